This is an optimization exercise on Yosys and OpenROAD, whose aim is small area, a short achievable clock period and few clock cycles, not a production implementation.
RTL that was checked went through simulation tests only; none was proved equivalent to the original.
Runs are listed by start time; runs that overlapped did not see each other's results, and the first one shown may already differ from the original design.
The series may have gaps, and a smaller design here may also do less where the tests do not look.
Function not checked in runs 2, 6 and 8 to 20: the RTL went through the layout flow alone.
Power is estimated from default activity; no workload was simulated.

[config.mk]
export PLATFORM = sky130hd
export DESIGN_NAME = rms_level_meter_peak_hold
export DESIGN_NICKNAME = rms_level_meter_peak_hold
export VERILOG_FILES = /design/flow/design.v
export SDC_FILE = /design/flow/constraint.sdc
export NUM_CORES = 4
export LEC_CHECK = 0
export CAP_MARGIN = 20
export CORE_MARGIN = 2
export CORE_UTILIZATION = 40
export SLEW_MARGIN = 20
[constraint.sdc]
create_clock -name core_clock -period 10.0 [get_ports {i_clk}]
set_input_delay 2.0000 -clock core_clock [delete_from_list [all_inputs] [get_ports {i_clk}]]
set_output_delay 2.0000 -clock core_clock [all_outputs]
set_load 0.01 [all_outputs]
[design.v]
`timescale 1ns / 1ps
package rlm_pkg;
    localparam int RLM_MAX_FRAMES = 256;
    localparam int SAMPLE_W = 16;
    localparam int LEVEL_W  = 7;
    localparam int SQ_W       = 31;
    localparam int FULL_SHIFT = 30;
    localparam int LEVEL_MAX = 100;
    localparam int SCALE_MUL = 10000;
    localparam int SCALE_W   = 14;
    typedef enum logic [2:0] {
        ST_IDLE,
        ST_SCALE,
        ST_SQUARE,
        ST_COMPARE,
        ST_EMIT
    } t_state;
    typedef struct packed {
        logic acc;
        logic scale;
        logic square;
        logic compare;
        logic emit;
    } t_dp_cmd;
    typedef struct packed {
        logic closes;
        logic bit_zero;
        logic out_free;
    } t_dp_sts;
endpackage
`timescale 1ns / 1ps
module rlm_ctrl (
    input  logic            i_clk,
    input  logic            i_rst_n,
    input  logic            i_in_valid,
    output logic            o_in_ready,
    input  rlm_pkg::t_dp_sts i_sts,
    output rlm_pkg::t_dp_cmd o_cmd
);
    rlm_pkg::t_state r_state;
    rlm_pkg::t_state n_state;
    always_ff @(posedge i_clk) begin
        if (!i_rst_n) begin
            r_state <= rlm_pkg::ST_IDLE;
        end else begin
            r_state <= n_state;
        end
    end
    always_comb begin
        n_state = r_state;
        unique case (r_state)
            rlm_pkg::ST_IDLE: begin
                if (i_in_valid && i_sts.closes) begin
                    n_state = rlm_pkg::ST_SCALE;
                end
            end
            rlm_pkg::ST_SCALE:   n_state = rlm_pkg::ST_SQUARE;
            rlm_pkg::ST_SQUARE:  n_state = rlm_pkg::ST_COMPARE;
            rlm_pkg::ST_COMPARE: begin
                if (i_sts.bit_zero) begin
                    n_state = rlm_pkg::ST_EMIT;
                end else begin
                    n_state = rlm_pkg::ST_SQUARE;
                end
            end
            rlm_pkg::ST_EMIT: begin
                if (i_sts.out_free) begin
                    n_state = rlm_pkg::ST_IDLE;
                end
            end
            default: n_state = rlm_pkg::ST_IDLE;
        endcase
    end
    always_comb begin
        o_in_ready    = 1'b0;
        o_cmd         = '0;
        unique case (r_state)
            rlm_pkg::ST_IDLE: begin
                o_in_ready = 1'b1;
                o_cmd.acc  = i_in_valid;
            end
            rlm_pkg::ST_SCALE:   o_cmd.scale   = 1'b1;
            rlm_pkg::ST_SQUARE:  o_cmd.square  = 1'b1;
            rlm_pkg::ST_COMPARE: o_cmd.compare = 1'b1;
            rlm_pkg::ST_EMIT:    o_cmd.emit    = i_sts.out_free;
            default: begin
                o_in_ready = 1'b0;
            end
        endcase
    end
endmodule
`timescale 1ns / 1ps
module rlm_dp #(
    parameter int MAX_FRAMES = rlm_pkg::RLM_MAX_FRAMES
) (
    input  logic                          i_clk,
    input  logic                          i_rst_n,
    input  logic signed [rlm_pkg::SAMPLE_W-1:0] i_sample,
    input  logic                          i_last_sample,
    input  rlm_pkg::t_dp_cmd              i_cmd,
    output rlm_pkg::t_dp_sts              o_sts,
    output logic                          o_out_valid,
    input  logic                          i_out_ready,
    output logic [rlm_pkg::LEVEL_W-1:0]   o_level,
    output logic [rlm_pkg::LEVEL_W-1:0]   o_peak_level
);
    localparam int CW  = $clog2(MAX_FRAMES + 1);
    localparam int SW  = rlm_pkg::FULL_SHIFT + CW;
    localparam int MW  = SW + rlm_pkg::SCALE_W;
    localparam int QW  = CW + rlm_pkg::SCALE_W;
    localparam int LSW = 2 * rlm_pkg::LEVEL_W;
    localparam int BW  = $clog2(rlm_pkg::LEVEL_W);
    logic [SW-1:0]      r_sum;
    logic [CW-1:0]      r_cnt;
    logic [QW-1:0]      r_q;
    logic [rlm_pkg::LEVEL_W-1:0] r_lvl;
    logic [BW-1:0]      r_bit;
    logic [LSW-1:0]     r_sq;
    logic               r_trial_ok;
    logic [rlm_pkg::LEVEL_W-1:0] r_peak;
    logic               r_out_valid;
    logic [rlm_pkg::LEVEL_W-1:0] r_level_out;
    logic [rlm_pkg::LEVEL_W-1:0] r_peak_out;
    logic signed [2*rlm_pkg::SAMPLE_W-1:0] w_prod;
    logic [rlm_pkg::SQ_W-1:0]    w_sq;
    logic [MW-1:0]      w_scaled;
    logic [rlm_pkg::LEVEL_W-1:0] w_trial;
    logic [QW-1:0]      w_need;
    logic               w_keep;
    logic [rlm_pkg::LEVEL_W-1:0] w_peak_next;
    assign w_prod = i_sample * i_sample;
    assign w_sq   = w_prod[rlm_pkg::SQ_W-1:0];
    assign w_scaled = MW'(r_sum) * MW'(rlm_pkg::SCALE_MUL);
    assign w_trial = r_lvl | (rlm_pkg::LEVEL_W'(1) << r_bit);
    assign w_need  = QW'(r_sq) * QW'(r_cnt);
    assign w_keep  = r_trial_ok && (w_need <= r_q);
    assign w_peak_next = (r_lvl > r_peak) ? r_lvl : r_peak;
    assign o_sts.closes   = i_last_sample || (r_cnt == CW'(MAX_FRAMES - 1));
    assign o_sts.bit_zero = (r_bit == '0);
    assign o_sts.out_free = !r_out_valid || i_out_ready;
    always_ff @(posedge i_clk) begin
        if (!i_rst_n) begin
            r_sum <= '0;
            r_cnt <= '0;
        end else if (i_cmd.emit) begin
            r_sum <= '0;
            r_cnt <= '0;
        end else if (i_cmd.acc) begin
            r_sum <= r_sum + SW'(w_sq);
            r_cnt <= r_cnt + CW'(1);
        end
    end
    always_ff @(posedge i_clk) begin
        if (!i_rst_n) begin
            r_lvl <= '0;
            r_bit <= '0;
        end else if (i_cmd.scale) begin
            r_lvl <= '0;
            r_bit <= BW'(rlm_pkg::LEVEL_W - 1);
        end else if (i_cmd.compare) begin
            if (w_keep) begin
                r_lvl <= w_trial;
            end
            r_bit <= r_bit - BW'(1);
        end
    end
    always_ff @(posedge i_clk) begin
        if (i_cmd.scale) begin
            r_q <= w_scaled[MW-1:rlm_pkg::FULL_SHIFT];
        end
        if (i_cmd.square) begin
            r_sq       <= LSW'(w_trial) * LSW'(w_trial);
            r_trial_ok <= (w_trial <= rlm_pkg::LEVEL_W'(rlm_pkg::LEVEL_MAX));
        end
    end
    always_ff @(posedge i_clk) begin
        if (!i_rst_n) begin
            r_peak      <= '0;
            r_out_valid <= 1'b0;
        end else if (i_cmd.emit) begin
            r_peak      <= w_peak_next;
            r_out_valid <= 1'b1;
        end else if (i_out_ready) begin
            r_out_valid <= 1'b0;
        end
    end
    always_ff @(posedge i_clk) begin
        if (i_cmd.emit) begin
            r_level_out <= r_lvl;
            r_peak_out  <= w_peak_next;
        end
    end
    assign o_out_valid  = r_out_valid;
    assign o_level      = r_level_out;
    assign o_peak_level = r_peak_out;
endmodule
`timescale 1ns / 1ps
module rms_level_meter_peak_hold #(
    parameter int MAX_FRAMES = rlm_pkg::RLM_MAX_FRAMES
) (
    input  logic                                i_clk,
    input  logic                                i_rst_n,
    input  logic                                i_in_valid,
    output logic                                o_in_ready,
    input  logic signed [rlm_pkg::SAMPLE_W-1:0] i_sample,
    input  logic                                i_last_sample,
    output logic                                o_out_valid,
    input  logic                                i_out_ready,
    output logic [rlm_pkg::LEVEL_W-1:0]         o_level,
    output logic [rlm_pkg::LEVEL_W-1:0]         o_peak_level
);
    rlm_pkg::t_dp_cmd w_cmd;
    rlm_pkg::t_dp_sts w_sts;
    rlm_ctrl u_ctrl (
        .i_clk      (i_clk),
        .i_rst_n    (i_rst_n),
        .i_in_valid (i_in_valid),
        .o_in_ready (o_in_ready),
        .i_sts      (w_sts),
        .o_cmd      (w_cmd)
    );
    rlm_dp #(
        .MAX_FRAMES (MAX_FRAMES)
    ) u_dp (
        .i_clk         (i_clk),
        .i_rst_n       (i_rst_n),
        .i_sample      (i_sample),
        .i_last_sample (i_last_sample),
        .i_cmd         (w_cmd),
        .o_sts         (w_sts),
        .o_out_valid   (o_out_valid),
        .i_out_ready   (i_out_ready),
        .o_level       (o_level),
        .o_peak_level  (o_peak_level)
    );
endmodule
[run.sh]
#!/bin/bash
# synth_recipe.tcl (not shown) runs the flow's synth.tcl, then flattens the netlist and writes it again
# the make line also repeats each setting of config.mk as NAME=value (left out here)
make -C /OpenROAD-flow-scripts/flow DESIGN_CONFIG=/design/flow/config.mk WORK_HOME=/design/flow/orfs CLKGATE_MAP_FILE= SYNTH_SCRIPT=/design/flow/synth_recipe.tcl finish
==> results of run 1 <==
## cells by family after synthesis
kind of cell	count (synthesis)	share of synthesized area [%]
buffers and inverters	872	12.6
adder cells (fa/ha/maj)	792	49.8
AND/OR/NAND/NOR	684	12.3
AO/OA/AOI/OAI	373	9.82
flip-flops	120	11.1
XOR/XNOR	117	3.91
multiplexers	9	0.353
other	2	0.0286
## metal layers
layer  track usage (%)  vias to the layer above
met5                 0                        -
met4              2.48                        2
met3              1.99                       38
met2              29.3                      200
met1              23.9                     9216
li1                  -                     9295
## state kept, by name, summed over array words and instances (netlist names)
| name | count |
|---|---|
| u_dp.r_sum | 39 |
| u_dp.r_q | 23 |
| u_dp.r_sq | 13 |
| u_dp.r_cnt | 9 |
| u_dp.r_level_out | 7 |
| u_dp.r_lvl | 7 |
| u_dp.r_peak | 7 |
| u_dp.r_peak_out | 7 |
| u_ctrl.r_state | 3 |
| u_dp.r_bit | 3 |
| u_dp.r_out_valid | 1 |
| u_dp.r_trial_ok | 1 |
## timing repair
item,4_1_cts,5_1_grt
endpoints found under the setup margin,0,6
resized for setup,0,6
hold endpoints to repair,0,0
## stage by stage
stage | setup slack, ps | hold slack (ps) | cells
floorplan | 732 | 479 | 2969
global placement | 59.0 | 497 | 3847
detailed placement | 48.2 | 508 | 3847
CTS | 494 | 528 | 3879
global route | 16.8 | 553 | 3879
finish | 518 | 520 | 3879
## worst paths after layout
| check | start | slack, ps | depth (start not counted) | endpoint |
|---|---|---|---|---|
| worst max-delay path | i_sample[11] | 520 | 31 | u_dp.r_sum[32] |
| worst min-delay path | u_dp.r_peak[2] | 520 | 2 | u_dp.r_peak[2] |
| worst max register to register | u_dp.r_cnt[2] | 2500 | 27 | u_dp.r_lvl[2] |
| worst min register to register | u_dp.r_peak[2] | 520 | 2 | u_dp.r_peak[2] |
## worst min-delay path: stages, from the launching register on
cell,delay (ps)
dfxtp_1,330
mux2i_1,60
nor2b_1,100
## cells in the mapped netlist, types with 5 or more instances
cell	n	share of area [%]
o21bai_1	6	0.17
edfxtp_1	51	5.8
nor4_1	5	0.12
nor3_1	31	0.59
a21o_1	49	1.4
ha_1	370	18
dfxtp_1	69	5.3
nand4_1	21	0.50
a31oi_1	10	0.24
xnor2_1	84	2.8
a211oi_1	12	0.34
clkbuf_1	62	0.89
o21ai_0	56	1.1
and3_1	16	0.38
a21oi_1	116	2.2
nor2_1	146	2.1
o21ai_1	5	0.095
o21a_1	33	0.94
nand2b_1	21	0.50
o211a_1	5	0.19
a41o_1	6	0.23
a211o_1	5	0.17
or3_1	10	0.24
nand2_1	248	3.5
nor2b_1	28	0.67
fa_1	422	32
o211ai_1	7	0.20
nand3_1	44	0.84
inv_1	803	11
mux2i_1	7	0.27
xor2_1	33	1.1
a21boi_0	6	0.17
a31o_2	5	0.17
and2_1	93	2.2
## cell usage in the layout (no fill, tap or decap), types with 33 or more instances in the layout
cell type        instances
dfxtp_1                 69
fa_1                   422
o21a_1                  33
edfxtp_1                51
nor2_1                 145
nand3_1                 44
clkdlybuf4s50_1         33
a21o_1                  49
buf_4                   53
xnor2_1                 84
o21ai_0                 56
ha_1                   370
a21oi_1                116
and2_1                  92
inv_1                  803
xor2_1                  33
nand2_1                248
## final cells by class
cell class,instances,share of cell area (%)
Clock buffer,17,1.50
Multi-Input combinational cell,1977,70.5
Timing Repair Buffer,90,2.76
Clock inverter,15,0.625
Sequential cell,120,10.2
Inverter,805,10.6
Tap cell,855,3.76
==> results.yml, run 1 <==
cts:
  clkLatencyLatePin_ps: 450
  cts_root_buf: "clkbuf_16"
  cts-buffers-inserted: 17
  cts_hold_buf: 0
  htreeDepth: 4
  cts_tree: "done"
  clk_path_buf_depth: 2
  clock-sinks: 120
  cts_setup_buffers: 0
  clk_pin_slew_ps: 70
global_routing:
  track_usage_pct: 17.2
  gr-total-overflow: 0
  grt_pass1_wl_mm: 95.2
  antenna_found_initial: 1
  grt_max_degree: 45
  grt_pass1_vias: 19926
worst_setup_path:
  cpMostUsedCell: "fa_1"
  critPathKind: "input port to flop"
  cp_max_fo: 7
  cp-start-kind: "input port"
  worst_setup_path_end_kind: "flop"
  required_ps: 10350
  cp_slowest_cell: "clkdlybuf4s50_1"
  path_buf_inv: 6
  max_stage_delay_ps: 600
  critPathTopFamily: "adder cells"
  crit_arrival_ps: 9830
cells_and_area:
  fin_util_pct: 44.0
  nFillCells: 6507
  syn_to_final_growth_pct: 8.41
  multi_input_area_um2: 20000
  fin_nets: 3824
  design_area_um2: 28400
  seq_area_um2: 2910
  antenna_cells: 0
  layout-drive-gt1-share_pct: 4.37
routing:
  routed.top_layer: "met5"
  dr_total_vias: 18751
  wirelength_met1_mm: 25.7
  drtIter0Drc: 698
  viasPerCell: 4.83
  ant_nets: 0
  wl_per_cell_um: 13.5
  wl_met2_mm: 24.7
  wirelength_mm: 52.5
  met3WireLength_mm: 1.55
  drc: 0
  firstDrtPassIters: 5
timing:
  setup-tns-final_ps: 0
  slew_viol_final: 0
  period_minus_slack_ps: 9480
  rsz0062_at_grt: "no"
  fmax_ghz: 0.105
  finalHoldViolations: 0
  finalCritPeriodShare_pct: 94.8
  tightest_slew_ps: 1010
  clock_skew_ps: 13.6
  setup_viol_count_final: 0
  max_slew_margin_pct: 32.3
logic_synthesis:
  ys.flop_type: "dfxtp_1"
  syn_area_um2: 26200
  yosysUniqueCellTypes: 83
  ys.warnings.count: 2
  synthArstFlopShare_pct: 0
  ys_seq_elements: 120
  synth_edf_count: 51
  synth_seq_area_share_pct: 11.1
  syn_inst: 2969
  avgSynthCellArea_um2: 8.84
flow_run:
  maxCapViolations: 0
floorplanning:
  design.core.area_um2: 64700
  num_rows: 93
  die_area_um2: 67700
  start_util_pct: 40.6
  die_h_um: 260
  io_pins: 37
  fp.dieW_um: 260
run_status:
  outcome: "finished clean"
placement:
  place_area_um2: 27800
  gp_congestion: 0.831
  hpwlAfterDp_mm: 44.8
  io_buffers: 36
hold_path:
  min_path_type: "flop to flop"
Testbench counts, summed over its fixed seeds: cycles 33,998.
Power of run 1 is not shown: default switching activity piles up to over one toggle a cycle in this logic, so the estimate is an artifact.
==> inputs of run 2 (changes only) <==
==> design.v (replaced) <==
`timescale 1ns / 1ps
package rlm_pkg;
    localparam int RLM_MAX_FRAMES = 256;
    localparam int SAMPLE_W = 16;
    localparam int LEVEL_W  = 7;
    localparam int SUM_W = 39;
endpackage
`timescale 1ns / 1ps
module rlm_ctrl (
    input  logic        i_clk,
    input  logic        i_rst_n,
    input  logic        i_load,
    input  logic [38:0] i_sum,
    input  logic [7:0]  i_nm1,
    input  logic        i_take,
    output logic        o_busy,
    output logic        o_ready,
    output logic [6:0]  o_level
);
    logic [5:0]  r_step;
    logic        r_busy;
    logic [39:0] r_r;
    logic [9:0]  r_c;
    wire ph_mul  = (r_step < 6'd12);
    wire ph_div  = (r_step >= 6'd12) && (r_step < 6'd26);
    wire ph_sqrt = (r_step >= 6'd26) && (r_step < 6'd33);
    wire [3:0]  w_dig = (r_step < 6'd10) ? r_r[3:0] : 4'd0;
    wire [13:0] w_t   = 14'(w_dig * 10'd625) + 14'(r_c);
    wire [7:0]  w_rem = (r_step == 6'd26) ? 8'd0 : r_r[39:32];
    wire [9:0]  w_a   = ph_div ? {1'b0, r_r[39:32], r_r[31]} : {w_rem, r_r[31:30]};
    wire [9:0]  w_b   = ph_div ? {2'b00, i_nm1} : {1'b0, r_c[6:0], 2'b00};
    wire [10:0] w_sum = {1'b0, w_a} + {1'b0, ~w_b};
    wire        w_ge  = w_sum[10];
    wire [7:0]  w_new = w_ge ? w_sum[7:0] : w_a[7:0];
    always_ff @(posedge i_clk) begin
        if (!i_rst_n) begin
            r_busy <= 1'b0;
        end else if (i_load) begin
            r_busy <= 1'b1;
        end else if (i_take) begin
            r_busy <= 1'b0;
        end
    end
    always_ff @(posedge i_clk) begin
        if (i_load) begin
            r_step <= 6'd0;
            r_r    <= {1'b0, i_sum};
            r_c    <= 10'd0;
        end else begin
            if (r_step != 6'd33) begin
                r_step <= r_step + 6'd1;
            end
            if (ph_mul) begin
                r_r <= {w_t[3:0], r_r[39:4]};
                r_c <= w_t[13:4];
            end else if (ph_div) begin
                r_r[39:32] <= w_new;
                r_r[31:18] <= {r_r[30:18], w_ge};
            end else if (ph_sqrt) begin
                r_r[39:32] <= w_new;
                r_r[31:18] <= {r_r[29:18], 2'b00};
                r_c[6:0]   <= {r_c[5:0], w_ge};
            end
        end
    end
    assign o_busy  = r_busy;
    assign o_ready = r_busy && (r_step == 6'd33);
    assign o_level = r_c[6:0];
endmodule
`timescale 1ns / 1ps
module rlm_csa (
    input  logic [14:0] y,
    input  logic        s,
    input  logic [38:0] as_,
    input  logic [38:0] ac,
    output logic [38:0] os_,
    output logic [38:0] oc
);
    wire w0 = y[0] & y[1];
    wire w1 = y[0] & y[2];
    wire w2 = y[0] & y[3];
    wire w3 = y[0] & y[4];
    wire w4 = y[0] & y[5];
    wire w5 = y[0] & y[6];
    wire w6 = y[0] & y[7];
    wire w7 = y[0] & y[8];
    wire w8 = y[0] & y[9];
    wire w9 = y[0] & y[10];
    wire w10 = y[0] & y[11];
    wire w11 = y[0] & y[12];
    wire w12 = y[0] & y[13];
    wire w13 = y[0] & y[14];
    wire w14 = y[1] & y[2];
    wire w15 = y[1] & y[3];
    wire w16 = y[1] & y[4];
    wire w17 = y[1] & y[5];
    wire w18 = y[1] & y[6];
    wire w19 = y[1] & y[7];
    wire w20 = y[1] & y[8];
    wire w21 = y[1] & y[9];
    wire w22 = y[1] & y[10];
    wire w23 = y[1] & y[11];
    wire w24 = y[1] & y[12];
    wire w25 = y[1] & y[13];
    wire w26 = y[1] & y[14];
    wire w27 = y[2] & y[3];
    wire w28 = y[2] & y[4];
    wire w29 = y[2] & y[5];
    wire w30 = y[2] & y[6];
    wire w31 = y[2] & y[7];
    wire w32 = y[2] & y[8];
    wire w33 = y[2] & y[9];
    wire w34 = y[2] & y[10];
    wire w35 = y[2] & y[11];
    wire w36 = y[2] & y[12];
    wire w37 = y[2] & y[13];
    wire w38 = y[2] & y[14];
    wire w39 = y[3] & y[4];
    wire w40 = y[3] & y[5];
    wire w41 = y[3] & y[6];
    wire w42 = y[3] & y[7];
    wire w43 = y[3] & y[8];
    wire w44 = y[3] & y[9];
    wire w45 = y[3] & y[10];
    wire w46 = y[3] & y[11];
    wire w47 = y[3] & y[12];
    wire w48 = y[3] & y[13];
    wire w49 = y[3] & y[14];
    wire w50 = y[4] & y[5];
    wire w51 = y[4] & y[6];
    wire w52 = y[4] & y[7];
    wire w53 = y[4] & y[8];
    wire w54 = y[4] & y[9];
    wire w55 = y[4] & y[10];
    wire w56 = y[4] & y[11];
    wire w57 = y[4] & y[12];
    wire w58 = y[4] & y[13];
    wire w59 = y[4] & y[14];
    wire w60 = y[5] & y[6];
    wire w61 = y[5] & y[7];
    wire w62 = y[5] & y[8];
    wire w63 = y[5] & y[9];
    wire w64 = y[5] & y[10];
    wire w65 = y[5] & y[11];
    wire w66 = y[5] & y[12];
    wire w67 = y[5] & y[13];
    wire w68 = y[5] & y[14];
    wire w69 = y[6] & y[7];
    wire w70 = y[6] & y[8];
    wire w71 = y[6] & y[9];
    wire w72 = y[6] & y[10];
    wire w73 = y[6] & y[11];
    wire w74 = y[6] & y[12];
    wire w75 = y[6] & y[13];
    wire w76 = y[6] & y[14];
    wire w77 = y[7] & y[8];
    wire w78 = y[7] & y[9];
    wire w79 = y[7] & y[10];
    wire w80 = y[7] & y[11];
    wire w81 = y[7] & y[12];
    wire w82 = y[7] & y[13];
    wire w83 = y[7] & y[14];
    wire w84 = y[8] & y[9];
    wire w85 = y[8] & y[10];
    wire w86 = y[8] & y[11];
    wire w87 = y[8] & y[12];
    wire w88 = y[8] & y[13];
    wire w89 = y[8] & y[14];
    wire w90 = y[9] & y[10];
    wire w91 = y[9] & y[11];
    wire w92 = y[9] & y[12];
    wire w93 = y[9] & y[13];
    wire w94 = y[9] & y[14];
    wire w95 = y[10] & y[11];
    wire w96 = y[10] & y[12];
    wire w97 = y[10] & y[13];
    wire w98 = y[10] & y[14];
    wire w99 = y[11] & y[12];
    wire w100 = y[11] & y[13];
    wire w101 = y[11] & y[14];
    wire w102 = y[12] & y[13];
    wire w103 = y[12] & y[14];
    wire w104 = y[13] & y[14];
    wire w105 = s & y[0];
    wire w106 = s & y[1];
    wire w107 = s & y[2];
    wire w108 = s & y[3];
    wire w109 = s & y[4];
    wire w110 = s & y[5];
    wire w111 = s & y[6];
    wire w112 = s & y[7];
    wire w113 = s & y[8];
    wire w114 = s & y[9];
    wire w115 = s & y[10];
    wire w116 = s & y[11];
    wire w117 = s & y[12];
    wire w118 = s & y[13];
    wire w119 = s & y[14];
    wire w120 = y[6] ^ w10;
    wire w121 = y[6] & w10;
    wire w122 = w11 ^ w23;
    wire w123 = w11 & w23;
    wire w124 = y[7] ^ w12 ^ w24;
    wire w125 = (y[7] & w12) | (y[7] & w24) | (w12 & w24);
    wire w126 = w35 ^ w45;
    wire w127 = w35 & w45;
    wire w128 = w13 ^ w25 ^ w36;
    wire w129 = (w13 & w25) | (w13 & w36) | (w25 & w36);
    wire w130 = w46 ^ w55;
    wire w131 = w46 & w55;
    wire w132 = y[8] ^ w26 ^ w37;
    wire w133 = (y[8] & w26) | (y[8] & w37) | (w26 & w37);
    wire w134 = w47 ^ w56;
    wire w135 = w47 & w56;
    wire w136 = w38 ^ w48;
    wire w137 = w38 & w48;
    wire w138 = y[9] ^ w49;
    wire w139 = y[9] & w49;
    wire w140 = y[3] ^ w4;
    wire w141 = y[3] & w4;
    wire w142 = w5 ^ w17;
    wire w143 = w5 & w17;
    wire w144 = y[4] ^ w6 ^ w18;
    wire w145 = (y[4] & w6) | (y[4] & w18) | (w6 & w18);
    wire w146 = w29 ^ w39;
    wire w147 = w29 & w39;
    wire w148 = w7 ^ w19 ^ w30;
    wire w149 = (w7 & w19) | (w7 & w30) | (w19 & w30);
    wire w150 = w40 ^ w113;
    wire w151 = w40 & w113;
    wire w152 = y[5] ^ w8 ^ w20;
    wire w153 = (y[5] & w8) | (y[5] & w20) | (w8 & w20);
    wire w154 = w31 ^ w41 ^ w50;
    wire w155 = (w31 & w41) | (w31 & w50) | (w41 & w50);
    wire w156 = w114 ^ as_[10];
    wire w157 = w114 & as_[10];
    wire w158 = w9 ^ w21 ^ w32;
    wire w159 = (w9 & w21) | (w9 & w32) | (w21 & w32);
    wire w160 = w42 ^ w51 ^ w115;
    wire w161 = (w42 & w51) | (w42 & w115) | (w51 & w115);
    wire w162 = as_[11] ^ ac[11];
    wire w163 = as_[11] & ac[11];
    wire w164 = w22 ^ w33 ^ w43;
    wire w165 = (w22 & w33) | (w22 & w43) | (w33 & w43);
    wire w166 = w52 ^ w60 ^ w116;
    wire w167 = (w52 & w60) | (w52 & w116) | (w60 & w116);
    wire w168 = as_[12] ^ ac[12] ^ w120;
    wire w169 = (as_[12] & ac[12]) | (as_[12] & w120) | (ac[12] & w120);
    wire w170 = w34 ^ w44 ^ w53;
    wire w171 = (w34 & w44) | (w34 & w53) | (w44 & w53);
    wire w172 = w61 ^ w117 ^ as_[13];
    wire w173 = (w61 & w117) | (w61 & as_[13]) | (w117 & as_[13]);
    wire w174 = ac[13] ^ w121 ^ w122;
    wire w175 = (ac[13] & w121) | (ac[13] & w122) | (w121 & w122);
    wire w176 = w54 ^ w62 ^ w69;
    wire w177 = (w54 & w62) | (w54 & w69) | (w62 & w69);
    wire w178 = w118 ^ as_[14] ^ ac[14];
    wire w179 = (w118 & as_[14]) | (w118 & ac[14]) | (as_[14] & ac[14]);
    wire w180 = w123 ^ w126 ^ w124;
    wire w181 = (w123 & w126) | (w123 & w124) | (w126 & w124);
    wire w182 = w63 ^ w70 ^ w119;
    wire w183 = (w63 & w70) | (w63 & w119) | (w70 & w119);
    wire w184 = as_[15] ^ ac[15] ^ w127;
    wire w185 = (as_[15] & ac[15]) | (as_[15] & w127) | (ac[15] & w127);
    wire w186 = w130 ^ w125 ^ w128;
    wire w187 = (w130 & w125) | (w130 & w128) | (w125 & w128);
    wire w188 = w64 ^ w71 ^ w77;
    wire w189 = (w64 & w71) | (w64 & w77) | (w71 & w77);
    wire w190 = as_[16] ^ ac[16] ^ w131;
    wire w191 = (as_[16] & ac[16]) | (as_[16] & w131) | (ac[16] & w131);
    wire w192 = w134 ^ w129 ^ w132;
    wire w193 = (w134 & w129) | (w134 & w132) | (w129 & w132);
    wire w194 = w57 ^ w65 ^ w72;
    wire w195 = (w57 & w65) | (w57 & w72) | (w65 & w72);
    wire w196 = w78 ^ as_[17] ^ ac[17];
    wire w197 = (w78 & as_[17]) | (w78 & ac[17]) | (as_[17] & ac[17]);
    wire w198 = w135 ^ w136 ^ w133;
    wire w199 = (w135 & w136) | (w135 & w133) | (w136 & w133);
    wire w200 = w58 ^ w66 ^ w73;
    wire w201 = (w58 & w66) | (w58 & w73) | (w66 & w73);
    wire w202 = w79 ^ w84 ^ as_[18];
    wire w203 = (w79 & w84) | (w79 & as_[18]) | (w84 & as_[18]);
    wire w204 = ac[18] ^ w137 ^ w138;
    wire w205 = (ac[18] & w137) | (ac[18] & w138) | (w137 & w138);
    wire w206 = w59 ^ w67 ^ w74;
    wire w207 = (w59 & w67) | (w59 & w74) | (w67 & w74);
    wire w208 = w80 ^ w85 ^ as_[19];
    wire w209 = (w80 & w85) | (w80 & as_[19]) | (w85 & as_[19]);
    wire w210 = ac[19] ^ w139;
    wire w211 = ac[19] & w139;
    wire w212 = y[10] ^ w68 ^ w75;
    wire w213 = (y[10] & w68) | (y[10] & w75) | (w68 & w75);
    wire w214 = w81 ^ w86 ^ w90;
    wire w215 = (w81 & w86) | (w81 & w90) | (w86 & w90);
    wire w216 = as_[20] ^ ac[20];
    wire w217 = as_[20] & ac[20];
    wire w218 = w76 ^ w82 ^ w87;
    wire w219 = (w76 & w82) | (w76 & w87) | (w82 & w87);
    wire w220 = w91 ^ as_[21];
    wire w221 = w91 & as_[21];
    wire w222 = y[11] ^ w83 ^ w88;
    wire w223 = (y[11] & w83) | (y[11] & w88) | (w83 & w88);
    wire w224 = w92 ^ w95;
    wire w225 = w92 & w95;
    wire w226 = w89 ^ w93;
    wire w227 = w89 & w93;
    wire w228 = y[12] ^ w94;
    wire w229 = y[12] & w94;
    wire w230 = y[1] ^ w0;
    wire w231 = y[1] & w0;
    wire w232 = w1 ^ w107;
    wire w233 = w1 & w107;
    wire w234 = y[2] ^ w2 ^ w14;
    wire w235 = (y[2] & w2) | (y[2] & w14) | (w2 & w14);
    wire w236 = w108 ^ as_[4];
    wire w237 = w108 & as_[4];
    wire w238 = w3 ^ w15 ^ w109;
    wire w239 = (w3 & w15) | (w3 & w109) | (w15 & w109);
    wire w240 = as_[5] ^ ac[5];
    wire w241 = as_[5] & ac[5];
    wire w242 = w16 ^ w27 ^ w110;
    wire w243 = (w16 & w27) | (w16 & w110) | (w27 & w110);
    wire w244 = as_[6] ^ ac[6] ^ w140;
    wire w245 = (as_[6] & ac[6]) | (as_[6] & w140) | (ac[6] & w140);
    wire w246 = w28 ^ w111 ^ as_[7];
    wire w247 = (w28 & w111) | (w28 & as_[7]) | (w111 & as_[7]);
    wire w248 = ac[7] ^ w141 ^ w142;
    wire w249 = (ac[7] & w141) | (ac[7] & w142) | (w141 & w142);
    wire w250 = w112 ^ as_[8] ^ ac[8];
    wire w251 = (w112 & as_[8]) | (w112 & ac[8]) | (as_[8] & ac[8]);
    wire w252 = w143 ^ w146 ^ w144;
    wire w253 = (w143 & w146) | (w143 & w144) | (w146 & w144);
    wire w254 = as_[9] ^ ac[9] ^ w147;
    wire w255 = (as_[9] & ac[9]) | (as_[9] & w147) | (ac[9] & w147);
    wire w256 = w150 ^ w145 ^ w148;
    wire w257 = (w150 & w145) | (w150 & w148) | (w145 & w148);
    wire w258 = ac[10] ^ w151 ^ w156;
    wire w259 = (ac[10] & w151) | (ac[10] & w156) | (w151 & w156);
    wire w260 = w149 ^ w152 ^ w154;
    wire w261 = (w149 & w152) | (w149 & w154) | (w152 & w154);
    wire w262 = w157 ^ w162 ^ w153;
    wire w263 = (w157 & w162) | (w157 & w153) | (w162 & w153);
    wire w264 = w155 ^ w158 ^ w160;
    wire w265 = (w155 & w158) | (w155 & w160) | (w158 & w160);
    wire w266 = w163 ^ w159 ^ w161;
    wire w267 = (w163 & w159) | (w163 & w161) | (w159 & w161);
    wire w268 = w164 ^ w166 ^ w168;
    wire w269 = (w164 & w166) | (w164 & w168) | (w166 & w168);
    wire w270 = w165 ^ w167 ^ w170;
    wire w271 = (w165 & w167) | (w165 & w170) | (w167 & w170);
    wire w272 = w172 ^ w169 ^ w174;
    wire w273 = (w172 & w169) | (w172 & w174) | (w169 & w174);
    wire w274 = w171 ^ w173 ^ w176;
    wire w275 = (w171 & w173) | (w171 & w176) | (w173 & w176);
    wire w276 = w178 ^ w175 ^ w180;
    wire w277 = (w178 & w175) | (w178 & w180) | (w175 & w180);
    wire w278 = w177 ^ w179 ^ w182;
    wire w279 = (w177 & w179) | (w177 & w182) | (w179 & w182);
    wire w280 = w184 ^ w181 ^ w186;
    wire w281 = (w184 & w181) | (w184 & w186) | (w181 & w186);
    wire w282 = w183 ^ w188 ^ w185;
    wire w283 = (w183 & w188) | (w183 & w185) | (w188 & w185);
    wire w284 = w190 ^ w187 ^ w192;
    wire w285 = (w190 & w187) | (w190 & w192) | (w187 & w192);
    wire w286 = w189 ^ w194 ^ w196;
    wire w287 = (w189 & w194) | (w189 & w196) | (w194 & w196);
    wire w288 = w191 ^ w193 ^ w198;
    wire w289 = (w191 & w193) | (w191 & w198) | (w193 & w198);
    wire w290 = w195 ^ w197 ^ w200;
    wire w291 = (w195 & w197) | (w195 & w200) | (w197 & w200);
    wire w292 = w202 ^ w204 ^ w199;
    wire w293 = (w202 & w204) | (w202 & w199) | (w204 & w199);
    wire w294 = w201 ^ w203 ^ w206;
    wire w295 = (w201 & w203) | (w201 & w206) | (w203 & w206);
    wire w296 = w208 ^ w210 ^ w205;
    wire w297 = (w208 & w210) | (w208 & w205) | (w210 & w205);
    wire w298 = w216 ^ w207 ^ w209;
    wire w299 = (w216 & w207) | (w216 & w209) | (w207 & w209);
    wire w300 = w211 ^ w212 ^ w214;
    wire w301 = (w211 & w212) | (w211 & w214) | (w212 & w214);
    wire w302 = ac[21] ^ w217 ^ w220;
    wire w303 = (ac[21] & w217) | (ac[21] & w220) | (w217 & w220);
    wire w304 = w213 ^ w215 ^ w218;
    wire w305 = (w213 & w215) | (w213 & w218) | (w215 & w218);
    wire w306 = as_[22] ^ ac[22] ^ w221;
    wire w307 = (as_[22] & ac[22]) | (as_[22] & w221) | (ac[22] & w221);
    wire w308 = w224 ^ w219 ^ w222;
    wire w309 = (w224 & w219) | (w224 & w222) | (w219 & w222);
    wire w310 = w96 ^ as_[23] ^ ac[23];
    wire w311 = (w96 & as_[23]) | (w96 & ac[23]) | (as_[23] & ac[23]);
    wire w312 = w225 ^ w226 ^ w223;
    wire w313 = (w225 & w226) | (w225 & w223) | (w226 & w223);
    wire w314 = w97 ^ w99 ^ as_[24];
    wire w315 = (w97 & w99) | (w97 & as_[24]) | (w99 & as_[24]);
    wire w316 = ac[24] ^ w227 ^ w228;
    wire w317 = (ac[24] & w227) | (ac[24] & w228) | (w227 & w228);
    wire w318 = w98 ^ w100 ^ as_[25];
    wire w319 = (w98 & w100) | (w98 & as_[25]) | (w100 & as_[25]);
    wire w320 = ac[25] ^ w229;
    wire w321 = ac[25] & w229;
    wire w322 = y[13] ^ w101 ^ w102;
    wire w323 = (y[13] & w101) | (y[13] & w102) | (w101 & w102);
    wire w324 = as_[26] ^ ac[26];
    wire w325 = as_[26] & ac[26];
    wire w326 = w103 ^ as_[27];
    wire w327 = w103 & as_[27];
    wire w328 = y[14] ^ w104;
    wire w329 = y[14] & w104;
    wire w330 = y[0] ^ s;
    wire w331 = y[0] & s;
    wire w332 = w105 ^ as_[1];
    wire w333 = w105 & as_[1];
    wire w334 = w106 ^ as_[2] ^ ac[2];
    wire w335 = (w106 & as_[2]) | (w106 & ac[2]) | (as_[2] & ac[2]);
    wire w336 = as_[3] ^ ac[3] ^ w231;
    wire w337 = (as_[3] & ac[3]) | (as_[3] & w231) | (ac[3] & w231);
    wire w338 = ac[4] ^ w233 ^ w236;
    wire w339 = (ac[4] & w233) | (ac[4] & w236) | (w233 & w236);
    wire w340 = w237 ^ w240 ^ w235;
    wire w341 = (w237 & w240) | (w237 & w235) | (w240 & w235);
    wire w342 = w241 ^ w239 ^ w242;
    wire w343 = (w241 & w239) | (w241 & w242) | (w239 & w242);
    wire w344 = w243 ^ w246 ^ w245;
    wire w345 = (w243 & w246) | (w243 & w245) | (w246 & w245);
    wire w346 = w247 ^ w250 ^ w249;
    wire w347 = (w247 & w250) | (w247 & w249) | (w250 & w249);
    wire w348 = w251 ^ w254 ^ w253;
    wire w349 = (w251 & w254) | (w251 & w253) | (w254 & w253);
    wire w350 = w255 ^ w258 ^ w257;
    wire w351 = (w255 & w258) | (w255 & w257) | (w258 & w257);
    wire w352 = w259 ^ w261 ^ w262;
    wire w353 = (w259 & w261) | (w259 & w262) | (w261 & w262);
    wire w354 = w263 ^ w265 ^ w266;
    wire w355 = (w263 & w265) | (w263 & w266) | (w265 & w266);
    wire w356 = w267 ^ w270 ^ w269;
    wire w357 = (w267 & w270) | (w267 & w269) | (w270 & w269);
    wire w358 = w271 ^ w274 ^ w273;
    wire w359 = (w271 & w274) | (w271 & w273) | (w274 & w273);
    wire w360 = w275 ^ w278 ^ w277;
    wire w361 = (w275 & w278) | (w275 & w277) | (w278 & w277);
    wire w362 = w279 ^ w282 ^ w281;
    wire w363 = (w279 & w282) | (w279 & w281) | (w282 & w281);
    wire w364 = w286 ^ w283 ^ w285;
    wire w365 = (w286 & w283) | (w286 & w285) | (w283 & w285);
    wire w366 = w287 ^ w290 ^ w289;
    wire w367 = (w287 & w290) | (w287 & w289) | (w290 & w289);
    wire w368 = w291 ^ w294 ^ w293;
    wire w369 = (w291 & w294) | (w291 & w293) | (w294 & w293);
    wire w370 = w295 ^ w298 ^ w300;
    wire w371 = (w295 & w298) | (w295 & w300) | (w298 & w300);
    wire w372 = w302 ^ w299 ^ w301;
    wire w373 = (w302 & w299) | (w302 & w301) | (w299 & w301);
    wire w374 = w303 ^ w306 ^ w305;
    wire w375 = (w303 & w306) | (w303 & w305) | (w306 & w305);
    wire w376 = w310 ^ w307 ^ w309;
    wire w377 = (w310 & w307) | (w310 & w309) | (w307 & w309);
    wire w378 = w311 ^ w314 ^ w316;
    wire w379 = (w311 & w314) | (w311 & w316) | (w314 & w316);
    wire w380 = w315 ^ w318 ^ w320;
    wire w381 = (w315 & w318) | (w315 & w320) | (w318 & w320);
    wire w382 = w324 ^ w319 ^ w321;
    wire w383 = (w324 & w319) | (w324 & w321) | (w319 & w321);
    wire w384 = ac[27] ^ w325 ^ w326;
    wire w385 = (ac[27] & w325) | (ac[27] & w326) | (w325 & w326);
    wire w386 = as_[28] ^ ac[28] ^ w327;
    wire w387 = (as_[28] & ac[28]) | (as_[28] & w327) | (ac[28] & w327);
    wire w388 = as_[29] ^ ac[29];
    wire w389 = as_[29] & ac[29];
    wire w390 = as_[0] ^ ac[0];
    wire w391 = as_[0] & ac[0];
    wire w392 = ac[1] ^ w331 ^ w332;
    wire w393 = (ac[1] & w331) | (ac[1] & w332) | (w331 & w332);
    wire w394 = w333 ^ w230 ^ w334;
    wire w395 = (w333 & w230) | (w333 & w334) | (w230 & w334);
    wire w396 = w232 ^ w335 ^ w336;
    wire w397 = (w232 & w335) | (w232 & w336) | (w335 & w336);
    wire w398 = w234 ^ w337 ^ w338;
    wire w399 = (w234 & w337) | (w234 & w338) | (w337 & w338);
    wire w400 = w238 ^ w339 ^ w340;
    wire w401 = (w238 & w339) | (w238 & w340) | (w339 & w340);
    wire w402 = w244 ^ w341 ^ w342;
    wire w403 = (w244 & w341) | (w244 & w342) | (w341 & w342);
    wire w404 = w248 ^ w343 ^ w344;
    wire w405 = (w248 & w343) | (w248 & w344) | (w343 & w344);
    wire w406 = w252 ^ w345 ^ w346;
    wire w407 = (w252 & w345) | (w252 & w346) | (w345 & w346);
    wire w408 = w256 ^ w347 ^ w348;
    wire w409 = (w256 & w347) | (w256 & w348) | (w347 & w348);
    wire w410 = w260 ^ w349 ^ w350;
    wire w411 = (w260 & w349) | (w260 & w350) | (w349 & w350);
    wire w412 = w264 ^ w351 ^ w352;
    wire w413 = (w264 & w351) | (w264 & w352) | (w351 & w352);
    wire w414 = w268 ^ w353 ^ w354;
    wire w415 = (w268 & w353) | (w268 & w354) | (w353 & w354);
    wire w416 = w272 ^ w355 ^ w356;
    wire w417 = (w272 & w355) | (w272 & w356) | (w355 & w356);
    wire w418 = w276 ^ w357 ^ w358;
    wire w419 = (w276 & w357) | (w276 & w358) | (w357 & w358);
    wire w420 = w280 ^ w359 ^ w360;
    wire w421 = (w280 & w359) | (w280 & w360) | (w359 & w360);
    wire w422 = w284 ^ w361 ^ w362;
    wire w423 = (w284 & w361) | (w284 & w362) | (w361 & w362);
    wire w424 = w288 ^ w363 ^ w364;
    wire w425 = (w288 & w363) | (w288 & w364) | (w363 & w364);
    wire w426 = w292 ^ w365 ^ w366;
    wire w427 = (w292 & w365) | (w292 & w366) | (w365 & w366);
    wire w428 = w296 ^ w367 ^ w368;
    wire w429 = (w296 & w367) | (w296 & w368) | (w367 & w368);
    wire w430 = w297 ^ w370 ^ w369;
    wire w431 = (w297 & w370) | (w297 & w369) | (w370 & w369);
    wire w432 = w304 ^ w371 ^ w372;
    wire w433 = (w304 & w371) | (w304 & w372) | (w371 & w372);
    wire w434 = w308 ^ w373 ^ w374;
    wire w435 = (w308 & w373) | (w308 & w374) | (w373 & w374);
    wire w436 = w312 ^ w375 ^ w376;
    wire w437 = (w312 & w375) | (w312 & w376) | (w375 & w376);
    wire w438 = w313 ^ w378 ^ w377;
    wire w439 = (w313 & w378) | (w313 & w377) | (w378 & w377);
    wire w440 = w317 ^ w380 ^ w379;
    wire w441 = (w317 & w380) | (w317 & w379) | (w380 & w379);
    wire w442 = w322 ^ w381 ^ w382;
    wire w443 = (w322 & w381) | (w322 & w382) | (w381 & w382);
    wire w444 = w323 ^ w384 ^ w383;
    wire w445 = (w323 & w384) | (w323 & w383) | (w384 & w383);
    wire w446 = w328 ^ w385 ^ w386;
    wire w447 = (w328 & w385) | (w328 & w386) | (w385 & w386);
    wire w448 = w329 ^ w388 ^ w387;
    wire w449 = (w329 & w388) | (w329 & w387) | (w388 & w387);
    wire w450 = as_[30] ^ ac[30] ^ w389;
    wire w451 = (as_[30] & ac[30]) | (as_[30] & w389) | (ac[30] & w389);
    wire w452 = as_[31] ^ ac[31];
    wire w453 = as_[31] & ac[31];
    wire w454 = as_[32] ^ ac[32];
    wire w455 = as_[32] & ac[32];
    wire w456 = as_[33] ^ ac[33];
    wire w457 = as_[33] & ac[33];
    wire w458 = as_[34] ^ ac[34];
    wire w459 = as_[34] & ac[34];
    wire w460 = as_[35] ^ ac[35];
    wire w461 = as_[35] & ac[35];
    wire w462 = as_[36] ^ ac[36];
    wire w463 = as_[36] & ac[36];
    wire w464 = as_[37] ^ ac[37];
    wire w465 = as_[37] & ac[37];
    wire w466 = as_[38] ^ ac[38];
    wire w467 = as_[38] & ac[38];
    assign os_[0] = w390;
    assign oc[0] = w330;
    assign os_[1] = w391;
    assign oc[1] = w392;
    assign os_[2] = w393;
    assign oc[2] = w394;
    assign os_[3] = w395;
    assign oc[3] = w396;
    assign os_[4] = w397;
    assign oc[4] = w398;
    assign os_[5] = w399;
    assign oc[5] = w400;
    assign os_[6] = w401;
    assign oc[6] = w402;
    assign os_[7] = w403;
    assign oc[7] = w404;
    assign os_[8] = w405;
    assign oc[8] = w406;
    assign os_[9] = w407;
    assign oc[9] = w408;
    assign os_[10] = w409;
    assign oc[10] = w410;
    assign os_[11] = w411;
    assign oc[11] = w412;
    assign os_[12] = w413;
    assign oc[12] = w414;
    assign os_[13] = w415;
    assign oc[13] = w416;
    assign os_[14] = w417;
    assign oc[14] = w418;
    assign os_[15] = w419;
    assign oc[15] = w420;
    assign os_[16] = w421;
    assign oc[16] = w422;
    assign os_[17] = w423;
    assign oc[17] = w424;
    assign os_[18] = w425;
    assign oc[18] = w426;
    assign os_[19] = w427;
    assign oc[19] = w428;
    assign os_[20] = w429;
    assign oc[20] = w430;
    assign os_[21] = w431;
    assign oc[21] = w432;
    assign os_[22] = w433;
    assign oc[22] = w434;
    assign os_[23] = w435;
    assign oc[23] = w436;
    assign os_[24] = w437;
    assign oc[24] = w438;
    assign os_[25] = w439;
    assign oc[25] = w440;
    assign os_[26] = w441;
    assign oc[26] = w442;
    assign os_[27] = w443;
    assign oc[27] = w444;
    assign os_[28] = w445;
    assign oc[28] = w446;
    assign os_[29] = w447;
    assign oc[29] = w448;
    assign os_[30] = w449;
    assign oc[30] = w450;
    assign os_[31] = w451;
    assign oc[31] = w452;
    assign os_[32] = w453;
    assign oc[32] = w454;
    assign os_[33] = w455;
    assign oc[33] = w456;
    assign os_[34] = w457;
    assign oc[34] = w458;
    assign os_[35] = w459;
    assign oc[35] = w460;
    assign os_[36] = w461;
    assign oc[36] = w462;
    assign os_[37] = w463;
    assign oc[37] = w464;
    assign os_[38] = w465;
    assign oc[38] = w466;
endmodule
`timescale 1ns / 1ps
module rms_level_meter_peak_hold #(
    parameter int MAX_FRAMES = rlm_pkg::RLM_MAX_FRAMES
) (
    input  logic                                i_clk,
    input  logic                                i_rst_n,
    input  logic                                i_in_valid,
    output logic                                o_in_ready,
    input  logic signed [rlm_pkg::SAMPLE_W-1:0] i_sample,
    input  logic                                i_last_sample,
    output logic                                o_out_valid,
    input  logic                                i_out_ready,
    output logic [rlm_pkg::LEVEL_W-1:0]         o_level,
    output logic [rlm_pkg::LEVEL_W-1:0]         o_peak_level
);
    localparam int SW = rlm_pkg::SUM_W;
    logic          r_rdy;      
    logic [7:0]    r_cnt;      
    logic [7:0]    r_ncap;     
    logic [14:0]   r_y;        
    logic          r_s;        
    logic          r_cl;       
    logic          r_done;     
    logic          r_clr;      
    logic [SW-1:0] r_as;
    logic [SW-1:0] r_ac;
    logic          r_ov;
    logic [6:0]    r_lvl;
    logic [6:0]    r_pk;
    wire       w_busy;
    wire       w_ready;
    wire [6:0] w_level;
    wire w_take_in = i_in_valid & r_rdy & i_rst_n;
    wire w_closing = i_last_sample | (&r_cnt);
    wire w_close   = w_take_in & w_closing;
    wire w_xfer    = r_done & ~w_busy;
    wire w_block   = r_cl | r_done | w_busy;
    wire w_ncap_ld = (w_close & ~w_block) | (w_xfer & ~r_rdy & ~r_cl);
    wire w_take    = w_ready & ~r_ov;
    always_ff @(posedge i_clk) begin
        if (!i_rst_n) begin
            r_rdy  <= 1'b1;
            r_cnt  <= 8'd0;
            r_cl   <= 1'b0;
            r_done <= 1'b0;
        end else begin
            if (r_rdy) begin
                r_rdy <= ~(w_close & w_block);
            end else begin
                r_rdy <= w_xfer & ~r_cl;
            end
            if (w_ncap_ld) begin
                r_cnt <= 8'd0;
            end else if (w_take_in & ~w_closing) begin
                r_cnt <= r_cnt + 8'd1;
            end
            r_cl   <= w_close;
            r_done <= r_cl | (r_done & ~w_xfer);
        end
    end
    always_ff @(posedge i_clk) begin
        if (w_ncap_ld) begin
            r_ncap <= r_cnt;
        end
    end
    always_ff @(posedge i_clk) begin
        r_y   <= w_take_in ? (i_sample[14:0] ^ {15{i_sample[15]}}) : 15'd0;
        r_s   <= w_take_in & i_sample[15];
        r_clr <= ~i_rst_n;
    end
    wire          w_keep = ~(w_xfer | r_clr);
    wire [SW-1:0] w_as;
    wire [SW-1:0] w_ac;
    rlm_csa u_csa (
        .y   (r_y),
        .s   (r_s),
        .as_ (r_as & {SW{w_keep}}),
        .ac  (r_ac & {SW{w_keep}}),
        .os_ (w_as),
        .oc  (w_ac)
    );
    always_ff @(posedge i_clk) begin
        r_as <= w_as;
        r_ac <= w_ac;
    end
    wire [SW-1:0] w_sum = r_as + r_ac;
    rlm_ctrl u_lvl (
        .i_clk   (i_clk),
        .i_rst_n (i_rst_n),
        .i_load  (w_xfer),
        .i_sum   (w_sum),
        .i_nm1   (r_ncap),
        .i_take  (w_take),
        .o_busy  (w_busy),
        .o_ready (w_ready),
        .o_level (w_level)
    );
    always_ff @(posedge i_clk) begin
        if (!i_rst_n) begin
            r_ov <= 1'b0;
            r_pk <= 7'd0;
        end else begin
            if (w_take) begin
                r_ov <= 1'b1;
                if (w_level > r_pk) begin
                    r_pk <= w_level;
                end
            end else if (i_out_ready) begin
                r_ov <= 1'b0;
            end
        end
    end
    always_ff @(posedge i_clk) begin
        if (w_take) begin
            r_lvl <= w_level;
        end
    end
    assign o_in_ready   = r_rdy;
    assign o_out_valid  = r_ov;
    assign o_level      = r_lvl;
    assign o_peak_level = r_pk;
endmodule
--- a/config.mk
+++ b/config.mk
@@ -5,6 +5,7 @@
 export SDC_FILE = /design/flow/constraint.sdc
 export NUM_CORES = 4
 export LEC_CHECK = 0
+export ABC_CLOCK_PERIOD_IN_PS = 3000
 export CAP_MARGIN = 20
 export CORE_MARGIN = 2
 export CORE_UTILIZATION = 40
==> run 2 against run 1 <==
Compared with the run above: still clean; routed wire length decreased by 43%; clock-buffer cell count did not move; clock skew rose by 6.5 ps; flip-flop and latch count grew 66; non-clock buffer count down 49; design area down 44%; via count down 46%; hold slack got worse by 32 ps; critical path type unchanged.
==> results.yml, run 2 <==
logic_synthesis:
  ys.warnings.count: 2
  synth_edf_count: 54
  synthArstFlopShare_pct: 0
  yosysUniqueCellTypes: 70
  syn_area_um2: 14600
  syn_inst: 1532
  synth.most_common_cell: "inv_1"
  ys_top_cells_by_count: "inv_1, and2_1, fa_1"
  yosys.area.top_type: "fa_1"
  netlist_top_cells_area: "fa_1, dfxtp_1, edfxtp_1"
  ys_seq_elements: 186
  ys.flop_type: "dfxtp_1"
  synth_top_cell_area_share_pct: 19.1
  avgSynthCellArea_um2: 9.51
  synth_seq_area_share_pct: 29.3
cells_and_area:
  top_regs: "u_lvl.r_r x40, r_ac x39, r_as x39"
  fin_nets: 1813
  fin_cells: 2005
  layout-drive-gt1-share_pct: 4.02
  layout_common_cells: "inv_1, and2_1, fa_1"
  largest-register: "u_lvl.r_r"
  layout_commonest_cell: "inv_1"
  nFillCells: 3530
  multi_input_area_um2: 9350
  syn_to_final_growth_pct: 9.50
  seq_area_um2: 4260
  largest_reg_flops: 40
  antenna_cells: 0
cts:
  clk_path_buf_depth: 2
  cts_root_buf: "clkbuf_16"
  htreeDepth: 4
  clock-sinks: 186
  clkLatencyLatePin_ps: 450
  cts_tree: "done"
  cts-buffers-inserted: 17
  cts_hold_buf: 0
  postCtsResizedCells: 0
  clk_pin_slew_ps: 80
  cts_setup_buffers: 0
worst_setup_path:
  worst_setup_path_end_kind: "flop"
  rrSetupSlack_ps: 5470
  cp_max_fo: 18
  crit_arrival_ps: 4880
  required_ps: 10330
  cp-start-kind: "input port"
  crit-reg2reg-launch: "u_lvl.r_step[1]"
  ff2ff_path_depth: 18
  r2r-end: "u_lvl.r_c[6]"
  critPathKind: "input port to flop"
timing:
  tightest_slew_ps: 882
  setup_viol_count_final: 0
  period_minus_slack_ps: 4550
  whs_ps: 488
  finalHoldViolations: 0
  finalCritPeriodShare_pct: 45.5
  slew_viol_final: 0
  max_slew_margin_pct: 41.1
  clock_skew_ps: 20.0
  fmax_ghz: 0.220
  setup-tns-final_ps: 0
  rsz0062_at_grt: "no"
flow_run:
  maxCapViolations: 0
global_routing:
  grt_pass1_wl_mm: 52.1
  grt_pass1_vias: 10611
  track_usage_pct: 16.8
  grt_max_degree: 77
  antenna_found_initial: 0
  gr-total-overflow: 0
hold_path:
  min_delay_path_depth: 2
  hold_start: "u_lvl.r_c[7]"
  min_path_type: "flop to flop"
  hold_path_end: "u_lvl.r_c[7]"
routing:
  wl_per_cell_um: 15.0
  dr_total_vias: 10197
  drc: 0
  ant_nets: 0
  drtIter0Drc: 472
  firstDrtPassIters: 5
  wirelength_mm: 30.2
  viasPerCell: 5.09
power:
  p_leak_nw: 7.45
  ir_drop_mv: 0.156
  p_per_area_nw_per_um2: 228
floorplanning:
  start_util_pct: 40.8
  design.core.area_um2: 35700
  die_h_um: 195
  io_pins: 37
  fp.dieW_um: 195
  die_area_um2: 38000
  num_rows: 69
placement:
  io_buffers: 36
  placedCellCount: 1973
  hpwlAfterDp_mm: 23.0
  gp_congestion: 0.823
run_status:
  outcome: "finished clean"
run 2: changes by cell type in the layout (fill, tap and decap cells not counted), sizes merged, moves of 63 or more:
| cell | change |
|---|---|
| dfxtp | +63 |
| nand2 | -111 |
| inv | -606 |
| ha | -248 |
| nor2 | -67 |
| fa | -283 |
run 2: worst max path at each step:
stage / start / end / slack, ps
2_1_floorplan: u_lvl.r_step[2] / u_lvl.r_r[36] / 6080
3_3_place_gp: i_rst_n / r_cnt[6] / 4780
3_5_place_dp: i_rst_n / r_cnt[0] / 4600
4_1_cts: i_rst_n / r_cnt[3] / 5070
5_1_grt: u_lvl.r_step[1] / u_lvl.r_c[6] / 5210
6_report: i_rst_n / r_cnt[0] / 5450
run 2: layout make-up:
cell class | count | share of cell area [%]
clock buffer | 17 | 2.67
clock inverter | 15 | 1.28
inverter | 198 | 4.66
multi-input combinational | 1087 | 58.6
sequential | 186 | 26.7
tap | 461 | 3.61
timing repair buffer | 41 | 2.49
run 2: metrics by stage:
step	instance area [um2]	setup slack, ps	utilization (%)	total power (W)
after floorplan	14600	6080	-	0.00258
after global placement	15300	4780	42.9	0.00291
after detailed placement	15300	4600	42.9	0.00294
after CTS	16000	5070	44.6	0.00367
after global routing	16000	5210	44.7	0.00396
final	16000	5450	44.7	0.00363
run 2: routing by layer:
layer  vias to the layer above  global-route usage (%)  wire, um
met5                         -                       0         0
met2                       116                    29.7     14700
li1                       5039                       -         -
met1                      5008                    21.4     14100
met4                         0                    4.27       548
met3                        34                    2.78       808
run 2: logic make-up after synthesis:
kind of cell | after synthesis | share of synthesized area, %
AOI/OAI and AO/OA | 268 | 12.3
xor gates and xnor gates | 77 | 4.63
adders and majority gates | 261 | 29.6
buffers and inverters | 259 | 6.81
DFF | 186 | 29.3
muxes | 22 | 1.54
and+or+nand+nor | 459 | 15.9
run 2: power breakdown:
group	total (W)	switching, W	leakage [nW]	internal, W
clock network	0.000710	0.000363	0.303	0.000347
logic	0.00176	0.000986	5.52	0.000778
registers	0.00116	0.000154	1.63	0.00101
total	0.00363	0.00150	7.45	0.00213
run 2: worst max-delay path, stage by stage:
cell             delay [ps]
clkdlybuf4s50_1         570
nand3_1                 590
nand2b_1                420
mux2_2                  290
nor3_2                  530
nand2b_1                380
nor2_1                  100
--- run 3: outline of the changes from run 2 ---
design.v: 747 -> 782 lines; modules unchanged: 0
  rlm_ctrl: edited, 61 -> 88 lines, not shown
  rlm_csa: edited, 555 -> 555 lines, shown in part
  rms_level_meter_peak_hold: edited, 121 -> 129 lines, not shown
==> module rlm_csa, changes in run 3, first 54 of 627 lines <==
@@ -126,42 +126,42 @@
     wire w117 = s & y[12];
     wire w118 = s & y[13];
     wire w119 = s & y[14];
-    wire w120 = y[6] ^ w10;
-    wire w121 = y[6] & w10;
+    wire w120 = w10 ^ w22;
+    wire w121 = w10 & w22;
     wire w122 = w11 ^ w23;
     wire w123 = w11 & w23;
-    wire w124 = y[7] ^ w12 ^ w24;
-    wire w125 = (y[7] & w12) | (y[7] & w24) | (w12 & w24);
-    wire w126 = w35 ^ w45;
-    wire w127 = w35 & w45;
+    wire w124 = w12 ^ w24 ^ w35;
+    wire w125 = (w12 & w24) | (w12 & w35) | (w24 & w35);
+    wire w126 = w45 ^ w54;
+    wire w127 = w45 & w54;
     wire w128 = w13 ^ w25 ^ w36;
     wire w129 = (w13 & w25) | (w13 & w36) | (w25 & w36);
     wire w130 = w46 ^ w55;
     wire w131 = w46 & w55;
-    wire w132 = y[8] ^ w26 ^ w37;
-    wire w133 = (y[8] & w26) | (y[8] & w37) | (w26 & w37);
-    wire w134 = w47 ^ w56;
-    wire w135 = w47 & w56;
+    wire w132 = w26 ^ w37 ^ w47;
+    wire w133 = (w26 & w37) | (w26 & w47) | (w37 & w47);
+    wire w134 = w56 ^ w64;
+    wire w135 = w56 & w64;
     wire w136 = w38 ^ w48;
     wire w137 = w38 & w48;
-    wire w138 = y[9] ^ w49;
-    wire w139 = y[9] & w49;
-    wire w140 = y[3] ^ w4;
-    wire w141 = y[3] & w4;
+    wire w138 = w49 ^ w58;
+    wire w139 = w49 & w58;
+    wire w140 = w4 ^ w16;
+    wire w141 = w4 & w16;
     wire w142 = w5 ^ w17;
     wire w143 = w5 & w17;
-    wire w144 = y[4] ^ w6 ^ w18;
-    wire w145 = (y[4] & w6) | (y[4] & w18) | (w6 & w18);
-    wire w146 = w29 ^ w39;
-    wire w147 = w29 & w39;
+    wire w144 = w6 ^ w18 ^ w29;
+    wire w145 = (w6 & w18) | (w6 & w29) | (w18 & w29);
+    wire w146 = w39 ^ y[4];
+    wire w147 = w39 & y[4];
     wire w148 = w7 ^ w19 ^ w30;
     wire w149 = (w7 & w19) | (w7 & w30) | (w19 & w30);
     wire w150 = w40 ^ w113;
     wire w151 = w40 & w113;
==> run 3 against run 2 <==
Compared with the run above: still clean; via count grew 4.1%; routed wire length grew 4.7%; synthesized area grew 4.2%; first-iteration DRC count grew 6.4%; clock-buffer cell count is the same; highest routed layer unchanged.
==> results.yml, run 3 <==
cells_and_area:
  fin_nets: 1875
  largest-register: "u_lvl.r_r"
  layout-drive-gt1-share_pct: 4.78
  top_regs: "u_lvl.r_r x40, r_ac x39, r_as x39"
  fin_cells: 2121
  seq_area_um2: 4390
  largest_reg_flops: 40
  layout_common_cells: "inv_1, dfxtp_1, fa_1"
  layout_commonest_cell: "inv_1"
  design_area_um2: 16500
  syn_to_final_growth_pct: 8.75
  antenna_cells: 0
  nFillCells: 3707
  multi_input_area_um2: 9710
timing:
  period_minus_slack_ps: 4020
  setup-tns-final_ps: 0
  finalCritPeriodShare_pct: 40.2
  max_slew_margin_pct: 31.3
  tightest_slew_ps: 1020
  fin_ws_ps: 5980
  setup_viol_count_final: 0
  whs_ps: 485
  clock_skew_ps: 13.1
  fmax_ghz: 0.249
  finalHoldViolations: 0
  rsz0062_at_grt: "no"
  slew_viol_final: 0
floorplanning:
  fp.dieW_um: 199
  die_h_um: 199
  start_util_pct: 40.5
  die_area_um2: 39500
  num_rows: 71
  design.core.area_um2: 37500
  io_pins: 37
logic_synthesis:
  synth_seq_area_share_pct: 28.9
  synth.most_common_cell: "inv_1"
  netlist_top_cells_area: "dfxtp_1, fa_1, edfxtp_1"
  synth_top_cell_area_share_pct: 18.2
  ys_top_cells_by_count: "inv_1, dfxtp_1, fa_1"
  avgSynthCellArea_um2: 9.46
  syn_area_um2: 15200
  yosysUniqueCellTypes: 78
  syn_inst: 1604
  synth_edf_count: 54
  yosys.area.top_type: "dfxtp_1"
  ys.flop_type: "dfxtp_1"
  ys_seq_elements: 192
  ys.warnings.count: 2
  synthArstFlopShare_pct: 0
cts:
  clk_path_buf_depth: 2
  postCtsResizedCells: 0
  clk_pin_slew_ps: 80
  clkLatencyLatePin_ps: 450
  cts_hold_buf: 0
  clock-sinks: 192
  cts_setup_buffers: 0
  htreeDepth: 4
  cts_root_buf: "clkbuf_16"
  cts-buffers-inserted: 17
  cts_tree: "done"
global_routing:
  antenna_found_initial: 0
  track_usage_pct: 17.1
  gr-total-overflow: 0
  grt_pass1_wl_mm: 54.1
  grt_pass1_vias: 10907
  grt_max_degree: 57
placement:
  placedCellCount: 2089
  place_area_um2: 15900
  place_ws_ps: 5810
  gp_congestion: 0.856
  hpwlAfterDp_mm: 24.4
  io_buffers: 36
worst_setup_path:
  required_ps: 10180
  cp-start-kind: "flop"
  crit_arrival_ps: 4200
  critPathKind: "flop to flop"
  worst_setup_path_end_kind: "flop"
  cp_max_fo: 29
power:
  p_per_area_nw_per_um2: 158
  p_leak_nw: 7.44
  pwr-share-seq_pct: 38.5
  clkPwrFrac_pct: 26.0
  ir_drop_mv: 0.125
  switching_share_pct: 37.0
  internal-power_w: 0.00165
  power_switching_w: 0.000969
  combPwrFrac_pct: 35.4
routing:
  wl_per_cell_um: 14.9
  ant_nets: 0
  dr_total_vias: 10610
  drc: 0
  viasPerCell: 5.00
  drtIter0Drc: 502
  wirelength_mm: 31.6
  firstDrtPassIters: 7
flow_run:
  maxCapViolations: 0
run_status:
  outcome: "finished clean"
hold_path:
  min_path_type: "flop to flop"
run 3: cell types whose count changed after synthesis, moves of 10 or more:
cell / change
o21ai_0: -15
mux2_2: +18
nor2b_1: +58
a221o_1: -11
inv_1: +17
nand2_1: -28
nor2_1: +10
nand2b_1: +39
and2_1: -60
mux2i_1: +12
run 3: worst paths after layout:
check | start | slack (ps) | cells past startpoint | end
worst max-delay path | u_lvl.r_div | 5980 | 12 | u_lvl.r_r[37]
worst min-delay path | r_ac[0] | 480 | 1 | r_ac[0]
worst max register to register | u_lvl.r_div | 5980 | 12 | u_lvl.r_r[37]
worst min register to register | r_ac[0] | 480 | 1 | r_ac[0]
run 3: worst max-delay path: stages (launching register included):
cell and delay, ps:
dfxtp_1 760, buf_4 440, nand2_1 100, ha_1 240, fa_1 400, a21oi_1 160, o21bai_1 120, a211o_1 350
a21oi_1 360, nor2_1 230, mux2_2 320, mux2i_1 150, a22oi_1 100
run 3: logic make-up (layout without fill, tap and decap cells):
family / count (synthesis) / count (layout) / synth area share (%)
AOI/OAI and AO/OA: 263 / 263 / 11.5
xor gates and xnor gates: 73 / 73 / 4.21
adders and majority gates: 257 / 257 / 27.8
buffers and inverters: 281 / 287 / 7.15
DFF: 192 / 192 / 28.9
muxes: 52 / 52 / 3.60
and+or+nand+nor: 486 / 486 / 16.8
run 3: area by class of cell:
cell class	count	share of cell area, %
clock buffers	17	2.58
inverters	214	4.87
well taps	511	3.87
multi-input cells	1131	58.8
clock inverters	15	0.864
flip-flops and latches	192	26.6
repair buffers	41	2.41
run 3: metrics by stage:
stage / utilization [%] / total power (W)
final: 44.0 / 0.00262
after global routing: 44.0 / 0.00282
after CTS: 44.0 / 0.00264
after detailed placement: 42.5 / 0.00195
after global placement: 42.5 / 0.00193
after floorplan: - / 0.00172
run 3: power by group through the flow:
| stage | sequential, W | clock (W) | combinational, W |
|---|---|---|---|
| 2_1_floorplan | 0.000971 | 0 | 0.000753 |
| 3_3_place_gp | 0.00102 | 0 | 0.000905 |
| 3_5_place_dp | 0.00103 | 0 | 0.000924 |
| 4_1_cts | 0.00101 | 0.000699 | 0.000932 |
| 5_1_grt | 0.00102 | 0.000730 | 0.00106 |
| 6_report | 0.00101 | 0.000681 | 0.000927 |
run 3: per-layer routing:
layer | up-vias | wire, um | global-route usage, %
met2 | 147 | 15600 | 30.2
met3 | 24 | 719 | 2.46
met5 | - | 0 | 0
li1 | 5273 | - | -
met4 | 0 | 372 | 4.53
met1 | 5166 | 14900 | 21.9
Testbench counts for the RTL of run 3, summed over its fixed seeds: cycles 31,858.
==> inputs of run 4 (changes only) <==
==> flow/run.sh (new file) <==
#!/bin/bash
# The standard layout, with repair_timing aiming well past the 10 ns clock so that the
# resizer sizes gates and buffers for the period this design can reach. Constraints unchanged.
set -euo pipefail
MARGIN=$(cat flow/margin.txt)
bash standard.sh SETUP_SLACK_MARGIN=$MARGIN finish > standard_flow.log 2>&1
==> flow/margin.txt (new file) <==
7.0
==> standard.sh (new file) <==
#!/bin/bash
# synth_recipe.tcl (not shown) runs the flow's synth.tcl, then flattens the netlist and writes it again
# the make line also repeats each setting of config.mk as NAME=value (left out here)
make -C /OpenROAD-flow-scripts/flow DESIGN_CONFIG=/design/flow/config.mk WORK_HOME=/design/flow/orfs CLKGATE_MAP_FILE= SYNTH_SCRIPT=/design/flow/synth_recipe.tcl "${@:-finish}"
removed: run.sh
==> run 4 against run 3 <==
Compared with the run above: largest power group is now combinational logic; register-to-register slack better by 840 ps; synthesized cell count unchanged; fmax increased by 27%; design area increased by 5.9%; non-clock buffer count up 56; flip-flop and latch count unchanged; critical path depth is 2 higher; routed wire length increased by 3.3%; first-iteration DRC count down 4.8%.
==> results.yml, run 4 <==
placement:
  io_buffers: 36
  place_area_um2: 16000
  hpwlAfterDp_mm: 24.1
  gp_congestion: 0.832
hold_path:
  min_delay_path_depth: 1
  min_path_type: "flop to flop"
cells_and_area:
  antenna_cells: 0
  layout-drive-gt1-share_pct: 16.1
  syn_to_final_growth_pct: 15.2
  layout_common_cells: "inv_1, fa_1, dfxtp_1"
  fin_nets: 1931
  largest-register: "u_lvl.r_r"
  largest_reg_flops: 40
  layout_commonest_cell: "inv_1"
  top_regs: "u_lvl.r_r x40, r_ac x39, r_as x39"
  nFillCells: 3567
  design_area_um2: 17500
  fin_util_pct: 46.6
floorplanning:
  die_h_um: 199
  die_area_um2: 39500
  design.core.area_um2: 37500
  io_pins: 37
  fp.dieW_um: 199
  num_rows: 71
  start_util_pct: 40.5
timing:
  tightest_slew_ps: 937
  clock_skew_ps: 14.5
  fmax_ghz: 0.315
  period_minus_slack_ps: 3170
  rsz0062_at_grt: "yes"
  max_slew_margin_pct: 37.5
  setup_viol_count_final: 0
  finalHoldViolations: 0
  finalCritPeriodShare_pct: 31.7
  setup-tns-final_ps: 0
  slew_viol_final: 0
power:
  p_per_area_nw_per_um2: 168
  ir_drop_mv: 0.115
  p_leak_nw: 7.83
logic_synthesis:
  synth_top_cell_area_share_pct: 18.2
  syn_area_um2: 15200
  ys.warnings.count: 2
  avgSynthCellArea_um2: 9.46
  synth_seq_area_share_pct: 28.9
  synthArstFlopShare_pct: 0
  ys_top_cells_by_count: "inv_1, dfxtp_1, fa_1"
  syn_inst: 1604
  synth.most_common_cell: "inv_1"
  synth_edf_count: 54
  yosysUniqueCellTypes: 78
  ys_seq_elements: 192
  ys.flop_type: "dfxtp_1"
  netlist_top_cells_area: "dfxtp_1, fa_1, edfxtp_1"
  yosys.area.top_type: "dfxtp_1"
worst_setup_path:
  crit_arrival_ps: 3520
  path_buf_inv: 4
  crit_chain: "nand2_2 -> inv_2 -> ha_4 -> inv_4 -> ha_4 -> ha_4 -> inv_2 -> fa_1 -> inv_2 -> ha_4 -> a21boi_4 -> o2111a_1 -> or4_4 -> o311ai_4"
  cp_slowest_cell: "fa_1"
  critPathTopFamily: "adder cells"
  critPathKind: "flop to flop"
  max_stage_delay_ps: 510
  worst_setup_path_end_kind: "flop"
  cp_max_fo: 2
  required_ps: 10350
  ff2ff_path_depth: 14
  cpMostUsedCell: "ha_4"
  cp-start-kind: "flop"
  cp_num_cells: 14
routing:
  ant_nets: 0
  drtIter0Drc: 478
  wl_per_cell_um: 15.0
  dr_total_vias: 10841
  wirelength_mm: 32.6
  viasPerCell: 4.98
  drc: 0
  firstDrtPassIters: 5
global_routing:
  antenna_found_initial: 0
  grt_max_degree: 56
  track_usage_pct: 17.3
  grt_pass1_wl_mm: 54.7
  grt_pass1_vias: 11081
  gr-total-overflow: 0
cts:
  cts_tree: "done"
  htreeDepth: 4
  clock-sinks: 192
  clk_pin_slew_ps: 70
  cts_root_buf: "clkbuf_16"
  clkLatencyLatePin_ps: 440
  cts_hold_buf: 0
  clk_path_buf_depth: 2
  cts-buffers-inserted: 17
run_status:
  outcome: "finished clean"
flow_run:
  maxCapViolations: 0
-- run 4: cell count changes in the layout (fill, tap and decap cells not counted), sizes merged --
cell	before	now
clkbuf	17	22
inv	223	221
dlymetal6s2s	0	1
clkdlybuf4s50	36	18
buf	5	77
clkinv	6	3
clkinvlp	0	1
-- run 4: layout make-up --
class	count	area [um2]	share of cell area [%]
sequential	192	4460	25.5
inverter	214	808	4.62
timing repair buffer	97	788	4.51
clock buffer	21	504	2.88
tap	511	639	3.66
clock inverter	11	87.6	0.501
multi-input combinational	1131	10200	58.3
-- run 4: worst paths after layout --
kind                                   start  slack, ps           end
worst max-delay path            u_lvl.r_r[3]       6830  u_lvl.r_c[7]
worst min-delay path                 r_ac[0]        470       r_ac[0]
worst max register to register  u_lvl.r_r[3]       6830  u_lvl.r_c[7]
worst min register to register       r_ac[0]        470       r_ac[0]
-- run 4: through the flow --
stage                     hold slack, ps  cells  total power (W)  setup slack [ps]
final                                473   2177          0.00293              6830
after global routing                 492   2177          0.00314              6740
after CTS                            474   2161          0.00286              6750
after detailed placement             462   2088          0.00200              5720
after global placement               459   2088          0.00198              5770
after floorplan                      442   1604          0.00177              6860
-- run 4: timing repair --
item / 4_1_cts / 5_1_grt
setup buffers: 41 / 16
resized for setup: 145 / 57
pin swaps: 37 / 60
setup endpoints to repair: 90 / 48
-- run 4: logic make-up (layout without fill, tap and decap cells) --
group / after synthesis / count (layout) / synth area share [%]
compound gates: 263 / 263 / 11.5
fa+ha+maj: 257 / 257 / 27.8
buf+inv: 281 / 343 / 7.15
flops: 192 / 192 / 28.9
mux: 52 / 52 / 3.60
xor+xnor: 73 / 73 / 4.21
simple gates: 486 / 486 / 16.8
-- run 4: layer usage --
metal | track usage (%) | part of all wire (%) | vias to the layer above
met5 | 0 | 0 | -
met4 | 4.31 | 1.4 | 0
met3 | 2.42 | 2.3 | 37
met2 | 30.7 | 49 | 153
met1 | 22.2 | 47 | 5267
li1 | - | - | 5384
-- run 4: power breakdown --
part,switching (W),internal [W],total [W]
Combinational,0.000646,0.000603,0.00125
Sequential,0.0000932,0.000905,0.000998
Clock,0.000318,0.000369,0.000687
-- run 4: worst register-to-register path: cells and delay by family (launching register included) --
kind            cells  cell delay, ps
compound gates      3             500
fa+ha+maj           5            1450
buf+inv             4             180
simple gates        2             530
flops               1             430
==> inputs of run 5 (changes only) <==
==> flow/margin.txt (replaced) <==
7.4
==> run 5 against run 4 <==
Compared with the run above: still clean; setup slack got worse by 64 ps; routed wire length rose by 7.7%; total power rose by 3.2%; via count rose by 2.0%; clock-buffer cell count fell by 4; clock skew fell by 1.6 ps; synthesized cell count did not move; non-clock buffer count rose by 48; critical endpoint unchanged; largest cell class unchanged.
==> results.yml, run 5 <==
logic_synthesis:
  synth_edf_count: 54
  ys_top_cells_by_count: "inv_1, dfxtp_1, fa_1"
  ys_seq_elements: 192
  yosysUniqueCellTypes: 78
  avgSynthCellArea_um2: 9.46
  synth_seq_area_share_pct: 28.9
  ys.flop_type: "dfxtp_1"
  syn_area_um2: 15200
  yosys.area.top_type: "dfxtp_1"
  synth.most_common_cell: "inv_1"
  synth_top_cell_area_share_pct: 18.2
  syn_inst: 1604
  synthArstFlopShare_pct: 0
  netlist_top_cells_area: "dfxtp_1, fa_1, edfxtp_1"
  ys.warnings.count: 2
routing:
  ant_nets: 0
  wl_per_cell_um: 15.8
  wirelength_mm: 35.1
  dr_total_vias: 11058
  viasPerCell: 4.97
  drc: 0
  drtIter0Drc: 480
  firstDrtPassIters: 5
floorplanning:
  io_pins: 37
  start_util_pct: 40.5
  die_area_um2: 39500
  design.core.area_um2: 37500
  fp.dieW_um: 199
  num_rows: 71
  die_h_um: 199
timing:
  rsz0062_at_grt: "yes"
  finalHoldViolations: 0
  max_slew_margin_pct: 38.7
  setup_viol_count_final: 0
  tightest_slew_ps: 917
  setup-tns-final_ps: 0
  clock_skew_ps: 12.9
  finalCritPeriodShare_pct: 32.4
  period_minus_slack_ps: 3240
  fmax_ghz: 0.309
  slew_viol_final: 0
hold_path:
  hold_path_end: "r_ncap[4]"
  hold_start: "r_cnt[4]"
  min_path_type: "flop to flop"
  min_delay_path_depth: 0
power:
  p_leak_nw: 8.27
  switching_share_pct: 37.6
  combPwrFrac_pct: 43.3
  internal-power_w: 0.00189
  p_per_area_nw_per_um2: 161
  power_switching_w: 0.00114
  pwr-share-seq_pct: 33.1
  ir_drop_mv: 0.109
  clkPwrFrac_pct: 23.7
worst_setup_path:
  cp-startpoint: "u_lvl.r_r[3]"
  crit-reg2reg-launch: "u_lvl.r_r[3]"
  rrSetupSlack_ps: 6760
  cp_max_fo: 3
  r2r-end: "u_lvl.r_c[7]"
  cpMostUsedCell: "ha_4"
  required_ps: 10360
  max_stage_delay_ps: 480
  crit_arrival_ps: 3600
  worst_setup_path_end_kind: "flop"
  ff2ff_path_depth: 14
  cp_slowest_cell: "fa_1"
  cp-start-kind: "flop"
  critPathKind: "flop to flop"
  crit_chain: "nand2_2 -> inv_2 -> ha_4 -> inv_4 -> ha_4 -> ha_4 -> inv_2 -> fa_1 -> inv_2 -> ha_4 -> a21boi_4 -> o2111a_2 -> or4_4 -> o311ai_2"
cells_and_area:
  fin_cells: 2225
  syn_to_final_growth_pct: 23.6
  top_regs: "u_lvl.r_r x40, r_ac x39, r_as x39"
  layout_common_cells: "inv_1, nand2_1, ha_1, dfxtp_1, nor2_1"
  layout-drive-gt1-share_pct: 28.0
  fin_nets: 1979
  largest-register: "u_lvl.r_r"
  largest_reg_flops: 40
  antenna_cells: 0
  layout_commonest_cell: "inv_1"
flow_run:
  maxCapViolations: 0
cts:
  clock-sinks: 192
  cts_hold_buf: 0
  clk_pin_slew_ps: 90
  cts-buffers-inserted: 17
  clk_path_buf_depth: 2
  htreeDepth: 4
  cts_root_buf: "clkbuf_16"
  cts_tree: "done"
  clkLatencyLatePin_ps: 460
global_routing:
  track_usage_pct: 18.6
  grt_pass1_vias: 11698
  grt_pass1_wl_mm: 58.2
  grt_max_degree: 64
  gr-total-overflow: 0
  antenna_found_initial: 0
run_status:
  outcome: "finished clean"
placement:
  hpwlAfterDp_mm: 24.8
  gp_congestion: 0.808
  io_buffers: 36
  placedCellCount: 2090
## run 5: power groups by stage
stage | Combinational, W | Sequential [W] | Clock (W)
detailed placement | 0.00110 | 0.00102 | 0
global placement | 0.00108 | 0.00102 | 0
floorplan | 0.000907 | 0.000973 | 0
global route | 0.00146 | 0.00102 | 0.000769
finish | 0.00131 | 0.00100 | 0.000717
CTS | 0.00122 | 0.000999 | 0.000734
## run 5: worst max path at each step
stage                               to  slack, ps  cells after the start
after floorplan               r_ac[17]       6870                     10
after global placement           r_rdy       6310                      7
final                     u_lvl.r_c[7]       6760                     14
after global routing      u_lvl.r_c[8]       6660                     16
after detailed placement         r_rdy       6270                      7
after CTS                 u_lvl.r_c[7]       6740                     14
## run 5: stage by stage
stage	util [%]	cell area, um2	setup WS [ps]	hold WS [ps]	total power, W
floorplan	-	15900	6870	442	0.00188
global placement	43.8	16400	6310	457	0.00210
detailed placement	43.8	16400	6270	465	0.00212
CTS	48.4	18100	6740	488	0.00296
global route	50.1	18800	6660	505	0.00324
finish	50.1	18800	6760	489	0.00303
## run 5: worst max-delay path, delay by kind of cell, from the launching register on
kind / cells / cell delay, ps
adders and majority gates: 5 / 1420
and+or+nand+nor: 2 / 550
AOI/OAI and AO/OA: 3 / 540
DFF: 1 / 460
buffers and inverters: 4 / 180
## run 5: cell type report
class / count / area [um2]
Clock buffer: 17 / 425
Clock inverter: 15 / 206
Fill cell: 3526 / 18700
Inverter: 214 / 806
Multi-Input combinational cell: 1131 / 10800
Sequential cell: 192 / 4490
Tap cell: 511 / 639
Timing Repair Buffer: 145 / 1390
## run 5: what timing repair did
action,4_1_cts,5_1_grt
resized for setup,225,102
setup buffers,64,37
endpoints found under the setup margin,112,95
cloned,2,0
pin swaps,68,80
## run 5: kinds of logic after synthesis
| family | count (synthesis) | share of synthesized area (%) |
|---|---|---|
| adders and majority gates | 257 | 27.8 |
| AOI/OAI and AO/OA | 263 | 11.5 |
| DFF | 192 | 28.9 |
| xor gates and xnor gates | 73 | 4.21 |
| muxes | 52 | 3.60 |
| buffers and inverters | 281 | 7.15 |
| and+or+nand+nor | 486 | 16.8 |
## run 5: routing by layer
metal	up-vias	wire, um	track usage, %
met5	-	0	0
met4	0	713	5.31
met3	47	851	3.20
met2	115	17900	33.5
met1	5423	15700	22.8
li1	5473	-	-
--- run 6: outline of the changes from run 5 ---
design.v: 782 -> 759 lines; modules unchanged: 0
  rlm_ctrl: edited, 88 -> 94 lines
  rlm_csa: edited, 555 -> 540 lines, shown in part
  rms_level_meter_peak_hold: edited, 129 -> 115 lines, not shown
==> module rlm_ctrl, changes in run 6 <==
@@ -4,9 +4,10 @@
     input  logic        i_load,
     input  logic [38:0] i_sum,
     input  logic [7:0]  i_nm1,
-    input  logic        i_take,
+    input  logic        i_out_ready,
     output logic        o_busy,
-    output logic        o_ready,
+    output logic        o_fin,
+    output logic        o_valid,
     output logic [6:0]  o_level
 );
     logic [3:0]  r_cnt;     
@@ -16,7 +17,8 @@
     logic        r_div;
     logic        r_sqrt;
     logic        r_first;   
-    logic        r_rdy;
+    logic        r_fin;     
+    logic        r_ov;      
     logic [39:0] r_r;
     logic [9:0]  r_c;
     wire [3:0]  w_dig = r_dig ? r_r[3:0] : 4'd0;
@@ -34,25 +36,28 @@
             r_mul  <= 1'b0;
             r_div  <= 1'b0;
             r_sqrt <= 1'b0;
-            r_rdy  <= 1'b0;
+            r_fin  <= 1'b0;
+            r_ov   <= 1'b0;
         end else if (i_load) begin
             r_busy <= 1'b1;
             r_mul  <= 1'b1;
             r_div  <= 1'b0;
             r_sqrt <= 1'b0;
-            r_rdy  <= 1'b0;
+            r_fin  <= 1'b0;
+            r_ov   <= 1'b0;
         end else begin
-            if (i_take) begin
+            if (r_ov & i_out_ready) begin
                 r_busy <= 1'b0;
-                r_rdy  <= 1'b0;
+                r_ov   <= 1'b0;
             end
+            if (r_fin) begin
+                r_ov <= 1'b1;
+            end
+            r_fin <= w_last & r_sqrt;
             if (w_last) begin
-                r_mul <= 1'b0;
-                r_div <= r_mul;
+                r_mul  <= 1'b0;
+                r_div  <= r_mul;
                 r_sqrt <= r_div;
-                if (r_sqrt) begin
-                    r_rdy <= 1'b1;
-                end
             end
         end
     end
@@ -83,6 +88,7 @@
         end
     end
     assign o_busy  = r_busy;
-    assign o_ready = r_rdy;
+    assign o_fin   = r_fin;
+    assign o_valid = r_ov;
     assign o_level = r_c[6:0];
 endmodule
==> module rlm_csa as of run 6, first 65 of 540 lines <==
module rlm_csa (
    input  logic [14:0] y,
    input  logic        s,
    input  logic [38:0] as_,
    input  logic [38:0] ac,
    output logic [38:0] os_,
    output logic [38:0] oc
);
    wire w0 = y[0] & y[2];
    wire w1 = y[0] & y[3];
    wire w2 = y[0] & y[4];
    wire w3 = y[0] & y[5];
    wire w4 = y[0] & y[6];
    wire w5 = y[0] & y[7];
    wire w6 = y[0] & y[8];
    wire w7 = y[0] & y[9];
    wire w8 = y[0] & y[10];
    wire w9 = y[0] & y[11];
    wire w10 = y[0] & y[12];
    wire w11 = y[0] & y[13];
    wire w12 = y[0] & y[14];
    wire w13 = y[1] & y[3];
    wire w14 = y[1] & y[4];
    wire w15 = y[1] & y[5];
    wire w16 = y[1] & y[6];
    wire w17 = y[1] & y[7];
    wire w18 = y[1] & y[8];
    wire w19 = y[1] & y[9];
    wire w20 = y[1] & y[10];
    wire w21 = y[1] & y[11];
    wire w22 = y[1] & y[12];
    wire w23 = y[1] & y[13];
    wire w24 = y[1] & y[14];
    wire w25 = y[2] & y[4];
    wire w26 = y[2] & y[5];
    wire w27 = y[2] & y[6];
    wire w28 = y[2] & y[7];
    wire w29 = y[2] & y[8];
    wire w30 = y[2] & y[9];
    wire w31 = y[2] & y[10];
    wire w32 = y[2] & y[11];
    wire w33 = y[2] & y[12];
    wire w34 = y[2] & y[13];
    wire w35 = y[2] & y[14];
    wire w36 = y[3] & y[5];
    wire w37 = y[3] & y[6];
    wire w38 = y[3] & y[7];
    wire w39 = y[3] & y[8];
    wire w40 = y[3] & y[9];
    wire w41 = y[3] & y[10];
    wire w42 = y[3] & y[11];
    wire w43 = y[3] & y[12];
    wire w44 = y[3] & y[13];
    wire w45 = y[3] & y[14];
    wire w46 = y[4] & y[6];
    wire w47 = y[4] & y[7];
    wire w48 = y[4] & y[8];
    wire w49 = y[4] & y[9];
    wire w50 = y[4] & y[10];
    wire w51 = y[4] & y[11];
    wire w52 = y[4] & y[12];
    wire w53 = y[4] & y[13];
    wire w54 = y[4] & y[14];
    wire w55 = y[5] & y[7];
    wire w56 = y[5] & y[8];
==> flow/margin.txt (replaced) <==
6.8
==> run 6 against run 5 <==
Compared with the run above: still clean on timing, DRC and antenna; cell count shrank 6.5%; flip-flop and latch count down 7; setup slack lost 3.3 ps; sequential share of layout area rose by 1.7 points; non-clock buffer count fell by 68; clock skew grew 9.0 ps; via count decreased by 4.5%; global-route usage down 1.4 points; hold slack got worse by 1.2 ps; critical endpoint is now u_lvl.r_c[8]; largest cell class unchanged.
==> results.yml, run 6 <==
logic_synthesis:
  synth.most_common_cell: "inv_1"
  netlist_top_cells_area: "fa_1, dfxtp_1, edfxtp_1"
  ys.flop_type: "dfxtp_1"
  ys_seq_elements: 185
  synth_seq_area_share_pct: 28.4
  yosys.area.top_type: "fa_1"
  synth_edf_count: 47
  yosysUniqueCellTypes: 69
  syn_area_um2: 14700
  ys.warnings.count: 2
  syn_inst: 1568
  ys_top_cells_by_count: "inv_1, fa_1, dfxtp_1"
  avgSynthCellArea_um2: 9.37
  synth_top_cell_area_share_pct: 19.2
  synthArstFlopShare_pct: 0
cts:
  clock-sinks: 185
  cts_setup_buffers: 20
  clk_path_buf_depth: 2
  cts_tree: "done"
  postCtsResizedCells: 61
  htreeDepth: 4
  cts-buffers-inserted: 17
  clkLatencyLatePin_ps: 470
  cts_hold_buf: 0
  clk_pin_slew_ps: 80
  cts_root_buf: "clkbuf_16"
cells_and_area:
  largest-register: "u_lvl.r_r"
  layout_common_cells: "inv_1, fa_1, dfxtp_1"
  top_regs: "u_lvl.r_r x40, r_ac x39, r_as x39"
  fin_nets: 1868
  layout_commonest_cell: "inv_1"
  syn_to_final_growth_pct: 12.9
  design_area_um2: 16600
  largest_reg_flops: 40
  layout-drive-gt1-share_pct: 10.9
  antenna_cells: 0
routing:
  viasPerCell: 5.08
  drc: 0
  wirelength_mm: 31.7
  dr_total_vias: 10560
  ant_nets: 0
  wl_per_cell_um: 15.3
  firstDrtPassIters: 5
  drtIter0Drc: 485
global_routing:
  gr-usage-met2_pct: 30.2
  track_usage_pct: 17.2
  antenna_found_initial: 0
  gr-total-overflow: 0
  busiest_layer: "met2"
  use_met1_pct: 22.2
  grt_pass1_wl_mm: 52.9
  grt_pass1_vias: 10719
  met3_usage_pct: 2.56
  grt_max_degree: 50
worst_setup_path:
  cpMostUsedCell: "ha_4"
  rrSetupSlack_ps: 6760
  required_ps: 10330
  crit_chain: "nand2_2 -> inv_2 -> ha_4 -> inv_4 -> ha_4 -> nand2b_4 -> ha_4 -> inv_2 -> fa_1 -> inv_2 -> ha_4 -> and3_4 -> a21oi_2 -> o21ai_2 -> o41ai_2 -> mux2i_1 -> o31ai_1"
  r2r-end: "u_lvl.r_c[8]"
  ff2ff_path_depth: 17
  crit_arrival_ps: 3580
  cp_max_fo: 3
  max_stage_delay_ps: 490
  critPathKind: "flop to flop"
  crit-reg2reg-launch: "u_lvl.r_r[3]"
  cp-start-kind: "flop"
  worst_setup_path_end_kind: "flop"
  cp_slowest_cell: "fa_1"
timing:
  setup_viol_count_final: 0
  clock_skew_ps: 21.9
  tightest_slew_ps: 907
  max_slew_margin_pct: 39.4
  rsz0062_at_grt: "yes"
  slew_viol_final: 0
  setup-tns-final_ps: 0
  finalHoldViolations: 0
  period_minus_slack_ps: 3240
  finalCritPeriodShare_pct: 32.4
  fmax_ghz: 0.308
power:
  p_leak_nw: 7.43
  p_per_area_nw_per_um2: 172
  ir_drop_mv: 0.124
hold_path:
  min_path_type: "flop to flop"
  min_delay_path_depth: 1
  hold_start: "r_ac[0]"
  hold_path_end: "r_ac[0]"
flow_run:
  maxCapViolations: 0
floorplanning:
  design.core.area_um2: 36400
  io_pins: 37
  num_rows: 70
  die_area_um2: 38300
  fp.dieW_um: 196
  die_h_um: 196
  start_util_pct: 40.3
placement:
  gp_congestion: 0.820
  io_buffers: 36
  place_area_um2: 15500
  hpwlAfterDp_mm: 23.3
run_status:
  outcome: "finished clean"
-- run 6: changes by cell type in the layout (fill, tap and decap cells not counted), moves of 18 or more --
| cell | previous run | this run |
|---|---|---|
| dfxtp_1 | 94 | 112 |
| ha_4 | 29 | 8 |
| and2_4 | 29 | 3 |
| buf_4 | 73 | 37 |
| fa_2 | 57 | 6 |
| fa_1 | 77 | 135 |
| inv_2 | 51 | 8 |
| buf_6 | 36 | 2 |
| and2_1 | 60 | 84 |
| inv_1 | 162 | 201 |
-- run 6: cell families after synthesis --
family	Yosys count	synth area share, %
AND/OR/NAND/NOR	488	17.2
buffers and inverters	277	7.25
AO/OA/AOI/OAI	250	11.0
adder cells (fa/ha/maj)	248	28.3
flip-flops	185	28.4
XOR/XNOR	63	3.75
multiplexers	57	4.05
-- run 6: area by class of cell --
class | count | area, um2
multi-input cells | 1106 | 9690
fillers | 3496 | 19800
clock inverters | 15 | 169
flip-flops and latches | 185 | 4250
repair buffers | 77 | 669
well taps | 468 | 586
inverters | 212 | 801
clock buffers | 17 | 425
-- run 6: critical path: cells and delay by family (launching register included) --
family / cells / cell delay, ps
AOI/OAI and AO/OA: 4 / 500
adders and majority gates: 5 / 1370
buffers and inverters: 4 / 180
DFF: 1 / 420
muxes: 1 / 260
and+or+nand+nor: 3 / 390
-- run 6: routing by layer --
| layer | share of wire [%] | vias up |
|---|---|---|
| li1 | - | 5195 |
| met1 | 47 | 5175 |
| met2 | 48 | 158 |
| met3 | 2.9 | 32 |
| met4 | 1.6 | 0 |
| met5 | 0 | - |
-- run 6: power by group --
group	internal (W)	switching [W]
logic	0.000569	0.000618
clock network	0.000340	0.000355
registers	0.000880	0.0000884
-- run 6: how the worst max path moves through the flow --
| stage | startpoint | to | slack [ps] | cells after the start |
|---|---|---|---|---|
| after floorplan | u_lvl.r_dig | u_lvl.r_c[8] | 6800 | 17 |
| after global placement | i_rst_n | r_rdy | 5700 | 6 |
| after detailed placement | i_rst_n | r_rdy | 5640 | 6 |
| after CTS | u_lvl.r_div | u_lvl.r_r[34] | 6630 | 12 |
| after global routing | u_lvl.r_r[3] | u_lvl.r_c[8] | 6600 | 17 |
| final | u_lvl.r_r[3] | u_lvl.r_c[8] | 6760 | 17 |
-- run 6: per-stage QoR --
stage | std cells | utilization (%) | power, W | hold slack, ps | setup slack, ps
global route | 2080 | 45.5 | 0.00305 | 518 | 6600
finish | 2080 | 45.5 | 0.00285 | 488 | 6760
floorplan | 1568 | - | 0.00179 | 437 | 6800
CTS | 2062 | 44.9 | 0.00276 | 491 | 6630
global placement | 2010 | 42.6 | 0.00200 | 463 | 5700
detailed placement | 2010 | 42.6 | 0.00202 | 477 | 5640
==> inputs of run 7 (changes only) <==
==> design.v: back to that of run 3 <==
==> flow/margin.txt (replaced) <==
6.6
==> run 7 against run 6 <==
Compared with the run above: critical path depth is 16 lower; total power decreased by 5.4%; cell count grew 2.5%; fmax decreased by 2.6%; die area up 3.2%; via count decreased by 0.22%; flip-flop and latch count up 7; largest power group is now registers; setup slack got worse by 86 ps; still clean on timing, DRC and antenna; highest routed layer unchanged; core utilization fell by 0.79 points; non-clock buffer count down 24; clock skew is 8.7 ps lower.
==> results.yml, run 7 <==
run_status:
  outcome: "finished clean"
power:
  power_switching_w: 0.000962
  p_leak_nw: 7.56
  clkPwrFrac_pct: 25.5
  p_per_area_nw_per_um2: 161
  internal-power_w: 0.00173
  switching_share_pct: 35.7
  pwr-share-seq_pct: 37.3
  ir_drop_mv: 0.131
  combPwrFrac_pct: 37.2
timing:
  setup_viol_count_final: 0
  clock_skew_ps: 13.2
  period_minus_slack_ps: 3330
  finalHoldViolations: 0
  max_slew_margin_pct: 35.6
  fmax_ghz: 0.300
  whs_ps: 481
  finalCritPeriodShare_pct: 33.3
  slew_viol_final: 0
  rsz0062_at_grt: "no"
  tightest_slew_ps: 964
  setup-tns-final_ps: 0
logic_synthesis:
  synth_top_cell_area_share_pct: 18.2
  ys.flop_type: "dfxtp_1"
  ys.warnings.count: 2
  syn_inst: 1604
  synth.most_common_cell: "inv_1"
  ys_seq_elements: 192
  netlist_top_cells_area: "dfxtp_1, fa_1, edfxtp_1"
  syn_area_um2: 15200
  synthArstFlopShare_pct: 0
  yosysUniqueCellTypes: 78
  synth_seq_area_share_pct: 28.9
  avgSynthCellArea_um2: 9.46
  ys_top_cells_by_count: "inv_1, dfxtp_1, fa_1"
  synth_edf_count: 54
  yosys.area.top_type: "dfxtp_1"
global_routing:
  grt_max_degree: 57
  grt_pass1_wl_mm: 53.2
  antenna_found_initial: 0
  track_usage_pct: 16.8
  grt_pass1_vias: 10741
  gr-total-overflow: 0
cells_and_area:
  nFillCells: 3694
  fin_util_pct: 44.8
  layout_common_cells: "inv_1, fa_1, dfxtp_1"
  syn_to_final_growth_pct: 10.5
  fin_nets: 1887
  largest_reg_flops: 40
  fin_cells: 2133
  largest-register: "u_lvl.r_r"
  antenna_cells: 0
  layout_commonest_cell: "inv_1"
  top_regs: "u_lvl.r_r x40, r_ac x39, r_as x39"
  layout-drive-gt1-share_pct: 7.40
worst_setup_path:
  rrSetupSlack_ps: 6730
  crit_arrival_ps: 1330
  crit_chain: "clkdlybuf4s50_1"
  crit-reg2reg-launch: "u_lvl.r_dig"
  required_ps: 8000
  cp_max_fo: 2
  cp-start-kind: "flop"
  max_stage_delay_ps: 540
  critPathKind: "flop to primary output"
  ff2ff_path_depth: 14
  worst_setup_path_end_kind: "primary output"
  r2r-end: "u_lvl.r_c[7]"
  cp_slowest_cell: "clkdlybuf4s50_1"
  critPathTopFamily: "buffers and inverters"
  path_buf_inv: 1
hold_path:
  hold_start: "r_ac[0]"
  hold_path_end: "r_ac[0]"
  min_path_type: "flop to flop"
  min_delay_path_depth: 1
cts:
  cts_root_buf: "clkbuf_16"
  clk_path_buf_depth: 2
  cts_hold_buf: 0
  clk_pin_slew_ps: 70
  cts-buffers-inserted: 17
  cts_tree: "done"
  clock-sinks: 192
  clkLatencyLatePin_ps: 440
  htreeDepth: 4
floorplanning:
  num_rows: 71
  die_area_um2: 39500
  design.core.area_um2: 37500
  start_util_pct: 40.5
  die_h_um: 199
  fp.dieW_um: 199
  io_pins: 37
placement:
  io_buffers: 36
  hpwlAfterDp_mm: 24.0
  gp_congestion: 0.851
  placedCellCount: 2089
routing:
  ant_nets: 0
  firstDrtPassIters: 7
  drtIter0Drc: 483
  viasPerCell: 4.94
  dr_total_vias: 10537
  drc: 0
  wirelength_mm: 31.4
  wl_per_cell_um: 14.7
flow_run:
  maxCapViolations: 0
==> run 7: final cells by class <==
class	instances	area (um2)	area share, %
Inverter	214	803	4.79
Sequential cell	192	4420	26.4
Tap cell	511	639	3.81
Clock inverter	10	98.8	0.589
Clock buffer	22	487	2.90
Timing Repair Buffer	53	522	3.11
Multi-Input combinational cell	1131	9800	58.4
==> run 7: power groups by stage <==
| stage | logic, W | clock network [W] | registers [W] |
|---|---|---|---|
| after floorplan | 0.000756 | 0 | 0.000971 |
| after global placement | 0.000910 | 0 | 0.00102 |
| after detailed placement | 0.000928 | 0 | 0.00102 |
| after CTS | 0.000961 | 0.000707 | 0.00101 |
| after global routing | 0.00114 | 0.000739 | 0.00102 |
| final | 0.00100 | 0.000687 | 0.00100 |
==> run 7: per-layer routing <==
layer	routed length, um	vias to the layer above	share of wire (%)	global-route usage, %
met1	14900	5109	47	21.7
li1	-	5292	-	-
met5	0	-	0	0
met4	256	0	0.81	3.68
met3	724	16	2.3	2.36
met2	15500	120	49	29.8
==> run 7: worst max-delay path by stage <==
stage	from	endpoint	slack [ps]	cells past startpoint
after floorplan	u_lvl.r_dig	u_lvl.r_c[7]	6630	14
after global placement	i_rst_n	r_rdy	5840	6
after detailed placement	i_rst_n	r_rdy	5820	6
after CTS	i_rst_n	r_rdy	6550	6
after global routing	u_lvl.r_r[3]	u_lvl.r_c[9]	6600	15
final	r_pk[3]	o_peak_level[3]	6670	1
==> run 7: per-stage QoR <==
| stage | setup slack [ps] | cell area [um2] | total power, W |
|---|---|---|---|
| finish | 6670 | 16800 | 0.00269 |
| global route | 6600 | 16800 | 0.00290 |
| CTS | 6550 | 16600 | 0.00267 |
| detailed placement | 5820 | 15900 | 0.00195 |
| global placement | 5840 | 15900 | 0.00193 |
| floorplan | 6630 | 15200 | 0.00173 |
==> run 7: cells by family (layout without fill, tap and decap cells) <==
logic type,count (synthesis),in the layout,synth area share (%)
xor+xnor,73,73,4.21
mux,52,52,3.60
buf+inv,281,299,7.15
simple gates,486,486,16.8
fa+ha+maj,257,257,27.8
flops,192,192,28.9
compound gates,263,263,11.5
==> run 7: repair_timing <==
item / CTS / global route
endpoints found under the setup margin: 23 / 22
pin swaps: 2 / 12
setup buffers: 3 / 7
cloned: 0 / 1
gates resized for setup: 23 / 31
Testbench counts for the RTL of run 7, summed over its fixed seeds: cycles 31,858.
## Run 8: large edit since run 7, in outline
design.v: 782 -> 779 lines; modules unchanged: 0
  rlm_ctrl: edited, 88 -> 114 lines, not shown
  rlm_csa: edited, 555 -> 540 lines, shown in part
  rms_level_meter_peak_hold: edited, 129 -> 115 lines
==> module rlm_csa as of run 8, first 65 of 540 lines <==
module rlm_csa (
    input  logic [14:0] y,
    input  logic        s,
    input  logic [38:0] as_,
    input  logic [38:0] ac,
    output logic [38:0] os_,
    output logic [38:0] oc
);
    wire w0 = y[0] & y[2];
    wire w1 = y[0] & y[3];
    wire w2 = y[0] & y[4];
    wire w3 = y[0] & y[5];
    wire w4 = y[0] & y[6];
    wire w5 = y[0] & y[7];
    wire w6 = y[0] & y[8];
    wire w7 = y[0] & y[9];
    wire w8 = y[0] & y[10];
    wire w9 = y[0] & y[11];
    wire w10 = y[0] & y[12];
    wire w11 = y[0] & y[13];
    wire w12 = y[0] & y[14];
    wire w13 = y[1] & y[3];
    wire w14 = y[1] & y[4];
    wire w15 = y[1] & y[5];
    wire w16 = y[1] & y[6];
    wire w17 = y[1] & y[7];
    wire w18 = y[1] & y[8];
    wire w19 = y[1] & y[9];
    wire w20 = y[1] & y[10];
    wire w21 = y[1] & y[11];
    wire w22 = y[1] & y[12];
    wire w23 = y[1] & y[13];
    wire w24 = y[1] & y[14];
    wire w25 = y[2] & y[4];
    wire w26 = y[2] & y[5];
    wire w27 = y[2] & y[6];
    wire w28 = y[2] & y[7];
    wire w29 = y[2] & y[8];
    wire w30 = y[2] & y[9];
    wire w31 = y[2] & y[10];
    wire w32 = y[2] & y[11];
    wire w33 = y[2] & y[12];
    wire w34 = y[2] & y[13];
    wire w35 = y[2] & y[14];
    wire w36 = y[3] & y[5];
    wire w37 = y[3] & y[6];
    wire w38 = y[3] & y[7];
    wire w39 = y[3] & y[8];
    wire w40 = y[3] & y[9];
    wire w41 = y[3] & y[10];
    wire w42 = y[3] & y[11];
    wire w43 = y[3] & y[12];
    wire w44 = y[3] & y[13];
    wire w45 = y[3] & y[14];
    wire w46 = y[4] & y[6];
    wire w47 = y[4] & y[7];
    wire w48 = y[4] & y[8];
    wire w49 = y[4] & y[9];
    wire w50 = y[4] & y[10];
    wire w51 = y[4] & y[11];
    wire w52 = y[4] & y[12];
    wire w53 = y[4] & y[13];
    wire w54 = y[4] & y[14];
    wire w55 = y[5] & y[7];
    wire w56 = y[5] & y[8];
==> module rms_level_meter_peak_hold, changes in run 8 <==
@@ -25,20 +25,18 @@
     logic          r_zero;     
     logic [SW-1:0] r_as;
     logic [SW-1:0] r_ac;
-    logic          r_ov;
-    logic [6:0]    r_lvl;
     logic [6:0]    r_pk;
     wire       w_busy;
-    wire       w_ready;
+    wire       w_fin;
+    wire       w_ov;
     wire [6:0] w_level;
     wire w_full    = ~r_cl & ((r_v & (r_cnt == 8'd254)) | (~r_v & (r_cnt == 8'd255)));
     wire w_take_in = i_in_valid & r_rdy & i_rst_n;
     wire w_close   = w_take_in & (i_last_sample | w_full);
     wire w_block   = r_cl | r_done | w_busy;
-    wire w_take    = w_ready & ~r_ov;
     wire w_unblock = r_xfer & ~r_cl;
     wire w_ncap_ld = (r_cl & r_rdy) | (w_unblock & ~r_rdy);
-    wire w_busy_n  = r_xfer | (w_busy & ~w_take);
+    wire w_busy_n  = r_xfer | (w_busy & ~(w_ov & i_out_ready));
     wire w_done_n  = r_cl | (r_done & ~r_xfer);
     always_ff @(posedge i_clk) begin
         if (!i_rst_n) begin
@@ -97,33 +95,21 @@
         .i_load  (r_xfer),
         .i_sum   (w_sum),
         .i_nm1   (r_ncap),
-        .i_take  (w_take),
+        .i_out_ready (i_out_ready),
         .o_busy  (w_busy),
-        .o_ready (w_ready),
+        .o_fin   (w_fin),
+        .o_valid (w_ov),
         .o_level (w_level)
     );
     always_ff @(posedge i_clk) begin
         if (!i_rst_n) begin
-            r_ov <= 1'b0;
             r_pk <= 7'd0;
-        end else begin
-            if (w_take) begin
-                r_ov <= 1'b1;
-                if (w_level > r_pk) begin
-                    r_pk <= w_level;
-                end
-            end else if (i_out_ready) begin
-                r_ov <= 1'b0;
-            end
-        end
-    end
-    always_ff @(posedge i_clk) begin
-        if (w_take) begin
-            r_lvl <= w_level;
+        end else if (w_fin && (w_level > r_pk)) begin
+            r_pk <= w_level;
         end
     end
     assign o_in_ready   = r_rdy;
-    assign o_out_valid  = r_ov;
-    assign o_level      = r_lvl;
+    assign o_out_valid  = w_ov;
+    assign o_level      = w_level;
     assign o_peak_level = r_pk;
 endmodule
==> flow/margin.txt (replaced) <==
7.1
==> run 8 against run 7 <==
Compared with the run above: design area is 3.8% higher; register-to-register slack better by 50 ps; flip-flop and latch count shrank 8; setup slack better by 110 ps; largest cell class unchanged; clock-buffer cell count shrank 5; critical path type is now flop to flop; synthesized area down 3.4%; critical path depth is 14 higher; sequential power hardly changed; global-route usage up 0.69 points; die area is 3.4% lower; highest routed layer unchanged; total power rose by 18%.
==> results.yml, run 8 <==
cells_and_area:
  layout_commonest_cell: "inv_1"
  fin_util_pct: 47.9
  antenna_cells: 0
  layout_common_cells: "inv_1, nand2_1, fa_1"
  fin_nets: 1881
  syn_to_final_growth_pct: 18.8
  nFillCells: 3381
  layout-drive-gt1-share_pct: 21.3
  largest-register: "u_lvl.r_r"
  design_area_um2: 17400
  top_regs: "u_lvl.r_r x40, r_ac x39, r_as x39"
  largest_reg_flops: 40
timing:
  finalHoldViolations: 0
  max_slew_margin_pct: 38.3
  fmax_ghz: 0.310
  setup-tns-final_ps: 0
  clock_skew_ps: 11.1
  rsz0062_at_grt: "yes"
  slew_viol_final: 0
  finalCritPeriodShare_pct: 32.2
  whs_ps: 479
  setup_viol_count_final: 0
  period_minus_slack_ps: 3220
  tightest_slew_ps: 926
logic_synthesis:
  avgSynthCellArea_um2: 9.54
  synth_top_cell_area_share_pct: 19.1
  synthArstFlopShare_pct: 0
  netlist_top_cells_area: "fa_1, dfxtp_1, edfxtp_1"
  yosysUniqueCellTypes: 72
  syn_area_um2: 14700
  ys_top_cells_by_count: "inv_1, fa_1, dfxtp_1"
  ys.warnings.count: 2
  synth_edf_count: 47
  synth_seq_area_share_pct: 28.3
  synth.most_common_cell: "inv_1"
  syn_inst: 1537
  ys.flop_type: "dfxtp_1"
  yosys.area.top_type: "fa_1"
  ys_seq_elements: 184
cts:
  clk_pin_slew_ps: 80
  cts_tree: "done"
  htreeDepth: 4
  clkLatencyLatePin_ps: 450
  cts_hold_buf: 0
  clock-sinks: 184
  cts-buffers-inserted: 17
  clk_path_buf_depth: 2
  cts_root_buf: "clkbuf_16"
routing:
  viasPerCell: 5.09
  wl_met2_mm: 16.0
  ant_nets: 0
  routed.top_layer: "met4"
  drc: 0
  wirelength_met1_mm: 14.6
  met3WireLength_mm: 1.08
  wl_per_cell_um: 15.4
  dr_total_vias: 10676
  firstDrtPassIters: 5
  wirelength_mm: 32.2
  drtIter0Drc: 529
worst_setup_path:
  critPathKind: "flop to flop"
  worst_setup_path_end_kind: "flop"
  ff2ff_path_depth: 15
  cp_max_fo: 2
  required_ps: 10370
  crit_arrival_ps: 3600
  cp-start-kind: "flop"
global_routing:
  gr-total-overflow: 0
  antenna_found_initial: 0
  track_usage_pct: 17.5
  grt_max_degree: 78
  grt_pass1_wl_mm: 54.3
  grt_pass1_vias: 11015
run_status:
  outcome: "finished clean"
placement:
  hpwlAfterDp_mm: 22.9
  gp_congestion: 0.825
  io_buffers: 36
  place_area_um2: 15500
flow_run:
  maxCapViolations: 0
floorplanning:
  die_area_um2: 38200
  num_rows: 70
  io_pins: 37
  die_h_um: 195
  start_util_pct: 40.3
  design.core.area_um2: 36300
  fp.dieW_um: 195
power:
  ir_drop_mv: 0.139
  p_per_area_nw_per_um2: 183
  p_leak_nw: 7.50
hold_path:
  min_path_type: "flop to flop"
  min_delay_path_depth: 0
[run 8: cell count changes after synthesis, moves of 10 or more]
cell	change
inv_1	-38
a21oi_1	+10
nand2b_1	-10
and2_1	-20
ha_1	-18
nand2_1	+21
[run 8: cell families after synthesis]
logic type               Yosys count  share of synthesized area [%]
AND/OR/NAND/NOR                  467                           16.0
AO/OA/AOI/OAI                    270                           12.5
adder cells (fa/ha/maj)          245                           28.1
buffers and inverters            244                           6.78
flip-flops                       184                           28.3
XOR/XNOR                          70                           4.18
multiplexers                      57                           4.13
[run 8: power breakdown]
group | switching (W) | internal (W)
combinational | 0.000767 | 0.000744
sequential | 0.0000913 | 0.000878
clock | 0.000340 | 0.000360
total | 0.00120 | 0.00198
[run 8: area by class of cell]
cell class / count / area [um2] / share of cell area [%]
inverters: 176 / 669 / 3.84
clock buffers: 17 / 425 / 2.44
flip-flops and latches: 184 / 4260 / 24.5
clock inverters: 15 / 176 / 1.01
repair buffers: 126 / 1220 / 7.03
multi-input cells: 1110 / 10100 / 57.8
well taps: 468 / 586 / 3.36
[run 8: stage by stage]
stage          cells  setup WS [ps]  power [W]
2_1_floorplan   1537           6940    0.00190
3_3_place_gp    1977           5900    0.00208
3_5_place_dp    1977           5860    0.00211
4_1_cts         2071           6790    0.00307
5_1_grt         2096           6600    0.00339
6_report        2096           6780    0.00318
[run 8: critical path: stages (launching register included)]
cell	delay, ps
edfxtp_1	430
nand2_4	120
inv_6	40
ha_4	150
fa_2	350
a21o_1	190
a21o_1	170
fa_2	370
a21o_1	190
a21o_1	160
a21o_1	160
a21o_1	170
a21oi_2	180
nor4_2	60
xor2_1	200
a211oi_2	210
[run 8: path summary, 6_finish.rpt]
kind                     start            to  slack, ps
hold reg to reg       r_cnt[4]     r_ncap[4]        480
hold / removal        r_cnt[4]     r_ncap[4]        480
setup / recovery  u_lvl.r_r[0]  u_lvl.r_c[9]       6780
setup reg to reg  u_lvl.r_r[0]  u_lvl.r_c[9]       6780
[run 8: routing by layer]
metal	global-route usage, %	up-vias
met5	0	-
met4	4.58	0
met3	2.90	35
met2	31.0	189
met1	22.0	5224
li1	-	5228
[run 8: what timing repair did]
item,4_1_cts,5_1_grt
pin swaps,31,57
setup buffers,61,24
cloned,1,1
gates resized for setup,183,79
endpoints found under the setup margin,120,105
==> inputs of run 9 (changes only) <==
==> flow/margin.txt (replaced) <==
6.8
==> run 9 against run 8 <==
Compared with the run above: core utilization down 2.4 points; setup slack got worse by 32 ps; still clean on timing, DRC and antenna; largest power group unchanged; synthesized cell count unchanged; critical path depth increased by 2; synthesized area unchanged; hold slack worse by 4.1 ps; non-clock buffer count down 46; clock power rose by 2%; total power shrank 7.4%.
==> results.yml, run 9 <==
logic_synthesis:
  ys_seq_elements: 184
  syn_area_um2: 14700
  synth_seq_area_share_pct: 28.3
  ys.warnings.count: 2
  synthArstFlopShare_pct: 0
  ys.flop_type: "dfxtp_1"
  synth_edf_count: 47
  syn_inst: 1537
  yosys.area.top_type: "fa_1"
  synth_top_cell_area_share_pct: 19.1
  synth.most_common_cell: "inv_1"
  ys_top_cells_by_count: "inv_1, fa_1, dfxtp_1"
  yosysUniqueCellTypes: 72
  netlist_top_cells_area: "fa_1, dfxtp_1, edfxtp_1"
  avgSynthCellArea_um2: 9.54
cts:
  clock-sinks: 184
  clkLatencyLatePin_ps: 450
  cts-buffers-inserted: 17
  cts_root_buf: "clkbuf_16"
  clk_path_buf_depth: 2
  clk_pin_slew_ps: 70
  cts_tree: "done"
  htreeDepth: 4
timing:
  setup-tns-final_ps: 0
  finalCritPeriodShare_pct: 32.5
  rsz0062_at_grt: "yes"
  fmax_ghz: 0.307
  setup_viol_count_final: 0
  max_slew_margin_pct: 38.5
  finalHoldViolations: 0
  period_minus_slack_ps: 3250
  slew_viol_final: 0
  tightest_slew_ps: 923
  clock_skew_ps: 14.4
worst_setup_path:
  worst_setup_path_end_kind: "flop"
  cp-start-kind: "flop"
  crit-reg2reg-launch: "u_lvl.r_r[0]"
  critPathKind: "flop to flop"
  ff2ff_path_depth: 17
  crit_arrival_ps: 3620
  cp_max_fo: 2
  r2r-end: "u_lvl.r_c[8]"
  rrSetupSlack_ps: 6750
  required_ps: 10370
global_routing:
  gr-total-overflow: 0
  antenna_found_initial: 0
  grt_pass1_vias: 10701
  grt_pass1_wl_mm: 52.2
  track_usage_pct: 16.8
  grt_max_degree: 66
power:
  p_per_area_nw_per_um2: 178
  switching_share_pct: 36.6
  ir_drop_mv: 0.128
  internal-power_w: 0.00187
  clkPwrFrac_pct: 24.2
  power_switching_w: 0.00108
  p_leak_nw: 7.18
  combPwrFrac_pct: 42.3
  pwr-share-seq_pct: 33.5
routing:
  ant_nets: 0
  wirelength_mm: 30.9
  dr_total_vias: 10477
  wl_per_cell_um: 15.1
  viasPerCell: 5.11
  drc: 0
  firstDrtPassIters: 5
  drtIter0Drc: 619
placement:
  io_buffers: 36
  gp_congestion: 0.801
  hpwlAfterDp_mm: 22.9
cells_and_area:
  nFillCells: 3420
  largest_reg_flops: 40
  layout_common_cells: "inv_1, fa_1, nand2_1"
  largest-register: "u_lvl.r_r"
  layout-drive-gt1-share_pct: 11.8
  top_regs: "u_lvl.r_r x40, r_ac x39, r_as x39"
  syn_to_final_growth_pct: 12.9
  fin_nets: 1835
  layout_commonest_cell: "inv_1"
  fin_util_pct: 45.5
  antenna_cells: 0
hold_path:
  hold_start: "r_ac[0]"
  min_delay_path_depth: 1
  min_path_type: "flop to flop"
  hold_path_end: "r_ac[0]"
run_status:
  outcome: "finished clean"
floorplanning:
  design.core.area_um2: 36300
  start_util_pct: 40.3
  die_area_um2: 38200
  num_rows: 70
  die_h_um: 195
  fp.dieW_um: 195
  io_pins: 37
flow_run:
  maxCapViolations: 0
[run 9: worst max-delay path by stage]
stage	startpoint	endpoint	depth (start not counted)
finish	u_lvl.r_r[0]	u_lvl.r_c[8]	17
CTS	u_lvl.r_r[0]	u_lvl.r_c[8]	17
floorplan	r_y[13]	r_ac[15]	8
detailed placement	i_rst_n	r_rdy	6
global route	u_lvl.r_r[0]	u_lvl.r_c[8]	17
global placement	i_rst_n	r_rdy	6
[run 9: cell type report]
cell class / instances / area, um2 / share of cell area [%]
multi-input cells: 1110 / 9740 / 58.8
flip-flops and latches: 184 / 4230 / 25.5
repair buffers: 80 / 731 / 4.41
inverters: 176 / 666 / 4.02
well taps: 468 / 586 / 3.54
clock buffers: 19 / 433 / 2.62
clock inverters: 13 / 170 / 1.03
[run 9: power by group through the flow]
stage | combinational [W] | sequential [W] | clock [W]
finish | 0.00125 | 0.000986 | 0.000713
global route | 0.00138 | 0.00100 | 0.000756
CTS | 0.00113 | 0.000987 | 0.000727
detailed placement | 0.00105 | 0.000999 | 0
global placement | 0.00103 | 0.000997 | 0
floorplan | 0.000905 | 0.000941 | 0
[run 9: cell families after synthesis]
logic type	after synthesis	synth area share [%]
AOI/OAI and AO/OA	270	12.5
xor gates and xnor gates	70	4.18
adders and majority gates	245	28.1
buffers and inverters	244	6.78
DFF	184	28.3
muxes	57	4.13
and+or+nand+nor	467	16.0
[run 9: repair_timing]
action | 4_1_cts | 5_1_grt
hold buffers | 0 | 0
setup buffers | 21 | 19
endpoints found under the setup margin | 91 | 54
cloned | 0 | 1
resized for setup | 67 | 41
hold endpoints to repair | 0 | 0
pin swaps | 18 | 21
[run 9: critical path, stage by stage, from the launching register on]
cell,delay [ps]
edfxtp_1,440
nand2_4,110
inv_6,40
ha_4,150
fa_2,360
a21o_1,170
a21o_1,180
fa_2,360
inv_2,70
fa_2,200
nor2b_1,50
o21ai_1,130
nand2b_1,100
a21o_1,200
a21oi_2,150
nor3_1,70
xor2_1,180
a211oi_1,200
[run 9: metrics by stage]
stage,hold slack [ps],total power [W],instance area (um2),setup WS (ps),instances
after global routing,497,0.00314,16600,6590,2050
after floorplan,430,0.00185,14800,6800,1537
after CTS,479,0.00284,16200,6690,2030
after detailed placement,467,0.00205,15400,5840,1977
final,475,0.00294,16600,6750,2050
after global placement,458,0.00203,15400,5880,1977
[run 9: per-layer routing]
metal | track usage, % | routed length (um) | up-vias
li1 | - | - | 5134
met1 | 21.4 | 14400 | 5113
met2 | 29.3 | 15100 | 180
met3 | 2.54 | 912 | 50
met4 | 5.12 | 525 | 0
met5 | 0 | 0 | -
==> inputs of run 10 (changes only) <==
--- a/design.v
+++ b/design.v
@@ -18,7 +18,7 @@
     output logic        o_valid,
     output logic [6:0]  o_level
 );
-    logic [3:0]  r_cnt;     
+    logic [4:0]  r_cnt;     
     logic        r_busy;
     logic        r_mul;
     logic        r_dig;     
@@ -28,30 +28,11 @@
     logic        r_ov;      
     logic [39:0] r_r;
     logic [9:0]  r_c;
-    wire [3:0] w_dig = r_dig ? r_r[3:0] : 4'd0;
-    wire [4:0] w_lo  = {1'b0, w_dig} + {1'b0, r_c[3:0]};
-    logic [9:0] w_k39;
-    always_comb begin
-        case (w_dig)
-            4'd0:  w_k39 = 10'd0;
-            4'd1:  w_k39 = 10'd39;
-            4'd2:  w_k39 = 10'd78;
-            4'd3:  w_k39 = 10'd117;
-            4'd4:  w_k39 = 10'd156;
-            4'd5:  w_k39 = 10'd195;
-            4'd6:  w_k39 = 10'd234;
-            4'd7:  w_k39 = 10'd273;
-            4'd8:  w_k39 = 10'd312;
-            4'd9:  w_k39 = 10'd351;
-            4'd10: w_k39 = 10'd390;
-            4'd11: w_k39 = 10'd429;
-            4'd12: w_k39 = 10'd468;
-            4'd13: w_k39 = 10'd507;
-            4'd14: w_k39 = 10'd546;
-            default: w_k39 = 10'd585;
-        endcase
-    end
-    wire [9:0] w_cn = w_k39 + {4'd0, r_c[9:4]} + {9'd0, w_lo[4]};
+    wire [1:0] w_dig = r_dig ? r_r[1:0] : 2'd0;
+    wire [2:0] w_lo  = {1'b0, w_dig} + {1'b0, r_c[1:0]};
+    wire [9:0] w_k   = (w_dig == 2'd0) ? 10'd0 : (w_dig == 2'd1) ? 10'd156 :
+                       (w_dig == 2'd2) ? 10'd312 : 10'd468;
+    wire [9:0] w_cn  = w_k + {2'd0, r_c[9:2]} + {9'd0, w_lo[2]};
     wire [8:0]  w_a   = r_div ? {r_r[39:32], r_r[31]} : {1'b0, r_r[39:32]};
     wire [8:0]  w_b   = r_div ? {1'b0, i_nm1} : {2'b00, r_c[6:0]};
     wire        w_bin = r_div | (r_r[31:30] == 2'b00);
@@ -59,7 +40,7 @@
     wire        w_ge  = ~w_d[9];
     wire [7:0]  w_pdiv = w_ge ? w_d[7:0] : w_a[7:0];
     wire [7:0]  w_psq  = w_ge ? {w_d[5:0], r_r[31:30] - 2'd1} : {r_r[37:32], r_r[31:30]};
-    wire w_last = (r_cnt == 4'd0);
+    wire w_last = (r_cnt == 5'd0);
     always_ff @(posedge i_clk) begin
         if (!i_rst_n) begin
             r_busy <= 1'b0;
@@ -93,17 +74,17 @@
     end
     always_ff @(posedge i_clk) begin
         if (i_load) begin
-            r_cnt   <= 4'd11;
+            r_cnt   <= 5'd23;
             r_dig   <= 1'b1;
             r_r     <= {1'b0, i_sum};
             r_c     <= 10'd0;
         end else begin
-            r_cnt   <= w_last ? (r_mul ? 4'd13 : 4'd6) : r_cnt - 4'd1;
-            if (r_cnt == 4'd2) begin
+            r_cnt   <= w_last ? (r_mul ? 5'd13 : 5'd6) : r_cnt - 5'd1;
+            if (r_cnt == 5'd4) begin
                 r_dig <= 1'b0;
             end
             if (r_mul) begin
-                r_r <= {w_lo[3:0], r_r[39:4]};
+                r_r <= {w_lo[1:0], r_r[39:2]};
                 r_c <= w_cn;
             end else if (r_div) begin
                 r_r[39:32] <= w_last ? 8'd0 : w_pdiv;
==> run 10 against run 9 <==
Compared with the run above: synthesized area fell by 2.4%; sequential share of layout area rose by 0.91 points; global-route usage fell by 0.35 points; cell count fell by 2.7%; via count fell by 4.4%; synthesized cell count fell by 2.8%; fmax rose by 1.6%; sequential power fell by 1%; first-iteration DRC count fell by 38%; design area fell by 2.8%; largest power group unchanged.
==> results.yml, run 10 <==
cells_and_area:
  layout_common_cells: "inv_1, fa_1, nand2_1"
  top_regs: "u_lvl.r_r x40, r_ac x39, r_as x39"
  nFillCells: 3427
  seq_area_um2: 4250
  fin_util_pct: 45.4
  multi_input_area_um2: 9330
  syn_to_final_growth_pct: 12.4
  antenna_cells: 0
  largest-register: "u_lvl.r_r"
  largest_reg_flops: 40
  layout-drive-gt1-share_pct: 10.6
  fin_nets: 1779
  layout_commonest_cell: "inv_1"
routing:
  dr_total_vias: 10017
  drc: 0
  ant_nets: 0
  drtIter0Drc: 382
  viasPerCell: 5.02
  wirelength_mm: 29.3
  firstDrtPassIters: 5
  wl_per_cell_um: 14.7
worst_setup_path:
  cp-startpoint: "r_as[2]"
  worst_setup_path_end_kind: "flop"
  cp_max_fo: 5
  crit-reg2reg-launch: "r_as[2]"
  cp-start-kind: "flop"
  rrSetupSlack_ps: 6800
  crit_end: "u_lvl.r_r[35]"
  critPathKind: "flop to flop"
  required_ps: 10190
  r2r-end: "u_lvl.r_r[35]"
  crit_arrival_ps: 3390
  ff2ff_path_depth: 10
logic_synthesis:
  avgSynthCellArea_um2: 9.57
  synth_seq_area_share_pct: 29.2
  netlist_top_cells_area: "dfxtp_1, fa_1, edfxtp_1"
  ys.warnings.count: 2
  synth_top_cell_area_share_pct: 19.3
  synth_edf_count: 47
  syn_area_um2: 14300
  synthArstFlopShare_pct: 0
  ys_seq_elements: 185
  yosys.area.top_type: "dfxtp_1"
  yosysUniqueCellTypes: 67
  synth.most_common_cell: "inv_1"
  ys.flop_type: "dfxtp_1"
  syn_inst: 1494
  ys_top_cells_by_count: "inv_1, dfxtp_1, fa_1"
floorplanning:
  fp.dieW_um: 193
  die_h_um: 193
  num_rows: 69
  start_util_pct: 40.4
  design.core.area_um2: 35400
  die_area_um2: 37300
  io_pins: 37
power:
  switching_share_pct: 36.4
  p_per_area_nw_per_um2: 166
  internal-power_w: 0.00170
  clkPwrFrac_pct: 25.1
  combPwrFrac_pct: 38.5
  p_leak_nw: 6.88
  ir_drop_mv: 0.132
  pwr-share-seq_pct: 36.5
  power_switching_w: 0.000972
timing:
  max_slew_margin_pct: 41.3
  finalCritPeriodShare_pct: 32.0
  tightest_slew_ps: 881
  fmax_ghz: 0.312
  slew_viol_final: 0
  rsz0062_at_grt: "yes"
  setup-tns-final_ps: 0
  finalHoldViolations: 0
  setup_viol_count_final: 0
  period_minus_slack_ps: 3200
  clock_skew_ps: 15.1
cts:
  clk_path_buf_depth: 2
  clk_pin_slew_ps: 80
  clkLatencyLatePin_ps: 450
  htreeDepth: 4
  clock-sinks: 185
  cts-buffers-inserted: 17
  cts_tree: "done"
  cts_root_buf: "clkbuf_16"
  cts_hold_buf: 0
placement:
  io_buffers: 36
  gp_congestion: 0.834
  hpwlAfterDp_mm: 21.6
global_routing:
  grt_pass1_vias: 10073
  grt_max_degree: 54
  grt_pass1_wl_mm: 49.1
  antenna_found_initial: 0
  gr-total-overflow: 0
  track_usage_pct: 16.4
hold_path:
  min_path_type: "flop to flop"
flow_run:
  maxCapViolations: 0
run_status:
  outcome: "finished clean"
[run 10: changes by cell type in the layout (fill, tap and decap cells not counted), sizes merged, moves of 8 or more]
| cell | delta |
|---|---|
| o21bai | +10 |
| a211oi | -8 |
| inv | +8 |
| mux2i | +11 |
| nand2 | -12 |
| a21o | -9 |
[run 10: timing repair]
| item | in CTS | in global routing |
|---|---|---|
| resized for setup | 62 | 20 |
| cloned | 0 | 1 |
| setup buffers | 19 | 19 |
| pin swaps | 6 | 6 |
| endpoints found under the setup margin | 70 | 37 |
[run 10: how the worst min path moves through the flow]
| stage | startpoint | depth (start not counted) | end |
|---|---|---|---|
| global placement | u_lvl.r_fin | 2 | u_lvl.r_ov |
| finish | u_lvl.r_fin | 2 | u_lvl.r_ov |
| detailed placement | u_lvl.r_fin | 2 | u_lvl.r_ov |
| CTS | r_ac[0] | 1 | r_ac[0] |
| global route | r_ac[0] | 1 | r_ac[0] |
| floorplan | u_lvl.r_fin | 2 | u_lvl.r_ov |
[run 10: worst max-delay path, cell delays in order, from the launching register on]
cell and delay (ps):
dfxtp_1 330, ha_1 370, o21ai_0 380, o21ai_2 130, nand3_2 140, nand3_1 140
a41oi_2 280, o21bai_2 120, a311o_1 430, nor4bb_1 170, or4_1 460
[run 10: cells by family after synthesis]
logic type	after synthesis	share of synthesized area (%)
simple gates	454	16.1
mux	65	4.74
xor+xnor	70	4.29
buf+inv	249	6.89
compound gates	234	10.8
fa+ha+maj	237	28.0
flops	185	29.2
[run 10: power by group through the flow]
stage               logic [W]  registers (W)  clock network, W
global placement     0.000898       0.000992                 0
floorplan            0.000786       0.000938                 0
detailed placement   0.000921       0.000995                 0
CTS                  0.000946       0.000976          0.000688
global route          0.00115       0.000988          0.000715
finish                0.00103       0.000975          0.000669
[run 10: layout make-up]
type / instances / area share, %
sequential: 185 / 26.5
tap: 461 / 3.59
clock buffer: 17 / 2.65
multi-input combinational: 1061 / 58.0
timing repair buffer: 77 / 4.19
inverter: 179 / 4.18
clock inverter: 15 / 0.949
[run 10: routing by layer]
metal | vias up | GRT usage [%] | routed length (um)
met2 | 165 | 27.4 | 13800
met3 | 30 | 2.81 | 1050
met4 | 0 | 4.63 | 467
met1 | 4882 | 22.0 | 14000
li1 | 4940 | - | -
met5 | - | 0 | 0
[run 10: per-stage QoR]
stage          instance area, um2  setup WS, ps  power (W)  hold WS (ps)  std cells
6_report                    16100          6800    0.00267           474       1995
5_1_grt                     16100          6680    0.00286           487       1995
4_1_cts                     15900          6600    0.00261           480       1975
3_5_place_dp                15000          5910    0.00192           462       1924
3_3_place_gp                15000          5920    0.00189           458       1924
2_1_floorplan               14400          6790    0.00172           430       1494
==> inputs of run 11 (changes only) <==
--- a/design.v
+++ b/design.v
@@ -733,7 +733,7 @@
         r_as <= w_as;
         r_ac <= w_ac;
     end
-    wire [SW-1:0] w_sum = r_as + r_ac;
+    wire [SW-1:0] w_sum = r_as ^ r_ac;
     rlm_ctrl u_lvl (
         .i_clk   (i_clk),
         .i_rst_n (i_rst_n),
==> run 11 against run 10 <==
Compared with the run above: still clean; hold slack better by 4.5 ps; non-clock buffer count down 21; routed wire length down 14%; combinational power down 4%; first-iteration DRC count up 14%; clock power down 5.7%; critical endpoint is now o_level[6].
==> results.yml, run 11 <==
worst_setup_path:
  cp-start-kind: "flop"
  worst_setup_path_end_kind: "primary output"
  max_stage_delay_ps: 400
  crit_chain: "dlygate4sd2_1"
  critPathKind: "flop to primary output"
  crit_arrival_ps: 1120
  critPathTopFamily: "flip-flops"
  path_buf_inv: 1
  cp_slowest_cell: "dfxtp_2"
  required_ps: 8000
  cp_max_fo: 6
logic_synthesis:
  yosysUniqueCellTypes: 58
  synth_seq_area_share_pct: 33.2
  netlist_top_cells_area: "dfxtp_1, fa_1, edfxtp_1"
  synth_top_cell_area_share_pct: 22.0
  ys_top_cells_by_count: "inv_1, dfxtp_1, fa_1"
  ys.flop_type: "dfxtp_1"
  synth.most_common_cell: "inv_1"
  ys_seq_elements: 185
  synthArstFlopShare_pct: 0
  syn_area_um2: 12600
  avgSynthCellArea_um2: 9.94
  synth_edf_count: 47
  yosys.area.top_type: "dfxtp_1"
  ys.warnings.count: 2
  syn_inst: 1265
cells_and_area:
  antenna_cells: 0
  fin_util_pct: 45.6
  design_area_um2: 14000
  largest-register: "u_lvl.r_r"
  fin_cells: 1689
  top_regs: "u_lvl.r_r x40, r_ac x39, r_as x39"
  largest_reg_flops: 40
  layout_common_cells: "inv_1, fa_1, dfxtp_1"
  layout_commonest_cell: "inv_1"
  syn_to_final_growth_pct: 11.6
  layout-drive-gt1-share_pct: 7.89
  fin_nets: 1500
cts:
  clk_path_buf_depth: 2
  clkLatencyLatePin_ps: 430
  clock-sinks: 185
  cts_tree: "done"
  clk_pin_slew_ps: 70
  cts_hold_buf: 0
  cts-buffers-inserted: 17
  htreeDepth: 4
  cts_root_buf: "clkbuf_16"
timing:
  rsz0062_at_grt: "no"
  slew_viol_final: 0
  tightest_slew_ps: 958
  setup-tns-final_ps: 0
  fmax_ghz: 0.320
  clock_skew_ps: 8.73
  finalCritPeriodShare_pct: 31.2
  max_slew_margin_pct: 36.0
  finalHoldViolations: 0
  setup_viol_count_final: 0
  period_minus_slack_ps: 3120
floorplanning:
  design.core.area_um2: 30700
  fp.dieW_um: 181
  die_area_um2: 32900
  io_pins: 37
  die_h_um: 181
  num_rows: 64
  start_util_pct: 40.9
flow_run:
  maxCapViolations: 0
global_routing:
  gr-total-overflow: 0
  grt_max_degree: 85
  grt_pass1_wl_mm: 42.7
  grt_pass1_vias: 8672
  track_usage_pct: 16.1
  antenna_found_initial: 0
power:
  ir_drop_mv: 0.125
  power.total_w: 0.00260
  p_leak_nw: 5.87
  p_per_area_nw_per_um2: 185
routing:
  wirelength_mm: 25.1
  ant_nets: 0
  viasPerCell: 4.97
  firstDrtPassIters: 5
  dr_total_vias: 8395
  drtIter0Drc: 436
  drc: 0
  wl_per_cell_um: 14.9
placement:
  gp_congestion: 0.804
  place_area_um2: 13200
  hpwlAfterDp_mm: 17.7
  placedCellCount: 1640
  io_buffers: 36
run_status:
  outcome: "finished clean"
hold_path:
  min_path_type: "flop to flop"
run 11: changes by cell type in the layout (fill, tap and decap cells not counted), sizes merged, moves of 16 or more:
| cell | before | now |
|---|---|---|
| inv | 188 | 172 |
| buf | 41 | 20 |
| nand2 | 120 | 86 |
| a21o | 27 | 7 |
| ha | 99 | 61 |
| a21oi | 87 | 70 |
run 11: through the flow:
stage / hold WS [ps] / setup WS [ps]
after floorplan: 430 / 6800
after global placement: 456 / 5780
after detailed placement: 467 / 5680
after CTS: 485 / 6790
after global routing: 509 / 6780
final: 479 / 6880
run 11: cell families after synthesis:
group / synth area share [%]
adders and majority gates: 27.9
and+or+nand+nor: 15.7
xor gates and xnor gates: 4.81
muxes: 3.31
buffers and inverters: 7.16
AOI/OAI and AO/OA: 7.90
DFF: 33.2
run 11: final cells by class:
cell class / instances / area, um2
Fill cell: 2907 / 16700
Multi-Input combinational cell: 852 / 7580
Sequential cell: 185 / 4250
Inverter: 169 / 634
Timing Repair Buffer: 56 / 529
Clock buffer: 25 / 497
Tap cell: 396 / 495
Clock inverter: 6 / 38.8
run 11: final timing paths:
| path | startpoint | end | slack, ps | cells past startpoint |
|---|---|---|---|---|
| worst max-delay path | u_lvl.r_c[6] | o_level[6] | 6880 | 1 |
| worst max register to register | u_lvl.r_div | u_lvl.r_r[36] | 6890 | 10 |
| worst min register to register | u_lvl.r_fin | u_lvl.r_ov | 480 | 2 |
| worst min-delay path | u_lvl.r_fin | u_lvl.r_ov | 480 | 2 |
run 11: layer usage:
layer | up-vias | part of all wire [%] | GRT usage, %
met1 | 4130 | 47 | 21.4
li1 | 4060 | - | -
met3 | 41 | 3.5 | 2.60
met5 | - | 0 | 0
met4 | 0 | 2.1 | 5.27
met2 | 164 | 47 | 26.8
run 11: power breakdown:
group / switching (W) / internal, W / leakage (nW)
clock: 0.000285 / 0.000346 / 0.264
combinational: 0.000548 / 0.000439 / 4.02
sequential: 0.000100 / 0.000880 / 1.58
total: 0.000933 / 0.00166 / 5.87
run 11: repair_timing:
| item | CTS | global route |
|---|---|---|
| setup endpoints to repair | 63 | 31 |
| setup buffers | 11 | 6 |
| gates resized for setup | 56 | 20 |
| cloned | 0 | 1 |
| pin swaps | 0 | 9 |
==> inputs of run 12 (changes only) <==
--- a/design.v
+++ b/design.v
@@ -18,7 +18,7 @@
     output logic        o_valid,
     output logic [6:0]  o_level
 );
-    logic [4:0]  r_cnt;     
+    logic [3:0]  r_cnt;     
     logic        r_busy;
     logic        r_mul;
     logic        r_dig;     
@@ -28,11 +28,31 @@
     logic        r_ov;      
     logic [39:0] r_r;
     logic [9:0]  r_c;
-    wire [1:0] w_dig = r_dig ? r_r[1:0] : 2'd0;
-    wire [2:0] w_lo  = {1'b0, w_dig} + {1'b0, r_c[1:0]};
-    wire [9:0] w_k   = (w_dig == 2'd0) ? 10'd0 : (w_dig == 2'd1) ? 10'd156 :
-                       (w_dig == 2'd2) ? 10'd312 : 10'd468;
-    wire [9:0] w_cn  = w_k + {2'd0, r_c[9:2]} + {9'd0, w_lo[2]};
+    logic        r_cf;
+    wire [3:0] w_dig = r_dig ? r_r[3:0] : 4'd0;
+    wire [4:0] w_lo  = {1'b0, w_dig} + {1'b0, r_c[3:0]} + {4'd0, r_cf};
+    logic [9:0] w_k39;
+    always_comb begin
+        case (w_dig)
+            4'd0:  w_k39 = 10'd0;
+            4'd1:  w_k39 = 10'd39;
+            4'd2:  w_k39 = 10'd78;
+            4'd3:  w_k39 = 10'd117;
+            4'd4:  w_k39 = 10'd156;
+            4'd5:  w_k39 = 10'd195;
+            4'd6:  w_k39 = 10'd234;
+            4'd7:  w_k39 = 10'd273;
+            4'd8:  w_k39 = 10'd312;
+            4'd9:  w_k39 = 10'd351;
+            4'd10: w_k39 = 10'd390;
+            4'd11: w_k39 = 10'd429;
+            4'd12: w_k39 = 10'd468;
+            4'd13: w_k39 = 10'd507;
+            4'd14: w_k39 = 10'd546;
+            default: w_k39 = 10'd585;
+        endcase
+    end
+    wire [9:0] w_cn = w_k39 + {4'd0, r_c[9:4]};
     wire [8:0]  w_a   = r_div ? {r_r[39:32], r_r[31]} : {1'b0, r_r[39:32]};
     wire [8:0]  w_b   = r_div ? {1'b0, i_nm1} : {2'b00, r_c[6:0]};
     wire        w_bin = r_div | (r_r[31:30] == 2'b00);
@@ -40,7 +60,7 @@
     wire        w_ge  = ~w_d[9];
     wire [7:0]  w_pdiv = w_ge ? w_d[7:0] : w_a[7:0];
     wire [7:0]  w_psq  = w_ge ? {w_d[5:0], r_r[31:30] - 2'd1} : {r_r[37:32], r_r[31:30]};
-    wire w_last = (r_cnt == 5'd0);
+    wire w_last = (r_cnt == 4'd0);
     always_ff @(posedge i_clk) begin
         if (!i_rst_n) begin
             r_busy <= 1'b0;
@@ -74,18 +94,20 @@
     end
     always_ff @(posedge i_clk) begin
         if (i_load) begin
-            r_cnt   <= 5'd23;
+            r_cnt   <= 4'd11;
             r_dig   <= 1'b1;
             r_r     <= {1'b0, i_sum};
             r_c     <= 10'd0;
+            r_cf    <= 1'b0;
         end else begin
-            r_cnt   <= w_last ? (r_mul ? 5'd13 : 5'd6) : r_cnt - 5'd1;
-            if (r_cnt == 5'd4) begin
+            r_cnt   <= w_last ? (r_mul ? 4'd13 : 4'd6) : r_cnt - 4'd1;
+            if (r_cnt == 4'd2) begin
                 r_dig <= 1'b0;
             end
             if (r_mul) begin
-                r_r <= {w_lo[1:0], r_r[39:2]};
+                r_r <= {w_lo[3:0], r_r[39:4]};
                 r_c <= w_cn;
+                r_cf <= w_lo[4];
             end else if (r_div) begin
                 r_r[39:32] <= w_last ? 8'd0 : w_pdiv;
                 r_r[31:18] <= {r_r[30:18], w_ge};
@@ -733,7 +755,7 @@
         r_as <= w_as;
         r_ac <= w_ac;
     end
-    wire [SW-1:0] w_sum = r_as ^ r_ac;
+    wire [SW-1:0] w_sum = r_as + r_ac;
     rlm_ctrl u_lvl (
         .i_clk   (i_clk),
         .i_rst_n (i_rst_n),
==> run 12 against run 11 <==
Compared with the run above: largest power group unchanged; combinational power grew 35%; sequential share of layout area shrank 4.6 points; routed wire length grew 25%; flip-flop and latch count is the same; core utilization shrank 0.090 points; still clean; sequential power grew 0.4%.
==> results.yml, run 12 <==
run_status:
  outcome: "finished clean"
logic_synthesis:
  yosysUniqueCellTypes: 66
  ys_top_cells_by_count: "inv_1, fa_1, dfxtp_1"
  ys.warnings.count: 2
  yosys.area.top_type: "fa_1"
  syn_inst: 1560
  synth_seq_area_share_pct: 28.5
  syn_area_um2: 14700
  synthArstFlopShare_pct: 0
  synth_edf_count: 47
  ys.flop_type: "dfxtp_1"
  ys_seq_elements: 185
  avgSynthCellArea_um2: 9.40
  synth.most_common_cell: "inv_1"
  synth_top_cell_area_share_pct: 19.1
  netlist_top_cells_area: "fa_1, dfxtp_1, edfxtp_1"
power:
  p_per_area_nw_per_um2: 179
  p_leak_nw: 7.14
  internal-power_w: 0.00184
  ir_drop_mv: 0.128
  switching_share_pct: 37.9
  power_switching_w: 0.00113
  clkPwrFrac_pct: 22.1
  combPwrFrac_pct: 44.7
  pwr-share-seq_pct: 33.1
cells_and_area:
  antenna_cells: 0
  design_area_um2: 16600
  seq_area_um2: 4260
  layout_commonest_cell: "inv_1"
  largest-register: "u_lvl.r_r"
  nFillCells: 3448
  multi_input_area_um2: 9770
  largest_reg_flops: 40
  layout-drive-gt1-share_pct: 11.2
  fin_nets: 1855
  top_regs: "u_lvl.r_r x40, r_ac x39, r_as x39"
  syn_to_final_growth_pct: 12.9
  layout_common_cells: "inv_1, fa_1, nand2_1"
routing:
  drtIter0Drc: 548
  viasPerCell: 5.07
  firstDrtPassIters: 5
  drc: 0
  wl_per_cell_um: 15.1
  dr_total_vias: 10497
  ant_nets: 0
  wirelength_mm: 31.3
global_routing:
  gr-total-overflow: 0
  grt_pass1_vias: 10778
  track_usage_pct: 17.2
  antenna_found_initial: 0
  grt_pass1_wl_mm: 53.0
  grt_max_degree: 71
timing:
  setup_viol_count_final: 0
  period_minus_slack_ps: 3230
  fmax_ghz: 0.310
  finalCritPeriodShare_pct: 32.3
  rsz0062_at_grt: "yes"
  max_slew_margin_pct: 32.1
  slew_viol_final: 0
  setup-tns-final_ps: 0
  finalHoldViolations: 0
  clock_skew_ps: 13.5
  tightest_slew_ps: 1020
cts:
  htreeDepth: 4
  cts_hold_buf: 0
  clock-sinks: 185
  clk_pin_slew_ps: 80
  cts-buffers-inserted: 17
  clk_path_buf_depth: 2
  cts_tree: "done"
  clkLatencyLatePin_ps: 460
  cts_root_buf: "clkbuf_16"
worst_setup_path:
  required_ps: 10210
  cpMostUsedCell: "buf_6"
  worst_setup_path_end_kind: "flop"
  cp_max_fo: 7
  critPathKind: "flop to flop"
  crit_chain: "buf_6 -> mux2_2 -> ha_1 -> inv_1 -> ha_4 -> o21ai_2 -> o21ai_4 -> buf_6 -> a41o_4 -> buf_6 -> o21ai_1 -> a221o_1 -> a211o_1"
  crit_arrival_ps: 3430
  max_stage_delay_ps: 390
  cp-start-kind: "flop"
  cp_slowest_cell: "dfxtp_4"
placement:
  hpwlAfterDp_mm: 23.0
  place_area_um2: 15400
  gp_congestion: 0.855
  io_buffers: 36
floorplanning:
  design.core.area_um2: 36300
  num_rows: 70
  io_pins: 37
  die_area_um2: 38200
  fp.dieW_um: 195
  die_h_um: 195
  start_util_pct: 40.3
flow_run:
  maxCapViolations: 0
hold_path:
  min_path_type: "flop to flop"
run 12: changes by cell type after synthesis, sizes merged, moves of 8 or more:
cell,change
nand3,+10
nor2,+25
o21ai,+21
xnor2,-10
ha,+44
o21bai,+8
a21o,+31
a21oi,+25
mux2,+17
nand2b,+14
nand2,+43
run 12: path summary, 6_finish.rpt:
path                                   from             to  slack [ps]  cells after the start
worst max register to register  u_lvl.r_div  u_lvl.r_r[35]        6770                     13
worst min-delay path                r_ac[0]        r_ac[0]         480                      1
worst min register to register      r_ac[0]        r_ac[0]         480                      1
worst max-delay path            u_lvl.r_div  u_lvl.r_r[35]        6770                     13
run 12: repair_timing:
| item | in CTS | in global routing |
|---|---|---|
| hold endpoints to repair | 0 | 0 |
| setup endpoints to repair | 68 | 40 |
| resized for setup | 76 | 26 |
| pin swaps | 12 | 10 |
| setup buffers | 31 | 11 |
run 12: stage by stage:
stage | setup slack [ps] | utilization, % | hold slack [ps] | total power, W | std cells
after floorplan | 6620 | - | 437 | 0.00190 | 1560
after global placement | 5900 | 42.3 | 459 | 0.00211 | 1996
after detailed placement | 5820 | 42.3 | 464 | 0.00213 | 1996
after CTS | 6740 | 45.0 | 479 | 0.00294 | 2059
after global routing | 6650 | 45.5 | 494 | 0.00319 | 2070
final | 6770 | 45.5 | 478 | 0.00297 | 2070
run 12: area by class of cell:
cell class              count  share of cell area [%]
multi-input cells        1131                    59.0
inverters                 173                    3.92
clock buffers              17                    2.57
flip-flops and latches    185                    25.7
repair buffers             81                    4.45
well taps                 468                    3.54
clock inverters            15                   0.786
run 12: kinds of logic (layout without fill, tap and decap cells):
kind of cell	after synthesis	after routing	share of synthesized area [%]
xor+xnor	66	66	3.94
simple gates	499	499	17.1
buf+inv	244	286	6.59
compound gates	260	260	11.4
flops	185	185	28.5
mux	61	61	4.41
fa+ha+maj	245	245	28.1
run 12: metal layers:
layer	GRT usage, %	vias to the layer above	share of wire, %
met5	0	-	0
met4	6.02	0	2.1
met3	2.40	36	3.0
met2	29.8	167	48
met1	21.9	5102	47
li1	-	5192	-
run 12: power groups by stage:
stage | clock network [W] | registers (W) | logic (W)
after floorplan | 0 | 0.000945 | 0.000954
after global placement | 0 | 0.00101 | 0.00110
after detailed placement | 0 | 0.00101 | 0.00112
after CTS | 0.000676 | 0.000987 | 0.00128
after global routing | 0.000704 | 0.000998 | 0.00148
final | 0.000658 | 0.000984 | 0.00133
run 12: worst max-delay path: cells and delay by family (launching register included):
family / cells / cell delay, ps
multiplexers: 1 / 340
buffers and inverters: 4 / 510
flip-flops: 1 / 390
AO/OA/AOI/OAI: 6 / 1190
adder cells (fa/ha/maj): 2 / 550
==> inputs of run 13 (changes only) <==
--- a/design.v
+++ b/design.v
@@ -10,7 +10,8 @@
     input  logic        i_clk,
     input  logic        i_rst_n,
     input  logic        i_load,
-    input  logic [38:0] i_sum,
+    input  logic [38:0] i_as,
+    input  logic [38:0] i_ac,
     input  logic [7:0]  i_nm1,
     input  logic        i_out_ready,
     output logic        o_busy,
@@ -18,7 +19,7 @@
     output logic        o_valid,
     output logic [6:0]  o_level
 );
-    logic [3:0]  r_cnt;     
+    logic [4:0]  r_cnt;     
     logic        r_busy;
     logic        r_mul;
     logic        r_dig;     
@@ -28,31 +29,16 @@
     logic        r_ov;      
     logic [39:0] r_r;
     logic [9:0]  r_c;
-    logic        r_cf;
-    wire [3:0] w_dig = r_dig ? r_r[3:0] : 4'd0;
-    wire [4:0] w_lo  = {1'b0, w_dig} + {1'b0, r_c[3:0]} + {4'd0, r_cf};
-    logic [9:0] w_k39;
-    always_comb begin
-        case (w_dig)
-            4'd0:  w_k39 = 10'd0;
-            4'd1:  w_k39 = 10'd39;
-            4'd2:  w_k39 = 10'd78;
-            4'd3:  w_k39 = 10'd117;
-            4'd4:  w_k39 = 10'd156;
-            4'd5:  w_k39 = 10'd195;
-            4'd6:  w_k39 = 10'd234;
-            4'd7:  w_k39 = 10'd273;
-            4'd8:  w_k39 = 10'd312;
-            4'd9:  w_k39 = 10'd351;
-            4'd10: w_k39 = 10'd390;
-            4'd11: w_k39 = 10'd429;
-            4'd12: w_k39 = 10'd468;
-            4'd13: w_k39 = 10'd507;
-            4'd14: w_k39 = 10'd546;
-            default: w_k39 = 10'd585;
-        endcase
-    end
-    wire [9:0] w_cn = w_k39 + {4'd0, r_c[9:4]};
+    logic        r_cf;      
+    logic [38:0] r_rc;      
+    logic        r_ca;      
+    logic        r_top;     
+    wire [2:0] w_ds  = {1'b0, r_r[1:0]} + {1'b0, r_rc[1:0]} + {2'd0, r_ca};
+    wire [1:0] w_dig = r_dig ? {w_ds[1] & ~r_top, w_ds[0]} : 2'd0;
+    wire [2:0] w_lo  = {1'b0, w_dig} + {1'b0, r_c[1:0]} + {2'd0, r_cf};
+    wire [9:0] w_k   = (w_dig == 2'd0) ? 10'd0 : (w_dig == 2'd1) ? 10'd156 :
+                       (w_dig == 2'd2) ? 10'd312 : 10'd468;
+    wire [9:0] w_cn  = w_k + {2'd0, r_c[9:2]};
     wire [8:0]  w_a   = r_div ? {r_r[39:32], r_r[31]} : {1'b0, r_r[39:32]};
     wire [8:0]  w_b   = r_div ? {1'b0, i_nm1} : {2'b00, r_c[6:0]};
     wire        w_bin = r_div | (r_r[31:30] == 2'b00);
@@ -60,7 +46,7 @@
     wire        w_ge  = ~w_d[9];
     wire [7:0]  w_pdiv = w_ge ? w_d[7:0] : w_a[7:0];
     wire [7:0]  w_psq  = w_ge ? {w_d[5:0], r_r[31:30] - 2'd1} : {r_r[37:32], r_r[31:30]};
-    wire w_last = (r_cnt == 4'd0);
+    wire w_last = (r_cnt == 5'd0);
     always_ff @(posedge i_clk) begin
         if (!i_rst_n) begin
             r_busy <= 1'b0;
@@ -94,20 +80,26 @@
     end
     always_ff @(posedge i_clk) begin
         if (i_load) begin
-            r_cnt   <= 4'd11;
+            r_cnt   <= 5'd23;
             r_dig   <= 1'b1;
-            r_r     <= {1'b0, i_sum};
+            r_r     <= {1'b0, i_as};
+            r_rc    <= i_ac;
+            r_ca    <= 1'b0;
+            r_top   <= 1'b0;
             r_c     <= 10'd0;
             r_cf    <= 1'b0;
         end else begin
-            r_cnt   <= w_last ? (r_mul ? 4'd13 : 4'd6) : r_cnt - 4'd1;
-            if (r_cnt == 4'd2) begin
+            r_cnt   <= w_last ? (r_mul ? 5'd13 : 5'd6) : r_cnt - 5'd1;
+            r_top <= (r_cnt == 5'd5);
+            if (r_cnt == 5'd4) begin
                 r_dig <= 1'b0;
             end
             if (r_mul) begin
-                r_r <= {w_lo[3:0], r_r[39:4]};
-                r_c <= w_cn;
-                r_cf <= w_lo[4];
+                r_r  <= {w_lo[1:0], r_r[39:2]};
+                r_rc <= {2'b00, r_rc[38:2]};
+                r_ca <= w_ds[2];
+                r_c  <= w_cn;
+                r_cf <= w_lo[2];
             end else if (r_div) begin
                 r_r[39:32] <= w_last ? 8'd0 : w_pdiv;
                 r_r[31:18] <= {r_r[30:18], w_ge};
@@ -755,12 +747,12 @@
         r_as <= w_as;
         r_ac <= w_ac;
     end
-    wire [SW-1:0] w_sum = r_as + r_ac;
     rlm_ctrl u_lvl (
         .i_clk   (i_clk),
         .i_rst_n (i_rst_n),
         .i_load  (r_xfer),
-        .i_sum   (w_sum),
+        .i_as    (r_as),
+        .i_ac    (r_ac),
         .i_nm1   (r_ncap),
         .i_out_ready (i_out_ready),
         .o_busy  (w_busy),
==> run 13 against run 12 <==
Compared with the run above: still clean on timing, DRC and antenna; critical path depth stayed put; via count shrank 16%; fmax increased by 1.6%; clock-buffer cell count rose by 21; synthesized cell count is 17% lower; synthesized area is 5.0% lower; clock power increased by 42%; sequential power rose by 19%; non-clock buffer count did not move; critical endpoint is now u_lvl.r_c[9].
==> results.yml, run 13 <==
cts:
  clk_path_buf_depth: 3
  cts_root_buf: "clkbuf_16"
  cts-buffers-inserted: 26
  htreeDepth: 1
  clkLatencyLatePin_ps: 540
  clock-sinks: 227
  cts_hold_buf: 0
  clk_pin_slew_ps: 60
  cts_tree: "done"
global_routing:
  met3_usage_pct: 2.10
  grt_pass1_wl_mm: 45.7
  gr-usage-met2_pct: 26.0
  gr-total-overflow: 0
  antenna_found_initial: 0
  use_met1_pct: 21.4
  busiest_layer: "met2"
  track_usage_pct: 15.6
  grt_pass1_vias: 8963
  grt_max_degree: 60
logic_synthesis:
  yosys.area.top_type: "dfxtp_1"
  avgSynthCellArea_um2: 10.7
  ys.flop_type: "dfxtp_1"
  synth_edf_count: 86
  synth_top_cell_area_share_pct: 20.3
  syn_area_um2: 13900
  synth.most_common_cell: "inv_1"
  synth_seq_area_share_pct: 38.8
  ys_top_cells_by_count: "inv_1, dfxtp_1, fa_1"
  synth_compound_area_share_pct: 5.26
  yosysUniqueCellTypes: 58
  synth-xor-area-share_pct: 1.95
  syn_inst: 1296
  synth_comb_area_leader: "adder cells"
  synthAdderAreaFrac_pct: 25.7
  netlist_top_cells_area: "dfxtp_1, fa_1, edfxtp_1"
  synth-simple-area-share_pct: 14.2
  ys.warnings.count: 2
  ys_seq_elements: 227
  synth_mux_area_share_pct: 7.68
  synthArstFlopShare_pct: 0
timing:
  clock_skew_ps: 14.2
  finalHoldViolations: 0
  fin_ws_ps: 6820
  slew_viol_final: 0
  setup_viol_count_final: 0
  rsz0062_at_grt: "yes"
  period_minus_slack_ps: 3180
  setup-tns-final_ps: 0
  finalCritPeriodShare_pct: 31.8
  fmax_ghz: 0.315
  max_slew_margin_pct: 35.0
  tightest_slew_ps: 973
worst_setup_path:
  crit_arrival_ps: 3560
  rrSetupSlack_ps: 6820
  crit-reg2reg-launch: "u_lvl.r_rc[0]"
  required_ps: 10390
  critPathKind: "flop to flop"
  cp_max_fo: 2
  worst_setup_path_end_kind: "flop"
  max_stage_delay_ps: 500
  cp-startpoint: "u_lvl.r_rc[0]"
  cpMostUsedCell: "o21a_1"
  cp-start-kind: "flop"
  crit_chain: "fa_2 -> fa_1 -> nand3b_1 -> ha_1 -> inv_2 -> ha_4 -> a21o_1 -> a21oi_2 -> nor2b_1 -> o21a_1 -> o21a_1 -> o211ai_1 -> a21oi_1"
  ff2ff_path_depth: 13
  crit_end: "u_lvl.r_c[9]"
  r2r-end: "u_lvl.r_c[9]"
  cp_slowest_cell: "fa_1"
routing:
  viasPerCell: 4.87
  wirelength_mm: 27.7
  wl_per_cell_um: 15.2
  drc: 0
  firstDrtPassIters: 5
  drtIter0Drc: 417
  ant_nets: 0
  dr_total_vias: 8862
floorplanning:
  die_h_um: 191
  die_area_um2: 36300
  design.core.area_um2: 34500
  num_rows: 68
  fp.dieW_um: 191
  io_pins: 37
  start_util_pct: 40.4
cells_and_area:
  layout_common_cells: "inv_1, fa_1, dfxtp_1"
  layout_commonest_cell: "inv_1"
  fin_nets: 1568
  largest_reg_flops: 40
  largest-register: "u_lvl.r_r"
  nFillCells: 3227
  antenna_cells: 0
  layout-drive-gt1-share_pct: 11.0
  syn_to_final_growth_pct: 14.8
placement:
  gp_congestion: 0.771
  io_buffers: 36
  place_ws_ps: 5290
  hpwlAfterDp_mm: 19.1
hold_path:
  min_delay_path_depth: 2
  min_path_type: "flop to flop"
run_status:
  outcome: "finished clean"
flow_run:
  maxCapViolations: 0
power:
  ir_drop_mv: 0.159
  p_leak_nw: 6.53
  p_per_area_nw_per_um2: 193
-- run 13: cell types whose count changed after synthesis, moves of 12 or more --
cell      previous run  this run
a211oi_1            21         2
a21o_1              38         4
a21oi_1             94        48
edfxtp_1            47        86
ha_1               105        60
mux2_1               0        62
mux2_2              25         1
nand2_1            128       109
nor2_1             108        67
o21ai_0             34         6
o21ai_1              8        27
xnor2_1             48        25
xor2_1              18         6
-- run 13: metrics by stage --
stage                     hold WS (ps)  std cells  total power, W  cell area [um2]  utilization (%)
after floorplan                    434       1296         0.00182            14000                -
after global placement             449       1731         0.00198            14600             42.5
after detailed placement           452       1731         0.00200            14600             42.5
after CTS                          462       1793         0.00298            15700             45.6
after global routing               485       1821         0.00328            16000             46.4
final                              456       1821         0.00309            16000             46.4
-- run 13: how the worst min path moves through the flow --
stage | start | endpoint | slack [ps]
after floorplan | r_ac[0] | r_ac[0] | 430
after global placement | u_lvl.r_dig | u_lvl.r_dig | 450
after detailed placement | u_lvl.r_dig | u_lvl.r_dig | 450
after CTS | u_lvl.r_dig | u_lvl.r_dig | 460
after global routing | r_ac[0] | r_ac[0] | 480
final | u_lvl.r_dig | u_lvl.r_dig | 460
-- run 13: power by group --
group / internal (W) / switching [W] / leakage, nW
Combinational: 0.000484 / 0.000500 / 4.17
Sequential: 0.00108 / 0.0000872 / 1.96
Clock: 0.000550 / 0.000382 / 0.402
Total: 0.00212 / 0.000970 / 6.53
-- run 13: kinds of logic after synthesis --
family                   after synthesis
adder cells (fa/ha/maj)              201
flip-flops                           227
multiplexers                          98
XOR/XNOR                              31
AO/OA/AOI/OAI                        121
buffers and inverters                229
AND/OR/NAND/NOR                      389
-- run 13: cell type report --
type / instances / area [um2] / area share (%)
clock buffer: 38 / 716 / 4.48
clock inverter: 10 / 120 / 0.751
inverter: 169 / 634 / 3.97
multi-input combinational: 841 / 7730 / 48.3
sequential: 227 / 5490 / 34.3
tap: 455 / 569 / 3.56
timing repair buffer: 81 / 737 / 4.61
-- run 13: what timing repair did --
item | CTS | global route
pin swaps | 13 | 17
resized for setup | 79 | 30
cloned | 0 | 1
setup endpoints to repair | 65 | 44
setup buffers | 14 | 27
-- run 13: worst max-delay path, delay by kind of cell, from the launching register on --
kind | cells | cell delay [ps]
AOI/OAI and AO/OA | 6 | 960
adders and majority gates | 4 | 1390
buffers and inverters | 1 | 90
DFF | 1 | 390
and+or+nand+nor | 2 | 210
-- run 13: routing by layer --
layer | vias to the layer above | routed length (um)
met3 | 37 | 1010
met5 | - | 0
met2 | 127 | 13100
li1 | 4271 | -
met4 | 0 | 525
met1 | 4427 | 13100
==> inputs of run 14 (changes only) <==
--- a/config.mk
+++ b/config.mk
@@ -9,4 +9,6 @@
 export CAP_MARGIN = 20
 export CORE_MARGIN = 2
 export CORE_UTILIZATION = 40
+export CTS_BUF_LIST = sky130_fd_sc_hd__clkbuf_4 sky130_fd_sc_hd__clkbuf_8
+export CTS_CLUSTER_SIZE = 24
 export SLEW_MARGIN = 20
==> run 14 against run 13 <==
Compared with the run above: non-clock buffer count stayed put; routed wire length rose by 0.53%; setup slack better by 33 ps; critical path depth down 12; clock-buffer cell count is 29 higher; fmax up 1.1%; register-to-register slack better by 50 ps; largest power group unchanged; synthesized cell count unchanged; via count grew 0.79%; global-route usage is 0.31 points higher.
==> results.yml, run 14 <==
logic_synthesis:
  ys_seq_elements: 227
  avgSynthCellArea_um2: 10.7
  synth_seq_area_share_pct: 38.8
  netlist_top_cells_area: "dfxtp_1, fa_1, edfxtp_1"
  syn_area_um2: 13900
  synth_edf_count: 86
  synthArstFlopShare_pct: 0
  ys.warnings.count: 2
  ys.flop_type: "dfxtp_1"
  synth.most_common_cell: "inv_1"
  ys_top_cells_by_count: "inv_1, dfxtp_1, fa_1"
  synth_top_cell_area_share_pct: 20.3
  yosys.area.top_type: "dfxtp_1"
  yosysUniqueCellTypes: 58
  syn_inst: 1296
routing:
  ant_nets: 0
  dr_total_vias: 8932
  wirelength_mm: 27.9
  wl_per_cell_um: 15.1
  drtIter0Drc: 411
  drc: 0
  firstDrtPassIters: 4
  viasPerCell: 4.83
cts:
  clock-sinks: 227
  clkLatencyLatePin_ps: 570
  cts-buffers-inserted: 42
  cts_hold_buf: 0
  htreeDepth: 2
  cts_tree: "done"
  clk_path_buf_depth: 3
  cts_root_buf: "clkbuf_8"
  clk_pin_slew_ps: 60
cells_and_area:
  syn_to_final_growth_pct: 15.4
  layout_common_cells: "inv_1, fa_1, nand2_1"
  layout_commonest_cell: "inv_1"
  fin_cells: 1850
  layout-drive-gt1-share_pct: 14.1
  seq_area_um2: 5500
  design_area_um2: 16100
  fin_util_pct: 46.6
  fin_nets: 1584
  largest-register: "u_lvl.r_r"
  nFillCells: 3243
  antenna_cells: 0
  multi_input_area_um2: 7710
  largest_reg_flops: 40
timing:
  max_slew_margin_pct: 36.7
  setup_viol_count_final: 0
  setup-tns-final_ps: 0
  period_minus_slack_ps: 3150
  finalCritPeriodShare_pct: 31.5
  slew_viol_final: 0
  finalHoldViolations: 0
  fmax_ghz: 0.318
  rsz0062_at_grt: "yes"
  clock_skew_ps: 36.3
  tightest_slew_ps: 947
worst_setup_path:
  critPathTopFamily: "flip-flops"
  worst_setup_path_end_kind: "primary output"
  crit-reg2reg-launch: "u_lvl.r_rc[0]"
  path_buf_inv: 1
  ff2ff_path_depth: 13
  r2r-end: "u_lvl.r_c[9]"
  cp-start-kind: "flop"
  critPathKind: "flop to primary output"
  cp_slowest_cell: "dfxtp_2"
  rrSetupSlack_ps: 6870
  cp_max_fo: 3
  max_stage_delay_ps: 350
  crit_chain: "clkdlybuf4s15_2"
  crit_arrival_ps: 1150
  required_ps: 8000
power:
  ir_drop_mv: 0.153
  internal-power_w: 0.00210
  p_per_area_nw_per_um2: 192
  pwr-share-seq_pct: 37.9
  switching_share_pct: 31.7
  clkPwrFrac_pct: 31.1
  power_switching_w: 0.000978
  power.total_w: 0.00308
  p_leak_nw: 6.61
  combPwrFrac_pct: 31.0
floorplanning:
  start_util_pct: 40.4
  fp.dieW_um: 191
  die_area_um2: 36300
  io_pins: 37
  num_rows: 68
  design.core.area_um2: 34500
  die_h_um: 191
hold_path:
  min_delay_path_depth: 2
  hold_start: "r_pk[6]"
  hold_path_end: "r_pk[6]"
  min_path_type: "flop to flop"
global_routing:
  grt_pass1_wl_mm: 46.2
  grt_pass1_vias: 9081
  gr-usage-met2_pct: 26.2
  track_usage_pct: 15.9
  grt_max_degree: 60
  gr-total-overflow: 0
  met3_usage_pct: 2.89
  use_met1_pct: 21.1
  busiest_layer: "met2"
  antenna_found_initial: 0
run_status:
  outcome: "finished clean"
placement:
  place_area_um2: 14600
  hpwlAfterDp_mm: 19.1
  placedCellCount: 1731
  gp_congestion: 0.771
  io_buffers: 36
flow_run:
  maxCapViolations: 0
-- run 14: per-stage QoR --
| stage | hold slack (ps) | setup WS, ps |
|---|---|---|
| 4_1_cts | 464 | 6730 |
| 5_1_grt | 475 | 6700 |
| 3_3_place_gp | 449 | 5400 |
| 3_5_place_dp | 452 | 5290 |
| 6_report | 457 | 6850 |
| 2_1_floorplan | 434 | 6780 |
-- run 14: worst max-delay path by stage --
stage                             start            end  slack, ps  cells past startpoint
after global placement          i_rst_n          r_rdy       5400                      6
final                        u_lvl.r_ov    o_out_valid       6850                      1
after detailed placement        i_rst_n          r_rdy       5290                      6
after floorplan             u_lvl.r_div  u_lvl.r_r[33]       6780                     12
after global routing      u_lvl.r_rc[0]   u_lvl.r_c[9]       6700                     13
after CTS                       i_rst_n          r_rdy       6730                      6
-- run 14: kinds of logic (layout without fill, tap and decap cells) --
family | Yosys count | after routing | synth area share [%]
compound gates | 121 | 122 | 5.26
xor+xnor | 31 | 31 | 1.95
fa+ha+maj | 201 | 201 | 25.7
buf+inv | 229 | 327 | 6.42
flops | 227 | 227 | 38.8
mux | 98 | 98 | 7.68
simple gates | 389 | 389 | 14.2
-- run 14: routing by layer --
metal  wire, um  vias to the layer above
met5          0                        -
met1      13000                     4417
met2      12900                      149
met3       1160                       56
li1           -                     4310
met4        765                        0
-- run 14: layout make-up --
class | instances | share of cell area [%]
clock buffers | 67 | 5.19
well taps | 455 | 3.54
flip-flops and latches | 227 | 34.2
clock inverters | 10 | 0.537
multi-input cells | 841 | 48.0
repair buffers | 81 | 4.58
inverters | 169 | 3.95
-- run 14: repair_timing --
item,CTS,global route
setup buffers,16,25
endpoints found under the setup margin,66,25
pin swaps,9,17
resized for setup,100,17
gates cloned,0,1
-- run 14: power groups by stage --
stage,Clock (W),Sequential (W),Combinational (W)
floorplan,0,0.00115,0.000669
global placement,0,0.00120,0.000779
detailed placement,0,0.00121,0.000794
CTS,0.000988,0.00117,0.000843
global route,0.00103,0.00118,0.00107
finish,0.000959,0.00117,0.000956
==> inputs of run 15 (changes only) <==
--- a/config.mk
+++ b/config.mk
@@ -8,7 +8,8 @@
 export ABC_CLOCK_PERIOD_IN_PS = 3000
 export CAP_MARGIN = 20
 export CORE_MARGIN = 2
-export CORE_UTILIZATION = 40
+export CORE_UTILIZATION = 65
 export CTS_BUF_LIST = sky130_fd_sc_hd__clkbuf_4 sky130_fd_sc_hd__clkbuf_8
 export CTS_CLUSTER_SIZE = 24
+export PLACE_DENSITY = 0.75
 export SLEW_MARGIN = 20
==> run 15 against run 14 <==
Compared with the run above: total power down 1.9%; synthesized cell count unchanged; still clean; first-iteration DRC count down 21%; global-route usage up 9.3 points; hold slack better by 2.2 ps; sequential share of layout area up 0.78 points; non-clock buffer count down 10; die area down 38%.
==> results.yml, run 15 <==
cts:
  cts-buffers-inserted: 41
  clk_path_buf_depth: 3
  cts_root_buf: "clkbuf_8"
  clk_pin_slew_ps: 60
  htreeDepth: 2
  cts_hold_buf: 0
  clock-sinks: 227
  cts_tree: "done"
  clkLatencyLatePin_ps: 560
timing:
  clock_skew_ps: 19.9
  slew_viol_final: 0
  fin_ws_ps: 6830
  max_slew_margin_pct: 37.1
  finalHoldViolations: 0
  tightest_slew_ps: 943
  rsz0062_at_grt: "yes"
  fmax_ghz: 0.315
  setup-tns-final_ps: 0
  finalCritPeriodShare_pct: 31.7
  period_minus_slack_ps: 3170
  setup_viol_count_final: 0
logic_synthesis:
  ys_top_cells_by_count: "inv_1, dfxtp_1, fa_1"
  ys.warnings.count: 2
  synth_seq_area_share_pct: 38.8
  synth_edf_count: 86
  netlist_top_cells_area: "dfxtp_1, fa_1, edfxtp_1"
  yosys.area.top_type: "dfxtp_1"
  synthArstFlopShare_pct: 0
  yosysUniqueCellTypes: 58
  ys_seq_elements: 227
  synth_top_cell_area_share_pct: 20.3
  syn_inst: 1296
  ys.flop_type: "dfxtp_1"
  avgSynthCellArea_um2: 10.7
  syn_area_um2: 13900
  synth.most_common_cell: "inv_1"
worst_setup_path:
  worst_setup_path_end_kind: "flop"
  crit_chain: "fa_2 -> fa_1 -> nand3b_1 -> ha_1 -> inv_2 -> ha_4 -> a21o_1 -> a21oi_2 -> nor2b_1 -> o21a_1 -> o21a_1 -> o211ai_1 -> a21oi_1"
  rrSetupSlack_ps: 6830
  cp_num_cells: 13
  required_ps: 10420
  max_stage_delay_ps: 500
  cp-start-kind: "flop"
  cp_slowest_cell: "fa_1"
  crit_arrival_ps: 3590
  critPathTopFamily: "adder cells"
  cp_max_fo: 2
  critPathKind: "flop to flop"
  r2r-end: "u_lvl.r_c[9]"
  cpMostUsedCell: "o21a_1"
  crit-reg2reg-launch: "u_lvl.r_r[0]"
  path_buf_inv: 1
  ff2ff_path_depth: 13
global_routing:
  track_usage_pct: 25.1
  grt_max_degree: 68
  grt_pass1_wl_mm: 45.2
  gr-total-overflow: 0
  antenna_found_initial: 0
  grt_pass1_vias: 9400
power:
  power.total_w: 0.00302
  ir_drop_mv: 0.158
  p_per_area_nw_per_um2: 193
  p_leak_nw: 6.55
cells_and_area:
  antenna_cells: 0
  largest-register: "u_lvl.r_r"
  fin_nets: 1572
  layout-drive-gt1-share_pct: 12.2
  fin_cells: 1658
  layout_commonest_cell: "inv_1"
  syn_to_final_growth_pct: 12.7
  largest_reg_flops: 40
  layout_common_cells: "inv_1, fa_1, dfxtp_1"
routing:
  ant_nets: 0
  viasPerCell: 5.48
  firstDrtPassIters: 5
  wl_per_cell_um: 16.3
  drc: 0
  drtIter0Drc: 325
  wirelength_mm: 27.0
  dr_total_vias: 9094
floorplanning:
  fp.dieW_um: 150
  die_h_um: 150
  io_pins: 37
  die_area_um2: 22600
  num_rows: 53
  start_util_pct: 66.3
  design.core.area_um2: 21000
hold_path:
  min_path_type: "flop to flop"
  hold_start: "r_pk[3]"
  min_delay_path_depth: 2
  hold_path_end: "r_pk[3]"
placement:
  hpwlAfterDp_mm: 18.4
  io_buffers: 36
  gp_congestion: 0.793
  place_ws_ps: 5430
  placedCellCount: 1551
run_status:
  outcome: "finished clean"
flow_run:
  maxCapViolations: 0
==> run 15: cell counts after synthesis <==
Identical to the previous run, type by type.
==> run 15: tightest hold or removal path: cells and delay by family (launching register included) <==
kind | cells | cell delay [ps]
DFF | 1 | 320
and+or+nand+nor | 1 | 50
AOI/OAI and AO/OA | 1 | 50
==> run 15: cells by family (layout without fill, tap and decap cells) <==
group           after synthesis  after routing  share of synthesized area (%)
mux                          98             98                           7.68
xor+xnor                     31             31                           1.95
compound gates              121            121                           5.26
fa+ha+maj                   201            201                           25.7
flops                       227            227                           38.8
buf+inv                     229            316                           6.42
simple gates                389            389                           14.2
==> run 15: metrics by stage <==
stage          hold slack (ps)  instance area, um2  util (%)
6_report                   460               15700      74.7
3_5_place_dp               451               14400      68.6
2_1_floorplan              434               14000         -
4_1_cts                    467               15500      73.9
3_3_place_gp               447               14400      68.6
5_1_grt                    485               15700      74.7
==> run 15: layer usage <==
| layer | share of wire (%) | vias to the layer above | GRT usage (%) |
|---|---|---|---|
| li1 | - | 4285 | - |
| met1 | 44 | 4537 | 32.6 |
| met2 | 50 | 219 | 43.6 |
| met3 | 4.1 | 53 | 3.97 |
| met4 | 2.4 | 0 | 7.88 |
| met5 | 0 | - | 0 |
==> run 15: cell type report <==
class                      instances  area (um2)
multi-input combinational        840        7680
sequential                       227        5490
fill                            1478        5320
clock buffer                      58         748
timing repair buffer              71         638
inverter                         169         634
tap                              275         344
clock inverter                    18         159
==> run 15: where the power goes <==
part           switching [W]  total, W  internal [W]  leakage [nW]
Clock               0.000400  0.000943      0.000542         0.480
Sequential         0.0000899   0.00117       0.00108          1.96
Combinational       0.000475  0.000907      0.000432          4.11
Total               0.000966   0.00302       0.00206          6.55
==> run 15: repair_timing <==
item                                   in CTS  in global routing
pin swaps                                   6                  9
setup buffers                              14                 17
setup endpoints to repair                  66                 32
resized for setup                          75                 24
endpoints found under the hold margin       0                  0
==> run 15: how the worst max path moves through the flow <==
stage,startpoint,to,slack [ps]
after floorplan,u_lvl.r_div,u_lvl.r_r[33],6780
after global placement,i_rst_n,r_rdy,5540
after detailed placement,i_rst_n,r_rdy,5430
after CTS,i_rst_n,r_rdy,6750
after global routing,u_lvl.r_div,u_lvl.r_r[38],6690
final,u_lvl.r_r[0],u_lvl.r_c[9],6830
==> inputs of run 16 (changes only) <==
--- a/design.v
+++ b/design.v
@@ -94,19 +94,23 @@
             if (r_cnt == 5'd4) begin
                 r_dig <= 1'b0;
             end
-            if (r_mul) begin
-                r_r  <= {w_lo[1:0], r_r[39:2]};
-                r_rc <= {2'b00, r_rc[38:2]};
-                r_ca <= w_ds[2];
-                r_c  <= w_cn;
-                r_cf <= w_lo[2];
-            end else if (r_div) begin
+            r_rc       <= {2'b00, r_rc[38:2]};
+            r_ca       <= w_ds[2];
+            r_cf       <= w_lo[2];
+            r_r[17:0]  <= r_r[19:2];
+            if (r_div) begin
                 r_r[39:32] <= w_last ? 8'd0 : w_pdiv;
                 r_r[31:18] <= {r_r[30:18], w_ge};
             end else if (r_sqrt) begin
                 r_r[39:32] <= w_psq;
                 r_r[31:18] <= {r_r[29:18], 2'b00};
-                r_c[6:0]   <= {r_c[5:0], w_ge};
+            end else begin
+                r_r[39:18] <= {w_lo[1:0], r_r[39:20]};
+            end
+            if (r_mul) begin
+                r_c <= w_cn;
+            end else if (r_sqrt) begin
+                r_c[6:0] <= {r_c[5:0], w_ge};
             end
         end
     end
--- a/config.mk
+++ b/config.mk
@@ -8,8 +8,5 @@
 export ABC_CLOCK_PERIOD_IN_PS = 3000
 export CAP_MARGIN = 20
 export CORE_MARGIN = 2
-export CORE_UTILIZATION = 65
-export CTS_BUF_LIST = sky130_fd_sc_hd__clkbuf_4 sky130_fd_sc_hd__clkbuf_8
-export CTS_CLUSTER_SIZE = 24
-export PLACE_DENSITY = 0.75
+export CORE_UTILIZATION = 40
 export SLEW_MARGIN = 20
==> run 16 against run 15 <==
Compared with the run above: still clean on timing, DRC and antenna; routed wire length down 2.9%; non-clock buffer count rose by 5; flip-flop and latch count unchanged; clock power decreased by 3.5%; critical path depth decreased by 12; setup slack got worse by 93 ps; synthesized cell count grew 1.7%.
==> results.yml, run 16 <==
flow_run:
  maxCapViolations: 0
worst_setup_path:
  critPathKind: "flop to primary output"
  cp_num_cells: 1
  ff2ff_path_depth: 8
  path_buf_inv: 1
  crit_arrival_ps: 1260
  required_ps: 8000
  cp-start-kind: "flop"
  cp_max_fo: 7
  critPathTopFamily: "flip-flops"
  worst_setup_path_end_kind: "primary output"
  cp_slowest_cell: "dfxtp_2"
  max_stage_delay_ps: 420
  crit_chain: "dlygate4sd2_1"
cells_and_area:
  nFillCells: 3106
  syn_to_final_growth_pct: 14.9
  layout_common_cells: "inv_1, dfxtp_1, fa_1"
  fin_util_pct: 46.9
  design_area_um2: 15400
  antenna_cells: 0
  layout_commonest_cell: "inv_1"
  largest-register: "u_lvl.r_r"
  layout-drive-gt1-share_pct: 15.9
  largest_reg_flops: 40
  fin_nets: 1580
floorplanning:
  design.core.area_um2: 32800
  num_rows: 66
  io_pins: 37
  fp.dieW_um: 187
  die_h_um: 187
  die_area_um2: 34900
  start_util_pct: 40.8
logic_synthesis:
  avgSynthCellArea_um2: 10.2
  yosysUniqueCellTypes: 63
  syn_inst: 1318
  yosys.area.top_type: "dfxtp_1"
  synthArstFlopShare_pct: 0
  synth_top_cell_area_share_pct: 32.8
  netlist_top_cells_area: "dfxtp_1, fa_1, ha_1"
  ys.warnings.count: 2
  synth_edf_count: 8
  synth_seq_area_share_pct: 34.6
  synth.most_common_cell: "dfxtp_1"
  syn_area_um2: 13400
  ys_seq_elements: 227
  ys.flop_type: "dfxtp_1"
  ys_top_cells_by_count: "dfxtp_1, inv_1, fa_1"
timing:
  tightest_slew_ps: 962
  setup_viol_count_final: 0
  finalCritPeriodShare_pct: 32.6
  finalHoldViolations: 0
  setup-tns-final_ps: 0
  max_slew_margin_pct: 35.9
  rsz0062_at_grt: "yes"
  fmax_ghz: 0.306
  slew_viol_final: 0
  period_minus_slack_ps: 3260
  clock_skew_ps: 31.5
routing:
  dr_total_vias: 8582
  viasPerCell: 4.72
  drc: 0
  ant_nets: 0
  drtIter0Drc: 274
  firstDrtPassIters: 6
  wl_per_cell_um: 14.4
  wirelength_mm: 26.2
run_status:
  outcome: "finished clean"
hold_path:
  min_path_type: "flop to flop"
  min_delay_path_depth: 1
cts:
  cts_tree: "done"
  htreeDepth: 1
  clk_pin_slew_ps: 60
  clock-sinks: 227
  clkLatencyLatePin_ps: 550
  cts-buffers-inserted: 26
  cts_root_buf: "clkbuf_16"
  clk_path_buf_depth: 3
placement:
  hpwlAfterDp_mm: 18.1
  gp_congestion: 0.784
  io_buffers: 36
  place_area_um2: 14000
global_routing:
  track_usage_pct: 15.4
  grt_pass1_vias: 9049
  grt_pass1_wl_mm: 44.3
  antenna_found_initial: 0
  grt_max_degree: 78
  gr-total-overflow: 0
power:
  power_switching_w: 0.00107
  clkPwrFrac_pct: 28.7
  switching_share_pct: 33.6
  p_per_area_nw_per_um2: 206
  internal-power_w: 0.00211
  pwr-share-seq_pct: 36.0
  p_leak_nw: 6.73
  combPwrFrac_pct: 35.3
  ir_drop_mv: 0.163
[run 16: changes by cell type in the layout (fill, tap and decap cells not counted), moves of 8 or more]
cell / change
edfxtp_1: -78
dfxtp_1: +76
mux2_1: -62
mux2_2: +60
clkbuf_8: -45
clkbuf_16: +27
o21ai_1: -27
o21ai_0: +25
inv_1: +24
and2_1: +20
a21oi_1: -14
nand2_1: -13
nand3_1: -9
clkbuf_4: -8
[run 16: worst paths after layout]
| path | startpoint | end | slack, ps |
|---|---|---|---|
| min | u_lvl.r_rc[37] | u_lvl.r_rc[35] | 430 |
| max reg2reg | r_y[12] | r_ac[17] | 6880 |
| max | u_lvl.r_c[4] | o_level[4] | 6740 |
| min reg2reg | u_lvl.r_rc[37] | u_lvl.r_rc[35] | 430 |
[run 16: cell families (layout without fill, tap and decap cells)]
group	after synthesis	in the layout	share of synthesized area (%)
AOI/OAI and AO/OA	115	117	5.76
xor gates and xnor gates	30	30	1.96
muxes	99	99	8.05
buffers and inverters	254	311	7.48
DFF	227	227	34.6
and+or+nand+nor	392	392	15.5
adders and majority gates	201	201	26.7
[run 16: metrics by stage]
| step | power (W) | std cells | hold WS (ps) | worst slack (ps) |
|---|---|---|---|---|
| floorplan | 0.00189 | 1318 | 421 | 6800 |
| global route | 0.00339 | 1819 | 455 | 6680 |
| CTS | 0.00310 | 1806 | 437 | 6700 |
| finish | 0.00317 | 1819 | 430 | 6740 |
| global placement | 0.00207 | 1733 | 438 | 5480 |
| detailed placement | 0.00210 | 1733 | 442 | 5490 |
[run 16: repair_timing]
action                                  4_1_cts  5_1_grt
gates cloned                                  1        1
setup buffers                                25       12
gates resized for setup                      83       39
endpoints found under the setup margin       66       36
hold buffers                                  0        0
pin swaps                                     7       18
[run 16: final cells by class]
class / instances / area, um2 / area share (%)
Multi-Input combinational cell: 839 / 7900 / 51.4
Sequential cell: 227 / 4710 / 30.6
Clock buffer: 39 / 771 / 5.01
Inverter: 188 / 706 / 4.59
Timing Repair Buffer: 76 / 664 / 4.32
Tap cell: 442 / 553 / 3.59
Clock inverter: 8 / 72.6 / 0.472
[run 16: power by group through the flow]
stage	clock (W)	sequential [W]	combinational [W]
floorplan	0	0.00111	0.000779
global placement	0	0.00118	0.000888
detailed placement	0	0.00118	0.000917
CTS	0.000941	0.00114	0.00101
global route	0.000980	0.00116	0.00125
finish	0.000910	0.00114	0.00112
[run 16: routing by layer]
metal	global-route usage [%]	part of all wire, %	vias to the layer above
li1	-	-	4233
met4	3.85	1.7	0
met2	26.7	47	107
met3	2.33	3.5	28
met1	20.2	47	4214
met5	0	0	-
==> inputs of run 17 (changes only) <==
--- a/config.mk
+++ b/config.mk
@@ -9,4 +9,7 @@
 export CAP_MARGIN = 20
 export CORE_MARGIN = 2
 export CORE_UTILIZATION = 40
+export CTS_BUF_LIST = sky130_fd_sc_hd__clkbuf_8 sky130_fd_sc_hd__clkbuf_16
+export CTS_CLUSTER_DIAMETER = 80
+export CTS_CLUSTER_SIZE = 20
 export SLEW_MARGIN = 20
==> run 17 against run 16 <==
Compared with the run above: global-route usage down 0.093 points; core utilization down 1.0 points; clock skew down 15 ps; largest power group unchanged.
==> results.yml, run 17 <==
run_status:
  outcome: "finished clean"
logic_synthesis:
  synth-simple-area-share_pct: 15.5
  ys_seq_elements: 227
  netlist_top_cells_area: "dfxtp_1, fa_1, ha_1"
  avgSynthCellArea_um2: 10.2
  synth.most_common_cell: "dfxtp_1"
  synth_mux_area_share_pct: 8.05
  synth_top_cell_area_share_pct: 32.8
  synthAdderAreaFrac_pct: 26.7
  synth_compound_area_share_pct: 5.76
  synth_edf_count: 8
  synth_seq_area_share_pct: 34.6
  ys.warnings.count: 2
  yosysUniqueCellTypes: 63
  synth-xor-area-share_pct: 1.96
  yosys.area.top_type: "dfxtp_1"
  ys_top_cells_by_count: "dfxtp_1, inv_1, fa_1"
  ys.flop_type: "dfxtp_1"
  syn_area_um2: 13400
  syn_inst: 1318
  synthArstFlopShare_pct: 0
  synth_comb_area_leader: "adder cells"
cts:
  cts-buffers-inserted: 17
  clkLatencyLatePin_ps: 500
  cts_root_buf: "clkbuf_16"
  clock-sinks: 227
  cts_tree: "done"
  clk_pin_slew_ps: 80
  htreeDepth: 1
  clk_path_buf_depth: 3
hold_path:
  hold_start: "u_lvl.r_r[6]"
  min_delay_path_depth: 1
  min_path_type: "flop to flop"
  hold_path_end: "u_lvl.r_r[4]"
placement:
  hpwlAfterDp_mm: 18.1
  io_buffers: 36
  place_area_um2: 14000
  gp_congestion: 0.784
global_routing:
  grt_max_degree: 78
  antenna_found_initial: 0
  grt_pass1_wl_mm: 44.2
  track_usage_pct: 15.3
  gr-total-overflow: 0
  grt_pass1_vias: 8954
timing:
  max_slew_margin_pct: 36.9
  setup_viol_count_final: 0
  setup-tns-final_ps: 0
  clock_skew_ps: 16.4
  fmax_ghz: 0.316
  tightest_slew_ps: 946
  slew_viol_final: 0
  rsz0062_at_grt: "yes"
  finalHoldViolations: 0
  finalCritPeriodShare_pct: 31.7
  period_minus_slack_ps: 3170
cells_and_area:
  largest-register: "u_lvl.r_r"
  antenna_cells: 0
  fin_nets: 1571
  layout_common_cells: "inv_1, dfxtp_1, fa_1"
  design_area_um2: 15100
  largest_reg_flops: 40
  syn_to_final_growth_pct: 12.5
  layout-drive-gt1-share_pct: 13.4
worst_setup_path:
  crit_arrival_ps: 1170
  required_ps: 8000
  cp-start-kind: "flop"
  r2r-end: "u_lvl.r_c[7]"
  ff2ff_path_depth: 12
  cp_num_cells: 1
  rrSetupSlack_ps: 6850
  worst_setup_path_end_kind: "primary output"
  crit-reg2reg-launch: "u_lvl.r_r[0]"
  crit_chain: "dlygate4sd2_1"
  critPathKind: "flop to primary output"
  max_stage_delay_ps: 400
  cp_slowest_cell: "dfxtp_2"
  critPathTopFamily: "flip-flops"
  path_buf_inv: 1
  cp_max_fo: 6
routing:
  drc: 0
  viasPerCell: 4.74
  drtIter0Drc: 343
  firstDrtPassIters: 4
  dr_total_vias: 8537
  wirelength_mm: 26.1
  ant_nets: 0
  wl_per_cell_um: 14.5
floorplanning:
  die_h_um: 187
  fp.dieW_um: 187
  start_util_pct: 40.8
  design.core.area_um2: 32800
  io_pins: 37
  die_area_um2: 34900
  num_rows: 66
power:
  ir_drop_mv: 0.138
  p_leak_nw: 6.60
  p_per_area_nw_per_um2: 197
flow_run:
  maxCapViolations: 0
==> run 17: cell counts after synthesis <==
No cell type changed its count.
==> run 17: area by class of cell <==
cell class / instances / area (um2)
Sequential cell: 227 / 4710
Tap cell: 442 / 553
Clock buffer: 17 / 425
Inverter: 188 / 706
Fill cell: 3141 / 17700
Clock inverter: 11 / 114
Timing Repair Buffer: 76 / 659
Multi-Input combinational cell: 839 / 7880
==> run 17: kinds of logic (layout without fill, tap and decap cells) <==
logic type	after synthesis	after routing
AO/OA/AOI/OAI	115	117
XOR/XNOR	30	30
adder cells (fa/ha/maj)	201	201
buffers and inverters	254	292
flip-flops	227	227
multiplexers	99	99
AND/OR/NAND/NOR	392	392
==> run 17: stage by stage <==
step	setup WS [ps]	cells	hold slack, ps	total power [W]	utilization, %
6_report	6830	1800	457	0.00297	45.9
4_1_cts	6770	1783	462	0.00287	45.3
5_1_grt	6680	1800	474	0.00317	45.9
2_1_floorplan	6800	1318	421	0.00189	-
3_5_place_dp	5490	1733	442	0.00210	42.8
3_3_place_gp	5480	1733	438	0.00207	42.8
==> run 17: where the power goes <==
group	internal [W]	total, W	switching, W
Sequential	0.00104	0.00115	0.000114
Clock	0.000348	0.000696	0.000348
Combinational	0.000542	0.00112	0.000578
Total	0.00193	0.00297	0.00104
==> run 17: timing repair <==
action                     in CTS  in global routing
setup endpoints to repair      67                 31
gates resized for setup        65                 24
pin swaps                       7                 10
cloned                          1                  1
setup buffers                  21                 16
hold buffers                    0                  0
==> run 17: worst max-delay path by stage <==
stage | slack [ps] | to | startpoint
finish | 6830 | o_level[5] | u_lvl.r_c[5]
global route | 6680 | u_lvl.r_c[7] | u_lvl.r_r[0]
CTS | 6770 | u_lvl.r_r[35] | u_lvl.r_div
detailed placement | 5490 | r_rdy | i_rst_n
global placement | 5480 | r_rdy | i_rst_n
floorplan | 6800 | r_ac[17] | r_y[14]
==> run 17: per-layer routing <==
layer  track usage (%)  share of wire, %  wire length [um]  vias to the layer above
met5                 0                 0                 0                        -
met3              1.73               3.4               899                       33
li1                  -                 -                 -                     4193
met2              26.5                47             12300                      127
met4              3.75               2.2               580                        0
met1              20.4                47             12400                     4184
==> inputs of run 18 (changes only) <==
--- a/config.mk
+++ b/config.mk
@@ -9,7 +9,7 @@
 export CAP_MARGIN = 20
 export CORE_MARGIN = 2
 export CORE_UTILIZATION = 40
-export CTS_BUF_LIST = sky130_fd_sc_hd__clkbuf_8 sky130_fd_sc_hd__clkbuf_16
-export CTS_CLUSTER_DIAMETER = 80
-export CTS_CLUSTER_SIZE = 20
+export CTS_BUF_LIST = sky130_fd_sc_hd__clkbuf_8
+export CTS_CLUSTER_DIAMETER = 60
+export CTS_CLUSTER_SIZE = 16
 export SLEW_MARGIN = 20
==> run 18 against run 17 <==
Compared with the run above: still clean on timing, DRC and antenna; hold slack got worse by 6.5 ps; flip-flop and latch count is the same; synthesized cell count unchanged; setup slack improved by 14 ps; sequential power barely moved; design area grew 0.57%; cell count rose by 0.89%; fmax increased by 0.45%; global-route usage is essentially flat; first-iteration DRC count down 18%; register-to-register slack better by 20 ps.
==> results.yml, run 18 <==
run_status:
  outcome: "finished clean"
cts:
  cts_root_buf: "clkbuf_8"
  clock-sinks: 227
  clkLatencyLatePin_ps: 580
  clk_path_buf_depth: 3
  cts-buffers-inserted: 22
  clk_pin_slew_ps: 110
  htreeDepth: 1
  cts_hold_buf: 0
  cts_tree: "done"
power:
  pwr-share-seq_pct: 38.7
  p_leak_nw: 6.60
  power_switching_w: 0.00102
  p_per_area_nw_per_um2: 193
  combPwrFrac_pct: 38.6
  internal-power_w: 0.00190
  switching_share_pct: 35.0
  clkPwrFrac_pct: 22.8
  ir_drop_mv: 0.125
logic_synthesis:
  ys.warnings.count: 2
  netlist_top_cells_area: "dfxtp_1, fa_1, ha_1"
  avgSynthCellArea_um2: 10.2
  synth_seq_area_share_pct: 34.6
  syn_area_um2: 13400
  ys_seq_elements: 227
  yosys.area.top_type: "dfxtp_1"
  ys.flop_type: "dfxtp_1"
  synth.most_common_cell: "dfxtp_1"
  syn_inst: 1318
  synth_top_cell_area_share_pct: 32.8
  yosysUniqueCellTypes: 63
  synthArstFlopShare_pct: 0
  ys_top_cells_by_count: "dfxtp_1, inv_1, fa_1"
  synth_edf_count: 8
cells_and_area:
  nFillCells: 3152
  layout_commonest_cell: "inv_1"
  antenna_cells: 0
  syn_to_final_growth_pct: 13.1
  layout_common_cells: "inv_1, dfxtp_1, fa_1"
  layout-drive-gt1-share_pct: 16.2
  largest_reg_flops: 40
  fin_nets: 1581
  fin_cells: 1816
  largest-register: "u_lvl.r_r"
worst_setup_path:
  required_ps: 8000
  critPathTopFamily: "flip-flops"
  cp_num_cells: 1
  cp_max_fo: 2
  r2r-end: "r_ac[17]"
  worst_setup_path_end_kind: "primary output"
  rrSetupSlack_ps: 6870
  crit-reg2reg-launch: "r_y[12]"
  crit_chain: "clkdlybuf4s15_2"
  crit_end: "o_level[2]"
  critPathKind: "flop to primary output"
  cp-startpoint: "u_lvl.r_c[2]"
  path_buf_inv: 1
  max_stage_delay_ps: 360
  cp_slowest_cell: "dfxtp_4"
  crit_arrival_ps: 1150
  ff2ff_path_depth: 8
  cp-start-kind: "flop"
placement:
  hpwlAfterDp_mm: 18.1
  io_buffers: 36
  placedCellCount: 1733
  gp_congestion: 0.784
timing:
  slew_viol_final: 0
  setup-tns-final_ps: 0
  setup_viol_count_final: 0
  tightest_slew_ps: 977
  clock_skew_ps: 44.0
  rsz0062_at_grt: "yes"
  fmax_ghz: 0.317
  period_minus_slack_ps: 3150
  max_slew_margin_pct: 34.9
  finalCritPeriodShare_pct: 31.5
  finalHoldViolations: 0
floorplanning:
  num_rows: 66
  die_h_um: 187
  start_util_pct: 40.8
  io_pins: 37
  design.core.area_um2: 32800
  fp.dieW_um: 187
  die_area_um2: 34900
routing:
  wirelength_mm: 26.0
  drc: 0
  viasPerCell: 4.73
  firstDrtPassIters: 4
  ant_nets: 0
  drtIter0Drc: 280
  wl_per_cell_um: 14.3
  dr_total_vias: 8589
global_routing:
  grt_pass1_vias: 9024
  antenna_found_initial: 0
  grt_max_degree: 78
  track_usage_pct: 15.3
  gr-total-overflow: 0
  grt_pass1_wl_mm: 44.4
hold_path:
  min_path_type: "flop to flop"
flow_run:
  maxCapViolations: 0
run 18: cell counts after synthesis:
No cell type changed its count.
run 18: worst min-delay path by stage:
stage | start | to | slack, ps | depth (start not counted)
detailed placement | u_lvl.r_rc[9] | u_lvl.r_rc[7] | 440 | 1
global route | u_lvl.r_r[17] | u_lvl.r_r[15] | 480 | 1
CTS | u_lvl.r_rc[34] | u_lvl.r_rc[32] | 460 | 1
global placement | u_lvl.r_r[5] | u_lvl.r_r[3] | 440 | 1
floorplan | r_as[19] | u_lvl.r_r[19] | 420 | 2
finish | u_lvl.r_rc[34] | u_lvl.r_rc[32] | 450 | 1
run 18: metal layers:
metal  share of wire, %  global-route usage [%]  vias up
li1                   -                       -     4228
met1                 48                    20.4     4212
met2                 47                    26.6      110
met3                3.3                    1.74       39
met4                1.9                    4.00        0
met5                  0                       0        -
run 18: metrics by stage:
stage / setup slack [ps] / instance area, um2 / hold WS, ps / power (W) / utilization (%)
after floorplan: 6800 / 13400 / 421 / 0.00189 / -
final: 6850 / 15100 / 451 / 0.00293 / 46.2
after detailed placement: 5490 / 14000 / 442 / 0.00210 / 42.8
after global placement: 5480 / 14000 / 438 / 0.00207 / 42.8
after global routing: 6760 / 15100 / 480 / 0.00314 / 46.2
after CTS: 6800 / 15000 / 458 / 0.00287 / 45.7
run 18: cells by family after synthesis:
logic type,synth area share [%]
fa+ha+maj,26.7
mux,8.05
simple gates,15.5
compound gates,5.76
flops,34.6
xor+xnor,1.96
buf+inv,7.48
run 18: cell type report:
type	count	area [um2]	share of cell area [%]
Multi-Input combinational cell	838	7890	52.1
Sequential cell	227	4720	31.2
Timing Repair Buffer	82	743	4.91
Inverter	188	706	4.66
Tap cell	442	553	3.65
Clock buffer	25	344	2.27
Clock inverter	14	183	1.21
run 18: worst reg2reg max path, delay by kind of cell (launching register included):
family	cells	cell delay, ps
fa+ha+maj	5	2340
simple gates	1	180
flops	1	370
buf+inv	2	110
run 18: timing repair:
action | CTS | global route
setup buffers | 31 | 12
hold endpoints to repair | 0 | 0
pin swaps | 7 | 17
resized for setup | 101 | 28
cloned | 1 | 0
setup endpoints to repair | 65 | 29
run 18: power groups by stage:
stage	clock network [W]	logic [W]	registers, W
after floorplan	0	0.000779	0.00111
after global placement	0	0.000888	0.00118
after detailed placement	0	0.000917	0.00118
after CTS	0.000693	0.00104	0.00113
after global routing	0.000730	0.00126	0.00115
final	0.000666	0.00113	0.00113
==> inputs of run 19 (changes only) <==
==> flow/run.sh (replaced) <==
#!/bin/bash
# The standard layout, with repair_timing aiming well past the 10 ns clock so that the
# resizer sizes gates and buffers for the period this design can reach, and a plain buffer
# (not a delay cell) on each port. Constraints unchanged.
set -euo pipefail
MARGIN=$(cat flow/margin.txt)
bash standard.sh SETUP_SLACK_MARGIN=$MARGIN "BUFFER_PORTS_ARGS=-buffer_cell sky130_fd_sc_hd__buf_2" finish > standard_flow.log 2>&1
==> flow/margin.txt (replaced) <==
7.1
==> run 19 against run 18 <==
Compared with the run above: critical path depth is 11 higher; non-clock buffer count is 34 higher; hold slack improved by 13 ps; clock power about the same; combinational power rose by 25%; fmax increased by 0.22%; first-iteration DRC count rose by 23%; core utilization rose by 2.3 points; synthesized cell count unchanged; die area did not move; via count grew 2.3%.
==> results.yml, run 19 <==
run_status:
  outcome: "finished clean"
logic_synthesis:
  ys.warnings.count: 2
  yosys.area.top_type: "dfxtp_1"
  avgSynthCellArea_um2: 10.2
  syn_inst: 1318
  synth_seq_area_share_pct: 34.6
  synth_edf_count: 8
  ys_seq_elements: 227
  syn_area_um2: 13400
  synthArstFlopShare_pct: 0
  yosysUniqueCellTypes: 63
  ys_top_cells_by_count: "dfxtp_1, inv_1, fa_1"
  synth.most_common_cell: "dfxtp_1"
  ys.flop_type: "dfxtp_1"
  netlist_top_cells_area: "dfxtp_1, fa_1, ha_1"
  synth_top_cell_area_share_pct: 32.8
worst_setup_path:
  cp_slowest_cell: "fa_1"
  critPathTopFamily: "adder cells"
  crit_arrival_ps: 3590
  required_ps: 10450
  max_stage_delay_ps: 500
  crit_chain: "fa_2 -> fa_1 -> nand3b_1 -> ha_4 -> inv_2 -> ha_4 -> a21o_1 -> a21oi_2 -> nand2b_4 -> a21boi_4 -> or3_1 -> a31o_2"
  cp_max_fo: 4
  cpMostUsedCell: "ha_4"
  path_buf_inv: 1
  critPathKind: "flop to flop"
  worst_setup_path_end_kind: "flop"
  cp-start-kind: "flop"
timing:
  slew_viol_final: 0
  finalHoldViolations: 0
  rsz0062_at_grt: "yes"
  setup_viol_count_final: 0
  fmax_ghz: 0.318
  max_slew_margin_pct: 44.3
  clock_skew_ps: 35.6
  tightest_slew_ps: 835
  finalCritPeriodShare_pct: 31.5
  setup-tns-final_ps: 0
  period_minus_slack_ps: 3150
global_routing:
  grt_pass1_vias: 9219
  grt_pass1_wl_mm: 46.2
  track_usage_pct: 16.0
  antenna_found_initial: 1
  gr-total-overflow: 0
  grt_max_degree: 78
cts:
  clock-sinks: 227
  cts-buffers-inserted: 25
  cts_tree: "done"
  clkLatencyLatePin_ps: 580
  cts_root_buf: "clkbuf_8"
  clk_path_buf_depth: 3
  clk_pin_slew_ps: 100
  htreeDepth: 1
routing:
  wl_per_cell_um: 15.0
  wirelength_mm: 27.8
  firstDrtPassIters: 4
  drtIter0Drc: 343
  drc: 0
  ant_nets: 0
  dr_total_vias: 8785
  viasPerCell: 4.73
cells_and_area:
  layout_commonest_cell: "dfxtp_1"
  largest_reg_flops: 40
  layout-drive-gt1-share_pct: 26.9
  largest-register: "u_lvl.r_r"
  nFillCells: 2979
  antenna_cells: 0
  fin_nets: 1618
  syn_to_final_growth_pct: 18.8
  fin_util_pct: 48.5
  layout_common_cells: "dfxtp_1, inv_1, fa_1"
floorplanning:
  fp.dieW_um: 187
  start_util_pct: 40.8
  num_rows: 66
  die_area_um2: 34900
  design.core.area_um2: 32800
  io_pins: 37
  die_h_um: 187
power:
  p_per_area_nw_per_um2: 203
  ir_drop_mv: 0.144
  p_leak_nw: 6.88
flow_run:
  maxCapViolations: 0
placement:
  io_buffers: 36
  gp_congestion: 0.804
  hpwlAfterDp_mm: 18.2
hold_path:
  min_path_type: "flop to flop"
==> run 19: cell types whose count changed in the layout (fill, tap and decap cells not counted), moves of 13 or more <==
cell and change:
and2_4 +15, buf_2 +18, clkdlybuf4s15_2 -13, fa_2 +25
buf_6 +33, inv_1 -25, inv_2 +27, clkdlybuf4s50_1 -19
and2_1 -15, fa_1 -25
==> run 19: cell families after synthesis <==
family          synth area share, %
xor+xnor                       1.96
mux                            8.05
buf+inv                        7.48
flops                          34.6
fa+ha+maj                      26.7
simple gates                   15.5
compound gates                 5.76
==> run 19: worst paths after layout <==
kind,from,to,slack [ps],cells after the start
setup / recovery,u_lvl.r_r[0],u_lvl.r_c[7],6850,12
hold / removal,u_lvl.r_rc[4],u_lvl.r_rc[2],460,1
setup reg to reg,u_lvl.r_r[0],u_lvl.r_c[7],6850,12
hold reg to reg,u_lvl.r_rc[4],u_lvl.r_rc[2],460,1
==> run 19: power by group <==
group          total (W)  switching [W]  internal (W)
combinational    0.00141       0.000673      0.000734
sequential       0.00115       0.000109       0.00104
clock           0.000669       0.000384      0.000285
==> run 19: final cells by class <==
| class | instances | area (um2) | share of cell area [%] |
|---|---|---|---|
| timing repair buffer | 116 | 1060 | 6.66 |
| clock buffer | 25 | 344 | 2.16 |
| inverter | 188 | 706 | 4.44 |
| clock inverter | 20 | 199 | 1.25 |
| sequential | 227 | 4740 | 29.8 |
| multi-input combinational | 838 | 8300 | 52.2 |
| tap | 442 | 553 | 3.48 |
==> run 19: worst register-to-register path, stage by stage, from the launching register on <==
cell and delay, ps:
dfxtp_2 340, fa_2 380, fa_1 500, nand3b_1 210, ha_4 350, inv_2 40, ha_4 200, a21o_1 160
a21oi_2 150, nand2b_4 160, a21boi_4 50, or3_1 300, a31o_2 200
==> run 19: routing by layer <==
layer / part of all wire [%] / up-vias / global-route usage [%]
met2: 47 / 140 / 26.6
li1: - / 4302 / -
met3: 3.3 / 39 / 2.27
met1: 48 / 4304 / 21.8
met5: 0 / - / 0
met4: 2.2 / 0 / 4.49
==> run 19: repair_timing <==
action / in CTS / in global routing
gates resized for setup: 114 / 106
endpoints found under the setup margin: 66 / 73
hold buffers: 0 / 0
cloned: 1 / 1
pin swaps: 40 / 62
setup buffers: 48 / 28
==> run 19: stage by stage <==
stage / area (um2) / hold slack (ps) / setup WS [ps] / instances / power [W]
2_1_floorplan: 13500 / 421 / 6940 / 1318 / 0.00191
3_3_place_gp: 13900 / 440 / 6110 / 1733 / 0.00207
3_5_place_dp: 13900 / 443 / 5990 / 1733 / 0.00209
4_1_cts: 15300 / 466 / 6820 / 1827 / 0.00302
5_1_grt: 15900 / 477 / 6660 / 1856 / 0.00344
6_report: 15900 / 463 / 6850 / 1856 / 0.00322
==> inputs of run 20 (changes only) <==
==> flow/margin.txt (replaced) <==
6.8
==> run 20 against run 19 <==
Compared with the run above: synthesized area stayed put; non-clock buffer count is 46 lower; flip-flop and latch count stayed put; critical path type is now flop to primary output; still clean; via count shrank 2.6%; routed wire length down 4.6%; hold slack got worse by 9.1 ps; critical endpoint is now o_level[6].
==> results.yml, run 20 <==
run_status:
  outcome: "finished clean"
cells_and_area:
  syn_to_final_growth_pct: 11.3
  fin_nets: 1571
  layout_common_cells: "dfxtp_1, inv_1, fa_1"
  largest-register: "u_lvl.r_r"
  nFillCells: 3135
  layout-drive-gt1-share_pct: 17.1
  largest_reg_flops: 40
  design_area_um2: 14900
  layout_commonest_cell: "dfxtp_1"
worst_setup_path:
  crit_arrival_ps: 1140
  cp-start-kind: "flop"
  critPathTopFamily: "flip-flops"
  cp_max_fo: 6
  critPathKind: "flop to primary output"
  required_ps: 8000
  worst_setup_path_end_kind: "primary output"
  max_stage_delay_ps: 430
  cp_slowest_cell: "dfxtp_2"
  rrSetupSlack_ps: 6890
  crit_chain: "buf_2"
  path_buf_inv: 1
logic_synthesis:
  ys.warnings.count: 2
  ys_top_cells_by_count: "dfxtp_1, inv_1, fa_1"
  synthArstFlopShare_pct: 0
  yosys.area.top_type: "dfxtp_1"
  synth_seq_area_share_pct: 34.6
  ys_seq_elements: 227
  netlist_top_cells_area: "dfxtp_1, fa_1, ha_1"
  ys.flop_type: "dfxtp_1"
  synth_top_cell_area_share_pct: 32.8
  syn_area_um2: 13400
  syn_inst: 1318
  avgSynthCellArea_um2: 10.2
  synth.most_common_cell: "dfxtp_1"
  yosysUniqueCellTypes: 63
  synth_edf_count: 8
placement:
  hpwlAfterDp_mm: 18.4
  place_area_um2: 13900
  gp_congestion: 0.812
  io_buffers: 36
global_routing:
  grt_pass1_vias: 8839
  grt_max_degree: 91
  track_usage_pct: 15.4
  antenna_found_initial: 0
  gr-total-overflow: 0
  grt_pass1_wl_mm: 44.6
routing:
  wl_per_cell_um: 14.7
  wirelength_mm: 26.5
  drtIter0Drc: 316
  drc: 0
  dr_total_vias: 8557
  ant_nets: 0
  viasPerCell: 4.73
  firstDrtPassIters: 5
cts:
  cts-buffers-inserted: 24
  cts_root_buf: "clkbuf_8"
  clk_path_buf_depth: 3
  htreeDepth: 1
  clk_pin_slew_ps: 90
  cts_tree: "done"
  cts_hold_buf: 0
  clock-sinks: 227
  clkLatencyLatePin_ps: 560
power:
  p_per_area_nw_per_um2: 196
  p_leak_nw: 6.56
  clkPwrFrac_pct: 24.2
  power_switching_w: 0.00105
  combPwrFrac_pct: 36.1
  pwr-share-seq_pct: 39.7
  internal-power_w: 0.00187
  switching_share_pct: 35.9
  power_clock_w: 0.000704
  pg_seq_w: 0.00116
  ir_drop_mv: 0.133
  power.group.top: "registers"
  p_comb_w: 0.00105
floorplanning:
  num_rows: 66
  die_area_um2: 34900
  start_util_pct: 40.8
  design.core.area_um2: 32800
  io_pins: 37
  fp.dieW_um: 187
  die_h_um: 187
timing:
  finalCritPeriodShare_pct: 31.4
  fmax_ghz: 0.318
  tightest_slew_ps: 1010
  finalHoldViolations: 0
  slew_viol_final: 0
  setup-tns-final_ps: 0
  clock_skew_ps: 22.7
  max_slew_margin_pct: 33.0
  setup_viol_count_final: 0
  rsz0062_at_grt: "yes"
  period_minus_slack_ps: 3140
hold_path:
  min_path_type: "flop to flop"
flow_run:
  maxCapViolations: 0
-- run 20: changes by cell type in the layout (fill, tap and decap cells not counted), sizes merged --
cell      before  now
bufinv         1    3
diode          0    1
clkbuf        26   25
clkinvlp       3    1
inv          197  195
buf          115   70
-- run 20: worst reg2reg max path: cells and delay by family, from the launching register on --
family	cells	cell delay, ps
flip-flops	1	380
AND/OR/NAND/NOR	1	180
adder cells (fa/ha/maj)	5	2360
buffers and inverters	2	100
-- run 20: cell type report --
| class | count | area [um2] | share of cell area (%) |
|---|---|---|---|
| Antenna cell | 1 | 2.50 | 0.0168 |
| Clock buffer | 25 | 344 | 2.31 |
| Clock inverter | 18 | 223 | 1.49 |
| Inverter | 188 | 708 | 4.75 |
| Multi-Input combinational cell | 838 | 7900 | 53.0 |
| Sequential cell | 227 | 4700 | 31.6 |
| Tap cell | 442 | 553 | 3.71 |
| Timing Repair Buffer | 70 | 463 | 3.11 |
-- run 20: metal layers --
| layer | GRT usage (%) | vias up | routed length (um) | share of wire, % |
|---|---|---|---|---|
| met3 | 1.86 | 42 | 824 | 3.1 |
| met4 | 3.88 | 0 | 570 | 2.1 |
| met1 | 20.9 | 4191 | 12700 | 48 |
| met5 | 0 | - | 0 | 0 |
| met2 | 26.3 | 133 | 12400 | 47 |
| li1 | - | 4191 | - | - |
-- run 20: metrics by stage --
step | hold WS, ps | cells | worst slack [ps] | utilization (%) | total power, W
floorplan | 421 | 1318 | 6800 | - | 0.00189
global placement | 440 | 1733 | 6110 | 42.3 | 0.00206
detailed placement | 443 | 1733 | 6020 | 42.3 | 0.00208
CTS | 459 | 1793 | 6800 | 44.7 | 0.00286
global route | 478 | 1808 | 6750 | 45.4 | 0.00312
finish | 454 | 1809 | 6860 | 45.4 | 0.00291
-- run 20: repair_timing --
item                                    CTS  global route
gates cloned                              1             0
setup buffers                            16            15
gates resized for setup                  37            35
pin swaps                                 7            12
endpoints found under the setup margin   41            31
-- run 20: logic make-up (layout without fill, tap and decap cells) --
logic type	Yosys count	after routing	share of synthesized area [%]
DFF	227	227	34.6
muxes	99	99	8.05
other	0	1	0
adders and majority gates	201	201	26.7
buffers and inverters	254	301	7.48
AOI/OAI and AO/OA	115	116	5.76
xor gates and xnor gates	30	30	1.96
and+or+nand+nor	392	392	15.5
-- run 20: final timing paths --
path,from,endpoint,cells past startpoint
max,u_lvl.r_c[6],o_level[6],1
min,u_lvl.r_rc[2],u_lvl.r_rc[0],1
max reg2reg,r_y[14],r_ac[17],8
min reg2reg,u_lvl.r_rc[2],u_lvl.r_rc[0],1
==> inputs of run 21 (changes only) <==
--- a/design.v
+++ b/design.v
@@ -11,7 +11,7 @@
     input  logic        i_rst_n,
     input  logic        i_load,
     input  logic [38:0] i_as,
-    input  logic [38:0] i_ac,
+    input  logic [31:0] i_ac,
     input  logic [7:0]  i_nm1,
     input  logic        i_out_ready,
     output logic        o_busy,
@@ -30,11 +30,10 @@
     logic [39:0] r_r;
     logic [9:0]  r_c;
     logic        r_cf;      
-    logic [38:0] r_rc;      
+    logic [31:0] r_rc;      
     logic        r_ca;      
-    logic        r_top;     
     wire [2:0] w_ds  = {1'b0, r_r[1:0]} + {1'b0, r_rc[1:0]} + {2'd0, r_ca};
-    wire [1:0] w_dig = r_dig ? {w_ds[1] & ~r_top, w_ds[0]} : 2'd0;
+    wire [1:0] w_dig = r_dig ? w_ds[1:0] : 2'd0;
     wire [2:0] w_lo  = {1'b0, w_dig} + {1'b0, r_c[1:0]} + {2'd0, r_cf};
     wire [9:0] w_k   = (w_dig == 2'd0) ? 10'd0 : (w_dig == 2'd1) ? 10'd156 :
                        (w_dig == 2'd2) ? 10'd312 : 10'd468;
@@ -85,16 +84,14 @@
             r_r     <= {1'b0, i_as};
             r_rc    <= i_ac;
             r_ca    <= 1'b0;
-            r_top   <= 1'b0;
             r_c     <= 10'd0;
             r_cf    <= 1'b0;
         end else begin
             r_cnt   <= w_last ? (r_mul ? 5'd13 : 5'd6) : r_cnt - 5'd1;
-            r_top <= (r_cnt == 5'd5);
             if (r_cnt == 5'd4) begin
                 r_dig <= 1'b0;
             end
-            r_rc       <= {2'b00, r_rc[38:2]};
+            r_rc       <= {2'b00, r_rc[31:2]};
             r_ca       <= w_ds[2];
             r_cf       <= w_lo[2];
             r_r[17:0]  <= r_r[19:2];
@@ -123,10 +120,11 @@
 module rlm_csa (
     input  logic [14:0] y,
     input  logic        s,
-    input  logic [38:0] as_,
-    input  logic [38:0] ac,
-    output logic [38:0] os_,
-    output logic [38:0] oc
+    input  logic [30:0] as_,
+    input  logic [30:0] ac,
+    output logic [30:0] os_,
+    output logic [30:0] oc,
+    output logic [0:0] co
 );
     wire w0 = y[0] & y[2];
     wire w1 = y[0] & y[3];
@@ -565,22 +563,6 @@
     wire w434 = (w372 & w373) | (w372 & ac[29]) | (w373 & ac[29]);
     wire w435 = w374 ^ as_[30] ^ ac[30];
     wire w436 = (w374 & as_[30]) | (w374 & ac[30]) | (as_[30] & ac[30]);
-    wire w437 = as_[31] ^ ac[31];
-    wire w438 = as_[31] & ac[31];
-    wire w439 = as_[32] ^ ac[32];
-    wire w440 = as_[32] & ac[32];
-    wire w441 = as_[33] ^ ac[33];
-    wire w442 = as_[33] & ac[33];
-    wire w443 = as_[34] ^ ac[34];
-    wire w444 = as_[34] & ac[34];
-    wire w445 = as_[35] ^ ac[35];
-    wire w446 = as_[35] & ac[35];
-    wire w447 = as_[36] ^ ac[36];
-    wire w448 = as_[36] & ac[36];
-    wire w449 = as_[37] ^ ac[37];
-    wire w450 = as_[37] & ac[37];
-    wire w451 = as_[38] ^ ac[38];
-    wire w452 = as_[38] & ac[38];
     assign os_[0] = w375;
     assign oc[0] = ac[0];
     assign os_[1] = w376;
@@ -643,22 +625,7 @@
     assign oc[29] = w433;
     assign os_[30] = w434;
     assign oc[30] = w435;
-    assign os_[31] = w436;
-    assign oc[31] = w437;
-    assign os_[32] = w438;
-    assign oc[32] = w439;
-    assign os_[33] = w440;
-    assign oc[33] = w441;
-    assign os_[34] = w442;
-    assign oc[34] = w443;
-    assign os_[35] = w444;
-    assign oc[35] = w445;
-    assign os_[36] = w446;
-    assign oc[36] = w447;
-    assign os_[37] = w448;
-    assign oc[37] = w449;
-    assign os_[38] = w450;
-    assign oc[38] = w451;
+    assign co[0] = w436;
 endmodule
 `timescale 1ns / 1ps
 module rms_level_meter_peak_hold #(
@@ -675,7 +642,6 @@
     output logic [rlm_pkg::LEVEL_W-1:0]         o_level,
     output logic [rlm_pkg::LEVEL_W-1:0]         o_peak_level
 );
-    localparam int SW = rlm_pkg::SUM_W;
     logic          r_rdy;      
     logic [7:0]    r_cnt;      
     logic [7:0]    r_ncap;     
@@ -686,8 +652,10 @@
     logic          r_done;     
     logic          r_xfer;     
     logic          r_zero;     
-    logic [SW-1:0] r_as;
-    logic [SW-1:0] r_ac;
+    logic [30:0]   r_as;       
+    logic [30:0]   r_ac;
+    logic          r_c31;      
+    logic [7:0]    r_hi;       
     logic [6:0]    r_pk;
     wire       w_busy;
     wire       w_fin;
@@ -737,26 +705,30 @@
         r_y <= w_take_in ? (i_sample[14:0] ^ {15{i_sample[15]}}) : 15'd0;
         r_s <= w_take_in & i_sample[15];
     end
-    wire [SW-1:0] w_as;
-    wire [SW-1:0] w_ac;
+    wire [30:0] w_as;
+    wire [30:0] w_ac;
+    wire        w_co;
     rlm_csa u_csa (
         .y   (r_y),
         .s   (r_s),
-        .as_ (r_as & {SW{~r_zero}}),
-        .ac  (r_ac & {SW{~r_zero}}),
+        .as_ (r_as & {31{~r_zero}}),
+        .ac  (r_ac & {31{~r_zero}}),
         .os_ (w_as),
-        .oc  (w_ac)
+        .oc  (w_ac),
+        .co  (w_co)
     );
     always_ff @(posedge i_clk) begin
-        r_as <= w_as;
-        r_ac <= w_ac;
+        r_as  <= w_as;
+        r_ac  <= w_ac;
+        r_c31 <= w_co;
+        r_hi  <= r_zero ? 8'd0 : r_hi + {7'd0, r_c31};
     end
     rlm_ctrl u_lvl (
         .i_clk   (i_clk),
         .i_rst_n (i_rst_n),
         .i_load  (r_xfer),
-        .i_as    (r_as),
-        .i_ac    (r_ac),
+        .i_as    ({r_hi, r_as}),
+        .i_ac    ({r_c31, r_ac}),
         .i_nm1   (r_ncap),
         .i_out_ready (i_out_ready),
         .o_busy  (w_busy),
==> flow/margin.txt (replaced) <==
6.5
==> run 21 against run 20 <==
Compared with the run above: sequential power fell by 5%; clock power rose by 2%; cell count fell by 4.8%; combinational power fell by 16%; non-clock buffer count fell by 30.
==> results.yml, run 21 <==
hold_path:
  min_path_type: "flop to flop"
  hold_start: "u_lvl.r_rc[12]"
  min_delay_path_depth: 1
  hold_path_end: "u_lvl.r_rc[10]"
logic_synthesis:
  ys_seq_elements: 212
  netlist_top_cells_area: "dfxtp_1, fa_1, inv_1"
  synth.most_common_cell: "dfxtp_1"
  synth_seq_area_share_pct: 33.6
  yosys.area.top_type: "dfxtp_1"
  synth_top_cell_area_share_pct: 31.7
  avgSynthCellArea_um2: 9.94
  synthArstFlopShare_pct: 0
  synth_edf_count: 8
  syn_area_um2: 12900
  ys.warnings.count: 2
  ys.flop_type: "dfxtp_1"
  syn_inst: 1295
  ys_top_cells_by_count: "dfxtp_1, inv_1, fa_1"
  yosysUniqueCellTypes: 55
floorplanning:
  die_area_um2: 33600
  fp.dieW_um: 183
  num_rows: 65
  io_pins: 37
  die_h_um: 183
  start_util_pct: 40.7
  design.core.area_um2: 31600
timing:
  setup_viol_count_final: 0
  finalCritPeriodShare_pct: 33.7
  finalHoldViolations: 0
  period_minus_slack_ps: 3370
  setup-tns-final_ps: 0
  max_slew_margin_pct: 38.6
  slew_viol_final: 0
  rsz0062_at_grt: "yes"
  clock_skew_ps: 40.5
  tightest_slew_ps: 921
  fmax_ghz: 0.297
placement:
  io_buffers: 36
  gp_congestion: 0.808
  placedCellCount: 1675
  hpwlAfterDp_mm: 17.8
cts:
  clkLatencyLatePin_ps: 560
  cts-buffers-inserted: 26
  htreeDepth: 1
  clock-sinks: 212
  cts_root_buf: "clkbuf_8"
  cts_tree: "done"
  clk_path_buf_depth: 3
  clk_pin_slew_ps: 90
  cts_hold_buf: 0
power:
  ir_drop_mv: 0.133
  p_per_area_nw_per_um2: 193
  p_leak_nw: 6.23
worst_setup_path:
  required_ps: 10470
  cp_max_fo: 27
  ff2ff_path_depth: 10
  cp_slowest_cell: "dfxtp_4"
  r2r-end: "u_lvl.r_r[39]"
  rrSetupSlack_ps: 6630
  worst_setup_path_end_kind: "flop"
  max_stage_delay_ps: 600
  critPathKind: "flop to flop"
  path_buf_inv: 1
  crit_arrival_ps: 3830
  crit_chain: "mux2_1 -> ha_1 -> inv_1 -> ha_1 -> and2_1 -> a41oi_4 -> nor3_2 -> nor2_1 -> a221o_1 -> a22o_1"
  cp-start-kind: "flop"
  critPathTopFamily: "simple AND/OR/NAND/NOR gates"
  crit-reg2reg-launch: "u_lvl.r_div"
  cpMostUsedCell: "ha_1"
routing:
  drc: 0
  viasPerCell: 4.80
  firstDrtPassIters: 4
  drtIter0Drc: 354
  wl_per_cell_um: 14.4
  wirelength_mm: 24.8
  dr_total_vias: 8267
  ant_nets: 0
cells_and_area:
  layout_commonest_cell: "dfxtp_1"
  layout-drive-gt1-share_pct: 8.02
  fin_cells: 1723
  largest-register: "u_lvl.r_r"
  antenna_cells: 0
  fin_nets: 1518
  syn_to_final_growth_pct: 8.83
  largest_reg_flops: 40
  top_regs: "u_lvl.r_r x40, u_lvl.r_rc x32"
  layout_common_cells: "dfxtp_1, inv_1, fa_1"
global_routing:
  track_usage_pct: 15.5
  antenna_found_initial: 0
  grt_max_degree: 71
  grt_pass1_wl_mm: 42.6
  gr-total-overflow: 0
  grt_pass1_vias: 8587
flow_run:
  maxCapViolations: 0
run_status:
  outcome: "finished clean"
==> run 21: cell types whose count changed after synthesis, sizes merged, moves of 4 or more <==
cell,before,now
buf,20,13
and3,2,6
ha,60,54
a21oi,33,37
nand2,96,92
a32oi,0,5
nor2,67,71
nor3,4,8
mux2,63,54
nand3,7,19
dfxtp,219,204
nor2b,68,58
==> run 21: worst max-delay path by stage <==
stage                             from            end  depth (start not counted)
final                      u_lvl.r_div  u_lvl.r_r[39]                         10
after detailed placement   u_lvl.r_div  u_lvl.r_r[38]                         10
after global routing      u_lvl.r_c[0]  u_lvl.r_r[38]                         11
after floorplan            u_lvl.r_div  u_lvl.r_r[38]                         12
after CTS                       r_y[3]       r_ac[17]                          8
after global placement     u_lvl.r_div  u_lvl.r_r[38]                         10
==> run 21: kinds of logic after synthesis <==
kind of cell    share of synthesized area, %
flops                                   33.6
xor+xnor                                2.38
simple gates                            15.8
mux                                     7.32
buf+inv                                 7.50
fa+ha+maj                               27.2
compound gates                          6.26
==> run 21: area by class of cell <==
type	instances	area, um2
Clock buffer	28	385
Inverter	187	702
Sequential cell	212	4340
Multi-Input combinational cell	835	7600
Clock inverter	19	248
Timing Repair Buffer	40	230
Fill cell	3020	17600
Tap cell	402	503
==> run 21: what timing repair did <==
item / in CTS / in global routing
resized for setup: 9 / 2
setup buffers: 0 / 1
endpoints found under the setup margin: 15 / 11
==> run 21: stage by stage <==
stage | util, % | area (um2) | power, W | setup slack, ps | hold WS [ps]
6_report | 44.3 | 14000 | 0.00270 | 6630 | 436
3_5_place_dp | 42.1 | 13300 | 0.00199 | 6040 | 418
5_1_grt | 44.3 | 14000 | 0.00292 | 6440 | 454
4_1_cts | 44.2 | 14000 | 0.00273 | 6520 | 444
3_3_place_gp | 42.1 | 13300 | 0.00197 | 6100 | 417
2_1_floorplan | - | 12900 | 0.00178 | 6650 | 410
==> run 21: layer usage <==
metal / global-route usage (%) / up-vias / wire (um)
met5: 0 / - / 0
met4: 3.33 / 0 / 397
met3: 2.28 / 34 / 927
met2: 26.0 / 103 / 11400
met1: 21.3 / 4045 / 12100
li1: - / 4085 / -
==> run 21: power breakdown <==
part           internal (W)  switching, W
clock              0.000343      0.000376
combinational      0.000385      0.000502
sequential         0.000976      0.000120
==> run 21: worst reg2reg max path, stage by stage (launching register included) <==
cell,delay (ps)
dfxtp_4,600
mux2_1,380
ha_1,280
inv_1,40
ha_1,360
and2_1,230
a41oi_4,170
nor3_2,480
nor2_1,170
a221o_1,350
a22o_1,220
Testbench counts for the RTL of run 21, summed over its fixed seeds: cycles 32,134.
==> inputs of run 22 (changes only) <==
==> flow/margin.txt (replaced) <==
6.8
==> run 22 against run 21 <==
Compared with the run above: total power decreased by 2.3%; die area unchanged; hold slack got worse by 10 ps; first-iteration DRC count decreased by 11%; critical path type unchanged; largest cell class unchanged; synthesized cell count unchanged; synthesized area unchanged; sequential share of layout area increased by 0.18 points; clock-buffer cell count decreased by 2; core utilization increased by 0.23 points; still clean; highest routed layer unchanged; register-to-register slack improved by 250 ps.
==> results.yml, run 22 <==
global_routing:
  grt_max_degree: 71
  track_usage_pct: 15.6
  grt_pass1_vias: 8664
  grt_pass1_wl_mm: 42.8
  gr-total-overflow: 0
  antenna_found_initial: 0
cells_and_area:
  top_regs: "u_lvl.r_r x40, u_lvl.r_rc x32"
  antenna_cells: 0
  layout_common_cells: "inv_1, dfxtp_1, fa_1"
  design_area_um2: 14100
  layout_commonest_cell: "inv_1"
  nFillCells: 3065
  fin_nets: 1531
  largest-register: "u_lvl.r_r"
  layout-drive-gt1-share_pct: 10.4
  syn_to_final_growth_pct: 9.40
  largest_reg_flops: 40
placement:
  hpwlAfterDp_mm: 17.9
  io_buffers: 36
  gp_congestion: 0.799
  place_area_um2: 13300
  place_ws_ps: 6270
routing:
  ant_nets: 0
  viasPerCell: 4.78
  drtIter0Drc: 316
  wirelength_mm: 25.1
  drc: 0
  firstDrtPassIters: 4
  dr_total_vias: 8291
  wl_per_cell_um: 14.5
run_status:
  outcome: "finished clean"
floorplanning:
  die_area_um2: 33600
  design.core.area_um2: 31600
  die_h_um: 183
  num_rows: 65
  io_pins: 37
  fp.dieW_um: 183
  start_util_pct: 40.7
flow_run:
  maxCapViolations: 0
worst_setup_path:
  rrSetupSlack_ps: 6880
  cp-start-kind: "flop"
  cp_slowest_cell: "fa_1"
  crit-reg2reg-launch: "r_y[14]"
  ff2ff_path_depth: 8
  cpMostUsedCell: "fa_1"
  r2r-end: "r_ac[17]"
  max_stage_delay_ps: 510
  path_buf_inv: 2
  critPathTopFamily: "adder cells"
  crit_arrival_ps: 3560
  worst_setup_path_end_kind: "flop"
  crit_chain: "and2_1 -> fa_1 -> fa_1 -> inv_1 -> fa_1 -> fa_1 -> inv_1 -> fa_1"
  critPathKind: "flop to flop"
  required_ps: 10440
  cp_max_fo: 4
timing:
  fmax_ghz: 0.320
  setup_viol_count_final: 0
  clock_skew_ps: 28.1
  fin_ws_ps: 6880
  slew_viol_final: 0
  rsz0062_at_grt: "yes"
  finalHoldViolations: 0
  tightest_slew_ps: 910
  period_minus_slack_ps: 3120
  max_slew_margin_pct: 39.3
  setup-tns-final_ps: 0
  finalCritPeriodShare_pct: 31.2
hold_path:
  min_delay_path_depth: 1
  hold_start: "u_lvl.r_rc[6]"
  min_path_type: "flop to flop"
  hold_path_end: "u_lvl.r_rc[4]"
logic_synthesis:
  ys_seq_elements: 212
  synth_top_cell_area_share_pct: 31.7
  synth_seq_area_share_pct: 33.6
  synth_edf_count: 8
  syn_area_um2: 12900
  ys_top_cells_by_count: "dfxtp_1, inv_1, fa_1"
  synthArstFlopShare_pct: 0
  netlist_top_cells_area: "dfxtp_1, fa_1, inv_1"
  yosys.area.top_type: "dfxtp_1"
  syn_inst: 1295
  avgSynthCellArea_um2: 9.94
  ys.warnings.count: 2
  yosysUniqueCellTypes: 55
  ys.flop_type: "dfxtp_1"
  synth.most_common_cell: "dfxtp_1"
power:
  ir_drop_mv: 0.117
  p_per_area_nw_per_um2: 187
  p_leak_nw: 6.26
cts:
  cts_tree: "done"
  clk_path_buf_depth: 3
  clk_pin_slew_ps: 90
  clock-sinks: 212
  clkLatencyLatePin_ps: 560
  cts-buffers-inserted: 24
  htreeDepth: 1
  cts_hold_buf: 0
  cts_root_buf: "clkbuf_8"
[run 22: cell counts after synthesis]
No cell type changed its count.
[run 22: worst max path at each step]
stage	startpoint	endpoint	cells past startpoint
final	r_y[14]	r_ac[17]	8
after CTS	u_lvl.r_div	u_lvl.r_r[38]	10
after floorplan	r_y[14]	r_ac[17]	9
after detailed placement	i_rst_n	r_rdy	5
after global placement	i_rst_n	r_rdy	5
after global routing	u_lvl.r_div	u_lvl.r_r[38]	10
[run 22: what timing repair did]
action / in CTS / in global routing
gates resized for setup: 34 / 14
setup buffers: 12 / 4
pin swaps: 1 / 6
endpoints found under the setup margin: 29 / 27
[run 22: area by class of cell]
class	instances	area (um2)	area share [%]
clock inverters	17	154	1.09
inverters	187	702	4.98
clock buffers	26	358	2.54
repair buffers	55	338	2.40
well taps	402	503	3.57
flip-flops and latches	212	4390	31.2
multi-input cells	835	7640	54.2
[run 22: cells by family after synthesis]
kind of cell,Yosys count,synth area share [%]
buffers and inverters,248,7.50
XOR/XNOR,35,2.38
multiplexers,87,7.32
flip-flops,212,33.6
adder cells (fa/ha/maj),195,27.2
AND/OR/NAND/NOR,393,15.8
AO/OA/AOI/OAI,125,6.26
[run 22: metrics by stage]
| stage | instances | total power [W] | hold WS [ps] | utilization [%] |
|---|---|---|---|---|
| after floorplan | 1295 | 0.00179 | 410 | - |
| after global placement | 1675 | 0.00199 | 418 | 42.1 |
| after global routing | 1734 | 0.00285 | 443 | 44.5 |
| final | 1734 | 0.00264 | 426 | 44.5 |
| after CTS | 1730 | 0.00266 | 434 | 44.3 |
| after detailed placement | 1675 | 0.00200 | 420 | 42.1 |
[run 22: power by group]
| group | leakage [nW] | internal (W) | switching [W] |
|---|---|---|---|
| combinational | 4.23 | 0.000405 | 0.000522 |
| sequential | 1.76 | 0.000981 | 0.000115 |
| clock | 0.264 | 0.000263 | 0.000354 |
[run 22: routing by layer]
| layer | vias up | track usage [%] | part of all wire [%] |
|---|---|---|---|
| li1 | 4107 | - | - |
| met1 | 4035 | 21.0 | 49 |
| met2 | 113 | 26.8 | 46 |
| met3 | 36 | 2.08 | 2.9 |
| met4 | 0 | 3.49 | 2.0 |
| met5 | - | 0 | 0 |
==> inputs of run 23 (changes only) <==
==> flow/margin.txt (replaced) <==
7.0
==> run 23 against run 22 <==
Compared with the run above: critical endpoint is now o_level[2]; clock skew grew 1.8 ps; core utilization grew 2.0 points; synthesized area is the same; highest routed layer unchanged.
==> results.yml, run 23 <==
floorplanning:
  fp.dieW_um: 183
  die_h_um: 183
  start_util_pct: 40.7
  io_pins: 37
  num_rows: 65
  design.core.area_um2: 31600
  die_area_um2: 33600
logic_synthesis:
  synthArstFlopShare_pct: 0
  yosysUniqueCellTypes: 55
  syn_area_um2: 12900
  synth_mux_area_share_pct: 7.32
  synth_seq_area_share_pct: 33.6
  synth_top_cell_area_share_pct: 31.7
  syn_inst: 1295
  ys_seq_elements: 212
  netlist_top_cells_area: "dfxtp_1, fa_1, inv_1"
  synth_comb_area_leader: "adder cells"
  ys.flop_type: "dfxtp_1"
  synth-simple-area-share_pct: 15.8
  avgSynthCellArea_um2: 9.94
  synthAdderAreaFrac_pct: 27.2
  yosys.area.top_type: "dfxtp_1"
  synth_edf_count: 8
  synth_compound_area_share_pct: 6.26
  synth.most_common_cell: "dfxtp_1"
  ys_top_cells_by_count: "dfxtp_1, inv_1, fa_1"
  synth-xor-area-share_pct: 2.38
  ys.warnings.count: 2
placement:
  hpwlAfterDp_mm: 18.0
  io_buffers: 36
  place_ws_ps: 6230
  gp_congestion: 0.795
routing:
  firstDrtPassIters: 6
  viasPerCell: 4.84
  wl_per_cell_um: 14.8
  wirelength_mm: 26.1
  drtIter0Drc: 408
  dr_total_vias: 8551
  drc: 0
  ant_nets: 0
cts:
  clk_path_buf_depth: 3
  clk_pin_slew_ps: 100
  cts_tree: "done"
  clkLatencyLatePin_ps: 550
  cts-buffers-inserted: 23
  cts_hold_buf: 0
  clock-sinks: 212
  htreeDepth: 1
  cts_root_buf: "clkbuf_8"
cells_and_area:
  antenna_cells: 0
  layout_commonest_cell: "inv_1"
  layout-drive-gt1-share_pct: 16.0
  top_regs: "u_lvl.r_r x40, u_lvl.r_rc x32"
  fin_nets: 1567
  syn_to_final_growth_pct: 14.3
  layout_common_cells: "inv_1, dfxtp_1, fa_1"
  largest-register: "u_lvl.r_r"
  largest_reg_flops: 40
global_routing:
  track_usage_pct: 16.0
  grt_pass1_vias: 8811
  antenna_found_initial: 0
  grt_max_degree: 71
  grt_pass1_wl_mm: 43.6
  gr-total-overflow: 0
worst_setup_path:
  critPathKind: "flop to primary output"
  cp_slowest_cell: "dfxtp_4"
  crit_chain: "buf_6"
  critPathTopFamily: "flip-flops"
  worst_setup_path_end_kind: "primary output"
  crit_arrival_ps: 1040
  max_stage_delay_ps: 380
  cp-start-kind: "flop"
  rrSetupSlack_ps: 7000
  path_buf_inv: 1
  required_ps: 8000
  cp_max_fo: 2
power:
  clkPwrFrac_pct: 23.0
  power_switching_w: 0.00105
  combPwrFrac_pct: 39.2
  pwr-share-seq_pct: 37.8
  power.total_w: 0.00288
  p_per_area_nw_per_um2: 195
  switching_share_pct: 36.4
  ir_drop_mv: 0.122
  internal-power_w: 0.00183
  p_leak_nw: 6.53
timing:
  clock_skew_ps: 29.9
  whs_ps: 440
  finalCritPeriodShare_pct: 30.4
  finalHoldViolations: 0
  slew_viol_final: 0
  max_slew_margin_pct: 37.4
  setup-tns-final_ps: 0
  tightest_slew_ps: 940
  setup_viol_count_final: 0
  fmax_ghz: 0.329
  rsz0062_at_grt: "yes"
  fin_ws_ps: 6960
  period_minus_slack_ps: 3040
flow_run:
  maxCapViolations: 0
hold_path:
  min_path_type: "flop to flop"
run_status:
  outcome: "finished clean"
run 23: path summary, 6_finish.rpt:
path / from / to / cells past startpoint
min reg2reg: u_lvl.r_r[9] / u_lvl.r_r[7] / 1
max reg2reg: r_y[13] / r_ac[15] / 8
max: u_lvl.r_c[2] / o_level[2] / 1
min: u_lvl.r_r[9] / u_lvl.r_r[7] / 1
run 23: layout make-up:
| cell class | instances | area (um2) |
|---|---|---|
| Inverter | 187 | 702 |
| Timing Repair Buffer | 92 | 744 |
| Clock inverter | 14 | 184 |
| Fill cell | 2979 | 16900 |
| Tap cell | 402 | 503 |
| Clock buffer | 26 | 358 |
| Sequential cell | 212 | 4430 |
| Multi-Input combinational cell | 835 | 7800 |
run 23: stage by stage:
stage	cell area, um2	util (%)	cells
floorplan	13000	-	1295
global placement	13400	42.3	1675
detailed placement	13400	42.3	1675
CTS	14400	45.6	1752
global route	14700	46.5	1768
finish	14700	46.5	1768
run 23: worst register-to-register path, delay by kind of cell (launching register included):
family	cells	cell delay, ps
adder cells (fa/ha/maj)	5	2260
flip-flops	1	370
AND/OR/NAND/NOR	1	160
buffers and inverters	2	100
run 23: metal layers:
| metal | vias to the layer above | track usage (%) | share of wire [%] | wire length, um |
|---|---|---|---|---|
| li1 | 4171 | - | - | - |
| met1 | 4162 | 21.5 | 47 | 12300 |
| met2 | 163 | 27.1 | 47 | 12200 |
| met3 | 55 | 2.06 | 3.8 | 982 |
| met4 | 0 | 4.45 | 2.4 | 624 |
| met5 | - | 0 | 0 | 0 |
run 23: cells by family after synthesis:
kind of cell               Yosys count
muxes                               87
and+or+nand+nor                    393
adders and majority gates          195
buffers and inverters              248
DFF                                212
xor gates and xnor gates            35
AOI/OAI and AO/OA                  125
run 23: timing repair:
action,4_1_cts,5_1_grt
gates cloned,0,0
pin swaps,16,17
resized for setup,71,49
setup buffers,37,16
setup endpoints to repair,56,40
hold endpoints to repair,0,0
run 23: power by group through the flow:
stage               Combinational, W  Sequential [W]  Clock [W]
floorplan                   0.000748         0.00106          0
global placement            0.000884         0.00112          0
detailed placement          0.000896         0.00112          0
CTS                          0.00100         0.00108   0.000689
global route                 0.00126         0.00110   0.000723
finish                       0.00113         0.00109   0.000662
==> inputs of run 24 (changes only) <==
==> flow/margin.txt (replaced) <==
6.9
==> run 24 against run 23 <==
Compared with the run above: via count is 1.9% lower; highest routed layer unchanged; sequential power hardly changed; sequential share of layout area is 0.64 points higher; synthesized area stayed put.
==> results.yml, run 24 <==
run_status:
  outcome: "finished clean"
logic_synthesis:
  synth_edf_count: 8
  yosys.area.top_type: "dfxtp_1"
  synth_seq_area_share_pct: 33.6
  synthArstFlopShare_pct: 0
  avgSynthCellArea_um2: 9.94
  ys_top_cells_by_count: "dfxtp_1, inv_1, fa_1"
  synth-simple-area-share_pct: 15.8
  synth_top_cell_area_share_pct: 31.7
  syn_inst: 1295
  yosysUniqueCellTypes: 55
  netlist_top_cells_area: "dfxtp_1, fa_1, inv_1"
  synth.most_common_cell: "dfxtp_1"
  synth_comb_area_leader: "adder cells"
  ys.warnings.count: 2
  ys.flop_type: "dfxtp_1"
  ys_seq_elements: 212
  synth_mux_area_share_pct: 7.32
  synth_compound_area_share_pct: 6.26
  synth-xor-area-share_pct: 2.38
  synthAdderAreaFrac_pct: 27.2
  syn_area_um2: 12900
cts:
  cts_tree: "done"
  clock-sinks: 212
  clk_pin_slew_ps: 80
  clkLatencyLatePin_ps: 550
  clk_path_buf_depth: 3
  cts-buffers-inserted: 23
  cts_root_buf: "clkbuf_8"
  cts_hold_buf: 0
  htreeDepth: 1
cells_and_area:
  layout_commonest_cell: "inv_1"
  largest_reg_flops: 40
  fin_nets: 1552
  layout_common_cells: "inv_1, dfxtp_1, fa_1"
  layout-drive-gt1-share_pct: 14.1
  design_area_um2: 14400
  antenna_cells: 0
  top_regs: "u_lvl.r_r x40, u_lvl.r_rc x32"
  syn_to_final_growth_pct: 11.7
  largest-register: "u_lvl.r_r"
routing:
  dr_total_vias: 8388
  drtIter0Drc: 328
  wirelength_mm: 25.5
  ant_nets: 0
  viasPerCell: 4.78
  firstDrtPassIters: 4
  wl_per_cell_um: 14.5
  drc: 0
floorplanning:
  design.core.area_um2: 31600
  die_area_um2: 33600
  start_util_pct: 40.7
  die_h_um: 183
  fp.dieW_um: 183
  io_pins: 37
  num_rows: 65
power:
  ir_drop_mv: 0.115
  p_leak_nw: 6.40
  p_per_area_nw_per_um2: 190
worst_setup_path:
  worst_setup_path_end_kind: "flop"
  cp-start-kind: "flop"
  required_ps: 10440
  cp_max_fo: 5
  crit_arrival_ps: 3500
  critPathKind: "flop to flop"
timing:
  finalHoldViolations: 0
  tightest_slew_ps: 929
  fmax_ghz: 0.327
  rsz0062_at_grt: "yes"
  period_minus_slack_ps: 3060
  finalCritPeriodShare_pct: 30.6
  clock_skew_ps: 18.5
  setup-tns-final_ps: 0
  slew_viol_final: 0
  whs_ps: 436
  setup_viol_count_final: 0
  max_slew_margin_pct: 38.1
placement:
  place_area_um2: 13400
  io_buffers: 36
  hpwlAfterDp_mm: 17.7
  gp_congestion: 0.796
global_routing:
  grt_max_degree: 71
  antenna_found_initial: 0
  grt_pass1_vias: 8693
  grt_pass1_wl_mm: 43.4
  gr-total-overflow: 0
  track_usage_pct: 15.7
hold_path:
  min_path_type: "flop to flop"
flow_run:
  maxCapViolations: 0
==> run 24: cell counts after synthesis <==
No cell type changed its count.
==> run 24: final timing paths <==
| kind | from | end | slack (ps) | cells past startpoint |
|---|---|---|---|---|
| worst max-delay path | r_y[1] | r_ac[17] | 6940 | 8 |
| worst min-delay path | u_lvl.r_r[13] | u_lvl.r_r[11] | 440 | 1 |
| worst max register to register | r_y[1] | r_ac[17] | 6940 | 8 |
| worst min register to register | u_lvl.r_r[13] | u_lvl.r_r[11] | 440 | 1 |
==> run 24: cell families after synthesis <==
logic type / after synthesis
flip-flops: 212
buffers and inverters: 248
adder cells (fa/ha/maj): 195
XOR/XNOR: 35
multiplexers: 87
AND/OR/NAND/NOR: 393
AO/OA/AOI/OAI: 125
==> run 24: stage by stage <==
stage | total power, W | utilization [%] | setup slack (ps) | instances
global route | 0.00293 | 45.5 | 6800 | 1754
detailed placement | 0.00200 | 42.2 | 6220 | 1675
finish | 0.00273 | 45.5 | 6940 | 1754
CTS | 0.00271 | 44.9 | 6870 | 1742
global placement | 0.00199 | 42.2 | 6340 | 1675
floorplan | 0.00180 | - | 6900 | 1295
==> run 24: timing repair <==
item | CTS | global route
resized for setup | 40 | 42
setup endpoints to repair | 39 | 34
setup buffers | 26 | 12
cloned | 0 | 0
pin swaps | 2 | 28
==> run 24: routing by layer <==
metal / global-route usage [%] / share of wire, %
met5: 0 / 0
met4: 3.52 / 1.8
met3: 1.90 / 3.0
met2: 26.7 / 46
met1: 21.6 / 49
==> run 24: area by class of cell <==
type	count	area [um2]
clock inverter	17	199
fill	2956	17300
timing repair buffer	77	519
tap	402	503
sequential	212	4420
multi-input combinational	835	7710
inverter	187	702
clock buffer	24	330
==> run 24: critical path, stage by stage, from the launching register on <==
cell and delay (ps):
dfxtp_4 370, and2_4 160, fa_1 500, fa_2 410, fa_1 500, inv_2 40
fa_1 500, inv_1 50, fa_1 420
==> run 24: power by group <==
part	switching (W)	leakage [nW]	total [W]	internal, W
Clock	0.000342	0.260	0.000636	0.000294
Combinational	0.000565	4.37	0.00102	0.000451
Sequential	0.0000990	1.77	0.00108	0.000982
Total	0.00101	6.40	0.00273	0.00173
==> inputs of run 25 (changes only) <==
==> flow/margin.txt (replaced) <==
6.8
--- a/config.mk
+++ b/config.mk
@@ -8,8 +8,9 @@
 export ABC_CLOCK_PERIOD_IN_PS = 3000
 export CAP_MARGIN = 20
 export CORE_MARGIN = 2
-export CORE_UTILIZATION = 40
+export CORE_UTILIZATION = 60
 export CTS_BUF_LIST = sky130_fd_sc_hd__clkbuf_8
 export CTS_CLUSTER_DIAMETER = 60
 export CTS_CLUSTER_SIZE = 16
+export PLACE_DENSITY = 0.8
 export SLEW_MARGIN = 20
==> run 25 against run 24 <==
Compared with the run above: critical path depth shrank 7; via count is 1.5% higher; register-to-register slack got worse by 70 ps; core utilization is 21 points higher; die area shrank 33%; still clean.
==> results.yml, run 25 <==
run_status:
  outcome: "finished clean"
worst_setup_path:
  cp_max_fo: 7
  crit_chain: "buf_2"
  cp-start-kind: "flop"
  max_stage_delay_ps: 440
  critPathKind: "flop to primary output"
  rrSetupSlack_ps: 6870
  cp_slowest_cell: "dfxtp_2"
  critPathTopFamily: "flip-flops"
  r2r-end: "r_ac[8]"
  crit_arrival_ps: 1140
  worst_setup_path_end_kind: "primary output"
  path_buf_inv: 1
  crit-reg2reg-launch: "r_y[6]"
  ff2ff_path_depth: 7
  cp_num_cells: 1
  cp-startpoint: "u_lvl.r_c[3]"
  crit_end: "o_level[3]"
  required_ps: 8000
cells_and_area:
  nFillCells: 1561
  multi_input_area_um2: 7680
  design_area_um2: 14100
  syn_to_final_growth_pct: 9.31
  seq_area_um2: 4380
  layout_common_cells: "inv_1, dfxtp_1, fa_1"
  layout_commonest_cell: "inv_1"
  largest_reg_flops: 40
  top_regs: "u_lvl.r_r x40, u_lvl.r_rc x32"
  antenna_cells: 0
  largest-register: "u_lvl.r_r"
  fin_nets: 1539
  layout-drive-gt1-share_pct: 11.2
  fin_util_pct: 67.0
timing:
  clock_skew_ps: 26.3
  setup-tns-final_ps: 0
  period_minus_slack_ps: 3140
  max_slew_margin_pct: 39.9
  finalHoldViolations: 0
  setup_viol_count_final: 0
  fmax_ghz: 0.318
  rsz0062_at_grt: "yes"
  slew_viol_final: 0
  tightest_slew_ps: 902
  finalCritPeriodShare_pct: 31.4
cts:
  clock-sinks: 212
  clk_pin_slew_ps: 90
  cts_hold_buf: 0
  cts_root_buf: "clkbuf_8"
  cts-buffers-inserted: 23
  clk_path_buf_depth: 3
  clkLatencyLatePin_ps: 560
  cts_tree: "done"
  htreeDepth: 1
power:
  pwr-share-seq_pct: 40.2
  p_per_area_nw_per_um2: 194
  p_leak_nw: 6.33
  power.total_w: 0.00273
  power_switching_w: 0.00101
  ir_drop_mv: 0.109
  switching_share_pct: 36.9
  internal-power_w: 0.00172
  clkPwrFrac_pct: 24.6
  combPwrFrac_pct: 35.1
routing:
  ant_nets: 0
  viasPerCell: 5.28
  wl_per_cell_um: 15.4
  drc: 0
  firstDrtPassIters: 5
  dr_total_vias: 8515
  wirelength_mm: 24.9
  drtIter0Drc: 517
floorplanning:
  io_pins: 37
  fp.dieW_um: 150
  design.core.area_um2: 21000
  num_rows: 53
  die_area_um2: 22600
  die_h_um: 150
  start_util_pct: 61.3
global_routing:
  grt_max_degree: 71
  antenna_found_initial: 0
  grt_pass1_vias: 8794
  grt_pass1_wl_mm: 41.6
  track_usage_pct: 22.8
  gr-total-overflow: 0
placement:
  place_area_um2: 13200
  hpwlAfterDp_mm: 17.3
  gp_congestion: 0.866
  io_buffers: 36
logic_synthesis:
  syn_inst: 1295
  ys.flop_type: "dfxtp_1"
  ys_top_cells_by_count: "dfxtp_1, inv_1, fa_1"
  ys_seq_elements: 212
  yosysUniqueCellTypes: 55
  avgSynthCellArea_um2: 9.94
  netlist_top_cells_area: "dfxtp_1, fa_1, inv_1"
  synthArstFlopShare_pct: 0
  syn_area_um2: 12900
  synth_top_cell_area_share_pct: 31.7
  yosys.area.top_type: "dfxtp_1"
  synth.most_common_cell: "dfxtp_1"
  ys.warnings.count: 2
  synth_seq_area_share_pct: 33.6
  synth_edf_count: 8
flow_run:
  maxCapViolations: 0
hold_path:
  hold_start: "u_lvl.r_rc[5]"
  min_path_type: "flop to flop"
run 25: cell counts after synthesis:
No cell type changed its count.
run 25: layout make-up:
type	count	share of cell area, %
Tap cell	275	2.44
Timing Repair Buffer	64	2.88
Sequential cell	212	31.1
Multi-Input combinational cell	835	54.6
Clock buffer	24	2.35
Inverter	187	4.99
Clock inverter	17	1.61
run 25: power groups by stage:
stage / Sequential (W) / Clock [W] / Combinational (W)
5_1_grt: 0.00111 / 0.000721 / 0.00108
3_5_place_dp: 0.00112 / 0 / 0.000872
2_1_floorplan: 0.00106 / 0 / 0.000733
4_1_cts: 0.00109 / 0.000685 / 0.000904
6_report: 0.00110 / 0.000672 / 0.000959
3_3_place_gp: 0.00111 / 0 / 0.000848
run 25: what timing repair did:
item,CTS,global route
cloned,0,0
pin swaps,1,8
endpoints found under the setup margin,30,20
gates resized for setup,29,24
setup buffers,18,7
run 25: cell families (layout without fill, tap and decap cells):
kind of cell / count (synthesis) / in the layout / share of synthesized area, %
buf+inv: 248 / 292 / 7.50
flops: 212 / 212 / 33.6
mux: 87 / 87 / 7.32
compound gates: 125 / 125 / 6.26
simple gates: 393 / 393 / 15.8
xor+xnor: 35 / 35 / 2.38
fa+ha+maj: 195 / 195 / 27.2
run 25: worst min-delay path by stage:
stage / end / slack, ps / cells after the start
6_report: u_lvl.r_rc[3] / 440 / 1
5_1_grt: u_lvl.r_r[0] / 450 / 1
4_1_cts: u_lvl.r_r[11] / 440 / 1
3_5_place_dp: u_lvl.r_r[5] / 420 / 1
3_3_place_gp: u_lvl.r_r[5] / 410 / 1
2_1_floorplan: u_lvl.r_rc[0] / 410 / 1
run 25: worst reg2reg max path: cells and delay by family, from the launching register on:
kind | cells | cell delay, ps
adder cells (fa/ha/maj) | 4 | 1880
AND/OR/NAND/NOR | 1 | 250
flip-flops | 1 | 790
buffers and inverters | 2 | 100
run 25: layer usage:
| metal | share of wire [%] | track usage (%) |
|---|---|---|
| met5 | 0 | 0 |
| met4 | 1.9 | 5.24 |
| met3 | 4.6 | 4.24 |
| met2 | 48 | 39.1 |
| met1 | 45 | 30.0 |
run 25: through the flow:
step / std cells / setup WS, ps / hold WS [ps]
2_1_floorplan: 1295 / 6800 / 410
3_3_place_gp: 1548 / 6420 / 414
3_5_place_dp: 1548 / 6310 / 421
4_1_cts: 1607 / 6800 / 438
5_1_grt: 1614 / 6730 / 454
6_report: 1614 / 6860 / 436
==> inputs of run 26 (changes only) <==
--- a/config.mk
+++ b/config.mk
@@ -8,9 +8,9 @@
 export ABC_CLOCK_PERIOD_IN_PS = 3000
 export CAP_MARGIN = 20
 export CORE_MARGIN = 2
-export CORE_UTILIZATION = 60
+export CORE_UTILIZATION = 40
 export CTS_BUF_LIST = sky130_fd_sc_hd__clkbuf_8
 export CTS_CLUSTER_DIAMETER = 60
 export CTS_CLUSTER_SIZE = 16
-export PLACE_DENSITY = 0.8
+export GPL_TIMING_DRIVEN = 1
 export SLEW_MARGIN = 20
==> run 26 against run 25 <==
Compared with the run above: still clean on timing, DRC and antenna; critical path depth grew 7; clock-buffer cell count grew 2; non-clock buffer count shrank 9; synthesized area is the same; register-to-register slack is essentially flat; largest cell class unchanged.
==> results.yml, run 26 <==
logic_synthesis:
  synth_top_cell_area_share_pct: 31.7
  netlist_top_cells_area: "dfxtp_1, fa_1, inv_1"
  avgSynthCellArea_um2: 9.94
  synth_edf_count: 8
  synth_seq_area_share_pct: 33.6
  yosysUniqueCellTypes: 55
  syn_inst: 1295
  ys.warnings.count: 2
  synth.most_common_cell: "dfxtp_1"
  ys.flop_type: "dfxtp_1"
  syn_area_um2: 12900
  yosys.area.top_type: "dfxtp_1"
  synthArstFlopShare_pct: 0
  ys_top_cells_by_count: "dfxtp_1, inv_1, fa_1"
  ys_seq_elements: 212
timing:
  finalCritPeriodShare_pct: 31.2
  period_minus_slack_ps: 3120
  tightest_slew_ps: 910
  clock_skew_ps: 28.1
  rsz0062_at_grt: "yes"
  max_slew_margin_pct: 39.3
  finalHoldViolations: 0
  setup_viol_count_final: 0
  setup-tns-final_ps: 0
  fmax_ghz: 0.320
  slew_viol_final: 0
hold_path:
  min_path_type: "flop to flop"
  hold_path_end: "u_lvl.r_rc[4]"
  min_delay_path_depth: 1
  hold_start: "u_lvl.r_rc[6]"
global_routing:
  antenna_found_initial: 0
  grt_max_degree: 71
  grt_pass1_vias: 8664
  grt_pass1_wl_mm: 42.8
  track_usage_pct: 15.6
  gr-total-overflow: 0
floorplanning:
  io_pins: 37
  start_util_pct: 40.7
  die_h_um: 183
  design.core.area_um2: 31600
  num_rows: 65
  die_area_um2: 33600
  fp.dieW_um: 183
routing:
  drtIter0Drc: 316
  firstDrtPassIters: 4
  wl_met2_mm: 11.7
  viasPerCell: 4.78
  wirelength_met1_mm: 12.2
  wirelength_mm: 25.1
  wl_per_cell_um: 14.5
  dr_total_vias: 8291
  routed.top_layer: "met4"
  ant_nets: 0
  drc: 0
  met3WireLength_um: 731
cells_and_area:
  syn_to_final_growth_pct: 9.40
  fin_nets: 1531
  largest_reg_flops: 40
  layout-drive-gt1-share_pct: 10.4
  antenna_cells: 0
  nFillCells: 3065
  layout_common_cells: "inv_1, dfxtp_1, fa_1"
  layout_commonest_cell: "inv_1"
  design_area_um2: 14100
  top_regs: "u_lvl.r_r x40, u_lvl.r_rc x32"
  largest-register: "u_lvl.r_r"
power:
  switching_share_pct: 37.5
  power_switching_w: 0.000991
  p_leak_nw: 6.26
  clkPwrFrac_pct: 23.4
  p_per_area_nw_per_um2: 187
  ir_drop_mv: 0.117
  pwr-share-seq_pct: 41.5
  combPwrFrac_pct: 35.1
  internal-power_w: 0.00165
cts:
  clock-sinks: 212
  cts_tree: "done"
  cts-buffers-inserted: 24
  clk_path_buf_depth: 3
  clk_pin_slew_ps: 90
  htreeDepth: 1
  cts_root_buf: "clkbuf_8"
  clkLatencyLatePin_ps: 560
worst_setup_path:
  ff2ff_path_depth: 8
  max_stage_delay_ps: 510
  crit_chain: "and2_1 -> fa_1 -> fa_1 -> inv_1 -> fa_1 -> fa_1 -> inv_1 -> fa_1"
  cp_num_cells: 8
  critPathKind: "flop to flop"
  crit_arrival_ps: 3560
  cp_slowest_cell: "fa_1"
  rrSetupSlack_ps: 6880
  cp_max_fo: 4
  cpMostUsedCell: "fa_1"
  worst_setup_path_end_kind: "flop"
  crit-reg2reg-launch: "r_y[14]"
  path_buf_inv: 2
  critPathTopFamily: "adder cells"
  r2r-end: "r_ac[17]"
  required_ps: 10440
  cp-start-kind: "flop"
run_status:
  outcome: "finished clean"
placement:
  io_buffers: 36
  gp_congestion: 0.799
  hpwlAfterDp_mm: 17.9
  place_area_um2: 13300
flow_run:
  maxCapViolations: 0
## run 26: cell types whose count changed in the layout (fill, tap and decap cells not counted), sizes merged
| cell | before | now |
|---|---|---|
| buf | 64 | 55 |
| inv | 194 | 193 |
| clkinvlp | 3 | 2 |
| clkinv | 4 | 9 |
| clkbuf | 24 | 26 |
| bufinv | 3 | 0 |
## run 26: kinds of logic after synthesis
kind of cell	share of synthesized area (%)
fa+ha+maj	27.2
compound gates	6.26
flops	33.6
mux	7.32
simple gates	15.8
buf+inv	7.50
xor+xnor	2.38
## run 26: through the flow
stage               utilization, %  setup WS (ps)  hold WS, ps  cells  total power [W]
finish                        44.5           6880          426   1734          0.00264
global route                  44.5           6780          443   1734          0.00285
CTS                           44.3           6730          434   1730          0.00266
detailed placement            42.1           6270          420   1675          0.00200
global placement              42.1           6350          418   1675          0.00199
floorplan                        -           6800          410   1295          0.00179
## run 26: power by group through the flow
| stage | registers (W) | clock network (W) | logic (W) |
|---|---|---|---|
| CTS | 0.00110 | 0.000642 | 0.000914 |
| global placement | 0.00112 | 0 | 0.000868 |
| global route | 0.00112 | 0.000678 | 0.00106 |
| floorplan | 0.00106 | 0 | 0.000733 |
| detailed placement | 0.00112 | 0 | 0.000880 |
| finish | 0.00110 | 0.000617 | 0.000926 |
## run 26: final cells by class
type	count	area (um2)	area share [%]
Clock buffer	26	358	2.54
Clock inverter	17	154	1.09
Inverter	187	702	4.98
Multi-Input combinational cell	835	7640	54.2
Sequential cell	212	4390	31.2
Tap cell	402	503	3.57
Timing Repair Buffer	55	338	2.40
## run 26: per-layer routing
layer  up-vias  global-route usage [%]
met5         -                       0
met4         0                    3.49
met3        36                    2.08
met2       113                    26.8
met1      4035                    21.0
li1       4107                       -
## run 26: how the worst max path moves through the flow
stage	startpoint	end	slack, ps
detailed placement	i_rst_n	r_rdy	6270
global route	u_lvl.r_div	u_lvl.r_r[38]	6780
finish	r_y[14]	r_ac[17]	6880
floorplan	r_y[14]	r_ac[17]	6800
CTS	u_lvl.r_div	u_lvl.r_r[38]	6730
global placement	i_rst_n	r_rdy	6350
## run 26: repair_timing
action / CTS / global route
hold buffers: 0 / 0
pin swaps: 1 / 6
setup endpoints to repair: 29 / 27
hold endpoints to repair: 0 / 0
setup buffers: 12 / 4
resized for setup: 34 / 14
## run 26: worst reg2reg max path: cells and delay by family, from the launching register on
family | cells | cell delay, ps
fa+ha+maj | 5 | 2380
buf+inv | 2 | 100
flops | 1 | 360
simple gates | 1 | 170
==> inputs of run 27 (changes only) <==
--- a/flow/run.sh
+++ b/flow/run.sh
@@ -4,4 +4,4 @@
 # (not a delay cell) on each port. Constraints unchanged.
 set -euo pipefail
 MARGIN=$(cat flow/margin.txt)
-bash standard.sh SETUP_SLACK_MARGIN=$MARGIN "BUFFER_PORTS_ARGS=-buffer_cell sky130_fd_sc_hd__buf_2" finish > standard_flow.log 2>&1
+bash standard.sh SETUP_SLACK_MARGIN=$MARGIN "BUFFER_PORTS_ARGS=-buffer_cell sky130_fd_sc_hd__buf_2" REMOVE_ABC_BUFFERS=1 finish > standard_flow.log 2>&1
--- a/config.mk
+++ b/config.mk
@@ -12,5 +12,4 @@
 export CTS_BUF_LIST = sky130_fd_sc_hd__clkbuf_8
 export CTS_CLUSTER_DIAMETER = 60
 export CTS_CLUSTER_SIZE = 16
-export GPL_TIMING_DRIVEN = 1
 export SLEW_MARGIN = 20
==> run 27 against run 26 <==
Compared with the run above: design area is 0.75% higher; clock skew is 9.8 ps higher; critical path type is now flop to primary output; register-to-register slack hardly changed; core utilization is 0.33 points higher; still clean.
==> results.yml, run 27 <==
run_status:
  outcome: "finished clean"
cts:
  clk_path_buf_depth: 3
  cts_hold_buf: 0
  clk_pin_slew_ps: 100
  clkLatencyLatePin_ps: 570
  cts_tree: "done"
  htreeDepth: 1
  cts_root_buf: "clkbuf_8"
  cts-buffers-inserted: 24
  clock-sinks: 212
logic_synthesis:
  ys.flop_type: "dfxtp_1"
  synth_seq_area_share_pct: 33.6
  synth_top_cell_area_share_pct: 31.7
  ys_top_cells_by_count: "dfxtp_1, inv_1, fa_1"
  netlist_top_cells_area: "dfxtp_1, fa_1, inv_1"
  ys_seq_elements: 212
  synth_edf_count: 8
  syn_inst: 1295
  syn_area_um2: 12900
  synthArstFlopShare_pct: 0
  yosys.area.top_type: "dfxtp_1"
  yosysUniqueCellTypes: 55
  synth.most_common_cell: "dfxtp_1"
  avgSynthCellArea_um2: 9.94
  ys.warnings.count: 2
placement:
  io_buffers: 36
  gp_congestion: 0.795
  hpwlAfterDp_mm: 17.7
  placedCellCount: 1675
global_routing:
  grt_max_degree: 72
  gr-total-overflow: 0
  antenna_found_initial: 0
  grt_pass1_wl_mm: 43.2
  track_usage_pct: 15.8
  grt_pass1_vias: 8654
worst_setup_path:
  max_stage_delay_ps: 420
  r2r-end: "r_ac[16]"
  required_ps: 8000
  path_buf_inv: 1
  crit_chain: "buf_2"
  crit_arrival_ps: 1130
  critPathKind: "flop to primary output"
  ff2ff_path_depth: 8
  critPathTopFamily: "flip-flops"
  rrSetupSlack_ps: 6880
  cp-start-kind: "flop"
  cp_num_cells: 1
  cp_slowest_cell: "dfxtp_4"
  cp_max_fo: 7
  crit-reg2reg-launch: "r_y[12]"
  worst_setup_path_end_kind: "primary output"
flow_run:
  maxCapViolations: 0
routing:
  viasPerCell: 4.75
  drtIter0Drc: 364
  wl_per_cell_um: 14.5
  dr_total_vias: 8282
  firstDrtPassIters: 5
  wirelength_mm: 25.3
  drc: 0
  ant_nets: 0
timing:
  finalHoldViolations: 0
  slew_viol_final: 0
  period_minus_slack_ps: 3130
  fmax_ghz: 0.320
  clock_skew_ps: 37.9
  setup-tns-final_ps: 0
  setup_viol_count_final: 0
  tightest_slew_ps: 881
  rsz0062_at_grt: "yes"
  max_slew_margin_pct: 41.2
  finalCritPeriodShare_pct: 31.3
cells_and_area:
  nFillCells: 3017
  syn_to_final_growth_pct: 10.2
  multi_input_area_um2: 7660
  seq_area_um2: 4400
  antenna_cells: 0
  layout-drive-gt1-share_pct: 11.3
  top_regs: "u_lvl.r_r x40, u_lvl.r_rc x32"
  fin_nets: 1539
  layout_common_cells: "inv_1, dfxtp_1, fa_1"
  largest-register: "u_lvl.r_r"
  fin_cells: 1742
  layout_commonest_cell: "inv_1"
  largest_reg_flops: 40
floorplanning:
  fp.dieW_um: 183
  design.core.area_um2: 31600
  io_pins: 37
  die_h_um: 183
  die_area_um2: 33600
  start_util_pct: 40.7
  num_rows: 65
power:
  p_leak_nw: 6.31
  power.total_w: 0.00272
  p_per_area_nw_per_um2: 191
  ir_drop_mv: 0.123
hold_path:
  hold_path_end: "u_lvl.r_r[3]"
  min_delay_path_depth: 1
  min_path_type: "flop to flop"
  hold_start: "u_lvl.r_r[5]"
[run 27: through the flow]
step	hold slack, ps	instance area (um2)	util [%]	setup WS, ps
floorplan	411	12600	-	6100
global placement	417	13300	42.1	6090
detailed placement	419	13300	42.1	6030
CTS	442	14100	44.4	6710
global route	452	14200	44.9	6720
finish	436	14200	44.9	6870
[run 27: layer usage]
| metal | vias to the layer above | GRT usage, % | share of wire (%) |
|---|---|---|---|
| met1 | 4003 | 22.4 | 49 |
| met2 | 137 | 26.0 | 46 |
| met5 | - | 0 | 0 |
| met3 | 25 | 2.02 | 3.6 |
| li1 | 4117 | - | - |
| met4 | 0 | 3.20 | 1.3 |
[run 27: worst max path at each step]
stage,to,startpoint,slack [ps]
after global routing,u_lvl.r_r[39],u_lvl.r_div,6720
after floorplan,u_lvl.r_r[38],u_lvl.r_div,6100
after global placement,u_lvl.r_r[38],u_lvl.r_div,6090
after CTS,u_lvl.r_r[38],u_lvl.r_div,6710
after detailed placement,u_lvl.r_r[38],u_lvl.r_div,6030
final,o_level[2],u_lvl.r_c[2],6870
[run 27: logic make-up (layout without fill, tap and decap cells)]
group | after synthesis | after routing | share of synthesized area (%)
compound gates | 125 | 125 | 6.26
xor+xnor | 35 | 35 | 2.38
fa+ha+maj | 195 | 195 | 27.2
buf+inv | 248 | 293 | 7.50
flops | 212 | 212 | 33.6
mux | 87 | 87 | 7.32
simple gates | 393 | 393 | 15.8
[run 27: repair_timing]
action	CTS	global route
resized for setup	39	21
setup endpoints to repair	33	30
setup buffers	14	10
cloned	0	0
pin swaps	1	8
[run 27: where the power goes]
part	switching [W]	total, W	internal [W]
Clock	0.000365	0.000632	0.000267
Sequential	0.000113	0.00109	0.000981
Combinational	0.000544	0.000989	0.000445
Total	0.00102	0.00272	0.00169
[run 27: area by class of cell]
| type | count | area share, % |
|---|---|---|
| Multi-Input combinational cell | 835 | 54.0 |
| Tap cell | 402 | 3.54 |
| Inverter | 187 | 4.95 |
| Sequential cell | 212 | 31.0 |
| Timing Repair Buffer | 63 | 2.83 |
| Clock inverter | 17 | 1.17 |
| Clock buffer | 26 | 2.52 |
## Run 28: large edit since run 27, in outline
design.v: 750 -> 714 lines; modules unchanged: 0
  rlm_ctrl: edited, 110 -> 119 lines, not shown
  rlm_mag: new, 13 lines
  rms_level_meter_peak_hold: edited, 120 -> 572 lines, shown in part
  removed: rlm_csa
==> module rlm_mag as of run 28 <==
module rlm_mag (
    input  logic [15:0] i_sample,
    output logic [14:0] o_mag
);
    logic [14:0] w_low;
    always_comb begin
        w_low[0] = 1'b0;
        for (int k = 1; k < 15; k++) begin
            w_low[k] = w_low[k-1] | i_sample[k-1];
        end
    end
    assign o_mag = i_sample[14:0] ^ ({15{i_sample[15]}} & w_low);
endmodule
==> module rms_level_meter_peak_hold, changes in run 28, first 58 of 541 lines <==
@@ -15,7 +15,7 @@
     logic          r_rdy;      
     logic [7:0]    r_cnt;      
     logic [7:0]    r_ncap;     
-    logic [14:0]   r_y;        
+    logic [14:0]   r_z;        
     logic          r_s;        
     logic          r_v;        
     logic          r_cl;       
@@ -24,13 +24,14 @@
     logic          r_zero;     
     logic [30:0]   r_as;       
     logic [30:0]   r_ac;
-    logic          r_c31;      
+    logic [1:0]    r_co;       
     logic [7:0]    r_hi;       
     logic [6:0]    r_pk;
     wire       w_busy;
     wire       w_fin;
     wire       w_ov;
     wire [6:0] w_level;
+    wire [6:0] w_result;
     wire w_full    = ~r_cl & ((r_v & (r_cnt == 8'd254)) | (~r_v & (r_cnt == 8'd255)));
     wire w_take_in = i_in_valid & r_rdy & i_rst_n;
     wire w_close   = w_take_in & (i_last_sample | w_full);
@@ -71,46 +72,497 @@
             r_ncap <= r_cnt;
         end
     end
+    wire [14:0] w_mag;
+    rlm_mag u_mag (
+        .i_sample (i_sample),
+        .o_mag    (w_mag)
+    );
     always_ff @(posedge i_clk) begin
-        r_y <= w_take_in ? (i_sample[14:0] ^ {15{i_sample[15]}}) : 15'd0;
-        r_s <= w_take_in & i_sample[15];
+        r_z   <= w_take_in ? w_mag : 15'd0;
+        r_s   <= w_take_in & i_sample[15];
     end
     wire [30:0] w_as;
     wire [30:0] w_ac;
-    wire        w_co;
-    rlm_csa u_csa (
-        .y   (r_y),
-        .s   (r_s),
-        .as_ (r_as & {31{~r_zero}}),
-        .ac  (r_ac & {31{~r_zero}}),
-        .os_ (w_as),
-        .oc  (w_ac),
-        .co  (w_co)
-    );
+    wire [1:0]  w_co;
+    wire [14:0] w_cz   = r_z;
+    wire        w_cz15 = r_s & ~(|r_z);
+    wire [30:0] w_cas  = r_as & {31{~r_zero}};
+    wire [30:0] w_cac  = r_ac & {31{~r_zero}};
+    wire c0 = w_cz[1] & ~w_cz[0];
==> flow/run.sh (replaced) <==
#!/bin/bash
# The standard layout, with repair_timing aiming well past the 10 ns clock so that the
# resizer sizes gates and buffers for the period this design can reach, and a plain buffer
# (not a delay cell) on each port. Constraints unchanged.
set -euo pipefail
MARGIN=$(cat flow/margin.txt)
bash standard.sh SETUP_SLACK_MARGIN=$MARGIN "BUFFER_PORTS_ARGS=-buffer_cell sky130_fd_sc_hd__buf_2" finish > standard_flow.log 2>&1
--- a/config.mk
+++ b/config.mk
@@ -13,3 +13,4 @@
 export CTS_CLUSTER_DIAMETER = 60
 export CTS_CLUSTER_SIZE = 16
 export SLEW_MARGIN = 20
+export SYNTH_HIERARCHICAL = 1
==> run 28 against run 27 <==
Compared with the run above: routed wire length fell by 4.7%; highest routed layer unchanged; setup slack improved by 32 ps; core utilization fell by 1.0 points; still clean; hold slack improved by 18 ps; critical path type unchanged; critical path depth did not move.
==> results.yml, run 28 <==
power:
  combPwrFrac_pct: 33.0
  clkPwrFrac_pct: 23.3
  power_switching_w: 0.000957
  p_per_area_nw_per_um2: 191
  ir_drop_mv: 0.121
  pwr-share-seq_pct: 43.8
  p_leak_nw: 5.80
  internal-power_w: 0.00170
  switching_share_pct: 36.1
cts:
  htreeDepth: 1
  clock-sinks: 223
  cts_tree: "done"
  clkLatencyLatePin_ps: 570
  clk_path_buf_depth: 3
  clk_pin_slew_ps: 110
  cts-buffers-inserted: 22
  cts_hold_buf: 0
  cts_root_buf: "clkbuf_8"
worst_setup_path:
  cp-start-kind: "flop"
  crit_chain: "buf_2"
  worst_setup_path_end_kind: "primary output"
  cp_slowest_cell: "dfxtp_1"
  max_stage_delay_ps: 370
  cp_max_fo: 3
  crit_arrival_ps: 1090
  required_ps: 8000
  cp-startpoint: "r_pk[0]"
  critPathKind: "flop to primary output"
  crit-reg2reg-launch: "u_lvl.r_div"
  critPathTopFamily: "flip-flops"
  path_buf_inv: 1
global_routing:
  antenna_found_initial: 0
  gr-total-overflow: 0
  track_usage_pct: 15.0
  grt_pass1_vias: 8437
  grt_max_degree: 71
  grt_pass1_wl_mm: 41.6
timing:
  whs_ps: 455
  fmax_ghz: 0.323
  slew_viol_final: 0
  setup-tns-final_ps: 0
  finalHoldViolations: 0
  clock_skew_ps: 50.9
  max_slew_margin_pct: 48.0
  period_minus_slack_ps: 3090
  tightest_slew_ps: 775
  setup_viol_count_final: 0
  rsz0062_at_grt: "yes"
  finalCritPeriodShare_pct: 30.9
cells_and_area:
  layout-drive-gt1-share_pct: 12.4
  syn_to_final_growth_pct: 7.38
  largest-register: "u_lvl.r_r"
  fin_nets: 1496
  top_regs: "u_lvl.r_r x40, u_lvl.r_rc x33"
  antenna_cells: 0
  layout_common_cells: "dfxtp_1, inv_1, fa_1"
  layout_commonest_cell: "dfxtp_1"
  fin_util_pct: 43.8
  largest_reg_flops: 40
placement:
  hpwlAfterDp_mm: 17.1
  gp_congestion: 0.813
  io_buffers: 36
routing:
  drc: 0
  wirelength_mm: 24.1
  viasPerCell: 4.86
  firstDrtPassIters: 5
  wl_per_cell_um: 14.1
  ant_nets: 0
  drtIter0Drc: 323
  dr_total_vias: 8319
hold_path:
  hold_start: "u_lvl.r_rc[8]"
  min_path_type: "flop to flop"
logic_synthesis:
  netlist_top_cells_area: "dfxtp_1, fa_1, ha_1"
  syn_inst: 1294
  synth.most_common_cell: "dfxtp_1"
  ys_top_cells_by_count: "dfxtp_1, inv_1, fa_1"
  synthAdderAreaFrac_pct: 24.7
  ys_seq_elements: 223
  synth_compound_area_share_pct: 7.43
  synth-xor-area-share_pct: 2.43
  ys.warnings.count: 9
  yosys.area.top_type: "dfxtp_1"
  yosysUniqueCellTypes: 69
  synth_edf_count: 15
  synthArstFlopShare_pct: 0
  syn_area_um2: 13000
  synth_seq_area_share_pct: 35.6
  ys.flop_type: "dfxtp_1"
  synth-simple-area-share_pct: 15.4
  avgSynthCellArea_um2: 10.0
  synth_mux_area_share_pct: 7.13
  synth_comb_area_leader: "adder cells"
  synth_top_cell_area_share_pct: 32.2
floorplanning:
  design.core.area_um2: 31700
  io_pins: 37
  num_rows: 65
  die_area_um2: 33800
  fp.dieW_um: 184
  die_h_um: 184
  start_util_pct: 40.8
flow_run:
  maxCapViolations: 0
run_status:
  outcome: "finished clean"
==> run 28: modules after synthesis (local to each module, per instance) <==
module | area, um2 | flops+latches | cells
rlm_mag | 322 | 0 | 38
rlm_ctrl | 5160 | 106 | 536
rms_level_meter_peak_hold | 7470 | 117 | 720
==> run 28: layer usage <==
metal	wire (um)	vias up	track usage, %
li1	-	4133	-
met1	11700	4004	20.7
met2	11200	150	25.1
met3	891	32	1.94
met4	382	0	3.30
met5	0	-	0
==> run 28: metrics by stage <==
stage	cells	setup slack (ps)	total power, W	cell area, um2
after CTS	1709	6810	0.00267	13900
after detailed placement	1670	6130	0.00204	13400
after global placement	1670	6240	0.00203	13400
after global routing	1711	6720	0.00285	13900
final	1711	6910	0.00265	13900
after floorplan	1294	6720	0.00185	13000
==> run 28: final timing paths <==
kind	cells after the start	endpoint	slack, ps
max	1	o_peak_level[0]	6910
min	1	u_lvl.r_rc[6]	450
max reg2reg	10	u_lvl.r_r[38]	6910
min reg2reg	1	u_lvl.r_rc[6]	450
==> run 28: repair_timing <==
item | 4_1_cts | 5_1_grt
setup buffers | 1 | 2
setup endpoints to repair | 16 | 25
resized for setup | 7 | 13
pin swaps | 0 | 1
==> run 28: power groups by stage <==
stage / Sequential [W] / Clock (W) / Combinational, W
finish: 0.00116 / 0.000618 / 0.000874
global route: 0.00118 / 0.000677 / 0.000994
floorplan: 0.00112 / 0 / 0.000731
global placement: 0.00118 / 0 / 0.000846
CTS: 0.00116 / 0.000642 / 0.000864
detailed placement: 0.00118 / 0 / 0.000858
==> run 28: kinds of logic after synthesis <==
family	Yosys count
adders and majority gates	180
muxes	85
buffers and inverters	239
DFF	223
and+or+nand+nor	389
xor gates and xnor gates	36
AOI/OAI and AO/OA	142
==> run 28: final cells by class <==
class                   instances  area [um2]
fillers                      3056       17800
multi-input cells             832        7390
flip-flops and latches        223        4640
inverters                     174         653
well taps                     402         503
clock buffers                  22         303
repair buffers                 42         244
clock inverters                16         175
Testbench counts for the RTL of run 28, summed over its fixed seeds: cycles 32,158.
==> inputs of run 29 (changes only) <==
==> flow/margin.txt (replaced) <==
6.9
==> run 29 against run 28 <==
Compared with the run above: clock skew decreased by 30 ps; routed wire length increased by 1.5%; cell count increased by 0.58%; critical path type unchanged; largest power group unchanged.
==> results.yml, run 29 <==
routing:
  wirelength_mm: 24.5
  viasPerCell: 4.83
  drtIter0Drc: 425
  firstDrtPassIters: 4
  dr_total_vias: 8307
  met3WireLength_um: 910
  wl_per_cell_um: 14.2
  routed.top_layer: "met4"
  ant_nets: 0
  wirelength_met1_mm: 11.6
  drc: 0
  wl_met2_mm: 11.5
cells_and_area:
  nFillCells: 3064
  fin_nets: 1504
  syn_to_final_growth_pct: 8.58
  layout_common_cells: "dfxtp_1, inv_1, fa_1"
  layout-drive-gt1-share_pct: 14.3
  largest-register: "u_lvl.r_r"
  largest_reg_flops: 40
  top_regs: "u_lvl.r_r x40, u_lvl.r_rc x33"
  layout_commonest_cell: "dfxtp_1"
  multi_input_area_um2: 7420
  seq_area_um2: 4660
worst_setup_path:
  worst_setup_path_end_kind: "primary output"
  crit_end: "o_out_valid"
  critPathTopFamily: "flip-flops"
  cp_slowest_cell: "dfxtp_2"
  ff2ff_path_depth: 10
  path_buf_inv: 1
  required_ps: 8000
  cp_num_cells: 1
  max_stage_delay_ps: 360
  cp_max_fo: 3
  crit-reg2reg-launch: "u_lvl.r_div"
  cp-startpoint: "u_lvl.r_ov"
  cp-start-kind: "flop"
  crit_arrival_ps: 1040
  r2r-end: "u_lvl.r_r[36]"
  critPathKind: "flop to primary output"
  crit_chain: "buf_2"
  rrSetupSlack_ps: 7010
power:
  ir_drop_mv: 0.104
  combPwrFrac_pct: 33.7
  p_leak_nw: 5.86
  pwr-share-seq_pct: 42.7
  power_switching_w: 0.000983
  internal-power_w: 0.00174
  p_per_area_nw_per_um2: 194
  switching_share_pct: 36.1
  clkPwrFrac_pct: 23.6
timing:
  period_minus_slack_ps: 3040
  rsz0062_at_grt: "yes"
  tightest_slew_ps: 926
  fin_ws_ps: 6960
  slew_viol_final: 0
  fmax_ghz: 0.329
  clock_skew_ps: 21.2
  setup-tns-final_ps: 0
  max_slew_margin_pct: 38.2
  finalHoldViolations: 0
  setup_viol_count_final: 0
  finalCritPeriodShare_pct: 30.4
global_routing:
  track_usage_pct: 15.2
  gr-total-overflow: 0
  antenna_found_initial: 0
  grt_pass1_vias: 8461
  grt_pass1_wl_mm: 42.0
  grt_max_degree: 82
floorplanning:
  io_pins: 37
  die_h_um: 184
  start_util_pct: 40.8
  die_area_um2: 33800
  num_rows: 65
  fp.dieW_um: 184
  design.core.area_um2: 31700
logic_synthesis:
  syn_area_um2: 13000
  synth_top_cell_area_share_pct: 32.2
  ys.flop_type: "dfxtp_1"
  synth_seq_area_share_pct: 35.6
  yosysUniqueCellTypes: 69
  ys_seq_elements: 223
  avgSynthCellArea_um2: 10.0
  netlist_top_cells_area: "dfxtp_1, fa_1, ha_1"
  synth_edf_count: 15
  synthArstFlopShare_pct: 0
  ys_top_cells_by_count: "dfxtp_1, inv_1, fa_1"
  yosys.area.top_type: "dfxtp_1"
  synth.most_common_cell: "dfxtp_1"
  syn_inst: 1294
  ys.warnings.count: 9
placement:
  place_ws_ps: 6100
  io_buffers: 36
  gp_congestion: 0.813
  hpwlAfterDp_mm: 17.4
cts:
  clock-sinks: 223
  clk_pin_slew_ps: 100
  cts_hold_buf: 0
  cts-buffers-inserted: 23
  cts_tree: "done"
  cts_root_buf: "clkbuf_8"
  clk_path_buf_depth: 3
  htreeDepth: 1
  clkLatencyLatePin_ps: 540
hold_path:
  min_path_type: "flop to flop"
run_status:
  outcome: "finished clean"
flow_run:
  maxCapViolations: 0
-- run 29: per-module statistics from Yosys, one instance, submodules excluded --
module | area, um2 | flops+latches
rms_level_meter_peak_hold | 7470 | 117
rlm_ctrl | 5160 | 106
rlm_mag | 322 | 0
-- run 29: timing repair --
| action | in CTS | in global routing |
|---|---|---|
| hold endpoints to repair | 0 | 0 |
| gates resized for setup | 21 | 18 |
| setup buffers | 4 | 6 |
| setup endpoints to repair | 33 | 36 |
| pin swaps | 1 | 2 |
-- run 29: stage by stage --
step                util (%)  power (W)  cells  hold WS (ps)  cell area, um2
finish                  44.3    0.00272   1721           461           14100
global route            44.3    0.00293   1720           472           14100
CTS                     44.0    0.00272   1714           463           14000
detailed placement      42.1    0.00204   1670           442           13400
global placement        42.1    0.00203   1670           440           13400
floorplan                  -    0.00185   1294           421           13000
-- run 29: worst min-delay path by stage --
stage / startpoint / end / slack, ps / cells after the start
after global routing: u_lvl.r_rc[4] / u_lvl.r_rc[2] / 470 / 1
after global placement: u_lvl.r_rc[10] / u_lvl.r_rc[8] / 440 / 1
after floorplan: r_as[18] / u_lvl.r_r[18] / 420 / 2
after CTS: u_lvl.r_rc[15] / u_lvl.r_rc[13] / 460 / 1
final: u_lvl.r_r[13] / u_lvl.r_r[11] / 460 / 1
after detailed placement: u_lvl.r_rc[29] / u_lvl.r_rc[27] / 440 / 1
-- run 29: final cells by class --
cell class | instances | area share, %
antenna | 1 | 0.0178
clock buffer | 24 | 2.35
clock inverter | 16 | 1.27
inverter | 174 | 4.64
multi-input combinational | 832 | 52.8
sequential | 223 | 33.1
tap | 402 | 3.58
timing repair buffer | 49 | 2.26
-- run 29: logic make-up (layout without fill, tap and decap cells) --
logic type,Yosys count,after routing,share of synthesized area (%)
simple gates,389,389,15.4
buf+inv,239,263,7.33
flops,223,223,35.6
fa+ha+maj,180,180,24.7
compound gates,142,142,7.43
mux,85,85,7.13
xor+xnor,36,36,2.43
other cells,0,1,0
-- run 29: per-layer routing --
layer	track usage, %	vias to the layer above
met1	20.4	4008
met3	2.14	27
li1	-	4146
met2	25.9	126
met5	0	-
met4	3.81	0
-- run 29: power by group through the flow --
stage	Sequential (W)	Clock, W	Combinational [W]
3_3_place_gp	0.00118	0	0.000846
6_report	0.00116	0.000643	0.000919
5_1_grt	0.00118	0.000702	0.00105
2_1_floorplan	0.00112	0	0.000732
3_5_place_dp	0.00118	0	0.000860
4_1_cts	0.00116	0.000666	0.000891
==> inputs of run 30 (changes only) <==
==> flow/margin.txt (replaced) <==
7.0
==> run 30 against run 29 <==
Compared with the run above: still clean on timing, DRC and antenna; sequential power hardly changed; clock-buffer cell count stayed put; via count is 2.7% higher; critical path depth stayed put; sequential share of layout area is 0.45 points lower; die area stayed put; clock power is 8.2% higher; cell count is 0.64% higher; hold slack worse by 6.9 ps; critical endpoint is now o_level[2]; largest cell class unchanged; highest routed layer unchanged.
==> results.yml, run 30 <==
cells_and_area:
  fin_nets: 1515
  layout_common_cells: "dfxtp_1, inv_1, fa_1"
  layout-drive-gt1-share_pct: 15.7
  top_regs: "u_lvl.r_r x40, u_lvl.r_rc x33"
  fin_util_pct: 45.2
  syn_to_final_growth_pct: 10.7
  layout_commonest_cell: "dfxtp_1"
  antenna_cells: 0
  largest-register: "u_lvl.r_r"
  largest_reg_flops: 40
routing:
  wirelength_mm: 25.1
  ant_nets: 0
  wl_met2_mm: 11.9
  routed.top_layer: "met4"
  wl_per_cell_um: 14.5
  wirelength_met1_mm: 11.8
  firstDrtPassIters: 5
  drtIter0Drc: 341
  viasPerCell: 4.93
  drc: 0
  dr_total_vias: 8533
  met3WireLength_um: 877
timing:
  rsz0062_at_grt: "yes"
  max_slew_margin_pct: 44.5
  setup_viol_count_final: 0
  setup-tns-final_ps: 0
  tightest_slew_ps: 833
  fmax_ghz: 0.328
  whs_ps: 455
  period_minus_slack_ps: 3050
  slew_viol_final: 0
  finalCritPeriodShare_pct: 30.5
  finalHoldViolations: 0
  clock_skew_ps: 15.2
run_status:
  outcome: "finished clean"
placement:
  gp_congestion: 0.824
  io_buffers: 36
  hpwlAfterDp_mm: 17.5
power:
  power.total_w: 0.00282
  ir_drop_mv: 0.100
  p_per_area_nw_per_um2: 197
  p_leak_nw: 5.97
logic_synthesis:
  ys_seq_elements: 223
  netlist_top_cells_area: "dfxtp_1, fa_1, ha_1"
  synthArstFlopShare_pct: 0
  synth_seq_area_share_pct: 35.6
  syn_inst: 1294
  ys.flop_type: "dfxtp_1"
  ys.warnings.count: 9
  avgSynthCellArea_um2: 10.0
  ys_top_cells_by_count: "dfxtp_1, inv_1, fa_1"
  synth_edf_count: 15
  syn_area_um2: 13000
  yosys.area.top_type: "dfxtp_1"
  synth_top_cell_area_share_pct: 32.2
  yosysUniqueCellTypes: 69
  synth.most_common_cell: "dfxtp_1"
worst_setup_path:
  crit_chain: "buf_2"
  cp_slowest_cell: "edfxtp_1"
  critPathKind: "flop to primary output"
  cp-start-kind: "flop"
  worst_setup_path_end_kind: "primary output"
  path_buf_inv: 1
  max_stage_delay_ps: 370
  cp_max_fo: 1
  required_ps: 8000
  crit_arrival_ps: 1050
  critPathTopFamily: "flip-flops"
global_routing:
  grt_pass1_wl_mm: 42.9
  grt_max_degree: 71
  grt_pass1_vias: 8789
  track_usage_pct: 15.5
  gr-total-overflow: 0
  antenna_found_initial: 0
flow_run:
  maxCapViolations: 0
floorplanning:
  fp.dieW_um: 184
  design.core.area_um2: 31700
  start_util_pct: 40.8
  io_pins: 37
  num_rows: 65
  die_area_um2: 33800
  die_h_um: 184
cts:
  cts_root_buf: "clkbuf_8"
  clock-sinks: 223
  htreeDepth: 1
  cts-buffers-inserted: 22
  clkLatencyLatePin_ps: 540
  clk_pin_slew_ps: 100
  cts_tree: "done"
  clk_path_buf_depth: 3
hold_path:
  min_path_type: "flop to flop"
[run 30: stage by stage]
step	worst slack (ps)	cells	area (um2)
CTS	6900	1723	14200
global route	6870	1732	14300
detailed placement	6180	1670	13400
global placement	6260	1670	13400
floorplan	6720	1294	13000
finish	6950	1732	14300
[run 30: cell families after synthesis]
kind of cell / after synthesis / synth area share (%)
and+or+nand+nor: 389 / 15.4
buffers and inverters: 239 / 7.33
DFF: 223 / 35.6
adders and majority gates: 180 / 24.7
AOI/OAI and AO/OA: 142 / 7.43
muxes: 85 / 7.13
xor gates and xnor gates: 36 / 2.43
[run 30: what timing repair did]
| action | 4_1_cts | 5_1_grt |
|---|---|---|
| pin swaps | 1 | 4 |
| gates cloned | 1 | 1 |
| hold buffers | 0 | 0 |
| gates resized for setup | 39 | 35 |
| setup endpoints to repair | 49 | 36 |
| setup buffers | 12 | 8 |
[run 30: area by class of cell]
class,count,area [um2]
clock buffer,24,330
clock inverter,16,223
fill,3040,17400
inverter,174,653
multi-input combinational,833,7470
sequential,223,4690
tap,402,503
timing repair buffer,60,470
[run 30: per-layer routing]
layer,up-vias,global-route usage (%)
li1,4170,-
met1,4190,20.4
met2,143,27.0
met3,30,2.08
met4,0,3.26
met5,-,0
[run 30: where the power goes]
part	internal (W)	total [W]	leakage [nW]	switching, W
clock network	0.000361	0.000696	0.286	0.000335
logic	0.000431	0.000967	3.83	0.000536
registers	0.00104	0.00116	1.85	0.000125
[run 30: worst reg2reg max path, delay by kind of cell, from the launching register on]
family,cells,cell delay [ps]
flip-flops,1,360
buffers and inverters,3,410
adder cells (fa/ha/maj),2,620
AO/OA/AOI/OAI,5,1210
AND/OR/NAND/NOR,1,260
[run 30: path summary, 6_finish.rpt]
path	startpoint	end	slack (ps)	depth (start not counted)
max	u_lvl.r_lvl[2]	o_level[2]	6950	1
min	r_as[19]	u_lvl.r_r[19]	450	2
max reg2reg	u_lvl.r_div	u_lvl.r_r[36]	7050	11
min reg2reg	r_as[19]	u_lvl.r_r[19]	450	2
[run 30: modules after synthesis, one instance, submodules excluded]
module	flops+latches	times used	area [um2]	cells inside
rms_level_meter_peak_hold	117	1	7470	720
rlm_ctrl	106	1	5160	536
rlm_mag	0	1	322	38
==> inputs of run 31 (changes only) <==
==> flow/margin.txt (replaced) <==
7.1
==> run 31 against run 30 <==
Compared with the run above: routed wire length is 3.0% higher; clock skew is 21 ps higher; clock power is 3.9% lower; first-iteration DRC count rose by 22%; cell count is 2.0% higher; total power rose by 2.1%; critical path depth unchanged; largest cell class unchanged; highest routed layer unchanged.
==> results.yml, run 31 <==
run_status:
  outcome: "finished clean"
power:
  ir_drop_mv: 0.152
  p_per_area_nw_per_um2: 196
  p_leak_nw: 6.18
  power.total_w: 0.00288
worst_setup_path:
  critPathTopFamily: "flip-flops"
  ff2ff_path_depth: 8
  required_ps: 8000
  r2r-end: "r_ac[14]"
  crit-reg2reg-launch: "r_z[7]"
  worst_setup_path_end_kind: "primary output"
  critPathKind: "flop to primary output"
  cp_slowest_cell: "edfxtp_1"
  rrSetupSlack_ps: 7160
  path_buf_inv: 1
  cp_max_fo: 1
  crit_arrival_ps: 1090
  cp-start-kind: "flop"
  crit_chain: "buf_2"
  max_stage_delay_ps: 380
cells_and_area:
  layout_commonest_cell: "dfxtp_1"
  fin_nets: 1549
  layout-drive-gt1-share_pct: 18.8
  multi_input_area_um2: 7550
  syn_to_final_growth_pct: 13.6
  largest_reg_flops: 40
  antenna_cells: 0
  top_regs: "u_lvl.r_r x40, u_lvl.r_rc x33"
  nFillCells: 2997
  layout_common_cells: "dfxtp_1, inv_1, fa_1"
  largest-register: "u_lvl.r_r"
  seq_area_um2: 4690
floorplanning:
  num_rows: 65
  io_pins: 37
  start_util_pct: 40.8
  die_h_um: 184
  fp.dieW_um: 184
  die_area_um2: 33800
  design.core.area_um2: 31700
placement:
  io_buffers: 36
  gp_congestion: 0.820
  place_ws_ps: 6140
  hpwlAfterDp_mm: 17.6
timing:
  setup-tns-final_ps: 0
  clock_skew_ps: 36.6
  period_minus_slack_ps: 3090
  fin_ws_ps: 6910
  finalCritPeriodShare_pct: 30.9
  setup_viol_count_final: 0
  fmax_ghz: 0.324
  slew_viol_final: 0
  finalHoldViolations: 0
  tightest_slew_ps: 725
  rsz0062_at_grt: "yes"
  max_slew_margin_pct: 51.3
routing:
  wirelength_mm: 25.9
  drc: 0
  wl_per_cell_um: 14.6
  viasPerCell: 4.90
  firstDrtPassIters: 4
  dr_total_vias: 8661
  ant_nets: 0
  drtIter0Drc: 416
logic_synthesis:
  ys_top_cells_by_count: "dfxtp_1, inv_1, fa_1"
  syn_area_um2: 13000
  synth_top_cell_area_share_pct: 32.2
  synth.most_common_cell: "dfxtp_1"
  avgSynthCellArea_um2: 10.0
  yosysUniqueCellTypes: 69
  synthArstFlopShare_pct: 0
  netlist_top_cells_area: "dfxtp_1, fa_1, ha_1"
  yosys.area.top_type: "dfxtp_1"
  synth_edf_count: 15
  synth_seq_area_share_pct: 35.6
  syn_inst: 1294
  ys.warnings.count: 9
  ys.flop_type: "dfxtp_1"
  ys_seq_elements: 223
global_routing:
  antenna_found_initial: 0
  grt_pass1_vias: 8800
  gr-total-overflow: 0
  grt_max_degree: 62
  track_usage_pct: 15.7
  grt_pass1_wl_mm: 43.5
hold_path:
  min_path_type: "flop to flop"
  hold_path_end: "u_lvl.r_r[18]"
  hold_start: "r_as[18]"
  min_delay_path_depth: 2
cts:
  clk_pin_slew_ps: 100
  htreeDepth: 1
  clock-sinks: 223
  cts_tree: "done"
  clk_path_buf_depth: 3
  cts_root_buf: "clkbuf_8"
  clkLatencyLatePin_ps: 570
  cts-buffers-inserted: 24
flow_run:
  maxCapViolations: 0
run 31: cell counts after synthesis:
No cell type changed its count.
run 31: what timing repair did:
action	4_1_cts	5_1_grt
cloned	2	0
pin swaps	1	12
setup buffers	14	38
resized for setup	55	37
setup endpoints to repair	53	44
hold buffers	0	0
run 31: worst max-delay path by stage:
stage                   startpoint            end  cells after the start
finish              u_lvl.r_lvl[2]     o_level[2]                      1
global route        u_lvl.r_lvl[0]     o_level[0]                      1
CTS                 u_lvl.r_lvl[2]     o_level[2]                      1
detailed placement     u_lvl.r_div  u_lvl.r_r[33]                      9
global placement       u_lvl.r_div  u_lvl.r_r[38]                      9
floorplan              i_sample[1]         r_z[9]                      5
run 31: layer usage:
metal | wire length, um | GRT usage [%] | share of wire (%) | vias to the layer above
met1 | 11600 | 20.7 | 45 | 4214
met3 | 1190 | 2.20 | 4.6 | 44
met4 | 552 | 4.32 | 2.1 | 0
li1 | - | - | - | 4245
met2 | 12500 | 26.9 | 48 | 158
met5 | 0 | 0 | 0 | -
run 31: Yosys stat by module (local to each module, per instance):
module                     flip-flops and latches  area (um2)
rms_level_meter_peak_hold                     117        7470
rlm_mag                                         0         322
rlm_ctrl                                      106        5160
run 31: report_power, final:
| group | total (W) | internal, W | switching, W |
|---|---|---|---|
| Clock | 0.000669 | 0.000305 | 0.000365 |
| Combinational | 0.00106 | 0.000497 | 0.000563 |
| Sequential | 0.00116 | 0.00104 | 0.000119 |
| Total | 0.00288 | 0.00184 | 0.00105 |
run 31: through the flow:
stage          std cells  hold slack [ps]  area, um2  util [%]
2_1_floorplan       1294              421      13000         -
3_3_place_gp        1670              440      13400      42.3
3_5_place_dp        1670              442      13400      42.3
4_1_cts             1728              447      14300      45.0
5_1_grt             1766              455      14700      46.4
6_report            1766              435      14700      46.4
run 31: kinds of logic after synthesis:
| kind of cell | Yosys count | synth area share [%] |
|---|---|---|
| buffers and inverters | 239 | 7.33 |
| AO/OA/AOI/OAI | 142 | 7.43 |
| flip-flops | 223 | 35.6 |
| adder cells (fa/ha/maj) | 180 | 24.7 |
| multiplexers | 85 | 7.13 |
| AND/OR/NAND/NOR | 389 | 15.4 |
| XOR/XNOR | 36 | 2.43 |
run 31: cell type report:
cell class,instances,area share (%)
Clock inverter,14,1.11
Inverter,174,4.44
Multi-Input combinational cell,832,51.3
Timing Repair Buffer,93,5.19
Clock buffer,28,2.62
Tap cell,402,3.42
Sequential cell,223,31.9
run 31: worst register-to-register path, cell delays in order, from the launching register on:
cell and delay [ps]:
dfxtp_4 400, buf_2 180, and2_1 190, fa_1 400, inv_1 80, fa_1 450
fa_1 550, inv_1 60, fa_1 430
==> inputs of run 32 (changes only) <==
==> flow/margin.txt (replaced) <==
6.9
--- a/config.mk
+++ b/config.mk
@@ -9,8 +9,8 @@
 export CAP_MARGIN = 20
 export CORE_MARGIN = 2
 export CORE_UTILIZATION = 40
-export CTS_BUF_LIST = sky130_fd_sc_hd__clkbuf_8
-export CTS_CLUSTER_DIAMETER = 60
-export CTS_CLUSTER_SIZE = 16
+export CTS_BUF_LIST = sky130_fd_sc_hd__clkbuf_8 sky130_fd_sc_hd__clkbuf_16
+export CTS_CLUSTER_DIAMETER = 80
+export CTS_CLUSTER_SIZE = 24
 export SLEW_MARGIN = 20
 export SYNTH_HIERARCHICAL = 1
==> run 32 against run 31 <==
Compared with the run above: hold slack better by 21 ps; total power down 2.5%; highest routed layer unchanged; clock skew down 0.73 ps; design area down 4.0%; global-route usage down 0.46 points; critical endpoint is now o_peak_level[0]; critical path depth unchanged; register-to-register slack worse by 160 ps; sequential power about the same; critical path type unchanged; routed wire length down 4.8%; synthesized cell count unchanged; clock power up 9.0%.
==> results.yml, run 32 <==
run_status:
  outcome: "finished clean"
floorplanning:
  design.core.area_um2: 31700
  die_area_um2: 33800
  io_pins: 37
  num_rows: 65
  fp.dieW_um: 184
  die_h_um: 184
  start_util_pct: 40.8
worst_setup_path:
  required_ps: 8000
  cp_slowest_cell: "dfxtp_1"
  critPathKind: "flop to primary output"
  path_buf_inv: 1
  crit_arrival_ps: 1040
  cp_max_fo: 3
  cp-start-kind: "flop"
  rrSetupSlack_ps: 7000
  critPathTopFamily: "flip-flops"
  crit_chain: "buf_2"
  max_stage_delay_ps: 380
  worst_setup_path_end_kind: "primary output"
logic_synthesis:
  syn_inst: 1294
  avgSynthCellArea_um2: 10.0
  ys.flop_type: "dfxtp_1"
  ys_top_cells_by_count: "dfxtp_1, inv_1, fa_1"
  netlist_top_cells_area: "dfxtp_1, fa_1, ha_1"
  synth_edf_count: 15
  yosys.area.top_type: "dfxtp_1"
  ys_seq_elements: 223
  ys.warnings.count: 9
  syn_area_um2: 13000
  synth_top_cell_area_share_pct: 32.2
  synthArstFlopShare_pct: 0
  synth_seq_area_share_pct: 35.6
  synth.most_common_cell: "dfxtp_1"
  yosysUniqueCellTypes: 69
power:
  ir_drop_mv: 0.134
  p_leak_nw: 5.88
  p_per_area_nw_per_um2: 199
routing:
  viasPerCell: 4.86
  drtIter0Drc: 385
  ant_nets: 0
  wirelength_mm: 24.6
  wl_per_cell_um: 14.4
  dr_total_vias: 8298
  drc: 0
  met3WireLength_um: 901
  firstDrtPassIters: 4
  wl_met2_mm: 11.5
  wirelength_met1_mm: 11.7
  routed.top_layer: "met4"
timing:
  setup_viol_count_final: 0
  setup-tns-final_ps: 0
  clock_skew_ps: 35.8
  whs_ps: 456
  rsz0062_at_grt: "yes"
  fmax_ghz: 0.328
  slew_viol_final: 0
  tightest_slew_ps: 954
  max_slew_margin_pct: 36.4
  period_minus_slack_ps: 3040
  finalCritPeriodShare_pct: 30.4
  finalHoldViolations: 0
cells_and_area:
  largest_reg_flops: 40
  nFillCells: 3032
  largest-register: "u_lvl.r_r"
  syn_to_final_growth_pct: 9.12
  layout_common_cells: "dfxtp_1, inv_1, fa_1"
  fin_nets: 1496
  layout_commonest_cell: "dfxtp_1"
  layout-drive-gt1-share_pct: 13.0
  top_regs: "u_lvl.r_r x40, u_lvl.r_rc x33"
global_routing:
  grt_pass1_wl_mm: 42.0
  grt_pass1_vias: 8416
  gr-total-overflow: 0
  grt_max_degree: 82
  track_usage_pct: 15.2
  antenna_found_initial: 0
hold_path:
  min_path_type: "flop to flop"
cts:
  clkLatencyLatePin_ps: 520
  cts-buffers-inserted: 16
  clk_path_buf_depth: 3
  clock-sinks: 223
  cts_tree: "done"
  clk_pin_slew_ps: 90
  cts_hold_buf: 0
  htreeDepth: 1
  cts_root_buf: "clkbuf_16"
placement:
  io_buffers: 36
  hpwlAfterDp_mm: 17.4
  gp_congestion: 0.813
flow_run:
  maxCapViolations: 0
[run 32: cell count changes in the layout (fill, tap and decap cells not counted), sizes merged]
cell and delta:
buf -42, clkbuf -11, inv -4, bufbuf -2, clkinv -1, clkinvlp -1
diode +1
[run 32: through the flow]
step	utilization [%]	cell area [um2]	instances	setup slack, ps	total power, W
after floorplan	-	13000	1294	6720	0.00185
after global placement	42.1	13400	1670	6230	0.00203
after detailed placement	42.1	13400	1670	6100	0.00204
after CTS	44.2	14000	1700	6910	0.00281
after global routing	44.5	14100	1705	6890	0.00302
final	44.6	14100	1706	6960	0.00281
[run 32: cell families after synthesis]
group / synth area share [%]
and+or+nand+nor: 15.4
AOI/OAI and AO/OA: 7.43
muxes: 7.13
adders and majority gates: 24.7
xor gates and xnor gates: 2.43
DFF: 35.6
buffers and inverters: 7.33
[run 32: area by class of cell]
cell class	instances	area (um2)	area share, %
Antenna cell	1	2.50	0.0177
Timing Repair Buffer	48	328	2.32
Multi-Input combinational cell	832	7420	52.5
Sequential cell	223	4650	32.9
Tap cell	402	503	3.56
Inverter	174	653	4.62
Clock inverter	8	128	0.903
Clock buffer	18	450	3.19
[run 32: worst reg2reg max path: cells and delay by family (launching register included)]
family	cells	cell delay [ps]
flip-flops	1	460
AND/OR/NAND/NOR	1	240
buffers and inverters	1	40
multiplexers	1	360
adder cells (fa/ha/maj)	2	630
AO/OA/AOI/OAI	5	1170
[run 32: modules after synthesis (local to each module, per instance)]
module	times used	cell area, um2
rms_level_meter_peak_hold	1	7470
rlm_ctrl	1	5160
rlm_mag	1	322
[run 32: final timing paths]
path,startpoint,endpoint,cells after the start
max,r_pk[0],o_peak_level[0],1
min,u_lvl.r_rc[15],u_lvl.r_rc[13],1
max reg2reg,u_lvl.r_div,u_lvl.r_r[36],10
min reg2reg,u_lvl.r_rc[15],u_lvl.r_rc[13],1
[run 32: metal layers]
layer  vias to the layer above  global-route usage [%]
met3                        27                    2.06
met1                      4023                    20.4
met2                       113                    26.0
met5                         -                       0
li1                       4135                       -
met4                         0                    3.71
[run 32: power breakdown]
group / switching [W] / internal (W) / total [W]
sequential: 0.000124 / 0.00104 / 0.00116
combinational: 0.000510 / 0.000412 / 0.000922
clock: 0.000359 / 0.000370 / 0.000729
total: 0.000993 / 0.00182 / 0.00281
[run 32: what timing repair did]
| item | CTS | global route |
|---|---|---|
| gates resized for setup | 18 | 15 |
| pin swaps | 1 | 1 |
| setup buffers | 4 | 4 |
| endpoints found under the setup margin | 30 | 29 |
| endpoints found under the hold margin | 0 | 0 |
| gates cloned | 0 | 1 |
==> inputs of run 33 (changes only) <==
--- a/config.mk
+++ b/config.mk
@@ -9,8 +9,8 @@
 export CAP_MARGIN = 20
 export CORE_MARGIN = 2
 export CORE_UTILIZATION = 40
-export CTS_BUF_LIST = sky130_fd_sc_hd__clkbuf_8 sky130_fd_sc_hd__clkbuf_16
-export CTS_CLUSTER_DIAMETER = 80
-export CTS_CLUSTER_SIZE = 24
+export CTS_BUF_LIST = sky130_fd_sc_hd__clkbuf_16
+export CTS_CLUSTER_DIAMETER = 100
+export CTS_CLUSTER_SIZE = 30
 export SLEW_MARGIN = 20
 export SYNTH_HIERARCHICAL = 1
==> run 33 against run 32 <==
Compared with the run above: sequential share of layout area grew 0.43 points; still clean; combinational power down 0.5%; synthesized area stayed put; setup slack improved by 26 ps; design area fell by 1.3%; via count down 0.54%; largest cell class unchanged; clock-buffer cell count down 5; clock skew down 1.2 ps.
==> results.yml, run 33 <==
logic_synthesis:
  ys_top_cells_by_count: "dfxtp_1, inv_1, fa_1"
  synth_edf_count: 15
  yosys.area.top_type: "dfxtp_1"
  avgSynthCellArea_um2: 10.0
  synth_top_cell_area_share_pct: 32.2
  synth.most_common_cell: "dfxtp_1"
  yosysUniqueCellTypes: 69
  syn_inst: 1294
  synth_seq_area_share_pct: 35.6
  syn_area_um2: 13000
  synthArstFlopShare_pct: 0
  ys.warnings.count: 9
  netlist_top_cells_area: "dfxtp_1, fa_1, ha_1"
  ys_seq_elements: 223
  ys.flop_type: "dfxtp_1"
cells_and_area:
  largest-register: "u_lvl.r_r"
  nFillCells: 3071
  fin_nets: 1492
  top_regs: "u_lvl.r_r x40, u_lvl.r_rc x33"
  layout-drive-gt1-share_pct: 12.6
  largest_reg_flops: 40
  layout_common_cells: "dfxtp_1, inv_1, fa_1"
  design_area_um2: 14000
  layout_commonest_cell: "dfxtp_1"
  syn_to_final_growth_pct: 7.72
worst_setup_path:
  required_ps: 8000
  critPathTopFamily: "flip-flops"
  cp_max_fo: 3
  max_stage_delay_ps: 390
  cp-start-kind: "flop"
  crit_chain: "buf_2"
  cp_slowest_cell: "dfxtp_1"
  worst_setup_path_end_kind: "primary output"
  crit_arrival_ps: 1020
  path_buf_inv: 1
  critPathKind: "flop to primary output"
placement:
  hpwlAfterDp_mm: 17.4
  place_ws_ps: 6100
  place_area_um2: 13400
  gp_congestion: 0.813
  io_buffers: 36
timing:
  fin_ws_ps: 6980
  slew_viol_final: 0
  max_slew_margin_pct: 37.2
  setup_viol_count_final: 0
  period_minus_slack_ps: 3020
  fmax_ghz: 0.331
  tightest_slew_ps: 942
  setup-tns-final_ps: 0
  rsz0062_at_grt: "no"
  finalCritPeriodShare_pct: 30.2
  clock_skew_ps: 34.6
  finalHoldViolations: 0
routing:
  viasPerCell: 4.85
  wirelength_met1_mm: 11.6
  wl_per_cell_um: 14.3
  wl_met2_mm: 11.4
  drtIter0Drc: 360
  wirelength_mm: 24.3
  dr_total_vias: 8253
  firstDrtPassIters: 4
  routed.top_layer: "met4"
  ant_nets: 0
  drc: 0
  met3WireLength_um: 779
floorplanning:
  start_util_pct: 40.8
  fp.dieW_um: 184
  io_pins: 37
  design.core.area_um2: 31700
  die_h_um: 184
  num_rows: 65
  die_area_um2: 33800
global_routing:
  antenna_found_initial: 0
  grt_pass1_vias: 8372
  grt_pass1_wl_mm: 41.8
  gr-total-overflow: 0
  track_usage_pct: 15.1
  grt_max_degree: 82
cts:
  cts_root_buf: "clkbuf_16"
  cts_tree: "done"
  clock-sinks: 223
  clk_pin_slew_ps: 110
  cts_hold_buf: 0
  clkLatencyLatePin_ps: 490
  cts-buffers-inserted: 13
  clk_path_buf_depth: 3
  htreeDepth: 1
hold_path:
  min_path_type: "flop to flop"
power:
  p_leak_nw: 5.79
  power.total_w: 0.00267
  p_per_area_nw_per_um2: 191
  ir_drop_mv: 0.115
flow_run:
  maxCapViolations: 0
run_status:
  outcome: "finished clean"
==> run 33: cell counts after synthesis <==
No cell type changed its count.
==> run 33: cells by family (layout without fill, tap and decap cells) <==
logic type,Yosys count,in the layout,share of synthesized area (%)
adders and majority gates,180,180,24.7
muxes,85,85,7.13
other,0,1,0
buffers and inverters,239,242,7.33
xor gates and xnor gates,36,36,2.43
DFF,223,223,35.6
and+or+nand+nor,389,389,15.4
AOI/OAI and AO/OA,142,142,7.43
==> run 33: what timing repair did <==
item / CTS / global route
setup endpoints to repair: 28 / 28
resized for setup: 18 / 15
setup buffers: 4 / 4
cloned: 0 / 0
pin swaps: 1 / 2
==> run 33: area by class of cell <==
cell class	instances	area (um2)	share of cell area, %
diodes	1	2.50	0.0179
clock buffers	13	325	2.33
clock inverters	8	96.3	0.691
inverters	174	653	4.68
multi-input cells	832	7420	53.2
flip-flops and latches	223	4650	33.3
well taps	402	503	3.61
repair buffers	47	303	2.17
==> run 33: path summary, 6_finish.rpt <==
path                                  start              end  slack (ps)  cells after the start
worst max-delay path                r_pk[0]  o_peak_level[0]        6980                      1
worst min-delay path               r_ac[18]   u_lvl.r_rc[18]         460                      1
worst max register to register  u_lvl.r_div    u_lvl.r_r[36]        7020                     10
worst min register to register     r_ac[18]   u_lvl.r_rc[18]         460                      1
==> run 33: per-layer routing <==
metal	track usage (%)	vias to the layer above
li1	-	4112
met1	20.4	4000
met2	25.8	116
met3	1.92	25
met4	3.68	0
met5	0	-
==> run 33: modules after synthesis (local to each module, per instance) <==
module	flops+latches	copies in the design	cell area (um2)
rms_level_meter_peak_hold	117	1	7470
rlm_ctrl	106	1	5160
rlm_mag	0	1	322
==> run 33: per-stage QoR <==
stage                     hold WS (ps)  instances  utilization (%)
final                              463       1700             44.0
after global routing               468       1699             44.0
after CTS                          469       1695             43.7
after detailed placement           442       1670             42.1
after global placement             440       1670             42.1
after floorplan                    421       1294                -
==> run 33: power by group <==
part | leakage (nW) | internal [W] | switching (W)
clock network | 0.207 | 0.000258 | 0.000330
registers | 1.85 | 0.00104 | 0.000124
logic | 3.74 | 0.000411 | 0.000506
==> inputs of run 34 (changes only) <==
==> flow/margin.txt (replaced) <==
6.85
==> run 34 against run 33 <==
Compared with the run above: non-clock buffer count shrank 2; critical path depth is the same; register-to-register slack lost 70 ps; clock-buffer cell count is the same.
==> results.yml, run 34 <==
run_status:
  outcome: "finished clean"
routing:
  drtIter0Drc: 431
  drc: 0
  wl_per_cell_um: 14.3
  ant_nets: 0
  firstDrtPassIters: 5
  viasPerCell: 4.91
  wirelength_mm: 24.3
  dr_total_vias: 8326
global_routing:
  grt_pass1_vias: 8561
  gr-total-overflow: 0
  grt_pass1_wl_mm: 42.1
  grt_max_degree: 74
  antenna_found_initial: 0
  track_usage_pct: 15.2
timing:
  slew_viol_final: 0
  setup-tns-final_ps: 0
  period_minus_slack_ps: 3060
  tightest_slew_ps: 813
  finalCritPeriodShare_pct: 30.6
  fmax_ghz: 0.327
  finalHoldViolations: 0
  rsz0062_at_grt: "yes"
  setup_viol_count_final: 0
  clock_skew_ps: 20.1
  max_slew_margin_pct: 45.8
cts:
  cts_root_buf: "clkbuf_16"
  clock-sinks: 223
  clk_pin_slew_ps: 120
  htreeDepth: 1
  clkLatencyLatePin_ps: 490
  cts-buffers-inserted: 12
  clk_path_buf_depth: 3
  cts_tree: "done"
logic_synthesis:
  synth_compound_area_share_pct: 7.43
  ys.warnings.count: 9
  synth_seq_area_share_pct: 35.6
  synth_top_cell_area_share_pct: 32.2
  synth_mux_area_share_pct: 7.13
  netlist_top_cells_area: "dfxtp_1, fa_1, ha_1"
  syn_area_um2: 13000
  ys_top_cells_by_count: "dfxtp_1, inv_1, fa_1"
  ys_seq_elements: 223
  synth_edf_count: 15
  ys.flop_type: "dfxtp_1"
  syn_inst: 1294
  synth-xor-area-share_pct: 2.43
  yosysUniqueCellTypes: 69
  synthArstFlopShare_pct: 0
  yosys.area.top_type: "dfxtp_1"
  synth_comb_area_leader: "adder cells"
  synth-simple-area-share_pct: 15.4
  synth.most_common_cell: "dfxtp_1"
  avgSynthCellArea_um2: 10.0
  synthAdderAreaFrac_pct: 24.7
power:
  ir_drop_mv: 0.105
  p_leak_nw: 5.78
  p_per_area_nw_per_um2: 191
worst_setup_path:
  cp_max_fo: 4
  critPathKind: "flop to primary output"
  cp-start-kind: "flop"
  r2r-end: "u_lvl.r_r[38]"
  rrSetupSlack_ps: 6950
  path_buf_inv: 1
  required_ps: 8000
  crit_arrival_ps: 1060
  critPathTopFamily: "flip-flops"
  ff2ff_path_depth: 10
  crit_chain: "buf_2"
  max_stage_delay_ps: 410
  crit-reg2reg-launch: "u_lvl.r_div"
  cp_slowest_cell: "dfxtp_1"
  worst_setup_path_end_kind: "primary output"
cells_and_area:
  nFillCells: 3052
  top_regs: "u_lvl.r_r x40, u_lvl.r_rc x33"
  largest-register: "u_lvl.r_r"
  design_area_um2: 13900
  fin_nets: 1489
  layout_commonest_cell: "dfxtp_1"
  syn_to_final_growth_pct: 7.26
  largest_reg_flops: 40
  layout_common_cells: "dfxtp_1, inv_1, fa_1"
  antenna_cells: 0
  layout-drive-gt1-share_pct: 11.7
hold_path:
  min_path_type: "flop to flop"
  hold_start: "u_lvl.r_r[13]"
  min_delay_path_depth: 1
  hold_path_end: "u_lvl.r_r[11]"
floorplanning:
  fp.dieW_um: 184
  design.core.area_um2: 31700
  die_area_um2: 33800
  start_util_pct: 40.8
  num_rows: 65
  die_h_um: 184
  io_pins: 37
placement:
  io_buffers: 36
  gp_congestion: 0.820
  place_area_um2: 13400
  hpwlAfterDp_mm: 17.5
flow_run:
  maxCapViolations: 0
-- run 34: repair_timing --
item	4_1_cts	5_1_grt
setup endpoints to repair	22	22
pin swaps	0	1
gates resized for setup	14	6
setup buffers	2	4
hold buffers	0	0
-- run 34: how the worst max path moves through the flow --
| stage | from | slack (ps) | cells past startpoint | endpoint |
|---|---|---|---|---|
| 2_1_floorplan | i_sample[1] | 6720 | 5 | r_z[9] |
| 3_3_place_gp | u_lvl.r_div | 6230 | 9 | u_lvl.r_r[38] |
| 3_5_place_dp | u_lvl.r_div | 6160 | 9 | u_lvl.r_r[38] |
| 4_1_cts | r_z[6] | 6860 | 7 | r_ac[17] |
| 5_1_grt | u_lvl.r_div | 6830 | 10 | u_lvl.r_r[38] |
| 6_report | u_lvl.r_ov | 6940 | 1 | o_out_valid |
-- run 34: cell type report --
cell class	count	area, um2	area share, %
Multi-Input combinational cell	832	7400	53.3
Sequential cell	223	4640	33.4
Inverter	174	653	4.70
Tap cell	402	503	3.62
Clock buffer	13	325	2.34
Timing Repair Buffer	45	262	1.88
Clock inverter	7	110	0.793
-- run 34: kinds of logic after synthesis --
family	after synthesis
simple gates	389
buf+inv	239
flops	223
fa+ha+maj	180
compound gates	142
mux	85
xor+xnor	36
-- run 34: per-module statistics from Yosys (local to each module, per instance) --
| module | cells | area, um2 | times used | flip-flops and latches |
|---|---|---|---|---|
| rms_level_meter_peak_hold | 720 | 7470 | 1 | 117 |
| rlm_ctrl | 536 | 5160 | 1 | 106 |
| rlm_mag | 38 | 322 | 1 | 0 |
-- run 34: per-stage QoR --
stage,hold slack (ps),power (W),std cells,util (%),setup slack (ps)
5_1_grt,464,0.00286,1696,43.8,6830
2_1_floorplan,421,0.00185,1294,-,6720
6_report,453,0.00266,1696,43.8,6940
3_3_place_gp,438,0.00203,1670,42.1,6230
3_5_place_dp,442,0.00204,1670,42.1,6160
4_1_cts,458,0.00267,1692,43.6,6860
-- run 34: metal layers --
layer / track usage (%) / part of all wire (%) / vias to the layer above
li1: - / - / 4108
met1: 20.6 / 47 / 4077
met2: 26.1 / 48 / 118
met3: 1.76 / 3.1 / 23
met4: 3.07 / 1.3 / 0
met5: 0 / 0 / -
-- run 34: power breakdown --
| group | total [W] | internal (W) | switching [W] | leakage, nW |
|---|---|---|---|---|
| Clock | 0.000613 | 0.000300 | 0.000313 | 0.213 |
| Sequential | 0.00116 | 0.00104 | 0.000126 | 1.85 |
| Combinational | 0.000881 | 0.000388 | 0.000493 | 3.72 |
==> inputs of run 35 (changes only) <==
==> flow/margin.txt (replaced) <==
6.95
==> run 35 against run 34 <==
Compared with the run above: still clean; core utilization up 0.079 points; design area up 0.18%; routed wire length grew 0.15%; synthesized area unchanged; total power is 0.58% lower; non-clock buffer count grew 1; clock skew is essentially flat; sequential power about the same; fmax up 1.6%; clock power shrank 9.8%; via count up 0.14%; critical path depth is the same; critical path type unchanged; largest cell class unchanged.
==> results.yml, run 35 <==
floorplanning:
  num_rows: 65
  design.core.area_um2: 31700
  fp.dieW_um: 184
  start_util_pct: 40.8
  die_area_um2: 33800
  die_h_um: 184
  io_pins: 37
cells_and_area:
  layout_commonest_cell: "dfxtp_1"
  layout_common_cells: "dfxtp_1, inv_1, fa_1"
  syn_to_final_growth_pct: 7.45
  antenna_cells: 0
  layout-drive-gt1-share_pct: 12.5
  largest_reg_flops: 40
  largest-register: "u_lvl.r_r"
  top_regs: "u_lvl.r_r x40, u_lvl.r_rc x33"
  fin_nets: 1491
timing:
  clock_skew_ps: 19.7
  setup-tns-final_ps: 0
  slew_viol_final: 0
  finalHoldViolations: 0
  fin_ws_ps: 6990
  max_slew_margin_pct: 43.0
  rsz0062_at_grt: "yes"
  fmax_ghz: 0.332
  tightest_slew_ps: 855
  setup_viol_count_final: 0
  finalCritPeriodShare_pct: 30.1
  period_minus_slack_ps: 3010
power:
  p_per_area_nw_per_um2: 190
  combPwrFrac_pct: 35.0
  p_leak_nw: 5.77
  internal-power_w: 0.00169
  clkPwrFrac_pct: 20.9
  switching_share_pct: 35.9
  power.total_w: 0.00264
  ir_drop_mv: 0.123
  pwr-share-seq_pct: 44.0
  power_switching_w: 0.000948
global_routing:
  grt_pass1_vias: 8544
  grt_max_degree: 74
  use_met1_pct: 20.8
  track_usage_pct: 15.1
  grt_pass1_wl_mm: 42.2
  gr-total-overflow: 0
  antenna_found_initial: 1
  gr-usage-met2_pct: 25.9
  busiest_layer: "met2"
  met3_usage_pct: 1.72
worst_setup_path:
  cp_max_fo: 1
  required_ps: 8000
  crit_arrival_ps: 1010
  cp-start-kind: "flop"
  crit_chain: "buf_2"
  critPathTopFamily: "flip-flops"
  max_stage_delay_ps: 390
  cp_slowest_cell: "edfxtp_1"
  critPathKind: "flop to primary output"
  path_buf_inv: 1
  worst_setup_path_end_kind: "primary output"
routing:
  ant_nets: 0
  dr_total_vias: 8338
  firstDrtPassIters: 5
  wirelength_mm: 24.4
  drc: 0
  wl_per_cell_um: 14.4
  drtIter0Drc: 353
  viasPerCell: 4.92
logic_synthesis:
  synth.most_common_cell: "dfxtp_1"
  avgSynthCellArea_um2: 10.0
  synth_top_cell_area_share_pct: 32.2
  ys_seq_elements: 223
  synthArstFlopShare_pct: 0
  syn_inst: 1294
  ys.flop_type: "dfxtp_1"
  ys_top_cells_by_count: "dfxtp_1, inv_1, fa_1"
  synth_seq_area_share_pct: 35.6
  ys.warnings.count: 9
  synth_edf_count: 15
  syn_area_um2: 13000
  yosys.area.top_type: "dfxtp_1"
  netlist_top_cells_area: "dfxtp_1, fa_1, ha_1"
  yosysUniqueCellTypes: 69
cts:
  clkLatencyLatePin_ps: 480
  htreeDepth: 1
  clk_pin_slew_ps: 110
  cts_tree: "done"
  clk_path_buf_depth: 3
  cts_root_buf: "clkbuf_16"
  cts-buffers-inserted: 12
  clock-sinks: 223
flow_run:
  maxCapViolations: 0
run_status:
  outcome: "finished clean"
hold_path:
  min_path_type: "flop to flop"
placement:
  gp_congestion: 0.828
  place_ws_ps: 6110
  io_buffers: 36
  hpwlAfterDp_mm: 17.5
run 35: cell counts after synthesis:
Identical to the previous run, type by type.
run 35: power groups by stage:
| stage | clock [W] | combinational [W] | sequential [W] |
|---|---|---|---|
| after global routing | 0.000603 | 0.00105 | 0.00118 |
| after global placement | 0 | 0.000856 | 0.00118 |
| after detailed placement | 0 | 0.000879 | 0.00118 |
| after floorplan | 0 | 0.000739 | 0.00112 |
| after CTS | 0.000579 | 0.000885 | 0.00116 |
| final | 0.000553 | 0.000925 | 0.00116 |
run 35: metal layers:
metal	wire length (um)	vias up
met5	0	-
met4	362	0
met3	714	21
met2	11500	111
met1	11800	4104
li1	-	4102
run 35: metrics by stage:
stage	std cells	hold slack (ps)	area (um2)	util [%]
2_1_floorplan	1294	421	13000	-
3_3_place_gp	1670	439	13400	42.2
3_5_place_dp	1670	441	13400	42.2
4_1_cts	1690	463	13800	43.6
5_1_grt	1696	480	13900	43.9
6_report	1696	456	13900	43.9
run 35: cell families after synthesis:
kind of cell | count (synthesis) | share of synthesized area (%)
flip-flops | 223 | 35.6
AO/OA/AOI/OAI | 142 | 7.43
XOR/XNOR | 36 | 2.43
multiplexers | 85 | 7.13
buffers and inverters | 239 | 7.33
AND/OR/NAND/NOR | 389 | 15.4
adder cells (fa/ha/maj) | 180 | 24.7
run 35: what timing repair did:
| action | CTS | global route |
|---|---|---|
| gates resized for setup | 19 | 19 |
| hold buffers | 0 | 0 |
| gates cloned | 0 | 1 |
| pin swaps | 0 | 2 |
| endpoints found under the setup margin | 37 | 33 |
| setup buffers | 2 | 5 |
run 35: worst paths after layout:
check,from,endpoint,slack [ps],cells after the start
worst max-delay path,u_lvl.r_lvl[2],o_level[2],6990,1
worst min register to register,u_lvl.r_rc[25],u_lvl.r_rc[23],460,1
worst min-delay path,u_lvl.r_rc[25],u_lvl.r_rc[23],460,1
worst max register to register,u_lvl.r_div,u_lvl.r_r[36],7060,10
run 35: Yosys stat by module (local to each module, per instance):
module,area [um2],flops+latches,cells,times used
rlm_mag,322,0,38,1
rms_level_meter_peak_hold,7470,117,720,1
rlm_ctrl,5160,106,536,1
run 35: cell type report:
| type | count | area (um2) |
|---|---|---|
| inverters | 174 | 653 |
| repair buffers | 46 | 287 |
| flip-flops and latches | 223 | 4660 |
| fillers | 3084 | 17800 |
| multi-input cells | 833 | 7430 |
| clock buffers | 13 | 325 |
| clock inverters | 5 | 56.3 |
| well taps | 402 | 503 |
==> inputs of run 36 (changes only) <==
==> flow/margin.txt (replaced) <==
7.0
==> run 36 against run 35 <==
Compared with the run above: critical endpoint unchanged; flip-flop and latch count stayed put; cell count increased by 0.35%; via count up 1.1%; highest routed layer unchanged; non-clock buffer count up 6; largest cell class unchanged; clock skew grew 2.6 ps; still clean on timing, DRC and antenna; sequential share of layout area shrank 0.20 points; critical path type unchanged.
==> results.yml, run 36 <==
floorplanning:
  die_h_um: 184
  start_util_pct: 40.8
  io_pins: 37
  num_rows: 65
  fp.dieW_um: 184
  die_area_um2: 33800
  design.core.area_um2: 31700
global_routing:
  grt_max_degree: 71
  grt_pass1_vias: 8639
  antenna_found_initial: 1
  gr-total-overflow: 0
  track_usage_pct: 15.3
  grt_pass1_wl_mm: 42.4
cts:
  cts_tree: "done"
  clkLatencyLatePin_ps: 490
  cts_root_buf: "clkbuf_16"
  clk_pin_slew_ps: 110
  clock-sinks: 223
  clk_path_buf_depth: 3
  htreeDepth: 1
  cts_hold_buf: 0
  cts-buffers-inserted: 12
worst_setup_path:
  crit_chain: "buf_2"
  cp_slowest_cell: "edfxtp_1"
  max_stage_delay_ps: 370
  path_buf_inv: 1
  crit_arrival_ps: 990
  cp-start-kind: "flop"
  critPathTopFamily: "flip-flops"
  cp_max_fo: 1
  critPathKind: "flop to primary output"
  worst_setup_path_end_kind: "primary output"
  required_ps: 8000
routing:
  ant_nets: 0
  dr_total_vias: 8427
  drc: 0
  wl_per_cell_um: 14.6
  wirelength_mm: 24.9
  viasPerCell: 4.95
  firstDrtPassIters: 6
  drtIter0Drc: 372
timing:
  clock_skew_ps: 22.2
  rsz0062_at_grt: "yes"
  finalHoldViolations: 0
  whs_ps: 443
  fin_ws_ps: 7010
  finalCritPeriodShare_pct: 29.9
  fmax_ghz: 0.334
  period_minus_slack_ps: 2990
  setup-tns-final_ps: 0
  tightest_slew_ps: 832
  setup_viol_count_final: 0
  slew_viol_final: 0
  max_slew_margin_pct: 44.6
logic_synthesis:
  ys.warnings.count: 9
  avgSynthCellArea_um2: 10.0
  syn_inst: 1294
  yosysUniqueCellTypes: 69
  ys.flop_type: "dfxtp_1"
  ys_top_cells_by_count: "dfxtp_1, inv_1, fa_1"
  yosys.area.top_type: "dfxtp_1"
  synth_edf_count: 15
  syn_area_um2: 13000
  synth_top_cell_area_share_pct: 32.2
  synthArstFlopShare_pct: 0
  netlist_top_cells_area: "dfxtp_1, fa_1, ha_1"
  synth.most_common_cell: "dfxtp_1"
  synth_seq_area_share_pct: 35.6
  ys_seq_elements: 223
cells_and_area:
  multi_input_area_um2: 7460
  nFillCells: 3037
  syn_to_final_growth_pct: 8.67
  largest-register: "u_lvl.r_r"
  fin_nets: 1497
  top_regs: "u_lvl.r_r x40, u_lvl.r_rc x33"
  antenna_cells: 0
  layout_common_cells: "dfxtp_1, inv_1, fa_1"
  layout-drive-gt1-share_pct: 13.8
  seq_area_um2: 4690
  largest_reg_flops: 40
  layout_commonest_cell: "dfxtp_1"
  design_area_um2: 14100
power:
  combPwrFrac_pct: 36.0
  internal-power_w: 0.00171
  clkPwrFrac_pct: 20.6
  ir_drop_mv: 0.112
  p_per_area_nw_per_um2: 190
  power_switching_w: 0.000968
  pwr-share-seq_pct: 43.4
  switching_share_pct: 36.2
  p_leak_nw: 5.83
placement:
  place_ws_ps: 6180
  gp_congestion: 0.824
  hpwlAfterDp_mm: 17.5
  place_area_um2: 13400
  io_buffers: 36
run_status:
  outcome: "finished clean"
flow_run:
  maxCapViolations: 0
hold_path:
  min_path_type: "flop to flop"
[run 36: layout make-up]
class / count / share of cell area, %
multi-input cells: 833 / 53.0
flip-flops and latches: 223 / 33.3
inverters: 174 / 4.64
well taps: 402 / 3.57
repair buffers: 52 / 2.75
clock buffers: 13 / 2.31
clock inverters: 5 / 0.373
[run 36: through the flow]
stage               std cells  power [W]  util (%)
global placement         1670    0.00205      42.2
finish                   1702    0.00268      44.4
global route             1702    0.00287      44.4
floorplan                1294    0.00187         -
detailed placement       1670    0.00207      42.2
CTS                      1694    0.00266      43.8
[run 36: per-module statistics from Yosys (local to each module, per instance)]
module	cell area, um2	copies in the design	cells inside	flip-flops and latches
rms_level_meter_peak_hold	7470	1	720	117
rlm_mag	322	1	38	0
rlm_ctrl	5160	1	536	106
[run 36: worst paths after layout]
check        cells past startpoint            end  slack [ps]      startpoint
min                              2  u_lvl.r_r[30]         440        r_as[30]
max                              1     o_level[2]        7010  u_lvl.r_lvl[2]
min reg2reg                      2  u_lvl.r_r[30]         440        r_as[30]
max reg2reg                     11  u_lvl.r_r[36]        7070     u_lvl.r_div
[run 36: timing repair]
action,4_1_cts,5_1_grt
cloned,1,1
pin swaps,1,3
setup buffers,5,7
setup endpoints to repair,47,33
gates resized for setup,31,32
[run 36: power groups by stage]
stage | registers, W | clock network, W | logic [W]
floorplan | 0.00112 | 0 | 0.000752
global placement | 0.00118 | 0 | 0.000873
detailed placement | 0.00118 | 0 | 0.000889
CTS | 0.00116 | 0.000573 | 0.000922
global route | 0.00118 | 0.000607 | 0.00108
finish | 0.00116 | 0.000552 | 0.000963
[run 36: logic make-up (layout without fill, tap and decap cells)]
family,after synthesis,after routing,share of synthesized area [%]
flops,223,223,35.6
fa+ha+maj,180,180,24.7
buf+inv,239,244,7.33
mux,85,85,7.13
xor+xnor,36,36,2.43
simple gates,389,389,15.4
compound gates,142,143,7.43
[run 36: routing by layer]
metal	global-route usage, %	vias up	wire [um]
li1	-	4122	-
met1	20.6	4144	11900
met2	26.6	134	11700
met3	1.76	27	848
met4	3.23	0	399
met5	0	-	0
==> inputs of run 37 (changes only) <==
==> flow/margin.txt (replaced) <==
7.05
==> run 37 against run 36 <==
Compared with the run above: synthesized area unchanged; sequential share of layout area decreased by 0.98 points; core utilization increased by 1.4 points; via count increased by 0.90%; critical path type unchanged; critical endpoint is now o_level[6]; total power increased by 3.6%; routed wire length increased by 1.5%; clock power increased by 12%; largest power group unchanged; setup slack improved by 3.9 ps; clock skew decreased by 2.7 ps.
==> results.yml, run 37 <==
timing:
  max_slew_margin_pct: 50.8
  finalCritPeriodShare_pct: 29.9
  slew_viol_final: 0
  finalHoldViolations: 0
  period_minus_slack_ps: 2990
  clock_skew_ps: 19.5
  whs_ps: 467
  rsz0062_at_grt: "yes"
  setup-tns-final_ps: 0
  fmax_ghz: 0.334
  tightest_slew_ps: 733
  setup_viol_count_final: 0
worst_setup_path:
  crit_arrival_ps: 990
  critPathTopFamily: "flip-flops"
  worst_setup_path_end_kind: "primary output"
  max_stage_delay_ps: 370
  path_buf_inv: 1
  cp_slowest_cell: "edfxtp_1"
  cp-start-kind: "flop"
  cp-startpoint: "u_lvl.r_lvl[6]"
  cp_max_fo: 1
  critPathKind: "flop to primary output"
  crit_chain: "buf_2"
  required_ps: 8000
  crit-reg2reg-launch: "u_lvl.r_div"
global_routing:
  gr-total-overflow: 0
  grt_max_degree: 71
  track_usage_pct: 15.1
  antenna_found_initial: 0
  grt_pass1_wl_mm: 42.3
  grt_pass1_vias: 8661
cells_and_area:
  largest-register: "u_lvl.r_r"
  syn_to_final_growth_pct: 12.1
  layout-drive-gt1-share_pct: 16.5
  nFillCells: 3048
  fin_nets: 1528
  layout_commonest_cell: "dfxtp_1"
  top_regs: "u_lvl.r_r x40, u_lvl.r_rc x33"
  largest_reg_flops: 40
  layout_common_cells: "dfxtp_1, inv_1, fa_1"
power:
  power.total_w: 0.00277
  p_leak_nw: 6.06
  p_per_area_nw_per_um2: 191
  ir_drop_mv: 0.124
logic_synthesis:
  syn_inst: 1294
  yosys.area.top_type: "dfxtp_1"
  synth_top_cell_area_share_pct: 32.2
  ys_seq_elements: 223
  synthArstFlopShare_pct: 0
  synth_edf_count: 15
  yosysUniqueCellTypes: 69
  ys.warnings.count: 9
  synth_seq_area_share_pct: 35.6
  ys_top_cells_by_count: "dfxtp_1, inv_1, fa_1"
  syn_area_um2: 13000
  netlist_top_cells_area: "dfxtp_1, fa_1, ha_1"
  avgSynthCellArea_um2: 10.0
  ys.flop_type: "dfxtp_1"
  synth.most_common_cell: "dfxtp_1"
cts:
  clk_pin_slew_ps: 110
  cts_tree: "done"
  cts-buffers-inserted: 12
  clkLatencyLatePin_ps: 490
  clock-sinks: 223
  clk_path_buf_depth: 3
  htreeDepth: 1
  cts_root_buf: "clkbuf_16"
floorplanning:
  start_util_pct: 40.8
  die_area_um2: 33800
  die_h_um: 184
  design.core.area_um2: 31700
  io_pins: 37
  num_rows: 65
  fp.dieW_um: 184
placement:
  gp_congestion: 0.815
  io_buffers: 36
  hpwlAfterDp_mm: 17.4
routing:
  dr_total_vias: 8503
  drtIter0Drc: 381
  firstDrtPassIters: 5
  ant_nets: 0
  drc: 0
  wl_per_cell_um: 14.5
  viasPerCell: 4.90
  wirelength_mm: 25.2
flow_run:
  maxCapViolations: 0
run_status:
  outcome: "finished clean"
hold_path:
  hold_start: "u_lvl.r_r[11]"
  min_path_type: "flop to flop"
## run 37: final cells by class
cell class                      count  area (um2)  share of cell area (%)
Inverter                          174         653                    4.50
Timing Repair Buffer               82         678                    4.67
Clock buffer                       15         375                    2.59
Antenna cell                        1        2.50                  0.0172
Multi-Input combinational cell    834        7540                    51.9
Clock inverter                      5        71.3                   0.491
Sequential cell                   223        4690                    32.3
Tap cell                          402         503                    3.47
## run 37: report_power, final
part | leakage, nW | switching, W | internal [W]
clock network | 0.221 | 0.000313 | 0.000304
registers | 1.85 | 0.000123 | 0.00104
logic | 3.99 | 0.000544 | 0.000452
## run 37: final timing paths
kind | endpoint | slack (ps) | depth (start not counted)
worst max-delay path | o_level[6] | 7010 | 1
worst min register to register | u_lvl.r_r[9] | 470 | 1
worst min-delay path | u_lvl.r_r[9] | 470 | 1
worst max register to register | u_lvl.r_r[38] | 7090 | 12
## run 37: modules after synthesis, one instance, submodules excluded
module,cell area [um2],cells inside
rlm_ctrl,5160,536
rlm_mag,322,38
rms_level_meter_peak_hold,7470,720
## run 37: per-layer routing
layer / up-vias / routed length (um) / share of wire, % / global-route usage (%)
met2: 137 / 12000 / 47 / 26.1
li1: 4195 / - / - / -
met3: 37 / 804 / 3.2 / 1.55
met1: 4134 / 11900 / 47 / 20.6
met5: - / 0 / 0 / 0
met4: 0 / 597 / 2.4 / 3.30
## run 37: worst reg2reg max path, cell delays in order, from the launching register on
cell	delay, ps
dfxtp_4	370
buf_4	160
buf_12	150
and2_1	150
ha_1	270
inv_1	40
ha_1	320
nand2_1	110
nor2_1	290
a21boi_1	490
nor3_1	90
o21ai_0	210
a32oi_1	120
## run 37: cells by family (layout without fill, tap and decap cells)
group                    count (synthesis)  count (layout)  synth area share (%)
other                                    0               1                     0
AND/OR/NAND/NOR                        389             390                  15.4
multiplexers                            85              85                  7.13
AO/OA/AOI/OAI                          142             143                  7.43
XOR/XNOR                                36              36                  2.43
adder cells (fa/ha/maj)                180             180                  24.7
buffers and inverters                  239             276                  7.33
flip-flops                             223             223                  35.6
## run 37: per-stage QoR
step,util [%],cells,worst slack [ps],cell area (um2)
CTS,44.4,1706,6990,14100
finish,45.8,1736,7010,14500
floorplan,-,1294,6720,13000
detailed placement,42.2,1670,6220,13400
global route,45.8,1735,6880,14500
global placement,42.2,1670,6230,13400
## run 37: what timing repair did
item / in CTS / in global routing
gates cloned: 1 / 3
setup buffers: 15 / 26
resized for setup: 44 / 45
pin swaps: 1 / 9
hold buffers: 0 / 0
endpoints found under the setup margin: 54 / 42
==> inputs of run 38 (changes only) <==
==> flow/margin.txt (replaced) <==
6.95
--- a/config.mk
+++ b/config.mk
@@ -5,6 +5,7 @@
 export SDC_FILE = /design/flow/constraint.sdc
 export NUM_CORES = 4
 export LEC_CHECK = 0
+export ABC_AREA = 1
 export ABC_CLOCK_PERIOD_IN_PS = 3000
 export CAP_MARGIN = 20
 export CORE_MARGIN = 2
==> run 38 against run 37 <==
Compared with the run above: via count grew 14%; largest power group is now combinational logic; core utilization shrank 1.7 points; flip-flop and latch count is the same; non-clock buffer count shrank 26; largest cell class unchanged; synthesized cell count grew 31%; critical path depth is the same; critical endpoint is now o_level[0].
==> results.yml, run 38 <==
run_status:
  outcome: "finished clean"
logic_synthesis:
  ys.warnings.count: 9
  synthArstFlopShare_pct: 0
  ys.flop_type: "dfxtp_1"
  synth.most_common_cell: "nand2_1"
  synth_edf_count: 15
  yosys.area.top_type: "dfxtp_1"
  ys_seq_elements: 223
  synth_top_cell_area_share_pct: 31.2
  yosysUniqueCellTypes: 47
  syn_area_um2: 13300
  netlist_top_cells_area: "dfxtp_1, fa_1, nand2_1"
  ys_top_cells_by_count: "nand2_1, inv_1, dfxtp_1"
  syn_inst: 1695
  synth_seq_area_share_pct: 34.6
  avgSynthCellArea_um2: 7.88
cts:
  cts_hold_buf: 0
  htreeDepth: 1
  clk_pin_slew_ps: 110
  cts_tree: "done"
  clock-sinks: 223
  cts-buffers-inserted: 12
  cts_root_buf: "clkbuf_16"
  clkLatencyLatePin_ps: 490
  clk_path_buf_depth: 3
cells_and_area:
  syn_to_final_growth_pct: 8.05
  fin_nets: 1895
  largest-register: "u_lvl.r_r"
  layout_commonest_cell: "nand2_1"
  largest_reg_flops: 40
  antenna_cells: 0
  layout_common_cells: "nand2_1, inv_1, dfxtp_1"
  layout-drive-gt1-share_pct: 8.83
  top_regs: "u_lvl.r_r x40, u_lvl.r_rc x33"
routing:
  dr_total_vias: 9729
  wirelength_mm: 26.4
  firstDrtPassIters: 5
  ant_nets: 0
  wl_per_cell_um: 12.3
  drtIter0Drc: 436
  viasPerCell: 4.54
  drc: 0
floorplanning:
  design.core.area_um2: 32700
  fp.dieW_um: 187
  start_util_pct: 40.8
  io_pins: 37
  die_h_um: 187
  num_rows: 66
  die_area_um2: 34800
power:
  power.total_w: 0.00290
  ir_drop_mv: 0.112
  p_per_area_nw_per_um2: 201
  p_leak_nw: 7.07
timing:
  finalHoldViolations: 0
  clock_skew_ps: 13.7
  tightest_slew_ps: 778
  period_minus_slack_ps: 3030
  finalCritPeriodShare_pct: 30.3
  setup_viol_count_final: 0
  setup-tns-final_ps: 0
  fmax_ghz: 0.330
  rsz0062_at_grt: "yes"
  max_slew_margin_pct: 47.8
  slew_viol_final: 0
worst_setup_path:
  cp-start-kind: "flop"
  critPathTopFamily: "flip-flops"
  cp_slowest_cell: "edfxtp_1"
  cp_max_fo: 1
  path_buf_inv: 1
  required_ps: 8000
  crit_chain: "buf_2"
  max_stage_delay_ps: 400
  worst_setup_path_end_kind: "primary output"
  critPathKind: "flop to primary output"
  crit_arrival_ps: 1030
placement:
  io_buffers: 36
  hpwlAfterDp_mm: 19.3
  gp_congestion: 0.797
flow_run:
  maxCapViolations: 0
hold_path:
  min_path_type: "flop to flop"
global_routing:
  track_usage_pct: 15.4
  grt_max_degree: 65
  grt_pass1_vias: 9691
  grt_pass1_wl_mm: 45.5
  gr-total-overflow: 0
  antenna_found_initial: 0
[run 38: logic make-up after synthesis]
group / Yosys count / share of synthesized area (%)
buffers and inverters: 442 / 12.9
flip-flops: 223 / 34.6
AO/OA/AOI/OAI: 124 / 5.31
AND/OR/NAND/NOR: 708 / 22.1
adder cells (fa/ha/maj): 180 / 24.0
multiplexers: 1 / 0.0750
XOR/XNOR: 17 / 1.12
[run 38: layer usage]
metal / global-route usage (%) / share of wire [%]
met5: 0 / 0
met2: 26.7 / 48
met3: 1.64 / 2.9
met4: 3.97 / 2.3
met1: 20.6 / 47
[run 38: stage by stage]
| step | area [um2] | worst slack (ps) | hold slack [ps] | util, % | instances |
|---|---|---|---|---|---|
| detailed placement | 13800 | 6210 | 404 | 42.1 | 2104 |
| floorplan | 13400 | 6950 | 396 | - | 1695 |
| CTS | 14300 | 6950 | 427 | 43.6 | 2128 |
| finish | 14400 | 6970 | 424 | 44.1 | 2141 |
| global route | 14400 | 6930 | 451 | 44.1 | 2141 |
| global placement | 13800 | 6360 | 402 | 42.1 | 2104 |
[run 38: cell type report]
| class | count | area, um2 |
|---|---|---|
| fillers | 3374 | 18300 |
| multi-input cells | 1031 | 7050 |
| flip-flops and latches | 223 | 4650 |
| inverters | 369 | 1390 |
| well taps | 442 | 553 |
| repair buffers | 56 | 390 |
| clock buffers | 13 | 325 |
| clock inverters | 6 | 58.8 |
| repair inverters | 1 | 5.00 |
[run 38: what timing repair did]
item                                    CTS  global route
endpoints found under the setup margin   49            32
pin swaps                                 2             3
gates cloned                              1             3
setup buffers                             4            10
resized for setup                        26            13
[run 38: power by group]
| part | switching, W | total, W | internal (W) |
|---|---|---|---|
| logic | 0.000723 | 0.00118 | 0.000457 |
| registers | 0.000114 | 0.00116 | 0.00105 |
| clock network | 0.000313 | 0.000562 | 0.000249 |
[run 38: worst paths after layout]
check / startpoint / endpoint / slack [ps] / depth (start not counted)
max: u_lvl.r_lvl[0] / o_level[0] / 6970 / 1
min: u_lvl.r_rc[11] / u_lvl.r_rc[9] / 420 / 2
max reg2reg: r_z[9] / r_ac[12] / 7090 / 8
min reg2reg: u_lvl.r_rc[11] / u_lvl.r_rc[9] / 420 / 2
[run 38: per-module statistics from Yosys (local to each module, per instance)]
module	cells	times used	area, um2
rlm_ctrl	740	1	5310
rms_level_meter_peak_hold	895	1	7680
rlm_mag	60	1	354
==> inputs of run 39 (changes only) <==
--- a/config.mk
+++ b/config.mk
@@ -5,13 +5,12 @@
 export SDC_FILE = /design/flow/constraint.sdc
 export NUM_CORES = 4
 export LEC_CHECK = 0
-export ABC_AREA = 1
 export ABC_CLOCK_PERIOD_IN_PS = 3000
-export CAP_MARGIN = 20
+export CAP_MARGIN = 5
 export CORE_MARGIN = 2
 export CORE_UTILIZATION = 40
 export CTS_BUF_LIST = sky130_fd_sc_hd__clkbuf_16
 export CTS_CLUSTER_DIAMETER = 100
 export CTS_CLUSTER_SIZE = 30
-export SLEW_MARGIN = 20
+export SLEW_MARGIN = 5
 export SYNTH_HIERARCHICAL = 1
==> run 39 against run 38 <==
Compared with the run above: synthesized area down 3.0%; total power shrank 9.0%; design area fell by 3.5%; register-to-register slack got worse by 30 ps; clock power decreased by 2%; critical path type unchanged; largest power group is now registers; highest routed layer unchanged.
==> results.yml, run 39 <==
cts:
  cts_root_buf: "clkbuf_16"
  clock-sinks: 223
  cts-buffers-inserted: 12
  cts_hold_buf: 0
  clk_pin_slew_ps: 110
  cts_tree: "done"
  htreeDepth: 1
  clkLatencyLatePin_ps: 480
  clk_path_buf_depth: 3
power:
  internal-power_w: 0.00169
  pwr-share-seq_pct: 44.0
  combPwrFrac_pct: 35.0
  p_leak_nw: 5.77
  power_switching_w: 0.000948
  p_per_area_nw_per_um2: 190
  clkPwrFrac_pct: 20.9
  ir_drop_mv: 0.123
  switching_share_pct: 35.9
worst_setup_path:
  required_ps: 8000
  path_buf_inv: 1
  rrSetupSlack_ps: 7060
  crit_arrival_ps: 1010
  cp_slowest_cell: "edfxtp_1"
  crit_chain: "buf_2"
  cp-start-kind: "flop"
  ff2ff_path_depth: 10
  max_stage_delay_ps: 390
  critPathKind: "flop to primary output"
  critPathTopFamily: "flip-flops"
  cp_max_fo: 1
  r2r-end: "u_lvl.r_r[36]"
  worst_setup_path_end_kind: "primary output"
  crit-reg2reg-launch: "u_lvl.r_div"
logic_synthesis:
  avgSynthCellArea_um2: 10.0
  ys.warnings.count: 9
  synth.most_common_cell: "dfxtp_1"
  ys_top_cells_by_count: "dfxtp_1, inv_1, fa_1"
  yosysUniqueCellTypes: 69
  synth_seq_area_share_pct: 35.6
  ys.flop_type: "dfxtp_1"
  synth_edf_count: 15
  synth_comb_area_leader: "adder cells"
  synthAdderAreaFrac_pct: 24.7
  ys_seq_elements: 223
  synth_top_cell_area_share_pct: 32.2
  netlist_top_cells_area: "dfxtp_1, fa_1, ha_1"
  synth_mux_area_share_pct: 7.13
  yosys.area.top_type: "dfxtp_1"
  synth-xor-area-share_pct: 2.43
  syn_inst: 1294
  synth-simple-area-share_pct: 15.4
  synthArstFlopShare_pct: 0
  synth_compound_area_share_pct: 7.43
  syn_area_um2: 13000
hold_path:
  min_path_type: "flop to flop"
  hold_start: "u_lvl.r_rc[25]"
  hold_path_end: "u_lvl.r_rc[23]"
  min_delay_path_depth: 1
global_routing:
  gr-total-overflow: 0
  track_usage_pct: 15.1
  grt_pass1_wl_mm: 42.2
  grt_max_degree: 74
  antenna_found_initial: 1
  grt_pass1_vias: 8544
routing:
  dr_total_vias: 8337
  ant_nets: 0
  viasPerCell: 4.92
  wl_per_cell_um: 14.4
  wirelength_mm: 24.4
  firstDrtPassIters: 5
  drc: 0
  drtIter0Drc: 353
placement:
  io_buffers: 36
  gp_congestion: 0.828
  hpwlAfterDp_mm: 17.5
  place_area_um2: 13400
  place_ws_ps: 6110
cells_and_area:
  layout_common_cells: "dfxtp_1, inv_1, fa_1"
  nFillCells: 3084
  design_area_um2: 13900
  fin_nets: 1491
  largest-register: "u_lvl.r_r"
  syn_to_final_growth_pct: 7.45
  antenna_cells: 0
  fin_util_pct: 43.9
  top_regs: "u_lvl.r_r x40, u_lvl.r_rc x33"
  layout-drive-gt1-share_pct: 12.5
  layout_commonest_cell: "dfxtp_1"
  largest_reg_flops: 40
floorplanning:
  design.core.area_um2: 31700
  num_rows: 65
  start_util_pct: 40.8
  die_h_um: 184
  io_pins: 37
  fp.dieW_um: 184
  die_area_um2: 33800
run_status:
  outcome: "finished clean"
timing:
  whs_ps: 456
  rsz0062_at_grt: "yes"
  setup-tns-final_ps: 0
  tightest_slew_ps: 1170
  fmax_ghz: 0.332
  max_slew_margin_pct: 20.9
  slew_viol_final: 0
  clock_skew_ps: 19.7
  fin_ws_ps: 6990
  finalHoldViolations: 0
  finalCritPeriodShare_pct: 30.1
  period_minus_slack_ps: 3010
  setup_viol_count_final: 0
flow_run:
  maxCapViolations: 0
run 39: cell types whose count changed after synthesis, moves of 44 or more:
| cell | delta |
|---|---|
| nand2_1 | -366 |
| inv_1 | -188 |
| and2_1 | +67 |
| nor2_1 | -61 |
| mux2_2 | +54 |
| nand2b_1 | +47 |
| nor2b_1 | +44 |
run 39: cells by family (layout without fill, tap and decap cells):
logic type | after synthesis | after routing
compound gates | 142 | 143
xor+xnor | 36 | 36
fa+ha+maj | 180 | 180
buf+inv | 239 | 238
flops | 223 | 223
mux | 85 | 85
simple gates | 389 | 389
run 39: per-layer routing:
layer | GRT usage [%] | vias to the layer above | share of wire (%)
li1 | - | 4101 | -
met4 | 2.75 | 0 | 1.5
met1 | 20.8 | 4104 | 48
met2 | 25.9 | 111 | 47
met3 | 1.72 | 21 | 2.9
met5 | 0 | - | 0
run 39: worst max-delay path by stage:
| stage | slack, ps | start | cells after the start | endpoint |
|---|---|---|---|---|
| CTS | 6960 | u_lvl.r_ov | 1 | o_out_valid |
| global placement | 6150 | u_lvl.r_div | 9 | u_lvl.r_r[38] |
| detailed placement | 6110 | u_lvl.r_div | 9 | u_lvl.r_r[38] |
| global route | 6940 | u_lvl.r_div | 11 | u_lvl.r_r[38] |
| floorplan | 6720 | i_sample[1] | 5 | r_z[9] |
| finish | 6990 | u_lvl.r_lvl[2] | 1 | o_level[2] |
run 39: per-module statistics from Yosys, one instance, submodules excluded:
module | cell area, um2 | flip-flops and latches
rlm_ctrl | 5160 | 106
rlm_mag | 322 | 0
rms_level_meter_peak_hold | 7470 | 117
run 39: metrics by stage:
stage / std cells / power (W)
after floorplan: 1294 / 0.00186
after global placement: 1670 / 0.00204
after detailed placement: 1670 / 0.00206
after CTS: 1690 / 0.00263
after global routing: 1696 / 0.00283
final: 1696 / 0.00264
run 39: power groups by stage:
stage | combinational [W] | clock [W] | sequential [W]
2_1_floorplan | 0.000739 | 0 | 0.00112
5_1_grt | 0.00105 | 0.000603 | 0.00118
6_report | 0.000925 | 0.000553 | 0.00116
3_5_place_dp | 0.000879 | 0 | 0.00118
3_3_place_gp | 0.000856 | 0 | 0.00118
4_1_cts | 0.000885 | 0.000579 | 0.00116
run 39: what timing repair did:
item	in CTS	in global routing
pin swaps	0	2
setup endpoints to repair	37	33
gates cloned	0	1
endpoints found under the hold margin	0	0
gates resized for setup	19	19
setup buffers	2	5
run 39: cell type report:
type	count	area, um2	share of cell area, %
clock buffers	13	325	2.34
clock inverters	5	56.3	0.405
inverters	174	653	4.69
multi-input cells	833	7430	53.4
flip-flops and latches	223	4660	33.5
well taps	402	503	3.61
repair buffers	46	287	2.06
==> inputs of run 40 (changes only) <==
--- a/config.mk
+++ b/config.mk
@@ -6,11 +6,11 @@
 export NUM_CORES = 4
 export LEC_CHECK = 0
 export ABC_CLOCK_PERIOD_IN_PS = 3000
-export CAP_MARGIN = 5
+export CAP_MARGIN = 20
 export CORE_MARGIN = 2
 export CORE_UTILIZATION = 40
 export CTS_BUF_LIST = sky130_fd_sc_hd__clkbuf_16
-export CTS_CLUSTER_DIAMETER = 100
-export CTS_CLUSTER_SIZE = 30
-export SLEW_MARGIN = 5
+export CTS_CLUSTER_DIAMETER = 90
+export CTS_CLUSTER_SIZE = 36
+export SLEW_MARGIN = 20
 export SYNTH_HIERARCHICAL = 1
==> run 40 against run 39 <==
Compared with the run above: still clean on timing, DRC and antenna; clock skew rose by 1.9 ps; routed wire length rose by 2.2%; global-route usage rose by 0.053 points; first-iteration DRC count fell by 4.0%; setup slack got worse by 16 ps; synthesized cell count did not move; clock-buffer cell count did not move; total power rose by 2.9%; synthesized area did not move; critical endpoint unchanged.
==> results.yml, run 40 <==
timing:
  setup-tns-final_ps: 0
  finalHoldViolations: 0
  period_minus_slack_ps: 3020
  rsz0062_at_grt: "yes"
  setup_viol_count_final: 0
  fmax_ghz: 0.331
  clock_skew_ps: 21.6
  tightest_slew_ps: 843
  max_slew_margin_pct: 43.8
  fin_ws_ps: 6980
  finalCritPeriodShare_pct: 30.2
  slew_viol_final: 0
cells_and_area:
  antenna_cells: 0
  layout-drive-gt1-share_pct: 13.4
  multi_input_area_um2: 7440
  nFillCells: 3056
  syn_to_final_growth_pct: 8.52
  largest_reg_flops: 40
  design_area_um2: 14100
  fin_nets: 1496
  seq_area_um2: 4670
  layout_commonest_cell: "dfxtp_1"
  layout_common_cells: "dfxtp_1, inv_1, fa_1"
  top_regs: "u_lvl.r_r x40, u_lvl.r_rc x33"
  largest-register: "u_lvl.r_r"
routing:
  wl_per_cell_um: 14.6
  drtIter0Drc: 339
  firstDrtPassIters: 4
  dr_total_vias: 8397
  viasPerCell: 4.93
  drc: 0
  wirelength_mm: 24.9
  ant_nets: 0
global_routing:
  grt_max_degree: 74
  track_usage_pct: 15.2
  antenna_found_initial: 1
  grt_pass1_vias: 8577
  gr-total-overflow: 0
  grt_pass1_wl_mm: 42.3
logic_synthesis:
  syn_area_um2: 13000
  netlist_top_cells_area: "dfxtp_1, fa_1, ha_1"
  ys.flop_type: "dfxtp_1"
  yosys.area.top_type: "dfxtp_1"
  synth_seq_area_share_pct: 35.6
  synth.most_common_cell: "dfxtp_1"
  yosysUniqueCellTypes: 69
  ys_seq_elements: 223
  ys_top_cells_by_count: "dfxtp_1, inv_1, fa_1"
  ys.warnings.count: 9
  syn_inst: 1294
  avgSynthCellArea_um2: 10.0
  synthArstFlopShare_pct: 0
  synth_edf_count: 15
  synth_top_cell_area_share_pct: 32.2
power:
  combPwrFrac_pct: 35.0
  p_leak_nw: 5.84
  power_switching_w: 0.000994
  clkPwrFrac_pct: 22.2
  ir_drop_mv: 0.112
  switching_share_pct: 36.5
  internal-power_w: 0.00172
  pwr-share-seq_pct: 42.8
  p_per_area_nw_per_um2: 193
  power.total_w: 0.00272
cts:
  clkLatencyLatePin_ps: 500
  cts-buffers-inserted: 13
  clk_path_buf_depth: 3
  cts_tree: "done"
  cts_hold_buf: 0
  cts_root_buf: "clkbuf_16"
  clk_pin_slew_ps: 120
  htreeDepth: 1
  clock-sinks: 223
worst_setup_path:
  required_ps: 8000
  max_stage_delay_ps: 390
  cp_max_fo: 1
  worst_setup_path_end_kind: "primary output"
  critPathTopFamily: "flip-flops"
  crit_arrival_ps: 1020
  critPathKind: "flop to primary output"
  crit_chain: "buf_2"
  cp-start-kind: "flop"
  rrSetupSlack_ps: 7010
  cp_slowest_cell: "edfxtp_1"
  path_buf_inv: 1
run_status:
  outcome: "finished clean"
floorplanning:
  die_area_um2: 33800
  start_util_pct: 40.8
  num_rows: 65
  io_pins: 37
  die_h_um: 184
  fp.dieW_um: 184
  design.core.area_um2: 31700
placement:
  gp_congestion: 0.828
  hpwlAfterDp_mm: 17.5
  place_ws_ps: 6110
  place_area_um2: 13400
  io_buffers: 36
flow_run:
  maxCapViolations: 0
hold_path:
  min_path_type: "flop to flop"
run 40: cell counts after synthesis:
Identical to the previous run, type by type.
run 40: logic make-up after synthesis:
logic type	Yosys count	synth area share, %
flip-flops	223	35.6
AO/OA/AOI/OAI	142	7.43
buffers and inverters	239	7.33
adder cells (fa/ha/maj)	180	24.7
AND/OR/NAND/NOR	389	15.4
multiplexers	85	7.13
XOR/XNOR	36	2.43
run 40: through the flow:
step | cells | hold WS (ps) | utilization (%)
after floorplan | 1294 | 421 | -
after global placement | 1670 | 439 | 42.2
after detailed placement | 1670 | 441 | 42.2
after CTS | 1694 | 468 | 43.7
after global routing | 1704 | 478 | 44.3
final | 1704 | 460 | 44.3
run 40: area by class of cell:
type                            count  share of cell area [%]
Clock buffer                       13                    2.31
Inverter                          174                    4.65
Multi-Input combinational cell    833                    52.9
Timing Repair Buffer               50                    2.49
Tap cell                          402                    3.58
Clock inverter                      9                   0.819
Sequential cell                   223                    33.2
run 40: power by group through the flow:
stage / logic [W] / registers (W) / clock network, W
after global placement: 0.000856 / 0.00118 / 0
final: 0.000951 / 0.00116 / 0.000603
after floorplan: 0.000739 / 0.00112 / 0
after global routing: 0.00107 / 0.00118 / 0.000656
after detailed placement: 0.000879 / 0.00118 / 0
after CTS: 0.000885 / 0.00116 / 0.000626
run 40: worst paths after layout:
kind,start,end,depth (start not counted)
worst max-delay path,u_lvl.r_lvl[2],o_level[2],1
worst min-delay path,u_lvl.r_rc[4],u_lvl.r_rc[2],1
worst max register to register,u_lvl.r_div,u_lvl.r_r[36],11
worst min register to register,u_lvl.r_rc[4],u_lvl.r_rc[2],1
run 40: routing by layer:
layer | global-route usage (%) | part of all wire [%] | vias up
li1 | - | - | 4124
met1 | 20.9 | 48 | 4141
met2 | 25.8 | 48 | 110
met3 | 1.68 | 2.7 | 22
met4 | 3.14 | 1.6 | 0
met5 | 0 | 0 | -
run 40: Yosys stat by module, one instance, submodules excluded:
module / area [um2] / times used / cells inside
rlm_mag: 322 / 1 / 38
rms_level_meter_peak_hold: 7470 / 1 / 720
rlm_ctrl: 5160 / 1 / 536
run 40: timing repair:
action,CTS,global route
setup endpoints to repair,39,37
cloned,0,2
gates resized for setup,20,25
pin swaps,0,4
hold endpoints to repair,0,0
setup buffers,2,8
--- run 41: outline of the changes from run 40 ---
design.v: 714 -> 733 lines; modules unchanged: 2
  rlm_fa: new, 10 lines
  rlm_ha: new, 9 lines
  rms_level_meter_peak_hold: edited, 572 -> 572 lines, shown in part
==> module rlm_fa as of run 41 <==
module rlm_fa (
    input  logic i_a,
    input  logic i_b,
    input  logic i_c,
    output logic o_s,
    output logic o_c
);
    assign o_s = i_a ^ i_b ^ i_c;
    assign o_c = (i_a & i_b) | (i_a & i_c) | (i_b & i_c);
endmodule
==> module rlm_ha as of run 41 <==
module rlm_ha (
    input  logic i_a,
    input  logic i_b,
    output logic o_s,
    output logic o_c
);
    assign o_s = i_a ^ i_b;
    assign o_c = i_a & i_b;
endmodule
==> module rms_level_meter_peak_hold as of run 41, first 44 of 572 lines <==
module rms_level_meter_peak_hold #(
    parameter int MAX_FRAMES = rlm_pkg::RLM_MAX_FRAMES
) (
    input  logic                                i_clk,
    input  logic                                i_rst_n,
    input  logic                                i_in_valid,
    output logic                                o_in_ready,
    input  logic signed [rlm_pkg::SAMPLE_W-1:0] i_sample,
    input  logic                                i_last_sample,
    output logic                                o_out_valid,
    input  logic                                i_out_ready,
    output logic [rlm_pkg::LEVEL_W-1:0]         o_level,
    output logic [rlm_pkg::LEVEL_W-1:0]         o_peak_level
);
    logic          r_rdy;      
    logic [7:0]    r_cnt;      
    logic [7:0]    r_ncap;     
    logic [14:0]   r_z;        
    logic          r_s;        
    logic          r_v;        
    logic          r_cl;       
    logic          r_done;     
    logic          r_xfer;     
    logic          r_zero;     
    logic [30:0]   r_as;       
    logic [30:0]   r_ac;
    logic [1:0]    r_co;       
    logic [7:0]    r_hi;       
    logic [6:0]    r_pk;
    wire       w_busy;
    wire       w_fin;
    wire       w_ov;
    wire [6:0] w_level;
    wire [6:0] w_result;
    wire w_full    = ~r_cl & ((r_v & (r_cnt == 8'd254)) | (~r_v & (r_cnt == 8'd255)));
    wire w_take_in = i_in_valid & r_rdy & i_rst_n;
    wire w_close   = w_take_in & (i_last_sample | w_full);
    wire w_block   = r_cl | r_done | w_busy;
    wire w_unblock = r_xfer & ~r_cl;
    wire w_ncap_ld = (r_cl & r_rdy) | (w_unblock & ~r_rdy);
    wire w_busy_n  = r_xfer | (w_busy & ~(w_ov & i_out_ready));
    wire w_done_n  = r_cl | (r_done & ~r_xfer);
    always_ff @(posedge i_clk) begin
        if (!i_rst_n) begin
==> flow/margin.txt (replaced) <==
7.05
--- a/config.mk
+++ b/config.mk
@@ -10,7 +10,7 @@
 export CORE_MARGIN = 2
 export CORE_UTILIZATION = 40
 export CTS_BUF_LIST = sky130_fd_sc_hd__clkbuf_16
-export CTS_CLUSTER_DIAMETER = 90
-export CTS_CLUSTER_SIZE = 36
+export CTS_CLUSTER_DIAMETER = 100
+export CTS_CLUSTER_SIZE = 30
 export SLEW_MARGIN = 20
 export SYNTH_HIERARCHICAL = 1
==> run 41 against run 40 <==
Compared with the run above: fmax increased by 0.20%; routed wire length decreased by 2.7%; global-route usage hardly changed; total power grew 0.96%; core utilization shrank 0.072 points; highest routed layer unchanged; synthesized area down 2.4%; critical endpoint is now o_level[1]; design area fell by 1.4%; still clean on timing, DRC and antenna.
==> results.yml, run 41 <==
timing:
  fmax_ghz: 0.331
  finalCritPeriodShare_pct: 30.2
  finalHoldViolations: 0
  max_slew_margin_pct: 41.6
  whs_ps: 453
  fin_ws_ps: 6980
  tightest_slew_ps: 876
  setup-tns-final_ps: 0
  slew_viol_final: 0
  rsz0062_at_grt: "yes"
  period_minus_slack_ps: 3020
  clock_skew_ps: 32.2
  setup_viol_count_final: 0
run_status:
  outcome: "finished clean"
worst_setup_path:
  path_buf_inv: 1
  rrSetupSlack_ps: 7050
  critPathTopFamily: "flip-flops"
  worst_setup_path_end_kind: "primary output"
  critPathKind: "flop to primary output"
  crit_arrival_ps: 1020
  cp_slowest_cell: "edfxtp_1"
  required_ps: 8000
  r2r-end: "u_lvl.r_r[36]"
  crit-reg2reg-launch: "u_lvl.r_div"
  ff2ff_path_depth: 11
  cp_max_fo: 1
  cp-start-kind: "flop"
  max_stage_delay_ps: 380
  crit_chain: "buf_2"
cts:
  cts-buffers-inserted: 12
  clock-sinks: 223
  cts_hold_buf: 0
  htreeDepth: 1
  cts_tree: "done"
  cts_root_buf: "clkbuf_16"
  clk_pin_slew_ps: 120
  clkLatencyLatePin_ps: 500
  clk_path_buf_depth: 3
logic_synthesis:
  synth_comb_area_leader: "adder cells"
  synth_compound_area_share_pct: 7.56
  synthArstFlopShare_pct: 0
  ys_top_cells_by_count: "dfxtp_1, and2_1, fa_1"
  yosysUniqueCellTypes: 69
  syn_area_um2: 12600
  ys.flop_type: "dfxtp_1"
  synth-xor-area-share_pct: 2.56
  synthAdderAreaFrac_pct: 25.3
  synth.most_common_cell: "dfxtp_1"
  synth_edf_count: 15
  syn_inst: 1170
  synth_top_cell_area_share_pct: 32.9
  synth_mux_area_share_pct: 7.22
  synth-simple-area-share_pct: 16.9
  avgSynthCellArea_um2: 10.8
  ys_seq_elements: 223
  netlist_top_cells_area: "dfxtp_1, fa_1, and2_1"
  yosys.area.top_type: "dfxtp_1"
  synth_seq_area_share_pct: 36.5
  ys.warnings.count: 9
cells_and_area:
  antenna_cells: 0
  largest-register: "u_lvl.r_r"
  top_regs: "u_lvl.r_r x40, u_lvl.r_rc x33"
  syn_to_final_growth_pct: 9.58
  layout-drive-gt1-share_pct: 15.7
  layout_common_cells: "dfxtp_1, and2_1, fa_1"
  largest_reg_flops: 40
  design_area_um2: 13900
  fin_nets: 1382
  layout_commonest_cell: "dfxtp_1"
routing:
  viasPerCell: 4.94
  drtIter0Drc: 436
  firstDrtPassIters: 4
  wl_per_cell_um: 15.3
  drc: 0
  wirelength_mm: 24.2
  ant_nets: 0
  dr_total_vias: 7834
floorplanning:
  fp.dieW_um: 182
  start_util_pct: 40.4
  num_rows: 65
  die_h_um: 182
  io_pins: 37
  die_area_um2: 33000
  design.core.area_um2: 31300
global_routing:
  grt_max_degree: 78
  antenna_found_initial: 0
  grt_pass1_vias: 8151
  gr-total-overflow: 0
  grt_pass1_wl_mm: 41.3
  track_usage_pct: 15.1
power:
  p_per_area_nw_per_um2: 198
  ir_drop_mv: 0.140
  internal-power_w: 0.00176
  clkPwrFrac_pct: 20.5
  combPwrFrac_pct: 36.8
  switching_share_pct: 36.0
  pwr-share-seq_pct: 42.7
  power_switching_w: 0.000988
  p_leak_nw: 5.97
hold_path:
  hold_path_end: "u_lvl.r_rc[24]"
  min_path_type: "flop to flop"
  hold_start: "u_lvl.r_rc[26]"
  min_delay_path_depth: 1
flow_run:
  maxCapViolations: 0
placement:
  hpwlAfterDp_mm: 17.0
  gp_congestion: 0.810
  place_ws_ps: 6500
  io_buffers: 36
  place_area_um2: 13100
run 41: cell types whose count changed after synthesis, sizes merged, moves of 3 or more:
cell,delta
nand2b,-41
nor2b,+37
inv,-118
o211ai,-3
nand2,-56
and2,+58
run 41: area by class of cell:
cell class | instances | area, um2
fill | 2899 | 17500
multi-input combinational | 829 | 7620
sequential | 223 | 4660
tap | 402 | 503
timing repair buffer | 59 | 470
clock buffer | 13 | 325
inverter | 56 | 210
clock inverter | 5 | 60.1
run 41: metal layers:
| metal | up-vias | track usage, % | part of all wire [%] |
|---|---|---|---|
| met5 | - | 0 | 0 |
| met4 | 0 | 3.19 | 1.6 |
| met3 | 19 | 1.56 | 3.2 |
| met2 | 115 | 25.8 | 48 |
| met1 | 3824 | 21.0 | 47 |
| li1 | 3876 | - | - |
run 41: logic make-up (layout without fill, tap and decap cells):
logic type,Yosys count,after routing
compound gates,138,138
buf+inv,119,133
simple gates,389,390
fa+ha+maj,180,180
flops,223,223
mux,84,84
xor+xnor,37,37
run 41: worst max-delay path by stage:
stage,start,end,slack (ps),depth (start not counted)
5_1_grt,u_lvl.r_lvl[2],o_level[2],6920,1
2_1_floorplan,i_sample[1],r_z[9],6720,5
3_5_place_dp,u_lvl.r_div,u_lvl.r_r[36],6500,10
6_report,u_lvl.r_lvl[1],o_level[1],6980,1
4_1_cts,u_lvl.r_lvl[1],o_level[1],6960,1
3_3_place_gp,i_sample[1],r_z[14],6520,5
run 41: modules after synthesis, one instance, submodules excluded:
module / flip-flops and latches / times used
rlm_fa: 0 / 118
rlm_ctrl: 106 / 1
rms_level_meter_peak_hold: 117 / 1
rlm_ha: 0 / 16
rlm_mag: 0 / 1
run 41: power groups by stage:
stage	clock network [W]	registers [W]	logic (W)
floorplan	0	0.00113	0.000783
global placement	0	0.00119	0.000927
detailed placement	0	0.00119	0.000938
CTS	0.000589	0.00117	0.000954
global route	0.000620	0.00119	0.00114
finish	0.000563	0.00117	0.00101
run 41: what timing repair did:
action / 4_1_cts / 5_1_grt
cloned: 0 / 1
endpoints found under the setup margin: 49 / 51
resized for setup: 35 / 26
pin swaps: 1 / 7
endpoints found under the hold margin: 0 / 0
setup buffers: 12 / 7
run 41: stage by stage:
| stage | util, % | cells | total power, W |
|---|---|---|---|
| 2_1_floorplan | - | 1170 | 0.00191 |
| 3_3_place_gp | 41.8 | 1549 | 0.00212 |
| 3_5_place_dp | 41.8 | 1549 | 0.00213 |
| 4_1_cts | 43.7 | 1579 | 0.00272 |
| 5_1_grt | 44.2 | 1587 | 0.00296 |
| 6_report | 44.2 | 1587 | 0.00274 |
Testbench counts for the RTL of run 41, summed over its fixed seeds: cycles 32,158.
==> inputs of run 42 (changes only) <==
==> flow/margin.txt (replaced) <==
7.15
==> run 42 against run 41 <==
Compared with the run above: largest cell class unchanged; hold slack worse by 8.3 ps; register-to-register slack better by 150 ps; highest routed layer unchanged; largest power group is now combinational logic; clock skew is 8.2 ps higher.
==> results.yml, run 42 <==
global_routing:
  gr-total-overflow: 0
  track_usage_pct: 15.3
  grt_pass1_vias: 8286
  grt_max_degree: 71
  grt_pass1_wl_mm: 41.7
  antenna_found_initial: 0
routing:
  wl_met2_mm: 12.0
  routed.top_layer: "met4"
  dr_total_vias: 7982
  met3WireLength_um: 807
  wl_per_cell_um: 15.7
  wirelength_met1_mm: 11.8
  viasPerCell: 4.99
  drtIter0Drc: 333
  ant_nets: 0
  wirelength_mm: 25.1
  drc: 0
  firstDrtPassIters: 4
logic_synthesis:
  avgSynthCellArea_um2: 10.8
  syn_inst: 1170
  synthArstFlopShare_pct: 0
  yosys.area.top_type: "dfxtp_1"
  synth.most_common_cell: "dfxtp_1"
  ys.warnings.count: 9
  yosysUniqueCellTypes: 69
  ys_seq_elements: 223
  synth_seq_area_share_pct: 36.5
  ys_top_cells_by_count: "dfxtp_1, and2_1, fa_1"
  ys.flop_type: "dfxtp_1"
  syn_area_um2: 12600
  synth_top_cell_area_share_pct: 32.9
  synth_edf_count: 15
  netlist_top_cells_area: "dfxtp_1, fa_1, and2_1"
floorplanning:
  start_util_pct: 40.4
  design.core.area_um2: 31300
  io_pins: 37
  num_rows: 65
  die_h_um: 182
  die_area_um2: 33000
  fp.dieW_um: 182
cells_and_area:
  layout-drive-gt1-share_pct: 19.4
  largest-register: "u_lvl.r_r"
  nFillCells: 2845
  top_regs: "u_lvl.r_r x40, u_lvl.r_rc x33"
  antenna_cells: 0
  design_area_um2: 14300
  syn_to_final_growth_pct: 13.3
  largest_reg_flops: 40
  layout_common_cells: "dfxtp_1, and2_1, fa_1"
  fin_nets: 1395
  layout_commonest_cell: "dfxtp_1"
timing:
  whs_ps: 445
  finalHoldViolations: 0
  rsz0062_at_grt: "yes"
  tightest_slew_ps: 800
  finalCritPeriodShare_pct: 30.4
  period_minus_slack_ps: 3040
  fmax_ghz: 0.329
  clock_skew_ps: 40.4
  setup_viol_count_final: 0
  slew_viol_final: 0
  setup-tns-final_ps: 0
  max_slew_margin_pct: 46.6
worst_setup_path:
  crit_arrival_ps: 1040
  crit_chain: "buf_2"
  worst_setup_path_end_kind: "primary output"
  critPathKind: "flop to primary output"
  cp_max_fo: 1
  path_buf_inv: 1
  required_ps: 8000
  cp-start-kind: "flop"
  ff2ff_path_depth: 11
  max_stage_delay_ps: 400
  critPathTopFamily: "flip-flops"
  cp_slowest_cell: "edfxtp_1"
  cp_num_cells: 1
cts:
  htreeDepth: 1
  cts_root_buf: "clkbuf_16"
  clk_path_buf_depth: 3
  cts_tree: "done"
  clock-sinks: 223
  cts-buffers-inserted: 13
  cts_hold_buf: 0
  clkLatencyLatePin_ps: 490
  clk_pin_slew_ps: 120
hold_path:
  min_path_type: "flop to flop"
  min_delay_path_depth: 1
power:
  ir_drop_mv: 0.126
  p_leak_nw: 6.14
  p_per_area_nw_per_um2: 208
run_status:
  outcome: "finished clean"
placement:
  hpwlAfterDp_mm: 17.0
  gp_congestion: 0.820
  place_area_um2: 13100
  io_buffers: 36
flow_run:
  maxCapViolations: 0
run 42: cell counts after synthesis:
No cell type changed its count.
run 42: path summary, 6_finish.rpt:
check	from	slack, ps	end
max	u_lvl.r_lvl[0]	6960	o_level[0]
min	u_lvl.r_rc[6]	450	u_lvl.r_rc[4]
max reg2reg	u_lvl.r_div	7200	u_lvl.r_r[36]
min reg2reg	u_lvl.r_rc[6]	450	u_lvl.r_rc[4]
run 42: stage by stage:
step | utilization (%) | total power (W) | setup WS (ps) | std cells
floorplan | - | 0.00193 | 6720 | 1170
global placement | 41.9 | 0.00214 | 6130 | 1548
detailed placement | 41.9 | 0.00216 | 6450 | 1548
CTS | 44.3 | 0.00280 | 6930 | 1591
global route | 45.7 | 0.00318 | 6920 | 1600
finish | 45.7 | 0.00298 | 6960 | 1600
run 42: final cells by class:
class	count	area [um2]	share of cell area, %
clock inverter	6	87.6	0.612
tap	402	503	3.51
sequential	223	4670	32.6
clock buffer	13	325	2.27
multi-input combinational	830	7900	55.1
inverter	56	210	1.47
timing repair buffer	70	628	4.39
run 42: per-module statistics from Yosys, one instance, submodules excluded:
module | area [um2] | copies in the design | flops+latches | cells inside
rlm_ctrl | 5140 | 1 | 106 | 532
rms_level_meter_peak_hold | 4620 | 1 | 117 | 466
rlm_mag | 322 | 1 | 0 | 38
rlm_fa | 20.0 | 118 | 0 | 1
rlm_ha | 12.5 | 16 | 0 | 1
run 42: report_power, final:
group	switching, W	internal, W
combinational	0.000640	0.000569
clock	0.000328	0.000257
sequential	0.000136	0.00105
run 42: metal layers:
layer / GRT usage, % / up-vias
met4: 3.45 / 0
met5: 0 / -
li1: - / 3906
met2: 26.5 / 128
met3: 1.87 / 30
met1: 20.6 / 3918
run 42: cell families after synthesis:
logic type	Yosys count	share of synthesized area (%)
XOR/XNOR	37	2.56
adder cells (fa/ha/maj)	180	25.3
multiplexers	84	7.22
flip-flops	223	36.5
buffers and inverters	119	4.00
AND/OR/NAND/NOR	389	16.9
AO/OA/AOI/OAI	138	7.56
run 42: what timing repair did:
| action | in CTS | in global routing |
|---|---|---|
| gates resized for setup | 52 | 68 |
| cloned | 1 | 2 |
| pin swaps | 8 | 26 |
| setup endpoints to repair | 61 | 45 |
| setup buffers | 23 | 7 |
==> inputs of run 43 (changes only) <==
==> flow/margin.txt (replaced) <==
6.95
==> run 43 against run 42 <==
Compared with the run above: still clean; routed wire length shrank 5.2%; clock power shrank 4.3%; combinational power shrank 21%; clock-buffer cell count is the same; register-to-register slack lost 170 ps; design area shrank 4.9%; critical path type unchanged; largest power group is now registers.
==> results.yml, run 43 <==
cts:
  clk_pin_slew_ps: 110
  clk_path_buf_depth: 3
  cts-buffers-inserted: 12
  cts_hold_buf: 0
  clock-sinks: 223
  htreeDepth: 1
  clkLatencyLatePin_ps: 490
  cts_root_buf: "clkbuf_16"
  cts_tree: "done"
floorplanning:
  design.core.area_um2: 31300
  num_rows: 65
  die_area_um2: 33000
  die_h_um: 182
  io_pins: 37
  start_util_pct: 40.4
  fp.dieW_um: 182
logic_synthesis:
  synth_top_cell_area_share_pct: 32.9
  yosys.area.top_type: "dfxtp_1"
  synth_seq_area_share_pct: 36.5
  synth_edf_count: 15
  synthArstFlopShare_pct: 0
  yosysUniqueCellTypes: 69
  syn_inst: 1170
  ys.warnings.count: 9
  avgSynthCellArea_um2: 10.8
  ys_top_cells_by_count: "dfxtp_1, and2_1, fa_1"
  ys.flop_type: "dfxtp_1"
  ys_seq_elements: 223
  syn_area_um2: 12600
  synth.most_common_cell: "dfxtp_1"
  netlist_top_cells_area: "dfxtp_1, fa_1, and2_1"
power:
  switching_share_pct: 36.0
  power.total_w: 0.00269
  ir_drop_mv: 0.113
  clkPwrFrac_pct: 20.8
  p_per_area_nw_per_um2: 197
  combPwrFrac_pct: 35.5
  p_leak_nw: 5.89
  internal-power_w: 0.00172
  pwr-share-seq_pct: 43.7
  power_switching_w: 0.000968
routing:
  drc: 0
  dr_total_vias: 7806
  ant_nets: 0
  wl_per_cell_um: 15.1
  wirelength_mm: 23.8
  drtIter0Drc: 286
  firstDrtPassIters: 5
  viasPerCell: 4.95
timing:
  finalCritPeriodShare_pct: 30.3
  fin_ws_ps: 6970
  fmax_ghz: 0.330
  clock_skew_ps: 22.8
  setup_viol_count_final: 0
  finalHoldViolations: 0
  max_slew_margin_pct: 55.0
  setup-tns-final_ps: 0
  slew_viol_final: 0
  whs_ps: 446
  period_minus_slack_ps: 3030
  tightest_slew_ps: 674
  rsz0062_at_grt: "yes"
hold_path:
  hold_start: "u_lvl.r_rc[26]"
  hold_path_end: "u_lvl.r_rc[24]"
  min_path_type: "flop to flop"
  min_delay_path_depth: 1
cells_and_area:
  syn_to_final_growth_pct: 7.74
  fin_cells: 1577
  fin_nets: 1372
  top_regs: "u_lvl.r_r x40, u_lvl.r_rc x33"
  layout_common_cells: "dfxtp_1, and2_1, fa_1"
  layout_commonest_cell: "dfxtp_1"
  antenna_cells: 0
  largest-register: "u_lvl.r_r"
  fin_util_pct: 43.5
  design_area_um2: 13600
  layout-drive-gt1-share_pct: 14.2
  largest_reg_flops: 40
global_routing:
  antenna_found_initial: 0
  grt_pass1_vias: 8218
  gr-total-overflow: 0
  grt_max_degree: 63
  track_usage_pct: 14.7
  gr-usage-met2_pct: 24.9
  grt_pass1_wl_mm: 40.4
  met3_usage_pct: 1.87
  use_met1_pct: 19.9
  busiest_layer: "met2"
placement:
  gp_congestion: 0.797
  io_buffers: 36
  placedCellCount: 1548
  hpwlAfterDp_mm: 17.1
  place_ws_ps: 6440
  place_area_um2: 13100
worst_setup_path:
  cp_slowest_cell: "edfxtp_1"
  required_ps: 8000
  max_stage_delay_ps: 400
  cp-start-kind: "flop"
  path_buf_inv: 1
  ff2ff_path_depth: 11
  r2r-end: "u_lvl.r_r[36]"
  rrSetupSlack_ps: 7030
  critPathTopFamily: "flip-flops"
  crit_chain: "buf_2"
  cp_max_fo: 1
  crit-reg2reg-launch: "u_lvl.r_div"
  crit_arrival_ps: 1030
  critPathKind: "flop to primary output"
  worst_setup_path_end_kind: "primary output"
run_status:
  outcome: "finished clean"
flow_run:
  maxCapViolations: 0
==> run 43: cell types whose count changed in the layout (fill, tap and decap cells not counted), moves of 4 or more <==
cell,previous run,this run
buf_2,24,36
buf_4,21,9
buf_6,16,2
dfxtp_1,178,184
ha_1,48,54
ha_4,5,0
mux2i_1,24,30
o21ai_0,27,31
==> run 43: timing repair <==
item	in CTS	in global routing
endpoints found under the hold margin	0	0
gates resized for setup	8	26
pin swaps	0	2
setup endpoints to repair	26	32
setup buffers	2	9
==> run 43: worst max-delay path by stage <==
stage	startpoint	depth (start not counted)	slack, ps	endpoint
3_5_place_dp	u_lvl.r_div	10	6440	u_lvl.r_r[36]
2_1_floorplan	i_sample[1]	5	6720	r_z[9]
5_1_grt	u_lvl.r_div	11	6910	u_lvl.r_r[36]
4_1_cts	u_lvl.r_div	10	6910	u_lvl.r_r[36]
6_report	u_lvl.r_lvl[0]	1	6970	o_level[0]
3_3_place_gp	u_lvl.r_div	9	6240	u_lvl.r_r[38]
==> run 43: kinds of logic after synthesis <==
kind of cell,synth area share (%)
flip-flops,36.5
adder cells (fa/ha/maj),25.3
AND/OR/NAND/NOR,16.9
buffers and inverters,4.00
XOR/XNOR,2.56
AO/OA/AOI/OAI,7.56
multiplexers,7.22
==> run 43: power groups by stage <==
stage | clock [W] | combinational (W) | sequential, W
detailed placement | 0 | 0.000919 | 0.00120
finish | 0.000560 | 0.000953 | 0.00117
global route | 0.000616 | 0.00109 | 0.00120
CTS | 0.000585 | 0.000927 | 0.00118
global placement | 0 | 0.000902 | 0.00120
floorplan | 0 | 0.000777 | 0.00113
==> run 43: cell type report <==
type,count,area [um2]
clock buffers,13,325
clock inverters,5,61.3
fillers,2957,17700
inverters,56,210
multi-input cells,828,7550
flip-flops and latches,223,4650
well taps,402,503
repair buffers,50,313
==> run 43: worst reg2reg max path, cell delays in order (launching register included) <==
cell and delay, ps:
dfxtp_4 360, clkbuf_4 180, buf_6 170, or2_2 320, fa_2 400, inv_1 70
ha_1 240, a41o_1 300, o21ai_4 240, a21oi_2 100, o31a_1 250, a221o_1 250
==> run 43: per-module statistics from Yosys, one instance, submodules excluded <==
module / times used / flip-flops and latches
rlm_ctrl: 1 / 106
rms_level_meter_peak_hold: 1 / 117
rlm_mag: 1 / 0
rlm_fa: 118 / 0
rlm_ha: 16 / 0
==> run 43: metal layers <==
metal	part of all wire [%]	vias up
li1	-	3863
met1	48	3796
met2	46	116
met3	3.3	31
met4	2.3	0
met5	0	-
==> inputs of run 44 (changes only) <==
==> flow/margin.txt (replaced) <==
6.9
==> run 44 against run 43 <==
Compared with the run above: largest power group unchanged; register-to-register slack got worse by 40 ps; global-route usage is 0.36 points higher; synthesized cell count stayed put; sequential power barely moved; design area down 0.57%; combinational power shrank 3.0%.
==> results.yml, run 44 <==
logic_synthesis:
  ys_seq_elements: 223
  netlist_top_cells_area: "dfxtp_1, fa_1, and2_1"
  yosysUniqueCellTypes: 69
  synth_top_cell_area_share_pct: 32.9
  ys_top_cells_by_count: "dfxtp_1, and2_1, fa_1"
  yosys.area.top_type: "dfxtp_1"
  ys.warnings.count: 9
  synth.most_common_cell: "dfxtp_1"
  avgSynthCellArea_um2: 10.8
  synth_seq_area_share_pct: 36.5
  synthArstFlopShare_pct: 0
  ys.flop_type: "dfxtp_1"
  synth_edf_count: 15
  synth-xor-area-share_pct: 2.56
  synth_compound_area_share_pct: 7.56
  synthAdderAreaFrac_pct: 25.3
  synth_comb_area_leader: "adder cells"
  syn_inst: 1170
  synth-simple-area-share_pct: 16.9
  syn_area_um2: 12600
  synth_mux_area_share_pct: 7.22
cts:
  clk_path_buf_depth: 3
  clk_pin_slew_ps: 120
  cts-buffers-inserted: 12
  clkLatencyLatePin_ps: 490
  cts_root_buf: "clkbuf_16"
  clock-sinks: 223
  cts_tree: "done"
  cts_hold_buf: 0
  htreeDepth: 1
global_routing:
  antenna_found_initial: 0
  grt_pass1_wl_mm: 41.0
  grt_pass1_vias: 8213
  track_usage_pct: 15.1
  grt_max_degree: 62
  gr-total-overflow: 0
worst_setup_path:
  crit_chain: "buf_2"
  crit_arrival_ps: 1020
  path_buf_inv: 1
  cp-start-kind: "flop"
  max_stage_delay_ps: 390
  worst_setup_path_end_kind: "primary output"
  cp_num_cells: 1
  critPathKind: "flop to primary output"
  required_ps: 8000
  critPathTopFamily: "flip-flops"
  cp_max_fo: 1
  ff2ff_path_depth: 6
  cp_slowest_cell: "edfxtp_1"
floorplanning:
  start_util_pct: 40.4
  io_pins: 37
  design.core.area_um2: 31300
  num_rows: 65
  die_h_um: 182
  die_area_um2: 33000
  fp.dieW_um: 182
cells_and_area:
  nFillCells: 2963
  antenna_cells: 0
  multi_input_area_um2: 7530
  largest_reg_flops: 40
  layout-drive-gt1-share_pct: 12.3
  largest-register: "u_lvl.r_r"
  layout_common_cells: "dfxtp_1, and2_1, fa_1"
  design_area_um2: 13500
  seq_area_um2: 4630
  syn_to_final_growth_pct: 7.13
  layout_commonest_cell: "dfxtp_1"
  top_regs: "u_lvl.r_r x40, u_lvl.r_rc x33"
  fin_nets: 1368
timing:
  finalCritPeriodShare_pct: 30.2
  max_slew_margin_pct: 54.9
  period_minus_slack_ps: 3020
  whs_ps: 451
  rsz0062_at_grt: "yes"
  slew_viol_final: 0
  setup_viol_count_final: 0
  fmax_ghz: 0.331
  fin_ws_ps: 6980
  tightest_slew_ps: 676
  setup-tns-final_ps: 0
  clock_skew_ps: 28.1
  finalHoldViolations: 0
placement:
  gp_congestion: 0.822
  place_ws_ps: 6470
  hpwlAfterDp_mm: 17.3
  place_area_um2: 13100
  io_buffers: 36
flow_run:
  maxCapViolations: 0
power:
  clkPwrFrac_pct: 21.0
  switching_share_pct: 35.7
  internal-power_w: 0.00171
  combPwrFrac_pct: 34.8
  ir_drop_mv: 0.121
  power_switching_w: 0.000947
  pwr-share-seq_pct: 44.2
  p_per_area_nw_per_um2: 196
  p_leak_nw: 5.86
routing:
  dr_total_vias: 7818
  firstDrtPassIters: 4
  drc: 0
  viasPerCell: 4.97
  wirelength_mm: 23.7
  wl_per_cell_um: 15.1
  ant_nets: 0
  drtIter0Drc: 407
hold_path:
  min_delay_path_depth: 1
  min_path_type: "flop to flop"
run_status:
  outcome: "finished clean"
==> run 44: changes by cell type in the layout (fill, tap and decap cells not counted), moves of 2 or more <==
cell and delta:
buf_4 -2, dfxtp_1 +14, dfxtp_2 -13, fa_1 +2, fa_2 -2, o21ai_0 +2
==> run 44: worst paths after layout <==
check,slack (ps),endpoint,startpoint
worst max-delay path,6980,o_level[0],u_lvl.r_lvl[0]
worst min-delay path,450,u_lvl.r_r[10],u_lvl.r_r[12]
worst max register to register,6990,r_ac[16],r_z[8]
worst min register to register,450,u_lvl.r_r[10],u_lvl.r_r[12]
==> run 44: cell type report <==
type / instances / area share, %
clock buffers: 13 / 2.40
clock inverters: 6 / 0.480
inverters: 56 / 1.55
multi-input cells: 828 / 55.6
flip-flops and latches: 223 / 34.2
well taps: 402 / 3.71
repair buffers: 46 / 2.02
==> run 44: through the flow <==
step           total power, W  util (%)  cells
4_1_cts               0.00268      43.1   1569
5_1_grt               0.00288      43.2   1574
2_1_floorplan         0.00189         -   1170
3_5_place_dp          0.00211      41.7   1549
3_3_place_gp          0.00209      41.7   1549
6_report              0.00265      43.2   1574
==> run 44: timing repair <==
item	in CTS	in global routing
gates resized for setup	5	10
cloned	0	0
setup buffers	1	5
endpoints found under the setup margin	24	17
==> run 44: cell families after synthesis <==
| family | count (synthesis) |
|---|---|
| muxes | 84 |
| buffers and inverters | 119 |
| xor gates and xnor gates | 37 |
| AOI/OAI and AO/OA | 138 |
| DFF | 223 |
| and+or+nand+nor | 389 |
| adders and majority gates | 180 |
==> run 44: routing by layer <==
metal / wire length (um) / global-route usage, % / share of wire [%] / vias up
met1: 11400 / 20.6 / 48 / 3823
met5: 0 / 0 / 0 / -
li1: - / - / - / 3850
met4: 371 / 3.45 / 1.6 / 0
met3: 795 / 1.66 / 3.3 / 27
met2: 11200 / 25.9 / 47 / 118
==> run 44: power groups by stage <==
stage	registers, W	clock network, W	logic (W)
2_1_floorplan	0.00113	0	0.000767
3_5_place_dp	0.00119	0	0.000912
3_3_place_gp	0.00119	0	0.000902
6_report	0.00117	0.000558	0.000924
4_1_cts	0.00117	0.000584	0.000920
5_1_grt	0.00119	0.000619	0.00107
==> run 44: modules after synthesis (local to each module, per instance) <==
module,area (um2),flops+latches,times used,cells inside
rlm_fa,20.0,0,118,1
rlm_ctrl,5140,106,1,532
rlm_mag,322,0,1,38
rms_level_meter_peak_hold,4620,117,1,466
rlm_ha,12.5,0,16,1
==> inputs of run 45 (changes only) <==
==> flow/margin.txt (replaced) <==
6.95
--- a/config.mk
+++ b/config.mk
@@ -12,5 +12,6 @@
 export CTS_BUF_LIST = sky130_fd_sc_hd__clkbuf_16
 export CTS_CLUSTER_DIAMETER = 100
 export CTS_CLUSTER_SIZE = 30
+export PLACE_DENSITY = 0.65
 export SLEW_MARGIN = 20
 export SYNTH_HIERARCHICAL = 1
==> run 45 against run 44 <==
Compared with the run above: fmax up 0.14%; synthesized cell count is the same; clock skew is 4.4 ps lower; largest power group unchanged; flip-flop and latch count unchanged; design area increased by 0.40%; clock-buffer cell count unchanged; hold slack better by 3.2 ps.
==> results.yml, run 45 <==
run_status:
  outcome: "finished clean"
power:
  switching_share_pct: 35.6
  power_switching_w: 0.000963
  pwr-share-seq_pct: 43.3
  internal-power_w: 0.00174
  clkPwrFrac_pct: 21.5
  p_leak_nw: 5.87
  combPwrFrac_pct: 35.2
  ir_drop_mv: 0.115
  p_per_area_nw_per_um2: 199
cells_and_area:
  syn_to_final_growth_pct: 7.55
  layout_commonest_cell: "dfxtp_1"
  fin_cells: 1575
  design_area_um2: 13600
  top_regs: "u_lvl.r_r x40, u_lvl.r_rc x33"
  fin_nets: 1368
  layout-drive-gt1-share_pct: 13.7
  layout_common_cells: "dfxtp_1, and2_1, fa_1"
  antenna_cells: 0
  fin_util_pct: 43.4
  largest_reg_flops: 40
  largest-register: "u_lvl.r_r"
logic_synthesis:
  netlist_top_cells_area: "dfxtp_1, fa_1, and2_1"
  synth_top_cell_area_share_pct: 32.9
  syn_inst: 1170
  synth_edf_count: 15
  avgSynthCellArea_um2: 10.8
  synth_seq_area_share_pct: 36.5
  yosysUniqueCellTypes: 69
  yosys.area.top_type: "dfxtp_1"
  synth.most_common_cell: "dfxtp_1"
  synthArstFlopShare_pct: 0
  ys_top_cells_by_count: "dfxtp_1, and2_1, fa_1"
  ys.flop_type: "dfxtp_1"
  ys_seq_elements: 223
  ys.warnings.count: 9
  syn_area_um2: 12600
timing:
  fmax_ghz: 0.332
  setup_viol_count_final: 0
  finalCritPeriodShare_pct: 30.2
  clock_skew_ps: 23.7
  rsz0062_at_grt: "yes"
  setup-tns-final_ps: 0
  slew_viol_final: 0
  tightest_slew_ps: 811
  whs_ps: 455
  finalHoldViolations: 0
  period_minus_slack_ps: 3020
  max_slew_margin_pct: 45.9
cts:
  cts-buffers-inserted: 12
  htreeDepth: 1
  clkLatencyLatePin_ps: 480
  cts_hold_buf: 0
  cts_root_buf: "clkbuf_16"
  cts_tree: "done"
  clk_pin_slew_ps: 110
  clk_path_buf_depth: 3
  clock-sinks: 223
global_routing:
  gr-total-overflow: 0
  grt_pass1_vias: 8205
  grt_pass1_wl_mm: 40.7
  antenna_found_initial: 1
  track_usage_pct: 14.8
  grt_max_degree: 71
floorplanning:
  design.core.area_um2: 31300
  die_h_um: 182
  io_pins: 37
  start_util_pct: 40.4
  die_area_um2: 33000
  num_rows: 65
  fp.dieW_um: 182
placement:
  io_buffers: 36
  gp_congestion: 0.803
  placedCellCount: 1549
  place_area_um2: 13100
  hpwlAfterDp_mm: 16.6
worst_setup_path:
  required_ps: 8000
  ff2ff_path_depth: 10
  cp_max_fo: 1
  cp_slowest_cell: "edfxtp_1"
  rrSetupSlack_ps: 7040
  crit_arrival_ps: 1020
  max_stage_delay_ps: 390
  critPathKind: "flop to primary output"
  crit-reg2reg-launch: "u_lvl.r_div"
  r2r-end: "u_lvl.r_r[36]"
  crit_chain: "buf_2"
  worst_setup_path_end_kind: "primary output"
  critPathTopFamily: "flip-flops"
  path_buf_inv: 1
  cp-start-kind: "flop"
routing:
  viasPerCell: 4.98
  drtIter0Drc: 411
  wirelength_mm: 23.7
  wl_per_cell_um: 15.0
  drc: 0
  firstDrtPassIters: 4
  dr_total_vias: 7849
  ant_nets: 0
hold_path:
  hold_start: "u_lvl.r_rc[25]"
  min_path_type: "flop to flop"
  min_delay_path_depth: 1
  hold_path_end: "u_lvl.r_rc[23]"
flow_run:
  maxCapViolations: 0
run 45: cells by family after synthesis:
group	share of synthesized area (%)
adder cells (fa/ha/maj)	25.3
flip-flops	36.5
multiplexers	7.22
AND/OR/NAND/NOR	16.9
buffers and inverters	4.00
AO/OA/AOI/OAI	7.56
XOR/XNOR	2.56
run 45: through the flow:
| step | total power (W) | setup WS (ps) |
|---|---|---|
| after global routing | 0.00292 | 6930 |
| after CTS | 0.00271 | 6890 |
| after floorplan | 0.00190 | 6720 |
| after global placement | 0.00209 | 6250 |
| after detailed placement | 0.00211 | 6460 |
| final | 0.00271 | 6980 |
run 45: power groups by stage:
stage / logic [W] / registers (W) / clock network [W]
2_1_floorplan: 0.000777 / 0.00113 / 0
3_3_place_gp: 0.000901 / 0.00119 / 0
3_5_place_dp: 0.000919 / 0.00119 / 0
4_1_cts: 0.000928 / 0.00117 / 0.000607
5_1_grt: 0.00109 / 0.00119 / 0.000638
6_report: 0.000952 / 0.00117 / 0.000583
run 45: worst max-delay path by stage:
stage	depth (start not counted)	end	start	slack (ps)
after detailed placement	10	u_lvl.r_r[36]	u_lvl.r_div	6460
after global routing	10	u_lvl.r_r[36]	u_lvl.r_div	6930
after global placement	9	u_lvl.r_r[38]	u_lvl.r_div	6250
after floorplan	5	r_z[9]	i_sample[1]	6720
final	1	o_level[0]	u_lvl.r_lvl[0]	6980
after CTS	10	u_lvl.r_r[36]	u_lvl.r_div	6890
run 45: repair_timing:
action | in CTS | in global routing
pin swaps | 0 | 1
gates resized for setup | 6 | 23
hold endpoints to repair | 0 | 0
setup buffers | 1 | 5
endpoints found under the setup margin | 27 | 32
run 45: Yosys stat by module (local to each module, per instance):
module,cells,times used,area (um2),flops+latches
rlm_ctrl,532,1,5140,106
rlm_ha,1,16,12.5,0
rlm_mag,38,1,322,0
rlm_fa,1,118,20.0,0
rms_level_meter_peak_hold,466,1,4620,117
run 45: layout make-up:
| cell class | instances | area [um2] |
|---|---|---|
| timing repair buffer | 46 | 272 |
| inverter | 56 | 210 |
| clock inverter | 7 | 87.6 |
| tap | 402 | 503 |
| sequential | 223 | 4650 |
| fill | 2892 | 17700 |
| clock buffer | 13 | 325 |
| multi-input combinational | 828 | 7550 |
run 45: per-layer routing:
layer  up-vias  wire [um]  GRT usage [%]
met5         -          0              0
met4         0        534           3.93
met3        28        871           1.85
met2       137      11000           25.0
met1      3841      11200           20.2
li1       3843          -              -
==> inputs of run 46 (changes only) <==
--- a/config.mk
+++ b/config.mk
@@ -8,10 +8,9 @@
 export ABC_CLOCK_PERIOD_IN_PS = 3000
 export CAP_MARGIN = 20
 export CORE_MARGIN = 2
-export CORE_UTILIZATION = 40
+export CORE_UTILIZATION = 50
 export CTS_BUF_LIST = sky130_fd_sc_hd__clkbuf_16
 export CTS_CLUSTER_DIAMETER = 100
 export CTS_CLUSTER_SIZE = 30
-export PLACE_DENSITY = 0.65
 export SLEW_MARGIN = 20
 export SYNTH_HIERARCHICAL = 1
==> run 46 against run 45 <==
Compared with the run above: fmax up 0.29%; core utilization increased by 10 points; register-to-register slack about the same; largest cell class unchanged; largest power group unchanged.
==> results.yml, run 46 <==
cells_and_area:
  layout-drive-gt1-share_pct: 13.0
  design_area_um2: 13500
  top_regs: "u_lvl.r_r x40, u_lvl.r_rc x33"
  layout_common_cells: "dfxtp_1, and2_1, fa_1"
  fin_nets: 1369
  syn_to_final_growth_pct: 6.52
  largest-register: "u_lvl.r_r"
  largest_reg_flops: 40
  layout_commonest_cell: "dfxtp_1"
logic_synthesis:
  yosys.area.top_type: "dfxtp_1"
  synth_top_cell_area_share_pct: 32.9
  netlist_top_cells_area: "dfxtp_1, fa_1, and2_1"
  syn_area_um2: 12600
  ys.warnings.count: 9
  ys.flop_type: "dfxtp_1"
  syn_inst: 1170
  yosysUniqueCellTypes: 69
  ys_seq_elements: 223
  synth_edf_count: 15
  synth.most_common_cell: "dfxtp_1"
  ys_top_cells_by_count: "dfxtp_1, and2_1, fa_1"
  synthArstFlopShare_pct: 0
  avgSynthCellArea_um2: 10.8
  synth_seq_area_share_pct: 36.5
worst_setup_path:
  crit_chain: "buf_2"
  cp_max_fo: 3
  worst_setup_path_end_kind: "primary output"
  cp_slowest_cell: "dfxtp_1"
  ff2ff_path_depth: 5
  cp_num_cells: 1
  max_stage_delay_ps: 380
  required_ps: 8000
  path_buf_inv: 1
  cp-start-kind: "flop"
  crit_arrival_ps: 1010
  critPathTopFamily: "flip-flops"
  critPathKind: "flop to primary output"
floorplanning:
  die_area_um2: 26600
  start_util_pct: 50.5
  io_pins: 37
  num_rows: 58
  fp.dieW_um: 163
  die_h_um: 163
  design.core.area_um2: 25000
timing:
  finalHoldViolations: 0
  fmax_ghz: 0.333
  tightest_slew_ps: 834
  finalCritPeriodShare_pct: 30.1
  slew_viol_final: 0
  rsz0062_at_grt: "yes"
  fin_ws_ps: 6990
  max_slew_margin_pct: 44.4
  period_minus_slack_ps: 3010
  setup_viol_count_final: 0
  setup-tns-final_ps: 0
  clock_skew_ps: 19.6
power:
  power.total_w: 0.00266
  p_leak_nw: 5.86
  ir_drop_mv: 0.124
  p_per_area_nw_per_um2: 197
placement:
  place_area_um2: 13000
  io_buffers: 36
  hpwlAfterDp_mm: 17.0
  gp_congestion: 0.832
  place_ws_ps: 6470
cts:
  clk_pin_slew_ps: 100
  cts_root_buf: "clkbuf_16"
  clk_path_buf_depth: 3
  htreeDepth: 1
  cts-buffers-inserted: 12
  cts_tree: "done"
  cts_hold_buf: 0
  clock-sinks: 223
  clkLatencyLatePin_ps: 490
flow_run:
  maxCapViolations: 0
global_routing:
  grt_pass1_wl_mm: 40.4
  track_usage_pct: 18.7
  grt_pass1_vias: 8123
  antenna_found_initial: 0
  grt_max_degree: 71
  gr-total-overflow: 0
routing:
  firstDrtPassIters: 5
  wirelength_met1_mm: 11.4
  met3WireLength_um: 687
  drc: 0
  wl_per_cell_um: 15.8
  drtIter0Drc: 436
  wl_met2_mm: 11.4
  wirelength_mm: 23.8
  routed.top_layer: "met4"
  viasPerCell: 5.22
  ant_nets: 0
  dr_total_vias: 7854
run_status:
  outcome: "finished clean"
hold_path:
  min_path_type: "flop to flop"
  min_delay_path_depth: 2
run 46: cell types whose count changed in the layout (fill, tap and decap cells not counted), moves of 2 or more:
cell / before / now
buf_4: 6 / 8
diode_2: 0 / 2
dfxtp_2: 19 / 14
dfxtp_1: 186 / 190
run 46: power by group:
part | internal, W | switching, W | total [W]
registers | 0.00104 | 0.000128 | 0.00117
logic | 0.000420 | 0.000514 | 0.000934
clock network | 0.000244 | 0.000306 | 0.000550
total | 0.00171 | 0.000948 | 0.00266
run 46: stage by stage:
stage | instances | utilization, % | hold WS [ps]
2_1_floorplan | 1170 | - | 421
3_3_place_gp | 1477 | 51.9 | 441
3_5_place_dp | 1477 | 51.9 | 440
4_1_cts | 1498 | 53.5 | 462
5_1_grt | 1504 | 53.8 | 464
6_report | 1506 | 53.8 | 455
run 46: final timing paths:
kind	start	endpoint	slack [ps]
max	r_pk[1]	o_peak_level[1]	6990
max reg2reg	r_z[3]	r_ac[17]	7040
min	r_as[29]	u_lvl.r_r[29]	450
min reg2reg	r_as[29]	u_lvl.r_r[29]	450
run 46: cells by family after synthesis:
kind of cell,after synthesis,share of synthesized area (%)
XOR/XNOR,37,2.56
adder cells (fa/ha/maj),180,25.3
AO/OA/AOI/OAI,138,7.56
flip-flops,223,36.5
buffers and inverters,119,4.00
AND/OR/NAND/NOR,389,16.9
multiplexers,84,7.22
run 46: layout make-up:
| type | count | area, um2 |
|---|---|---|
| antenna | 2 | 5.00 |
| tap | 330 | 413 |
| fill | 2206 | 11600 |
| inverter | 56 | 210 |
| sequential | 223 | 4650 |
| multi-input combinational | 828 | 7540 |
| clock buffer | 13 | 325 |
| clock inverter | 7 | 47.5 |
| timing repair buffer | 47 | 282 |
run 46: layer usage:
layer	up-vias	GRT usage (%)
met4	0	3.94
met3	24	1.55
met2	122	32.5
li1	3861	-
met1	3847	25.6
met5	-	0
run 46: per-module statistics from Yosys (local to each module, per instance):
module	flops+latches	copies in the design
rlm_ctrl	106	1
rlm_ha	0	16
rms_level_meter_peak_hold	117	1
rlm_fa	0	118
rlm_mag	0	1
run 46: repair_timing:
action,CTS,global route
endpoints found under the setup margin,28,27
endpoints found under the hold margin,0,0
resized for setup,7,15
setup buffers,1,6
cloned,0,0
==> inputs of run 47 (changes only) <==
--- a/config.mk
+++ b/config.mk
@@ -8,7 +8,7 @@
 export ABC_CLOCK_PERIOD_IN_PS = 3000
 export CAP_MARGIN = 20
 export CORE_MARGIN = 2
-export CORE_UTILIZATION = 50
+export CORE_UTILIZATION = 60
 export CTS_BUF_LIST = sky130_fd_sc_hd__clkbuf_16
 export CTS_CLUSTER_DIAMETER = 100
 export CTS_CLUSTER_SIZE = 30
==> run 47 against run 46 <==
Compared with the run above: still clean; global-route usage increased by 3.9 points; critical path depth stayed put; register-to-register slack better by 30 ps; first-iteration DRC count is 11% lower; clock power grew 5.6%; critical endpoint is now o_in_ready; largest cell class unchanged; highest routed layer unchanged.
==> results.yml, run 47 <==
timing:
  rsz0062_at_grt: "yes"
  slew_viol_final: 0
  period_minus_slack_ps: 3000
  finalHoldViolations: 0
  tightest_slew_ps: 883
  setup_viol_count_final: 0
  whs_ps: 450
  clock_skew_ps: 25.8
  fmax_ghz: 0.333
  finalCritPeriodShare_pct: 30.0
  fin_ws_ps: 7000
  max_slew_margin_pct: 41.1
  setup-tns-final_ps: 0
logic_synthesis:
  synth_compound_area_share_pct: 7.56
  ys.warnings.count: 9
  synth.most_common_cell: "dfxtp_1"
  synthAdderAreaFrac_pct: 25.3
  synth_mux_area_share_pct: 7.22
  synth_comb_area_leader: "adder cells"
  synth_top_cell_area_share_pct: 32.9
  synth_seq_area_share_pct: 36.5
  syn_area_um2: 12600
  synth-xor-area-share_pct: 2.56
  synth_edf_count: 15
  yosysUniqueCellTypes: 69
  ys_seq_elements: 223
  synth-simple-area-share_pct: 16.9
  yosys.area.top_type: "dfxtp_1"
  ys.flop_type: "dfxtp_1"
  ys_top_cells_by_count: "dfxtp_1, and2_1, fa_1"
  synthArstFlopShare_pct: 0
  netlist_top_cells_area: "dfxtp_1, fa_1, and2_1"
  syn_inst: 1170
  avgSynthCellArea_um2: 10.8
worst_setup_path:
  worst_setup_path_end_kind: "primary output"
  max_stage_delay_ps: 380
  critPathKind: "flop to primary output"
  r2r-end: "u_lvl.r_r[36]"
  path_buf_inv: 1
  critPathTopFamily: "flip-flops"
  crit_arrival_ps: 1000
  crit-reg2reg-launch: "u_lvl.r_div"
  cp-startpoint: "r_rdy"
  crit_chain: "buf_2"
  ff2ff_path_depth: 10
  cp_num_cells: 1
  required_ps: 8000
  cp_slowest_cell: "dfxtp_2"
  rrSetupSlack_ps: 7070
  cp-start-kind: "flop"
  cp_max_fo: 5
  crit_end: "o_in_ready"
floorplanning:
  io_pins: 37
  die_h_um: 149
  design.core.area_um2: 20800
  die_area_um2: 22200
  fp.dieW_um: 149
  num_rows: 53
  start_util_pct: 60.7
power:
  pwr-share-seq_pct: 43.4
  switching_share_pct: 35.5
  power_switching_w: 0.000959
  internal-power_w: 0.00174
  p_leak_nw: 5.88
  power.total_w: 0.00270
  ir_drop_mv: 0.133
  combPwrFrac_pct: 35.2
  p_per_area_nw_per_um2: 201
  clkPwrFrac_pct: 21.5
cts:
  cts_hold_buf: 0
  clk_path_buf_depth: 3
  cts-buffers-inserted: 12
  clkLatencyLatePin_ps: 490
  cts_root_buf: "clkbuf_16"
  clock-sinks: 223
  clk_pin_slew_ps: 110
  cts_tree: "done"
  htreeDepth: 1
routing:
  ant_nets: 0
  firstDrtPassIters: 5
  drc: 0
  wirelength_mm: 23.8
  dr_total_vias: 7855
  wl_per_cell_um: 16.4
  viasPerCell: 5.42
  drtIter0Drc: 386
global_routing:
  track_usage_pct: 22.6
  grt_pass1_vias: 8111
  grt_pass1_wl_mm: 40.5
  gr-total-overflow: 0
  antenna_found_initial: 0
  grt_max_degree: 72
cells_and_area:
  fin_nets: 1370
  largest-register: "u_lvl.r_r"
  syn_to_final_growth_pct: 6.36
  layout_commonest_cell: "dfxtp_1"
  top_regs: "u_lvl.r_r x40, u_lvl.r_rc x33"
  layout-drive-gt1-share_pct: 13.7
  nFillCells: 1732
  fin_cells: 1448
  multi_input_area_um2: 7540
  largest_reg_flops: 40
  design_area_um2: 13400
  layout_common_cells: "dfxtp_1, and2_1, fa_1"
  antenna_cells: 0
  seq_area_um2: 4650
  fin_util_pct: 64.6
placement:
  io_buffers: 36
  place_ws_ps: 6470
  placedCellCount: 1422
  hpwlAfterDp_mm: 17.1
  gp_congestion: 0.830
  place_area_um2: 12900
run_status:
  outcome: "finished clean"
flow_run:
  maxCapViolations: 0
hold_path:
  min_path_type: "flop to flop"
==> run 47: cell counts after synthesis <==
Identical to the previous run, type by type.
==> run 47: worst min-delay path by stage <==
| stage | startpoint | endpoint | slack (ps) | depth (start not counted) |
|---|---|---|---|---|
| after global routing | u_lvl.r_rc[28] | u_lvl.r_rc[26] | 470 | 1 |
| after detailed placement | u_lvl.r_rc[9] | u_lvl.r_rc[7] | 440 | 1 |
| after global placement | u_lvl.r_r[5] | u_lvl.r_r[3] | 440 | 1 |
| final | u_lvl.r_rc[28] | u_lvl.r_rc[26] | 450 | 1 |
| after floorplan | r_as[18] | u_lvl.r_r[18] | 420 | 2 |
| after CTS | u_lvl.r_rc[28] | u_lvl.r_rc[26] | 460 | 1 |
==> run 47: cells by family after synthesis <==
| family | after synthesis |
|---|---|
| XOR/XNOR | 37 |
| AND/OR/NAND/NOR | 389 |
| multiplexers | 84 |
| buffers and inverters | 119 |
| adder cells (fa/ha/maj) | 180 |
| AO/OA/AOI/OAI | 138 |
| flip-flops | 223 |
==> run 47: timing repair <==
action	in CTS	in global routing
pin swaps	0	1
setup buffers	1	7
cloned	0	0
resized for setup	9	20
endpoints found under the setup margin	32	37
==> run 47: worst register-to-register path, delay by kind of cell (launching register included) <==
kind | cells | cell delay, ps
and+or+nand+nor | 1 | 190
AOI/OAI and AO/OA | 5 | 1160
adders and majority gates | 2 | 600
buffers and inverters | 1 | 40
DFF | 1 | 490
muxes | 1 | 370
==> run 47: metal layers <==
layer  vias up  wire, um  GRT usage [%]
met4         0       168           3.86
met5         -         0              0
met1      3885     11000           30.2
li1       3855         -              -
met3        13       723           2.32
met2       102     11900           40.4
==> run 47: layout make-up <==
cell class / count / share of cell area (%)
multi-input cells: 828 / 56.1
repair buffers: 48 / 2.17
clock buffers: 13 / 2.42
well taps: 275 / 2.56
flip-flops and latches: 223 / 34.6
inverters: 56 / 1.56
clock inverters: 5 / 0.605
==> run 47: power groups by stage <==
stage | logic (W) | clock network [W] | registers (W)
final | 0.000951 | 0.000581 | 0.00117
after floorplan | 0.000777 | 0 | 0.00113
after global routing | 0.00108 | 0.000633 | 0.00119
after detailed placement | 0.000925 | 0 | 0.00119
after global placement | 0.000907 | 0 | 0.00119
after CTS | 0.000935 | 0.000600 | 0.00117
==> run 47: per-module statistics from Yosys (local to each module, per instance) <==
module                     cell area (um2)  flops+latches  copies in the design
rlm_ctrl                              5140            106                     1
rms_level_meter_peak_hold             4620            117                     1
rlm_mag                                322              0                     1
rlm_fa                                20.0              0                   118
rlm_ha                                12.5              0                    16
==> inputs of run 48 (changes only) <==
--- a/config.mk
+++ b/config.mk
@@ -8,9 +8,10 @@
 export ABC_CLOCK_PERIOD_IN_PS = 3000
 export CAP_MARGIN = 20
 export CORE_MARGIN = 2
-export CORE_UTILIZATION = 60
+export CORE_UTILIZATION = 50
 export CTS_BUF_LIST = sky130_fd_sc_hd__clkbuf_16
 export CTS_CLUSTER_DIAMETER = 100
 export CTS_CLUSTER_SIZE = 30
+export PLACE_DENSITY = 0.65
 export SLEW_MARGIN = 20
 export SYNTH_HIERARCHICAL = 1
==> run 48 against run 47 <==
Compared with the run above: largest power group unchanged; largest cell class unchanged; design area down 0.41%; fmax decreased by 0.11%; flip-flop and latch count did not move; routed wire length decreased by 4.1%; register-to-register slack worse by 30 ps; critical path depth is the same; via count decreased by 1.4%; synthesized cell count is the same; clock-buffer cell count decreased by 2; first-iteration DRC count increased by 2.6%; sequential share of layout area increased by 0.077 points; highest routed layer unchanged; sequential power about the same.
==> results.yml, run 48 <==
power:
  p_per_area_nw_per_um2: 193
  ir_drop_mv: 0.145
  p_leak_nw: 5.82
  power.total_w: 0.00258
global_routing:
  grt_pass1_wl_mm: 39.0
  track_usage_pct: 18.0
  grt_max_degree: 87
  antenna_found_initial: 0
  grt_pass1_vias: 7880
  gr-total-overflow: 0
cells_and_area:
  largest-register: "u_lvl.r_r"
  top_regs: "u_lvl.r_r x40, u_lvl.r_rc x33"
  antenna_cells: 0
  multi_input_area_um2: 7540
  layout_commonest_cell: "dfxtp_1"
  layout-drive-gt1-share_pct: 12.9
  nFillCells: 2244
  syn_to_final_growth_pct: 5.93
  layout_common_cells: "dfxtp_1, and2_1, fa_1"
  fin_util_pct: 53.5
  largest_reg_flops: 40
  fin_nets: 1368
  seq_area_um2: 4650
cts:
  clk_pin_slew_ps: 110
  cts_tree: "done"
  clkLatencyLatePin_ps: 470
  cts_hold_buf: 0
  htreeDepth: 1
  cts_root_buf: "clkbuf_16"
  clk_path_buf_depth: 3
  clock-sinks: 223
  cts-buffers-inserted: 11
logic_synthesis:
  synth.most_common_cell: "dfxtp_1"
  synth_seq_area_share_pct: 36.5
  synthArstFlopShare_pct: 0
  ys.warnings.count: 9
  syn_inst: 1170
  syn_area_um2: 12600
  ys.flop_type: "dfxtp_1"
  yosys.area.top_type: "dfxtp_1"
  avgSynthCellArea_um2: 10.8
  ys_seq_elements: 223
  ys_top_cells_by_count: "dfxtp_1, and2_1, fa_1"
  netlist_top_cells_area: "dfxtp_1, fa_1, and2_1"
  synth_edf_count: 15
  yosysUniqueCellTypes: 69
  synth_top_cell_area_share_pct: 32.9
floorplanning:
  start_util_pct: 50.5
  num_rows: 58
  design.core.area_um2: 25000
  io_pins: 37
  die_h_um: 163
  fp.dieW_um: 163
  die_area_um2: 26600
timing:
  finalCritPeriodShare_pct: 30.1
  fmax_ghz: 0.332
  slew_viol_final: 0
  setup-tns-final_ps: 0
  clock_skew_ps: 11.2
  finalHoldViolations: 0
  tightest_slew_ps: 987
  period_minus_slack_ps: 3010
  rsz0062_at_grt: "yes"
  max_slew_margin_pct: 34.2
  setup_viol_count_final: 0
flow_run:
  maxCapViolations: 0
routing:
  wirelength_mm: 22.8
  drc: 0
  ant_nets: 0
  wl_per_cell_um: 15.2
  viasPerCell: 5.17
  drtIter0Drc: 396
  dr_total_vias: 7744
  firstDrtPassIters: 4
worst_setup_path:
  max_stage_delay_ps: 390
  cp-start-kind: "flop"
  critPathTopFamily: "flip-flops"
  cp_slowest_cell: "edfxtp_1"
  crit_chain: "buf_2"
  required_ps: 8000
  cp_max_fo: 1
  worst_setup_path_end_kind: "primary output"
  path_buf_inv: 1
  critPathKind: "flop to primary output"
  crit_arrival_ps: 1010
placement:
  hpwlAfterDp_mm: 16.5
  io_buffers: 36
  gp_congestion: 0.853
hold_path:
  min_path_type: "flop to flop"
run_status:
  outcome: "finished clean"
run 48: path summary, 6_finish.rpt:
path,from,to,slack [ps],cells past startpoint
hold / removal,r_as[30],u_lvl.r_r[30],470,2
hold reg to reg,r_as[30],u_lvl.r_r[30],470,2
setup reg to reg,u_lvl.r_div,u_lvl.r_r[38],7040,10
setup / recovery,u_lvl.r_lvl[1],o_level[1],6990,1
run 48: cell families (layout without fill, tap and decap cells):
group,count (synthesis),in the layout,share of synthesized area (%)
xor gates and xnor gates,37,37,2.56
DFF,223,223,36.5
muxes,84,84,7.22
AOI/OAI and AO/OA,138,138,7.56
and+or+nand+nor,389,389,16.9
buffers and inverters,119,118,4.00
adders and majority gates,180,180,25.3
run 48: report_power, final:
group	total, W	leakage [nW]	switching (W)	internal [W]
clock network	0.000483	0.149	0.000278	0.000205
registers	0.00117	1.85	0.000123	0.00104
logic	0.000930	3.82	0.000512	0.000418
total	0.00258	5.82	0.000913	0.00167
run 48: metrics by stage:
step | instances | cell area [um2] | setup WS (ps) | hold WS (ps)
floorplan | 1170 | 12700 | 6720 | 421
global placement | 1477 | 13000 | 6510 | 436
detailed placement | 1477 | 13000 | 6490 | 438
CTS | 1493 | 13300 | 6930 | 465
global route | 1499 | 13400 | 6950 | 478
finish | 1499 | 13400 | 6990 | 465
run 48: metal layers:
layer / share of wire [%] / up-vias / wire length (um) / GRT usage (%)
li1: - / 3831 / - / -
met1: 49 / 3784 / 11300 / 25.9
met2: 46 / 106 / 10500 / 29.3
met3: 2.7 / 23 / 612 / 1.71
met4: 1.7 / 0 / 390 / 4.51
met5: 0 / - / 0 / 0
run 48: Yosys stat by module (local to each module, per instance):
module	cells inside	flip-flops and latches	area, um2
rms_level_meter_peak_hold	466	117	4620
rlm_ctrl	532	106	5140
rlm_ha	1	0	12.5
rlm_fa	1	0	20.0
rlm_mag	38	0	322
run 48: timing repair:
item,4_1_cts,5_1_grt
pin swaps,0,1
hold endpoints to repair,0,0
gates resized for setup,6,16
endpoints found under the setup margin,25,29
setup buffers,1,6
run 48: layout make-up:
cell class,instances,share of cell area [%]
clock buffer,11,2.06
clock inverter,4,0.187
inverter,56,1.57
multi-input combinational,828,56.3
sequential,223,34.7
tap,330,3.08
timing repair buffer,47,2.10

==> re-timing with driven ports <==
The flow's constraints put no driver on any port. The routed layouts listed below were extracted and timed again, unchanged, in two steps.
Step 1 sets driving cells, clkbuf_16 on the clock port and buf_2 on the other inputs (assumed; they add their load-dependent delay and slew).
Step 2 moves the port delays by t, midway between the first and last clock arrival at a register: inputs arrive t later, outputs are due t later. That takes back most of the time a late clock gives input paths.
a / b / c = no drivers / after step 1 / after step 2; a / b = the first two.
run | shift t [ns] | setup slack, ns | worst data-port slew with drivers (ns) | cell pins on the clock port's net
run 1 | 0.495 | 0.518 / 0.549 / 0.054 | 0.04 | 1
run 2 | 0.496 | 5.451 / 5.466 / 4.985 | 0.04 | 1
run 3 | 0.499 | 5.980 / 5.980 / 5.845 | 0.03 | 1
run 4 | 0.488 | 6.825 / 6.825 / 6.676 | 0.04 | 1
run 5 | 0.506 | 6.761 / 6.761 / 6.761 | 0.04 | 1
run 6 | 0.509 | 6.758 / 6.758 / 6.462 | 0.03 | 1
run 7 | 0.490 | 6.672 / 6.620 / 6.447 | 0.04 | 1
run 8 | 0.498 | 6.778 / 6.778 / 6.778 | 0.03 | 1
run 9 | 0.496 | 6.746 / 6.746 / 6.492 | 0.03 | 1
run 10 | 0.488 | 6.797 / 6.797 / 6.627 | 0.03 | 1
run 11 | 0.476 | 6.875 / 6.825 / 6.613 | 0.03 | 1
run 12 | 0.505 | 6.772 / 6.772 / 6.547 | 0.03 | 1
run 13 | 0.581 | 6.822 / 6.788 / 6.563 | 0.04 | 1
run 14 | 0.596 | 6.855 / 6.809 / 6.563 | 0.04 | 1
run 15 | 0.587 | 6.829 / 6.790 / 6.536 | 0.03 | 1
run 16 | 0.583 | 6.735 / 6.686 / 6.609 | 0.04 | 1
run 17 | 0.543 | 6.832 / 6.785 / 6.618 | 0.04 | 1
run 18 | 0.595 | 6.846 / 6.807 / 6.606 | 0.04 | 1
run 19 | 0.608 | 6.853 / 6.853 / 6.734 | 0.03 | 1
run 20 | 0.591 | 6.856 / 6.814 / 6.562 | 0.03 | 1
run 21 | 0.592 | 6.634 / 6.634 / 6.207 | 0.03 | 1
run 22 | 0.592 | 6.880 / 6.832 / 6.542 | 0.03 | 1
run 23 | 0.584 | 6.963 / 6.918 / 6.729 | 0.04 | 1
run 24 | 0.589 | 6.938 / 6.899 / 6.538 | 0.03 | 1
run 25 | 0.584 | 6.858 / 6.818 / 6.534 | 0.03 | 1
run 26 | 0.592 | 6.880 / 6.832 / 6.542 | 0.03 | 1
run 27 | 0.589 | 6.874 / 6.830 / 6.517 | 0.03 | 1
run 28 | 0.592 | 6.906 / 6.860 / 6.500 | 0.03 | 1
run 29 | 0.577 | 6.957 / 6.911 / 6.552 | 0.03 | 1
run 30 | 0.577 | 6.948 / 6.901 / 6.553 | 0.03 | 1
run 31 | 0.599 | 6.910 / 6.864 / 6.558 | 0.03 | 1
run 32 | 0.547 | 6.956 / 6.906 / 6.575 | 0.03 | 1
run 33 | 0.524 | 6.981 / 6.933 / 6.573 | 0.03 | 1
run 34 | 0.527 | 6.943 / 6.894 / 6.486 | 0.03 | 1
run 35 | 0.520 | 6.992 / 6.944 / 6.577 | 0.03 | 1
run 36 | 0.529 | 7.006 / 6.956 / 6.562 | 0.03 | 1
run 37 | 0.526 | 7.010 / 6.964 / 6.526 | 0.03 | 1
run 38 | 0.522 | 6.970 / 6.925 / 6.631 | 0.03 | 1
run 39 | 0.520 | 6.992 / 6.944 / 6.577 | 0.03 | 1
run 40 | 0.534 | 6.976 / 6.929 / 6.496 | 0.03 | 1
run 41 | 0.532 | 6.982 / 6.935 / 6.516 | 0.04 | 1
run 42 | 0.520 | 6.962 / 6.914 / 6.589 | 0.04 | 1
run 43 | 0.520 | 6.968 / 6.922 / 6.530 | 0.03 | 1
run 44 | 0.523 | 6.979 / 6.930 / 6.530 | 0.04 | 1
run 45 | 0.518 | 6.984 / 6.935 / 6.564 | 0.03 | 1
run 46 | 0.525 | 6.993 / 6.947 / 6.530 | 0.04 | 1
run 47 | 0.525 | 6.996 / 6.949 / 6.502 | 0.03 | 1
run 48 | 0.511 | 6.992 / 6.947 / 6.574 | 0.03 | 1
After both steps every run listed still meets setup and hold. The setup slack of run 47, which loses most, moves by -0.047 ns with the drivers and by -0.494 ns with both steps.
